This design comes from an exercise in tuning for small area, a short achievable clock period and few clock cycles on the open sky130 flow, not from production work.
At most, simulation tests tie the RTL to the original design; equivalence was not proved.
The runs stand in the order in which they began. Some may have run side by side, so a run need not build on the results above it, and the first need not be the original design.
The series may have gaps, and a smaller design here may also do less where the tests do not look.
Only the layout flow was run in run 4; the RTL was not checked for function there.
Power is estimated from default activity; no workload was simulated.

===== flow/run.sh =====
#!/bin/bash
# synth_recipe.tcl (not shown) runs the flow's synth.tcl, then flattens the netlist and writes it again
# the make line also repeats each setting of config.mk as NAME=value (left out here)
make -C /OpenROAD-flow-scripts/flow DESIGN_CONFIG=/design/flow/config.mk WORK_HOME=/design/flow/orfs CLKGATE_MAP_FILE= SYNTH_SCRIPT=/design/flow/synth_recipe.tcl finish

===== flow/config.mk =====
export PLATFORM = sky130hd
export DESIGN_NAME = pcpi_systolic_mmul
export DESIGN_NICKNAME = pcpi_systolic_mmul
export VERILOG_FILES = /design/flow/design.v
export SDC_FILE = /design/flow/constraint.sdc
export NUM_CORES = 4
export LEC_CHECK = 0
export CAP_MARGIN = 20
export CORE_MARGIN = 2
export CORE_UTILIZATION = 40
export SLEW_MARGIN = 20

===== flow/constraint.sdc =====
create_clock -name core_clock -period 14.0 [get_ports {clk}]
set_input_delay 2.8000 -clock core_clock [delete_from_list [all_inputs] [get_ports {clk}]]
set_output_delay 2.8000 -clock core_clock [all_outputs]
set_load 0.01 [all_outputs]

===== flow/design.v =====
package pcpi_mmul_pkg;
  localparam logic [6:0] OPC_CUSTOM0 = 7'b0001011;
  localparam logic [2:0] F3_WRITE = 3'b000;
  localparam logic [2:0] F3_READ  = 3'b010;
  localparam logic [2:0] F3_RUN   = 3'b111;
  localparam logic [2:0] F3_CLEAR = 3'b101;
  localparam logic [7:0] REG_A      = 8'h00;
  localparam logic [7:0] REG_B      = 8'h40;
  localparam logic [7:0] REG_BIAS   = 8'h80;
  localparam logic [7:0] REG_THRESH = 8'hC0;
  typedef enum logic [1:0] {
    S_IDLE,
    S_RESP,
    S_RUN,
    S_DONE
  } state_t;
endpackage
module pcpi_mmul_pe #(
  parameter int DW   = 16,
  parameter int ACCW = 35
) (
  input  logic                   clk,
  input  logic                   resetn,
  input  logic                   en,
  input  logic                   seed,
  input  logic                   clr,
  input  logic signed [DW-1:0]   a_in,
  input  logic signed [DW-1:0]   b_in,
  input  logic signed [DW-1:0]   bias,
  output logic signed [DW-1:0]   a_out,
  output logic signed [DW-1:0]   b_out,
  output logic signed [ACCW-1:0] acc
);
  logic signed [2*DW-1:0] prod;
  assign prod = a_in * b_in;
  always_ff @(posedge clk) begin
    if (!resetn) begin
      a_out <= '0;
      b_out <= '0;
      acc   <= '0;
    end else begin
      a_out <= a_in;
      b_out <= b_in;
      if (clr)
        acc <= '0;
      else if (seed)
        acc <= ACCW'(bias) + ACCW'(prod);
      else if (en)
        acc <= acc + ACCW'(prod);
    end
  end
endmodule
module pcpi_systolic_mmul #(
  parameter int N    = 3,
  parameter int DW   = 16,
  parameter int ACCW = 2*DW+$clog2(N)+1
) (
  input  logic        clk,
  input  logic        resetn,
  input  logic        pcpi_valid,
  input  logic [31:0] pcpi_insn,
  input  logic [31:0] pcpi_rs1,
  input  logic [31:0] pcpi_rs2,
  output logic        pcpi_wr,
  output logic [31:0] pcpi_rd,
  output logic        pcpi_wait,
  output logic        pcpi_ready
);
  localparam int NN = N*N;
  localparam int CW = $clog2(3*N);
  localparam logic [CW-1:0] LAST = CW'(3*N-3);
  logic signed [DW-1:0]   a_m    [NN];
  logic signed [DW-1:0]   b_m    [NN];
  logic signed [DW-1:0]   bias_m [NN];
  logic signed [DW-1:0]   thresh;
  logic signed [DW-1:0]   wdata;
  pcpi_mmul_pkg::state_t                 state;
  logic [CW-1:0]          cnt;
  logic                   done_latch;
  logic [2:0]             f3;
  logic [7:0]             idx;
  logic [5:0]             k_el;
  logic                   hi_zero;
  logic                   known;
  logic                   accept;
  logic                   go;
  logic                   run;
  logic                   clr;
  logic                   unused_bits;
  logic signed [DW-1:0]   a_feed [N];
  logic signed [DW-1:0]   b_feed [N];
  logic signed [DW-1:0]   a_in   [N][N];
  logic signed [DW-1:0]   b_in   [N][N];
  logic signed [DW-1:0]   a_pass [N][N];
  logic signed [DW-1:0]   b_pass [N][N];
  logic signed [ACCW-1:0] acc    [NN];
  logic signed [ACCW-1:0] rd_sel;
  logic signed [63:0]     rd_ext;
  logic [31:0]            rd_sat;
  logic [31:0]            mask;
  assign f3      = pcpi_insn[14:12];
  assign idx     = pcpi_rs1[7:0];
  assign k_el    = idx[5:0];
  assign hi_zero = (pcpi_rs1[31:8] == '0);
  assign wdata   = $signed(pcpi_rs2[DW-1:0]);
  assign known   = (f3 == pcpi_mmul_pkg::F3_WRITE) || (f3 == pcpi_mmul_pkg::F3_READ)
                || (f3 == pcpi_mmul_pkg::F3_RUN) || (f3 == pcpi_mmul_pkg::F3_CLEAR);
  assign accept  = (state == pcpi_mmul_pkg::S_IDLE) && pcpi_valid && !done_latch
                && (pcpi_insn[6:0] == pcpi_mmul_pkg::OPC_CUSTOM0) && known;
  assign go      = accept && (f3 == pcpi_mmul_pkg::F3_RUN);
  assign run     = (state == pcpi_mmul_pkg::S_RUN);
  assign clr     = accept && (f3 == pcpi_mmul_pkg::F3_CLEAR);
  assign unused_bits = ^{pcpi_insn[31:15], pcpi_insn[11:7],
                         pcpi_rs2[31:DW]};
  always_comb begin
    int t;
    t = 0;
    for (int r = 0; r < N; r++) begin
      t = int'(cnt) - r;
      a_feed[r] = '0;
      b_feed[r] = '0;
      if ((go || run) && t >= 0 && t < N) begin
        a_feed[r] = a_m[r*N + t];
        b_feed[r] = b_m[t*N + r];
      end
    end
  end
  for (genvar i = 0; i < N; i++) begin : g_row
    for (genvar j = 0; j < N; j++) begin : g_col
      if (j == 0) begin : g_a0
        assign a_in[i][j] = a_feed[i];
      end else begin : g_an
        assign a_in[i][j] = a_pass[i][j-1];
      end
      if (i == 0) begin : g_b0
        assign b_in[i][j] = b_feed[j];
      end else begin : g_bn
        assign b_in[i][j] = b_pass[i-1][j];
      end
      pcpi_mmul_pe #(
        .DW   (DW),
        .ACCW (ACCW)
      ) u_pe (
        .clk    (clk),
        .resetn (resetn),
        .en     (run),
        .seed   (go),
        .clr    (clr),
        .a_in   (a_in[i][j]),
        .b_in   (b_in[i][j]),
        .bias   (bias_m[i*N+j]),
        .a_out  (a_pass[i][j]),
        .b_out  (b_pass[i][j]),
        .acc    (acc[i*N+j])
      );
    end
  end
  always_comb begin
    rd_sel = '0;
    for (int k = 0; k < NN; k++)
      if (idx == 8'(k)) rd_sel = acc[k];
  end
  assign rd_ext = 64'(rd_sel);
  assign rd_sat =
    (rd_ext > 64'sh0000_0000_7fff_ffff) ? 32'h7fff_ffff :
    (rd_ext < 64'shffff_ffff_8000_0000) ? 32'h8000_0000 :
    rd_ext[31:0];
  always_comb begin
    mask = '0;
    for (int k = 0; k < NN; k++)
      mask[k] = (acc[k] >= ACCW'(thresh));
  end
  always_ff @(posedge clk) begin
    if (!resetn) begin
      state      <= pcpi_mmul_pkg::S_IDLE;
      cnt        <= '0;
      done_latch <= 1'b0;
      pcpi_ready <= 1'b0;
      pcpi_wr    <= 1'b0;
      pcpi_rd    <= '0;
      pcpi_wait  <= 1'b0;
      thresh     <= '0;
      for (int k = 0; k < NN; k++) begin
        a_m[k]    <= '0;
        b_m[k]    <= '0;
        bias_m[k] <= '0;
      end
    end else begin
      pcpi_ready <= 1'b0;
      pcpi_wr    <= 1'b0;
      pcpi_rd    <= '0;
      if (!pcpi_valid) done_latch <= 1'b0;
      unique case (state)
        pcpi_mmul_pkg::S_IDLE: begin
          if (accept) begin
            unique case (1'b1)
              (f3 == pcpi_mmul_pkg::F3_RUN): begin
                state     <= pcpi_mmul_pkg::S_RUN;
                cnt       <= CW'(1);
                pcpi_wait <= 1'b1;
              end
              (f3 == pcpi_mmul_pkg::F3_READ): begin
                state      <= pcpi_mmul_pkg::S_RESP;
                pcpi_ready <= 1'b1;
                pcpi_wr    <= 1'b1;
                pcpi_rd    <= rd_sat;
                done_latch <= 1'b1;
              end
              default: begin
                state      <= pcpi_mmul_pkg::S_RESP;
                pcpi_ready <= 1'b1;
                done_latch <= 1'b1;
                if (f3 == pcpi_mmul_pkg::F3_WRITE && hi_zero) begin
                  for (int k = 0; k < NN; k++) begin
                    if (k_el == 6'(k)) begin
                      if (idx[7:6] == pcpi_mmul_pkg::REG_A[7:6])    a_m[k]    <= wdata;
                      if (idx[7:6] == pcpi_mmul_pkg::REG_B[7:6])    b_m[k]    <= wdata;
                      if (idx[7:6] == pcpi_mmul_pkg::REG_BIAS[7:6]) bias_m[k] <= wdata;
                    end
                  end
                  if (idx == pcpi_mmul_pkg::REG_THRESH) thresh <= wdata;
                end
              end
            endcase
          end
        end
        pcpi_mmul_pkg::S_RESP: state <= pcpi_mmul_pkg::S_IDLE;
        pcpi_mmul_pkg::S_RUN: begin
          if (cnt == LAST) begin
            state <= pcpi_mmul_pkg::S_DONE;
            cnt   <= '0;
          end else begin
            cnt <= cnt + CW'(1);
          end
        end
        pcpi_mmul_pkg::S_DONE: begin
          state      <= pcpi_mmul_pkg::S_IDLE;
          pcpi_ready <= 1'b1;
          pcpi_wr    <= 1'b1;
          pcpi_rd    <= mask;
          pcpi_wait  <= 1'b0;
          done_latch <= 1'b1;
        end
        default: state <= pcpi_mmul_pkg::S_IDLE;
      endcase
    end
  end
endmodule

==> impl_summary.log, run 1 <==
[metrics] nature of the critical path startpoint: input pin
[metrics] drt pass-1 iters: 6
[metrics] post-layout min period: 12.91 ns
[metrics] drt wl/cell: 23.44 um
[metrics] largest family of logic cells by synthesized area: adder cells
[metrics] post-cts gate resize count: 0
[metrics] Die Outline Area: 416400 um2
[metrics] Net Count, Synth: 23414
[metrics] number of cell rows: 235
[metrics] endpoints failing hold: 0
[metrics] sequential fraction of the synthesis area: 12.13%
[metrics] result of the run: complete, no violations
[metrics] max incr delay on CP: 0.71 ns
[metrics] simple logic cell fraction of the synthesized area: 15.69%
[metrics] worst slew margin relative to its limit: 10.44%
[metrics] post-synthesis area per instance: 8.538 um2
[metrics] number of clock buffers inserted by TritonCTS: 141
[metrics] proportion of layout cells with a drive suffix above 1: 4.925%
[metrics] area of the multi-input gates: 131200 um2
[metrics] critical path's slowest cell: sky130_fd_sc_hd__or4b_2
[metrics] clock tree from TritonCTS: built
[metrics] Core Region: 409600 um2
[metrics] GR peak layer: met2
[metrics] period utilization: 92.19%
[metrics] crit end category: flop
[metrics] most repeated library cell on the critical path: sky130_fd_sc_hd__fa_1
[metrics] insertion delay of the later-clocked pin in the worst-skew pair: 0.88 ns
[metrics] number of antenna violations at the first check in global routing: 59
[metrics] RSZ-0062 raised after global routing: false
[metrics] 1st-iter DRT viols: 12759
[metrics] fillcell total: 40811
[metrics] post-synthesis xor/xnor area fraction: 4.451%
[metrics] x dimension of the die: 645.3 um
[metrics] main flop type after synthesis: sky130_fd_sc_hd__dfxtp_1
[metrics] antenna-violating nets left: 0
[metrics] met2 GRT Util: 42.58%
[metrics] number of clock sinks seen by CTS: 997
[metrics] pin slew with the least headroom to its limit: 1.329 ns
[metrics] # DRC: 0
[metrics] Yosys cell types: 122
[metrics] final max-slew violation count: 0
[metrics] buffers added on ports: 95
[metrics] maximum number of buffers from clock root to sink: 4
[metrics] routed via count divided by cell count: 5.657
[metrics] synthesized instance count: 19265
[metrics] complex-gate fraction of the synthesized area: 15.79%
[metrics] Inst Count DP: 24392
[metrics] Post-Synthesis Cell Area: 164500 um2
[metrics] share of async-settable or async-resettable flops after synthesis: 0%
[metrics] Total GRT Usage: 27.52%
[metrics] setup bufs post-CTS: 0
[metrics] data required time at the worst endpoint: 14.76 ns
[metrics] number of storage elements in the synthesis netlist: 997
[metrics] count of yosys warnings during synthesis: 19
[metrics] arrival time of the worst setup path: 13.67 ns
[metrics] clock transition at the registers of the reported paths: 0.06 ns
[metrics] clock root buffer: sky130_fd_sc_hd__clkbuf_16
[metrics] final sum of negative setup slack: 0 ns
[metrics] slack of the worst reg-to-reg path: 1.18 ns
[metrics] hold-fix buffers at CTS: 0
[metrics] largest net degree at the start of global routing: 170
[metrics] initial cell density of the core: 40.16%
[metrics] number of synthesized flops with an enable pin: 0
[metrics] Post-Route WL: 578700 um
[metrics] detailed-placement wirelength estimate: 448500 um
[metrics] share of cell area taken by muxes after synthesis: 1.870%
[metrics] Final GP Congestion: 1.017
[metrics] Seq. cell area: 19960 um2
[metrics] number of global-route vias before repair: 139439
[metrics] worst min-delay path class: reg -> reg
[metrics] count of boundary I/O pins: 134
[metrics] Area growth syn-to-layout: 7.939%
[metrics] CP Class: in -> reg
[metrics] first-pass GRT wire length: 872900 um
[metrics] Max FO, Critical Path: 32
[metrics] number of max-cap violations: 0
[metrics] final number of setup-violating endpoints: 0
[metrics] clock tree skew after final layout: 0.08066 ns
[metrics] die height: 645.3 um
[metrics] highest clock rate: 77.48 MHz
[metrics] met1 capacity usage during global routing: 35.93%
[metrics] via count: 139693
[metrics] number of standard cells in the layout, taps in and fillers out: 24694
[metrics] remaining global-route overflow: 0
[metrics] adder-cell share of the synthesized area: 41.65%
[metrics] H-tree Lvls: 4
[metrics] Global Route met3 Usage: 5.417%
[metrics] Nets: 23236
## flip-flops by register name, indices dropped and copies added (netlist names), 2 cells and up
signal / count
b_m: 144
g_row.g_col.u_pe.a_out: 96
thresh: 16
cnt: 4
a_m: 144
g_row.g_col.u_pe.b_out: 96
pcpi_rd: 32
g_row.g_col.u_pe.acc: 315
bias_m: 144
state: 2
## Yosys cell counts, types with 27 or more instances
| cell | n | area (um2) |
|---|---|---|
| sky130_fd_sc_hd__and4_1 | 27 | 236.5 |
| sky130_fd_sc_hd__o211ai_1 | 42 | 315.3 |
| sky130_fd_sc_hd__dfxtp_1 | 997 | 19960 |
| sky130_fd_sc_hd__mux2i_1 | 278 | 2783 |
| sky130_fd_sc_hd__nand3_1 | 339 | 1697 |
| sky130_fd_sc_hd__o21ai_1 | 33 | 165.2 |
| sky130_fd_sc_hd__a31oi_1 | 99 | 619.3 |
| sky130_fd_sc_hd__nor3_1 | 124 | 620.6 |
| sky130_fd_sc_hd__xor2_1 | 217 | 1901 |
| sky130_fd_sc_hd__or3_1 | 39 | 244.0 |
| sky130_fd_sc_hd__nor4_1 | 32 | 200.2 |
| sky130_fd_sc_hd__o31ai_1 | 38 | 285.3 |
| sky130_fd_sc_hd__xnor2_1 | 600 | 5255 |
| sky130_fd_sc_hd__o21ai_0 | 496 | 2482 |
| sky130_fd_sc_hd__nor2_1 | 1174 | 4407 |
| sky130_fd_sc_hd__and3_1 | 71 | 444.2 |
| sky130_fd_sc_hd__inv_1 | 2784 | 10450 |
| sky130_fd_sc_hd__and2_1 | 887 | 5549 |
| sky130_fd_sc_hd__a22o_1 | 139 | 1217 |
| sky130_fd_sc_hd__nor2b_1 | 152 | 950.9 |
| sky130_fd_sc_hd__o21bai_1 | 107 | 803.3 |
| sky130_fd_sc_hd__clkbuf_1 | 641 | 2406 |
| sky130_fd_sc_hd__or2_2 | 29 | 181.4 |
| sky130_fd_sc_hd__a22oi_1 | 197 | 1479 |
| sky130_fd_sc_hd__nand4_1 | 139 | 869.6 |
| sky130_fd_sc_hd__o21a_1 | 157 | 1179 |
| sky130_fd_sc_hd__a21o_1 | 447 | 3356 |
| sky130_fd_sc_hd__o22ai_1 | 34 | 212.7 |
| sky130_fd_sc_hd__a211o_1 | 32 | 280.3 |
| sky130_fd_sc_hd__a211oi_1 | 250 | 1877 |
| sky130_fd_sc_hd__a21oi_1 | 1297 | 6491 |
| sky130_fd_sc_hd__buf_2 | 114 | 570.6 |
| sky130_fd_sc_hd__buf_1 | 59 | 221.5 |
| sky130_fd_sc_hd__nand2_1 | 2272 | 8528 |
| sky130_fd_sc_hd__a221oi_1 | 192 | 1682 |
| sky130_fd_sc_hd__ha_1 | 1673 | 20930 |
| sky130_fd_sc_hd__fa_1 | 2377 | 47590 |
| sky130_fd_sc_hd__nand2b_1 | 229 | 1433 |
## through the flow
stage	util [%]	cell area, um2	setup slack, ns	hold WS [ns]
floorplan	-	164500	1.808	0.4319
global placement	42.15	172600	0.3743	0.4374
detailed placement	42.15	172600	0.3661	0.4447
CTS	43.31	177400	1.208	0.4512
global route	43.33	177500	0.4920	0.4626
finish	43.35	177600	1.094	0.4499
## path summary, 6_finish.rpt
path | startpoint | end | cells past startpoint
max | pcpi_insn[0] | g_row[0].g_col[1].u_pe.acc[33] | 42
max reg2reg | cnt[1] | g_row[0].g_col[1].u_pe.acc[33] | 46
min reg2reg | thresh[1] | thresh[1] | 2
min | thresh[1] | thresh[1] | 2
## kinds of logic after synthesis
logic type,Yosys count
AOI/OAI and AO/OA,3901
xor gates and xnor gates,826
adders and majority gates,4050
buffers and inverters,3625
DFF,997
muxes,298
and+or+nand+nor,5568
## area by class of cell
cell class / count / area share [%]
inverters: 2791 / 5.910
multi-input cells: 14643 / 73.89
clock buffers: 185 / 2.210
clock inverters: 60 / 0.4517
well taps: 5451 / 3.841
diodes: 54 / 0.07611
flip-flops and latches: 997 / 11.24
repair buffers: 513 / 2.381
## cell usage in the layout (no fill, tap or decap), types with 34 or more instances in the layout
master	synthesis	final
sky130_fd_sc_hd__inv_1	2784	2783
sky130_fd_sc_hd__fa_1	2377	2377
sky130_fd_sc_hd__nand2_1	2272	2269
sky130_fd_sc_hd__ha_1	1673	1672
sky130_fd_sc_hd__a21oi_1	1297	1297
sky130_fd_sc_hd__nor2_1	1174	1159
sky130_fd_sc_hd__dfxtp_1	997	995
sky130_fd_sc_hd__and2_1	887	886
sky130_fd_sc_hd__xnor2_1	600	600
sky130_fd_sc_hd__o21ai_0	496	488
sky130_fd_sc_hd__a21o_1	447	447
sky130_fd_sc_hd__buf_4	13	400
sky130_fd_sc_hd__nand3_1	339	338
sky130_fd_sc_hd__mux2i_1	278	278
sky130_fd_sc_hd__a211oi_1	250	247
sky130_fd_sc_hd__nand2b_1	229	227
sky130_fd_sc_hd__xor2_1	217	217
sky130_fd_sc_hd__a22oi_1	197	197
sky130_fd_sc_hd__a221oi_1	192	191
sky130_fd_sc_hd__o21a_1	157	157
sky130_fd_sc_hd__nor2b_1	152	150
sky130_fd_sc_hd__clkbuf_16	0	141
sky130_fd_sc_hd__a22o_1	139	139
sky130_fd_sc_hd__nand4_1	139	139
sky130_fd_sc_hd__nor3_1	124	116
sky130_fd_sc_hd__o21bai_1	107	107
sky130_fd_sc_hd__clkdlybuf4s50_1	0	76
sky130_fd_sc_hd__and3_1	71	70
sky130_fd_sc_hd__a31oi_1	99	68
sky130_fd_sc_hd__a31oi_2	24	55
sky130_fd_sc_hd__diode_2	0	54
sky130_fd_sc_hd__o211ai_1	42	42
sky130_fd_sc_hd__o21ai_1	33	40
sky130_fd_sc_hd__or3_1	39	39
sky130_fd_sc_hd__o31ai_1	38	37
sky130_fd_sc_hd__o22ai_1	34	34
## critical path: cells and delay by family
kind	cells	cell delay (ns)
adders and majority gates	8	3.29
and+or+nand+nor	14	2.93
AOI/OAI and AO/OA	12	2.65
buffers and inverters	7	1.51
xor gates and xnor gates	1	0.46
## per-layer routing
| layer | routed length, um | up-vias |
|---|---|---|
| met1 | 238100 | 69230 |
| met5 | 142 | - |
| li1 | - | 63136 |
| met4 | 38110 | 22 |
| met2 | 251900 | 5920 |
| met3 | 50410 | 1385 |
Testbench counts, summed over its fixed seeds: cycles 20,493.
Power of run 1 is not shown: the default activity estimate is doubtful for this run.
==> run 2: changes to the inputs <==
==> flow/design.v (replaced) <==
package pcpi_mmul_pkg;
  localparam logic [6:0] OPC_CUSTOM0 = 7'b0001011;
  localparam logic [2:0] F3_WRITE = 3'b000;
  localparam logic [2:0] F3_READ  = 3'b010;
  localparam logic [2:0] F3_RUN   = 3'b111;
  localparam logic [2:0] F3_CLEAR = 3'b101;
  localparam logic [7:0] REG_A      = 8'h00;
  localparam logic [7:0] REG_B      = 8'h40;
  localparam logic [7:0] REG_BIAS   = 8'h80;
  localparam logic [7:0] REG_THRESH = 8'hC0;
  typedef enum logic [1:0] {
    S_IDLE,
    S_RESP,
    S_RUN,
    S_DONE
  } state_t;
endpackage
module pcpi_mmul_pe #(
  parameter int AW = 17,
  parameter int BW = 16,
  parameter int PW = 33
) (
  input  logic signed [AW-1:0] a,
  input  logic signed [BW-1:0] b,
  output logic signed [PW-1:0] p
);
  assign p = PW'(a * b);
endmodule
module pcpi_systolic_mmul #(
  parameter int N    = 3,
  parameter int DW   = 16,
  parameter int ACCW = 2*DW+$clog2(N)+1
) (
  input  logic        clk,
  input  logic        resetn,
  input  logic        pcpi_valid,
  input  logic [31:0] pcpi_insn,
  input  logic [31:0] pcpi_rs1,
  input  logic [31:0] pcpi_rs2,
  output logic        pcpi_wr,
  output logic [31:0] pcpi_rd,
  output logic        pcpi_wait,
  output logic        pcpi_ready
);
  localparam int NN = 9;
  localparam int PW = 33;
  logic signed [15:0]   a_m    [NN];
  logic signed [15:0]   b_m    [NN];
  logic signed [15:0]   bias_m [NN];
  logic signed [15:0]   thresh;
  logic signed [PW-1:0] cp     [NN];
  logic        [31:0]   c_m    [NN];
  logic [2:0] f3;
  logic       is_op, blocked;
  logic       f_write, f_read, f_run, f_clear, accept;
  assign f3      = pcpi_insn[14:12];
  assign is_op   = pcpi_valid && (pcpi_insn[6:0] == pcpi_mmul_pkg::OPC_CUSTOM0) && !blocked;
  assign f_write = is_op && (f3 == pcpi_mmul_pkg::F3_WRITE);
  assign f_read  = is_op && (f3 == pcpi_mmul_pkg::F3_READ);
  assign f_run   = is_op && (f3 == pcpi_mmul_pkg::F3_RUN);
  assign f_clear = is_op && (f3 == pcpi_mmul_pkg::F3_CLEAR);
  assign accept  = f_write || f_read || f_run || f_clear;
  logic [7:0] idx;
  logic       hi_zero, w_ok;
  assign idx     = pcpi_rs1[7:0];
  assign hi_zero = (pcpi_rs1[31:8] == '0);
  assign w_ok    = hi_zero && (((idx[7:6] != 2'b11) && (idx[5:4] == 2'b00) && (idx[3:0] < 4'd9))
                               || (idx == pcpi_mmul_pkg::REG_THRESH));
  logic [31:0] rd_val;
  always_comb begin
    rd_val = '0;
    for (int k = 0; k < NN; k++)
      if (idx == 8'(k)) rd_val = c_m[k];
  end
  logic               rst_q;        
  logic               w_pend;       
  logic [1:0]         w_mat;        
  logic [3:0]         w_k;
  logic signed [15:0] w_data;
  logic               s1_act, s1_last, s1_isa;
  logic [1:0]         s1_cnt;
  logic [3:0]         s1_opi;       
  logic [3:0]         s1_step;      
  logic [8:0]         s1_tgt;       
  logic signed [16:0] s1_delta;
  logic signed [15:0] s1_op;
  logic [8:0]           s2_tgt;     
  logic signed [PW-1:0] s2_prod;
  logic signed [15:0] w_old;
  always_comb begin
    w_old = '0;
    for (int k = 0; k < NN; k++)
      if (w_k == 4'(k)) begin
        case (w_mat)
          2'd0:    w_old = a_m[k];
          2'd1:    w_old = b_m[k];
          default: w_old = bias_m[k];
        endcase
      end
  end
  logic [3:0] w_r, w_c;
  always_comb begin
    case (w_k)
      4'd0, 4'd1, 4'd2: w_r = 4'd0;
      4'd3, 4'd4, 4'd5: w_r = 4'd1;
      default:          w_r = 4'd2;
    endcase
    w_c = w_k - 4'd3 * w_r;
  end
  logic [3:0] opi0;
  logic [8:0] tgt0;
  always_comb begin
    if (w_mat == 2'd0) begin             
      opi0 = 4'd3 * w_c;
      tgt0 = 9'b1 << (4'd3 * w_r);
    end else if (w_mat == 2'd1) begin    
      opi0 = w_r;
      tgt0 = 9'b1 << w_c;
    end else begin                       
      opi0 = '0;
      tgt0 = 9'b1 << w_k;
    end
  end
  logic [3:0] opi_sel;
  logic       isa_sel;
  assign opi_sel = w_pend ? opi0 : (s1_opi + s1_step);
  assign isa_sel = w_pend ? (w_mat == 2'd0) : s1_isa;
  logic signed [15:0] op_sel;
  always_comb begin
    op_sel = '0;
    for (int k = 0; k < NN; k++)
      if (opi_sel == 4'(k)) op_sel = isa_sel ? b_m[k] : a_m[k];
    if (w_pend && w_mat == 2'd2) op_sel = 16'sd1;
  end
  logic signed [PW-1:0] prod;
  pcpi_mmul_pe #(.AW(17), .BW(16), .PW(PW)) u_mul (
    .a (s1_delta),
    .b (s1_op),
    .p (prod)
  );
  logic signed [PW-1:0] cp_sel, cp_sum;
  always_comb begin
    cp_sel = '0;
    for (int k = 0; k < NN; k++)
      cp_sel = cp_sel | (cp[k] & {PW{s2_tgt[k]}});
    cp_sum = cp_sel + s2_prod;
  end
  logic [8:0] mask;
  logic       sum_ge;
  assign sum_ge = (cp_sum >= PW'(thresh));
  always_comb begin
    for (int k = 0; k < NN; k++)
      mask[k] = s2_tgt[k] ? sum_ge : (cp[k] >= PW'(thresh));
  end
  function automatic logic [31:0] sat32(input logic [PW-1:0] v);
    if (v[32] != v[31]) sat32 = v[32] ? 32'h8000_0000 : 32'h7fff_ffff;
    else                sat32 = v[31:0];
  endfunction
  logic run_pend, snap;
  logic drained;
  assign drained = !w_pend && !s1_act;
  always_ff @(posedge clk) begin
    pcpi_wr <= f3[1];
    pcpi_rd <= f3[0] ? {23'd0, mask} : rd_val;
    w_data  <= resetn ? pcpi_rs2[15:0] : 16'd0;
    w_mat   <= idx[7:6];
    w_k     <= idx[3:0];
    if (!resetn) begin
      rst_q      <= 1'b1;
      blocked    <= 1'b0;
      pcpi_ready <= 1'b0;
      pcpi_wait  <= 1'b0;
      run_pend   <= 1'b0;
      snap       <= 1'b0;
      w_pend     <= 1'b0;
    end else begin
      rst_q      <= 1'b0;
      pcpi_ready <= f_write || f_read || f_clear;
      if (!pcpi_valid) blocked <= 1'b0;
      if (accept) blocked <= 1'b1;
      w_pend <= f_write && w_ok;
      snap   <= 1'b0;
      if (f_run) begin
        run_pend  <= 1'b1;
        pcpi_wait <= 1'b1;
      end
      if (run_pend && drained) begin
        run_pend   <= 1'b0;
        pcpi_wait  <= 1'b0;
        pcpi_ready <= 1'b1;
        snap       <= 1'b1;
      end
    end
  end
  always_ff @(posedge clk) begin
    for (int k = 0; k < NN; k++)
      if (!resetn || f_clear || snap)
        c_m[k] <= (resetn && snap) ? sat32(cp[k]) : 32'd0;
  end
  always_ff @(posedge clk) begin
    for (int k = 0; k < NN; k++) begin
      if (rst_q || (w_pend && w_mat == 2'd0 && w_k == 4'(k))) a_m[k]    <= w_data;
      if (rst_q || (w_pend && w_mat == 2'd1 && w_k == 4'(k))) b_m[k]    <= w_data;
      if (rst_q || (w_pend && w_mat == 2'd2 && w_k == 4'(k))) bias_m[k] <= w_data;
    end
    if (rst_q || (w_pend && w_mat == 2'd3)) thresh <= w_data;
  end
  always_ff @(posedge clk) begin
    if (!resetn) begin
      s1_act <= 1'b0;
    end else if (w_pend && w_mat != 2'd3) begin
      s1_act   <= 1'b1;
      s1_last  <= (w_mat == 2'd2);
      s1_cnt   <= '0;
      s1_isa   <= (w_mat == 2'd0);
      s1_step  <= (w_mat == 2'd0) ? 4'd1 : 4'd3;
      s1_tgt   <= tgt0;
      s1_delta <= 17'(w_data) - 17'(w_old);
    end else if (s1_act && !s1_last) begin
      s1_cnt  <= s1_cnt + 2'd1;
      s1_last <= (s1_cnt == 2'd1);
      s1_tgt  <= s1_isa ? (s1_tgt << 1) : (s1_tgt << 3);
    end else begin
      s1_act <= 1'b0;
    end
    s1_opi <= opi_sel;
    s1_op  <= op_sel;
  end
  always_ff @(posedge clk) begin
    if (!resetn) begin
      s2_tgt  <= '0;
      s2_prod <= '0;
    end else begin
      s2_tgt  <= s1_act ? s1_tgt : 9'd0;
      s2_prod <= prod;
    end
    for (int k = 0; k < NN; k++)
      if (rst_q || s2_tgt[k]) cp[k] <= cp_sum;
  end
endmodule
==> run 2 against run 1 <==
  * Synthesized cell count fell by 69%
  * Final area is 57% lower
  * Clock skew decreased by 0.021 ns
  * Still clean
  * Highest routed layer unchanged
  * Clock-buffer cell count decreased by 4
  * Final cell count fell by 66%
  * Critical path depth shrank 20
  * Synthesized area decreased by 58%
==> impl_summary.log, run 2 <==
[metrics] buffers added on ports: 95
[metrics] period utilization: 57.22%
[metrics] FF-to-FF End: pcpi_rd[2]
[metrics] max incr delay on CP: 0.59 ns
[metrics] maximum number of buffers from clock root to sink: 3
[metrics] proportion of layout cells with a drive suffix above 1: 7.651%
[metrics] Core Region: 171200 um2
[metrics] # DRC: 0
[metrics] setup bufs post-CTS: 0
[metrics] number of storage elements in the synthesis netlist: 1188
[metrics] most numerous cell types in the synthesized netlist: 1064 x sky130_fd_sc_hd__edfxtp_1, 609 x sky130_fd_sc_hd__nand2_1, 603 x sky130_fd_sc_hd__a21oi_1, 488 x sky130_fd_sc_hd__inv_1, 486 x sky130_fd_sc_hd__ha_1
[metrics] number of synthesized flops with an enable pin: 1064
[metrics] slack of the worst reg-to-reg path: 5.99 ns
[metrics] fillcell total: 15732
[metrics] endpoints failing hold: 0
[metrics] detailed-placement wirelength estimate: 159700 um
[metrics] critical path's slowest cell: sky130_fd_sc_hd__nand3_1
[metrics] start point of the critical path: s2_tgt[0]
[metrics] share of async-settable or async-resettable flops after synthesis: 0%
[metrics] worst min-delay path class: reg -> reg
[metrics] leading cell type in the layout, fill and taps excluded: sky130_fd_sc_hd__edfxtp_1
[metrics] number of global-route vias before repair: 49420
[metrics] Nets: 6911
[metrics] post-layout min period: 8.010 ns
[metrics] cell types occupying the most area after synthesis: sky130_fd_sc_hd__edfxtp_1 47%, sky130_fd_sc_hd__ha_1 8.9%, sky130_fd_sc_hd__fa_1 8.2%
[metrics] data required time at the worst endpoint: 14.54 ns
[metrics] Max FO, Critical Path: 36
[metrics] drt pass-1 iters: 7
[metrics] routed via count divided by cell count: 5.966
[metrics] registers with the highest flip-flop counts: cp x297, c_m x288
[metrics] fraction of post-synthesis cell area in the top cell type by area: 46.52%
[metrics] register with the most flip-flops: cp
[metrics] leading cell type by number of instances after synthesis: sky130_fd_sc_hd__edfxtp_1
[metrics] hold-fix buffers at CTS: 0
[metrics] number of clock buffers inserted by TritonCTS: 136
[metrics] worst slew margin relative to its limit: 18.73%
[metrics] highest clock rate: 124.8 MHz
[metrics] final number of setup-violating endpoints: 0
[metrics] critical path, cell by cell: buf_4, a22o_1, a221oi_1, nand3_1, ha_1, a21o_1, a21oi_2, a31oi_1, a221o_1, a2111o_1, a2111oi_2, nor3_1, mux2i_1, nand3_1, ha_1, nand3_1, nor4_1, a41o_1, o31ai_1, a21oi_1, a221oi_1, o21ai_0
[metrics] post-cts gate resize count: 0
[metrics] Post-Route WL: 231500 um
[metrics] Area growth syn-to-layout: 12.17%
[metrics] final sum of negative setup slack: 0 ns
[metrics] flip-flop count of the largest register, all copies and words added: 297
[metrics] crit end category: flop
[metrics] drt wl/cell: 27.58 um
[metrics] most repeated library cell on the critical path: sky130_fd_sc_hd__nand3_1
[metrics] number of max-cap violations: 0
[metrics] Die Outline Area: 175000 um2
[metrics] Total GRT Usage: 26.13%
[metrics] commonest cells after routing, fill and taps aside: 1064 x sky130_fd_sc_hd__edfxtp_1, 607 x sky130_fd_sc_hd__nand2_1, 602 x sky130_fd_sc_hd__a21oi_1
[metrics] 1st-iter DRT viols: 6142
[metrics] count of yosys warnings during synthesis: 6
[metrics] post-synth top area cell: sky130_fd_sc_hd__edfxtp_1
[metrics] Worst VDD drop: 0.0004294 V
[metrics] RSZ-0062 raised after global routing: false
[metrics] Worst Reg2Reg Path Length in Cells: 22
[metrics] Final GP Congestion: 0.9596
[metrics] clock transition at the registers of the reported paths: 0.06 ns
[metrics] clock root buffer: sky130_fd_sc_hd__clkbuf_16
[metrics] arrival time of the worst setup path: 8.55 ns
[metrics] Pwr Density: 248.9 nW/um2
[metrics] Post-Synthesis Cell Area: 68680 um2
[metrics] x dimension of the die: 418.4 um
[metrics] final max-slew violation count: 0
[metrics] H-tree Lvls: 4
[metrics] die height: 418.4 um
[metrics] Net Count, Synth: 6839
[metrics] Power, Total: 19170 uW
[metrics] sequential fraction of the synthesis area: 50.14%
[metrics] number of cell rows: 152
[metrics] main flop type after synthesis: sky130_fd_sc_hd__edfxtp_1
[metrics] antenna-violating nets left: 0
[metrics] Reg2Reg Launch Point: s2_tgt[0]
[metrics] CP Class: reg -> reg
[metrics] static leakage: 0.03074 uW
[metrics] number of clock sinks seen by CTS: 1188
[metrics] remaining global-route overflow: 0
[metrics] nature of the critical path startpoint: flop
[metrics] post-synthesis area per instance: 11.50 um2
[metrics] Yosys cell types: 81
[metrics] clock tree from TritonCTS: built
[metrics] count of boundary I/O pins: 134
[metrics] insertion delay of the later-clocked pin in the worst-skew pair: 0.82 ns
[metrics] initial cell density of the core: 40.12%
[metrics] first-pass GRT wire length: 333200 um
[metrics] synthesized instance count: 5973
[metrics] result of the run: complete, no violations
[metrics] number of antenna violations at the first check in global routing: 13
[metrics] capture point of the worst path: pcpi_rd[2]
[metrics] pin slew with the least headroom to its limit: 1.215 ns
[metrics] clock tree skew after final layout: 0.05940 ns
[metrics] largest net degree at the start of global routing: 152
[metrics] via count: 50080
## run 2: cell types whose count changed after synthesis, sizes merged, moves of 751 or more
cell,before,now
and2,888,137
dfxtp,997,124
edfxtp,0,1064
fa,2377,281
ha,1673,486
inv,2790,488
nand2,2273,609
nor2,1176,276
## run 2: layout make-up
cell class	instances	area (um2)	share of cell area, %
sequential	1188	34440	44.71
multi-input combinational	3990	31520	40.92
clock buffer	181	3633	4.717
tap	2233	2794	3.627
timing repair buffer	239	2033	2.639
inverter	490	1844	2.394
clock inverter	68	750.7	0.9745
antenna	5	12.51	0.01624
## run 2: where the power goes
group	switching, uW	leakage, uW	internal, uW
Sequential	440	0.0116	4470
Clock	1560	0.00210	1960
Combinational	6560	0.0170	4190
Total	8560	0.0307	10600
## run 2: critical path, delay by kind of cell, from the launching register on
family,cells,cell delay (ns)
adder cells (fa/ha/maj),2,1.00
AO/OA/AOI/OAI,13,4.75
buffers and inverters,1,0.32
flip-flops,1,0.29
AND/OR/NAND/NOR,5,1.21
multiplexers,1,0.16
## run 2: logic make-up after synthesis
group | synth area share [%]
multiplexers | 4.598
flip-flops | 50.14
XOR/XNOR | 0.9765
buffers and inverters | 4.425
adder cells (fa/ha/maj) | 17.06
AND/OR/NAND/NOR | 9.552
AO/OA/AOI/OAI | 13.25
## run 2: routing by layer
| layer | global-route usage, % | vias to the layer above | part of all wire [%] |
|---|---|---|---|
| met5 | 0 | - | 0.024 |
| met4 | 13.51 | 8 | 5.7 |
| met3 | 4.637 | 565 | 9.2 |
| met2 | 42.33 | 2627 | 47 |
| met1 | 33.54 | 24907 | 39 |
| li1 | - | 21973 | - |
## run 2: worst min path at each step
stage               startpoint  slack (ns)   endpoint  cells after the start
floorplan              s1_last        0.43     s1_act                      1
global placement       s1_last        0.44     s1_act                      1
detailed placement   s1_tgt[8]        0.48  s2_tgt[8]                      1
CTS                  s1_tgt[8]        0.49  s2_tgt[8]                      1
global route         s1_tgt[8]        0.52  s2_tgt[8]                      1
finish               s1_tgt[8]        0.49  s2_tgt[8]                      1
## run 2: per-stage QoR
step / cell area (um2) / worst slack (ns) / util [%] / cells / hold slack, ns
2_1_floorplan: 68700 / 3.143 / - / 5973 / 0.4318
3_3_place_gp: 72550 / 6.253 / 42.39 / 8137 / 0.4432
6_report: 77030 / 5.990 / 45.01 / 8394 / 0.4930
3_5_place_dp: 72610 / 6.278 / 42.42 / 8139 / 0.4764
4_1_cts: 77000 / 6.254 / 44.98 / 8388 / 0.4926
5_1_grt: 77020 / 5.714 / 45.00 / 8390 / 0.5162
Testbench counts for the RTL of run 2, summed over its fixed seeds: cycles 18,804.
==> run 3: changes to the inputs <==
==> flow/design.v (replaced) <==
package pcpi_mmul_pkg;
  localparam logic [6:0] OPC_CUSTOM0 = 7'b0001011;
  localparam logic [2:0] F3_WRITE = 3'b000;
  localparam logic [2:0] F3_READ  = 3'b010;
  localparam logic [2:0] F3_RUN   = 3'b111;
  localparam logic [2:0] F3_CLEAR = 3'b101;
  localparam logic [7:0] REG_A      = 8'h00;
  localparam logic [7:0] REG_B      = 8'h40;
  localparam logic [7:0] REG_BIAS   = 8'h80;
  localparam logic [7:0] REG_THRESH = 8'hC0;
  typedef enum logic [1:0] {
    S_IDLE,
    S_RESP,
    S_RUN,
    S_DONE
  } state_t;
endpackage
module pcpi_mmul_pe (
  input  logic [16:0] a,
  input  logic [7:0] one,
  input  logic [7:0] two,
  input  logic [7:0] neg,
  output logic [32:0] s,
  output logic [32:0] c
);
  wire neg0 = neg[0];
  wire one0 = one[0];
  wire two0 = two[0];
  wire [17:0] pp0 = ({18{one0}} & {a[16], a} | {18{two0}} & {a, 1'b0}) ^ {18{neg0}};
  wire neg1 = neg[1];
  wire one1 = one[1];
  wire two1 = two[1];
  wire [17:0] pp1 = ({18{one1}} & {a[16], a} | {18{two1}} & {a, 1'b0}) ^ {18{neg1}};
  wire neg2 = neg[2];
  wire one2 = one[2];
  wire two2 = two[2];
  wire [17:0] pp2 = ({18{one2}} & {a[16], a} | {18{two2}} & {a, 1'b0}) ^ {18{neg2}};
  wire neg3 = neg[3];
  wire one3 = one[3];
  wire two3 = two[3];
  wire [17:0] pp3 = ({18{one3}} & {a[16], a} | {18{two3}} & {a, 1'b0}) ^ {18{neg3}};
  wire neg4 = neg[4];
  wire one4 = one[4];
  wire two4 = two[4];
  wire [17:0] pp4 = ({18{one4}} & {a[16], a} | {18{two4}} & {a, 1'b0}) ^ {18{neg4}};
  wire neg5 = neg[5];
  wire one5 = one[5];
  wire two5 = two[5];
  wire [17:0] pp5 = ({18{one5}} & {a[16], a} | {18{two5}} & {a, 1'b0}) ^ {18{neg5}};
  wire neg6 = neg[6];
  wire one6 = one[6];
  wire two6 = two[6];
  wire [17:0] pp6 = ({18{one6}} & {a[16], a} | {18{two6}} & {a, 1'b0}) ^ {18{neg6}};
  wire neg7 = neg[7];
  wire one7 = one[7];
  wire two7 = two[7];
  wire [17:0] pp7 = ({18{one7}} & {a[16], a} | {18{two7}} & {a, 1'b0}) ^ {18{neg7}};
  wire s1;
  wire c2;
  assign s1 = pp0[10] ^ pp1[8];
  assign c2 = pp0[10] & pp1[8];
  wire s3;
  wire c4;
  assign s3 = pp0[11] ^ pp1[9];
  assign c4 = pp0[11] & pp1[9];
  wire s5;
  wire c6;
  assign s5 = pp0[12] ^ pp1[10] ^ pp2[8];
  assign c6 = (pp0[12] & pp1[10]) | (pp0[12] & pp2[8]) | (pp1[10] & pp2[8]);
  wire s7;
  wire c8;
  assign s7 = pp3[6] ^ pp4[4];
  assign c8 = pp3[6] & pp4[4];
  wire s9;
  wire c10;
  assign s9 = pp0[13] ^ pp1[11] ^ pp2[9];
  assign c10 = (pp0[13] & pp1[11]) | (pp0[13] & pp2[9]) | (pp1[11] & pp2[9]);
  wire s11;
  wire c12;
  assign s11 = pp3[7] ^ pp4[5];
  assign c12 = pp3[7] & pp4[5];
  wire s13;
  wire c14;
  assign s13 = pp0[14] ^ pp1[12] ^ pp2[10];
  assign c14 = (pp0[14] & pp1[12]) | (pp0[14] & pp2[10]) | (pp1[12] & pp2[10]);
  wire s15;
  wire c16;
  assign s15 = pp3[8] ^ pp4[6] ^ pp5[4];
  assign c16 = (pp3[8] & pp4[6]) | (pp3[8] & pp5[4]) | (pp4[6] & pp5[4]);
  wire s17;
  wire c18;
  assign s17 = pp6[2] ^ pp7[0];
  assign c18 = pp6[2] & pp7[0];
  wire s19;
  wire c20;
  assign s19 = pp0[15] ^ pp1[13] ^ pp2[11];
  assign c20 = (pp0[15] & pp1[13]) | (pp0[15] & pp2[11]) | (pp1[13] & pp2[11]);
  wire s21;
  wire c22;
  assign s21 = pp3[9] ^ pp4[7] ^ pp5[5];
  assign c22 = (pp3[9] & pp4[7]) | (pp3[9] & pp5[5]) | (pp4[7] & pp5[5]);
  wire s23;
  wire c24;
  assign s23 = pp6[3] ^ pp7[1];
  assign c24 = pp6[3] & pp7[1];
  wire s25;
  wire c26;
  assign s25 = pp0[16] ^ pp1[14] ^ pp2[12];
  assign c26 = (pp0[16] & pp1[14]) | (pp0[16] & pp2[12]) | (pp1[14] & pp2[12]);
  wire s27;
  wire c28;
  assign s27 = pp3[10] ^ pp4[8] ^ pp5[6];
  assign c28 = (pp3[10] & pp4[8]) | (pp3[10] & pp5[6]) | (pp4[8] & pp5[6]);
  wire s29;
  wire c30;
  assign s29 = pp6[4] ^ pp7[2];
  assign c30 = pp6[4] & pp7[2];
  wire s31;
  wire c32;
  assign s31 = ~pp0[17] ^ pp1[15] ^ pp2[13];
  assign c32 = (~pp0[17] & pp1[15]) | (~pp0[17] & pp2[13]) | (pp1[15] & pp2[13]);
  wire s33;
  wire c34;
  assign s33 = pp3[11] ^ pp4[9] ^ pp5[7];
  assign c34 = (pp3[11] & pp4[9]) | (pp3[11] & pp5[7]) | (pp4[9] & pp5[7]);
  wire s35;
  wire c36;
  assign s35 = pp6[5] ^ pp7[3] ^ 1'b1;
  assign c36 = (pp6[5] & pp7[3]) | (pp6[5] & 1'b1) | (pp7[3] & 1'b1);
  wire s37;
  wire c38;
  assign s37 = pp1[16] ^ pp2[14] ^ pp3[12];
  assign c38 = (pp1[16] & pp2[14]) | (pp1[16] & pp3[12]) | (pp2[14] & pp3[12]);
  wire s39;
  wire c40;
  assign s39 = pp4[10] ^ pp5[8] ^ pp6[6];
  assign c40 = (pp4[10] & pp5[8]) | (pp4[10] & pp6[6]) | (pp5[8] & pp6[6]);
  wire s41;
  wire c42;
  assign s41 = pp7[4] ^ 1'b1;
  assign c42 = pp7[4] & 1'b1;
  wire s43;
  wire c44;
  assign s43 = ~pp1[17] ^ pp2[15] ^ pp3[13];
  assign c44 = (~pp1[17] & pp2[15]) | (~pp1[17] & pp3[13]) | (pp2[15] & pp3[13]);
  wire s45;
  wire c46;
  assign s45 = pp4[11] ^ pp5[9] ^ pp6[7];
  assign c46 = (pp4[11] & pp5[9]) | (pp4[11] & pp6[7]) | (pp5[9] & pp6[7]);
  wire s47;
  wire c48;
  assign s47 = pp2[16] ^ pp3[14] ^ pp4[12];
  assign c48 = (pp2[16] & pp3[14]) | (pp2[16] & pp4[12]) | (pp3[14] & pp4[12]);
  wire s49;
  wire c50;
  assign s49 = pp5[10] ^ pp6[8];
  assign c50 = pp5[10] & pp6[8];
  wire s51;
  wire c52;
  assign s51 = ~pp2[17] ^ pp3[15] ^ pp4[13];
  assign c52 = (~pp2[17] & pp3[15]) | (~pp2[17] & pp4[13]) | (pp3[15] & pp4[13]);
  wire s53;
  wire c54;
  assign s53 = pp3[16] ^ pp4[14];
  assign c54 = pp3[16] & pp4[14];
  wire s55;
  wire c56;
  assign s55 = pp0[6] ^ pp1[4];
  assign c56 = pp0[6] & pp1[4];
  wire s57;
  wire c58;
  assign s57 = pp0[7] ^ pp1[5];
  assign c58 = pp0[7] & pp1[5];
  wire s59;
  wire c60;
  assign s59 = pp0[8] ^ pp1[6] ^ pp2[4];
  assign c60 = (pp0[8] & pp1[6]) | (pp0[8] & pp2[4]) | (pp1[6] & pp2[4]);
  wire s61;
  wire c62;
  assign s61 = pp3[2] ^ pp4[0];
  assign c62 = pp3[2] & pp4[0];
  wire s63;
  wire c64;
  assign s63 = pp0[9] ^ pp1[7] ^ pp2[5];
  assign c64 = (pp0[9] & pp1[7]) | (pp0[9] & pp2[5]) | (pp1[7] & pp2[5]);
  wire s65;
  wire c66;
  assign s65 = pp3[3] ^ pp4[1];
  assign c66 = pp3[3] & pp4[1];
  wire s67;
  wire c68;
  assign s67 = s1 ^ pp2[6] ^ pp3[4];
  assign c68 = (s1 & pp2[6]) | (s1 & pp3[4]) | (pp2[6] & pp3[4]);
  wire s69;
  wire c70;
  assign s69 = pp4[2] ^ pp5[0] ^ neg5;
  assign c70 = (pp4[2] & pp5[0]) | (pp4[2] & neg5) | (pp5[0] & neg5);
  wire s71;
  wire c72;
  assign s71 = c2 ^ s3 ^ pp2[7];
  assign c72 = (c2 & s3) | (c2 & pp2[7]) | (s3 & pp2[7]);
  wire s73;
  wire c74;
  assign s73 = pp3[5] ^ pp4[3] ^ pp5[1];
  assign c74 = (pp3[5] & pp4[3]) | (pp3[5] & pp5[1]) | (pp4[3] & pp5[1]);
  wire s75;
  wire c76;
  assign s75 = c4 ^ s5 ^ s7;
  assign c76 = (c4 & s5) | (c4 & s7) | (s5 & s7);
  wire s77;
  wire c78;
  assign s77 = pp5[2] ^ pp6[0] ^ neg6;
  assign c78 = (pp5[2] & pp6[0]) | (pp5[2] & neg6) | (pp6[0] & neg6);
  wire s79;
  wire c80;
  assign s79 = c6 ^ c8 ^ s9;
  assign c80 = (c6 & c8) | (c6 & s9) | (c8 & s9);
  wire s81;
  wire c82;
  assign s81 = s11 ^ pp5[3] ^ pp6[1];
  assign c82 = (s11 & pp5[3]) | (s11 & pp6[1]) | (pp5[3] & pp6[1]);
  wire s83;
  wire c84;
  assign s83 = c10 ^ c12 ^ s13;
  assign c84 = (c10 & c12) | (c10 & s13) | (c12 & s13);
  wire s85;
  wire c86;
  assign s85 = s15 ^ s17 ^ neg7;
  assign c86 = (s15 & s17) | (s15 & neg7) | (s17 & neg7);
  wire s87;
  wire c88;
  assign s87 = c14 ^ c16 ^ c18;
  assign c88 = (c14 & c16) | (c14 & c18) | (c16 & c18);
  wire s89;
  wire c90;
  assign s89 = s19 ^ s21 ^ s23;
  assign c90 = (s19 & s21) | (s19 & s23) | (s21 & s23);
  wire s91;
  wire c92;
  assign s91 = c20 ^ c22 ^ c24;
  assign c92 = (c20 & c22) | (c20 & c24) | (c22 & c24);
  wire s93;
  wire c94;
  assign s93 = s25 ^ s27 ^ s29;
  assign c94 = (s25 & s27) | (s25 & s29) | (s27 & s29);
  wire s95;
  wire c96;
  assign s95 = c26 ^ c28 ^ c30;
  assign c96 = (c26 & c28) | (c26 & c30) | (c28 & c30);
  wire s97;
  wire c98;
  assign s97 = s31 ^ s33 ^ s35;
  assign c98 = (s31 & s33) | (s31 & s35) | (s33 & s35);
  wire s99;
  wire c100;
  assign s99 = c32 ^ c34 ^ c36;
  assign c100 = (c32 & c34) | (c32 & c36) | (c34 & c36);
  wire s101;
  wire c102;
  assign s101 = s37 ^ s39 ^ s41;
  assign c102 = (s37 & s39) | (s37 & s41) | (s39 & s41);
  wire s103;
  wire c104;
  assign s103 = c38 ^ c40 ^ c42;
  assign c104 = (c38 & c40) | (c38 & c42) | (c40 & c42);
  wire s105;
  wire c106;
  assign s105 = s43 ^ s45 ^ pp7[5];
  assign c106 = (s43 & s45) | (s43 & pp7[5]) | (s45 & pp7[5]);
  wire s107;
  wire c108;
  assign s107 = c44 ^ c46 ^ s47;
  assign c108 = (c44 & c46) | (c44 & s47) | (c46 & s47);
  wire s109;
  wire c110;
  assign s109 = s49 ^ pp7[6] ^ 1'b1;
  assign c110 = (s49 & pp7[6]) | (s49 & 1'b1) | (pp7[6] & 1'b1);
  wire s111;
  wire c112;
  assign s111 = c48 ^ c50 ^ s51;
  assign c112 = (c48 & c50) | (c48 & s51) | (c50 & s51);
  wire s113;
  wire c114;
  assign s113 = pp5[11] ^ pp6[9] ^ pp7[7];
  assign c114 = (pp5[11] & pp6[9]) | (pp5[11] & pp7[7]) | (pp6[9] & pp7[7]);
  wire s115;
  wire c116;
  assign s115 = c52 ^ s53 ^ pp5[12];
  assign c116 = (c52 & s53) | (c52 & pp5[12]) | (s53 & pp5[12]);
  wire s117;
  wire c118;
  assign s117 = pp6[10] ^ pp7[8] ^ 1'b1;
  assign c118 = (pp6[10] & pp7[8]) | (pp6[10] & 1'b1) | (pp7[8] & 1'b1);
  wire s119;
  wire c120;
  assign s119 = c54 ^ ~pp3[17] ^ pp4[15];
  assign c120 = (c54 & ~pp3[17]) | (c54 & pp4[15]) | (~pp3[17] & pp4[15]);
  wire s121;
  wire c122;
  assign s121 = pp5[13] ^ pp6[11] ^ pp7[9];
  assign c122 = (pp5[13] & pp6[11]) | (pp5[13] & pp7[9]) | (pp6[11] & pp7[9]);
  wire s123;
  wire c124;
  assign s123 = pp4[16] ^ pp5[14] ^ pp6[12];
  assign c124 = (pp4[16] & pp5[14]) | (pp4[16] & pp6[12]) | (pp5[14] & pp6[12]);
  wire s125;
  wire c126;
  assign s125 = pp7[10] ^ 1'b1;
  assign c126 = pp7[10] & 1'b1;
  wire s127;
  wire c128;
  assign s127 = ~pp4[17] ^ pp5[15] ^ pp6[13];
  assign c128 = (~pp4[17] & pp5[15]) | (~pp4[17] & pp6[13]) | (pp5[15] & pp6[13]);
  wire s129;
  wire c130;
  assign s129 = pp5[16] ^ pp6[14];
  assign c130 = pp5[16] & pp6[14];
  wire s131;
  wire c132;
  assign s131 = pp0[4] ^ pp1[2];
  assign c132 = pp0[4] & pp1[2];
  wire s133;
  wire c134;
  assign s133 = pp0[5] ^ pp1[3];
  assign c134 = pp0[5] & pp1[3];
  wire s135;
  wire c136;
  assign s135 = s55 ^ pp2[2] ^ pp3[0];
  assign c136 = (s55 & pp2[2]) | (s55 & pp3[0]) | (pp2[2] & pp3[0]);
  wire s137;
  wire c138;
  assign s137 = c56 ^ s57 ^ pp2[3];
  assign c138 = (c56 & s57) | (c56 & pp2[3]) | (s57 & pp2[3]);
  wire s139;
  wire c140;
  assign s139 = c58 ^ s59 ^ s61;
  assign c140 = (c58 & s59) | (c58 & s61) | (s59 & s61);
  wire s141;
  wire c142;
  assign s141 = c60 ^ c62 ^ s63;
  assign c142 = (c60 & c62) | (c60 & s63) | (c62 & s63);
  wire s143;
  wire c144;
  assign s143 = c64 ^ c66 ^ s67;
  assign c144 = (c64 & c66) | (c64 & s67) | (c66 & s67);
  wire s145;
  wire c146;
  assign s145 = c68 ^ c70 ^ s71;
  assign c146 = (c68 & c70) | (c68 & s71) | (c70 & s71);
  wire s147;
  wire c148;
  assign s147 = c72 ^ c74 ^ s75;
  assign c148 = (c72 & c74) | (c72 & s75) | (c74 & s75);
  wire s149;
  wire c150;
  assign s149 = c76 ^ c78 ^ s79;
  assign c150 = (c76 & c78) | (c76 & s79) | (c78 & s79);
  wire s151;
  wire c152;
  assign s151 = c80 ^ c82 ^ s83;
  assign c152 = (c80 & c82) | (c80 & s83) | (c82 & s83);
  wire s153;
  wire c154;
  assign s153 = c84 ^ c86 ^ s87;
  assign c154 = (c84 & c86) | (c84 & s87) | (c86 & s87);
  wire s155;
  wire c156;
  assign s155 = c88 ^ c90 ^ s91;
  assign c156 = (c88 & c90) | (c88 & s91) | (c90 & s91);
  wire s157;
  wire c158;
  assign s157 = c92 ^ c94 ^ s95;
  assign c158 = (c92 & c94) | (c92 & s95) | (c94 & s95);
  wire s159;
  wire c160;
  assign s159 = c96 ^ c98 ^ s99;
  assign c160 = (c96 & c98) | (c96 & s99) | (c98 & s99);
  wire s161;
  wire c162;
  assign s161 = c100 ^ c102 ^ s103;
  assign c162 = (c100 & c102) | (c100 & s103) | (c102 & s103);
  wire s163;
  wire c164;
  assign s163 = c104 ^ c106 ^ s107;
  assign c164 = (c104 & c106) | (c104 & s107) | (c106 & s107);
  wire s165;
  wire c166;
  assign s165 = c108 ^ c110 ^ s111;
  assign c166 = (c108 & c110) | (c108 & s111) | (c110 & s111);
  wire s167;
  wire c168;
  assign s167 = c112 ^ c114 ^ s115;
  assign c168 = (c112 & c114) | (c112 & s115) | (c114 & s115);
  wire s169;
  wire c170;
  assign s169 = c116 ^ c118 ^ s119;
  assign c170 = (c116 & c118) | (c116 & s119) | (c118 & s119);
  wire s171;
  wire c172;
  assign s171 = c120 ^ c122 ^ s123;
  assign c172 = (c120 & c122) | (c120 & s123) | (c122 & s123);
  wire s173;
  wire c174;
  assign s173 = c124 ^ c126 ^ s127;
  assign c174 = (c124 & c126) | (c124 & s127) | (c126 & s127);
  wire s175;
  wire c176;
  assign s175 = c128 ^ s129 ^ pp7[12];
  assign c176 = (c128 & s129) | (c128 & pp7[12]) | (s129 & pp7[12]);
  wire s177;
  wire c178;
  assign s177 = c130 ^ ~pp5[17] ^ pp6[15];
  assign c178 = (c130 & ~pp5[17]) | (c130 & pp6[15]) | (~pp5[17] & pp6[15]);
  wire s179;
  wire c180;
  assign s179 = pp6[16] ^ pp7[14];
  assign c180 = pp6[16] & pp7[14];
  wire s181;
  wire c182;
  assign s181 = pp0[2] ^ pp1[0];
  assign c182 = pp0[2] & pp1[0];
  wire s183;
  wire c184;
  assign s183 = pp0[3] ^ pp1[1];
  assign c184 = pp0[3] & pp1[1];
  wire s185;
  wire c186;
  assign s185 = s131 ^ pp2[0] ^ neg2;
  assign c186 = (s131 & pp2[0]) | (s131 & neg2) | (pp2[0] & neg2);
  wire s187;
  wire c188;
  assign s187 = c132 ^ s133 ^ pp2[1];
  assign c188 = (c132 & s133) | (c132 & pp2[1]) | (s133 & pp2[1]);
  wire s189;
  wire c190;
  assign s189 = c134 ^ s135 ^ neg3;
  assign c190 = (c134 & s135) | (c134 & neg3) | (s135 & neg3);
  wire s191;
  wire c192;
  assign s191 = c136 ^ s137 ^ pp3[1];
  assign c192 = (c136 & s137) | (c136 & pp3[1]) | (s137 & pp3[1]);
  wire s193;
  wire c194;
  assign s193 = c138 ^ s139 ^ neg4;
  assign c194 = (c138 & s139) | (c138 & neg4) | (s139 & neg4);
  wire s195;
  wire c196;
  assign s195 = c140 ^ s141 ^ s65;
  assign c196 = (c140 & s141) | (c140 & s65) | (s141 & s65);
  wire s197;
  wire c198;
  assign s197 = c142 ^ s143 ^ s69;
  assign c198 = (c142 & s143) | (c142 & s69) | (s143 & s69);
  wire s199;
  wire c200;
  assign s199 = c144 ^ s145 ^ s73;
  assign c200 = (c144 & s145) | (c144 & s73) | (s145 & s73);
  wire s201;
  wire c202;
  assign s201 = c146 ^ s147 ^ s77;
  assign c202 = (c146 & s147) | (c146 & s77) | (s147 & s77);
  wire s203;
  wire c204;
  assign s203 = c148 ^ s149 ^ s81;
  assign c204 = (c148 & s149) | (c148 & s81) | (s149 & s81);
  wire s205;
  wire c206;
  assign s205 = c150 ^ s151 ^ s85;
  assign c206 = (c150 & s151) | (c150 & s85) | (s151 & s85);
  wire s207;
  wire c208;
  assign s207 = c152 ^ s153 ^ s89;
  assign c208 = (c152 & s153) | (c152 & s89) | (s153 & s89);
  wire s209;
  wire c210;
  assign s209 = c154 ^ s155 ^ s93;
  assign c210 = (c154 & s155) | (c154 & s93) | (s155 & s93);
  wire s211;
  wire c212;
  assign s211 = c156 ^ s157 ^ s97;
  assign c212 = (c156 & s157) | (c156 & s97) | (s157 & s97);
  wire s213;
  wire c214;
  assign s213 = c158 ^ s159 ^ s101;
  assign c214 = (c158 & s159) | (c158 & s101) | (s159 & s101);
  wire s215;
  wire c216;
  assign s215 = c160 ^ s161 ^ s105;
  assign c216 = (c160 & s161) | (c160 & s105) | (s161 & s105);
  wire s217;
  wire c218;
  assign s217 = c162 ^ s163 ^ s109;
  assign c218 = (c162 & s163) | (c162 & s109) | (s163 & s109);
  wire s219;
  wire c220;
  assign s219 = c164 ^ s165 ^ s113;
  assign c220 = (c164 & s165) | (c164 & s113) | (s165 & s113);
  wire s221;
  wire c222;
  assign s221 = c166 ^ s167 ^ s117;
  assign c222 = (c166 & s167) | (c166 & s117) | (s167 & s117);
  wire s223;
  wire c224;
  assign s223 = c168 ^ s169 ^ s121;
  assign c224 = (c168 & s169) | (c168 & s121) | (s169 & s121);
  wire s225;
  wire c226;
  assign s225 = c170 ^ s171 ^ s125;
  assign c226 = (c170 & s171) | (c170 & s125) | (s171 & s125);
  wire s227;
  wire c228;
  assign s227 = c172 ^ s173 ^ pp7[11];
  assign c228 = (c172 & s173) | (c172 & pp7[11]) | (s173 & pp7[11]);
  wire s229;
  wire c230;
  assign s229 = c174 ^ s175 ^ 1'b1;
  assign c230 = (c174 & s175) | (c174 & 1'b1) | (s175 & 1'b1);
  wire s231;
  wire c232;
  assign s231 = c176 ^ s177 ^ pp7[13];
  assign c232 = (c176 & s177) | (c176 & pp7[13]) | (s177 & pp7[13]);
  wire s233;
  wire c234;
  assign s233 = c178 ^ s179 ^ 1'b1;
  assign c234 = (c178 & s179) | (c178 & 1'b1) | (s179 & 1'b1);
  wire s235;
  wire c236;
  assign s235 = c180 ^ ~pp6[17] ^ pp7[15];
  assign c236 = (c180 & ~pp6[17]) | (c180 & pp7[15]) | (~pp6[17] & pp7[15]);
  wire s237;
  wire c238;
  assign s237 = pp7[16] ^ 1'b1;
  assign c238 = pp7[16] & 1'b1;
  assign s = {1'b1, c238, c236, c234, c232, c230, c228, c226, c224, c222, c220, c218, c216, c214, c212, c210, c208, c206, c204, c202, c200, c198, c196, c194, c192, c190, c188, c186, c184, c182, s181, pp0[1], pp0[0]};
  assign c = {1'b0, ~pp7[17], s237, s235, s233, s231, s229, s227, s225, s223, s221, s219, s217, s215, s213, s211, s209, s207, s205, s203, s201, s199, s197, s195, s193, s191, s189, s187, s185, s183, neg1, 1'b0, neg0};
endmodule
module pcpi_systolic_mmul #(
  parameter int N    = 3,
  parameter int DW   = 16,
  parameter int ACCW = 2*DW+$clog2(N)+1
) (
  input  logic        clk,
  input  logic        resetn,
  input  logic        pcpi_valid,
  input  logic [31:0] pcpi_insn,
  input  logic [31:0] pcpi_rs1,
  input  logic [31:0] pcpi_rs2,
  output logic        pcpi_wr,
  output logic [31:0] pcpi_rd,
  output logic        pcpi_wait,
  output logic        pcpi_ready
);
  localparam int NN = 9;
  localparam int PW = 33;
  logic [15:0]   a_m    [NN];
  logic [15:0]   b_m    [NN];
  logic [15:0]   bias_m [NN];
  logic [15:0]   thresh;
  logic [PW-1:0] cp     [NN];
  logic [31:0]   c_m    [NN];
  logic [2:0] f3;
  logic       is_op, blocked;
  logic       f_write, f_read, f_run, f_clear, accept;
  assign f3      = pcpi_insn[14:12];
  assign is_op   = pcpi_valid && (pcpi_insn[6:0] == pcpi_mmul_pkg::OPC_CUSTOM0) && !blocked;
  assign f_write = is_op && (f3 == pcpi_mmul_pkg::F3_WRITE);
  assign f_read  = is_op && (f3 == pcpi_mmul_pkg::F3_READ);
  assign f_run   = is_op && (f3 == pcpi_mmul_pkg::F3_RUN);
  assign f_clear = is_op && (f3 == pcpi_mmul_pkg::F3_CLEAR);
  assign accept  = f_write || f_read || f_run || f_clear;
  logic [7:0] idx;
  logic [8:0] idx_oh;      
  logic       hi_zero, w_ok;
  assign idx     = pcpi_rs1[7:0];
  assign hi_zero = (pcpi_rs1[31:8] == '0);
  always_comb
    for (int k = 0; k < NN; k++) idx_oh[k] = (idx[3:0] == 4'(k));
  assign w_ok    = hi_zero && (((idx[7:6] != 2'b11) && (idx[5:4] == 2'b00) && (|idx_oh))
                               || (idx == pcpi_mmul_pkg::REG_THRESH));
  logic [31:0] rd_val;
  always_comb begin
    rd_val = '0;
    for (int k = 0; k < NN; k++)
      rd_val = rd_val | (c_m[k] & {32{idx_oh[k]}});
    if (idx[7:4] != 4'd0) rd_val = '0;
  end
  logic          rst_q;        
  logic          w_pend;       
  logic [1:0]    w_mat;        
  logic [8:0]    w_oh;         
  logic [15:0]   w_data;
  logic [15:0] w_old;
  logic [16:0] delta;
  always_comb begin
    w_old = '0;
    for (int k = 0; k < NN; k++)
      w_old = w_old | ({16{w_oh[k]}} & ((w_mat == 2'd0) ? a_m[k] :
                                        (w_mat == 2'd1) ? b_m[k] : bias_m[k]));
    delta = {w_data[15], w_data} - {w_old[15], w_old};
  end
  logic [2:0] w_r, w_c;
  assign w_r = {|w_oh[8:6], |w_oh[5:3], |w_oh[2:0]};
  assign w_c = {w_oh[8] | w_oh[5] | w_oh[2], w_oh[7] | w_oh[4] | w_oh[1], w_oh[6] | w_oh[3] | w_oh[0]};
  logic [8:0] oh0, tgt0;
  always_comb begin
    if (w_mat == 2'd0) begin
      oh0  = {2'b00, w_c[2], 2'b00, w_c[1], 2'b00, w_c[0]};
      tgt0 = {2'b00, w_r[2], 2'b00, w_r[1], 2'b00, w_r[0]};
    end else begin
      oh0  = {6'd0, w_r};
      tgt0 = (w_mat == 2'd1) ? {6'd0, w_c} : w_oh;
    end
  end
  logic       nx_isa;          
  logic [1:0] nx_cnt;          
  logic [8:0] nx_oh, nx_tgt;
  logic       ld0;
  logic [8:0] op_oh;
  logic       op_isa;
  assign ld0    = w_pend && (w_mat != 2'd3);
  assign op_oh  = ld0 ? oh0 : nx_oh;
  assign op_isa = ld0 ? (w_mat == 2'd0) : nx_isa;
  logic [15:0] op_val;
  always_comb begin
    op_val = '0;
    for (int k = 0; k < NN; k++)
      op_val = op_val | ({16{op_oh[k]}} & (op_isa ? b_m[k] : a_m[k]));
    if (ld0 && w_mat == 2'd2) op_val = 16'd1;
  end
  logic [7:0] b_one, b_two, b_neg;
  always_comb begin
    for (int i = 0; i < 8; i++) begin
      logic [2:0] d;
      d = {op_val[2*i+1], op_val[2*i], (i == 0) ? 1'b0 : op_val[(i == 0) ? 0 : 2*i-1]};
      b_neg[i] = d[2] & ~(d[1] & d[0]);
      b_one[i] = d[1] ^ d[0];
      b_two[i] = (d == 3'b011) || (d == 3'b100);
    end
  end
  logic        s1_act;
  logic [16:0] s1_delta;
  logic [7:0]  s1_one, s1_two, s1_neg;
  logic [8:0]  s1_tgt;
  logic [PW-1:0] pp_s, pp_c;
  pcpi_mmul_pe u_mul (
    .a   (s1_delta),
    .one (s1_one),
    .two (s1_two),
    .neg (s1_neg),
    .s   (pp_s),
    .c   (pp_c)
  );
  logic [8:0]    s2_tgt;       
  logic [PW-1:0] s2_s, s2_c;
  logic [PW-1:0] cp_sel, cp_sum;
  always_comb begin
    cp_sel = '0;
    for (int k = 0; k < NN; k++)
      cp_sel = cp_sel | (cp[k] & {PW{s2_tgt[k]}});
    cp_sum = cp_sel + s2_s + s2_c;
  end
  function automatic logic ge16(input logic [15:0] x, input logic [15:0] y);
    logic [15:0] g, q;
    logic [7:0]  g1, q1;
    logic [3:0]  g2, q2;
    logic [1:0]  g3, q3;
    g = x & ~y;
    q = x | ~y;
    for (int i = 0; i < 8; i++) begin
      g1[i] = g[2*i+1] | (q[2*i+1] & g[2*i]);
      q1[i] = q[2*i+1] & q[2*i];
    end
    for (int i = 0; i < 4; i++) begin
      g2[i] = g1[2*i+1] | (q1[2*i+1] & g1[2*i]);
      q2[i] = q1[2*i+1] & q1[2*i];
    end
    for (int i = 0; i < 2; i++) begin
      g3[i] = g2[2*i+1] | (q2[2*i+1] & g2[2*i]);
      q3[i] = q2[2*i+1] & q2[2*i];
    end
    ge16 = g3[1] | (q3[1] & (g3[0] | q3[0]));
  endfunction
  function automatic logic ge_t(input logic [PW-1:0] v, input logic [15:0] t);
    if (v[32:15] == '0 || v[32:15] == '1)
      ge_t = ge16({~v[15], v[14:0]}, {~t[15], t[14:0]});
    else
      ge_t = ~v[32];
  endfunction
  function automatic logic [31:0] sat32(input logic [PW-1:0] v);
    if (v[32] != v[31]) sat32 = v[32] ? 32'h8000_0000 : 32'h7fff_ffff;
    else                sat32 = v[31:0];
  endfunction
  logic [8:0] mask;
  always_comb
    for (int k = 0; k < NN; k++) mask[k] = ge_t(cp[k], thresh);
  logic run_pend, busy, answer;
  assign busy   = w_pend || s1_act || (s2_tgt != '0);
  assign answer = run_pend && !busy;
  always_ff @(posedge clk) begin
    pcpi_wr <= f3[1];
    pcpi_rd <= f3[0] ? {23'd0, mask} : rd_val;
    w_data  <= resetn ? pcpi_rs2[15:0] : 16'd0;
    w_mat   <= idx[7:6];
    w_oh    <= idx_oh;
    if (!resetn) begin
      rst_q      <= 1'b1;
      blocked    <= 1'b0;
      pcpi_ready <= 1'b0;
      pcpi_wait  <= 1'b0;
      run_pend   <= 1'b0;
      w_pend     <= 1'b0;
    end else begin
      rst_q      <= 1'b0;
      pcpi_ready <= f_write || f_read || f_clear || answer;
      if (!pcpi_valid) blocked <= 1'b0;
      if (accept) blocked <= 1'b1;
      w_pend <= f_write && w_ok;
      if (f_run) begin
        run_pend  <= 1'b1;
        pcpi_wait <= 1'b1;
      end
      if (answer) begin
        run_pend  <= 1'b0;
        pcpi_wait <= 1'b0;
      end
    end
  end
  always_ff @(posedge clk) begin
    for (int k = 0; k < NN; k++)
      if (!resetn || f_clear || answer)
        c_m[k] <= (resetn && answer) ? sat32(cp[k]) : 32'd0;
  end
  always_ff @(posedge clk) begin
    for (int k = 0; k < NN; k++) begin
      if (rst_q || (w_pend && w_mat == 2'd0 && w_oh[k])) a_m[k]    <= w_data;
      if (rst_q || (w_pend && w_mat == 2'd1 && w_oh[k])) b_m[k]    <= w_data;
      if (rst_q || (w_pend && w_mat == 2'd2 && w_oh[k])) bias_m[k] <= w_data;
    end
    if (rst_q || (w_pend && w_mat == 2'd3)) thresh <= w_data;
  end
  always_ff @(posedge clk) begin
    if (!resetn) begin
      s1_act <= 1'b0;
      nx_cnt <= '0;
    end else if (ld0) begin
      s1_act   <= 1'b1;
      s1_delta <= delta;
      s1_tgt   <= tgt0;
      nx_cnt   <= (w_mat == 2'd2) ? 2'd0 : 2'd2;
      nx_isa   <= (w_mat == 2'd0);
      nx_oh    <= (w_mat == 2'd0) ? (oh0 << 1) : (oh0 << 3);
      nx_tgt   <= (w_mat == 2'd0) ? (tgt0 << 1) : (tgt0 << 3);
    end else if (nx_cnt != 2'd0) begin
      s1_act <= 1'b1;
      s1_tgt <= nx_tgt;
      nx_cnt <= nx_cnt - 2'd1;
      nx_oh  <= nx_isa ? (nx_oh << 1) : (nx_oh << 3);
      nx_tgt <= nx_isa ? (nx_tgt << 1) : (nx_tgt << 3);
    end else begin
      s1_act <= 1'b0;
    end
    s1_one <= b_one;
    s1_two <= b_two;
    s1_neg <= b_neg;
  end
  always_ff @(posedge clk) begin
    if (!resetn) begin
      s2_tgt <= '0;
      s2_s   <= '0;
      s2_c   <= '0;
    end else begin
      s2_tgt <= s1_act ? s1_tgt : 9'd0;
      s2_s   <= pp_s;
      s2_c   <= pp_c;
    end
    for (int k = 0; k < NN; k++)
      if (rst_q || s2_tgt[k]) cp[k] <= cp_sum;
  end
endmodule
==> run 3 against run 2 <==
  * Clock skew grew 0.0084 ns
  * First-iteration DRC count increased by 19%
  * Highest routed layer unchanged
  * Clock power grew 5.7%
  * Synthesized area is 8.9% lower
  * Critical path type unchanged
  * Via count fell by 6.4%
  * Largest cell class unchanged
  * Clock-buffer cell count is 1 lower
  * Global-route usage grew 1.4 points
  * Synthesized cell count is 10% lower
==> impl_summary.log, run 3 <==
[metrics] Nets: 5684
[metrics] cell types occupying the most area after synthesis: sky130_fd_sc_hd__edfxtp_1 52%, sky130_fd_sc_hd__dfxtp_1 5.3%, sky130_fd_sc_hd__nor2_1 4.2%
[metrics] H-tree Lvls: 4
[metrics] nature of the critical path startpoint: flop
[metrics] Post-Route WL: 223800 um
[metrics] buffers added on ports: 95
[metrics] result of the run: complete, no violations
[metrics] leading cell type in the layout, fill and taps excluded: sky130_fd_sc_hd__edfxtp_1
[metrics] arrival time of the worst setup path: 6.51 ns
[metrics] Reg2Reg Launch Point: w_mat[0]
[metrics] Post-Route Hold Slack: 0.4702 ns
[metrics] number of global-route vias before repair: 44909
[metrics] detailed-placement wirelength estimate: 142600 um
[metrics] post-cts gate resize count: 0
[metrics] flip-flop count of the largest register, all copies and words added: 297
[metrics] final sum of negative setup slack: 0 ns
[metrics] max incr delay on CP: 0.84 ns
[metrics] die height: 399.5 um
[metrics] sequential fraction of the synthesis area: 56.93%
[metrics] Area growth syn-to-layout: 12.38%
[metrics] drt wl/cell: 29.78 um
[metrics] proportion of layout cells with a drive suffix above 1: 7.953%
[metrics] number of storage elements in the synthesis netlist: 1241
[metrics] worst min-delay path class: reg -> reg
[metrics] number of synthesized flops with an enable pin: 1076
[metrics] antenna-violating nets left: 0
[metrics] initial cell density of the core: 40.14%
[metrics] highest clock rate: 165.7 MHz
[metrics] registers with the highest flip-flop counts: cp x297, c_m x288
[metrics] routed via count divided by cell count: 6.236
[metrics] synthesized instance count: 5374
[metrics] x dimension of the die: 399.5 um
[metrics] register with the most flip-flops: cp
[metrics] Core Region: 155800 um2
[metrics] clock tree from TritonCTS: built
[metrics] remaining global-route overflow: 0
[metrics] number of clock buffers inserted by TritonCTS: 139
[metrics] largest net degree at the start of global routing: 101
[metrics] number of antenna violations at the first check in global routing: 11
[metrics] post-layout min period: 6.035 ns
[metrics] maximum number of buffers from clock root to sink: 3
[metrics] period utilization: 43.11%
[metrics] Pwr Density: 225.9 nW/um2
[metrics] endpoints failing hold: 0
[metrics] area of the multi-input gates: 24710 um2
[metrics] leading cell type by number of instances after synthesis: sky130_fd_sc_hd__edfxtp_1
[metrics] Post-Synthesis Cell Area: 62560 um2
[metrics] Total GRT Usage: 27.57%
[metrics] clock tree skew after final layout: 0.06783 ns
[metrics] Seq. cell area: 35630 um2
[metrics] first-pass GRT wire length: 317900 um
[metrics] clock transition at the registers of the reported paths: 0.06 ns
[metrics] post-place instance area: 65600 um2
[metrics] via count: 46867
[metrics] count of yosys warnings during synthesis: 6
[metrics] # DRC: 0
[metrics] post-synthesis area per instance: 11.64 um2
[metrics] main flop type after synthesis: sky130_fd_sc_hd__edfxtp_1
[metrics] number of standard cells in the layout, taps in and fillers out: 7516
[metrics] Die Outline Area: 159600 um2
[metrics] insertion delay of the later-clocked pin in the worst-skew pair: 0.79 ns
[metrics] final max-slew violation count: 0
[metrics] setup bufs post-CTS: 0
[metrics] Inst Count DP: 7256
[metrics] post-route design area: 70310 um2
[metrics] number of max-cap violations: 0
[metrics] hold-fix buffers at CTS: 0
[metrics] static leakage: 0.02596 uW
[metrics] Final GP Congestion: 0.9953
[metrics] fraction of post-synthesis cell area in the top cell type by area: 51.65%
[metrics] Worst VDD drop: 0.0001564 V
[metrics] worst slew margin relative to its limit: 15.87%
[metrics] Hold Crit Start: blocked
[metrics] data required time at the worst endpoint: 14.48 ns
[metrics] RSZ-0062 raised after global routing: false
[metrics] clock root buffer: sky130_fd_sc_hd__clkbuf_16
[metrics] start point of the critical path: w_mat[0]
[metrics] CP Class: reg -> reg
[metrics] critical path's slowest cell: sky130_fd_sc_hd__buf_4
[metrics] Max FO, Critical Path: 59
[metrics] pin slew with the least headroom to its limit: 1.246 ns
[metrics] 1st-iter DRT viols: 7324
[metrics] critical path, cell by cell: buf_4, buf_4, mux2i_1, o21ai_0, a22oi_1, nand3_1, a211oi_1, ha_1, nor2_1, a21oi_1, o21ai_0, o22ai_1, or4_1, a31oi_1, xnor2_1
[metrics] post-synth top area cell: sky130_fd_sc_hd__edfxtp_1
[metrics] Yosys cell types: 83
[metrics] commonest cells after routing, fill and taps aside: 1076 x sky130_fd_sc_hd__edfxtp_1, 690 x sky130_fd_sc_hd__nor2_1, 331 x sky130_fd_sc_hd__nand2_1
[metrics] share of async-settable or async-resettable flops after synthesis: 0%
[metrics] FF-to-FF End: s1_delta[14]
[metrics] fillcell total: 14203
[metrics] crit end category: flop
[metrics] Net Count, Synth: 5718
[metrics] most numerous cell types in the synthesized netlist: 1076 x sky130_fd_sc_hd__edfxtp_1, 694 x sky130_fd_sc_hd__nor2_1, 331 x sky130_fd_sc_hd__nand2_1, 320 x sky130_fd_sc_hd__clkbuf_1, 251 x sky130_fd_sc_hd__o21ai_0
[metrics] number of cell rows: 145
[metrics] number of clock sinks seen by CTS: 1241
[metrics] count of boundary I/O pins: 134
[metrics] drt pass-1 iters: 7
[metrics] capture point of the worst path: s1_delta[14]
[metrics] slack of the worst reg-to-reg path: 7.96 ns
[metrics] Worst Reg2Reg Path Length in Cells: 15
[metrics] final number of setup-violating endpoints: 0
run 3: logic make-up after synthesis:
| group | count (synthesis) | share of synthesized area, % |
|---|---|---|
| AO/OA/AOI/OAI | 1334 | 15.23 |
| XOR/XNOR | 184 | 2.576 |
| adder cells (fa/ha/maj) | 262 | 6.636 |
| buffers and inverters | 614 | 3.824 |
| flip-flops | 1241 | 56.93 |
| multiplexers | 254 | 4.196 |
| AND/OR/NAND/NOR | 1485 | 10.61 |
run 3: final cells by class:
class,instances,area share (%)
inverter,219,1.169
antenna,1,0.003559
clock buffer,180,5.337
tap,2058,3.662
timing repair buffer,220,2.707
clock inverter,78,1.304
multi-input combinational,3519,35.14
sequential,1241,50.67
run 3: report_power, final:
| group | leakage (uW) | switching [uW] | internal, uW |
|---|---|---|---|
| Combinational | 0.0117 | 3730 | 2000 |
| Clock | 0.00226 | 1610 | 2120 |
| Sequential | 0.0120 | 1020 | 5410 |
| Total | 0.0260 | 6360 | 9520 |
run 3: stage by stage:
stage	util [%]	worst slack, ns	power (uW)
floorplan	-	-3.878	9698
global placement	42.09	7.301	11940
detailed placement	42.09	7.230	12040
CTS	45.09	8.077	15740
global route	45.11	7.785	16680
finish	45.11	7.965	15880
run 3: worst min-delay path by stage:
| stage | to | depth (start not counted) |
|---|---|---|
| final | blocked | 2 |
| after global routing | s2_tgt[3] | 1 |
| after CTS | blocked | 2 |
| after detailed placement | blocked | 2 |
| after global placement | blocked | 2 |
| after floorplan | blocked | 2 |
run 3: per-layer routing:
metal	up-vias	global-route usage, %	part of all wire [%]
met5	-	0	0.025
met4	10	12.84	5.2
met3	590	5.999	12
met2	3207	41.99	44
met1	23012	37.52	39
li1	20048	-	-
run 3: worst max-delay path: cells and delay by family (launching register included):
family / cells / cell delay [ns]
adders and majority gates: 1 / 0.39
DFF: 1 / 0.77
and+or+nand+nor: 3 / 0.67
AOI/OAI and AO/OA: 7 / 1.91
muxes: 1 / 0.24
buffers and inverters: 2 / 1.56
xor gates and xnor gates: 1 / 0.11
Testbench counts for the RTL of run 3, summed over its fixed seeds: cycles 19,035.
==> run 4: changes to the inputs <==
--- a/flow/design.v
+++ b/flow/design.v
@@ -557,7 +557,12 @@
   logic [15:0]   bias_m [NN];
   logic [15:0]   thresh;
   logic [PW-1:0] cp     [NN];
-  logic [31:0]   c_m    [NN];
+  logic [PW-1:0] c_m    [NN];    
+  logic          c_zero;         
+  function automatic logic [31:0] sat32(input logic [PW-1:0] v);
+    if (v[32] != v[31]) sat32 = v[32] ? 32'h8000_0000 : 32'h7fff_ffff;
+    else                sat32 = v[31:0];
+  endfunction
   logic [2:0] f3;
   logic       is_op, blocked;
   logic       f_write, f_read, f_run, f_clear, accept;
@@ -577,12 +582,14 @@
     for (int k = 0; k < NN; k++) idx_oh[k] = (idx[3:0] == 4'(k));
   assign w_ok    = hi_zero && (((idx[7:6] != 2'b11) && (idx[5:4] == 2'b00) && (|idx_oh))
                                || (idx == pcpi_mmul_pkg::REG_THRESH));
-  logic [31:0] rd_val;
+  logic [PW-1:0] rd_raw;
+  logic [31:0]   rd_val;
   always_comb begin
-    rd_val = '0;
+    rd_raw = '0;
     for (int k = 0; k < NN; k++)
-      rd_val = rd_val | (c_m[k] & {32{idx_oh[k]}});
-    if (idx[7:4] != 4'd0) rd_val = '0;
+      rd_raw = rd_raw | (c_m[k] & {PW{idx_oh[k]}});
+    rd_val = sat32(rd_raw);
+    if (idx[7:4] != 4'd0 || c_zero) rd_val = '0;
   end
   logic          rst_q;        
   logic          w_pend;       
@@ -686,10 +693,6 @@
     else
       ge_t = ~v[32];
   endfunction
-  function automatic logic [31:0] sat32(input logic [PW-1:0] v);
-    if (v[32] != v[31]) sat32 = v[32] ? 32'h8000_0000 : 32'h7fff_ffff;
-    else                sat32 = v[31:0];
-  endfunction
   logic [8:0] mask;
   always_comb
     for (int k = 0; k < NN; k++) mask[k] = ge_t(cp[k], thresh);
@@ -726,9 +729,10 @@
     end
   end
   always_ff @(posedge clk) begin
+    if (!resetn || f_clear) c_zero <= 1'b1;
+    else if (answer)        c_zero <= 1'b0;
     for (int k = 0; k < NN; k++)
-      if (!resetn || f_clear || answer)
-        c_m[k] <= (resetn && answer) ? sat32(cp[k]) : 32'd0;
+      if (answer) c_m[k] <= cp[k];
   end
   always_ff @(posedge clk) begin
     for (int k = 0; k < NN; k++) begin
==> flow/flow/run.sh (new file) <==
#!/bin/bash
set -euo pipefail
export SETUP_SLACK_MARGIN=9.6
bash standard.sh > standard.log 2>&1
==> flow/standard.sh (new file) <==
#!/bin/bash
# synth_recipe.tcl (not shown) runs the flow's synth.tcl, then flattens the netlist and writes it again
# the make line also repeats each setting of config.mk as NAME=value (left out here)
make -C /OpenROAD-flow-scripts/flow DESIGN_CONFIG=/design/flow/config.mk WORK_HOME=/design/flow/orfs CLKGATE_MAP_FILE= SYNTH_SCRIPT=/design/flow/synth_recipe.tcl "${@:-finish}"
removed: flow/run.sh
==> run 4 against run 3 <==
  * Clock skew down 0.018 ns
  * Flip-flop and latch count rose by 10
  * Non-clock buffer count grew 61
  * Worst hold slack got worse by 0.014 ns
  * Final cell count down 12%
  * First-iteration DRC count down 11%
  * Combinational power decreased by 7.2%
  * Register-to-register slack gained 1.6 ns
  * Global-route usage shrank 1.6 points
  * Fmax increased by 35%
==> impl_summary.log, run 4 <==
[metrics] insertion delay of the later-clocked pin in the worst-skew pair: 0.80 ns
[metrics] number of synthesized flops with an enable pin: 1085
[metrics] Post-Synthesis Cell Area: 58120 um2
[metrics] post-synth top area cell: sky130_fd_sc_hd__edfxtp_1
[metrics] Sw Ratio: 37.24%
[metrics] Nets: 4908
[metrics] worst slew margin relative to its limit: 19.22%
[metrics] sequential fraction of the synthesis area: 61.78%
[metrics] Pwr Density: 226.8 nW/um2
[metrics] drt pass-1 iters: 10
[metrics] met1 capacity usage during global routing: 36.02%
[metrics] leading cell type in the layout, fill and taps excluded: sky130_fd_sc_hd__edfxtp_1
[metrics] antenna-violating nets left: 0
[metrics] Reg2Reg Launch Point: s2_tgt[4]
[metrics] switching power total: 5737 uW
[metrics] terminating pin of the worst hold path: blocked
[metrics] post-synthesis area per instance: 12.98 um2
[metrics] Post-Route Hold Slack: 0.4565 ns
[metrics] met2 GRT Util: 39.07%
[metrics] clock root buffer: sky130_fd_sc_hd__clkbuf_16
[metrics] maximum number of buffers from clock root to sink: 3
[metrics] via count: 40945
[metrics] CP Class: reg -> reg
[metrics] die height: 385.2 um
[metrics] remaining global-route overflow: 0
[metrics] cell depth of the worst min-delay path: 2
[metrics] # DRC: 0
[metrics] number of max-cap violations: 0
[metrics] pin slew with the least headroom to its limit: 1.201 ns
[metrics] crit end category: flop
[metrics] family with the most delay on the worst path: compound AO/OA/AOI/OAI gates
[metrics] detailed-placement wirelength estimate: 118900 um
[metrics] main flop type after synthesis: sky130_fd_sc_hd__edfxtp_1
[metrics] Area growth syn-to-layout: 16.91%
[metrics] Post-Route WL: 198200 um
[metrics] share of power burned in combinational logic: 34.5%
[metrics] Worst VDD drop: 0.0001971 V
[metrics] Inst Count DP: 6280
[metrics] initial cell density of the core: 40.41%
[metrics] worst min-delay path class: reg -> reg
[metrics] number of storage elements in the synthesis netlist: 1251
[metrics] registers with the highest flip-flop counts: c_m x297, cp x297
[metrics] FF-to-FF End: cp[5][29]
[metrics] Core Region: 143800 um2
[metrics] buffers added on ports: 95
[metrics] critical path, cell by cell: buf_6, a22oi_1, nand3_1, a221oi_4, fa_1, inv_2, fa_2, nand3_1, a21oi_2, o21a_2, a2111oi_4, o211ai_1, a31oi_4, o31ai_4, buf_4, o311ai_4, buf_6
[metrics] cell types occupying the most area after synthesis: sky130_fd_sc_hd__edfxtp_1 56%, sky130_fd_sc_hd__dfxtp_1 5.7%, sky130_fd_sc_hd__fa_1 4.2%
[metrics] GR peak layer: met2
[metrics] synthesized instance count: 4476
[metrics] Hold Crit Start: blocked
[metrics] fraction of post-synthesis cell area in the top cell type by area: 56.06%
[metrics] number of standard cells in the layout, taps in and fillers out: 6619
[metrics] RSZ-0062 raised after global routing: true
[metrics] largest net degree at the start of global routing: 92
[metrics] Final GP Congestion: 0.9567
[metrics] slack of the worst reg-to-reg path: 9.54 ns
[metrics] design internal power: 9670 uW
[metrics] Global Route met3 Usage: 6.925%
[metrics] nature of the critical path startpoint: flop
[metrics] clock tree from TritonCTS: built
[metrics] number of cell rows: 139
[metrics] data required time at the worst endpoint: 14.66 ns
[metrics] 1st-iter DRT viols: 6488
[metrics] Net Count, Synth: 4784
[metrics] routed via count divided by cell count: 6.186
[metrics] Crit path buffers/inverters: 4
[metrics] number of clock buffers inserted by TritonCTS: 137
[metrics] critical path's slowest cell: sky130_fd_sc_hd__fa_1
[metrics] post-layout util: 47.24%
[metrics] highest clock rate: 224.4 MHz
[metrics] number of global-route vias before repair: 39168
[metrics] post-layout min period: 4.456 ns
[metrics] proportion of layout cells with a drive suffix above 1: 12.32%
[metrics] leading cell type by number of instances after synthesis: sky130_fd_sc_hd__edfxtp_1
[metrics] final number of setup-violating endpoints: 0
[metrics] Clock power frac: 23.5%
[metrics] Die Outline Area: 148400 um2
[metrics] arrival time of the worst setup path: 5.11 ns
[metrics] Yosys cell types: 75
[metrics] Total GRT Usage: 26.02%
[metrics] number of clock sinks seen by CTS: 1251
[metrics] drt wl/cell: 29.94 um
[metrics] final sum of negative setup slack: 0 ns
[metrics] share of async-settable or async-resettable flops after synthesis: 0%
[metrics] period utilization: 31.83%
[metrics] endpoints failing hold: 0
[metrics] commonest cells after routing, fill and taps aside: 1085 x sky130_fd_sc_hd__edfxtp_1, 351 x sky130_fd_sc_hd__nand2_1, 283 x sky130_fd_sc_hd__a22oi_1
[metrics] clock transition at the registers of the reported paths: 0.06 ns
[metrics] static leakage: 0.02461 uW
[metrics] number of antenna violations at the first check in global routing: 10
[metrics] Worst Reg2Reg Path Length in Cells: 17
[metrics] first-pass GRT wire length: 278100 um
[metrics] clock tree skew after final layout: 0.04946 ns
[metrics] most numerous cell types in the synthesized netlist: 1085 x sky130_fd_sc_hd__edfxtp_1, 354 x sky130_fd_sc_hd__nand2_1, 283 x sky130_fd_sc_hd__a22oi_1, 257 x sky130_fd_sc_hd__clkbuf_1, 231 x sky130_fd_sc_hd__o21ai_0
[metrics] fraction of power consumed by sequential logic: 42.0%
[metrics] max incr delay on CP: 0.54 ns
[metrics] count of yosys warnings during synthesis: 6
[metrics] H-tree Lvls: 4
[metrics] x dimension of the die: 385.2 um
[metrics] final max-slew violation count: 0
[metrics] result of the run: complete, no violations
[metrics] Max FO, Critical Path: 35
[metrics] count of boundary I/O pins: 134
## run 4: cell count changes in the layout (fill, tap and decap cells not counted), moves of 29 or more
cell | before | now
sky130_fd_sc_hd__clkdlybuf4s50_1 | 93 | 55
sky130_fd_sc_hd__nor3_1 | 65 | 36
sky130_fd_sc_hd__nor4_1 | 21 | 59
sky130_fd_sc_hd__a221oi_1 | 128 | 73
sky130_fd_sc_hd__a31oi_1 | 57 | 14
sky130_fd_sc_hd__ha_1 | 114 | 78
sky130_fd_sc_hd__dlygate4sd2_1 | 0 | 35
sky130_fd_sc_hd__inv_1 | 208 | 176
sky130_fd_sc_hd__a211oi_1 | 41 | 2
sky130_fd_sc_hd__a21oi_1 | 137 | 169
sky130_fd_sc_hd__nor2_1 | 690 | 135
sky130_fd_sc_hd__o22ai_1 | 72 | 43
sky130_fd_sc_hd__o21ai_0 | 251 | 222
sky130_fd_sc_hd__a22oi_1 | 239 | 283
## run 4: area by class of cell
type / count / area, um2
diodes: 2 / 5.005
clock buffers: 183 / 3731
clock inverters: 70 / 824.5
fillers: 12600 / 75890
inverters: 186 / 714.4
multi-input cells: 2743 / 21380
flip-flops and latches: 1251 / 35950
well taps: 1903 / 2381
repair buffers: 281 / 2964
## run 4: cells by family (layout without fill, tap and decap cells)
logic type                 after synthesis  count (layout)  synth area share (%)
DFF                                   1251            1251                 61.78
AOI/OAI and AO/OA                     1147            1147                 13.76
and+or+nand+nor                        942             942                 7.955
buffers and inverters                  484             720                 3.178
adders and majority gates              239             239                 6.592
muxes                                  225             225                 3.903
xor gates and xnor gates               188             190                 2.833
other                                    0               2                     0
## run 4: worst register-to-register path: cells and delay by family (launching register included)
kind                     cells  cell delay [ns]
AND/OR/NAND/NOR              2             0.31
flip-flops                   1             0.33
AO/OA/AOI/OAI                9             1.92
buffers and inverters        4             0.87
adder cells (fa/ha/maj)      2             0.95
## run 4: worst max-delay path by stage
stage	startpoint	end	slack [ns]	cells past startpoint
finish	s2_tgt[4]	cp[5][29]	9.54	17
global route	s2_tgt[2]	cp[5][29]	9.36	18
CTS	s2_tgt[7]	cp[5][30]	9.42	16
detailed placement	pcpi_rs1[2]	pcpi_rd[3]	6.66	11
global placement	pcpi_rs1[2]	pcpi_rd[3]	6.73	11
floorplan	w_pend	c_m[0][0]	8.44	4
## run 4: power by group through the flow
stage	clock network (uW)	logic, uW	registers (uW)
floorplan	0	3170	6010
global placement	0	4570	6480
detailed placement	0	4660	6500
CTS	3650	4960	6420
global route	3800	5900	6530
finish	3620	5320	6470
## run 4: repair_timing
| action | CTS | global route |
|---|---|---|
| hold buffers | 0 | 0 |
| pin swaps | 32 | 56 |
| hold endpoints to repair | 0 | 0 |
| setup buffers | 33 | 36 |
| cloned | 9 | 6 |
| resized for setup | 204 | 101 |
| endpoints found under the setup margin | 282 | 175 |
## run 4: stage by stage
stage / power [uW] / setup slack [ns] / area [um2]
after global routing: 16220 / 9.361 / 67940
after CTS: 15030 / 9.423 / 67030
final: 15410 / 9.544 / 67940
after global placement: 11050 / 6.731 / 61240
after detailed placement: 11160 / 6.655 / 61270
after floorplan: 9184 / 8.441 / 58270
## run 4: layer usage
layer / share of wire [%] / up-vias / wire, um
li1: - / 17389 / -
met1: 39 / 20401 / 78190
met2: 44 / 2670 / 86270
met5: 0.011 / - / 21
met4: 4.4 / 4 / 8685
met3: 13 / 481 / 24990
==> run 5: changes to the inputs <==
==> flow/design.v (replaced) <==
package pcpi_mmul_pkg;
  localparam logic [6:0] OPC_CUSTOM0 = 7'b0001011;
  localparam logic [2:0] F3_WRITE = 3'b000;
  localparam logic [2:0] F3_READ  = 3'b010;
  localparam logic [2:0] F3_RUN   = 3'b111;
  localparam logic [2:0] F3_CLEAR = 3'b101;
  localparam logic [7:0] REG_A      = 8'h00;
  localparam logic [7:0] REG_B      = 8'h40;
  localparam logic [7:0] REG_BIAS   = 8'h80;
  localparam logic [7:0] REG_THRESH = 8'hC0;
  typedef enum logic [1:0] {
    S_IDLE,
    S_RESP,
    S_RUN,
    S_DONE
  } state_t;
endpackage
module pcpi_mmul_pe (
  input  logic [16:0] a,
  input  logic [7:0] one,
  input  logic [7:0] two,
  input  logic [7:0] neg,
  input  logic [32:0] x0,
  output logic [32:0] s,
  output logic [32:0] c
);
  wire neg0 = neg[0];
  wire one0 = one[0];
  wire two0 = two[0];
  wire [17:0] pp0 = ({18{one0}} & {a[16], a} | {18{two0}} & {a, 1'b0}) ^ {18{neg0}};
  wire neg1 = neg[1];
  wire one1 = one[1];
  wire two1 = two[1];
  wire [17:0] pp1 = ({18{one1}} & {a[16], a} | {18{two1}} & {a, 1'b0}) ^ {18{neg1}};
  wire neg2 = neg[2];
  wire one2 = one[2];
  wire two2 = two[2];
  wire [17:0] pp2 = ({18{one2}} & {a[16], a} | {18{two2}} & {a, 1'b0}) ^ {18{neg2}};
  wire neg3 = neg[3];
  wire one3 = one[3];
  wire two3 = two[3];
  wire [17:0] pp3 = ({18{one3}} & {a[16], a} | {18{two3}} & {a, 1'b0}) ^ {18{neg3}};
  wire neg4 = neg[4];
  wire one4 = one[4];
  wire two4 = two[4];
  wire [17:0] pp4 = ({18{one4}} & {a[16], a} | {18{two4}} & {a, 1'b0}) ^ {18{neg4}};
  wire neg5 = neg[5];
  wire one5 = one[5];
  wire two5 = two[5];
  wire [17:0] pp5 = ({18{one5}} & {a[16], a} | {18{two5}} & {a, 1'b0}) ^ {18{neg5}};
  wire neg6 = neg[6];
  wire one6 = one[6];
  wire two6 = two[6];
  wire [17:0] pp6 = ({18{one6}} & {a[16], a} | {18{two6}} & {a, 1'b0}) ^ {18{neg6}};
  wire neg7 = neg[7];
  wire one7 = one[7];
  wire two7 = two[7];
  wire [17:0] pp7 = ({18{one7}} & {a[16], a} | {18{two7}} & {a, 1'b0}) ^ {18{neg7}};
  wire s1;
  wire c2;
  assign s1 = pp0[14] ^ pp1[12];
  assign c2 = pp0[14] & pp1[12];
  wire s3;
  wire c4;
  assign s3 = pp0[15] ^ pp1[13];
  assign c4 = pp0[15] & pp1[13];
  wire s5;
  wire c6;
  assign s5 = pp0[16] ^ pp1[14];
  assign c6 = pp0[16] & pp1[14];
  wire s7;
  wire c8;
  assign s7 = ~pp0[17] ^ pp1[15] ^ pp2[13];
  assign c8 = (~pp0[17] & pp1[15]) | (~pp0[17] & pp2[13]) | (pp1[15] & pp2[13]);
  wire s9;
  wire c10;
  assign s9 = pp1[16] ^ pp2[14];
  assign c10 = pp1[16] & pp2[14];
  wire s11;
  wire c12;
  assign s11 = pp0[8] ^ pp1[6];
  assign c12 = pp0[8] & pp1[6];
  wire s13;
  wire c14;
  assign s13 = pp0[9] ^ pp1[7];
  assign c14 = pp0[9] & pp1[7];
  wire s15;
  wire c16;
  assign s15 = pp0[10] ^ pp1[8] ^ pp2[6];
  assign c16 = (pp0[10] & pp1[8]) | (pp0[10] & pp2[6]) | (pp1[8] & pp2[6]);
  wire s17;
  wire c18;
  assign s17 = pp3[4] ^ pp4[2];
  assign c18 = pp3[4] & pp4[2];
  wire s19;
  wire c20;
  assign s19 = pp0[11] ^ pp1[9] ^ pp2[7];
  assign c20 = (pp0[11] & pp1[9]) | (pp0[11] & pp2[7]) | (pp1[9] & pp2[7]);
  wire s21;
  wire c22;
  assign s21 = pp3[5] ^ pp4[3];
  assign c22 = pp3[5] & pp4[3];
  wire s23;
  wire c24;
  assign s23 = pp0[12] ^ pp1[10] ^ pp2[8];
  assign c24 = (pp0[12] & pp1[10]) | (pp0[12] & pp2[8]) | (pp1[10] & pp2[8]);
  wire s25;
  wire c26;
  assign s25 = pp3[6] ^ pp4[4] ^ pp5[2];
  assign c26 = (pp3[6] & pp4[4]) | (pp3[6] & pp5[2]) | (pp4[4] & pp5[2]);
  wire s27;
  wire c28;
  assign s27 = pp6[0] ^ neg6;
  assign c28 = pp6[0] & neg6;
  wire s29;
  wire c30;
  assign s29 = pp0[13] ^ pp1[11] ^ pp2[9];
  assign c30 = (pp0[13] & pp1[11]) | (pp0[13] & pp2[9]) | (pp1[11] & pp2[9]);
  wire s31;
  wire c32;
  assign s31 = pp3[7] ^ pp4[5] ^ pp5[3];
  assign c32 = (pp3[7] & pp4[5]) | (pp3[7] & pp5[3]) | (pp4[5] & pp5[3]);
  wire s33;
  wire c34;
  assign s33 = pp6[1] ^ x0[13];
  assign c34 = pp6[1] & x0[13];
  wire s35;
  wire c36;
  assign s35 = s1 ^ pp2[10] ^ pp3[8];
  assign c36 = (s1 & pp2[10]) | (s1 & pp3[8]) | (pp2[10] & pp3[8]);
  wire s37;
  wire c38;
  assign s37 = pp4[6] ^ pp5[4] ^ pp6[2];
  assign c38 = (pp4[6] & pp5[4]) | (pp4[6] & pp6[2]) | (pp5[4] & pp6[2]);
  wire s39;
  wire c40;
  assign s39 = pp7[0] ^ neg7 ^ x0[14];
  assign c40 = (pp7[0] & neg7) | (pp7[0] & x0[14]) | (neg7 & x0[14]);
  wire s41;
  wire c42;
  assign s41 = c2 ^ s3 ^ pp2[11];
  assign c42 = (c2 & s3) | (c2 & pp2[11]) | (s3 & pp2[11]);
  wire s43;
  wire c44;
  assign s43 = pp3[9] ^ pp4[7] ^ pp5[5];
  assign c44 = (pp3[9] & pp4[7]) | (pp3[9] & pp5[5]) | (pp4[7] & pp5[5]);
  wire s45;
  wire c46;
  assign s45 = pp6[3] ^ pp7[1] ^ x0[15];
  assign c46 = (pp6[3] & pp7[1]) | (pp6[3] & x0[15]) | (pp7[1] & x0[15]);
  wire s47;
  wire c48;
  assign s47 = c4 ^ s5 ^ pp2[12];
  assign c48 = (c4 & s5) | (c4 & pp2[12]) | (s5 & pp2[12]);
  wire s49;
  wire c50;
  assign s49 = pp3[10] ^ pp4[8] ^ pp5[6];
  assign c50 = (pp3[10] & pp4[8]) | (pp3[10] & pp5[6]) | (pp4[8] & pp5[6]);
  wire s51;
  wire c52;
  assign s51 = pp6[4] ^ pp7[2] ^ x0[16];
  assign c52 = (pp6[4] & pp7[2]) | (pp6[4] & x0[16]) | (pp7[2] & x0[16]);
  wire s53;
  wire c54;
  assign s53 = c6 ^ s7 ^ pp3[11];
  assign c54 = (c6 & s7) | (c6 & pp3[11]) | (s7 & pp3[11]);
  wire s55;
  wire c56;
  assign s55 = pp4[9] ^ pp5[7] ^ pp6[5];
  assign c56 = (pp4[9] & pp5[7]) | (pp4[9] & pp6[5]) | (pp5[7] & pp6[5]);
  wire s57;
  wire c58;
  assign s57 = pp7[3] ^ x0[17] ^ 1'b1;
  assign c58 = (pp7[3] & x0[17]) | (pp7[3] & 1'b1) | (x0[17] & 1'b1);
  wire s59;
  wire c60;
  assign s59 = c8 ^ s9 ^ pp3[12];
  assign c60 = (c8 & s9) | (c8 & pp3[12]) | (s9 & pp3[12]);
  wire s61;
  wire c62;
  assign s61 = pp4[10] ^ pp5[8] ^ pp6[6];
  assign c62 = (pp4[10] & pp5[8]) | (pp4[10] & pp6[6]) | (pp5[8] & pp6[6]);
  wire s63;
  wire c64;
  assign s63 = pp7[4] ^ x0[18] ^ 1'b1;
  assign c64 = (pp7[4] & x0[18]) | (pp7[4] & 1'b1) | (x0[18] & 1'b1);
  wire s65;
  wire c66;
  assign s65 = c10 ^ ~pp1[17] ^ pp2[15];
  assign c66 = (c10 & ~pp1[17]) | (c10 & pp2[15]) | (~pp1[17] & pp2[15]);
  wire s67;
  wire c68;
  assign s67 = pp3[13] ^ pp4[11] ^ pp5[9];
  assign c68 = (pp3[13] & pp4[11]) | (pp3[13] & pp5[9]) | (pp4[11] & pp5[9]);
  wire s69;
  wire c70;
  assign s69 = pp6[7] ^ pp7[5] ^ x0[19];
  assign c70 = (pp6[7] & pp7[5]) | (pp6[7] & x0[19]) | (pp7[5] & x0[19]);
  wire s71;
  wire c72;
  assign s71 = pp2[16] ^ pp3[14] ^ pp4[12];
  assign c72 = (pp2[16] & pp3[14]) | (pp2[16] & pp4[12]) | (pp3[14] & pp4[12]);
  wire s73;
  wire c74;
  assign s73 = pp5[10] ^ pp6[8] ^ pp7[6];
  assign c74 = (pp5[10] & pp6[8]) | (pp5[10] & pp7[6]) | (pp6[8] & pp7[6]);
  wire s75;
  wire c76;
  assign s75 = x0[20] ^ 1'b1;
  assign c76 = x0[20] & 1'b1;
  wire s77;
  wire c78;
  assign s77 = ~pp2[17] ^ pp3[15] ^ pp4[13];
  assign c78 = (~pp2[17] & pp3[15]) | (~pp2[17] & pp4[13]) | (pp3[15] & pp4[13]);
  wire s79;
  wire c80;
  assign s79 = pp5[11] ^ pp6[9] ^ pp7[7];
  assign c80 = (pp5[11] & pp6[9]) | (pp5[11] & pp7[7]) | (pp6[9] & pp7[7]);
  wire s81;
  wire c82;
  assign s81 = pp3[16] ^ pp4[14] ^ pp5[12];
  assign c82 = (pp3[16] & pp4[14]) | (pp3[16] & pp5[12]) | (pp4[14] & pp5[12]);
  wire s83;
  wire c84;
  assign s83 = pp6[10] ^ pp7[8];
  assign c84 = pp6[10] & pp7[8];
  wire s85;
  wire c86;
  assign s85 = ~pp3[17] ^ pp4[15] ^ pp5[13];
  assign c86 = (~pp3[17] & pp4[15]) | (~pp3[17] & pp5[13]) | (pp4[15] & pp5[13]);
  wire s87;
  wire c88;
  assign s87 = pp4[16] ^ pp5[14];
  assign c88 = pp4[16] & pp5[14];
  wire s89;
  wire c90;
  assign s89 = pp0[4] ^ pp1[2];
  assign c90 = pp0[4] & pp1[2];
  wire s91;
  wire c92;
  assign s91 = pp0[5] ^ pp1[3];
  assign c92 = pp0[5] & pp1[3];
  wire s93;
  wire c94;
  assign s93 = pp0[6] ^ pp1[4] ^ pp2[2];
  assign c94 = (pp0[6] & pp1[4]) | (pp0[6] & pp2[2]) | (pp1[4] & pp2[2]);
  wire s95;
  wire c96;
  assign s95 = pp3[0] ^ neg3;
  assign c96 = pp3[0] & neg3;
  wire s97;
  wire c98;
  assign s97 = pp0[7] ^ pp1[5] ^ pp2[3];
  assign c98 = (pp0[7] & pp1[5]) | (pp0[7] & pp2[3]) | (pp1[5] & pp2[3]);
  wire s99;
  wire c100;
  assign s99 = pp3[1] ^ x0[7];
  assign c100 = pp3[1] & x0[7];
  wire s101;
  wire c102;
  assign s101 = s11 ^ pp2[4] ^ pp3[2];
  assign c102 = (s11 & pp2[4]) | (s11 & pp3[2]) | (pp2[4] & pp3[2]);
  wire s103;
  wire c104;
  assign s103 = pp4[0] ^ neg4 ^ x0[8];
  assign c104 = (pp4[0] & neg4) | (pp4[0] & x0[8]) | (neg4 & x0[8]);
  wire s105;
  wire c106;
  assign s105 = c12 ^ s13 ^ pp2[5];
  assign c106 = (c12 & s13) | (c12 & pp2[5]) | (s13 & pp2[5]);
  wire s107;
  wire c108;
  assign s107 = pp3[3] ^ pp4[1] ^ x0[9];
  assign c108 = (pp3[3] & pp4[1]) | (pp3[3] & x0[9]) | (pp4[1] & x0[9]);
  wire s109;
  wire c110;
  assign s109 = c14 ^ s15 ^ s17;
  assign c110 = (c14 & s15) | (c14 & s17) | (s15 & s17);
  wire s111;
  wire c112;
  assign s111 = pp5[0] ^ neg5 ^ x0[10];
  assign c112 = (pp5[0] & neg5) | (pp5[0] & x0[10]) | (neg5 & x0[10]);
  wire s113;
  wire c114;
  assign s113 = c16 ^ c18 ^ s19;
  assign c114 = (c16 & c18) | (c16 & s19) | (c18 & s19);
  wire s115;
  wire c116;
  assign s115 = s21 ^ pp5[1] ^ x0[11];
  assign c116 = (s21 & pp5[1]) | (s21 & x0[11]) | (pp5[1] & x0[11]);
  wire s117;
  wire c118;
  assign s117 = c20 ^ c22 ^ s23;
  assign c118 = (c20 & c22) | (c20 & s23) | (c22 & s23);
  wire s119;
  wire c120;
  assign s119 = s25 ^ s27 ^ x0[12];
  assign c120 = (s25 & s27) | (s25 & x0[12]) | (s27 & x0[12]);
  wire s121;
  wire c122;
  assign s121 = c24 ^ c26 ^ c28;
  assign c122 = (c24 & c26) | (c24 & c28) | (c26 & c28);
  wire s123;
  wire c124;
  assign s123 = s29 ^ s31 ^ s33;
  assign c124 = (s29 & s31) | (s29 & s33) | (s31 & s33);
  wire s125;
  wire c126;
  assign s125 = c30 ^ c32 ^ c34;
  assign c126 = (c30 & c32) | (c30 & c34) | (c32 & c34);
  wire s127;
  wire c128;
  assign s127 = s35 ^ s37 ^ s39;
  assign c128 = (s35 & s37) | (s35 & s39) | (s37 & s39);
  wire s129;
  wire c130;
  assign s129 = c36 ^ c38 ^ c40;
  assign c130 = (c36 & c38) | (c36 & c40) | (c38 & c40);
  wire s131;
  wire c132;
  assign s131 = s41 ^ s43 ^ s45;
  assign c132 = (s41 & s43) | (s41 & s45) | (s43 & s45);
  wire s133;
  wire c134;
  assign s133 = c42 ^ c44 ^ c46;
  assign c134 = (c42 & c44) | (c42 & c46) | (c44 & c46);
  wire s135;
  wire c136;
  assign s135 = s47 ^ s49 ^ s51;
  assign c136 = (s47 & s49) | (s47 & s51) | (s49 & s51);
  wire s137;
  wire c138;
  assign s137 = c48 ^ c50 ^ c52;
  assign c138 = (c48 & c50) | (c48 & c52) | (c50 & c52);
  wire s139;
  wire c140;
  assign s139 = s53 ^ s55 ^ s57;
  assign c140 = (s53 & s55) | (s53 & s57) | (s55 & s57);
  wire s141;
  wire c142;
  assign s141 = c54 ^ c56 ^ c58;
  assign c142 = (c54 & c56) | (c54 & c58) | (c56 & c58);
  wire s143;
  wire c144;
  assign s143 = s59 ^ s61 ^ s63;
  assign c144 = (s59 & s61) | (s59 & s63) | (s61 & s63);
  wire s145;
  wire c146;
  assign s145 = c60 ^ c62 ^ c64;
  assign c146 = (c60 & c62) | (c60 & c64) | (c62 & c64);
  wire s147;
  wire c148;
  assign s147 = s65 ^ s67 ^ s69;
  assign c148 = (s65 & s67) | (s65 & s69) | (s67 & s69);
  wire s149;
  wire c150;
  assign s149 = c66 ^ c68 ^ c70;
  assign c150 = (c66 & c68) | (c66 & c70) | (c68 & c70);
  wire s151;
  wire c152;
  assign s151 = s71 ^ s73 ^ s75;
  assign c152 = (s71 & s73) | (s71 & s75) | (s73 & s75);
  wire s153;
  wire c154;
  assign s153 = c72 ^ c74 ^ c76;
  assign c154 = (c72 & c74) | (c72 & c76) | (c74 & c76);
  wire s155;
  wire c156;
  assign s155 = s77 ^ s79 ^ x0[21];
  assign c156 = (s77 & s79) | (s77 & x0[21]) | (s79 & x0[21]);
  wire s157;
  wire c158;
  assign s157 = c78 ^ c80 ^ s81;
  assign c158 = (c78 & c80) | (c78 & s81) | (c80 & s81);
  wire s159;
  wire c160;
  assign s159 = s83 ^ x0[22] ^ 1'b1;
  assign c160 = (s83 & x0[22]) | (s83 & 1'b1) | (x0[22] & 1'b1);
  wire s161;
  wire c162;
  assign s161 = c82 ^ c84 ^ s85;
  assign c162 = (c82 & c84) | (c82 & s85) | (c84 & s85);
  wire s163;
  wire c164;
  assign s163 = pp6[11] ^ pp7[9] ^ x0[23];
  assign c164 = (pp6[11] & pp7[9]) | (pp6[11] & x0[23]) | (pp7[9] & x0[23]);
  wire s165;
  wire c166;
  assign s165 = c86 ^ s87 ^ pp6[12];
  assign c166 = (c86 & s87) | (c86 & pp6[12]) | (s87 & pp6[12]);
  wire s167;
  wire c168;
  assign s167 = pp7[10] ^ x0[24] ^ 1'b1;
  assign c168 = (pp7[10] & x0[24]) | (pp7[10] & 1'b1) | (x0[24] & 1'b1);
  wire s169;
  wire c170;
  assign s169 = c88 ^ ~pp4[17] ^ pp5[15];
  assign c170 = (c88 & ~pp4[17]) | (c88 & pp5[15]) | (~pp4[17] & pp5[15]);
  wire s171;
  wire c172;
  assign s171 = pp6[13] ^ pp7[11] ^ x0[25];
  assign c172 = (pp6[13] & pp7[11]) | (pp6[13] & x0[25]) | (pp7[11] & x0[25]);
  wire s173;
  wire c174;
  assign s173 = pp5[16] ^ pp6[14] ^ pp7[12];
  assign c174 = (pp5[16] & pp6[14]) | (pp5[16] & pp7[12]) | (pp6[14] & pp7[12]);
  wire s175;
  wire c176;
  assign s175 = x0[26] ^ 1'b1;
  assign c176 = x0[26] & 1'b1;
  wire s177;
  wire c178;
  assign s177 = ~pp5[17] ^ pp6[15] ^ pp7[13];
  assign c178 = (~pp5[17] & pp6[15]) | (~pp5[17] & pp7[13]) | (pp6[15] & pp7[13]);
  wire s179;
  wire c180;
  assign s179 = pp6[16] ^ pp7[14];
  assign c180 = pp6[16] & pp7[14];
  wire s181;
  wire c182;
  assign s181 = pp0[2] ^ pp1[0];
  assign c182 = pp0[2] & pp1[0];
  wire s183;
  wire c184;
  assign s183 = pp0[3] ^ pp1[1];
  assign c184 = pp0[3] & pp1[1];
  wire s185;
  wire c186;
  assign s185 = s89 ^ pp2[0] ^ neg2;
  assign c186 = (s89 & pp2[0]) | (s89 & neg2) | (pp2[0] & neg2);
  wire s187;
  wire c188;
  assign s187 = c90 ^ s91 ^ pp2[1];
  assign c188 = (c90 & s91) | (c90 & pp2[1]) | (s91 & pp2[1]);
  wire s189;
  wire c190;
  assign s189 = c92 ^ s93 ^ s95;
  assign c190 = (c92 & s93) | (c92 & s95) | (s93 & s95);
  wire s191;
  wire c192;
  assign s191 = c94 ^ c96 ^ s97;
  assign c192 = (c94 & c96) | (c94 & s97) | (c96 & s97);
  wire s193;
  wire c194;
  assign s193 = c98 ^ c100 ^ s101;
  assign c194 = (c98 & c100) | (c98 & s101) | (c100 & s101);
  wire s195;
  wire c196;
  assign s195 = c102 ^ c104 ^ s105;
  assign c196 = (c102 & c104) | (c102 & s105) | (c104 & s105);
  wire s197;
  wire c198;
  assign s197 = c106 ^ c108 ^ s109;
  assign c198 = (c106 & c108) | (c106 & s109) | (c108 & s109);
  wire s199;
  wire c200;
  assign s199 = c110 ^ c112 ^ s113;
  assign c200 = (c110 & c112) | (c110 & s113) | (c112 & s113);
  wire s201;
  wire c202;
  assign s201 = c114 ^ c116 ^ s117;
  assign c202 = (c114 & c116) | (c114 & s117) | (c116 & s117);
  wire s203;
  wire c204;
  assign s203 = c118 ^ c120 ^ s121;
  assign c204 = (c118 & c120) | (c118 & s121) | (c120 & s121);
  wire s205;
  wire c206;
  assign s205 = c122 ^ c124 ^ s125;
  assign c206 = (c122 & c124) | (c122 & s125) | (c124 & s125);
  wire s207;
  wire c208;
  assign s207 = c126 ^ c128 ^ s129;
  assign c208 = (c126 & c128) | (c126 & s129) | (c128 & s129);
  wire s209;
  wire c210;
  assign s209 = c130 ^ c132 ^ s133;
  assign c210 = (c130 & c132) | (c130 & s133) | (c132 & s133);
  wire s211;
  wire c212;
  assign s211 = c134 ^ c136 ^ s137;
  assign c212 = (c134 & c136) | (c134 & s137) | (c136 & s137);
  wire s213;
  wire c214;
  assign s213 = c138 ^ c140 ^ s141;
  assign c214 = (c138 & c140) | (c138 & s141) | (c140 & s141);
  wire s215;
  wire c216;
  assign s215 = c142 ^ c144 ^ s145;
  assign c216 = (c142 & c144) | (c142 & s145) | (c144 & s145);
  wire s217;
  wire c218;
  assign s217 = c146 ^ c148 ^ s149;
  assign c218 = (c146 & c148) | (c146 & s149) | (c148 & s149);
  wire s219;
  wire c220;
  assign s219 = c150 ^ c152 ^ s153;
  assign c220 = (c150 & c152) | (c150 & s153) | (c152 & s153);
  wire s221;
  wire c222;
  assign s221 = c154 ^ c156 ^ s157;
  assign c222 = (c154 & c156) | (c154 & s157) | (c156 & s157);
  wire s223;
  wire c224;
  assign s223 = c158 ^ c160 ^ s161;
  assign c224 = (c158 & c160) | (c158 & s161) | (c160 & s161);
  wire s225;
  wire c226;
  assign s225 = c162 ^ c164 ^ s165;
  assign c226 = (c162 & c164) | (c162 & s165) | (c164 & s165);
  wire s227;
  wire c228;
  assign s227 = c166 ^ c168 ^ s169;
  assign c228 = (c166 & c168) | (c166 & s169) | (c168 & s169);
  wire s229;
  wire c230;
  assign s229 = c170 ^ c172 ^ s173;
  assign c230 = (c170 & c172) | (c170 & s173) | (c172 & s173);
  wire s231;
  wire c232;
  assign s231 = c174 ^ c176 ^ s177;
  assign c232 = (c174 & c176) | (c174 & s177) | (c176 & s177);
  wire s233;
  wire c234;
  assign s233 = c178 ^ s179 ^ x0[28];
  assign c234 = (c178 & s179) | (c178 & x0[28]) | (s179 & x0[28]);
  wire s235;
  wire c236;
  assign s235 = c180 ^ ~pp6[17] ^ pp7[15];
  assign c236 = (c180 & ~pp6[17]) | (c180 & pp7[15]) | (~pp6[17] & pp7[15]);
  wire s237;
  wire c238;
  assign s237 = pp7[16] ^ x0[30];
  assign c238 = pp7[16] & x0[30];
  wire s239;
  wire c240;
  assign s239 = pp0[0] ^ neg0;
  assign c240 = pp0[0] & neg0;
  wire s241;
  wire c242;
  assign s241 = pp0[1] ^ x0[1];
  assign c242 = pp0[1] & x0[1];
  wire s243;
  wire c244;
  assign s243 = s181 ^ neg1 ^ x0[2];
  assign c244 = (s181 & neg1) | (s181 & x0[2]) | (neg1 & x0[2]);
  wire s245;
  wire c246;
  assign s245 = c182 ^ s183 ^ x0[3];
  assign c246 = (c182 & s183) | (c182 & x0[3]) | (s183 & x0[3]);
  wire s247;
  wire c248;
  assign s247 = c184 ^ s185 ^ x0[4];
  assign c248 = (c184 & s185) | (c184 & x0[4]) | (s185 & x0[4]);
  wire s249;
  wire c250;
  assign s249 = c186 ^ s187 ^ x0[5];
  assign c250 = (c186 & s187) | (c186 & x0[5]) | (s187 & x0[5]);
  wire s251;
  wire c252;
  assign s251 = c188 ^ s189 ^ x0[6];
  assign c252 = (c188 & s189) | (c188 & x0[6]) | (s189 & x0[6]);
  wire s253;
  wire c254;
  assign s253 = c190 ^ s191 ^ s99;
  assign c254 = (c190 & s191) | (c190 & s99) | (s191 & s99);
  wire s255;
  wire c256;
  assign s255 = c192 ^ s193 ^ s103;
  assign c256 = (c192 & s193) | (c192 & s103) | (s193 & s103);
  wire s257;
  wire c258;
  assign s257 = c194 ^ s195 ^ s107;
  assign c258 = (c194 & s195) | (c194 & s107) | (s195 & s107);
  wire s259;
  wire c260;
  assign s259 = c196 ^ s197 ^ s111;
  assign c260 = (c196 & s197) | (c196 & s111) | (s197 & s111);
  wire s261;
  wire c262;
  assign s261 = c198 ^ s199 ^ s115;
  assign c262 = (c198 & s199) | (c198 & s115) | (s199 & s115);
  wire s263;
  wire c264;
  assign s263 = c200 ^ s201 ^ s119;
  assign c264 = (c200 & s201) | (c200 & s119) | (s201 & s119);
  wire s265;
  wire c266;
  assign s265 = c202 ^ s203 ^ s123;
  assign c266 = (c202 & s203) | (c202 & s123) | (s203 & s123);
  wire s267;
  wire c268;
  assign s267 = c204 ^ s205 ^ s127;
  assign c268 = (c204 & s205) | (c204 & s127) | (s205 & s127);
  wire s269;
  wire c270;
  assign s269 = c206 ^ s207 ^ s131;
  assign c270 = (c206 & s207) | (c206 & s131) | (s207 & s131);
  wire s271;
  wire c272;
  assign s271 = c208 ^ s209 ^ s135;
  assign c272 = (c208 & s209) | (c208 & s135) | (s209 & s135);
  wire s273;
  wire c274;
  assign s273 = c210 ^ s211 ^ s139;
  assign c274 = (c210 & s211) | (c210 & s139) | (s211 & s139);
  wire s275;
  wire c276;
  assign s275 = c212 ^ s213 ^ s143;
  assign c276 = (c212 & s213) | (c212 & s143) | (s213 & s143);
  wire s277;
  wire c278;
  assign s277 = c214 ^ s215 ^ s147;
  assign c278 = (c214 & s215) | (c214 & s147) | (s215 & s147);
  wire s279;
  wire c280;
  assign s279 = c216 ^ s217 ^ s151;
  assign c280 = (c216 & s217) | (c216 & s151) | (s217 & s151);
  wire s281;
  wire c282;
  assign s281 = c218 ^ s219 ^ s155;
  assign c282 = (c218 & s219) | (c218 & s155) | (s219 & s155);
  wire s283;
  wire c284;
  assign s283 = c220 ^ s221 ^ s159;
  assign c284 = (c220 & s221) | (c220 & s159) | (s221 & s159);
  wire s285;
  wire c286;
  assign s285 = c222 ^ s223 ^ s163;
  assign c286 = (c222 & s223) | (c222 & s163) | (s223 & s163);
  wire s287;
  wire c288;
  assign s287 = c224 ^ s225 ^ s167;
  assign c288 = (c224 & s225) | (c224 & s167) | (s225 & s167);
  wire s289;
  wire c290;
  assign s289 = c226 ^ s227 ^ s171;
  assign c290 = (c226 & s227) | (c226 & s171) | (s227 & s171);
  wire s291;
  wire c292;
  assign s291 = c228 ^ s229 ^ s175;
  assign c292 = (c228 & s229) | (c228 & s175) | (s229 & s175);
  wire s293;
  wire c294;
  assign s293 = c230 ^ s231 ^ x0[27];
  assign c294 = (c230 & s231) | (c230 & x0[27]) | (s231 & x0[27]);
  wire s295;
  wire c296;
  assign s295 = c232 ^ s233 ^ 1'b1;
  assign c296 = (c232 & s233) | (c232 & 1'b1) | (s233 & 1'b1);
  wire s297;
  wire c298;
  assign s297 = c234 ^ s235 ^ x0[29];
  assign c298 = (c234 & s235) | (c234 & x0[29]) | (s235 & x0[29]);
  wire s299;
  wire c300;
  assign s299 = c236 ^ s237 ^ 1'b1;
  assign c300 = (c236 & s237) | (c236 & 1'b1) | (s237 & 1'b1);
  wire s301;
  wire c302;
  assign s301 = c238 ^ ~pp7[17] ^ x0[31];
  assign c302 = (c238 & ~pp7[17]) | (c238 & x0[31]) | (~pp7[17] & x0[31]);
  wire s303;
  wire c304;
  assign s303 = x0[32] ^ 1'b1;
  assign c304 = x0[32] & 1'b1;
  assign s = {c302, c300, c298, c296, c294, c292, c290, c288, c286, c284, c282, c280, c278, c276, c274, c272, c270, c268, c266, c264, c262, c260, c258, c256, c254, c252, c250, c248, c246, c244, c242, c240, s239};
  assign c = {s303, s301, s299, s297, s295, s293, s291, s289, s287, s285, s283, s281, s279, s277, s275, s273, s271, s269, s267, s265, s263, s261, s259, s257, s255, s253, s251, s249, s247, s245, s243, s241, x0[0]};
endmodule
module pcpi_systolic_mmul #(
  parameter int N    = 3,
  parameter int DW   = 16,
  parameter int ACCW = 2*DW+$clog2(N)+1
) (
  input  logic        clk,
  input  logic        resetn,
  input  logic        pcpi_valid,
  input  logic [31:0] pcpi_insn,
  input  logic [31:0] pcpi_rs1,
  input  logic [31:0] pcpi_rs2,
  output logic        pcpi_wr,
  output logic [31:0] pcpi_rd,
  output logic        pcpi_wait,
  output logic        pcpi_ready
);
  localparam int NN = 9;
  localparam int PW = 33;
  logic [15:0]   a_m    [NN];
  logic [15:0]   b_m    [NN];
  logic [15:0]   bias_m [NN];
  logic [15:0]   thresh;
  logic [PW-1:0] cp     [NN];
  logic [PW-1:0] c_m    [NN];    
  logic          c_zero;         
  function automatic logic [31:0] sat32(input logic [PW-1:0] v);
    if (v[32] != v[31]) sat32 = v[32] ? 32'h8000_0000 : 32'h7fff_ffff;
    else                sat32 = v[31:0];
  endfunction
  logic [2:0] f3;
  logic       is_op, blocked;
  logic       f_write, f_read, f_run, f_clear, accept;
  assign f3      = pcpi_insn[14:12];
  assign is_op   = pcpi_valid && (pcpi_insn[6:0] == pcpi_mmul_pkg::OPC_CUSTOM0) && !blocked;
  assign f_write = is_op && (f3 == pcpi_mmul_pkg::F3_WRITE);
  assign f_read  = is_op && (f3 == pcpi_mmul_pkg::F3_READ);
  assign f_run   = is_op && (f3 == pcpi_mmul_pkg::F3_RUN);
  assign f_clear = is_op && (f3 == pcpi_mmul_pkg::F3_CLEAR);
  assign accept  = f_write || f_read || f_run || f_clear;
  logic [7:0] idx;
  logic [8:0] idx_oh;      
  logic       hi_zero, w_ok;
  assign idx     = pcpi_rs1[7:0];
  assign hi_zero = (pcpi_rs1[31:8] == '0);
  always_comb
    for (int k = 0; k < NN; k++) idx_oh[k] = (idx[3:0] == 4'(k));
  assign w_ok    = hi_zero && (((idx[7:6] != 2'b11) && (idx[5:4] == 2'b00) && (|idx_oh))
                               || (idx == pcpi_mmul_pkg::REG_THRESH));
  logic [PW-1:0] rd_raw;
  logic [31:0]   rd_val;
  always_comb begin
    rd_raw = '0;
    for (int k = 0; k < NN; k++)
      rd_raw = rd_raw | (c_m[k] & {PW{idx_oh[k]}});
    rd_val = sat32(rd_raw);
    if (idx[7:4] != 4'd0 || c_zero) rd_val = '0;
  end
  logic          rst_q;        
  logic          w_pend;       
  logic [1:0]    w_mat;        
  logic [8:0]    w_oh;         
  logic [15:0]   w_data;
  logic [15:0] w_old;
  logic [16:0] delta;
  always_comb begin
    w_old = '0;
    for (int k = 0; k < NN; k++)
      w_old = w_old | ({16{w_oh[k]}} & ((w_mat == 2'd0) ? a_m[k] :
                                        (w_mat == 2'd1) ? b_m[k] : bias_m[k]));
    delta = {w_data[15], w_data} - {w_old[15], w_old};
  end
  logic [2:0] w_r, w_c;
  assign w_r = {|w_oh[8:6], |w_oh[5:3], |w_oh[2:0]};
  assign w_c = {w_oh[8] | w_oh[5] | w_oh[2], w_oh[7] | w_oh[4] | w_oh[1], w_oh[6] | w_oh[3] | w_oh[0]};
  function automatic logic [8:0] rot_row(input logic [8:0] x);
    rot_row = {x[7:6], x[8], x[4:3], x[5], x[1:0], x[2]};
  endfunction
  function automatic logic [8:0] rot_col(input logic [8:0] x);
    rot_col = {x[5:0], x[8:6]};
  endfunction
  logic        s1_act;
  logic [8:0]  s1_tgt;
  logic [8:0] rmask, cmask, hit_a, hit_b, tgt0, oh0;
  logic [2:0] t_r, t_c;
  always_comb begin
    rmask = {{3{w_r[2]}}, {3{w_r[1]}}, {3{w_r[0]}}};
    cmask = {3{w_c}};
    hit_a = s1_tgt & rmask & {9{s1_act}};
    hit_b = s1_tgt & cmask & {9{s1_act}};
    if (w_mat == 2'd0)
      tgt0 = (hit_a != '0) ? rot_row(hit_a) : {2'b00, w_r[2], 2'b00, w_r[1], 2'b00, w_r[0]};
    else
      tgt0 = (hit_b != '0) ? rot_col(hit_b) : {6'd0, w_c};
    t_r = {|tgt0[8:6], |tgt0[5:3], |tgt0[2:0]};
    t_c = {tgt0[8] | tgt0[5] | tgt0[2], tgt0[7] | tgt0[4] | tgt0[1], tgt0[6] | tgt0[3] | tgt0[0]};
    if (w_mat == 2'd0)
      oh0 = {{3{w_c[2]}} & t_c, {3{w_c[1]}} & t_c, {3{w_c[0]}} & t_c};
    else
      oh0 = {{3{t_r[2]}} & w_r, {3{t_r[1]}} & w_r, {3{t_r[0]}} & w_r};
  end
  logic       nx_isa;          
  logic       nx_bias;         
  logic [1:0] nx_cnt;          
  logic [8:0] nx_oh, nx_tgt;
  logic       ld0, ld_ab;
  logic [8:0] op_oh;
  logic       op_isa;
  assign ld0    = w_pend && (w_mat != 2'd3);
  assign ld_ab  = w_pend && !w_mat[1];
  assign op_oh  = ld_ab ? oh0 : nx_oh;
  assign op_isa = ld_ab ? (w_mat == 2'd0) : nx_isa;
  logic [15:0] op_val;
  always_comb begin
    op_val = '0;
    for (int k = 0; k < NN; k++)
      op_val = op_val | ({16{op_oh[k]}} & (op_isa ? b_m[k] : a_m[k]));
    if (!ld_ab && nx_bias) op_val = 16'd1;
  end
  logic [7:0] b_one, b_two, b_neg;
  always_comb begin
    for (int i = 0; i < 8; i++) begin
      logic [2:0] d;
      d = {op_val[2*i+1], op_val[2*i], (i == 0) ? 1'b0 : op_val[(i == 0) ? 0 : 2*i-1]};
      b_neg[i] = d[2] & ~(d[1] & d[0]);
      b_one[i] = d[1] ^ d[0];
      b_two[i] = (d == 3'b011) || (d == 3'b100);
    end
  end
  logic [16:0]   s1_delta;
  logic [7:0]    s1_one, s1_two, s1_neg;
  logic [PW-1:0] cp_sel, pp_s, pp_c;
  always_comb begin
    cp_sel = '0;
    for (int k = 0; k < NN; k++)
      cp_sel = cp_sel | (cp[k] & {PW{s1_tgt[k]}});
  end
  pcpi_mmul_pe u_mul (
    .a   (s1_delta),
    .one (s1_one),
    .two (s1_two),
    .neg (s1_neg),
    .x0  (cp_sel),
    .s   (pp_s),
    .c   (pp_c)
  );
  logic [8:0]    s2_tgt;       
  logic [PW-1:0] s2_s, s2_c, cp_sum;
  assign cp_sum = s2_s + s2_c;
  function automatic logic ge16(input logic [15:0] x, input logic [15:0] y);
    logic [15:0] g, q;
    logic [7:0]  g1, q1;
    logic [3:0]  g2, q2;
    logic [1:0]  g3, q3;
    g = x & ~y;
    q = x | ~y;
    for (int i = 0; i < 8; i++) begin
      g1[i] = g[2*i+1] | (q[2*i+1] & g[2*i]);
      q1[i] = q[2*i+1] & q[2*i];
    end
    for (int i = 0; i < 4; i++) begin
      g2[i] = g1[2*i+1] | (q1[2*i+1] & g1[2*i]);
      q2[i] = q1[2*i+1] & q1[2*i];
    end
    for (int i = 0; i < 2; i++) begin
      g3[i] = g2[2*i+1] | (q2[2*i+1] & g2[2*i]);
      q3[i] = q2[2*i+1] & q2[2*i];
    end
    ge16 = g3[1] | (q3[1] & (g3[0] | q3[0]));
  endfunction
  function automatic logic ge_t(input logic [PW-1:0] v, input logic [15:0] t);
    if (v[32:15] == '0 || v[32:15] == '1)
      ge_t = ge16({~v[15], v[14:0]}, {~t[15], t[14:0]});
    else
      ge_t = ~v[32];
  endfunction
  logic [8:0] mask;
  always_comb
    for (int k = 0; k < NN; k++) mask[k] = ge_t(cp[k], thresh);
  logic run_pend, busy, answer;
  assign busy   = w_pend || s1_act || (nx_cnt != '0) || (s2_tgt != '0);
  assign answer = run_pend && !busy;
  always_ff @(posedge clk) begin
    pcpi_wr <= f3[1];
    pcpi_rd <= f3[0] ? {23'd0, mask} : rd_val;
    w_data  <= resetn ? pcpi_rs2[15:0] : 16'd0;
    w_mat   <= idx[7:6];
    w_oh    <= idx_oh;
    if (!resetn) begin
      rst_q      <= 1'b1;
      blocked    <= 1'b0;
      pcpi_ready <= 1'b0;
      pcpi_wait  <= 1'b0;
      run_pend   <= 1'b0;
      w_pend     <= 1'b0;
    end else begin
      rst_q      <= 1'b0;
      pcpi_ready <= f_write || f_read || f_clear || answer;
      if (!pcpi_valid) blocked <= 1'b0;
      if (accept) blocked <= 1'b1;
      w_pend <= f_write && w_ok;
      if (f_run) begin
        run_pend  <= 1'b1;
        pcpi_wait <= 1'b1;
      end
      if (answer) begin
        run_pend  <= 1'b0;
        pcpi_wait <= 1'b0;
      end
    end
  end
  always_ff @(posedge clk) begin
    if (!resetn || f_clear) c_zero <= 1'b1;
    else if (answer)        c_zero <= 1'b0;
    for (int k = 0; k < NN; k++)
      if (answer) c_m[k] <= cp[k];
  end
  always_ff @(posedge clk) begin
    for (int k = 0; k < NN; k++) begin
      if (rst_q || (w_pend && w_mat == 2'd0 && w_oh[k])) a_m[k]    <= w_data;
      if (rst_q || (w_pend && w_mat == 2'd1 && w_oh[k])) b_m[k]    <= w_data;
      if (rst_q || (w_pend && w_mat == 2'd2 && w_oh[k])) bias_m[k] <= w_data;
    end
    if (rst_q || (w_pend && w_mat == 2'd3)) thresh <= w_data;
  end
  always_ff @(posedge clk) begin
    if (!resetn) begin
      s1_act <= 1'b0;
      nx_cnt <= '0;
    end else if (ld0) begin
      s1_act   <= ld_ab;
      s1_delta <= delta;
      s1_tgt   <= tgt0;
      nx_cnt   <= ld_ab ? 2'd2 : 2'd1;
      nx_isa   <= (w_mat == 2'd0);
      nx_bias  <= w_mat[1];
      nx_oh    <= (w_mat == 2'd0) ? rot_row(oh0) : rot_col(oh0);
      nx_tgt   <= w_mat[1] ? w_oh : (w_mat == 2'd0) ? rot_row(tgt0) : rot_col(tgt0);
    end else if (nx_cnt != 2'd0) begin
      s1_act <= 1'b1;
      s1_tgt <= nx_tgt;
      nx_cnt <= nx_cnt - 2'd1;
      nx_oh  <= nx_isa ? rot_row(nx_oh) : rot_col(nx_oh);
      nx_tgt <= nx_isa ? rot_row(nx_tgt) : rot_col(nx_tgt);
    end else begin
      s1_act <= 1'b0;
    end
    s1_one <= b_one;
    s1_two <= b_two;
    s1_neg <= b_neg;
  end
  always_ff @(posedge clk) begin
    if (!resetn) begin
      s2_tgt <= '0;
      s2_s   <= '0;
      s2_c   <= '0;
    end else begin
      s2_tgt <= s1_act ? s1_tgt : 9'd0;
      s2_s   <= pp_s;
      s2_c   <= pp_c;
    end
    for (int k = 0; k < NN; k++)
      if (rst_q || s2_tgt[k]) cp[k] <= cp_sum;
  end
endmodule
==> flow/run.sh (new file) <==
#!/bin/bash
# synth_recipe.tcl (not shown) runs the flow's synth.tcl, then flattens the netlist and writes it again
# the make line also repeats each setting of config.mk as NAME=value (left out here)
make -C /OpenROAD-flow-scripts/flow DESIGN_CONFIG=/design/flow/config.mk WORK_HOME=/design/flow/orfs CLKGATE_MAP_FILE= SYNTH_SCRIPT=/design/flow/synth_recipe.tcl finish
removed: flow/flow/run.sh
removed: flow/standard.sh
==> run 5 against run 4 <==
  * Non-clock buffer count down 38
  * Critical endpoint is now s1_two[4]
  * First-iteration DRC count rose by 4.4%
  * Sequential share of layout area up 0.39 points
  * Register-to-register slack got worse by 1.5 ns
  * Critical path depth decreased by 2
  * Worst setup slack got worse by 1.5 ns
  * Flip-flop and latch count is 5 higher
  * Utilization fell by 1.5 points
  * Critical path type unchanged
  * Final cell count increased by 2.9%
  * Worst hold slack improved by 0.020 ns
  * Synthesized area grew 2.6%
  * Via count is 3.2% higher
==> impl_summary.log, run 5 <==
[metrics] result of the run: complete, no violations
[metrics] max incr delay on CP: 0.74 ns
[metrics] Worst Reg2Reg Path Length in Cells: 15
[metrics] via count: 42245
[metrics] H-tree Lvls: 4
[metrics] data required time at the worst endpoint: 14.65 ns
[metrics] CP Class: reg -> reg
[metrics] Worst VDD drop: 0.0001041 V
[metrics] Total GRT Usage: 26.92%
[metrics] count of boundary I/O pins: 134
[metrics] post-layout min period: 5.977 ns
[metrics] final max-slew violation count: 0
[metrics] critical path's slowest cell: sky130_fd_sc_hd__dfxtp_4
[metrics] drt wl/cell: 30.48 um
[metrics] initial cell density of the core: 40.32%
[metrics] Area growth syn-to-layout: 13.47%
[metrics] die height: 390.0 um
[metrics] crit end category: flop
[metrics] number of antenna violations at the first check in global routing: 10
[metrics] adder-cell share of the synthesized area: 6.998%
[metrics] maximum number of buffers from clock root to sink: 3
[metrics] remaining global-route overflow: 0
[metrics] clock transition at the registers of the reported paths: 0.06 ns
[metrics] static leakage: 0.02441 uW
[metrics] clock tree from TritonCTS: built
[metrics] Final GP Congestion: 0.9643
[metrics] # DRC: 0
[metrics] RSZ-0062 raised after global routing: false
[metrics] registers with the highest flip-flop counts: c_m x297, cp x297
[metrics] Die Outline Area: 152100 um2
[metrics] clock root buffer: sky130_fd_sc_hd__clkbuf_16
[metrics] fraction of post-synthesis cell area in the top cell type by area: 54.81%
[metrics] routed via count divided by cell count: 6.200
[metrics] drt pass-1 iters: 9
[metrics] critical path, cell by cell: buf_4, nor3b_1, buf_4, a21oi_4, buf_4, buf_12, mux2_2, a2bb2oi_1, o22ai_1, a211oi_1, o221ai_1, o41ai_2, inv_1, ha_1, mux2_1
[metrics] main flop type after synthesis: sky130_fd_sc_hd__edfxtp_1
[metrics] Core Region: 147800 um2
[metrics] Nets: 5077
[metrics] share of async-settable or async-resettable flops after synthesis: 0%
[metrics] worst min-delay path class: reg -> reg
[metrics] Post-Synthesis Cell Area: 59610 um2
[metrics] largest family of logic cells by synthesized area: compound AO/OA/AOI/OAI gates
[metrics] Max FO, Critical Path: 102
[metrics] simple logic cell fraction of the synthesized area: 8.817%
[metrics] fillcell total: 13140
[metrics] number of cell rows: 141
[metrics] pin slew with the least headroom to its limit: 1.229 ns
[metrics] nature of the critical path startpoint: flop
[metrics] clock tree skew after final layout: 0.03319 ns
[metrics] area of the multi-input gates: 21770 um2
[metrics] most repeated library cell on the critical path: sky130_fd_sc_hd__buf_4
[metrics] period utilization: 42.69%
[metrics] buffers added on ports: 95
[metrics] leading cell type in the layout, fill and taps excluded: sky130_fd_sc_hd__edfxtp_1
[metrics] Post-Route Hold Slack: 0.4768 ns
[metrics] final number of setup-violating endpoints: 0
[metrics] setup bufs post-CTS: 0
[metrics] number of clock buffers inserted by TritonCTS: 137
[metrics] Post-Route WL: 207700 um
[metrics] x dimension of the die: 390.0 um
[metrics] synthesized instance count: 4687
[metrics] first-pass GRT wire length: 294200 um
[metrics] Power, Total: 13190 uW
[metrics] Setup Slack @ Placement: 7.321 ns
[metrics] antenna-violating nets left: 0
[metrics] cell depth of the worst min-delay path: 0
[metrics] count of yosys warnings during synthesis: 6
[metrics] number of max-cap violations: 0
[metrics] commonest cells after routing, fill and taps aside: 1088 x sky130_fd_sc_hd__edfxtp_1, 405 x sky130_fd_sc_hd__nand2_1, 272 x sky130_fd_sc_hd__a22oi_1
[metrics] endpoints failing hold: 0
[metrics] complex-gate fraction of the synthesized area: 13.51%
[metrics] cell types occupying the most area after synthesis: sky130_fd_sc_hd__edfxtp_1 55%, sky130_fd_sc_hd__dfxtp_1 5.6%, sky130_fd_sc_hd__fa_1 4.0%
[metrics] hold-fix buffers at CTS: 0
[metrics] post-synthesis area per instance: 12.72 um2
[metrics] proportion of layout cells with a drive suffix above 1: 8.892%
[metrics] final sum of negative setup slack: 0 ns
[metrics] Yosys cell types: 88
[metrics] highest clock rate: 167.3 MHz
[metrics] insertion delay of the later-clocked pin in the worst-skew pair: 0.77 ns
[metrics] most numerous cell types in the synthesized netlist: 1088 x sky130_fd_sc_hd__edfxtp_1, 405 x sky130_fd_sc_hd__nand2_1, 272 x sky130_fd_sc_hd__a22oi_1, 237 x sky130_fd_sc_hd__clkbuf_1, 231 x sky130_fd_sc_hd__mux2i_1
[metrics] number of synthesized flops with an enable pin: 1088
[metrics] number of clock sinks seen by CTS: 1256
[metrics] detailed-placement wirelength estimate: 134200 um
[metrics] setup slack of the critical path after layout: 8.023 ns
[metrics] post-synthesis xor/xnor area fraction: 2.645%
[metrics] share of cell area taken by muxes after synthesis: 4.219%
[metrics] post-cts gate resize count: 0
[metrics] Net Count, Synth: 4996
[metrics] largest net degree at the start of global routing: 115
[metrics] post-synth top area cell: sky130_fd_sc_hd__edfxtp_1
[metrics] number of global-route vias before repair: 40442
[metrics] arrival time of the worst setup path: 6.63 ns
[metrics] leading cell type by number of instances after synthesis: sky130_fd_sc_hd__edfxtp_1
[metrics] Pwr Density: 194.9 nW/um2
[metrics] worst slew margin relative to its limit: 18.07%
[metrics] Seq. cell area: 36050 um2
[metrics] 1st-iter DRT viols: 6774
[metrics] sequential fraction of the synthesis area: 60.45%
[metrics] number of storage elements in the synthesis netlist: 1256
-- run 5: cells by family after synthesis --
logic type | count (synthesis)
xor+xnor | 180
mux | 249
flops | 1256
simple gates | 1060
buf+inv | 529
compound gates | 1138
fa+ha+maj | 275
-- run 5: area by class of cell --
class | count | share of cell area (%)
antenna | 3 | 0.01110
clock buffer | 180 | 5.509
clock inverter | 72 | 1.095
inverter | 228 | 1.276
multi-input combinational | 2902 | 32.18
sequential | 1256 | 53.29
tap | 1930 | 3.570
timing repair buffer | 243 | 3.063
-- run 5: power by group --
part / switching, uW / internal (uW) / total (uW)
logic: 2230 / 1270 / 3490
clock network: 1540 / 2060 / 3610
registers: 852 / 5230 / 6090
total: 4620 / 8560 / 13200
-- run 5: layer usage --
metal | track usage [%] | vias up | part of all wire, %
met5 | 0 | - | 0.037
met1 | 37.18 | 21056 | 40
li1 | - | 18042 | -
met4 | 9.975 | 12 | 4.2
met3 | 5.169 | 534 | 11
met2 | 42.15 | 2601 | 45
-- run 5: worst max-delay path: cells and delay by family, from the launching register on --
family,cells,cell delay (ns)
DFF,1,0.74
muxes,2,0.73
AOI/OAI and AO/OA,6,1.82
adders and majority gates,1,0.21
and+or+nand+nor,1,0.11
buffers and inverters,5,2.04
-- run 5: per-stage QoR --
step / instance area (um2) / cells / util, %
floorplan: 59610 / 4687 / -
global placement: 63050 / 6554 / 42.65
detailed placement: 63100 / 6557 / 42.68
CTS: 67560 / 6809 / 45.70
global route: 67630 / 6811 / 45.75
finish: 67640 / 6814 / 45.75
-- run 5: final timing paths --
check / from / end / slack (ns)
setup / recovery: w_mat[0] / s1_two[4] / 8.02
hold / removal: cp[0][2] / c_m[0][2] / 0.48
setup reg to reg: w_mat[0] / s1_two[4] / 8.02
hold reg to reg: cp[0][2] / c_m[0][2] / 0.48
Testbench counts for the RTL of run 5, summed over its fixed seeds: cycles 19,035.
==> run 6: changes to the inputs <==
==> flow/design.v (replaced) <==
package pcpi_mmul_pkg;
  localparam logic [6:0] OPC_CUSTOM0 = 7'b0001011;
  localparam logic [2:0] F3_WRITE = 3'b000;
  localparam logic [2:0] F3_READ  = 3'b010;
  localparam logic [2:0] F3_RUN   = 3'b111;
  localparam logic [2:0] F3_CLEAR = 3'b101;
  localparam logic [7:0] REG_A      = 8'h00;
  localparam logic [7:0] REG_B      = 8'h40;
  localparam logic [7:0] REG_BIAS   = 8'h80;
  localparam logic [7:0] REG_THRESH = 8'hC0;
  typedef enum logic [1:0] {
    S_IDLE,
    S_RESP,
    S_RUN,
    S_DONE
  } state_t;
endpackage
module pcpi_mmul_pe (
  input  logic [16:0] a,
  input  logic [7:0] one,
  input  logic [7:0] two,
  input  logic [7:0] neg,
  input  logic [32:0] x0,
  input  logic [32:0] x1,
  output logic [32:0] s,
  output logic [32:0] c
);
  wire neg0 = neg[0];
  wire one0 = one[0];
  wire two0 = two[0];
  wire [17:0] pp0 = ({18{one0}} & {a[16], a} | {18{two0}} & {a, 1'b0}) ^ {18{neg0}};
  wire neg1 = neg[1];
  wire one1 = one[1];
  wire two1 = two[1];
  wire [17:0] pp1 = ({18{one1}} & {a[16], a} | {18{two1}} & {a, 1'b0}) ^ {18{neg1}};
  wire neg2 = neg[2];
  wire one2 = one[2];
  wire two2 = two[2];
  wire [17:0] pp2 = ({18{one2}} & {a[16], a} | {18{two2}} & {a, 1'b0}) ^ {18{neg2}};
  wire neg3 = neg[3];
  wire one3 = one[3];
  wire two3 = two[3];
  wire [17:0] pp3 = ({18{one3}} & {a[16], a} | {18{two3}} & {a, 1'b0}) ^ {18{neg3}};
  wire neg4 = neg[4];
  wire one4 = one[4];
  wire two4 = two[4];
  wire [17:0] pp4 = ({18{one4}} & {a[16], a} | {18{two4}} & {a, 1'b0}) ^ {18{neg4}};
  wire neg5 = neg[5];
  wire one5 = one[5];
  wire two5 = two[5];
  wire [17:0] pp5 = ({18{one5}} & {a[16], a} | {18{two5}} & {a, 1'b0}) ^ {18{neg5}};
  wire neg6 = neg[6];
  wire one6 = one[6];
  wire two6 = two[6];
  wire [17:0] pp6 = ({18{one6}} & {a[16], a} | {18{two6}} & {a, 1'b0}) ^ {18{neg6}};
  wire neg7 = neg[7];
  wire one7 = one[7];
  wire two7 = two[7];
  wire [17:0] pp7 = ({18{one7}} & {a[16], a} | {18{two7}} & {a, 1'b0}) ^ {18{neg7}};
  wire s1;
  wire c2;
  assign s1 = pp0[12] ^ pp1[10];
  assign c2 = pp0[12] & pp1[10];
  wire s3;
  wire c4;
  assign s3 = pp0[13] ^ pp1[11];
  assign c4 = pp0[13] & pp1[11];
  wire s5;
  wire c6;
  assign s5 = pp0[14] ^ pp1[12] ^ pp2[10];
  assign c6 = (pp0[14] & pp1[12]) | (pp0[14] & pp2[10]) | (pp1[12] & pp2[10]);
  wire s7;
  wire c8;
  assign s7 = pp3[8] ^ pp4[6];
  assign c8 = pp3[8] & pp4[6];
  wire s9;
  wire c10;
  assign s9 = pp0[15] ^ pp1[13] ^ pp2[11];
  assign c10 = (pp0[15] & pp1[13]) | (pp0[15] & pp2[11]) | (pp1[13] & pp2[11]);
  wire s11;
  wire c12;
  assign s11 = pp3[9] ^ pp4[7];
  assign c12 = pp3[9] & pp4[7];
  wire s13;
  wire c14;
  assign s13 = pp0[16] ^ pp1[14] ^ pp2[12];
  assign c14 = (pp0[16] & pp1[14]) | (pp0[16] & pp2[12]) | (pp1[14] & pp2[12]);
  wire s15;
  wire c16;
  assign s15 = pp3[10] ^ pp4[8];
  assign c16 = pp3[10] & pp4[8];
  wire s17;
  wire c18;
  assign s17 = ~pp0[17] ^ pp1[15] ^ pp2[13];
  assign c18 = (~pp0[17] & pp1[15]) | (~pp0[17] & pp2[13]) | (pp1[15] & pp2[13]);
  wire s19;
  wire c20;
  assign s19 = pp3[11] ^ pp4[9] ^ pp5[7];
  assign c20 = (pp3[11] & pp4[9]) | (pp3[11] & pp5[7]) | (pp4[9] & pp5[7]);
  wire s21;
  wire c22;
  assign s21 = pp1[16] ^ pp2[14] ^ pp3[12];
  assign c22 = (pp1[16] & pp2[14]) | (pp1[16] & pp3[12]) | (pp2[14] & pp3[12]);
  wire s23;
  wire c24;
  assign s23 = pp4[10] ^ pp5[8];
  assign c24 = pp4[10] & pp5[8];
  wire s25;
  wire c26;
  assign s25 = ~pp1[17] ^ pp2[15] ^ pp3[13];
  assign c26 = (~pp1[17] & pp2[15]) | (~pp1[17] & pp3[13]) | (pp2[15] & pp3[13]);
  wire s27;
  wire c28;
  assign s27 = pp2[16] ^ pp3[14];
  assign c28 = pp2[16] & pp3[14];
  wire s29;
  wire c30;
  assign s29 = pp0[6] ^ pp1[4];
  assign c30 = pp0[6] & pp1[4];
  wire s31;
  wire c32;
  assign s31 = pp0[7] ^ pp1[5];
  assign c32 = pp0[7] & pp1[5];
  wire s33;
  wire c34;
  assign s33 = pp0[8] ^ pp1[6] ^ pp2[4];
  assign c34 = (pp0[8] & pp1[6]) | (pp0[8] & pp2[4]) | (pp1[6] & pp2[4]);
  wire s35;
  wire c36;
  assign s35 = pp3[2] ^ pp4[0];
  assign c36 = pp3[2] & pp4[0];
  wire s37;
  wire c38;
  assign s37 = pp0[9] ^ pp1[7] ^ pp2[5];
  assign c38 = (pp0[9] & pp1[7]) | (pp0[9] & pp2[5]) | (pp1[7] & pp2[5]);
  wire s39;
  wire c40;
  assign s39 = pp3[3] ^ pp4[1];
  assign c40 = pp3[3] & pp4[1];
  wire s41;
  wire c42;
  assign s41 = pp0[10] ^ pp1[8] ^ pp2[6];
  assign c42 = (pp0[10] & pp1[8]) | (pp0[10] & pp2[6]) | (pp1[8] & pp2[6]);
  wire s43;
  wire c44;
  assign s43 = pp3[4] ^ pp4[2] ^ pp5[0];
  assign c44 = (pp3[4] & pp4[2]) | (pp3[4] & pp5[0]) | (pp4[2] & pp5[0]);
  wire s45;
  wire c46;
  assign s45 = neg5 ^ x0[10];
  assign c46 = neg5 & x0[10];
  wire s47;
  wire c48;
  assign s47 = pp0[11] ^ pp1[9] ^ pp2[7];
  assign c48 = (pp0[11] & pp1[9]) | (pp0[11] & pp2[7]) | (pp1[9] & pp2[7]);
  wire s49;
  wire c50;
  assign s49 = pp3[5] ^ pp4[3] ^ pp5[1];
  assign c50 = (pp3[5] & pp4[3]) | (pp3[5] & pp5[1]) | (pp4[3] & pp5[1]);
  wire s51;
  wire c52;
  assign s51 = x0[11] ^ x1[11];
  assign c52 = x0[11] & x1[11];
  wire s53;
  wire c54;
  assign s53 = s1 ^ pp2[8] ^ pp3[6];
  assign c54 = (s1 & pp2[8]) | (s1 & pp3[6]) | (pp2[8] & pp3[6]);
  wire s55;
  wire c56;
  assign s55 = pp4[4] ^ pp5[2] ^ pp6[0];
  assign c56 = (pp4[4] & pp5[2]) | (pp4[4] & pp6[0]) | (pp5[2] & pp6[0]);
  wire s57;
  wire c58;
  assign s57 = neg6 ^ x0[12] ^ x1[12];
  assign c58 = (neg6 & x0[12]) | (neg6 & x1[12]) | (x0[12] & x1[12]);
  wire s59;
  wire c60;
  assign s59 = c2 ^ s3 ^ pp2[9];
  assign c60 = (c2 & s3) | (c2 & pp2[9]) | (s3 & pp2[9]);
  wire s61;
  wire c62;
  assign s61 = pp3[7] ^ pp4[5] ^ pp5[3];
  assign c62 = (pp3[7] & pp4[5]) | (pp3[7] & pp5[3]) | (pp4[5] & pp5[3]);
  wire s63;
  wire c64;
  assign s63 = pp6[1] ^ x0[13] ^ x1[13];
  assign c64 = (pp6[1] & x0[13]) | (pp6[1] & x1[13]) | (x0[13] & x1[13]);
  wire s65;
  wire c66;
  assign s65 = c4 ^ s5 ^ s7;
  assign c66 = (c4 & s5) | (c4 & s7) | (s5 & s7);
  wire s67;
  wire c68;
  assign s67 = pp5[4] ^ pp6[2] ^ pp7[0];
  assign c68 = (pp5[4] & pp6[2]) | (pp5[4] & pp7[0]) | (pp6[2] & pp7[0]);
  wire s69;
  wire c70;
  assign s69 = neg7 ^ x0[14] ^ x1[14];
  assign c70 = (neg7 & x0[14]) | (neg7 & x1[14]) | (x0[14] & x1[14]);
  wire s71;
  wire c72;
  assign s71 = c6 ^ c8 ^ s9;
  assign c72 = (c6 & c8) | (c6 & s9) | (c8 & s9);
  wire s73;
  wire c74;
  assign s73 = s11 ^ pp5[5] ^ pp6[3];
  assign c74 = (s11 & pp5[5]) | (s11 & pp6[3]) | (pp5[5] & pp6[3]);
  wire s75;
  wire c76;
  assign s75 = pp7[1] ^ x0[15] ^ x1[15];
  assign c76 = (pp7[1] & x0[15]) | (pp7[1] & x1[15]) | (x0[15] & x1[15]);
  wire s77;
  wire c78;
  assign s77 = c10 ^ c12 ^ s13;
  assign c78 = (c10 & c12) | (c10 & s13) | (c12 & s13);
  wire s79;
  wire c80;
  assign s79 = s15 ^ pp5[6] ^ pp6[4];
  assign c80 = (s15 & pp5[6]) | (s15 & pp6[4]) | (pp5[6] & pp6[4]);
  wire s81;
  wire c82;
  assign s81 = pp7[2] ^ x0[16] ^ x1[16];
  assign c82 = (pp7[2] & x0[16]) | (pp7[2] & x1[16]) | (x0[16] & x1[16]);
  wire s83;
  wire c84;
  assign s83 = c14 ^ c16 ^ s17;
  assign c84 = (c14 & c16) | (c14 & s17) | (c16 & s17);
  wire s85;
  wire c86;
  assign s85 = s19 ^ pp6[5] ^ pp7[3];
  assign c86 = (s19 & pp6[5]) | (s19 & pp7[3]) | (pp6[5] & pp7[3]);
  wire s87;
  wire c88;
  assign s87 = x0[17] ^ x1[17] ^ 1'b1;
  assign c88 = (x0[17] & x1[17]) | (x0[17] & 1'b1) | (x1[17] & 1'b1);
  wire s89;
  wire c90;
  assign s89 = c18 ^ c20 ^ s21;
  assign c90 = (c18 & c20) | (c18 & s21) | (c20 & s21);
  wire s91;
  wire c92;
  assign s91 = s23 ^ pp6[6] ^ pp7[4];
  assign c92 = (s23 & pp6[6]) | (s23 & pp7[4]) | (pp6[6] & pp7[4]);
  wire s93;
  wire c94;
  assign s93 = x0[18] ^ x1[18] ^ 1'b1;
  assign c94 = (x0[18] & x1[18]) | (x0[18] & 1'b1) | (x1[18] & 1'b1);
  wire s95;
  wire c96;
  assign s95 = c22 ^ c24 ^ s25;
  assign c96 = (c22 & c24) | (c22 & s25) | (c24 & s25);
  wire s97;
  wire c98;
  assign s97 = pp4[11] ^ pp5[9] ^ pp6[7];
  assign c98 = (pp4[11] & pp5[9]) | (pp4[11] & pp6[7]) | (pp5[9] & pp6[7]);
  wire s99;
  wire c100;
  assign s99 = pp7[5] ^ x0[19] ^ x1[19];
  assign c100 = (pp7[5] & x0[19]) | (pp7[5] & x1[19]) | (x0[19] & x1[19]);
  wire s101;
  wire c102;
  assign s101 = c26 ^ s27 ^ pp4[12];
  assign c102 = (c26 & s27) | (c26 & pp4[12]) | (s27 & pp4[12]);
  wire s103;
  wire c104;
  assign s103 = pp5[10] ^ pp6[8] ^ pp7[6];
  assign c104 = (pp5[10] & pp6[8]) | (pp5[10] & pp7[6]) | (pp6[8] & pp7[6]);
  wire s105;
  wire c106;
  assign s105 = x0[20] ^ x1[20] ^ 1'b1;
  assign c106 = (x0[20] & x1[20]) | (x0[20] & 1'b1) | (x1[20] & 1'b1);
  wire s107;
  wire c108;
  assign s107 = c28 ^ ~pp2[17] ^ pp3[15];
  assign c108 = (c28 & ~pp2[17]) | (c28 & pp3[15]) | (~pp2[17] & pp3[15]);
  wire s109;
  wire c110;
  assign s109 = pp4[13] ^ pp5[11] ^ pp6[9];
  assign c110 = (pp4[13] & pp5[11]) | (pp4[13] & pp6[9]) | (pp5[11] & pp6[9]);
  wire s111;
  wire c112;
  assign s111 = pp7[7] ^ x0[21] ^ x1[21];
  assign c112 = (pp7[7] & x0[21]) | (pp7[7] & x1[21]) | (x0[21] & x1[21]);
  wire s113;
  wire c114;
  assign s113 = pp3[16] ^ pp4[14] ^ pp5[12];
  assign c114 = (pp3[16] & pp4[14]) | (pp3[16] & pp5[12]) | (pp4[14] & pp5[12]);
  wire s115;
  wire c116;
  assign s115 = pp6[10] ^ pp7[8] ^ x0[22];
  assign c116 = (pp6[10] & pp7[8]) | (pp6[10] & x0[22]) | (pp7[8] & x0[22]);
  wire s117;
  wire c118;
  assign s117 = x1[22] ^ 1'b1;
  assign c118 = x1[22] & 1'b1;
  wire s119;
  wire c120;
  assign s119 = ~pp3[17] ^ pp4[15] ^ pp5[13];
  assign c120 = (~pp3[17] & pp4[15]) | (~pp3[17] & pp5[13]) | (pp4[15] & pp5[13]);
  wire s121;
  wire c122;
  assign s121 = pp6[11] ^ pp7[9] ^ x0[23];
  assign c122 = (pp6[11] & pp7[9]) | (pp6[11] & x0[23]) | (pp7[9] & x0[23]);
  wire s123;
  wire c124;
  assign s123 = pp4[16] ^ pp5[14] ^ pp6[12];
  assign c124 = (pp4[16] & pp5[14]) | (pp4[16] & pp6[12]) | (pp5[14] & pp6[12]);
  wire s125;
  wire c126;
  assign s125 = pp7[10] ^ x0[24];
  assign c126 = pp7[10] & x0[24];
  wire s127;
  wire c128;
  assign s127 = ~pp4[17] ^ pp5[15] ^ pp6[13];
  assign c128 = (~pp4[17] & pp5[15]) | (~pp4[17] & pp6[13]) | (pp5[15] & pp6[13]);
  wire s129;
  wire c130;
  assign s129 = pp5[16] ^ pp6[14];
  assign c130 = pp5[16] & pp6[14];
  wire s131;
  wire c132;
  assign s131 = pp0[2] ^ pp1[0];
  assign c132 = pp0[2] & pp1[0];
  wire s133;
  wire c134;
  assign s133 = pp0[3] ^ pp1[1];
  assign c134 = pp0[3] & pp1[1];
  wire s135;
  wire c136;
  assign s135 = pp0[4] ^ pp1[2] ^ pp2[0];
  assign c136 = (pp0[4] & pp1[2]) | (pp0[4] & pp2[0]) | (pp1[2] & pp2[0]);
  wire s137;
  wire c138;
  assign s137 = neg2 ^ x0[4];
  assign c138 = neg2 & x0[4];
  wire s139;
  wire c140;
  assign s139 = pp0[5] ^ pp1[3] ^ pp2[1];
  assign c140 = (pp0[5] & pp1[3]) | (pp0[5] & pp2[1]) | (pp1[3] & pp2[1]);
  wire s141;
  wire c142;
  assign s141 = x0[5] ^ x1[5];
  assign c142 = x0[5] & x1[5];
  wire s143;
  wire c144;
  assign s143 = s29 ^ pp2[2] ^ pp3[0];
  assign c144 = (s29 & pp2[2]) | (s29 & pp3[0]) | (pp2[2] & pp3[0]);
  wire s145;
  wire c146;
  assign s145 = neg3 ^ x0[6] ^ x1[6];
  assign c146 = (neg3 & x0[6]) | (neg3 & x1[6]) | (x0[6] & x1[6]);
  wire s147;
  wire c148;
  assign s147 = c30 ^ s31 ^ pp2[3];
  assign c148 = (c30 & s31) | (c30 & pp2[3]) | (s31 & pp2[3]);
  wire s149;
  wire c150;
  assign s149 = pp3[1] ^ x0[7] ^ x1[7];
  assign c150 = (pp3[1] & x0[7]) | (pp3[1] & x1[7]) | (x0[7] & x1[7]);
  wire s151;
  wire c152;
  assign s151 = c32 ^ s33 ^ s35;
  assign c152 = (c32 & s33) | (c32 & s35) | (s33 & s35);
  wire s153;
  wire c154;
  assign s153 = neg4 ^ x0[8] ^ x1[8];
  assign c154 = (neg4 & x0[8]) | (neg4 & x1[8]) | (x0[8] & x1[8]);
  wire s155;
  wire c156;
  assign s155 = c34 ^ c36 ^ s37;
  assign c156 = (c34 & c36) | (c34 & s37) | (c36 & s37);
  wire s157;
  wire c158;
  assign s157 = s39 ^ x0[9] ^ x1[9];
  assign c158 = (s39 & x0[9]) | (s39 & x1[9]) | (x0[9] & x1[9]);
  wire s159;
  wire c160;
  assign s159 = c38 ^ c40 ^ s41;
  assign c160 = (c38 & c40) | (c38 & s41) | (c40 & s41);
  wire s161;
  wire c162;
  assign s161 = s43 ^ s45 ^ x1[10];
  assign c162 = (s43 & s45) | (s43 & x1[10]) | (s45 & x1[10]);
  wire s163;
  wire c164;
  assign s163 = c42 ^ c44 ^ c46;
  assign c164 = (c42 & c44) | (c42 & c46) | (c44 & c46);
  wire s165;
  wire c166;
  assign s165 = s47 ^ s49 ^ s51;
  assign c166 = (s47 & s49) | (s47 & s51) | (s49 & s51);
  wire s167;
  wire c168;
  assign s167 = c48 ^ c50 ^ c52;
  assign c168 = (c48 & c50) | (c48 & c52) | (c50 & c52);
  wire s169;
  wire c170;
  assign s169 = s53 ^ s55 ^ s57;
  assign c170 = (s53 & s55) | (s53 & s57) | (s55 & s57);
  wire s171;
  wire c172;
  assign s171 = c54 ^ c56 ^ c58;
  assign c172 = (c54 & c56) | (c54 & c58) | (c56 & c58);
  wire s173;
  wire c174;
  assign s173 = s59 ^ s61 ^ s63;
  assign c174 = (s59 & s61) | (s59 & s63) | (s61 & s63);
  wire s175;
  wire c176;
  assign s175 = c60 ^ c62 ^ c64;
  assign c176 = (c60 & c62) | (c60 & c64) | (c62 & c64);
  wire s177;
  wire c178;
  assign s177 = s65 ^ s67 ^ s69;
  assign c178 = (s65 & s67) | (s65 & s69) | (s67 & s69);
  wire s179;
  wire c180;
  assign s179 = c66 ^ c68 ^ c70;
  assign c180 = (c66 & c68) | (c66 & c70) | (c68 & c70);
  wire s181;
  wire c182;
  assign s181 = s71 ^ s73 ^ s75;
  assign c182 = (s71 & s73) | (s71 & s75) | (s73 & s75);
  wire s183;
  wire c184;
  assign s183 = c72 ^ c74 ^ c76;
  assign c184 = (c72 & c74) | (c72 & c76) | (c74 & c76);
  wire s185;
  wire c186;
  assign s185 = s77 ^ s79 ^ s81;
  assign c186 = (s77 & s79) | (s77 & s81) | (s79 & s81);
  wire s187;
  wire c188;
  assign s187 = c78 ^ c80 ^ c82;
  assign c188 = (c78 & c80) | (c78 & c82) | (c80 & c82);
  wire s189;
  wire c190;
  assign s189 = s83 ^ s85 ^ s87;
  assign c190 = (s83 & s85) | (s83 & s87) | (s85 & s87);
  wire s191;
  wire c192;
  assign s191 = c84 ^ c86 ^ c88;
  assign c192 = (c84 & c86) | (c84 & c88) | (c86 & c88);
  wire s193;
  wire c194;
  assign s193 = s89 ^ s91 ^ s93;
  assign c194 = (s89 & s91) | (s89 & s93) | (s91 & s93);
  wire s195;
  wire c196;
  assign s195 = c90 ^ c92 ^ c94;
  assign c196 = (c90 & c92) | (c90 & c94) | (c92 & c94);
  wire s197;
  wire c198;
  assign s197 = s95 ^ s97 ^ s99;
  assign c198 = (s95 & s97) | (s95 & s99) | (s97 & s99);
  wire s199;
  wire c200;
  assign s199 = c96 ^ c98 ^ c100;
  assign c200 = (c96 & c98) | (c96 & c100) | (c98 & c100);
  wire s201;
  wire c202;
  assign s201 = s101 ^ s103 ^ s105;
  assign c202 = (s101 & s103) | (s101 & s105) | (s103 & s105);
  wire s203;
  wire c204;
  assign s203 = c102 ^ c104 ^ c106;
  assign c204 = (c102 & c104) | (c102 & c106) | (c104 & c106);
  wire s205;
  wire c206;
  assign s205 = s107 ^ s109 ^ s111;
  assign c206 = (s107 & s109) | (s107 & s111) | (s109 & s111);
  wire s207;
  wire c208;
  assign s207 = c108 ^ c110 ^ c112;
  assign c208 = (c108 & c110) | (c108 & c112) | (c110 & c112);
  wire s209;
  wire c210;
  assign s209 = s113 ^ s115 ^ s117;
  assign c210 = (s113 & s115) | (s113 & s117) | (s115 & s117);
  wire s211;
  wire c212;
  assign s211 = c114 ^ c116 ^ c118;
  assign c212 = (c114 & c116) | (c114 & c118) | (c116 & c118);
  wire s213;
  wire c214;
  assign s213 = s119 ^ s121 ^ x1[23];
  assign c214 = (s119 & s121) | (s119 & x1[23]) | (s121 & x1[23]);
  wire s215;
  wire c216;
  assign s215 = c120 ^ c122 ^ s123;
  assign c216 = (c120 & c122) | (c120 & s123) | (c122 & s123);
  wire s217;
  wire c218;
  assign s217 = s125 ^ x1[24] ^ 1'b1;
  assign c218 = (s125 & x1[24]) | (s125 & 1'b1) | (x1[24] & 1'b1);
  wire s219;
  wire c220;
  assign s219 = c124 ^ c126 ^ s127;
  assign c220 = (c124 & c126) | (c124 & s127) | (c126 & s127);
  wire s221;
  wire c222;
  assign s221 = pp7[11] ^ x0[25] ^ x1[25];
  assign c222 = (pp7[11] & x0[25]) | (pp7[11] & x1[25]) | (x0[25] & x1[25]);
  wire s223;
  wire c224;
  assign s223 = c128 ^ s129 ^ pp7[12];
  assign c224 = (c128 & s129) | (c128 & pp7[12]) | (s129 & pp7[12]);
  wire s225;
  wire c226;
  assign s225 = x0[26] ^ x1[26] ^ 1'b1;
  assign c226 = (x0[26] & x1[26]) | (x0[26] & 1'b1) | (x1[26] & 1'b1);
  wire s227;
  wire c228;
  assign s227 = c130 ^ ~pp5[17] ^ pp6[15];
  assign c228 = (c130 & ~pp5[17]) | (c130 & pp6[15]) | (~pp5[17] & pp6[15]);
  wire s229;
  wire c230;
  assign s229 = pp7[13] ^ x0[27] ^ x1[27];
  assign c230 = (pp7[13] & x0[27]) | (pp7[13] & x1[27]) | (x0[27] & x1[27]);
  wire s231;
  wire c232;
  assign s231 = pp6[16] ^ pp7[14] ^ x0[28];
  assign c232 = (pp6[16] & pp7[14]) | (pp6[16] & x0[28]) | (pp7[14] & x0[28]);
  wire s233;
  wire c234;
  assign s233 = x1[28] ^ 1'b1;
  assign c234 = x1[28] & 1'b1;
  wire s235;
  wire c236;
  assign s235 = ~pp6[17] ^ pp7[15] ^ x0[29];
  assign c236 = (~pp6[17] & pp7[15]) | (~pp6[17] & x0[29]) | (pp7[15] & x0[29]);
  wire s237;
  wire c238;
  assign s237 = pp7[16] ^ x0[30];
  assign c238 = pp7[16] & x0[30];
  wire s239;
  wire c240;
  assign s239 = pp0[0] ^ neg0;
  assign c240 = pp0[0] & neg0;
  wire s241;
  wire c242;
  assign s241 = pp0[1] ^ x0[1];
  assign c242 = pp0[1] & x0[1];
  wire s243;
  wire c244;
  assign s243 = s131 ^ neg1 ^ x0[2];
  assign c244 = (s131 & neg1) | (s131 & x0[2]) | (neg1 & x0[2]);
  wire s245;
  wire c246;
  assign s245 = c132 ^ s133 ^ x0[3];
  assign c246 = (c132 & s133) | (c132 & x0[3]) | (s133 & x0[3]);
  wire s247;
  wire c248;
  assign s247 = c134 ^ s135 ^ s137;
  assign c248 = (c134 & s135) | (c134 & s137) | (s135 & s137);
  wire s249;
  wire c250;
  assign s249 = c136 ^ c138 ^ s139;
  assign c250 = (c136 & c138) | (c136 & s139) | (c138 & s139);
  wire s251;
  wire c252;
  assign s251 = c140 ^ c142 ^ s143;
  assign c252 = (c140 & c142) | (c140 & s143) | (c142 & s143);
  wire s253;
  wire c254;
  assign s253 = c144 ^ c146 ^ s147;
  assign c254 = (c144 & c146) | (c144 & s147) | (c146 & s147);
  wire s255;
  wire c256;
  assign s255 = c148 ^ c150 ^ s151;
  assign c256 = (c148 & c150) | (c148 & s151) | (c150 & s151);
  wire s257;
  wire c258;
  assign s257 = c152 ^ c154 ^ s155;
  assign c258 = (c152 & c154) | (c152 & s155) | (c154 & s155);
  wire s259;
  wire c260;
  assign s259 = c156 ^ c158 ^ s159;
  assign c260 = (c156 & c158) | (c156 & s159) | (c158 & s159);
  wire s261;
  wire c262;
  assign s261 = c160 ^ c162 ^ s163;
  assign c262 = (c160 & c162) | (c160 & s163) | (c162 & s163);
  wire s263;
  wire c264;
  assign s263 = c164 ^ c166 ^ s167;
  assign c264 = (c164 & c166) | (c164 & s167) | (c166 & s167);
  wire s265;
  wire c266;
  assign s265 = c168 ^ c170 ^ s171;
  assign c266 = (c168 & c170) | (c168 & s171) | (c170 & s171);
  wire s267;
  wire c268;
  assign s267 = c172 ^ c174 ^ s175;
  assign c268 = (c172 & c174) | (c172 & s175) | (c174 & s175);
  wire s269;
  wire c270;
  assign s269 = c176 ^ c178 ^ s179;
  assign c270 = (c176 & c178) | (c176 & s179) | (c178 & s179);
  wire s271;
  wire c272;
  assign s271 = c180 ^ c182 ^ s183;
  assign c272 = (c180 & c182) | (c180 & s183) | (c182 & s183);
  wire s273;
  wire c274;
  assign s273 = c184 ^ c186 ^ s187;
  assign c274 = (c184 & c186) | (c184 & s187) | (c186 & s187);
  wire s275;
  wire c276;
  assign s275 = c188 ^ c190 ^ s191;
  assign c276 = (c188 & c190) | (c188 & s191) | (c190 & s191);
  wire s277;
  wire c278;
  assign s277 = c192 ^ c194 ^ s195;
  assign c278 = (c192 & c194) | (c192 & s195) | (c194 & s195);
  wire s279;
  wire c280;
  assign s279 = c196 ^ c198 ^ s199;
  assign c280 = (c196 & c198) | (c196 & s199) | (c198 & s199);
  wire s281;
  wire c282;
  assign s281 = c200 ^ c202 ^ s203;
  assign c282 = (c200 & c202) | (c200 & s203) | (c202 & s203);
  wire s283;
  wire c284;
  assign s283 = c204 ^ c206 ^ s207;
  assign c284 = (c204 & c206) | (c204 & s207) | (c206 & s207);
  wire s285;
  wire c286;
  assign s285 = c208 ^ c210 ^ s211;
  assign c286 = (c208 & c210) | (c208 & s211) | (c210 & s211);
  wire s287;
  wire c288;
  assign s287 = c212 ^ c214 ^ s215;
  assign c288 = (c212 & c214) | (c212 & s215) | (c214 & s215);
  wire s289;
  wire c290;
  assign s289 = c216 ^ c218 ^ s219;
  assign c290 = (c216 & c218) | (c216 & s219) | (c218 & s219);
  wire s291;
  wire c292;
  assign s291 = c220 ^ c222 ^ s223;
  assign c292 = (c220 & c222) | (c220 & s223) | (c222 & s223);
  wire s293;
  wire c294;
  assign s293 = c224 ^ c226 ^ s227;
  assign c294 = (c224 & c226) | (c224 & s227) | (c226 & s227);
  wire s295;
  wire c296;
  assign s295 = c228 ^ c230 ^ s231;
  assign c296 = (c228 & c230) | (c228 & s231) | (c230 & s231);
  wire s297;
  wire c298;
  assign s297 = c232 ^ c234 ^ s235;
  assign c298 = (c232 & c234) | (c232 & s235) | (c234 & s235);
  wire s299;
  wire c300;
  assign s299 = c236 ^ s237 ^ x1[30];
  assign c300 = (c236 & s237) | (c236 & x1[30]) | (s237 & x1[30]);
  wire s301;
  wire c302;
  assign s301 = c238 ^ ~pp7[17] ^ x0[31];
  assign c302 = (c238 & ~pp7[17]) | (c238 & x0[31]) | (~pp7[17] & x0[31]);
  wire s303;
  wire c304;
  assign s303 = x0[32] ^ x1[32];
  assign c304 = x0[32] & x1[32];
  wire s305;
  wire c306;
  assign s305 = s239 ^ x0[0];
  assign c306 = s239 & x0[0];
  wire s307;
  wire c308;
  assign s307 = c240 ^ s241 ^ x1[1];
  assign c308 = (c240 & s241) | (c240 & x1[1]) | (s241 & x1[1]);
  wire s309;
  wire c310;
  assign s309 = c242 ^ s243 ^ x1[2];
  assign c310 = (c242 & s243) | (c242 & x1[2]) | (s243 & x1[2]);
  wire s311;
  wire c312;
  assign s311 = c244 ^ s245 ^ x1[3];
  assign c312 = (c244 & s245) | (c244 & x1[3]) | (s245 & x1[3]);
  wire s313;
  wire c314;
  assign s313 = c246 ^ s247 ^ x1[4];
  assign c314 = (c246 & s247) | (c246 & x1[4]) | (s247 & x1[4]);
  wire s315;
  wire c316;
  assign s315 = c248 ^ s249 ^ s141;
  assign c316 = (c248 & s249) | (c248 & s141) | (s249 & s141);
  wire s317;
  wire c318;
  assign s317 = c250 ^ s251 ^ s145;
  assign c318 = (c250 & s251) | (c250 & s145) | (s251 & s145);
  wire s319;
  wire c320;
  assign s319 = c252 ^ s253 ^ s149;
  assign c320 = (c252 & s253) | (c252 & s149) | (s253 & s149);
  wire s321;
  wire c322;
  assign s321 = c254 ^ s255 ^ s153;
  assign c322 = (c254 & s255) | (c254 & s153) | (s255 & s153);
  wire s323;
  wire c324;
  assign s323 = c256 ^ s257 ^ s157;
  assign c324 = (c256 & s257) | (c256 & s157) | (s257 & s157);
  wire s325;
  wire c326;
  assign s325 = c258 ^ s259 ^ s161;
  assign c326 = (c258 & s259) | (c258 & s161) | (s259 & s161);
  wire s327;
  wire c328;
  assign s327 = c260 ^ s261 ^ s165;
  assign c328 = (c260 & s261) | (c260 & s165) | (s261 & s165);
  wire s329;
  wire c330;
  assign s329 = c262 ^ s263 ^ s169;
  assign c330 = (c262 & s263) | (c262 & s169) | (s263 & s169);
  wire s331;
  wire c332;
  assign s331 = c264 ^ s265 ^ s173;
  assign c332 = (c264 & s265) | (c264 & s173) | (s265 & s173);
  wire s333;
  wire c334;
  assign s333 = c266 ^ s267 ^ s177;
  assign c334 = (c266 & s267) | (c266 & s177) | (s267 & s177);
  wire s335;
  wire c336;
  assign s335 = c268 ^ s269 ^ s181;
  assign c336 = (c268 & s269) | (c268 & s181) | (s269 & s181);
  wire s337;
  wire c338;
  assign s337 = c270 ^ s271 ^ s185;
  assign c338 = (c270 & s271) | (c270 & s185) | (s271 & s185);
  wire s339;
  wire c340;
  assign s339 = c272 ^ s273 ^ s189;
  assign c340 = (c272 & s273) | (c272 & s189) | (s273 & s189);
  wire s341;
  wire c342;
  assign s341 = c274 ^ s275 ^ s193;
  assign c342 = (c274 & s275) | (c274 & s193) | (s275 & s193);
  wire s343;
  wire c344;
  assign s343 = c276 ^ s277 ^ s197;
  assign c344 = (c276 & s277) | (c276 & s197) | (s277 & s197);
  wire s345;
  wire c346;
  assign s345 = c278 ^ s279 ^ s201;
  assign c346 = (c278 & s279) | (c278 & s201) | (s279 & s201);
  wire s347;
  wire c348;
  assign s347 = c280 ^ s281 ^ s205;
  assign c348 = (c280 & s281) | (c280 & s205) | (s281 & s205);
  wire s349;
  wire c350;
  assign s349 = c282 ^ s283 ^ s209;
  assign c350 = (c282 & s283) | (c282 & s209) | (s283 & s209);
  wire s351;
  wire c352;
  assign s351 = c284 ^ s285 ^ s213;
  assign c352 = (c284 & s285) | (c284 & s213) | (s285 & s213);
  wire s353;
  wire c354;
  assign s353 = c286 ^ s287 ^ s217;
  assign c354 = (c286 & s287) | (c286 & s217) | (s287 & s217);
  wire s355;
  wire c356;
  assign s355 = c288 ^ s289 ^ s221;
  assign c356 = (c288 & s289) | (c288 & s221) | (s289 & s221);
  wire s357;
  wire c358;
  assign s357 = c290 ^ s291 ^ s225;
  assign c358 = (c290 & s291) | (c290 & s225) | (s291 & s225);
  wire s359;
  wire c360;
  assign s359 = c292 ^ s293 ^ s229;
  assign c360 = (c292 & s293) | (c292 & s229) | (s293 & s229);
  wire s361;
  wire c362;
  assign s361 = c294 ^ s295 ^ s233;
  assign c362 = (c294 & s295) | (c294 & s233) | (s295 & s233);
  wire s363;
  wire c364;
  assign s363 = c296 ^ s297 ^ x1[29];
  assign c364 = (c296 & s297) | (c296 & x1[29]) | (s297 & x1[29]);
  wire s365;
  wire c366;
  assign s365 = c298 ^ s299 ^ 1'b1;
  assign c366 = (c298 & s299) | (c298 & 1'b1) | (s299 & 1'b1);
  wire s367;
  wire c368;
  assign s367 = c300 ^ s301 ^ x1[31];
  assign c368 = (c300 & s301) | (c300 & x1[31]) | (s301 & x1[31]);
  wire s369;
  wire c370;
  assign s369 = c302 ^ s303 ^ 1'b1;
  assign c370 = (c302 & s303) | (c302 & 1'b1) | (s303 & 1'b1);
  assign s = {c368, c366, c364, c362, c360, c358, c356, c354, c352, c350, c348, c346, c344, c342, c340, c338, c336, c334, c332, c330, c328, c326, c324, c322, c320, c318, c316, c314, c312, c310, c308, c306, s305};
  assign c = {s369, s367, s365, s363, s361, s359, s357, s355, s353, s351, s349, s347, s345, s343, s341, s339, s337, s335, s333, s331, s329, s327, s325, s323, s321, s319, s317, s315, s313, s311, s309, s307, x1[0]};
endmodule
module pcpi_systolic_mmul #(
  parameter int N    = 3,
  parameter int DW   = 16,
  parameter int ACCW = 2*DW+$clog2(N)+1
) (
  input  logic        clk,
  input  logic        resetn,
  input  logic        pcpi_valid,
  input  logic [31:0] pcpi_insn,
  input  logic [31:0] pcpi_rs1,
  input  logic [31:0] pcpi_rs2,
  output logic        pcpi_wr,
  output logic [31:0] pcpi_rd,
  output logic        pcpi_wait,
  output logic        pcpi_ready
);
  localparam int NN = 9;
  localparam int PW = 33;
  logic [15:0]   a_m    [NN];
  logic [15:0]   b_m    [NN];
  logic [15:0]   thresh;
  logic [PW-1:0] cp     [NN];
  logic [PW-1:0] c_m    [NN];    
  logic          c_zero;         
  function automatic logic [31:0] sat32(input logic [PW-1:0] v);
    if (v[32] != v[31]) sat32 = v[32] ? 32'h8000_0000 : 32'h7fff_ffff;
    else                sat32 = v[31:0];
  endfunction
  function automatic logic [8:0] rot_row(input logic [8:0] x);
    rot_row = {x[7:6], x[8], x[4:3], x[5], x[1:0], x[2]};
  endfunction
  function automatic logic [8:0] rot_col(input logic [8:0] x);
    rot_col = {x[5:0], x[8:6]};
  endfunction
  logic [2:0] f3;
  logic       is_op, blocked;
  logic       f_write, f_read, f_run, f_clear, accept;
  assign f3      = pcpi_insn[14:12];
  assign is_op   = pcpi_valid && (pcpi_insn[6:0] == pcpi_mmul_pkg::OPC_CUSTOM0) && !blocked;
  assign f_write = is_op && (f3 == pcpi_mmul_pkg::F3_WRITE);
  assign f_read  = is_op && (f3 == pcpi_mmul_pkg::F3_READ);
  assign f_run   = is_op && (f3 == pcpi_mmul_pkg::F3_RUN);
  assign f_clear = is_op && (f3 == pcpi_mmul_pkg::F3_CLEAR);
  assign accept  = f_write || f_read || f_run || f_clear;
  logic [7:0] idx;
  logic [8:0] idx_oh;      
  logic       hi_zero, w_ok;
  assign idx     = pcpi_rs1[7:0];
  assign hi_zero = (pcpi_rs1[31:8] == '0);
  always_comb
    for (int k = 0; k < NN; k++) idx_oh[k] = (idx[3:0] == 4'(k));
  assign w_ok    = hi_zero && (((idx[7:6] != 2'b11) && (idx[5:4] == 2'b00) && (|idx_oh))
                               || (idx == pcpi_mmul_pkg::REG_THRESH));
  logic [PW-1:0] rd_raw;
  logic [31:0]   rd_val;
  always_comb begin
    rd_raw = '0;
    for (int k = 0; k < NN; k++)
      rd_raw = rd_raw | (c_m[k] & {PW{idx_oh[k]}});
    rd_val = sat32(rd_raw);
    if (idx[7:4] != 4'd0 || c_zero) rd_val = '0;
  end
  logic          rst_q;        
  logic          w_pend;       
  logic [1:0]    w_mat;        
  logic [8:0]    w_oh;         
  logic [15:0]   w_data;       
  logic [2:0] w_r, w_c;
  assign w_r = {|w_oh[8:6], |w_oh[5:3], |w_oh[2:0]};
  assign w_c = {w_oh[8] | w_oh[5] | w_oh[2], w_oh[7] | w_oh[4] | w_oh[1], w_oh[6] | w_oh[3] | w_oh[0]};
  logic        s1_act;
  logic [8:0]  s1_tgt;
  logic [8:0] rmask, cmask, hit_a, hit_b, tgt0, oh0;
  logic [2:0] t_r, t_c;
  always_comb begin
    rmask = {{3{w_r[2]}}, {3{w_r[1]}}, {3{w_r[0]}}};
    cmask = {3{w_c}};
    hit_a = s1_tgt & rmask & {9{s1_act}};
    hit_b = s1_tgt & cmask & {9{s1_act}};
    if (w_mat == 2'd0)
      tgt0 = (hit_a != '0) ? rot_row(hit_a) : {2'b00, w_r[2], 2'b00, w_r[1], 2'b00, w_r[0]};
    else
      tgt0 = (hit_b != '0) ? rot_col(hit_b) : {6'd0, w_c};
    t_r = {|tgt0[8:6], |tgt0[5:3], |tgt0[2:0]};
    t_c = {tgt0[8] | tgt0[5] | tgt0[2], tgt0[7] | tgt0[4] | tgt0[1], tgt0[6] | tgt0[3] | tgt0[0]};
    if (w_mat == 2'd0)
      oh0 = {{3{w_c[2]}} & t_c, {3{w_c[1]}} & t_c, {3{w_c[0]}} & t_c};
    else
      oh0 = {{3{t_r[2]}} & w_r, {3{t_r[1]}} & w_r, {3{t_r[0]}} & w_r};
  end
  logic       nx_isa;          
  logic       nx_bias;         
  logic [1:0] nx_cnt;          
  logic [8:0] nx_oh;
  logic [8:0] nx_aoh;
  logic [2:0] s1_r, nx_m;
  always_comb begin
    s1_r = {|s1_tgt[8:6], |s1_tgt[5:3], |s1_tgt[2:0]};
    nx_m = {|nx_oh[8:6], |nx_oh[5:3], |nx_oh[2:0]};
    nx_aoh = {{3{s1_r[2]}} & nx_m, {3{s1_r[1]}} & nx_m, {3{s1_r[0]}} & nx_m};
  end
  logic ld0, ld_ab, ld_bias, step, step_bias;
  assign ld0       = w_pend && (w_mat != 2'd3);
  assign ld_ab     = w_pend && !w_mat[1];
  assign ld_bias   = w_pend && (w_mat == 2'd2);
  assign step      = !ld0 && (nx_cnt != 2'd0);
  assign step_bias = step && nx_bias;
  logic [8:0]  sel_a, sel_b;
  logic [15:0] mux_a, mux_b, m_val, op_val;
  logic        m_from_b;
  logic [16:0] delta, mcand;
  always_comb begin
    m_from_b = ld_ab ? (w_mat == 2'd1) : (step && !nx_isa);
    if (ld_bias)   sel_a = {2'b00, w_r[2], 2'b00, w_r[1], 2'b00, w_r[0]};   
    else if (ld_ab) sel_a = (w_mat == 2'd0) ? w_oh : oh0;
    else           sel_a = nx_isa ? nx_aoh : nx_oh;
    if (ld_bias)   sel_b = {6'd0, w_c};                                       
    else if (ld_ab) sel_b = (w_mat == 2'd1) ? w_oh : oh0;
    else           sel_b = nx_oh;
    mux_a = '0;
    mux_b = '0;
    for (int k = 0; k < NN; k++) begin
      mux_a = mux_a | ({16{sel_a[k]}} & a_m[k]);
      mux_b = mux_b | ({16{sel_b[k]}} & b_m[k]);
    end
    m_val  = m_from_b ? mux_b : mux_a;
    op_val = m_from_b ? mux_a : mux_b;
    delta  = {w_data[15], w_data} - {m_val[15], m_val};
    mcand  = (ld_bias || step_bias) ? {m_val[15], m_val} : delta;
  end
  logic [7:0] b_one, b_two, b_neg;
  always_comb begin
    for (int i = 0; i < 8; i++) begin
      logic [2:0] d;
      d = {op_val[2*i+1], op_val[2*i], (i == 0) ? 1'b0 : op_val[(i == 0) ? 0 : 2*i-1]};
      b_neg[i] = d[2] & ~(d[1] & d[0]);
      b_one[i] = d[1] ^ d[0];
      b_two[i] = (d == 3'b011) || (d == 3'b100);
    end
  end
  logic [16:0]   s1_delta;
  logic [7:0]    s1_one, s1_two, s1_neg;
  logic [1:0]    s1_xm;
  logic [8:0]    s2_tgt;       
  logic [PW-1:0] s2_s, s2_c, cp_sum;
  logic [PW-1:0] x0, x1, pp_s, pp_c;
  always_comb begin
    x0 = '0;
    for (int k = 0; k < NN; k++)
      x0 = x0 | (cp[k] & {PW{s1_tgt[k] && s1_xm == 2'd0}});
    x0 = x0 | ({{17{w_data[15]}}, w_data} & {PW{s1_xm == 2'd1}})
            | (s2_s & {PW{s1_xm == 2'd2}});
    x1 = s2_c & {PW{s1_xm == 2'd2}};
  end
  pcpi_mmul_pe u_mul (
    .a   (s1_delta),
    .one (s1_one),
    .two (s1_two),
    .neg (s1_neg),
    .x0  (x0),
    .x1  (x1),
    .s   (pp_s),
    .c   (pp_c)
  );
  assign cp_sum = s2_s + s2_c;
  function automatic logic ge16(input logic [15:0] x, input logic [15:0] y);
    logic [15:0] g, q;
    logic [7:0]  g1, q1;
    logic [3:0]  g2, q2;
    logic [1:0]  g3, q3;
    g = x & ~y;
    q = x | ~y;
    for (int i = 0; i < 8; i++) begin
      g1[i] = g[2*i+1] | (q[2*i+1] & g[2*i]);
      q1[i] = q[2*i+1] & q[2*i];
    end
    for (int i = 0; i < 4; i++) begin
      g2[i] = g1[2*i+1] | (q1[2*i+1] & g1[2*i]);
      q2[i] = q1[2*i+1] & q1[2*i];
    end
    for (int i = 0; i < 2; i++) begin
      g3[i] = g2[2*i+1] | (q2[2*i+1] & g2[2*i]);
      q3[i] = q2[2*i+1] & q2[2*i];
    end
    ge16 = g3[1] | (q3[1] & (g3[0] | q3[0]));
  endfunction
  function automatic logic ge_t(input logic [PW-1:0] v, input logic [15:0] t);
    if (v[32:15] == '0 || v[32:15] == '1)
      ge_t = ge16({~v[15], v[14:0]}, {~t[15], t[14:0]});
    else
      ge_t = ~v[32];
  endfunction
  logic [8:0] mask;
  always_comb
    for (int k = 0; k < NN; k++) mask[k] = ge_t(cp[k], thresh);
  logic run_pend, busy, answer;
  assign busy   = w_pend || s1_act || (nx_cnt != '0) || (s2_tgt != '0);
  assign answer = run_pend && !busy;
  always_ff @(posedge clk) begin
    pcpi_wr <= f3[1];
    pcpi_rd <= f3[0] ? {23'd0, mask} : rd_val;
    w_mat   <= idx[7:6];
    w_oh    <= idx_oh;
    if (!resetn || f_write) w_data <= resetn ? pcpi_rs2[15:0] : 16'd0;
    if (!resetn) begin
      rst_q      <= 1'b1;
      blocked    <= 1'b0;
      pcpi_ready <= 1'b0;
      pcpi_wait  <= 1'b0;
      run_pend   <= 1'b0;
      w_pend     <= 1'b0;
    end else begin
      rst_q      <= 1'b0;
      pcpi_ready <= f_write || f_read || f_clear || answer;
      if (!pcpi_valid) blocked <= 1'b0;
      if (accept) blocked <= 1'b1;
      w_pend <= f_write && w_ok;
      if (f_run) begin
        run_pend  <= 1'b1;
        pcpi_wait <= 1'b1;
      end
      if (answer) begin
        run_pend  <= 1'b0;
        pcpi_wait <= 1'b0;
      end
    end
  end
  always_ff @(posedge clk) begin
    if (!resetn || f_clear) c_zero <= 1'b1;
    else if (answer)        c_zero <= 1'b0;
    for (int k = 0; k < NN; k++)
      if (answer) c_m[k] <= cp[k];
  end
  always_ff @(posedge clk) begin
    for (int k = 0; k < NN; k++) begin
      if (rst_q || (w_pend && w_mat == 2'd0 && w_oh[k])) a_m[k] <= w_data;
      if (rst_q || (w_pend && w_mat == 2'd1 && w_oh[k])) b_m[k] <= w_data;
    end
    if (rst_q || (w_pend && w_mat == 2'd3)) thresh <= w_data;
  end
  always_ff @(posedge clk) begin
    if (!resetn) begin
      s1_act <= 1'b0;
      nx_cnt <= '0;
    end else if (ld0) begin
      s1_act   <= 1'b1;
      s1_delta <= mcand;
      s1_tgt   <= ld_bias ? w_oh : tgt0;
      s1_xm    <= ld_bias ? 2'd1 : 2'd0;
      nx_cnt   <= 2'd2;
      nx_isa   <= (w_mat != 2'd1);
      nx_bias  <= ld_bias;
      nx_oh    <= ld_bias ? rot_col({6'd0, w_c}) : (w_mat == 2'd0) ? rot_row(oh0) : rot_col(oh0);
    end else if (step) begin
      s1_act <= 1'b1;
      if (nx_bias) s1_delta <= mcand;
      s1_tgt <= nx_bias ? s1_tgt : nx_isa ? rot_row(s1_tgt) : rot_col(s1_tgt);
      s1_xm  <= nx_bias ? 2'd2 : 2'd0;
      nx_cnt <= nx_cnt - 2'd1;
      nx_oh  <= nx_isa ? (nx_bias ? rot_col(nx_oh) : rot_row(nx_oh)) : rot_col(nx_oh);
    end else begin
      s1_act <= 1'b0;
    end
    s1_one <= b_one;
    s1_two <= b_two;
    s1_neg <= b_neg;
  end
  always_ff @(posedge clk) begin
    if (!resetn) begin
      s2_tgt <= '0;
      s2_s   <= '0;
      s2_c   <= '0;
    end else begin
      s2_tgt <= s1_act ? s1_tgt : 9'd0;
      s2_s   <= pp_s;
      s2_c   <= pp_c;
    end
    for (int k = 0; k < NN; k++)
      if (rst_q || s2_tgt[k]) cp[k] <= cp_sum;
  end
endmodule
==> flow/flow/run.sh (new file) <==
#!/bin/bash
set -euo pipefail
export SETUP_SLACK_MARGIN=9.7
bash standard.sh > standard.log 2>&1
==> flow/standard.sh (new file) <==
#!/bin/bash
# synth_recipe.tcl (not shown) runs the flow's synth.tcl, then flattens the netlist and writes it again
# the make line also repeats each setting of config.mk as NAME=value (left out here)
make -C /OpenROAD-flow-scripts/flow DESIGN_CONFIG=/design/flow/config.mk WORK_HOME=/design/flow/orfs CLKGATE_MAP_FILE= SYNTH_SCRIPT=/design/flow/synth_recipe.tcl "${@:-finish}"
--- a/flow/config.mk
+++ b/flow/config.mk
@@ -8,4 +8,7 @@
 export CAP_MARGIN = 20
 export CORE_MARGIN = 2
 export CORE_UTILIZATION = 40
+export CTS_BUF_LIST = sky130_fd_sc_hd__clkbuf_16
+export CTS_CLUSTER_DIAMETER = 60
+export CTS_CLUSTER_SIZE = 20
 export SLEW_MARGIN = 20
removed: flow/run.sh
==> run 6 against run 5 <==
  * Still clean
  * Final cell count decreased by 11%
  * Synthesized cell count down 14%
  * Routed wire length fell by 14%
  * Critical path depth increased by 6
  * Worst setup slack improved by 0.42 ns
  * Synthesized area decreased by 11%
  * Global-route usage shrank 1.2 points
  * Worst hold slack gained 0.018 ns
  * Clock-buffer cell count decreased by 84
  * Combinational power increased by 42%
  * Clock power is 22% lower
  * Utilization up 1.9 points
  * Highest routed layer unchanged
==> impl_summary.log, run 6 <==
[metrics] leading cell type by number of instances after synthesis: sky130_fd_sc_hd__edfxtp_1
[metrics] number of cell rows: 133
[metrics] drt wl/cell: 29.49 um
[metrics] first-pass GRT wire length: 255000 um
[metrics] Total GRT Usage: 25.71%
[metrics] routed via count divided by cell count: 6.165
[metrics] 1st-iter DRT viols: 5329
[metrics] sequential fraction of the synthesis area: 59.54%
[metrics] Final GP Congestion: 0.9712
[metrics] clock root buffer: sky130_fd_sc_hd__clkbuf_16
[metrics] worst slew margin relative to its limit: 19.61%
[metrics] Area growth syn-to-layout: 17.88%
[metrics] Post-Route WL: 178900 um
[metrics] antenna-violating nets left: 0
[metrics] proportion of layout cells with a drive suffix above 1: 17.79%
[metrics] start point of the critical path: w_oh[0]
[metrics] worst min-delay path class: reg -> reg
[metrics] count of boundary I/O pins: 134
[metrics] crit end category: flop
[metrics] Post-Route Hold Slack: 0.4945 ns
[metrics] post-synthesis area per instance: 13.25 um2
[metrics] clock tree skew after final layout: 0.05543 ns
[metrics] # DRC: 0
[metrics] drt pass-1 iters: 8
[metrics] detailed-placement wirelength estimate: 112800 um
[metrics] Max FO, Critical Path: 6
[metrics] final sum of negative setup slack: 0 ns
[metrics] max incr delay on CP: 0.40 ns
[metrics] leading cell type in the layout, fill and taps excluded: sky130_fd_sc_hd__edfxtp_1
[metrics] Worst VDD drop: 0.0001180 V
[metrics] family with the most delay on the worst path: compound AO/OA/AOI/OAI gates
[metrics] number of max-cap violations: 0
[metrics] critical path's slowest cell: sky130_fd_sc_hd__or3_4
[metrics] Inst Count DP: 5696
[metrics] period utilization: 39.72%
[metrics] clock tree from TritonCTS: built
[metrics] Yosys cell types: 93
[metrics] count of yosys warnings during synthesis: 5
[metrics] Pwr Density: 213.0 nW/um2
[metrics] number of global-route vias before repair: 36042
[metrics] post-synth top area cell: sky130_fd_sc_hd__edfxtp_1
[metrics] x dimension of the die: 368.6 um
[metrics] setup slack of the critical path after layout: 8.440 ns
[metrics] share of async-settable or async-resettable flops after synthesis: 0%
[metrics] Hold Crit Start: s2_c[0]
[metrics] critical path, cell by cell: or3_4, a32o_2, a221o_1, a211oi_4, nand2_4, a21o_4, buf_4, a222oi_1, nand3_1, a221o_1, mux2i_2, ha_1, a21o_1, a21oi_2, o21bai_4, o211ai_1, a32o_2, a31o_4, a21boi_1, or3_1, a31o_1
[metrics] endpoints failing hold: 0
[metrics] Core Region: 131600 um2
[metrics] Setup Slack @ Placement: 7.268 ns
[metrics] remaining global-route overflow: 0
[metrics] number of clock buffers inserted by TritonCTS: 95
[metrics] post-layout util: 47.62%
[metrics] Post-Synthesis Cell Area: 53180 um2
[metrics] number of clock sinks seen by CTS: 1105
[metrics] static leakage: 0.02265 uW
[metrics] highest clock rate: 179.8 MHz
[metrics] final max-slew violation count: 0
[metrics] post-layout min period: 5.560 ns
[metrics] insertion delay of the later-clocked pin in the worst-skew pair: 0.75 ns
[metrics] via count: 37392
[metrics] Nets: 4568
[metrics] final number of setup-violating endpoints: 0
[metrics] fillcell total: 11397
[metrics] nature of the critical path startpoint: flop
[metrics] maximum number of buffers from clock root to sink: 3
[metrics] hold-fix buffers at CTS: 0
[metrics] number of standard cells in the layout, taps in and fillers out: 6065
[metrics] registers with the highest flip-flop counts: c_m x297, cp x297
[metrics] result of the run: complete, no violations
[metrics] fraction of post-synthesis cell area in the top cell type by area: 53.82%
[metrics] data required time at the worst endpoint: 14.48 ns
[metrics] number of storage elements in the synthesis netlist: 1105
[metrics] buffers added on ports: 95
[metrics] CP Class: reg -> reg
[metrics] Die Outline Area: 135900 um2
[metrics] Crit path buffers/inverters: 1
[metrics] largest net degree at the start of global routing: 182
[metrics] commonest cells after routing, fill and taps aside: 953 x sky130_fd_sc_hd__edfxtp_1, 323 x sky130_fd_sc_hd__a22oi_1, 267 x sky130_fd_sc_hd__inv_1
[metrics] H-tree Lvls: 3
[metrics] clock transition at the registers of the reported paths: 0.07 ns
[metrics] RSZ-0062 raised after global routing: true
[metrics] pin slew with the least headroom to its limit: 1.196 ns
[metrics] number of synthesized flops with an enable pin: 953
[metrics] number of antenna violations at the first check in global routing: 9
[metrics] most numerous cell types in the synthesized netlist: 953 x sky130_fd_sc_hd__edfxtp_1, 323 x sky130_fd_sc_hd__a22oi_1, 267 x sky130_fd_sc_hd__inv_1, 228 x sky130_fd_sc_hd__clkbuf_1, 165 x sky130_fd_sc_hd__nand2_1
[metrics] synthesized instance count: 4013
[metrics] die height: 368.6 um
[metrics] main flop type after synthesis: sky130_fd_sc_hd__edfxtp_1
[metrics] initial cell density of the core: 40.40%
[metrics] arrival time of the worst setup path: 6.05 ns
[metrics] cell types occupying the most area after synthesis: sky130_fd_sc_hd__edfxtp_1 54%, sky130_fd_sc_hd__fa_1 5.8%, sky130_fd_sc_hd__dfxtp_1 5.7%
[metrics] Net Count, Synth: 4356
[metrics] Reg2Reg Launch Point: w_oh[0]
==> run 6: cell count changes in the layout (fill, tap and decap cells not counted), sizes merged, moves of 41 or more <==
cell / before / now
nand2: 405 / 165
mux2i: 231 / 36
o21ai: 227 / 79
edfxtp: 1088 / 953
buf: 149 / 271
a21oi: 181 / 84
clkbuf: 180 / 101
inv: 226 / 300
xnor2: 96 / 156
xor2: 84 / 32
a22oi: 272 / 323
a221o: 4 / 51
nand4: 47 / 90
clkdlybuf4s50: 94 / 53
==> run 6: through the flow <==
stage | total power, uW | area (um2)
5_1_grt | 14220 | 62670
3_3_place_gp | 10100 | 56270
4_1_cts | 13250 | 61910
3_5_place_dp | 10270 | 56270
2_1_floorplan | 8511 | 53460
6_report | 13350 | 62690
==> run 6: cells by family (layout without fill, tap and decap cells) <==
kind of cell	count (synthesis)	in the layout	share of synthesized area, %
flops	1105	1105	59.54
compound gates	992	992	14.46
simple gates	778	778	7.765
buf+inv	536	828	3.798
fa+ha+maj	333	333	9.708
xor+xnor	188	188	3.096
mux	81	81	1.631
other cells	0	5	0
==> run 6: worst paths after layout <==
check                           depth (start not counted)      endpoint  slack [ns]
worst max-delay path                                   21  s1_delta[12]        8.44
worst min-delay path                                    1       s2_c[0]        0.49
worst max register to register                         21  s1_delta[12]        8.44
worst min register to register                          1       s2_c[0]        0.49
==> run 6: repair_timing <==
action / CTS / global route
setup buffers: 135 / 38
pin swaps: 80 / 107
cloned: 11 / 3
endpoints found under the setup margin: 279 / 202
gates resized for setup: 244 / 120
==> run 6: report_power, final <==
group / total [uW] / leakage, uW / internal [uW] / switching, uW
registers: 5580 / 0.0104 / 4700 / 882
clock network: 2830 / 0.00163 / 1430 / 1400
logic: 4940 / 0.0106 / 2090 / 2850
==> run 6: area by class of cell <==
cell class                 instances  area [um2]  share of cell area (%)
sequential                      1105       31720                   50.60
multi-input combinational       2372       20520                   32.73
timing repair buffer             373        3789                   6.044
clock buffer                      96        2402                   3.832
tap                             1755        2196                   3.503
inverter                         278        1062                   1.695
clock inverter                    81       985.9                   1.573
antenna                            5       12.51                 0.01996
==> run 6: metal layers <==
layer	global-route usage, %	wire [um]
met4	9.725	7825
met3	4.583	19510
met2	40.19	79910
met5	0	9
met1	35.73	71630
Testbench counts for the RTL of run 6, summed over its fixed seeds: cycles 19,035.
==> run 7: changes to the inputs <==
==> flow/flow/run.sh (replaced) <==
#!/bin/bash
set -euo pipefail
export SETUP_SLACK_MARGIN=9.85
export BUFFER_PORTS_ARGS="-buffer_cell sky130_fd_sc_hd__buf_4"
bash standard.sh > standard.log 2>&1
==> run 7 against run 6 <==
  * Utilization increased by 0.59 points
  * Routed wire length increased by 1.5%
  * Register-to-register slack improved by 0.02 ns
  * Worst setup slack improved by 0.020 ns
  * Critical path depth increased by 1
  * Sequential power about the same
  * Global-route usage increased by 0.25 points
  * Largest power group unchanged
==> impl_summary.log, run 7 <==
[metrics] result of the run: complete, no violations
[metrics] via count: 37824
[metrics] buffers added on ports: 95
[metrics] period utilization: 39.57%
[metrics] sequential fraction of the synthesis area: 59.54%
[metrics] die height: 368.6 um
[metrics] post-place instance area: 56080 um2
[metrics] number of standard cells in the layout, taps in and fillers out: 6117
[metrics] final max-slew violation count: 0
[metrics] initial cell density of the core: 40.40%
[metrics] commonest cells after routing, fill and taps aside: 953 x sky130_fd_sc_hd__edfxtp_1, 334 x sky130_fd_sc_hd__buf_4, 318 x sky130_fd_sc_hd__a22oi_1
[metrics] H-tree Lvls: 3
[metrics] remaining global-route overflow: 0
[metrics] number of clock buffers inserted by TritonCTS: 95
[metrics] clock tree from TritonCTS: built
[metrics] routed via count divided by cell count: 6.183
[metrics] Inst Count DP: 5702
[metrics] final sum of negative setup slack: 0 ns
[metrics] maximum number of buffers from clock root to sink: 3
[metrics] crit end category: flop
[metrics] Area growth syn-to-layout: 19.35%
[metrics] detailed-placement wirelength estimate: 114900 um
[metrics] final number of setup-violating endpoints: 0
[metrics] Hold Crit Start: c_zero
[metrics] first-pass GRT wire length: 256500 um
[metrics] number of storage elements in the synthesis netlist: 1105
[metrics] leading cell type by number of instances after synthesis: sky130_fd_sc_hd__edfxtp_1
[metrics] main flop type after synthesis: sky130_fd_sc_hd__edfxtp_1
[metrics] Reg2Reg Launch Point: w_oh[5]
[metrics] number of global-route vias before repair: 35632
[metrics] # DRC: 0
[metrics] count of yosys warnings during synthesis: 5
[metrics] CP Class: reg -> reg
[metrics] Post-Route WL: 181600 um
[metrics] cell types occupying the most area after synthesis: sky130_fd_sc_hd__edfxtp_1 54%, sky130_fd_sc_hd__fa_1 5.8%, sky130_fd_sc_hd__dfxtp_1 5.7%
[metrics] drt pass-1 iters: 9
[metrics] Max FO, Critical Path: 6
[metrics] Pwr Density: 213.1 nW/um2
[metrics] worst slew margin relative to its limit: 20.52%
[metrics] Final GP Congestion: 0.9667
[metrics] number of cell rows: 133
[metrics] post-synthesis area per instance: 13.25 um2
[metrics] Net Count, Synth: 4356
[metrics] 1st-iter DRT viols: 5558
[metrics] hold-fix buffers at CTS: 0
[metrics] most numerous cell types in the synthesized netlist: 953 x sky130_fd_sc_hd__edfxtp_1, 323 x sky130_fd_sc_hd__a22oi_1, 267 x sky130_fd_sc_hd__inv_1, 228 x sky130_fd_sc_hd__clkbuf_1, 165 x sky130_fd_sc_hd__nand2_1
[metrics] post-layout min period: 5.540 ns
[metrics] clock tree skew after final layout: 0.04526 ns
[metrics] Nets: 4620
[metrics] post-route design area: 63460 um2
[metrics] insertion delay of the later-clocked pin in the worst-skew pair: 0.73 ns
[metrics] count of boundary I/O pins: 134
[metrics] start point of the critical path: w_oh[5]
[metrics] Power, Total: 13520 uW
[metrics] antenna-violating nets left: 0
[metrics] Post-Synthesis Cell Area: 53180 um2
[metrics] leading cell type in the layout, fill and taps excluded: sky130_fd_sc_hd__edfxtp_1
[metrics] share of async-settable or async-resettable flops after synthesis: 0%
[metrics] proportion of layout cells with a drive suffix above 1: 22.18%
[metrics] x dimension of the die: 368.6 um
[metrics] clock transition at the registers of the reported paths: 0.07 ns
[metrics] largest net degree at the start of global routing: 80
[metrics] data required time at the worst endpoint: 14.48 ns
[metrics] endpoints failing hold: 0
[metrics] number of synthesized flops with an enable pin: 953
[metrics] synthesized instance count: 4013
[metrics] post-synth top area cell: sky130_fd_sc_hd__edfxtp_1
[metrics] fraction of post-synthesis cell area in the top cell type by area: 53.82%
[metrics] pin slew with the least headroom to its limit: 1.192 ns
[metrics] nature of the critical path startpoint: flop
[metrics] highest clock rate: 180.5 MHz
[metrics] clock root buffer: sky130_fd_sc_hd__clkbuf_16
[metrics] number of antenna violations at the first check in global routing: 10
[metrics] Total GRT Usage: 25.96%
[metrics] static leakage: 0.02309 uW
[metrics] registers with the highest flip-flop counts: c_m x297, cp x297
[metrics] Yosys cell types: 93
[metrics] Core Region: 131600 um2
[metrics] number of clock sinks seen by CTS: 1105
[metrics] RSZ-0062 raised after global routing: true
[metrics] drt wl/cell: 29.69 um
[metrics] Worst VDD drop: 0.0001334 V
[metrics] worst min-delay path class: reg -> reg
[metrics] number of max-cap violations: 0
[metrics] arrival time of the worst setup path: 6.02 ns
[metrics] Die Outline Area: 135900 um2
-- run 7: cell counts after synthesis --
No cell type changed its count.
-- run 7: worst paths after layout --
kind | depth (start not counted) | end | slack (ns)
setup reg to reg | 22 | s1_delta[12] | 8.46
setup / recovery | 22 | s1_delta[12] | 8.46
hold / removal | 2 | c_zero | 0.47
hold reg to reg | 2 | c_zero | 0.47
-- run 7: final cells by class --
class | count | area (um2)
antenna | 6 | 15.01
clock buffer | 97 | 2427
clock inverter | 79 | 1001
fill | 11413 | 68170
inverter | 278 | 1070
multi-input combinational | 2372 | 20770
sequential | 1105 | 31720
tap | 1755 | 2196
timing repair buffer | 424 | 4259
timing repair inverter | 1 | 5.005
-- run 7: timing repair --
action                                  in CTS  in global routing
pin swaps                                  121                 74
setup buffers                              137                 74
resized for setup                          216                162
gates cloned                                14                  8
endpoints found under the setup margin     327                286
-- run 7: worst max-delay path, stage by stage, from the launching register on --
cell and delay, ns:
sky130_fd_sc_hd__dfxtp_4 0.39, sky130_fd_sc_hd__buf_4 0.15, sky130_fd_sc_hd__o32a_1 0.30, sky130_fd_sc_hd__a32o_2 0.24, sky130_fd_sc_hd__a221o_1 0.31, sky130_fd_sc_hd__a211oi_4 0.31
sky130_fd_sc_hd__nand2_4 0.10, sky130_fd_sc_hd__a21o_4 0.28, sky130_fd_sc_hd__a222oi_1 0.37, sky130_fd_sc_hd__nand3_1 0.15, sky130_fd_sc_hd__a221o_1 0.30, sky130_fd_sc_hd__mux2i_1 0.23
sky130_fd_sc_hd__ha_1 0.31, sky130_fd_sc_hd__a21o_1 0.21, sky130_fd_sc_hd__a21oi_2 0.18, sky130_fd_sc_hd__o21bai_2 0.12, sky130_fd_sc_hd__o211ai_1 0.21, sky130_fd_sc_hd__a32o_2 0.25
sky130_fd_sc_hd__a31o_4 0.18, sky130_fd_sc_hd__buf_4 0.11, sky130_fd_sc_hd__a21boi_1 0.06, sky130_fd_sc_hd__or3_1 0.30, sky130_fd_sc_hd__a31o_1 0.22
-- run 7: power breakdown --
group,internal (uW),switching [uW]
clock,1470,1420
combinational,2150,2910
sequential,4700,875
-- run 7: through the flow --
stage               utilization [%]  hold slack (ns)  worst slack (ns)
floorplan                         -           0.4374             8.213
global placement              42.60           0.4490             7.218
detailed placement            42.61           0.4588             7.233
CTS                           47.05           0.4795             8.430
global route                  48.20           0.4992             8.254
finish                        48.21           0.4732             8.460
-- run 7: layer usage --
layer  up-vias  track usage (%)  part of all wire (%)
li1      16035                -                     -
met4         0            9.443                   4.6
met1     18962            36.06                    40
met3       468            4.569                    11
met5         -                0                     0
met2      2359            40.83                    45
-- run 7: kinds of logic (layout without fill, tap and decap cells) --
family	Yosys count	after routing	synth area share, %
compound gates	992	992	14.46
xor+xnor	188	188	3.096
fa+ha+maj	333	333	9.708
buf+inv	536	879	3.798
flops	1105	1105	59.54
mux	81	81	1.631
other cells	0	6	0
simple gates	778	778	7.765
==> run 8: changes to the inputs <==
--- a/flow/design.v
+++ b/flow/design.v
@@ -866,29 +866,19 @@
   logic          w_pend;       
   logic [1:0]    w_mat;        
   logic [8:0]    w_oh;         
+  logic [2:0]    w_r, w_c;     
   logic [15:0]   w_data;       
-  logic [2:0] w_r, w_c;
-  assign w_r = {|w_oh[8:6], |w_oh[5:3], |w_oh[2:0]};
-  assign w_c = {w_oh[8] | w_oh[5] | w_oh[2], w_oh[7] | w_oh[4] | w_oh[1], w_oh[6] | w_oh[3] | w_oh[0]};
   logic        s1_act;
   logic [8:0]  s1_tgt;
-  logic [8:0] rmask, cmask, hit_a, hit_b, tgt0, oh0;
-  logic [2:0] t_r, t_c;
+  logic [8:0] tgt0, oh0;
   always_comb begin
-    rmask = {{3{w_r[2]}}, {3{w_r[1]}}, {3{w_r[0]}}};
-    cmask = {3{w_c}};
-    hit_a = s1_tgt & rmask & {9{s1_act}};
-    hit_b = s1_tgt & cmask & {9{s1_act}};
-    if (w_mat == 2'd0)
-      tgt0 = (hit_a != '0) ? rot_row(hit_a) : {2'b00, w_r[2], 2'b00, w_r[1], 2'b00, w_r[0]};
-    else
-      tgt0 = (hit_b != '0) ? rot_col(hit_b) : {6'd0, w_c};
-    t_r = {|tgt0[8:6], |tgt0[5:3], |tgt0[2:0]};
-    t_c = {tgt0[8] | tgt0[5] | tgt0[2], tgt0[7] | tgt0[4] | tgt0[1], tgt0[6] | tgt0[3] | tgt0[0]};
-    if (w_mat == 2'd0)
-      oh0 = {{3{w_c[2]}} & t_c, {3{w_c[1]}} & t_c, {3{w_c[0]}} & t_c};
-    else
-      oh0 = {{3{t_r[2]}} & w_r, {3{t_r[1]}} & w_r, {3{t_r[0]}} & w_r};
+    if (w_mat == 2'd0) begin
+      tgt0 = {2'b00, w_r[2], 2'b00, w_r[1], 2'b00, w_r[0]};
+      oh0  = {2'b00, w_c[2], 2'b00, w_c[1], 2'b00, w_c[0]};
+    end else begin
+      tgt0 = {6'd0, w_c};
+      oh0  = {6'd0, w_r};
+    end
   end
   logic       nx_isa;          
   logic       nx_bias;         
@@ -1003,6 +993,8 @@
     pcpi_rd <= f3[0] ? {23'd0, mask} : rd_val;
     w_mat   <= idx[7:6];
     w_oh    <= idx_oh;
+    w_r     <= {idx_oh[8] | idx_oh[7] | idx_oh[6], idx_oh[5] | idx_oh[4] | idx_oh[3], idx_oh[2] | idx_oh[1] | idx_oh[0]};
+    w_c     <= {idx_oh[8] | idx_oh[5] | idx_oh[2], idx_oh[7] | idx_oh[4] | idx_oh[1], idx_oh[6] | idx_oh[3] | idx_oh[0]};
     if (!resetn || f_write) w_data <= resetn ? pcpi_rs2[15:0] : 16'd0;
     if (!resetn) begin
       rst_q      <= 1'b1;
@@ -1048,11 +1040,11 @@
       s1_act   <= 1'b1;
       s1_delta <= mcand;
       s1_tgt   <= ld_bias ? w_oh : tgt0;
-      s1_xm    <= ld_bias ? 2'd1 : 2'd0;
+      s1_xm    <= ld_bias ? 2'd1 : (s1_act && (s1_tgt & tgt0) != '0) ? 2'd2 : 2'd0;
       nx_cnt   <= 2'd2;
       nx_isa   <= (w_mat != 2'd1);
       nx_bias  <= ld_bias;
-      nx_oh    <= ld_bias ? rot_col({6'd0, w_c}) : (w_mat == 2'd0) ? rot_row(oh0) : rot_col(oh0);
+      nx_oh    <= (w_mat == 2'd1) ? rot_col(oh0) : (w_mat == 2'd0) ? rot_row(oh0) : rot_col({6'd0, w_c});
     end else if (step) begin
       s1_act <= 1'b1;
       if (nx_bias) s1_delta <= mcand;
==> flow/flow/run.sh (replaced) <==
#!/bin/bash
set -euo pipefail
export SETUP_SLACK_MARGIN=9.8
export BUFFER_PORTS_ARGS="-buffer_cell sky130_fd_sc_hd__buf_4"
bash standard.sh > standard.log 2>&1
==> run 8 against run 7 <==
  * Still clean on timing, DRC and antenna
  * Worst setup slack improved by 0.31 ns
  * Critical path depth fell by 1
  * Utilization fell by 1.8 points
  * First-iteration DRC count fell by 0.25%
  * Synthesized cell count fell by 1.8%
  * Combinational power fell by 48%
  * Final area fell by 5.1%
  * Largest power group unchanged
  * Highest routed layer is now met5
==> impl_summary.log, run 8 <==
[metrics] family with the most delay on the worst path: compound AO/OA/AOI/OAI gates
[metrics] Final GP Congestion: 0.9676
[metrics] initial cell density of the core: 40.38%
[metrics] endpoints failing hold: 0
[metrics] registers with the highest flip-flop counts: c_m x297, cp x297
[metrics] Max FO, Critical Path: 8
[metrics] share of async-settable or async-resettable flops after synthesis: 0%
[metrics] RSZ-0062 raised after global routing: true
[metrics] Crit path buffers/inverters: 2
[metrics] most numerous cell types in the synthesized netlist: 953 x sky130_fd_sc_hd__edfxtp_1, 332 x sky130_fd_sc_hd__a22oi_1, 260 x sky130_fd_sc_hd__inv_1, 209 x sky130_fd_sc_hd__clkbuf_1, 161 x sky130_fd_sc_hd__nand2_1
[metrics] Hold Crit Start: blocked
[metrics] main flop type after synthesis: sky130_fd_sc_hd__edfxtp_1
[metrics] Post-Synthesis Cell Area: 52420 um2
[metrics] leading cell type in the layout, fill and taps excluded: sky130_fd_sc_hd__edfxtp_1
[metrics] clock transition at the registers of the reported paths: 0.07 ns
[metrics] H-tree Lvls: 3
[metrics] most repeated library cell on the critical path: sky130_fd_sc_hd__a21o_1
[metrics] Post-Route WL: 172900 um
[metrics] sequential fraction of the synthesis area: 60.62%
[metrics] clock root buffer: sky130_fd_sc_hd__clkbuf_16
[metrics] number of max-cap violations: 0
[metrics] final sum of negative setup slack: 0 ns
[metrics] drt wl/cell: 29.35 um
[metrics] Reg2Reg Launch Point: s1_tgt[4]
[metrics] setup slack of the critical path after layout: 8.772 ns
[metrics] number of clock buffers inserted by TritonCTS: 90
[metrics] clock tree skew after final layout: 0.05564 ns
[metrics] cell depth of the worst min-delay path: 2
[metrics] final max-slew violation count: 0
[metrics] Area growth syn-to-layout: 14.87%
[metrics] largest net degree at the start of global routing: 181
[metrics] Yosys cell types: 81
[metrics] synthesized instance count: 3941
[metrics] arrival time of the worst setup path: 5.69 ns
[metrics] share of power burned in combinational logic: 24.6%
[metrics] insertion delay of the later-clocked pin in the worst-skew pair: 0.74 ns
[metrics] Die Outline Area: 134000 um2
[metrics] commonest cells after routing, fill and taps aside: 953 x sky130_fd_sc_hd__edfxtp_1, 331 x sky130_fd_sc_hd__a22oi_1, 264 x sky130_fd_sc_hd__inv_1
[metrics] x dimension of the die: 366.0 um
[metrics] Pwr Density: 178.5 nW/um2
[metrics] Worst Reg2Reg Path Length in Cells: 21
[metrics] max incr delay on CP: 0.73 ns
[metrics] CP Class: reg -> reg
[metrics] number of storage elements in the synthesis netlist: 1111
[metrics] highest clock rate: 191.3 MHz
[metrics] critical path, cell by cell: buf_12, o31a_1, a221oi_2, nor2_1, buf_6, a222oi_1, nand3_1, a221oi_4, nand2_1, nand2_2, ha_4, a21o_1, a21o_1, a21o_1, a21o_1, maj3_2, o221ai_4, nand4b_1, a31oi_2, xor2_1, mux2i_1
[metrics] post-place instance area: 55230 um2
[metrics] Worst VDD drop: 0.0001080 V
[metrics] number of clock sinks seen by CTS: 1111
[metrics] worst min-delay path class: reg -> reg
[metrics] # DRC: 0
[metrics] pin slew with the least headroom to its limit: 1.294 ns
[metrics] Post-Route Hold Slack: 0.4725 ns
[metrics] Setup Slack @ Placement: 7.683 ns
[metrics] crit end category: flop
[metrics] fraction of post-synthesis cell area in the top cell type by area: 54.59%
[metrics] routed via count divided by cell count: 6.097
[metrics] post-layout util: 46.39%
[metrics] via count: 35921
[metrics] result of the run: complete, no violations
[metrics] static leakage: 0.02193 uW
[metrics] hold-fix buffers at CTS: 0
[metrics] proportion of layout cells with a drive suffix above 1: 15.38%
[metrics] count of yosys warnings during synthesis: 5
[metrics] post-layout min period: 5.228 ns
[metrics] 1st-iter DRT viols: 5544
[metrics] number of cell rows: 132
[metrics] maximum number of buffers from clock root to sink: 3
[metrics] Total GRT Usage: 24.90%
[metrics] fraction of power consumed by sequential logic: 50.4%
[metrics] clock tree from TritonCTS: built
[metrics] drt pass-1 iters: 8
[metrics] first-pass GRT wire length: 242900 um
[metrics] FF-to-FF End: s1_delta[13]
[metrics] antenna-violating nets left: 0
[metrics] period utilization: 37.34%
[metrics] buffers added on ports: 95
[metrics] remaining global-route overflow: 0
[metrics] number of global-route vias before repair: 34073
[metrics] post-synthesis area per instance: 13.30 um2
[metrics] post-route design area: 60220 um2
[metrics] switching power total: 3762 uW
[metrics] slack of the worst reg-to-reg path: 8.77 ns
[metrics] detailed-placement wirelength estimate: 111800 um
[metrics] data required time at the worst endpoint: 14.46 ns
[metrics] cell types occupying the most area after synthesis: sky130_fd_sc_hd__edfxtp_1 55%, sky130_fd_sc_hd__dfxtp_1 6.0%, sky130_fd_sc_hd__fa_1 5.9%
[metrics] design internal power: 6984 uW
[metrics] Clock power frac: 24.9%
[metrics] final number of setup-violating endpoints: 0
[metrics] critical path's slowest cell: sky130_fd_sc_hd__a222oi_1
[metrics] post-synth top area cell: sky130_fd_sc_hd__edfxtp_1
[metrics] Core Region: 129800 um2
[metrics] worst slew margin relative to its limit: 13.09%
[metrics] die height: 366.0 um
[metrics] nature of the critical path startpoint: flop
[metrics] leading cell type by number of instances after synthesis: sky130_fd_sc_hd__edfxtp_1
[metrics] Sw Ratio: 35.01%
[metrics] Net Count, Synth: 4284
[metrics] Nets: 4412
[metrics] count of boundary I/O pins: 134
[metrics] terminating pin of the worst hold path: blocked
[metrics] number of antenna violations at the first check in global routing: 10
[metrics] number of synthesized flops with an enable pin: 953
run 8: cell types whose count changed after synthesis, moves of 15 or more:
cell / before / now
sky130_fd_sc_hd__a221oi_1: 74 / 123
sky130_fd_sc_hd__mux2i_1: 36 / 71
sky130_fd_sc_hd__nor2_1: 111 / 146
sky130_fd_sc_hd__a221o_1: 51 / 6
sky130_fd_sc_hd__nor3_1: 58 / 35
sky130_fd_sc_hd__o22ai_1: 23 / 8
sky130_fd_sc_hd__clkbuf_1: 228 / 209
sky130_fd_sc_hd__mux2_2: 45 / 13
sky130_fd_sc_hd__a21oi_1: 83 / 111
sky130_fd_sc_hd__o211ai_1: 25 / 3
run 8: power by group through the flow:
stage               clock network [uW]  registers, uW  logic [uW]
global placement                     0           5440        2380
finish                            2680           5420        2650
floorplan                            0           5070        1630
detailed placement                   0           5460        2430
global route                      2840           5470        2890
CTS                               2710           5380        2510
run 8: cells by family after synthesis:
group                      count (synthesis)  share of synthesized area (%)
DFF                                     1111                          60.62
adders and majority gates                335                          9.876
buffers and inverters                    512                          3.714
muxes                                     84                          1.635
xor gates and xnor gates                 190                          3.174
and+or+nand+nor                          792                          7.907
AOI/OAI and AO/OA                        917                          13.07
run 8: worst max path at each step:
stage | slack [ns] | startpoint | end | cells past startpoint
after floorplan | 8.31 | nx_cnt[0] | c_m[0][0] | 5
after global placement | 7.77 | pcpi_rs1[3] | pcpi_rd[6] | 11
after detailed placement | 7.68 | pcpi_rs1[3] | pcpi_rd[3] | 11
after CTS | 8.90 | s1_tgt[4] | s1_delta[13] | 21
after global routing | 8.66 | s1_tgt[4] | s1_delta[13] | 21
final | 8.77 | s1_tgt[4] | s1_delta[13] | 21
run 8: stage by stage:
| stage | total power (uW) | instances |
|---|---|---|
| floorplan | 6701 | 3941 |
| global placement | 7821 | 5616 |
| detailed placement | 7888 | 5616 |
| CTS | 10600 | 5844 |
| global route | 11200 | 5889 |
| finish | 10750 | 5892 |
run 8: repair_timing:
item | in CTS | in global routing
setup endpoints to repair | 102 | 149
cloned | 7 | 8
setup buffers | 51 | 37
pin swaps | 27 | 33
resized for setup | 114 | 86
run 8: worst register-to-register path: cells and delay by family, from the launching register on:
| kind | cells | cell delay (ns) |
|---|---|---|
| xor gates and xnor gates | 1 | 0.16 |
| AOI/OAI and AO/OA | 10 | 2.74 |
| DFF | 1 | 0.42 |
| muxes | 1 | 0.09 |
| and+or+nand+nor | 5 | 0.72 |
| adders and majority gates | 2 | 0.56 |
| buffers and inverters | 2 | 0.30 |
run 8: cell type report:
type | instances | area (um2)
Inverter | 272 | 1036
Clock buffer | 91 | 2277
Antenna cell | 3 | 7.507
Sequential cell | 1111 | 31800
Timing Repair Buffer | 274 | 2688
Clock inverter | 79 | 830.8
Multi-Input combinational cell | 2320 | 19400
Fill cell | 11544 | 69590
Tap cell | 1742 | 2180
run 8: layer usage:
layer | track usage (%) | routed length (um)
met5 | 0 | 193
met3 | 5.460 | 20540
met4 | 8.191 | 6597
met1 | 35.13 | 69060
met2 | 38.15 | 76540
Testbench counts for the RTL of run 8, summed over its fixed seeds: cycles 19,035.
==> run 9: changes to the inputs <==
--- a/flow/design.v
+++ b/flow/design.v
@@ -870,27 +870,12 @@
   logic [15:0]   w_data;       
   logic        s1_act;
   logic [8:0]  s1_tgt;
-  logic [8:0] tgt0, oh0;
-  always_comb begin
-    if (w_mat == 2'd0) begin
-      tgt0 = {2'b00, w_r[2], 2'b00, w_r[1], 2'b00, w_r[0]};
-      oh0  = {2'b00, w_c[2], 2'b00, w_c[1], 2'b00, w_c[0]};
-    end else begin
-      tgt0 = {6'd0, w_c};
-      oh0  = {6'd0, w_r};
-    end
-  end
+  logic [8:0] tgt0;
+  always_comb
+    tgt0 = (w_mat == 2'd0) ? {2'b00, w_r[2], 2'b00, w_r[1], 2'b00, w_r[0]} : {6'd0, w_c};
   logic       nx_isa;          
   logic       nx_bias;         
   logic [1:0] nx_cnt;          
-  logic [8:0] nx_oh;
-  logic [8:0] nx_aoh;
-  logic [2:0] s1_r, nx_m;
-  always_comb begin
-    s1_r = {|s1_tgt[8:6], |s1_tgt[5:3], |s1_tgt[2:0]};
-    nx_m = {|nx_oh[8:6], |nx_oh[5:3], |nx_oh[2:0]};
-    nx_aoh = {{3{s1_r[2]}} & nx_m, {3{s1_r[1]}} & nx_m, {3{s1_r[0]}} & nx_m};
-  end
   logic ld0, ld_ab, ld_bias, step, step_bias;
   assign ld0       = w_pend && (w_mat != 2'd3);
   assign ld_ab     = w_pend && !w_mat[1];
@@ -903,12 +888,6 @@
   logic [16:0] delta, mcand;
   always_comb begin
     m_from_b = ld_ab ? (w_mat == 2'd1) : (step && !nx_isa);
-    if (ld_bias)   sel_a = {2'b00, w_r[2], 2'b00, w_r[1], 2'b00, w_r[0]};   
-    else if (ld_ab) sel_a = (w_mat == 2'd0) ? w_oh : oh0;
-    else           sel_a = nx_isa ? nx_aoh : nx_oh;
-    if (ld_bias)   sel_b = {6'd0, w_c};                                       
-    else if (ld_ab) sel_b = (w_mat == 2'd1) ? w_oh : oh0;
-    else           sel_b = nx_oh;
     mux_a = '0;
     mux_b = '0;
     for (int k = 0; k < NN; k++) begin
@@ -1044,14 +1023,12 @@
       nx_cnt   <= 2'd2;
       nx_isa   <= (w_mat != 2'd1);
       nx_bias  <= ld_bias;
-      nx_oh    <= (w_mat == 2'd1) ? rot_col(oh0) : (w_mat == 2'd0) ? rot_row(oh0) : rot_col({6'd0, w_c});
     end else if (step) begin
       s1_act <= 1'b1;
       if (nx_bias) s1_delta <= mcand;
       s1_tgt <= nx_bias ? s1_tgt : nx_isa ? rot_row(s1_tgt) : rot_col(s1_tgt);
       s1_xm  <= nx_bias ? 2'd2 : 2'd0;
       nx_cnt <= nx_cnt - 2'd1;
-      nx_oh  <= nx_isa ? (nx_bias ? rot_col(nx_oh) : rot_row(nx_oh)) : rot_col(nx_oh);
     end else begin
       s1_act <= 1'b0;
     end
@@ -1059,6 +1036,36 @@
     s1_two <= b_two;
     s1_neg <= b_neg;
   end
+  logic [2:0] i_r, i_c;
+  logic       rot_a, rot_b, bias_now;
+  always_comb begin
+    i_r = {idx_oh[8] | idx_oh[7] | idx_oh[6], idx_oh[5] | idx_oh[4] | idx_oh[3], idx_oh[2] | idx_oh[1] | idx_oh[0]};
+    i_c = {idx_oh[8] | idx_oh[5] | idx_oh[2], idx_oh[7] | idx_oh[4] | idx_oh[1], idx_oh[6] | idx_oh[3] | idx_oh[0]};
+    rot_a    = ld0 ? (w_mat != 2'd0) : (step && (!nx_isa || nx_bias));
+    rot_b    = ld0 ? (w_mat != 2'd1) : (step && nx_isa);
+    bias_now = ld0 ? ld_bias : nx_bias;
+  end
+  always_ff @(posedge clk) begin
+    if (f_write) begin
+      case (idx[7:6])
+        2'd0: begin                                    
+          sel_a <= idx_oh;
+          sel_b <= {2'b00, i_c[2], 2'b00, i_c[1], 2'b00, i_c[0]};
+        end
+        2'd1: begin                                    
+          sel_a <= {6'd0, i_r};
+          sel_b <= idx_oh;
+        end
+        default: begin                                 
+          sel_a <= {2'b00, i_r[2], 2'b00, i_r[1], 2'b00, i_r[0]};
+          sel_b <= {6'd0, i_c};
+        end
+      endcase
+    end else begin
+      if (rot_a) sel_a <= bias_now ? rot_row(sel_a) : rot_col(sel_a);
+      if (rot_b) sel_b <= bias_now ? rot_col(sel_b) : rot_row(sel_b);
+    end
+  end
   always_ff @(posedge clk) begin
     if (!resetn) begin
       s2_tgt <= '0;
==> run 9 against run 8 <==
  * Clock-buffer cell count fell by 3
  * Worst setup slack improved by 1.0 ns
  * Sequential share of layout area is 0.44 points higher
  * Routed wire length rose by 3.1%
  * Fmax is 24% higher
  * Sequential power up 8.1%
  * Clock skew down 0.0055 ns
  * Combinational power rose by 130%
  * First-iteration DRC count fell by 0.14%
  * Flip-flop and latch count is 9 higher
  * Critical path type is now in -> reg
==> impl_summary.log, run 9 <==
[metrics] result of the run: complete, no violations
[metrics] number of antenna violations at the first check in global routing: 2
[metrics] highest clock rate: 237.9 MHz
[metrics] cell types occupying the most area after synthesis: sky130_fd_sc_hd__edfxtp_1 55%, sky130_fd_sc_hd__dfxtp_1 6.0%, sky130_fd_sc_hd__fa_1 5.8%
[metrics] main flop type after synthesis: sky130_fd_sc_hd__edfxtp_1
[metrics] final max-slew violation count: 0
[metrics] area of the multi-input gates: 19450 um2
[metrics] first-pass GRT wire length: 251000 um
[metrics] routed via count divided by cell count: 6.147
[metrics] Area growth syn-to-layout: 14.10%
[metrics] slack of the worst reg-to-reg path: 9.85 ns
[metrics] setup slack of the critical path after layout: 9.797 ns
[metrics] share of cell area taken by muxes after synthesis: 1.384%
[metrics] endpoints failing hold: 0
[metrics] detailed-placement wirelength estimate: 116200 um
[metrics] Post-Route WL: 178300 um
[metrics] hold-fix buffers at CTS: 0
[metrics] CP Class: in -> reg
[metrics] Worst Reg2Reg Path Length in Cells: 15
[metrics] number of cell rows: 133
[metrics] static leakage: 0.02172 uW
[metrics] pin slew with the least headroom to its limit: 1.286 ns
[metrics] Nets: 4438
[metrics] worst slew margin relative to its limit: 13.68%
[metrics] Pwr Density: 243.2 nW/um2
[metrics] clock transition at the registers of the reported paths: 0.08 ns
[metrics] Core Region: 131300 um2
[metrics] number of standard cells in the layout, taps in and fillers out: 5915
[metrics] post-synthesis area per instance: 13.16 um2
[metrics] drt pass-1 iters: 9
[metrics] final sum of negative setup slack: 0 ns
[metrics] start point of the critical path: pcpi_rs1[1]
[metrics] post-layout min period: 4.203 ns
[metrics] number of storage elements in the synthesis netlist: 1120
[metrics] H-tree Lvls: 3
[metrics] leading cell type by number of instances after synthesis: sky130_fd_sc_hd__edfxtp_1
[metrics] Yosys cell types: 79
[metrics] clock root buffer: sky130_fd_sc_hd__clkbuf_16
[metrics] share of async-settable or async-resettable flops after synthesis: 0%
[metrics] # diodes: 0
[metrics] number of clock sinks seen by CTS: 1120
[metrics] Post-Route Hold Slack: 0.4995 ns
[metrics] Seq. cell area: 32070 um2
[metrics] sequential fraction of the synthesis area: 60.72%
[metrics] final number of setup-violating endpoints: 0
[metrics] Worst VDD drop: 0.0001445 V
[metrics] Inst Count DP: 5682
[metrics] count of boundary I/O pins: 134
[metrics] number of global-route vias before repair: 34790
[metrics] post-synthesis xor/xnor area fraction: 3.070%
[metrics] count of yosys warnings during synthesis: 5
[metrics] die height: 367.3 um
[metrics] # DRC: 0
[metrics] remaining global-route overflow: 0
[metrics] arrival time of the worst setup path: 4.79 ns
[metrics] most numerous cell types in the synthesized netlist: 962 x sky130_fd_sc_hd__edfxtp_1, 289 x sky130_fd_sc_hd__a22oi_1, 276 x sky130_fd_sc_hd__inv_1, 208 x sky130_fd_sc_hd__clkbuf_1, 190 x sky130_fd_sc_hd__nand2_1
[metrics] Total GRT Usage: 25.52%
[metrics] Net Count, Synth: 4355
[metrics] Reg2Reg Launch Point: s1_xm[1]
[metrics] clock tree skew after final layout: 0.05017 ns
[metrics] number of synthesized flops with an enable pin: 962
[metrics] Setup Slack @ Placement: 8.143 ns
[metrics] number of clock buffers inserted by TritonCTS: 86
[metrics] synthesized instance count: 4010
[metrics] largest net degree at the start of global routing: 91
[metrics] FF-to-FF End: s2_c[24]
[metrics] largest family of logic cells by synthesized area: compound AO/OA/AOI/OAI gates
[metrics] capture point of the worst path: pcpi_rd[5]
[metrics] adder-cell share of the synthesized area: 8.998%
[metrics] leading cell type in the layout, fill and taps excluded: sky130_fd_sc_hd__edfxtp_1
[metrics] fillcell total: 11617
[metrics] Max FO, Critical Path: 31
[metrics] Final GP Congestion: 0.9436
[metrics] RSZ-0062 raised after global routing: true
[metrics] worst min-delay path class: reg -> reg
[metrics] commonest cells after routing, fill and taps aside: 962 x sky130_fd_sc_hd__edfxtp_1, 289 x sky130_fd_sc_hd__a22oi_1, 277 x sky130_fd_sc_hd__inv_1
[metrics] simple logic cell fraction of the synthesized area: 7.497%
[metrics] clock tree from TritonCTS: built
[metrics] 1st-iter DRT viols: 5536
[metrics] number of max-cap violations: 0
[metrics] via count: 36360
[metrics] maximum number of buffers from clock root to sink: 3
[metrics] insertion delay of the later-clocked pin in the worst-skew pair: 0.73 ns
[metrics] data required time at the worst endpoint: 14.58 ns
[metrics] drt wl/cell: 30.14 um
[metrics] complex-gate fraction of the synthesized area: 14.44%
[metrics] proportion of layout cells with a drive suffix above 1: 13.70%
[metrics] nature of the critical path startpoint: input pin
[metrics] crit end category: flop
[metrics] antenna-violating nets left: 0
[metrics] x dimension of the die: 367.3 um
[metrics] Die Outline Area: 134900 um2
[metrics] period utilization: 30.02%
[metrics] post-synth top area cell: sky130_fd_sc_hd__edfxtp_1
[metrics] Post-Synthesis Cell Area: 52790 um2
[metrics] post-layout util: 45.87%
[metrics] buffers added on ports: 95
[metrics] initial cell density of the core: 40.20%
[metrics] fraction of post-synthesis cell area in the top cell type by area: 54.73%
[metrics] registers with the highest flip-flop counts: c_m x297, cp x297
==> run 9: logic make-up after synthesis <==
group	Yosys count
flip-flops	1120
AO/OA/AOI/OAI	1031
AND/OR/NAND/NOR	772
buffers and inverters	541
adder cells (fa/ha/maj)	297
XOR/XNOR	185
multiplexers	64
==> run 9: final cells by class <==
type	instances	share of cell area [%]
inverter	286	1.824
sequential	1120	53.24
timing repair buffer	244	4.111
timing repair inverter	2	0.02077
multi-input combinational	2353	32.30
clock inverter	67	1.197
tap	1755	3.646
clock buffer	88	3.656
==> run 9: critical path: stages <==
cell and delay, ns:
sky130_fd_sc_hd__buf_12 0.19, sky130_fd_sc_hd__nor2b_1 0.16, sky130_fd_sc_hd__nand2_2 0.12, sky130_fd_sc_hd__inv_1 0.12
sky130_fd_sc_hd__buf_12 0.22, sky130_fd_sc_hd__a222oi_1 0.37, sky130_fd_sc_hd__o21ai_1 0.14, sky130_fd_sc_hd__nor2_2 0.26
sky130_fd_sc_hd__o21ai_1 0.14, sky130_fd_sc_hd__nor2_1 0.10, sky130_fd_sc_hd__o21ai_1 0.12
==> run 9: metal layers <==
metal  vias up  share of wire [%]  global-route usage (%)
li1      15466                  -                       -
met1     18326                 40                   35.80
met2      2174                 45                   39.44
met3       392                 11                   5.227
met4         2                4.1                   8.685
met5         -             0.0073                       0
==> run 9: through the flow <==
step / instance area (um2) / total power [uW]
6_report: 60230 / 14650
5_1_grt: 60230 / 15730
4_1_cts: 59460 / 14550
3_5_place_dp: 55630 / 11910
3_3_place_gp: 55620 / 11720
2_1_floorplan: 53190 / 9718
==> run 9: what timing repair did <==
item,4_1_cts,5_1_grt
setup endpoints to repair,295,269
setup buffers,32,28
gates cloned,9,9
pin swaps,7,23
gates resized for setup,104,91
==> run 9: how the worst min path moves through the flow <==
stage	startpoint	endpoint	depth (start not counted)
after detailed placement	c_zero	c_zero	2
after global routing	cp[4][29]	c_m[4][29]	0
after CTS	cp[4][22]	c_m[4][22]	0
final	c_zero	c_zero	2
after floorplan	c_zero	c_zero	2
after global placement	c_zero	c_zero	2
==> run 9: power breakdown <==
| part | total, uW | internal (uW) | switching (uW) |
|---|---|---|---|
| logic | 6200 | 2590 | 3610 |
| clock network | 2580 | 1270 | 1310 |
| registers | 5860 | 4830 | 1030 |
| total | 14600 | 8700 | 5950 |
Testbench counts for the RTL of run 9, summed over its fixed seeds: cycles 19,035.
==> run 10: changes to the inputs <==
==> flow/flow/run.sh (replaced) <==
#!/bin/bash
set -euo pipefail
export SETUP_SLACK_MARGIN=10.0
export BUFFER_PORTS_ARGS="-buffer_cell sky130_fd_sc_hd__buf_4"
bash standard.sh > standard.log 2>&1
--- a/flow/config.mk
+++ b/flow/config.mk
@@ -10,5 +10,5 @@
 export CORE_UTILIZATION = 40
 export CTS_BUF_LIST = sky130_fd_sc_hd__clkbuf_16
 export CTS_CLUSTER_DIAMETER = 60
-export CTS_CLUSTER_SIZE = 20
+export CTS_CLUSTER_SIZE = 26
 export SLEW_MARGIN = 20
==> run 10 against run 9 <==
  * Still clean
  * Via count up 3.9%
  * Utilization up 2.6 points
  * Highest routed layer unchanged
  * Final area up 5.8%
  * Clock power up 6%
  * Synthesized cell count unchanged
==> impl_summary.log, run 10 <==
[metrics] drt pass-1 iters: 8
[metrics] cell types occupying the most area after synthesis: sky130_fd_sc_hd__edfxtp_1 55%, sky130_fd_sc_hd__dfxtp_1 6.0%, sky130_fd_sc_hd__fa_1 5.8%
[metrics] buffers added on ports: 95
[metrics] commonest cells after routing, fill and taps aside: 962 x sky130_fd_sc_hd__edfxtp_1, 284 x sky130_fd_sc_hd__a22oi_1, 268 x sky130_fd_sc_hd__buf_4
[metrics] number of global-route vias before repair: 35465
[metrics] count of yosys warnings during synthesis: 5
[metrics] Hold Crit Start: cp[8][12]
[metrics] worst min-delay path class: reg -> reg
[metrics] crit end category: flop
[metrics] final number of setup-violating endpoints: 0
[metrics] proportion of layout cells with a drive suffix above 1: 21.34%
[metrics] share of cell area taken by muxes after synthesis: 1.384%
[metrics] fillcell total: 11222
[metrics] clock root buffer: sky130_fd_sc_hd__clkbuf_16
[metrics] clock transition at the registers of the reported paths: 0.09 ns
[metrics] Post-Route WL: 188300 um
[metrics] arrival time of the worst setup path: 4.71 ns
[metrics] post-layout min period: 4.154 ns
[metrics] Final GP Congestion: 0.9608
[metrics] via count: 37775
[metrics] die height: 367.3 um
[metrics] Core Region: 131300 um2
[metrics] Max FO, Critical Path: 5
[metrics] H-tree Lvls: 3
[metrics] data required time at the worst endpoint: 14.56 ns
[metrics] remaining global-route overflow: 0
[metrics] antenna-violating nets left: 0
[metrics] nature of the critical path startpoint: input pin
[metrics] detailed-placement wirelength estimate: 115700 um
[metrics] largest net degree at the start of global routing: 91
[metrics] complex-gate fraction of the synthesized area: 14.44%
[metrics] registers with the highest flip-flop counts: c_m x297, cp x297
[metrics] post-synth top area cell: sky130_fd_sc_hd__edfxtp_1
[metrics] start point of the critical path: pcpi_rs1[3]
[metrics] clock tree skew after final layout: 0.07896 ns
[metrics] clock tree from TritonCTS: built
[metrics] insertion delay of the later-clocked pin in the worst-skew pair: 0.76 ns
[metrics] Reg2Reg Launch Point: s1_xm[1]
[metrics] simple logic cell fraction of the synthesized area: 7.497%
[metrics] Post-Synthesis Cell Area: 52790 um2
[metrics] worst slew margin relative to its limit: 19.65%
[metrics] # DRC: 0
[metrics] highest clock rate: 240.7 MHz
[metrics] CP Class: in -> reg
[metrics] Post-Route Hold Slack: 0.4706 ns
[metrics] Worst Reg2Reg Path Length in Cells: 16
[metrics] fraction of post-synthesis cell area in the top cell type by area: 54.73%
[metrics] final sum of negative setup slack: 0 ns
[metrics] critical path's slowest cell: sky130_fd_sc_hd__o31ai_1
[metrics] Net Count, Synth: 4355
[metrics] count of boundary I/O pins: 134
[metrics] static leakage: 0.02322 uW
[metrics] max incr delay on CP: 0.72 ns
[metrics] endpoints failing hold: 0
[metrics] main flop type after synthesis: sky130_fd_sc_hd__edfxtp_1
[metrics] FF-to-FF End: s2_c[13]
[metrics] Yosys cell types: 79
[metrics] number of cell rows: 133
[metrics] number of clock buffers inserted by TritonCTS: 85
[metrics] drt wl/cell: 30.87 um
[metrics] RSZ-0062 raised after global routing: true
[metrics] period utilization: 29.67%
[metrics] x dimension of the die: 367.3 um
[metrics] number of synthesized flops with an enable pin: 962
[metrics] capture point of the worst path: sel_a[3]
[metrics] final max-slew violation count: 0
[metrics] Die Outline Area: 134900 um2
[metrics] 1st-iter DRT viols: 5924
[metrics] most repeated library cell on the critical path: sky130_fd_sc_hd__buf_4
[metrics] leading cell type in the layout, fill and taps excluded: sky130_fd_sc_hd__edfxtp_1
[metrics] hold-fix buffers at CTS: 0
[metrics] most numerous cell types in the synthesized netlist: 962 x sky130_fd_sc_hd__edfxtp_1, 289 x sky130_fd_sc_hd__a22oi_1, 276 x sky130_fd_sc_hd__inv_1, 208 x sky130_fd_sc_hd__clkbuf_1, 190 x sky130_fd_sc_hd__nand2_1
[metrics] Nets: 4616
[metrics] routed via count divided by cell count: 6.193
[metrics] critical path, cell by cell: buf_16, clkinvlp_4, buf_4, nand2_8, buf_4, buf_4, buf_4, o31ai_1, a21oi_4, a31oi_1
[metrics] number of max-cap violations: 0
[metrics] sequential fraction of the synthesis area: 60.72%
[metrics] post-synthesis area per instance: 13.16 um2
[metrics] share of async-settable or async-resettable flops after synthesis: 0%
[metrics] number of storage elements in the synthesis netlist: 1120
[metrics] largest family of logic cells by synthesized area: compound AO/OA/AOI/OAI gates
[metrics] Area growth syn-to-layout: 20.68%
[metrics] synthesized instance count: 4010
[metrics] Pwr Density: 240.4 nW/um2
[metrics] Worst VDD drop: 0.0001474 V
[metrics] leading cell type by number of instances after synthesis: sky130_fd_sc_hd__edfxtp_1
[metrics] Total GRT Usage: 26.31%
[metrics] maximum number of buffers from clock root to sink: 3
[metrics] number of clock sinks seen by CTS: 1120
[metrics] first-pass GRT wire length: 257600 um
[metrics] number of antenna violations at the first check in global routing: 6
[metrics] result of the run: complete, no violations
[metrics] adder-cell share of the synthesized area: 8.998%
[metrics] pin slew with the least headroom to its limit: 1.197 ns
[metrics] post-synthesis xor/xnor area fraction: 3.070%
[metrics] initial cell density of the core: 40.20%
[metrics] slack of the worst reg-to-reg path: 9.98 ns
-- run 10: how the worst min path moves through the flow --
| stage | endpoint | slack [ns] | depth (start not counted) |
|---|---|---|---|
| final | c_m[8][12] | 0.47 | 0 |
| after global routing | c_m[8][12] | 0.48 | 0 |
| after CTS | c_m[8][12] | 0.47 | 0 |
| after detailed placement | c_zero | 0.47 | 2 |
| after global placement | c_zero | 0.47 | 2 |
| after floorplan | c_zero | 0.44 | 2 |
-- run 10: cell families after synthesis --
logic type	after synthesis
DFF	1120
muxes	64
adders and majority gates	297
xor gates and xnor gates	185
and+or+nand+nor	772
AOI/OAI and AO/OA	1031
buffers and inverters	541
-- run 10: per-stage QoR --
step	setup slack, ns	utilization, %	total power, uW	instances	area [um2]
after floorplan	8.364	-	9720	4010	53220
after global placement	8.104	42.40	11720	5686	55670
after detailed placement	8.095	42.40	11880	5686	55670
after CTS	9.827	46.78	14850	5975	61430
after global routing	9.805	48.52	16410	6099	63700
final	9.846	48.52	15320	6100	63700
-- run 10: final cells by class --
type / instances / area, um2 / share of cell area (%)
Sequential cell: 1120 / 32120 / 50.42
Multi-Input combinational cell: 2356 / 20370 / 31.97
Timing Repair inverter: 2 / 10.01 / 0.01571
Clock inverter: 74 / 994.7 / 1.561
Inverter: 286 / 1100 / 1.726
Clock buffer: 86 / 2152 / 3.378
Antenna cell: 1 / 2.502 / 0.003928
Timing Repair Buffer: 420 / 4765 / 7.479
Tap cell: 1755 / 2196 / 3.447
-- run 10: timing repair --
| action | CTS | global route |
|---|---|---|
| gates cloned | 25 | 20 |
| setup buffers | 104 | 104 |
| setup endpoints to repair | 428 | 275 |
| pin swaps | 44 | 131 |
| resized for setup | 285 | 215 |
-- run 10: critical path: cells and delay by family --
kind / cells / cell delay, ns
simple gates: 1 / 0.07
compound gates: 3 / 1.06
buf+inv: 6 / 0.77
-- run 10: per-layer routing --
| metal | GRT usage, % | vias to the layer above | part of all wire (%) |
|---|---|---|---|
| li1 | - | 15874 | - |
| met1 | 35.91 | 18873 | 39 |
| met2 | 40.71 | 2484 | 44 |
| met3 | 5.991 | 538 | 12 |
| met4 | 10.40 | 6 | 6.1 |
| met5 | 0 | - | 0.020 |
-- run 10: power by group --
part | leakage (uW) | internal (uW) | total [uW] | switching [uW]
combinational | 0.0111 | 2880 | 6720 | 3840
clock | 0.00151 | 1300 | 2730 | 1430
sequential | 0.0106 | 4830 | 5860 | 1030
total | 0.0232 | 9010 | 15300 | 6300
==> run 11: changes to the inputs <==
--- a/flow/config.mk
+++ b/flow/config.mk
@@ -7,8 +7,9 @@
 export LEC_CHECK = 0
 export CAP_MARGIN = 20
 export CORE_MARGIN = 2
-export CORE_UTILIZATION = 40
+export CORE_UTILIZATION = 55
 export CTS_BUF_LIST = sky130_fd_sc_hd__clkbuf_16
 export CTS_CLUSTER_DIAMETER = 60
 export CTS_CLUSTER_SIZE = 26
+export PLACE_DENSITY = 0.7
 export SLEW_MARGIN = 20
==> run 11 against run 10 <==
  * Synthesized cell count unchanged
  * Sequential power about the same
  * Sequential share of layout area increased by 1.3 points
  * Critical path type unchanged
  * Fmax decreased by 4.8%
  * Via count increased by 1.1%
  * Largest cell class unchanged
  * Final cell count decreased by 8.7%
==> impl_summary.log, run 11 <==
[metrics] arrival time of the worst setup path: 4.97 ns
[metrics] # DRC: 0
[metrics] detailed-placement wirelength estimate: 114000 um
[metrics] clock root buffer: sky130_fd_sc_hd__clkbuf_16
[metrics] Max FO, Critical Path: 7
[metrics] family with the most delay on the worst path: simple AND/OR/NAND/NOR gates
[metrics] area of the multi-input gates: 20210 um2
[metrics] Total GRT Usage: 35.39%
[metrics] Setup Slack @ Placement: 8.061 ns
[metrics] worst min-delay path class: reg -> reg
[metrics] Worst VDD drop: 0.0001507 V
[metrics] number of clock sinks seen by CTS: 1120
[metrics] result of the run: complete, no violations
[metrics] clock transition at the registers of the reported paths: 0.10 ns
[metrics] CP Class: in -> reg
[metrics] post-synth top area cell: sky130_fd_sc_hd__edfxtp_1
[metrics] maximum number of buffers from clock root to sink: 3
[metrics] crit end category: flop
[metrics] 1st-iter DRT viols: 6355
[metrics] max incr delay on CP: 0.55 ns
[metrics] Post-Synthesis Cell Area: 52790 um2
[metrics] insertion delay of the later-clocked pin in the worst-skew pair: 0.73 ns
[metrics] fillcell total: 6857
[metrics] number of cell rows: 113
[metrics] drt wl/cell: 32.13 um
[metrics] post-layout min period: 4.363 ns
[metrics] via count: 38188
[metrics] hold-fix buffers at CTS: 0
[metrics] final max-slew violation count: 0
[metrics] pin slew with the least headroom to its limit: 1.257 ns
[metrics] Post-Route Hold Slack: 0.4801 ns
[metrics] die height: 313.8 um
[metrics] worst slew margin relative to its limit: 15.60%
[metrics] leading cell type by number of instances after synthesis: sky130_fd_sc_hd__edfxtp_1
[metrics] Core Region: 95010 um2
[metrics] x dimension of the die: 313.8 um
[metrics] fraction of post-synthesis cell area in the top cell type by area: 54.73%
[metrics] main flop type after synthesis: sky130_fd_sc_hd__edfxtp_1
[metrics] remaining global-route overflow: 0
[metrics] first-pass GRT wire length: 250600 um
[metrics] commonest cells after routing, fill and taps aside: 962 x sky130_fd_sc_hd__edfxtp_1, 288 x sky130_fd_sc_hd__buf_4, 285 x sky130_fd_sc_hd__a22oi_1
[metrics] leading cell type in the layout, fill and taps excluded: sky130_fd_sc_hd__edfxtp_1
[metrics] endpoints failing hold: 0
[metrics] Die Outline Area: 98470 um2
[metrics] critical path, cell by cell: buf_12, buf_16, mux4_2, nand2b_4, a32oi_4, and2b_2, nand2b_4, buf_4, buf_6, nand2b_4, nand4_1
[metrics] static leakage: 0.02284 uW
[metrics] Reg2Reg Launch Point: s1_xm[0]
[metrics] H-tree Lvls: 3
[metrics] sequential fraction of the synthesis area: 60.72%
[metrics] drt pass-1 iters: 9
[metrics] most numerous cell types in the synthesized netlist: 962 x sky130_fd_sc_hd__edfxtp_1, 289 x sky130_fd_sc_hd__a22oi_1, 276 x sky130_fd_sc_hd__inv_1, 208 x sky130_fd_sc_hd__clkbuf_1, 190 x sky130_fd_sc_hd__nand2_1
[metrics] cell types occupying the most area after synthesis: sky130_fd_sc_hd__edfxtp_1 55%, sky130_fd_sc_hd__dfxtp_1 6.0%, sky130_fd_sc_hd__fa_1 5.8%
[metrics] Post-Route WL: 178900 um
[metrics] routed via count divided by cell count: 6.860
[metrics] Pwr Density: 245.6 nW/um2
[metrics] initial cell density of the core: 55.56%
[metrics] number of synthesized flops with an enable pin: 962
[metrics] start point of the critical path: pcpi_rs1[0]
[metrics] data required time at the worst endpoint: 14.60 ns
[metrics] period utilization: 31.17%
[metrics] highest clock rate: 229.2 MHz
[metrics] Inst Count DP: 5184
[metrics] nature of the critical path startpoint: input pin
[metrics] number of standard cells in the layout, taps in and fillers out: 5567
[metrics] number of global-route vias before repair: 35706
[metrics] Crit path buffers/inverters: 4
[metrics] final sum of negative setup slack: 0 ns
[metrics] Net Count, Synth: 4355
[metrics] proportion of layout cells with a drive suffix above 1: 19.30%
[metrics] registers with the highest flip-flop counts: c_m x297, cp x297
[metrics] antenna-violating nets left: 0
[metrics] Hold Crit Start: cp[8][12]
[metrics] clock tree skew after final layout: 0.06657 ns
[metrics] number of clock buffers inserted by TritonCTS: 87
[metrics] Seq. cell area: 32080 um2
[metrics] RSZ-0062 raised after global routing: true
[metrics] Yosys cell types: 79
[metrics] count of yosys warnings during synthesis: 5
[metrics] most repeated library cell on the critical path: sky130_fd_sc_hd__nand2b_4
[metrics] post-synthesis area per instance: 13.16 um2
[metrics] largest net degree at the start of global routing: 82
[metrics] number of storage elements in the synthesis netlist: 1120
[metrics] share of async-settable or async-resettable flops after synthesis: 0%
[metrics] number of antenna violations at the first check in global routing: 9
[metrics] synthesized instance count: 4010
[metrics] critical path's slowest cell: sky130_fd_sc_hd__mux4_2
[metrics] clock tree from TritonCTS: built
[metrics] setup slack of the critical path after layout: 9.637 ns
[metrics] count of boundary I/O pins: 134
[metrics] buffers added on ports: 95
[metrics] Area growth syn-to-layout: 17.54%
[metrics] number of max-cap violations: 0
[metrics] Nets: 4571
[metrics] final number of setup-violating endpoints: 0
[metrics] Final GP Congestion: 0.9889
## run 11: cell counts after synthesis
Identical to the previous run, type by type.
## run 11: cells by family (layout without fill, tap and decap cells)
kind of cell / after synthesis / count (layout) / synth area share (%)
AOI/OAI and AO/OA: 1031 / 1032 / 14.44
xor gates and xnor gates: 185 / 185 / 3.070
adders and majority gates: 297 / 297 / 8.998
buffers and inverters: 541 / 824 / 3.892
DFF: 1120 / 1120 / 60.72
muxes: 64 / 64 / 1.384
other: 0 / 2 / 0
and+or+nand+nor: 772 / 778 / 7.497
## run 11: layout make-up
type	count	share of cell area, %
antenna	2	0.008066
clock buffer	90	3.630
clock inverter	73	1.593
inverter	286	1.779
multi-input combinational	2356	32.57
sequential	1120	51.71
tap	1265	2.551
timing repair buffer	375	6.164
## run 11: repair_timing
action / CTS / global route
gates resized for setup: 218 / 165
pin swaps: 25 / 70
setup buffers: 103 / 88
cloned: 15 / 12
setup endpoints to repair: 284 / 325
hold endpoints to repair: 0 / 0
## run 11: path summary, 6_finish.rpt
| check | to | slack (ns) | cells past startpoint |
|---|---|---|---|
| worst max-delay path | pcpi_rd[6] | 9.64 | 11 |
| worst max register to register | s2_c[4] | 9.91 | 14 |
| worst min register to register | c_m[8][12] | 0.48 | 0 |
| worst min-delay path | c_m[8][12] | 0.48 | 0 |
## run 11: where the power goes
| group | leakage, uW | switching (uW) | internal [uW] |
|---|---|---|---|
| registers | 0.0105 | 1040 | 4830 |
| logic | 0.0107 | 3810 | 2790 |
| clock network | 0.00156 | 1420 | 1340 |
## run 11: routing by layer
layer / GRT usage [%] / share of wire (%) / routed length [um]
met5: 0 / 0.0073 / 13
met4: 14.38 / 4.9 / 8802
met3: 8.695 / 14 / 25730
met2: 54.03 / 45 / 79760
met1: 48.98 / 36 / 64560
## run 11: metrics by stage
step / utilization (%) / total power, uW / cell area [um2]
global route: 65.30 / 16270 / 62040
global placement: 57.84 / 11620 / 54950
finish: 65.31 / 15240 / 62050
CTS: 63.41 / 14850 / 60240
detailed placement: 57.84 / 11910 / 54950
floorplan: - / 9720 / 53220
==> run 12: changes to the inputs <==
--- a/flow/design.v
+++ b/flow/design.v
@@ -823,11 +823,8 @@
   logic [15:0]   thresh;
   logic [PW-1:0] cp     [NN];
   logic [PW-1:0] c_m    [NN];    
+  logic [NN-1:0] c_ovf;          
   logic          c_zero;         
-  function automatic logic [31:0] sat32(input logic [PW-1:0] v);
-    if (v[32] != v[31]) sat32 = v[32] ? 32'h8000_0000 : 32'h7fff_ffff;
-    else                sat32 = v[31:0];
-  endfunction
   function automatic logic [8:0] rot_row(input logic [8:0] x);
     rot_row = {x[7:6], x[8], x[4:3], x[5], x[1:0], x[2]};
   endfunction
@@ -854,12 +851,16 @@
   assign w_ok    = hi_zero && (((idx[7:6] != 2'b11) && (idx[5:4] == 2'b00) && (|idx_oh))
                                || (idx == pcpi_mmul_pkg::REG_THRESH));
   logic [PW-1:0] rd_raw;
+  logic          rd_ovf;
   logic [31:0]   rd_val;
   always_comb begin
     rd_raw = '0;
-    for (int k = 0; k < NN; k++)
+    rd_ovf = 1'b0;
+    for (int k = 0; k < NN; k++) begin
       rd_raw = rd_raw | (c_m[k] & {PW{idx_oh[k]}});
-    rd_val = sat32(rd_raw);
+      rd_ovf = rd_ovf | (c_ovf[k] & idx_oh[k]);
+    end
+    rd_val = rd_ovf ? {rd_raw[32], {31{~rd_raw[32]}}} : rd_raw[31:0];
     if (idx[7:4] != 4'd0 || c_zero) rd_val = '0;
   end
   logic          rst_q;        
@@ -1002,7 +1003,10 @@
     if (!resetn || f_clear) c_zero <= 1'b1;
     else if (answer)        c_zero <= 1'b0;
     for (int k = 0; k < NN; k++)
-      if (answer) c_m[k] <= cp[k];
+      if (answer) begin
+        c_m[k]   <= cp[k];
+        c_ovf[k] <= cp[k][32] ^ cp[k][31];
+      end
   end
   always_ff @(posedge clk) begin
     for (int k = 0; k < NN; k++) begin
==> flow/flow/run.sh (replaced) <==
#!/bin/bash
set -euo pipefail
export SETUP_SLACK_MARGIN=9.8
export BUFFER_PORTS_ARGS="-buffer_cell sky130_fd_sc_hd__buf_4"
bash standard.sh > standard.log 2>&1
--- a/flow/config.mk
+++ b/flow/config.mk
@@ -7,9 +7,8 @@
 export LEC_CHECK = 0
 export CAP_MARGIN = 20
 export CORE_MARGIN = 2
-export CORE_UTILIZATION = 55
+export CORE_UTILIZATION = 40
 export CTS_BUF_LIST = sky130_fd_sc_hd__clkbuf_16
 export CTS_CLUSTER_DIAMETER = 60
-export CTS_CLUSTER_SIZE = 26
-export PLACE_DENSITY = 0.7
+export CTS_CLUSTER_SIZE = 20
 export SLEW_MARGIN = 20
==> run 12 against run 11 <==
  * Critical path type unchanged
  * Fmax is 4.2% higher
  * Worst setup slack better by 0.18 ns
  * Largest power group unchanged
  * Die area increased by 38%
  * Final cell count rose by 5.0%
  * Worst hold slack gained 0.0024 ns
  * Highest routed layer unchanged
  * Clock power down 3%
  * Global-route usage fell by 11 points
  * Combinational power down 6.7%
  * First-iteration DRC count fell by 17%
  * Clock skew is 0.018 ns lower
  * Sequential share of layout area grew 1.8 points
  * Critical path depth shrank 2
==> impl_summary.log, run 12 <==
[metrics] first-pass GRT wire length: 244700 um
[metrics] routed via count divided by cell count: 6.154
[metrics] final number of setup-violating endpoints: 0
[metrics] largest family of logic cells by synthesized area: compound AO/OA/AOI/OAI gates
[metrics] Net Count, Synth: 4318
[metrics] CP Class: in -> reg
[metrics] static leakage: 0.02181 uW
[metrics] post-layout min period: 4.188 ns
[metrics] 1st-iter DRT viols: 5270
[metrics] adder-cell share of the synthesized area: 9.516%
[metrics] share of cell area taken by muxes after synthesis: 1.304%
[metrics] largest net degree at the start of global routing: 86
[metrics] drt pass-1 iters: 9
[metrics] insertion delay of the later-clocked pin in the worst-skew pair: 0.74 ns
[metrics] number of antenna violations at the first check in global routing: 6
[metrics] data required time at the worst endpoint: 14.62 ns
[metrics] simple logic cell fraction of the synthesized area: 6.995%
[metrics] count of boundary I/O pins: 134
[metrics] Clock power frac: 18.2%
[metrics] drt wl/cell: 29.75 um
[metrics] post-synth top area cell: sky130_fd_sc_hd__edfxtp_1
[metrics] worst min-delay path class: reg -> reg
[metrics] arrival time of the worst setup path: 4.81 ns
[metrics] clock root buffer: sky130_fd_sc_hd__clkbuf_16
[metrics] share of async-settable or async-resettable flops after synthesis: 0%
[metrics] maximum number of buffers from clock root to sink: 3
[metrics] detailed-placement wirelength estimate: 109100 um
[metrics] family with the most delay on the worst path: simple AND/OR/NAND/NOR gates
[metrics] pin slew with the least headroom to its limit: 1.362 ns
[metrics] Yosys cell types: 80
[metrics] clock transition at the registers of the reported paths: 0.08 ns
[metrics] die height: 368.5 um
[metrics] share of power burned in combinational logic: 42.0%
[metrics] number of max-cap violations: 0
[metrics] synthesized instance count: 3955
[metrics] Post-Route WL: 173900 um
[metrics] result of the run: complete, no violations
[metrics] initial cell density of the core: 40.38%
[metrics] number of clock buffers inserted by TritonCTS: 88
[metrics] clock tree skew after final layout: 0.04857 ns
[metrics] H-tree Lvls: 3
[metrics] Worst VDD drop: 0.0001441 V
[metrics] sequential fraction of the synthesis area: 60.82%
[metrics] main flop type after synthesis: sky130_fd_sc_hd__edfxtp_1
[metrics] RSZ-0062 raised after global routing: true
[metrics] x dimension of the die: 368.5 um
[metrics] Sw Ratio: 40.33%
[metrics] post-synthesis area per instance: 13.44 um2
[metrics] Max FO, Critical Path: 19
[metrics] clock tree from TritonCTS: built
[metrics] remaining global-route overflow: 0
[metrics] Area growth syn-to-layout: 13.70%
[metrics] endpoints failing hold: 0
[metrics] number of synthesized flops with an enable pin: 971
[metrics] critical path, cell by cell: buf_4, nand2_2, nor3_4, clkbuf_16, a222oi_1, and3_4, nand3_2, a21oi_1, a311o_1
[metrics] number of global-route vias before repair: 34694
[metrics] number of cell rows: 133
[metrics] fraction of power consumed by sequential logic: 39.8%
[metrics] fillcell total: 11592
[metrics] most numerous cell types in the synthesized netlist: 971 x sky130_fd_sc_hd__edfxtp_1, 281 x sky130_fd_sc_hd__a22oi_1, 273 x sky130_fd_sc_hd__inv_1, 214 x sky130_fd_sc_hd__clkbuf_1, 161 x sky130_fd_sc_hd__nand2_1
[metrics] Final GP Congestion: 0.9677
[metrics] crit end category: flop
[metrics] Crit path buffers/inverters: 2
[metrics] registers with the highest flip-flop counts: c_m x297, cp x297
[metrics] Nets: 4380
[metrics] final max-slew violation count: 0
[metrics] critical path's slowest cell: sky130_fd_sc_hd__nor3_4
[metrics] complex-gate fraction of the synthesized area: 14.42%
[metrics] commonest cells after routing, fill and taps aside: 971 x sky130_fd_sc_hd__edfxtp_1, 280 x sky130_fd_sc_hd__a22oi_1, 279 x sky130_fd_sc_hd__inv_1
[metrics] period utilization: 29.92%
[metrics] cell types occupying the most area after synthesis: sky130_fd_sc_hd__edfxtp_1 55%, sky130_fd_sc_hd__dfxtp_1 6.0%, sky130_fd_sc_hd__fa_1 5.8%
[metrics] fraction of post-synthesis cell area in the top cell type by area: 54.86%
[metrics] worst slew margin relative to its limit: 8.554%
[metrics] Pwr Density: 243.4 nW/um2
[metrics] design internal power: 8775 uW
[metrics] number of storage elements in the synthesis netlist: 1129
[metrics] highest clock rate: 238.8 MHz
[metrics] leading cell type in the layout, fill and taps excluded: sky130_fd_sc_hd__edfxtp_1
[metrics] nature of the critical path startpoint: input pin
[metrics] buffers added on ports: 95
[metrics] post-synthesis xor/xnor area fraction: 3.065%
[metrics] # DRC: 0
[metrics] antenna-violating nets left: 0
[metrics] number of clock sinks seen by CTS: 1129
[metrics] count of yosys warnings during synthesis: 5
[metrics] switching power total: 5931 uW
[metrics] leading cell type by number of instances after synthesis: sky130_fd_sc_hd__edfxtp_1
[metrics] proportion of layout cells with a drive suffix above 1: 13.64%
[metrics] Core Region: 131600 um2
[metrics] slack of the worst reg-to-reg path: 9.87 ns
[metrics] max incr delay on CP: 0.33 ns
[metrics] final sum of negative setup slack: 0 ns
[metrics] via count: 35976
[metrics] Post-Synthesis Cell Area: 53150 um2
[metrics] Die Outline Area: 135800 um2
[metrics] Power, Total: 14710 uW
[metrics] Total GRT Usage: 24.66%
[run 12: repair_timing]
item | CTS | global route
setup buffers | 27 | 26
setup endpoints to repair | 203 | 196
hold endpoints to repair | 0 | 0
gates cloned | 3 | 11
hold buffers | 0 | 0
pin swaps | 2 | 11
resized for setup | 69 | 61
[run 12: layer usage]
layer  GRT usage (%)  vias up  part of all wire (%)
met5               0        -                 0.013
met4           9.537        4                   4.2
met3           5.149      415                    11
met2           38.80     2149                    45
met1           33.49    18130                    40
li1                -    15278                     -
[run 12: power by group through the flow]
stage	sequential [uW]	combinational, uW	clock (uW)
floorplan	5310	4480	0
global placement	5880	5850	0
detailed placement	5900	6010	0
CTS	5800	6110	2710
global route	5900	7120	2820
finish	5860	6170	2680
[run 12: logic make-up after synthesis]
| kind of cell | Yosys count |
|---|---|
| compound gates | 1005 |
| xor+xnor | 186 |
| fa+ha+maj | 322 |
| buf+inv | 544 |
| flops | 1129 |
| mux | 67 |
| simple gates | 702 |
[run 12: layout make-up]
cell class | instances | area, um2 | share of cell area, %
Sequential cell | 1129 | 32330 | 53.51
Multi-Input combinational cell | 2286 | 19540 | 32.34
Clock buffer | 93 | 2327 | 3.851
Timing Repair Buffer | 232 | 2201 | 3.642
Tap cell | 1755 | 2196 | 3.634
Inverter | 280 | 1060 | 1.754
Clock inverter | 70 | 765.7 | 1.267
Antenna cell | 1 | 2.502 | 0.004141
[run 12: worst paths after layout]
path                from          to  depth (start not counted)
max          pcpi_rs1[1]  pcpi_rd[4]                          9
min             cp[0][2]   c_m[0][2]                          0
max reg2reg     s1_xm[1]    s2_c[17]                         13
min reg2reg     cp[0][2]   c_m[0][2]                          0
[run 12: metrics by stage]
stage | cell area, um2 | instances | hold WS, ns | util (%) | setup WS (ns)
3_3_place_gp | 56120 | 5615 | 0.4568 | 42.64 | 8.276
3_5_place_dp | 56120 | 5615 | 0.4626 | 42.64 | 8.222
5_1_grt | 60420 | 5845 | 0.4960 | 45.90 | 9.773
4_1_cts | 59740 | 5808 | 0.4832 | 45.39 | 9.791
2_1_floorplan | 53900 | 3955 | 0.4374 | - | 8.212
6_report | 60430 | 5846 | 0.4824 | 45.91 | 9.812
Testbench counts for the RTL of run 12, summed over its fixed seeds: cycles 19,035.
==> run 13: changes to the inputs <==
==> flow/flow/run.sh (replaced) <==
#!/bin/bash
set -euo pipefail
export SETUP_SLACK_MARGIN=9.65
export BUFFER_PORTS_ARGS="-buffer_cell sky130_fd_sc_hd__buf_4"
bash standard.sh > standard.log 2>&1
==> run 13 against run 12 <==
  * Still clean
  * First-iteration DRC count increased by 3.5%
  * Worst hold slack got worse by 0.0088 ns
  * Clock skew increased by 0.020 ns
  * Routed wire length decreased by 1.6%
  * Utilization decreased by 0.55 points
  * Worst setup slack got worse by 0.13 ns
  * Final cell count decreased by 0.63%
  * Via count decreased by 0.79%
==> impl_summary.log, run 13 <==
[metrics] result of the run: complete, no violations
[metrics] number of global-route vias before repair: 34353
[metrics] cell types occupying the most area after synthesis: sky130_fd_sc_hd__edfxtp_1 55%, sky130_fd_sc_hd__dfxtp_1 6.0%, sky130_fd_sc_hd__fa_1 5.8%
[metrics] routed via count divided by cell count: 6.144
[metrics] Post-Route Hold Slack: 0.4736 ns
[metrics] number of clock buffers inserted by TritonCTS: 89
[metrics] maximum number of buffers from clock root to sink: 3
[metrics] largest net degree at the start of global routing: 91
[metrics] insertion delay of the later-clocked pin in the worst-skew pair: 0.74 ns
[metrics] post-route design area: 59700 um2
[metrics] arrival time of the worst setup path: 4.78 ns
[metrics] cell depth of the worst min-delay path: 2
[metrics] endpoints failing hold: 0
[metrics] Final GP Congestion: 0.9843
[metrics] buffers added on ports: 95
[metrics] Area growth syn-to-layout: 12.34%
[metrics] nature of the critical path startpoint: flop
[metrics] Nets: 4343
[metrics] Core Region: 131600 um2
[metrics] registers with the highest flip-flop counts: c_m x297, cp x297
[metrics] Total GRT Usage: 24.80%
[metrics] highest clock rate: 231.7 MHz
[metrics] static leakage: 0.02150 uW
[metrics] number of synthesized flops with an enable pin: 971
[metrics] Die Outline Area: 135800 um2
[metrics] number of clock sinks seen by CTS: 1129
[metrics] post-synth top area cell: sky130_fd_sc_hd__edfxtp_1
[metrics] crit end category: flop
[metrics] clock tree skew after final layout: 0.06903 ns
[metrics] x dimension of the die: 368.5 um
[metrics] pin slew with the least headroom to its limit: 1.151 ns
[metrics] number of storage elements in the synthesis netlist: 1129
[metrics] worst min-delay path class: reg -> reg
[metrics] number of cell rows: 133
[metrics] Inst Count DP: 5612
[metrics] first-pass GRT wire length: 245300 um
[metrics] main flop type after synthesis: sky130_fd_sc_hd__edfxtp_1
[metrics] Worst VDD drop: 0.0001608 V
[metrics] Net Count, Synth: 4318
[metrics] 1st-iter DRT viols: 5457
[metrics] worst slew margin relative to its limit: 22.73%
[metrics] FF-to-FF End: s1_delta[16]
[metrics] clock transition at the registers of the reported paths: 0.08 ns
[metrics] hold-fix buffers at CTS: 0
[metrics] Post-Synthesis Cell Area: 53150 um2
[metrics] slack of the worst reg-to-reg path: 9.68 ns
[metrics] detailed-placement wirelength estimate: 109900 um
[metrics] most numerous cell types in the synthesized netlist: 971 x sky130_fd_sc_hd__edfxtp_1, 281 x sky130_fd_sc_hd__a22oi_1, 273 x sky130_fd_sc_hd__inv_1, 214 x sky130_fd_sc_hd__clkbuf_1, 161 x sky130_fd_sc_hd__nand2_1
[metrics] leading cell type by number of instances after synthesis: sky130_fd_sc_hd__edfxtp_1
[metrics] proportion of layout cells with a drive suffix above 1: 12.19%
[metrics] fraction of post-synthesis cell area in the top cell type by area: 54.86%
[metrics] CP Class: reg -> reg
[metrics] clock tree from TritonCTS: built
[metrics] number of antenna violations at the first check in global routing: 3
[metrics] Yosys cell types: 80
[metrics] via count: 35693
[metrics] final number of setup-violating endpoints: 0
[metrics] share of async-settable or async-resettable flops after synthesis: 0%
[metrics] data required time at the worst endpoint: 14.46 ns
[metrics] RSZ-0062 raised after global routing: true
[metrics] Pwr Density: 246.9 nW/um2
[metrics] terminating pin of the worst hold path: blocked
[metrics] final sum of negative setup slack: 0 ns
[metrics] period utilization: 30.83%
[metrics] commonest cells after routing, fill and taps aside: 971 x sky130_fd_sc_hd__edfxtp_1, 280 x sky130_fd_sc_hd__a22oi_1, 277 x sky130_fd_sc_hd__inv_1
[metrics] number of standard cells in the layout, taps in and fillers out: 5809
[metrics] count of yosys warnings during synthesis: 5
[metrics] Post-Route WL: 171100 um
[metrics] count of boundary I/O pins: 134
[metrics] initial cell density of the core: 40.38%
[metrics] Reg2Reg Launch Point: sel_a[1]
[metrics] leading cell type in the layout, fill and taps excluded: sky130_fd_sc_hd__edfxtp_1
[metrics] post-synthesis area per instance: 13.44 um2
[metrics] synthesized instance count: 3955
[metrics] final max-slew violation count: 0
[metrics] remaining global-route overflow: 0
[metrics] drt wl/cell: 29.45 um
[metrics] Worst Reg2Reg Path Length in Cells: 15
[metrics] number of max-cap violations: 0
[metrics] drt pass-1 iters: 8
[metrics] H-tree Lvls: 3
[metrics] die height: 368.5 um
[metrics] post-place instance area: 55830 um2
[metrics] sequential fraction of the synthesis area: 60.82%
[metrics] # diodes: 0
[metrics] Hold Crit Start: blocked
[metrics] clock root buffer: sky130_fd_sc_hd__clkbuf_16
[metrics] post-layout min period: 4.316 ns
[metrics] Max FO, Critical Path: 18
[metrics] antenna-violating nets left: 0
[metrics] # DRC: 0
run 13: critical path: stages (launching register included):
cell and delay [ns]:
sky130_fd_sc_hd__edfxtp_1 0.37, sky130_fd_sc_hd__buf_4 0.23, sky130_fd_sc_hd__a222oi_1 0.45, sky130_fd_sc_hd__nand3_1 0.19, sky130_fd_sc_hd__a221oi_2 0.31, sky130_fd_sc_hd__mux2i_1 0.16, sky130_fd_sc_hd__ha_1 0.25, sky130_fd_sc_hd__fa_1 0.44
sky130_fd_sc_hd__nor2b_1 0.23, sky130_fd_sc_hd__o21ai_0 0.19, sky130_fd_sc_hd__a21boi_2 0.28, sky130_fd_sc_hd__o21ai_1 0.16, sky130_fd_sc_hd__a31oi_1 0.35, sky130_fd_sc_hd__nand4_1 0.15, sky130_fd_sc_hd__a31oi_1 0.17, sky130_fd_sc_hd__o21ai_0 0.10
run 13: cells by family (layout without fill, tap and decap cells):
kind of cell	after synthesis	in the layout	share of synthesized area (%)
AOI/OAI and AO/OA	1005	1005	14.42
buffers and inverters	544	641	3.882
adders and majority gates	322	322	9.516
DFF	1129	1129	60.82
muxes	67	67	1.304
xor gates and xnor gates	186	186	3.065
and+or+nand+nor	702	704	6.995
run 13: worst max-delay path by stage:
stage	cells past startpoint	endpoint	slack, ns	from
finish	15	s1_delta[16]	9.68	sel_a[1]
global placement	10	pcpi_rd[0]	8.04	pcpi_rs1[2]
detailed placement	10	pcpi_rd[0]	8.02	pcpi_rs1[2]
global route	15	s1_delta[14]	9.54	sel_a[1]
CTS	9	pcpi_rd[17]	9.66	pcpi_rs1[3]
floorplan	5	c_m[0][0]	8.21	nx_cnt[0]
run 13: repair_timing:
item | in CTS | in global routing
gates resized for setup | 46 | 55
pin swaps | 1 | 6
endpoints found under the setup margin | 93 | 155
cloned | 2 | 3
setup buffers | 14 | 13
run 13: through the flow:
stage	util [%]	worst slack (ns)	power [uW]
5_1_grt	45.36	9.536	15870
2_1_floorplan	-	8.212	9770
3_5_place_dp	42.42	8.019	11930
6_report	45.36	9.684	14740
4_1_cts	45.08	9.656	14670
3_3_place_gp	42.42	8.043	11750
run 13: final cells by class:
type | count | area, um2
fill | 11592 | 71930
sequential | 1129 | 32320
multi-input combinational | 2284 | 19200
clock buffer | 91 | 2277
tap | 1755 | 2196
timing repair buffer | 196 | 1750
inverter | 280 | 1062
clock inverter | 74 | 890.9
run 13: power by group:
part	internal (uW)	switching (uW)
logic	2560	3580
clock network	1360	1370
registers	4870	1000
total	8780	5950
run 13: per-layer routing:
| metal | wire, um | GRT usage [%] | vias up |
|---|---|---|---|
| li1 | - | - | 15213 |
| met1 | 67800 | 34.07 | 17989 |
| met2 | 77610 | 38.65 | 2102 |
| met3 | 18040 | 4.925 | 389 |
| met4 | 7613 | 9.827 | 0 |
| met5 | 0 | 0 | - |
==> run 14: changes to the inputs <==
--- a/flow/design.v
+++ b/flow/design.v
@@ -861,7 +861,6 @@
       rd_ovf = rd_ovf | (c_ovf[k] & idx_oh[k]);
     end
     rd_val = rd_ovf ? {rd_raw[32], {31{~rd_raw[32]}}} : rd_raw[31:0];
-    if (idx[7:4] != 4'd0 || c_zero) rd_val = '0;
   end
   logic          rst_q;        
   logic          w_pend;       
@@ -970,7 +969,8 @@
   assign answer = run_pend && !busy;
   always_ff @(posedge clk) begin
     pcpi_wr <= f3[1];
-    pcpi_rd <= f3[0] ? {23'd0, mask} : rd_val;
+    pcpi_rd <= (rd_val & {32{(idx[7:4] == 4'd0) && !c_zero && !answer}})
+             | ({23'd0, mask} & {32{answer}});
     w_mat   <= idx[7:6];
     w_oh    <= idx_oh;
     w_r     <= {idx_oh[8] | idx_oh[7] | idx_oh[6], idx_oh[5] | idx_oh[4] | idx_oh[3], idx_oh[2] | idx_oh[1] | idx_oh[0]};
==> flow/flow/run.sh (replaced) <==
#!/bin/bash
set -euo pipefail
export SETUP_SLACK_MARGIN=9.8
export BUFFER_PORTS_ARGS="-buffer_cell sky130_fd_sc_hd__buf_4"
bash standard.sh > standard.log 2>&1
==> run 14 against run 13 <==
  * Still clean
  * Register-to-register slack gained 0.21 ns
  * Sequential power shrank 2%
  * First-iteration DRC count shrank 1.6%
  * Flip-flop and latch count is the same
  * Die area is essentially flat
  * Critical path type is now in -> reg
==> impl_summary.log, run 14 <==
[metrics] result of the run: complete, no violations
[metrics] most numerous cell types in the synthesized netlist: 971 x sky130_fd_sc_hd__edfxtp_1, 290 x sky130_fd_sc_hd__a22oi_1, 279 x sky130_fd_sc_hd__inv_1, 225 x sky130_fd_sc_hd__clkbuf_1, 202 x sky130_fd_sc_hd__nand2_1
[metrics] largest net degree at the start of global routing: 155
[metrics] sequential fraction of the synthesis area: 60.83%
[metrics] worst slew margin relative to its limit: 21.08%
[metrics] fillcell total: 11554
[metrics] routed wl met2: 78620 um
[metrics] endpoints failing hold: 0
[metrics] arrival time of the worst setup path: 4.87 ns
[metrics] final sum of negative setup slack: 0 ns
[metrics] insertion delay of the later-clocked pin in the worst-skew pair: 0.74 ns
[metrics] cell depth of the worst min-delay path: 0
[metrics] Worst Reg2Reg Path Length in Cells: 15
[metrics] number of synthesized flops with an enable pin: 971
[metrics] leading cell type in the layout, fill and taps excluded: sky130_fd_sc_hd__edfxtp_1
[metrics] clock tree skew after final layout: 0.06650 ns
[metrics] leading cell type by number of instances after synthesis: sky130_fd_sc_hd__edfxtp_1
[metrics] number of cell rows: 133
[metrics] RSZ-0062 raised after global routing: true
[metrics] Net Count, Synth: 4377
[metrics] highest clock rate: 235.8 MHz
[metrics] number of standard cells in the layout, taps in and fillers out: 5960
[metrics] Max FO, Critical Path: 8
[metrics] clock tree from TritonCTS: built
[metrics] share of async-settable or async-resettable flops after synthesis: 0%
[metrics] proportion of layout cells with a drive suffix above 1: 14.32%
[metrics] detailed-placement wirelength estimate: 109500 um
[metrics] worst min-delay path class: reg -> reg
[metrics] number of antenna violations at the first check in global routing: 4
[metrics] Hold Crit Start: cp[4][16]
[metrics] Reg2Reg Launch Point: s1_xm[1]
[metrics] Die Outline Area: 135800 um2
[metrics] registers with the highest flip-flop counts: c_m x297, cp x297
[metrics] DR top layer: met5
[metrics] drt pass-1 iters: 7
[metrics] routed via count divided by cell count: 6.081
[metrics] post-synthesis area per instance: 13.24 um2
[metrics] Yosys cell types: 77
[metrics] initial cell density of the core: 40.36%
[metrics] clock root buffer: sky130_fd_sc_hd__clkbuf_16
[metrics] max incr delay on CP: 0.46 ns
[metrics] Post-Synthesis Cell Area: 53130 um2
[metrics] count of yosys warnings during synthesis: 5
[metrics] most repeated library cell on the critical path: sky130_fd_sc_hd__buf_12
[metrics] Worst VDD drop: 0.0001484 V
[metrics] nature of the critical path startpoint: input pin
[metrics] die height: 368.5 um
[metrics] pin slew with the least headroom to its limit: 1.175 ns
[metrics] H-tree Lvls: 3
[metrics] final max-slew violation count: 0
[metrics] 1st-iter DRT viols: 5371
[metrics] wire length the detailed router placed on met1: 69990 um
[metrics] via count: 36243
[metrics] Core Region: 131600 um2
[metrics] main flop type after synthesis: sky130_fd_sc_hd__edfxtp_1
[metrics] first-pass GRT wire length: 246700 um
[metrics] number of max-cap violations: 0
[metrics] terminating pin of the worst hold path: c_m[4][16]
[metrics] remaining global-route overflow: 0
[metrics] synthesized instance count: 4014
[metrics] Nets: 4493
[metrics] count of boundary I/O pins: 134
[metrics] x dimension of the die: 368.5 um
[metrics] cell types occupying the most area after synthesis: sky130_fd_sc_hd__edfxtp_1 55%, sky130_fd_sc_hd__dfxtp_1 6.0%, sky130_fd_sc_hd__fa_1 5.8%
[metrics] fraction of post-synthesis cell area in the top cell type by area: 54.88%
[metrics] maximum number of buffers from clock root to sink: 3
[metrics] clock transition at the registers of the reported paths: 0.08 ns
[metrics] Total GRT Usage: 24.97%
[metrics] Pwr Density: 240.8 nW/um2
[metrics] crit end category: flop
[metrics] number of global-route vias before repair: 34453
[metrics] Seq. cell area: 32330 um2
[metrics] met3 routed WL: 17270 um
[metrics] commonest cells after routing, fill and taps aside: 971 x sky130_fd_sc_hd__edfxtp_1, 288 x sky130_fd_sc_hd__a22oi_1, 287 x sky130_fd_sc_hd__inv_1
[metrics] post-layout min period: 4.240 ns
[metrics] number of clock buffers inserted by TritonCTS: 89
[metrics] Post-Route WL: 173000 um
[metrics] static leakage: 0.02243 uW
[metrics] slack of the worst reg-to-reg path: 9.89 ns
[metrics] Area growth syn-to-layout: 15.10%
[metrics] period utilization: 30.29%
[metrics] Final GP Congestion: 0.9511
[metrics] area of the multi-input gates: 19300 um2
[metrics] critical path's slowest cell: sky130_fd_sc_hd__or3_4
[metrics] number of storage elements in the synthesis netlist: 1129
[metrics] Inst Count DP: 5691
[metrics] final number of setup-violating endpoints: 0
[metrics] antenna-violating nets left: 0
[metrics] buffers added on ports: 95
[metrics] CP Class: in -> reg
[metrics] number of clock sinks seen by CTS: 1129
[metrics] critical path, cell by cell: buf_16, nor4bb_4, buf_12, a22oi_1, nand3_1, nor2_4, buf_12, or3_4, a21boi_1, o22ai_1, a31o_1
[metrics] post-synth top area cell: sky130_fd_sc_hd__edfxtp_1
[metrics] drt wl/cell: 29.03 um
[metrics] # DRC: 0
[metrics] FF-to-FF End: s2_c[24]
[metrics] data required time at the worst endpoint: 14.63 ns
run 14: final cells by class:
cell class | instances | share of cell area [%]
diodes | 1 | 0.004092
clock buffers | 93 | 3.806
clock inverters | 72 | 1.387
inverters | 291 | 1.813
multi-input cells | 2332 | 31.57
flip-flops and latches | 1129 | 52.87
well taps | 1755 | 3.591
repair buffers | 287 | 4.966
run 14: worst max-delay path, delay by kind of cell:
| family | cells | cell delay [ns] |
|---|---|---|
| buffers and inverters | 3 | 0.42 |
| AND/OR/NAND/NOR | 4 | 1.03 |
| AO/OA/AOI/OAI | 4 | 0.61 |
run 14: what timing repair did:
action / in CTS / in global routing
endpoints found under the setup margin: 111 / 57
gates cloned: 13 / 7
resized for setup: 127 / 64
setup buffers: 45 / 38
pin swaps: 14 / 25
hold buffers: 0 / 0
run 14: report_power, final:
group          internal [uW]  switching, uW
Sequential              4850            923
Clock                   1380           1360
Combinational           2600           3620
Total                   8820           5900
run 14: worst max-delay path by stage:
stage | startpoint | endpoint | cells after the start
6_report | pcpi_rs1[3] | pcpi_rd[1] | 11
3_3_place_gp | pcpi_rs1[3] | pcpi_rd[0] | 12
3_5_place_dp | pcpi_rs1[3] | pcpi_rd[0] | 12
4_1_cts | pcpi_rs1[0] | pcpi_rd[0] | 11
2_1_floorplan | pcpi_rs1[3] | pcpi_rd[4] | 11
5_1_grt | sel_b[1] | s1_delta[16] | 15
run 14: cells by family after synthesis:
kind of cell,count (synthesis),share of synthesized area (%)
DFF,1129,60.83
xor gates and xnor gates,184,3.033
muxes,57,1.104
AOI/OAI and AO/OA,1019,14.35
buffers and inverters,555,3.935
adders and majority gates,312,9.363
and+or+nand+nor,758,7.378
run 14: metrics by stage:
stage	total power (uW)	setup WS [ns]	instance area [um2]	hold slack (ns)	utilization, %
after floorplan	9734	9.392	53470	0.4408	-
after global placement	11650	7.916	55990	0.4506	42.53
after detailed placement	11840	7.900	55990	0.4667	42.54
after CTS	14660	9.736	60430	0.4675	45.91
after global routing	15910	9.695	61150	0.5034	46.46
final	14730	9.760	61150	0.4627	46.46
run 14: routing by layer:
| layer | vias up | track usage (%) |
|---|---|---|
| met4 | 4 | 8.838 |
| met2 | 1984 | 39.31 |
| met1 | 18339 | 34.42 |
| met5 | - | 0 |
| li1 | 15572 | - |
| met3 | 344 | 4.925 |
Testbench counts for the RTL of run 14, summed over its fixed seeds: cycles 19,035.
==> run 15: changes to the inputs <==
--- a/flow/design.v
+++ b/flow/design.v
@@ -861,6 +861,7 @@
       rd_ovf = rd_ovf | (c_ovf[k] & idx_oh[k]);
     end
     rd_val = rd_ovf ? {rd_raw[32], {31{~rd_raw[32]}}} : rd_raw[31:0];
+    if (idx[7:4] != 4'd0 || c_zero) rd_val = '0;
   end
   logic          rst_q;        
   logic          w_pend;       
@@ -969,8 +970,7 @@
   assign answer = run_pend && !busy;
   always_ff @(posedge clk) begin
     pcpi_wr <= f3[1];
-    pcpi_rd <= (rd_val & {32{(idx[7:4] == 4'd0) && !c_zero && !answer}})
-             | ({23'd0, mask} & {32{answer}});
+    pcpi_rd <= f3[0] ? {23'd0, mask} : rd_val;
     w_mat   <= idx[7:6];
     w_oh    <= idx_oh;
     w_r     <= {idx_oh[8] | idx_oh[7] | idx_oh[6], idx_oh[5] | idx_oh[4] | idx_oh[3], idx_oh[2] | idx_oh[1] | idx_oh[0]};
==> flow/flow/run.sh (replaced) <==
#!/bin/bash
set -euo pipefail
export SETUP_SLACK_MARGIN=9.9
export BUFFER_PORTS_ARGS="-buffer_cell sky130_fd_sc_hd__buf_4"
bash standard.sh > standard.log 2>&1
==> run 15 against run 14 <==
  * Still clean
  * First-iteration DRC count is 0.20% higher
  * Clock skew is 0.0025 ns lower
  * Combinational power rose by 1%
  * Global-route usage is 0.26 points higher
  * Utilization rose by 0.22 points
  * Clock power is 4% higher
  * Routed wire length up 3.7%
  * Flip-flop and latch count did not move
  * Critical path type unchanged
==> impl_summary.log, run 15 <==
[metrics] Max FO, Critical Path: 15
[metrics] max incr delay on CP: 0.36 ns
[metrics] # DRC: 0
[metrics] count of yosys warnings during synthesis: 5
[metrics] number of storage elements in the synthesis netlist: 1129
[metrics] Core Region: 131600 um2
[metrics] synthesized instance count: 3955
[metrics] drt wl/cell: 30.38 um
[metrics] adder-cell share of the synthesized area: 9.516%
[metrics] simple logic cell fraction of the synthesized area: 6.995%
[metrics] Seq. cell area: 32350 um2
[metrics] buffers added on ports: 95
[metrics] DR top layer: met5
[metrics] Net Count, Synth: 4318
[metrics] complex-gate fraction of the synthesized area: 14.42%
[metrics] first-pass GRT wire length: 249400 um
[metrics] share of async-settable or async-resettable flops after synthesis: 0%
[metrics] worst slew margin relative to its limit: 15.30%
[metrics] endpoints failing hold: 0
[metrics] cell types occupying the most area after synthesis: sky130_fd_sc_hd__edfxtp_1 55%, sky130_fd_sc_hd__dfxtp_1 6.0%, sky130_fd_sc_hd__fa_1 5.8%
[metrics] Area growth syn-to-layout: 15.62%
[metrics] Nets: 4434
[metrics] pin slew with the least headroom to its limit: 1.261 ns
[metrics] start point of the critical path: pcpi_rs1[2]
[metrics] CP Class: in -> reg
[metrics] post-layout min period: 4.066 ns
[metrics] share of cell area taken by muxes after synthesis: 1.304%
[metrics] number of global-route vias before repair: 34779
[metrics] Post-Route WL: 179400 um
[metrics] clock tree from TritonCTS: built
[metrics] number of antenna violations at the first check in global routing: 9
[metrics] number of clock sinks seen by CTS: 1129
[metrics] met3 routed WL: 19880 um
[metrics] Yosys cell types: 80
[metrics] routed wl met2: 82070 um
[metrics] clock root buffer: sky130_fd_sc_hd__clkbuf_16
[metrics] critical path, cell by cell: buf_6, nor2b_4, and3b_2, a221oi_4, nand2_4, buf_4, bufbuf_16, a31o_4, a21oi_1
[metrics] most numerous cell types in the synthesized netlist: 971 x sky130_fd_sc_hd__edfxtp_1, 281 x sky130_fd_sc_hd__a22oi_1, 273 x sky130_fd_sc_hd__inv_1, 214 x sky130_fd_sc_hd__clkbuf_1, 161 x sky130_fd_sc_hd__nand2_1
[metrics] fraction of post-synthesis cell area in the top cell type by area: 54.86%
[metrics] arrival time of the worst setup path: 4.71 ns
[metrics] clock transition at the registers of the reported paths: 0.08 ns
[metrics] number of max-cap violations: 0
[metrics] routed via count divided by cell count: 6.185
[metrics] leading cell type in the layout, fill and taps excluded: sky130_fd_sc_hd__edfxtp_1
[metrics] antenna-violating nets left: 0
[metrics] post-synth top area cell: sky130_fd_sc_hd__edfxtp_1
[metrics] highest clock rate: 246.0 MHz
[metrics] remaining global-route overflow: 0
[metrics] clock tree skew after final layout: 0.06401 ns
[metrics] area of the multi-input gates: 19670 um2
[metrics] number of synthesized flops with an enable pin: 971
[metrics] Worst VDD drop: 0.0001666 V
[metrics] RSZ-0062 raised after global routing: true
[metrics] post-place instance area: 56180 um2
[metrics] worst min-delay path class: reg -> reg
[metrics] largest net degree at the start of global routing: 169
[metrics] largest family of logic cells by synthesized area: compound AO/OA/AOI/OAI gates
[metrics] number of cell rows: 133
[metrics] Post-Synthesis Cell Area: 53150 um2
[metrics] wire length the detailed router placed on met1: 70010 um
[metrics] Post-Route Hold Slack: 0.4589 ns
[metrics] data required time at the worst endpoint: 14.64 ns
[metrics] period utilization: 29.04%
[metrics] 1st-iter DRT viols: 5382
[metrics] Total GRT Usage: 25.23%
[metrics] family with the most delay on the worst path: compound AO/OA/AOI/OAI gates
[metrics] Hold Crit Start: cp[0][0]
[metrics] fillcell total: 11530
[metrics] nature of the critical path startpoint: input pin
[metrics] commonest cells after routing, fill and taps aside: 971 x sky130_fd_sc_hd__edfxtp_1, 278 x sky130_fd_sc_hd__a22oi_1, 277 x sky130_fd_sc_hd__inv_1
[metrics] post-layout util: 46.68%
[metrics] registers with the highest flip-flop counts: c_m x297, cp x297
[metrics] main flop type after synthesis: sky130_fd_sc_hd__edfxtp_1
[metrics] Crit path buffers/inverters: 3
[metrics] die height: 368.5 um
[metrics] post-synthesis xor/xnor area fraction: 3.065%
[metrics] maximum number of buffers from clock root to sink: 3
[metrics] Power, Total: 14980 uW
[metrics] Pwr Density: 243.8 nW/um2
[metrics] drt pass-1 iters: 7
[metrics] result of the run: complete, no violations
[metrics] post-synthesis area per instance: 13.44 um2
[metrics] static leakage: 0.02229 uW
[metrics] H-tree Lvls: 3
[metrics] Final GP Congestion: 0.9538
[metrics] leading cell type by number of instances after synthesis: sky130_fd_sc_hd__edfxtp_1
[metrics] via count: 36524
[metrics] Die Outline Area: 135800 um2
[metrics] sequential fraction of the synthesis area: 60.82%
[metrics] final max-slew violation count: 0
[metrics] insertion delay of the later-clocked pin in the worst-skew pair: 0.74 ns
[metrics] post-route design area: 61450 um2
[metrics] final number of setup-violating endpoints: 0
[metrics] proportion of layout cells with a drive suffix above 1: 15.67%
[metrics] number of clock buffers inserted by TritonCTS: 92
[metrics] x dimension of the die: 368.5 um
[metrics] count of boundary I/O pins: 134
[metrics] detailed-placement wirelength estimate: 109300 um
[metrics] final sum of negative setup slack: 0 ns
[metrics] initial cell density of the core: 40.38%
[metrics] Reg2Reg Launch Point: s2_s[1]
[metrics] crit end category: flop
[metrics] critical path's slowest cell: sky130_fd_sc_hd__a221oi_4
[run 15: cell types whose count changed in the layout (fill, tap and decap cells not counted), moves of 11 or more]
| cell | change |
|---|---|
| sky130_fd_sc_hd__maj3_1 | +24 |
| sky130_fd_sc_hd__a31o_4 | +24 |
| sky130_fd_sc_hd__maj3_2 | -14 |
| sky130_fd_sc_hd__a2111oi_0 | -12 |
| sky130_fd_sc_hd__nand2b_1 | +17 |
| sky130_fd_sc_hd__o22ai_1 | -13 |
| sky130_fd_sc_hd__dfxtp_1 | -11 |
| sky130_fd_sc_hd__o21ai_0 | -12 |
| sky130_fd_sc_hd__a21oi_1 | -28 |
| sky130_fd_sc_hd__nand3_1 | -23 |
| sky130_fd_sc_hd__nand2_1 | -44 |
[run 15: kinds of logic (layout without fill, tap and decap cells)]
| kind of cell | Yosys count | count (layout) |
|---|---|---|
| AND/OR/NAND/NOR | 702 | 707 |
| AO/OA/AOI/OAI | 1005 | 1005 |
| XOR/XNOR | 186 | 186 |
| other | 0 | 3 |
| adder cells (fa/ha/maj) | 322 | 322 |
| flip-flops | 1129 | 1129 |
| buffers and inverters | 544 | 731 |
| multiplexers | 67 | 67 |
[run 15: worst register-to-register path: cells and delay by family (launching register included)]
kind,cells,cell delay [ns]
XOR/XNOR,1,0.51
flip-flops,1,0.33
AO/OA/AOI/OAI,7,2.59
adder cells (fa/ha/maj),1,0.31
[run 15: power breakdown]
group          leakage (uW)  internal (uW)  total [uW]  switching (uW)
sequential           0.0106           4870        5830             964
combinational        0.0100           2620        6280            3660
clock               0.00163           1450        2860            1410
total                0.0223           8940       15000            6040
[run 15: path summary, 6_finish.rpt]
path                            cells past startpoint  slack (ns)           to
worst max-delay path                                9        9.93  pcpi_rd[14]
worst min-delay path                                0        0.46    c_m[0][0]
worst max register to register                      9        9.99    cp[6][31]
worst min register to register                      0        0.46    c_m[0][0]
[run 15: area by class of cell]
class / instances / share of cell area [%]
sequential: 1129 / 52.65
multi-input combinational: 2287 / 32.01
timing repair buffer: 281 / 4.581
clock buffer: 93 / 3.787
tap: 1755 / 3.573
inverter: 280 / 1.725
clock inverter: 77 / 1.655
antenna: 3 / 0.01222
[run 15: stage by stage]
step           instances  setup WS [ns]
2_1_floorplan       3955          8.212
3_3_place_gp        5619          8.207
3_5_place_dp        5619          8.113
4_1_cts             5837          9.870
5_1_grt             5902          9.838
6_report            5905          9.934
[run 15: what timing repair did]
item / in CTS / in global routing
resized for setup: 106 / 78
cloned: 8 / 13
endpoints found under the hold margin: 0 / 0
setup buffers: 40 / 52
pin swaps: 9 / 18
endpoints found under the setup margin: 145 / 102
hold buffers: 0 / 0
[run 15: routing by layer]
metal  global-route usage (%)  vias up
li1                         -    15416
met1                    34.72    18417
met2                    40.06     2258
met3                    4.745      429
met4                    8.689        4
met5                        0        -
Testbench counts for the RTL of run 15, summed over its fixed seeds: cycles 19,035.
==> run 16: changes to the inputs <==
==> flow/flow/run.sh (replaced) <==
#!/bin/bash
set -euo pipefail
export SETUP_SLACK_MARGIN=9.8
export BUFFER_PORTS_ARGS="-buffer_cell sky130_fd_sc_hd__buf_4"
bash standard.sh > standard.log 2>&1
--- a/flow/config.mk
+++ b/flow/config.mk
@@ -9,6 +9,6 @@
 export CORE_MARGIN = 2
 export CORE_UTILIZATION = 40
 export CTS_BUF_LIST = sky130_fd_sc_hd__clkbuf_16
-export CTS_CLUSTER_DIAMETER = 60
-export CTS_CLUSTER_SIZE = 20
+export CTS_CLUSTER_DIAMETER = 80
+export CTS_CLUSTER_SIZE = 24
 export SLEW_MARGIN = 20
==> run 16 against run 15 <==
  * Largest cell class unchanged
  * Clock power down 32%
  * Highest routed layer is now met4
  * Non-clock buffer count fell by 29
  * Total power shrank 6.5%
  * Critical endpoint is now pcpi_rd[1]
  * Worst setup slack worse by 0.11 ns
  * Still clean
  * Fmax decreased by 2.7%
  * Combinational power is 1% lower
  * Synthesized area is the same
==> impl_summary.log, run 16 <==
[metrics] period utilization: 29.86%
[metrics] Post-Synthesis Cell Area: 53150 um2
[metrics] worst slew margin relative to its limit: 14.34%
[metrics] proportion of layout cells with a drive suffix above 1: 12.74%
[metrics] H-tree Lvls: 2
[metrics] FF-to-FF End: s2_c[15]
[metrics] buffers added on ports: 95
[metrics] start point of the critical path: pcpi_rs1[2]
[metrics] leading cell type in the layout, fill and taps excluded: sky130_fd_sc_hd__edfxtp_1
[metrics] drt wl/cell: 30.03 um
[metrics] Die Outline Area: 135800 um2
[metrics] clock tree from TritonCTS: built
[metrics] Total GRT Usage: 24.37%
[metrics] via count: 35836
[metrics] clock tree skew after final layout: 0.07433 ns
[metrics] Worst Reg2Reg Path Length in Cells: 10
[metrics] most numerous cell types in the synthesized netlist: 971 x sky130_fd_sc_hd__edfxtp_1, 281 x sky130_fd_sc_hd__a22oi_1, 273 x sky130_fd_sc_hd__inv_1, 214 x sky130_fd_sc_hd__clkbuf_1, 161 x sky130_fd_sc_hd__nand2_1
[metrics] first-pass GRT wire length: 242800 um
[metrics] Area growth syn-to-layout: 12.01%
[metrics] Post-Route WL: 174500 um
[metrics] number of clock buffers inserted by TritonCTS: 58
[metrics] clock root buffer: sky130_fd_sc_hd__clkbuf_16
[metrics] number of clock sinks seen by CTS: 1129
[metrics] Core Region: 131600 um2
[metrics] sequential fraction of the synthesis area: 60.82%
[metrics] largest net degree at the start of global routing: 86
[metrics] data required time at the worst endpoint: 14.59 ns
[metrics] arrival time of the worst setup path: 4.77 ns
[metrics] result of the run: complete, no violations
[metrics] synthesized instance count: 3955
[metrics] fraction of post-synthesis cell area in the top cell type by area: 54.86%
[metrics] # DRC: 0
[metrics] setup slack of the critical path after layout: 9.820 ns
[metrics] registers with the highest flip-flop counts: c_m x297, cp x297
[metrics] drt pass-1 iters: 10
[metrics] antenna-violating nets left: 0
[metrics] Pwr Density: 235.3 nW/um2
[metrics] final number of setup-violating endpoints: 0
[metrics] slack of the worst reg-to-reg path: 9.90 ns
[metrics] final sum of negative setup slack: 0 ns
[metrics] capture point of the worst path: pcpi_rd[1]
[metrics] die height: 368.5 um
[metrics] static leakage: 0.02145 uW
[metrics] number of antenna violations at the first check in global routing: 5
[metrics] cell types occupying the most area after synthesis: sky130_fd_sc_hd__edfxtp_1 55%, sky130_fd_sc_hd__dfxtp_1 6.0%, sky130_fd_sc_hd__fa_1 5.8%
[metrics] number of max-cap violations: 0
[metrics] number of global-route vias before repair: 34345
[metrics] nature of the critical path startpoint: input pin
[metrics] hold-fix buffers at CTS: 0
[metrics] endpoints failing hold: 0
[metrics] Worst VDD drop: 0.0001444 V
[metrics] 1st-iter DRT viols: 5327
[metrics] worst min-delay path class: reg -> reg
[metrics] initial cell density of the core: 40.38%
[metrics] maximum number of buffers from clock root to sink: 3
[metrics] Max FO, Critical Path: 18
[metrics] count of boundary I/O pins: 134
[metrics] routed via count divided by cell count: 6.166
[metrics] crit end category: flop
[metrics] count of yosys warnings during synthesis: 5
[metrics] main flop type after synthesis: sky130_fd_sc_hd__edfxtp_1
[metrics] share of async-settable or async-resettable flops after synthesis: 0%
[metrics] CP Class: in -> reg
[metrics] detailed-placement wirelength estimate: 109100 um
[metrics] RSZ-0062 raised after global routing: true
[metrics] Yosys cell types: 80
[metrics] insertion delay of the later-clocked pin in the worst-skew pair: 0.73 ns
[metrics] Nets: 4371
[metrics] clock transition at the registers of the reported paths: 0.10 ns
[metrics] remaining global-route overflow: 0
[metrics] Setup Slack @ Placement: 8.222 ns
[metrics] number of cell rows: 133
[metrics] post-layout min period: 4.180 ns
[metrics] number of synthesized flops with an enable pin: 971
[metrics] number of standard cells in the layout, taps in and fillers out: 5812
[metrics] post-synthesis area per instance: 13.44 um2
[metrics] pin slew with the least headroom to its limit: 1.276 ns
[metrics] x dimension of the die: 368.5 um
[metrics] highest clock rate: 239.2 MHz
[metrics] Inst Count DP: 5615
[metrics] # diodes: 0
[metrics] number of storage elements in the synthesis netlist: 1129
[metrics] post-synth top area cell: sky130_fd_sc_hd__edfxtp_1
[metrics] Net Count, Synth: 4318
[metrics] Reg2Reg Launch Point: s1_delta[11]
[metrics] commonest cells after routing, fill and taps aside: 971 x sky130_fd_sc_hd__edfxtp_1, 301 x sky130_fd_sc_hd__inv_1, 280 x sky130_fd_sc_hd__a22oi_1
[metrics] final max-slew violation count: 0
[metrics] Final GP Congestion: 0.9677
[metrics] leading cell type by number of instances after synthesis: sky130_fd_sc_hd__edfxtp_1
## run 16: cell counts after synthesis
Identical to the previous run, type by type.
## run 16: power by group
part           switching [uW]  leakage [uW]  internal [uW]  total [uW]
Combinational            3620       0.00982           2600        6220
Sequential                975        0.0106           4870        5840
Clock                    1130       0.00101            817        1950
Total                    5720        0.0214           8290       14000
## run 16: per-stage QoR
stage / cell area [um2] / total power (uW) / hold WS (ns) / utilization (%)
2_1_floorplan: 53900 / 9784 / 0.4374 / -
3_3_place_gp: 56120 / 11740 / 0.4568 / 42.64
3_5_place_dp: 56120 / 11910 / 0.4626 / 42.64
4_1_cts: 58530 / 13870 / 0.4751 / 44.46
5_1_grt: 59530 / 15140 / 0.5000 / 45.22
6_report: 59530 / 14010 / 0.4885 / 45.22
## run 16: per-layer routing
| layer | vias up | global-route usage, % | part of all wire [%] |
|---|---|---|---|
| li1 | 15231 | - | - |
| met1 | 18091 | 33.43 | 39 |
| met3 | 422 | 4.421 | 11 |
| met2 | 2092 | 38.88 | 45 |
| met5 | - | 0 | 0 |
| met4 | 0 | 8.509 | 4.7 |
## run 16: final cells by class
type / count / area [um2]
Timing Repair Buffer: 252 / 2497
Clock inverter: 50 / 391.6
Fill cell: 11697 / 72100
Multi-Input combinational cell: 2287 / 19570
Sequential cell: 1129 / 32340
Tap cell: 1755 / 2196
Clock buffer: 59 / 1476
Inverter: 280 / 1060
## run 16: what timing repair did
action | in CTS | in global routing
cloned | 3 | 16
setup endpoints to repair | 204 | 188
resized for setup | 77 | 74
pin swaps | 3 | 13
setup buffers | 22 | 47
## run 16: worst min-delay path by stage
| stage | startpoint | end | slack, ns | depth (start not counted) |
|---|---|---|---|---|
| final | cp[2][25] | c_m[2][25] | 0.49 | 0 |
| after global routing | cp[5][1] | c_m[5][1] | 0.50 | 0 |
| after CTS | cp[2][25] | c_m[2][25] | 0.48 | 0 |
| after detailed placement | c_zero | c_zero | 0.46 | 2 |
| after global placement | cp[0][0] | c_m[0][0] | 0.46 | 0 |
| after floorplan | c_zero | c_zero | 0.44 | 2 |
## run 16: cell families after synthesis
group | Yosys count | synth area share, %
flops | 1129 | 60.82
fa+ha+maj | 322 | 9.516
xor+xnor | 186 | 3.065
buf+inv | 544 | 3.882
simple gates | 702 | 6.995
mux | 67 | 1.304
compound gates | 1005 | 14.42
## run 16: worst max-delay path: stages
cell	delay (ns)
sky130_fd_sc_hd__buf_4	0.19
sky130_fd_sc_hd__nor2b_4	0.17
sky130_fd_sc_hd__and3b_2	0.25
sky130_fd_sc_hd__buf_12	0.20
sky130_fd_sc_hd__a22o_1	0.20
sky130_fd_sc_hd__a221oi_1	0.36
sky130_fd_sc_hd__a31o_4	0.26
sky130_fd_sc_hd__a21oi_2	0.06
sky130_fd_sc_hd__a21oi_1	0.15
sky130_fd_sc_hd__o21ai_1	0.08
==> run 17: changes to the inputs <==
==> flow/flow/run.sh (replaced) <==
#!/bin/bash
set -euo pipefail
export SETUP_SLACK_MARGIN=9.95
export BUFFER_PORTS_ARGS="-buffer_cell sky130_fd_sc_hd__buf_4"
bash standard.sh > standard.log 2>&1
--- a/flow/config.mk
+++ b/flow/config.mk
@@ -9,6 +9,6 @@
 export CORE_MARGIN = 2
 export CORE_UTILIZATION = 40
 export CTS_BUF_LIST = sky130_fd_sc_hd__clkbuf_16
-export CTS_CLUSTER_DIAMETER = 80
-export CTS_CLUSTER_SIZE = 24
+export CTS_CLUSTER_DIAMETER = 60
+export CTS_CLUSTER_SIZE = 20
 export SLEW_MARGIN = 20
==> run 17 against run 16 <==
  * Final area grew 3.7%
  * Synthesized cell count did not move
  * Critical path type is now reg -> out
  * Register-to-register slack improved by 0.10 ns
  * Clock power up 38%
  * Fmax rose by 2.6%
  * Sequential share of layout area decreased by 1.9 points
  * Largest power group unchanged
  * Via count up 2.4%
  * Worst setup slack better by 0.11 ns
  * Worst hold slack worse by 0.016 ns
  * Synthesized area did not move
  * Combinational power is 2% higher
==> impl_summary.log, run 17 <==
[metrics] cell depth of the worst min-delay path: 0
[metrics] drt wl/cell: 30.46 um
[metrics] number of cell rows: 133
[metrics] Final GP Congestion: 0.9565
[metrics] FF-to-FF End: s2_c[24]
[metrics] leading cell type in the layout, fill and taps excluded: sky130_fd_sc_hd__edfxtp_1
[metrics] Net Count, Synth: 4318
[metrics] final number of setup-violating endpoints: 0
[metrics] data required time at the worst endpoint: 11.20 ns
[metrics] post-layout min period: 4.074 ns
[metrics] final sum of negative setup slack: 0 ns
[metrics] family with the most delay on the worst path: flip-flops
[metrics] setup slack of the critical path after layout: 9.926 ns
[metrics] number of synthesized flops with an enable pin: 971
[metrics] clock transition at the registers of the reported paths: 0.08 ns
[metrics] critical path's slowest cell: sky130_fd_sc_hd__dfxtp_4
[metrics] count of yosys warnings during synthesis: 5
[metrics] 1st-iter DRT viols: 5791
[metrics] Post-Route WL: 180700 um
[metrics] post-synth top area cell: sky130_fd_sc_hd__edfxtp_1
[metrics] RSZ-0062 raised after global routing: true
[metrics] number of clock buffers inserted by TritonCTS: 87
[metrics] H-tree Lvls: 3
[metrics] via count: 36682
[metrics] static leakage: 0.02246 uW
[metrics] x dimension of the die: 368.5 um
[metrics] clock root buffer: sky130_fd_sc_hd__clkbuf_16
[metrics] Total GRT Usage: 25.28%
[metrics] # DRC: 0
[metrics] fraction of post-synthesis cell area in the top cell type by area: 54.86%
[metrics] maximum number of buffers from clock root to sink: 3
[metrics] proportion of layout cells with a drive suffix above 1: 16.50%
[metrics] terminating pin of the worst hold path: c_m[2][0]
[metrics] Area growth syn-to-layout: 16.11%
[metrics] crit end category: output pin
[metrics] CP Class: reg -> out
[metrics] slack of the worst reg-to-reg path: 10.00 ns
[metrics] most numerous cell types in the synthesized netlist: 971 x sky130_fd_sc_hd__edfxtp_1, 281 x sky130_fd_sc_hd__a22oi_1, 273 x sky130_fd_sc_hd__inv_1, 214 x sky130_fd_sc_hd__clkbuf_1, 161 x sky130_fd_sc_hd__nand2_1
[metrics] die height: 368.5 um
[metrics] number of max-cap violations: 0
[metrics] Setup Slack @ Placement: 7.797 ns
[metrics] final max-slew violation count: 0
[metrics] initial cell density of the core: 40.38%
[metrics] drt pass-1 iters: 12
[metrics] Die Outline Area: 135800 um2
[metrics] registers with the highest flip-flop counts: c_m x297, cp x297
[metrics] Yosys cell types: 80
[metrics] antenna-violating nets left: 0
[metrics] Crit path buffers/inverters: 1
[metrics] buffers added on ports: 95
[metrics] post-synthesis area per instance: 13.44 um2
[metrics] clock tree from TritonCTS: built
[metrics] share of async-settable or async-resettable flops after synthesis: 0%
[metrics] result of the run: complete, no violations
[metrics] leading cell type by number of instances after synthesis: sky130_fd_sc_hd__edfxtp_1
[metrics] commonest cells after routing, fill and taps aside: 971 x sky130_fd_sc_hd__edfxtp_1, 278 x sky130_fd_sc_hd__a22oi_1, 275 x sky130_fd_sc_hd__inv_1
[metrics] number of global-route vias before repair: 34878
[metrics] number of storage elements in the synthesis netlist: 1129
[metrics] worst min-delay path class: reg -> reg
[metrics] highest clock rate: 245.5 MHz
[metrics] critical path, cell by cell: buf_6
[metrics] Nets: 4469
[metrics] remaining global-route overflow: 0
[metrics] start point of the critical path: pcpi_rd[0]
[metrics] synthesized instance count: 3955
[metrics] Worst VDD drop: 0.0001532 V
[metrics] clock tree skew after final layout: 0.07094 ns
[metrics] cell types occupying the most area after synthesis: sky130_fd_sc_hd__edfxtp_1 55%, sky130_fd_sc_hd__dfxtp_1 6.0%, sky130_fd_sc_hd__fa_1 5.8%
[metrics] Hold Crit Start: cp[2][0]
[metrics] Pwr Density: 241.5 nW/um2
[metrics] arrival time of the worst setup path: 1.27 ns
[metrics] insertion delay of the later-clocked pin in the worst-skew pair: 0.75 ns
[metrics] max incr delay on CP: 0.41 ns
[metrics] nature of the critical path startpoint: flop
[metrics] count of boundary I/O pins: 134
[metrics] Reg2Reg Launch Point: s1_xm[1]
[metrics] worst slew margin relative to its limit: 15.18%
[metrics] sequential fraction of the synthesis area: 60.82%
[metrics] routed via count divided by cell count: 6.182
[metrics] number of clock sinks seen by CTS: 1129
[metrics] detailed-placement wirelength estimate: 108300 um
[metrics] period utilization: 29.10%
[metrics] Post-Synthesis Cell Area: 53150 um2
[metrics] Max FO, Critical Path: 1
[metrics] first-pass GRT wire length: 249400 um
[metrics] largest net degree at the start of global routing: 150
[metrics] Core Region: 131600 um2
[metrics] Worst Reg2Reg Path Length in Cells: 15
[metrics] endpoints failing hold: 0
[metrics] number of antenna violations at the first check in global routing: 6
[metrics] pin slew with the least headroom to its limit: 1.263 ns
[metrics] main flop type after synthesis: sky130_fd_sc_hd__edfxtp_1
[metrics] hold-fix buffers at CTS: 0
==> run 17: kinds of logic (layout without fill, tap and decap cells) <==
family                     count (synthesis)  in the layout  synth area share [%]
AOI/OAI and AO/OA                       1005           1005                 14.42
xor gates and xnor gates                 186            186                 3.065
adders and majority gates                322            322                 9.516
buffers and inverters                    544            762                 3.882
DFF                                     1129           1129                 60.82
muxes                                     67             67                 1.304
other                                      0              2                     0
and+or+nand+nor                          702            706                 6.995
==> run 17: metal layers <==
| layer | global-route usage, % | part of all wire (%) | vias to the layer above |
|---|---|---|---|
| met5 | 0 | 0.028 | - |
| met1 | 34.24 | 39 | 18392 |
| met3 | 5.092 | 11 | 498 |
| met2 | 40.09 | 45 | 2301 |
| met4 | 9.662 | 5.0 | 4 |
| li1 | - | - | 15487 |
==> run 17: how the worst max path moves through the flow <==
stage                   end  slack, ns  cells past startpoint
6_report         pcpi_rd[0]       9.93                      1
5_1_grt        s1_delta[13]       9.83                     14
4_1_cts          pcpi_rd[1]       9.90                      1
3_5_place_dp     pcpi_rd[4]       7.80                      9
3_3_place_gp     pcpi_rd[4]       7.82                      9
2_1_floorplan     c_m[0][0]       8.21                      5
==> run 17: layout make-up <==
type	count	area [um2]
multi-input combinational	2286	19680
clock inverter	70	818.3
clock buffer	90	2252
sequential	1129	32360
antenna	2	5.005
timing repair buffer	322	3339
inverter	280	1064
tap	1755	2196
fill	11446	69920
==> run 17: per-stage QoR <==
stage / hold WS, ns / std cells / power (uW) / util (%) / cell area (um2)
2_1_floorplan: 0.4374 / 3955 / 9786 / - / 53950
3_3_place_gp: 0.4557 / 5615 / 11750 / 42.65 / 56140
3_5_place_dp: 0.4538 / 5615 / 11930 / 42.65 / 56140
4_1_cts: 0.4733 / 5849 / 14730 / 46.02 / 60580
5_1_grt: 0.4893 / 5932 / 16010 / 46.88 / 61710
6_report: 0.4725 / 5934 / 14900 / 46.88 / 61710
==> run 17: where the power goes <==
part           switching [uW]  leakage (uW)  internal (uW)  total (uW)
Combinational            3700        0.0103           2670        6370
Sequential                969        0.0106           4870        5840
Clock                    1340       0.00152           1350        2690
==> run 17: what timing repair did <==
action	in CTS	in global routing
endpoints found under the setup margin	154	197
setup buffers	62	70
gates cloned	12	13
pin swaps	7	26
resized for setup	129	77
==> run 18: changes to the inputs <==
==> flow/flow/run.sh (replaced) <==
#!/bin/bash
set -euo pipefail
export SETUP_SLACK_MARGIN=9.9
export BUFFER_PORTS_ARGS="-buffer_cell sky130_fd_sc_hd__buf_4"
bash standard.sh > standard.log 2>&1
--- a/flow/config.mk
+++ b/flow/config.mk
@@ -9,6 +9,6 @@
 export CORE_MARGIN = 2
 export CORE_UTILIZATION = 40
 export CTS_BUF_LIST = sky130_fd_sc_hd__clkbuf_16
-export CTS_CLUSTER_DIAMETER = 60
-export CTS_CLUSTER_SIZE = 20
+export CTS_CLUSTER_DIAMETER = 80
+export CTS_CLUSTER_SIZE = 24
 export SLEW_MARGIN = 20
==> run 18 against run 17 <==
  * Sequential share of layout area is 1.5 points higher
  * Via count fell by 1.4%
  * Still clean
  * Final cell count fell by 1.6%
  * Clock power is 28% lower
  * Synthesized area did not move
  * Flip-flop and latch count unchanged
  * Critical endpoint is now pcpi_rd[26]
  * Combinational power shrank 2%
  * Clock-buffer cell count shrank 30
  * Final area shrank 2.8%
  * Worst setup slack lost 0.0011 ns
==> impl_summary.log, run 18 <==
[metrics] count of boundary I/O pins: 134
[metrics] highest clock rate: 245.4 MHz
[metrics] arrival time of the worst setup path: 4.70 ns
[metrics] routed via count divided by cell count: 6.190
[metrics] share of async-settable or async-resettable flops after synthesis: 0%
[metrics] largest net degree at the start of global routing: 169
[metrics] main flop type after synthesis: sky130_fd_sc_hd__edfxtp_1
[metrics] detailed-placement wirelength estimate: 109300 um
[metrics] number of synthesized flops with an enable pin: 971
[metrics] data required time at the worst endpoint: 14.63 ns
[metrics] Final GP Congestion: 0.9538
[metrics] 1st-iter DRT viols: 5381
[metrics] RSZ-0062 raised after global routing: true
[metrics] leading cell type in the layout, fill and taps excluded: sky130_fd_sc_hd__edfxtp_1
[metrics] number of storage elements in the synthesis netlist: 1129
[metrics] Worst VDD drop: 0.0001598 V
[metrics] proportion of layout cells with a drive suffix above 1: 13.88%
[metrics] Hold Crit Start: cp[0][0]
[metrics] drt pass-1 iters: 10
[metrics] start point of the critical path: pcpi_rs1[2]
[metrics] Global Route met3 Usage: 4.607%
[metrics] clock transition at the registers of the reported paths: 0.09 ns
[metrics] # DRC: 0
[metrics] Net Count, Synth: 4318
[metrics] max incr delay on CP: 0.35 ns
[metrics] drt wl/cell: 30.42 um
[metrics] critical path's slowest cell: sky130_fd_sc_hd__a221oi_4
[metrics] registers with the highest flip-flop counts: c_m x297, cp x297
[metrics] clock tree skew after final layout: 0.06787 ns
[metrics] Inst Count DP: 5619
[metrics] H-tree Lvls: 2
[metrics] insertion delay of the later-clocked pin in the worst-skew pair: 0.73 ns
[metrics] antenna-violating nets left: 0
[metrics] number of global-route vias before repair: 34340
[metrics] worst min-delay path class: reg -> reg
[metrics] initial cell density of the core: 40.38%
[metrics] number of standard cells in the layout, taps in and fillers out: 5842
[metrics] Max FO, Critical Path: 15
[metrics] fraction of post-synthesis cell area in the top cell type by area: 54.86%
[metrics] met1 capacity usage during global routing: 34.64%
[metrics] pin slew with the least headroom to its limit: 1.183 ns
[metrics] Area growth syn-to-layout: 12.90%
[metrics] sequential fraction of the synthesis area: 60.82%
[metrics] commonest cells after routing, fill and taps aside: 971 x sky130_fd_sc_hd__edfxtp_1, 301 x sky130_fd_sc_hd__inv_1, 278 x sky130_fd_sc_hd__a22oi_1
[metrics] Die Outline Area: 135800 um2
[metrics] Pwr Density: 234.1 nW/um2
[metrics] final max-slew violation count: 0
[metrics] number of max-cap violations: 0
[metrics] synthesized instance count: 3955
[metrics] worst slew margin relative to its limit: 20.57%
[metrics] clock root buffer: sky130_fd_sc_hd__clkbuf_16
[metrics] Post-Route WL: 177700 um
[metrics] clock tree from TritonCTS: built
[metrics] final sum of negative setup slack: 0 ns
[metrics] maximum number of buffers from clock root to sink: 3
[metrics] first-pass GRT wire length: 247800 um
[metrics] met2 GRT Util: 39.98%
[metrics] static leakage: 0.02170 uW
[metrics] number of cell rows: 133
[metrics] Reg2Reg Launch Point: s1_xm[1]
[metrics] Yosys cell types: 80
[metrics] number of antenna violations at the first check in global routing: 5
[metrics] count of yosys warnings during synthesis: 5
[metrics] GR peak layer: met2
[metrics] Core Region: 131600 um2
[metrics] number of clock sinks seen by CTS: 1129
[metrics] most numerous cell types in the synthesized netlist: 971 x sky130_fd_sc_hd__edfxtp_1, 281 x sky130_fd_sc_hd__a22oi_1, 273 x sky130_fd_sc_hd__inv_1, 214 x sky130_fd_sc_hd__clkbuf_1, 161 x sky130_fd_sc_hd__nand2_1
[metrics] critical path, cell by cell: buf_6, nor2b_4, and3b_2, a221oi_4, nand2_4, buf_4, bufbuf_16, a31o_4, a21oi_1
[metrics] Total GRT Usage: 25.03%
[metrics] endpoints failing hold: 0
[metrics] Nets: 4399
[metrics] buffers added on ports: 95
[metrics] die height: 368.5 um
[metrics] leading cell type by number of instances after synthesis: sky130_fd_sc_hd__edfxtp_1
[metrics] remaining global-route overflow: 0
[metrics] number of clock buffers inserted by TritonCTS: 58
[metrics] post-layout min period: 4.075 ns
[metrics] post-synth top area cell: sky130_fd_sc_hd__edfxtp_1
[metrics] CP Class: in -> reg
[metrics] cell types occupying the most area after synthesis: sky130_fd_sc_hd__edfxtp_1 55%, sky130_fd_sc_hd__dfxtp_1 6.0%, sky130_fd_sc_hd__fa_1 5.8%
[metrics] crit end category: flop
[metrics] post-synthesis area per instance: 13.44 um2
[metrics] final number of setup-violating endpoints: 0
[metrics] via count: 36164
[metrics] x dimension of the die: 368.5 um
[metrics] result of the run: complete, no violations
[metrics] nature of the critical path startpoint: input pin
[metrics] period utilization: 29.11%
[metrics] Post-Synthesis Cell Area: 53150 um2
## run 18: cell counts after synthesis
Identical to the previous run, type by type.
## run 18: worst paths after layout
check / slack, ns / cells after the start / to
worst min register to register: 0.48 / 0 / c_m[0][0]
worst max-delay path: 9.93 / 9 / pcpi_rd[26]
worst max register to register: 9.96 / 12 / s2_c[16]
worst min-delay path: 0.48 / 0 / c_m[0][0]
## run 18: cells by family after synthesis
logic type                 Yosys count  share of synthesized area [%]
AOI/OAI and AO/OA                 1005                          14.42
and+or+nand+nor                    702                          6.995
adders and majority gates          322                          9.516
buffers and inverters              544                          3.882
muxes                               67                          1.304
DFF                               1129                          60.82
xor gates and xnor gates           186                          3.065
## run 18: report_power, final
| group | leakage [uW] | internal [uW] | switching, uW |
|---|---|---|---|
| combinational | 0.0101 | 2620 | 3650 |
| clock | 0.00103 | 811 | 1130 |
| sequential | 0.0106 | 4870 | 967 |
| total | 0.0217 | 8300 | 5750 |
## run 18: through the flow
stage | worst slack (ns) | total power [uW] | util (%) | hold slack, ns | cell area [um2]
2_1_floorplan | 8.212 | 9786 | - | 0.4374 | 53950
3_3_place_gp | 8.207 | 11780 | 42.68 | 0.4605 | 56180
3_5_place_dp | 8.113 | 11920 | 42.68 | 0.4630 | 56180
4_1_cts | 9.898 | 13910 | 44.91 | 0.4855 | 59120
5_1_grt | 9.841 | 15190 | 45.58 | 0.5001 | 60000
6_report | 9.925 | 14040 | 45.58 | 0.4841 | 60000
## run 18: cell type report
type                    count  area (um2)
well taps                1755        2196
clock buffers              60        1501
multi-input cells        2286       19660
inverters                 280        1060
clock inverters            50       360.3
repair buffers            281        2867
fillers                 11658       71630
diodes                      1       2.502
flip-flops and latches   1129       32350
## run 18: worst max-delay path: cells and delay by family
kind                   cells  cell delay (ns)
AOI/OAI and AO/OA          3             0.69
buffers and inverters      3             0.64
and+or+nand+nor            3             0.54
## run 18: timing repair
| action | 4_1_cts | 5_1_grt |
|---|---|---|
| hold buffers | 0 | 0 |
| endpoints found under the setup margin | 145 | 119 |
| pin swaps | 13 | 18 |
| setup buffers | 49 | 44 |
| cloned | 9 | 10 |
| endpoints found under the hold margin | 0 | 0 |
| gates resized for setup | 106 | 74 |
## run 18: metal layers
layer	share of wire, %	vias up	wire length (um)
met5	0.014	-	24
met4	3.8	2	6807
met3	11	355	19010
met2	46	2137	81760
met1	39	18373	70110
li1	-	15297	-

static timing again, ports no longer ideal:
Ports are ideal in the flow. The routed layouts listed here were re-timed in OpenROAD.
Step 1 (the two cells are an assumption about what drives the block):
set clk [get_ports {clk}]
set_driving_cell -lib_cell sky130_fd_sc_hd__clkbuf_16 $clk
set_driving_cell -lib_cell sky130_fd_sc_hd__buf_2 [delete_from_list [all_inputs] $clk]
Step 2 moves the port delays by t, midway between the first and last clock arrival at a register: inputs arrive t later, outputs are due t later. That takes back most of the time a late clock gives input paths.
a / b / c = no drivers / after step 1 / after step 2; a / b = the first two.
run | t, ns | slack for setup (ns) | worst hold slack (ns)
run 1 | 0.947 | 1.093 / 1.175 / 0.230 | 0.450 / 0.450 / 0.450
run 2 | 0.861 | 5.990 / 5.990 / 5.990 | 0.493 / 0.493 / 0.493
run 3 | 0.845 | 7.965 / 7.965 / 7.611 | 0.470 / 0.470 / 0.470
run 4 | 0.846 | 9.544 / 9.544 / 8.784 | 0.457 / 0.457 / 0.457
run 5 | 0.837 | 8.023 / 8.023 / 7.301 | 0.477 / 0.477 / 0.477
run 6 | 0.792 | 8.440 / 8.440 / 8.440 | 0.495 / 0.495 / 0.495
run 7 | 0.786 | 8.460 / 8.460 / 8.460 | 0.473 / 0.473 / 0.473
run 8 | 0.780 | 8.772 / 8.772 / 8.772 | 0.472 / 0.472 / 0.472
run 9 | 0.779 | 9.797 / 9.704 / 8.925 | 0.500 / 0.500 / 0.500
run 10 | 0.788 | 9.846 / 9.711 / 8.923 | 0.471 / 0.471 / 0.471
run 11 | 0.766 | 9.637 / 9.575 / 8.809 | 0.480 / 0.480 / 0.480
run 12 | 0.789 | 9.812 / 9.818 / 9.072 | 0.482 / 0.482 / 0.482
run 13 | 0.778 | 9.684 / 9.684 / 8.983 | 0.474 / 0.474 / 0.474
run 14 | 0.776 | 9.760 / 9.719 / 8.943 | 0.463 / 0.463 / 0.463
run 15 | 0.784 | 9.934 / 9.863 / 9.190 | 0.459 / 0.459 / 0.459
run 16 | 0.770 | 9.820 / 9.829 / 9.100 | 0.488 / 0.488 / 0.488
run 17 | 0.786 | 9.926 / 9.856 / 9.199 | 0.472 / 0.472 / 0.472
run 18 | 0.766 | 9.925 / 9.860 / 9.201 | 0.484 / 0.484 / 0.484
After both steps every run listed still meets setup and hold. The setup slack of run 10, which loses most, moves by -0.135 ns with the drivers and by -0.923 ns with both steps.
